This is an optimization exercise on Yosys and OpenROAD, whose aim is small area, a short achievable clock period and few clock cycles per item, not a production implementation. At most, simulation tests tie the RTL to the original design; equivalence was not proved. Runs are listed by start time; runs that overlapped did not see each other's results, and the first one shown may already differ from the original design. Not every run is shown, and edits may drop behaviour that the tests do not exercise. Only the layout flow was run in runs 3 to 5, 10 and 12 to 15; the RTL was not checked for function there.

--- flow/run.sh ---
#!/bin/bash
# synth_recipe.tcl (not shown) runs the flow's synth.tcl, then flattens the netlist and writes it again
# the make line also repeats each setting of config.mk as NAME=value (left out here)
make -C /OpenROAD-flow-scripts/flow DESIGN_CONFIG=/design/flow/config.mk WORK_HOME=/design/flow/orfs CLKGATE_MAP_FILE= SYNTH_SCRIPT=/design/flow/synth_recipe.tcl finish
--- flow/config.mk ---
export PLATFORM = sky130hd
export DESIGN_NAME = des_core
export DESIGN_NICKNAME = des_core
export VERILOG_FILES = /design/flow/design.v
export SDC_FILE = /design/flow/constraint.sdc
export NUM_CORES = 4
export LEC_CHECK = 0
export CAP_MARGIN = 20
export CORE_MARGIN = 2
export CORE_UTILIZATION = 40
export SETUP_SLACK_MARGIN = 0.3
export SLEW_MARGIN = 20
--- flow/constraint.sdc ---
create_clock -name core_clock -period 4.8 [get_ports {clk_i}]
set_input_delay 0.9600 -clock core_clock [delete_from_list [all_inputs] [get_ports {clk_i}]]
set_output_delay 0.9600 -clock core_clock [all_outputs]
set_load 0.01 [all_outputs]
--- flow/design.v ---
    localparam [64*7-1:0] IP_TABLE = {
        7'd58, 7'd50, 7'd42, 7'd34, 7'd26, 7'd18, 7'd10, 7'd2, 7'd60, 7'd52, 7'd44, 7'd36, 7'd28, 7'd20, 7'd12, 7'd4,
        7'd62, 7'd54, 7'd46, 7'd38, 7'd30, 7'd22, 7'd14, 7'd6, 7'd64, 7'd56, 7'd48, 7'd40, 7'd32, 7'd24, 7'd16, 7'd8,
        7'd57, 7'd49, 7'd41, 7'd33, 7'd25, 7'd17, 7'd9, 7'd1, 7'd59, 7'd51, 7'd43, 7'd35, 7'd27, 7'd19, 7'd11, 7'd3,
        7'd61, 7'd53, 7'd45, 7'd37, 7'd29, 7'd21, 7'd13, 7'd5, 7'd63, 7'd55, 7'd47, 7'd39, 7'd31, 7'd23, 7'd15, 7'd7
    };
    localparam [64*7-1:0] FP_TABLE = {
        7'd40, 7'd8, 7'd48, 7'd16, 7'd56, 7'd24, 7'd64, 7'd32, 7'd39, 7'd7, 7'd47, 7'd15, 7'd55, 7'd23, 7'd63, 7'd31,
        7'd38, 7'd6, 7'd46, 7'd14, 7'd54, 7'd22, 7'd62, 7'd30, 7'd37, 7'd5, 7'd45, 7'd13, 7'd53, 7'd21, 7'd61, 7'd29,
        7'd36, 7'd4, 7'd44, 7'd12, 7'd52, 7'd20, 7'd60, 7'd28, 7'd35, 7'd3, 7'd43, 7'd11, 7'd51, 7'd19, 7'd59, 7'd27,
        7'd34, 7'd2, 7'd42, 7'd10, 7'd50, 7'd18, 7'd58, 7'd26, 7'd33, 7'd1, 7'd41, 7'd9, 7'd49, 7'd17, 7'd57, 7'd25
    };
    localparam [48*7-1:0] E_TABLE = {
        7'd32, 7'd1, 7'd2, 7'd3, 7'd4, 7'd5, 7'd4, 7'd5, 7'd6, 7'd7, 7'd8, 7'd9, 7'd8, 7'd9, 7'd10, 7'd11,
        7'd12, 7'd13, 7'd12, 7'd13, 7'd14, 7'd15, 7'd16, 7'd17, 7'd16, 7'd17, 7'd18, 7'd19, 7'd20, 7'd21, 7'd20, 7'd21,
        7'd22, 7'd23, 7'd24, 7'd25, 7'd24, 7'd25, 7'd26, 7'd27, 7'd28, 7'd29, 7'd28, 7'd29, 7'd30, 7'd31, 7'd32, 7'd1
    };
    localparam [32*7-1:0] P_TABLE = {
        7'd16, 7'd7, 7'd20, 7'd21, 7'd29, 7'd12, 7'd28, 7'd17, 7'd1, 7'd15, 7'd23, 7'd26, 7'd5, 7'd18, 7'd31, 7'd10,
        7'd2, 7'd8, 7'd24, 7'd14, 7'd32, 7'd27, 7'd3, 7'd9, 7'd19, 7'd13, 7'd30, 7'd6, 7'd22, 7'd11, 7'd4, 7'd25
    };
    localparam [56*7-1:0] PC1_TABLE = {
        7'd57, 7'd49, 7'd41, 7'd33, 7'd25, 7'd17, 7'd9, 7'd1, 7'd58, 7'd50, 7'd42, 7'd34, 7'd26, 7'd18, 7'd10, 7'd2,
        7'd59, 7'd51, 7'd43, 7'd35, 7'd27, 7'd19, 7'd11, 7'd3, 7'd60, 7'd52, 7'd44, 7'd36, 7'd63, 7'd55, 7'd47, 7'd39,
        7'd31, 7'd23, 7'd15, 7'd7, 7'd62, 7'd54, 7'd46, 7'd38, 7'd30, 7'd22, 7'd14, 7'd6, 7'd61, 7'd53, 7'd45, 7'd37,
        7'd29, 7'd21, 7'd13, 7'd5, 7'd28, 7'd20, 7'd12, 7'd4
    };
    localparam [48*7-1:0] PC2_TABLE = {
        7'd14, 7'd17, 7'd11, 7'd24, 7'd1, 7'd5, 7'd3, 7'd28, 7'd15, 7'd6, 7'd21, 7'd10, 7'd23, 7'd19, 7'd12, 7'd4,
        7'd26, 7'd8, 7'd16, 7'd7, 7'd27, 7'd20, 7'd13, 7'd2, 7'd41, 7'd52, 7'd31, 7'd37, 7'd47, 7'd55, 7'd30, 7'd40,
        7'd51, 7'd45, 7'd33, 7'd48, 7'd44, 7'd49, 7'd39, 7'd56, 7'd34, 7'd53, 7'd46, 7'd42, 7'd50, 7'd36, 7'd29, 7'd32
    };
    localparam [8*64*4-1:0] SBOX = {
        4'd11, 4'd6, 4'd5, 4'd3, 4'd0, 4'd9, 4'd12, 4'd15, 4'd13, 4'd8, 4'd10, 4'd4, 4'd7, 4'd14, 4'd1, 4'd2,
        4'd8, 4'd5, 4'd3, 4'd15, 4'd13, 4'd10, 4'd6, 4'd0, 4'd2, 4'd14, 4'd12, 4'd9, 4'd1, 4'd4, 4'd11, 4'd7,
        4'd2, 4'd9, 4'd14, 4'd0, 4'd11, 4'd6, 4'd5, 4'd12, 4'd4, 4'd7, 4'd3, 4'd10, 4'd8, 4'd13, 4'd15, 4'd1,
        4'd7, 4'd12, 4'd0, 4'd5, 4'd14, 4'd3, 4'd9, 4'd10, 4'd1, 4'd11, 4'd15, 4'd6, 4'd4, 4'd8, 4'd2, 4'd13,
        4'd12, 4'd3, 4'd2, 4'd14, 4'd15, 4'd0, 4'd5, 4'd9, 4'd7, 4'd10, 4'd4, 4'd1, 4'd8, 4'd13, 4'd11, 4'd6,
        4'd2, 4'd9, 4'd5, 4'd0, 4'd8, 4'd6, 4'd15, 4'd10, 4'd14, 4'd7, 4'd3, 4'd12, 4'd13, 4'd11, 4'd4, 4'd1,
        4'd6, 4'd8, 4'd15, 4'd2, 4'd12, 4'd5, 4'd3, 4'd14, 4'd10, 4'd1, 4'd9, 4'd4, 4'd7, 4'd11, 4'd0, 4'd13,
        4'd1, 4'd6, 4'd10, 4'd5, 4'd7, 4'd9, 4'd12, 4'd3, 4'd13, 4'd8, 4'd0, 4'd15, 4'd14, 4'd2, 4'd11, 4'd4,
        4'd13, 4'd8, 4'd0, 4'd6, 4'd7, 4'd1, 4'd14, 4'd11, 4'd10, 4'd15, 4'd5, 4'd9, 4'd12, 4'd2, 4'd3, 4'd4,
        4'd6, 4'd11, 4'd13, 4'd1, 4'd10, 4'd4, 4'd0, 4'd7, 4'd3, 4'd12, 4'd8, 4'd2, 4'd5, 4'd15, 4'd14, 4'd9,
        4'd8, 4'd3, 4'd11, 4'd0, 4'd14, 4'd13, 4'd1, 4'd6, 4'd5, 4'd9, 4'd12, 4'd7, 4'd2, 4'd4, 4'd15, 4'd10,
        4'd11, 4'd5, 4'd7, 4'd14, 4'd4, 4'd3, 4'd13, 4'd0, 4'd8, 4'd6, 4'd2, 4'd9, 4'd15, 4'd10, 4'd1, 4'd12,
        4'd3, 4'd5, 4'd4, 4'd10, 4'd9, 4'd0, 4'd15, 4'd6, 4'd13, 4'd2, 4'd14, 4'd1, 4'd7, 4'd12, 4'd8, 4'd11,
        4'd14, 4'd0, 4'd3, 4'd6, 4'd5, 4'd12, 4'd9, 4'd15, 4'd8, 4'd7, 4'd13, 4'd10, 4'd11, 4'd1, 4'd2, 4'd4,
        4'd6, 4'd8, 4'd9, 4'd3, 4'd10, 4'd15, 4'd0, 4'd5, 4'd1, 4'd13, 4'd7, 4'd4, 4'd12, 4'd2, 4'd11, 4'd14,
        4'd9, 4'd14, 4'd0, 4'd13, 4'd15, 4'd3, 4'd5, 4'd8, 4'd6, 4'd11, 4'd10, 4'd7, 4'd1, 4'd4, 4'd12, 4'd2,
        4'd14, 4'd2, 4'd7, 4'd12, 4'd11, 4'd5, 4'd4, 4'd9, 4'd8, 4'd13, 4'd1, 4'd10, 4'd6, 4'd0, 4'd15, 4'd3,
        4'd4, 4'd8, 4'd2, 4'd5, 4'd14, 4'd3, 4'd1, 4'd15, 4'd13, 4'd7, 4'd11, 4'd12, 4'd0, 4'd9, 4'd6, 4'd10,
        4'd9, 4'd14, 4'd10, 4'd1, 4'd12, 4'd2, 4'd7, 4'd4, 4'd3, 4'd0, 4'd15, 4'd6, 4'd5, 4'd11, 4'd8, 4'd13,
        4'd15, 4'd4, 4'd12, 4'd11, 4'd5, 4'd8, 4'd2, 4'd1, 4'd10, 4'd9, 4'd6, 4'd0, 4'd3, 4'd14, 4'd13, 4'd7,
        4'd12, 4'd2, 4'd5, 4'd11, 4'd3, 4'd14, 4'd15, 4'd4, 4'd7, 4'd8, 4'd9, 4'd6, 4'd0, 4'd13, 4'd10, 4'd1,
        4'd7, 4'd14, 4'd10, 4'd5, 4'd12, 4'd2, 4'd1, 4'd11, 4'd0, 4'd3, 4'd15, 4'd8, 4'd9, 4'd4, 4'd6, 4'd13,
        4'd1, 4'd15, 4'd11, 4'd12, 4'd14, 4'd5, 4'd8, 4'd2, 4'd10, 4'd6, 4'd4, 4'd3, 4'd9, 4'd0, 4'd7, 4'd13,
        4'd8, 4'd2, 4'd4, 4'd11, 4'd7, 4'd12, 4'd13, 4'd1, 4'd5, 4'd15, 4'd3, 4'd6, 4'd14, 4'd9, 4'd0, 4'd10,
        4'd9, 4'd14, 4'd5, 4'd0, 4'd12, 4'd7, 4'd6, 4'd11, 4'd2, 4'd4, 4'd15, 4'd3, 4'd1, 4'd10, 4'd8, 4'd13,
        4'd15, 4'd2, 4'd3, 4'd9, 4'd6, 4'd12, 4'd8, 4'd5, 4'd1, 4'd13, 4'd4, 4'd10, 4'd11, 4'd7, 4'd14, 4'd0,
        4'd5, 4'd11, 4'd9, 4'd6, 4'd10, 4'd1, 4'd0, 4'd12, 4'd14, 4'd8, 4'd2, 4'd15, 4'd7, 4'd4, 4'd13, 4'd3,
        4'd10, 4'd5, 4'd0, 4'd12, 4'd13, 4'd2, 4'd7, 4'd9, 4'd4, 4'd3, 4'd11, 4'd6, 4'd14, 4'd8, 4'd1, 4'd15,
        4'd13, 4'd6, 4'd0, 4'd10, 4'd14, 4'd3, 4'd11, 4'd5, 4'd7, 4'd1, 4'd9, 4'd4, 4'd2, 4'd8, 4'd12, 4'd15,
        4'd0, 4'd5, 4'd10, 4'd3, 4'd7, 4'd9, 4'd12, 4'd15, 4'd11, 4'd2, 4'd6, 4'd13, 4'd8, 4'd14, 4'd1, 4'd4,
        4'd8, 4'd3, 4'd5, 4'd9, 4'd11, 4'd12, 4'd6, 4'd10, 4'd1, 4'd13, 4'd2, 4'd14, 4'd4, 4'd7, 4'd15, 4'd0,
        4'd7, 4'd0, 4'd9, 4'd5, 4'd12, 4'd6, 4'd10, 4'd3, 4'd8, 4'd11, 4'd15, 4'd2, 4'd1, 4'd13, 4'd4, 4'd14
    };
    localparam [16*2-1:0] ENC_SHIFT = {
        2'd1, 2'd2, 2'd2, 2'd2, 2'd2, 2'd2, 2'd2, 2'd1, 2'd2, 2'd2, 2'd2, 2'd2, 2'd2, 2'd2, 2'd1, 2'd1
    };
    localparam [16*2-1:0] DEC_SHIFT = {
        2'd1, 2'd2, 2'd2, 2'd2, 2'd2, 2'd2, 2'd2, 2'd1, 2'd2, 2'd2, 2'd2, 2'd2, 2'd2, 2'd2, 2'd1, 2'd0
    };
    function automatic [63:0] des_ip(input [63:0] blk);
        integer i;
        for (i = 0; i < 64; i = i + 1) des_ip[63 - i] = blk[64 - IP_TABLE[(63 - i) * 7 +: 7]];
    endfunction
    function automatic [63:0] des_fp(input [63:0] blk);
        integer i;
        for (i = 0; i < 64; i = i + 1) des_fp[63 - i] = blk[64 - FP_TABLE[(63 - i) * 7 +: 7]];
    endfunction
    function automatic [55:0] des_pc1(input [63:0] key);
        integer i;
        for (i = 0; i < 56; i = i + 1) des_pc1[55 - i] = key[64 - PC1_TABLE[(55 - i) * 7 +: 7]];
    endfunction
    function automatic [47:0] des_pc2(input [55:0] cd);
        integer i;
        for (i = 0; i < 48; i = i + 1) des_pc2[47 - i] = cd[56 - PC2_TABLE[(47 - i) * 7 +: 7]];
    endfunction
    function automatic [31:0] des_feistel(input [31:0] r, input [47:0] k);
        reg [47:0] x;
        reg [31:0] s;
        reg [5:0]  grp;
        integer    i;
        integer    b;
        for (i = 0; i < 48; i = i + 1) x[47 - i] = r[32 - E_TABLE[(47 - i) * 7 +: 7]];
        x = x ^ k;
        for (b = 0; b < 8; b = b + 1) begin
            grp = x[47 - 6 * b -: 6];
            s[31 - 4 * b -: 4] = SBOX[{b[2:0], grp[5], grp[0], grp[4:1], 2'b00} +: 4];
        end
        for (i = 0; i < 32; i = i + 1) des_feistel[31 - i] = s[32 - P_TABLE[(31 - i) * 7 +: 7]];
    endfunction
`timescale 1ns/1ns
`default_nettype none
module des_sequencer #(
    parameter ROUNDS = 16
) (
    input  wire       clk_i,
    input  wire       reset_i,
    input  wire       valid_i,
    input  wire       mode_i,
    input  wire       accept_i,
    output reg        accept_o,
    output wire       load_o,        
    output reg        round_en_o,    
    output reg  [3:0] round_idx_o,   
    output reg        decrypt_o,
    output reg        finish_o       
);
    localparam [1:0] IDLE  = 2'd0;
    localparam [1:0] ROUND = 2'd1;
    localparam [1:0] DONE  = 2'd2;
    localparam [3:0] LAST_IDX = ROUNDS - 1;
    reg [1:0] state;
    assign load_o = valid_i & accept_o;
    always @(posedge clk_i or negedge reset_i) begin
        if (!reset_i) begin
            state       <= IDLE;
            accept_o    <= 1'b0;
            round_en_o  <= 1'b0;
            round_idx_o <= 4'd0;
            decrypt_o   <= 1'b0;
            finish_o    <= 1'b0;
        end else begin
            finish_o <= 1'b0;
            case (state)
                IDLE: begin
                    if (load_o) begin
                        state       <= ROUND;
                        accept_o    <= 1'b0;
                        round_en_o  <= 1'b1;
                        round_idx_o <= 4'd0;
                        decrypt_o   <= mode_i;
                    end else begin
                        accept_o <= 1'b1;
                    end
                end
                ROUND: begin
                    if (round_idx_o == LAST_IDX) begin
                        state      <= DONE;
                        round_en_o <= 1'b0;
                        finish_o   <= 1'b1;
                    end else begin
                        round_idx_o <= round_idx_o + 4'd1;
                    end
                end
                DONE: begin
                    if (!finish_o && accept_i) begin
                        state <= IDLE;
                    end
                end
                default: state <= IDLE;
            endcase
        end
    end
endmodule
`default_nettype wire
`timescale 1ns/1ns
`default_nettype none
module des_key_schedule (
    input  wire        clk_i,
    input  wire        reset_i,
    input  wire [63:0] key_i,
    input  wire        load_i,
    input  wire        round_en_i,
    input  wire [3:0]  round_idx_i,
    input  wire        decrypt_i,
    output wire [47:0] subkey_o
);
    localparam [64*7-1:0] IP_TABLE = {
        7'd58, 7'd50, 7'd42, 7'd34, 7'd26, 7'd18, 7'd10, 7'd2, 7'd60, 7'd52, 7'd44, 7'd36, 7'd28, 7'd20, 7'd12, 7'd4,
        7'd62, 7'd54, 7'd46, 7'd38, 7'd30, 7'd22, 7'd14, 7'd6, 7'd64, 7'd56, 7'd48, 7'd40, 7'd32, 7'd24, 7'd16, 7'd8,
        7'd57, 7'd49, 7'd41, 7'd33, 7'd25, 7'd17, 7'd9, 7'd1, 7'd59, 7'd51, 7'd43, 7'd35, 7'd27, 7'd19, 7'd11, 7'd3,
        7'd61, 7'd53, 7'd45, 7'd37, 7'd29, 7'd21, 7'd13, 7'd5, 7'd63, 7'd55, 7'd47, 7'd39, 7'd31, 7'd23, 7'd15, 7'd7
    };
    localparam [64*7-1:0] FP_TABLE = {
        7'd40, 7'd8, 7'd48, 7'd16, 7'd56, 7'd24, 7'd64, 7'd32, 7'd39, 7'd7, 7'd47, 7'd15, 7'd55, 7'd23, 7'd63, 7'd31,
        7'd38, 7'd6, 7'd46, 7'd14, 7'd54, 7'd22, 7'd62, 7'd30, 7'd37, 7'd5, 7'd45, 7'd13, 7'd53, 7'd21, 7'd61, 7'd29,
        7'd36, 7'd4, 7'd44, 7'd12, 7'd52, 7'd20, 7'd60, 7'd28, 7'd35, 7'd3, 7'd43, 7'd11, 7'd51, 7'd19, 7'd59, 7'd27,
        7'd34, 7'd2, 7'd42, 7'd10, 7'd50, 7'd18, 7'd58, 7'd26, 7'd33, 7'd1, 7'd41, 7'd9, 7'd49, 7'd17, 7'd57, 7'd25
    };
    localparam [48*7-1:0] E_TABLE = {
        7'd32, 7'd1, 7'd2, 7'd3, 7'd4, 7'd5, 7'd4, 7'd5, 7'd6, 7'd7, 7'd8, 7'd9, 7'd8, 7'd9, 7'd10, 7'd11,
        7'd12, 7'd13, 7'd12, 7'd13, 7'd14, 7'd15, 7'd16, 7'd17, 7'd16, 7'd17, 7'd18, 7'd19, 7'd20, 7'd21, 7'd20, 7'd21,
        7'd22, 7'd23, 7'd24, 7'd25, 7'd24, 7'd25, 7'd26, 7'd27, 7'd28, 7'd29, 7'd28, 7'd29, 7'd30, 7'd31, 7'd32, 7'd1
    };
    localparam [32*7-1:0] P_TABLE = {
        7'd16, 7'd7, 7'd20, 7'd21, 7'd29, 7'd12, 7'd28, 7'd17, 7'd1, 7'd15, 7'd23, 7'd26, 7'd5, 7'd18, 7'd31, 7'd10,
        7'd2, 7'd8, 7'd24, 7'd14, 7'd32, 7'd27, 7'd3, 7'd9, 7'd19, 7'd13, 7'd30, 7'd6, 7'd22, 7'd11, 7'd4, 7'd25
    };
    localparam [56*7-1:0] PC1_TABLE = {
        7'd57, 7'd49, 7'd41, 7'd33, 7'd25, 7'd17, 7'd9, 7'd1, 7'd58, 7'd50, 7'd42, 7'd34, 7'd26, 7'd18, 7'd10, 7'd2,
        7'd59, 7'd51, 7'd43, 7'd35, 7'd27, 7'd19, 7'd11, 7'd3, 7'd60, 7'd52, 7'd44, 7'd36, 7'd63, 7'd55, 7'd47, 7'd39,
        7'd31, 7'd23, 7'd15, 7'd7, 7'd62, 7'd54, 7'd46, 7'd38, 7'd30, 7'd22, 7'd14, 7'd6, 7'd61, 7'd53, 7'd45, 7'd37,
        7'd29, 7'd21, 7'd13, 7'd5, 7'd28, 7'd20, 7'd12, 7'd4
    };
    localparam [48*7-1:0] PC2_TABLE = {
        7'd14, 7'd17, 7'd11, 7'd24, 7'd1, 7'd5, 7'd3, 7'd28, 7'd15, 7'd6, 7'd21, 7'd10, 7'd23, 7'd19, 7'd12, 7'd4,
        7'd26, 7'd8, 7'd16, 7'd7, 7'd27, 7'd20, 7'd13, 7'd2, 7'd41, 7'd52, 7'd31, 7'd37, 7'd47, 7'd55, 7'd30, 7'd40,
        7'd51, 7'd45, 7'd33, 7'd48, 7'd44, 7'd49, 7'd39, 7'd56, 7'd34, 7'd53, 7'd46, 7'd42, 7'd50, 7'd36, 7'd29, 7'd32
    };
    localparam [8*64*4-1:0] SBOX = {
        4'd11, 4'd6, 4'd5, 4'd3, 4'd0, 4'd9, 4'd12, 4'd15, 4'd13, 4'd8, 4'd10, 4'd4, 4'd7, 4'd14, 4'd1, 4'd2,
        4'd8, 4'd5, 4'd3, 4'd15, 4'd13, 4'd10, 4'd6, 4'd0, 4'd2, 4'd14, 4'd12, 4'd9, 4'd1, 4'd4, 4'd11, 4'd7,
        4'd2, 4'd9, 4'd14, 4'd0, 4'd11, 4'd6, 4'd5, 4'd12, 4'd4, 4'd7, 4'd3, 4'd10, 4'd8, 4'd13, 4'd15, 4'd1,
        4'd7, 4'd12, 4'd0, 4'd5, 4'd14, 4'd3, 4'd9, 4'd10, 4'd1, 4'd11, 4'd15, 4'd6, 4'd4, 4'd8, 4'd2, 4'd13,
        4'd12, 4'd3, 4'd2, 4'd14, 4'd15, 4'd0, 4'd5, 4'd9, 4'd7, 4'd10, 4'd4, 4'd1, 4'd8, 4'd13, 4'd11, 4'd6,
        4'd2, 4'd9, 4'd5, 4'd0, 4'd8, 4'd6, 4'd15, 4'd10, 4'd14, 4'd7, 4'd3, 4'd12, 4'd13, 4'd11, 4'd4, 4'd1,
        4'd6, 4'd8, 4'd15, 4'd2, 4'd12, 4'd5, 4'd3, 4'd14, 4'd10, 4'd1, 4'd9, 4'd4, 4'd7, 4'd11, 4'd0, 4'd13,
        4'd1, 4'd6, 4'd10, 4'd5, 4'd7, 4'd9, 4'd12, 4'd3, 4'd13, 4'd8, 4'd0, 4'd15, 4'd14, 4'd2, 4'd11, 4'd4,
        4'd13, 4'd8, 4'd0, 4'd6, 4'd7, 4'd1, 4'd14, 4'd11, 4'd10, 4'd15, 4'd5, 4'd9, 4'd12, 4'd2, 4'd3, 4'd4,
        4'd6, 4'd11, 4'd13, 4'd1, 4'd10, 4'd4, 4'd0, 4'd7, 4'd3, 4'd12, 4'd8, 4'd2, 4'd5, 4'd15, 4'd14, 4'd9,
        4'd8, 4'd3, 4'd11, 4'd0, 4'd14, 4'd13, 4'd1, 4'd6, 4'd5, 4'd9, 4'd12, 4'd7, 4'd2, 4'd4, 4'd15, 4'd10,
        4'd11, 4'd5, 4'd7, 4'd14, 4'd4, 4'd3, 4'd13, 4'd0, 4'd8, 4'd6, 4'd2, 4'd9, 4'd15, 4'd10, 4'd1, 4'd12,
        4'd3, 4'd5, 4'd4, 4'd10, 4'd9, 4'd0, 4'd15, 4'd6, 4'd13, 4'd2, 4'd14, 4'd1, 4'd7, 4'd12, 4'd8, 4'd11,
        4'd14, 4'd0, 4'd3, 4'd6, 4'd5, 4'd12, 4'd9, 4'd15, 4'd8, 4'd7, 4'd13, 4'd10, 4'd11, 4'd1, 4'd2, 4'd4,
        4'd6, 4'd8, 4'd9, 4'd3, 4'd10, 4'd15, 4'd0, 4'd5, 4'd1, 4'd13, 4'd7, 4'd4, 4'd12, 4'd2, 4'd11, 4'd14,
        4'd9, 4'd14, 4'd0, 4'd13, 4'd15, 4'd3, 4'd5, 4'd8, 4'd6, 4'd11, 4'd10, 4'd7, 4'd1, 4'd4, 4'd12, 4'd2,
        4'd14, 4'd2, 4'd7, 4'd12, 4'd11, 4'd5, 4'd4, 4'd9, 4'd8, 4'd13, 4'd1, 4'd10, 4'd6, 4'd0, 4'd15, 4'd3,
        4'd4, 4'd8, 4'd2, 4'd5, 4'd14, 4'd3, 4'd1, 4'd15, 4'd13, 4'd7, 4'd11, 4'd12, 4'd0, 4'd9, 4'd6, 4'd10,
        4'd9, 4'd14, 4'd10, 4'd1, 4'd12, 4'd2, 4'd7, 4'd4, 4'd3, 4'd0, 4'd15, 4'd6, 4'd5, 4'd11, 4'd8, 4'd13,
        4'd15, 4'd4, 4'd12, 4'd11, 4'd5, 4'd8, 4'd2, 4'd1, 4'd10, 4'd9, 4'd6, 4'd0, 4'd3, 4'd14, 4'd13, 4'd7,
        4'd12, 4'd2, 4'd5, 4'd11, 4'd3, 4'd14, 4'd15, 4'd4, 4'd7, 4'd8, 4'd9, 4'd6, 4'd0, 4'd13, 4'd10, 4'd1,
        4'd7, 4'd14, 4'd10, 4'd5, 4'd12, 4'd2, 4'd1, 4'd11, 4'd0, 4'd3, 4'd15, 4'd8, 4'd9, 4'd4, 4'd6, 4'd13,
        4'd1, 4'd15, 4'd11, 4'd12, 4'd14, 4'd5, 4'd8, 4'd2, 4'd10, 4'd6, 4'd4, 4'd3, 4'd9, 4'd0, 4'd7, 4'd13,
        4'd8, 4'd2, 4'd4, 4'd11, 4'd7, 4'd12, 4'd13, 4'd1, 4'd5, 4'd15, 4'd3, 4'd6, 4'd14, 4'd9, 4'd0, 4'd10,
        4'd9, 4'd14, 4'd5, 4'd0, 4'd12, 4'd7, 4'd6, 4'd11, 4'd2, 4'd4, 4'd15, 4'd3, 4'd1, 4'd10, 4'd8, 4'd13,
        4'd15, 4'd2, 4'd3, 4'd9, 4'd6, 4'd12, 4'd8, 4'd5, 4'd1, 4'd13, 4'd4, 4'd10, 4'd11, 4'd7, 4'd14, 4'd0,
        4'd5, 4'd11, 4'd9, 4'd6, 4'd10, 4'd1, 4'd0, 4'd12, 4'd14, 4'd8, 4'd2, 4'd15, 4'd7, 4'd4, 4'd13, 4'd3,
        4'd10, 4'd5, 4'd0, 4'd12, 4'd13, 4'd2, 4'd7, 4'd9, 4'd4, 4'd3, 4'd11, 4'd6, 4'd14, 4'd8, 4'd1, 4'd15,
        4'd13, 4'd6, 4'd0, 4'd10, 4'd14, 4'd3, 4'd11, 4'd5, 4'd7, 4'd1, 4'd9, 4'd4, 4'd2, 4'd8, 4'd12, 4'd15,
        4'd0, 4'd5, 4'd10, 4'd3, 4'd7, 4'd9, 4'd12, 4'd15, 4'd11, 4'd2, 4'd6, 4'd13, 4'd8, 4'd14, 4'd1, 4'd4,
        4'd8, 4'd3, 4'd5, 4'd9, 4'd11, 4'd12, 4'd6, 4'd10, 4'd1, 4'd13, 4'd2, 4'd14, 4'd4, 4'd7, 4'd15, 4'd0,
        4'd7, 4'd0, 4'd9, 4'd5, 4'd12, 4'd6, 4'd10, 4'd3, 4'd8, 4'd11, 4'd15, 4'd2, 4'd1, 4'd13, 4'd4, 4'd14
    };
    localparam [16*2-1:0] ENC_SHIFT = {
        2'd1, 2'd2, 2'd2, 2'd2, 2'd2, 2'd2, 2'd2, 2'd1, 2'd2, 2'd2, 2'd2, 2'd2, 2'd2, 2'd2, 2'd1, 2'd1
    };
    localparam [16*2-1:0] DEC_SHIFT = {
        2'd1, 2'd2, 2'd2, 2'd2, 2'd2, 2'd2, 2'd2, 2'd1, 2'd2, 2'd2, 2'd2, 2'd2, 2'd2, 2'd2, 2'd1, 2'd0
    };
    function automatic [63:0] des_ip(input [63:0] blk);
        integer i;
        for (i = 0; i < 64; i = i + 1) des_ip[63 - i] = blk[64 - IP_TABLE[(63 - i) * 7 +: 7]];
    endfunction
    function automatic [63:0] des_fp(input [63:0] blk);
        integer i;
        for (i = 0; i < 64; i = i + 1) des_fp[63 - i] = blk[64 - FP_TABLE[(63 - i) * 7 +: 7]];
    endfunction
    function automatic [55:0] des_pc1(input [63:0] key);
        integer i;
        for (i = 0; i < 56; i = i + 1) des_pc1[55 - i] = key[64 - PC1_TABLE[(55 - i) * 7 +: 7]];
    endfunction
    function automatic [47:0] des_pc2(input [55:0] cd);
        integer i;
        for (i = 0; i < 48; i = i + 1) des_pc2[47 - i] = cd[56 - PC2_TABLE[(47 - i) * 7 +: 7]];
    endfunction
    function automatic [31:0] des_feistel(input [31:0] r, input [47:0] k);
        reg [47:0] x;
        reg [31:0] s;
        reg [5:0]  grp;
        integer    i;
        integer    b;
        for (i = 0; i < 48; i = i + 1) x[47 - i] = r[32 - E_TABLE[(47 - i) * 7 +: 7]];
        x = x ^ k;
        for (b = 0; b < 8; b = b + 1) begin
            grp = x[47 - 6 * b -: 6];
            s[31 - 4 * b -: 4] = SBOX[{b[2:0], grp[5], grp[0], grp[4:1], 2'b00} +: 4];
        end
        for (i = 0; i < 32; i = i + 1) des_feistel[31 - i] = s[32 - P_TABLE[(31 - i) * 7 +: 7]];
    endfunction
    reg  [27:0] c_q;
    reg  [27:0] d_q;
    wire [27:0] c_rot;
    wire [27:0] d_rot;
    wire [1:0]  shift;
    function automatic [27:0] rotate(input [27:0] x, input right, input [1:0] n);
        if (right) begin
            rotate = (x >> n) | (x << (28 - n));
        end else begin
            rotate = (x << n) | (x >> (28 - n));
        end
    endfunction
    assign shift = decrypt_i ? DEC_SHIFT[{round_idx_i, 1'b0} +: 2]
                             : ENC_SHIFT[{round_idx_i, 1'b0} +: 2];
    assign c_rot = rotate(c_q, decrypt_i, shift);
    assign d_rot = rotate(d_q, decrypt_i, shift);
    assign subkey_o = des_pc2({c_rot, d_rot});
    always @(posedge clk_i or negedge reset_i) begin
        if (!reset_i) begin
            c_q <= 28'd0;
            d_q <= 28'd0;
        end else if (load_i) begin
            {c_q, d_q} <= des_pc1(key_i);
        end else if (round_en_i) begin
            c_q <= c_rot;
            d_q <= d_rot;
        end
    end
endmodule
`default_nettype wire
`timescale 1ns/1ns
`default_nettype none
module des_round (
    input  wire        clk_i,
    input  wire        reset_i,
    input  wire [63:0] data_i,
    input  wire [47:0] subkey_i,
    input  wire        load_i,
    input  wire        round_en_i,
    output wire [63:0] preout_o
);
    localparam [64*7-1:0] IP_TABLE = {
        7'd58, 7'd50, 7'd42, 7'd34, 7'd26, 7'd18, 7'd10, 7'd2, 7'd60, 7'd52, 7'd44, 7'd36, 7'd28, 7'd20, 7'd12, 7'd4,
        7'd62, 7'd54, 7'd46, 7'd38, 7'd30, 7'd22, 7'd14, 7'd6, 7'd64, 7'd56, 7'd48, 7'd40, 7'd32, 7'd24, 7'd16, 7'd8,
        7'd57, 7'd49, 7'd41, 7'd33, 7'd25, 7'd17, 7'd9, 7'd1, 7'd59, 7'd51, 7'd43, 7'd35, 7'd27, 7'd19, 7'd11, 7'd3,
        7'd61, 7'd53, 7'd45, 7'd37, 7'd29, 7'd21, 7'd13, 7'd5, 7'd63, 7'd55, 7'd47, 7'd39, 7'd31, 7'd23, 7'd15, 7'd7
    };
    localparam [64*7-1:0] FP_TABLE = {
        7'd40, 7'd8, 7'd48, 7'd16, 7'd56, 7'd24, 7'd64, 7'd32, 7'd39, 7'd7, 7'd47, 7'd15, 7'd55, 7'd23, 7'd63, 7'd31,
        7'd38, 7'd6, 7'd46, 7'd14, 7'd54, 7'd22, 7'd62, 7'd30, 7'd37, 7'd5, 7'd45, 7'd13, 7'd53, 7'd21, 7'd61, 7'd29,
        7'd36, 7'd4, 7'd44, 7'd12, 7'd52, 7'd20, 7'd60, 7'd28, 7'd35, 7'd3, 7'd43, 7'd11, 7'd51, 7'd19, 7'd59, 7'd27,
        7'd34, 7'd2, 7'd42, 7'd10, 7'd50, 7'd18, 7'd58, 7'd26, 7'd33, 7'd1, 7'd41, 7'd9, 7'd49, 7'd17, 7'd57, 7'd25
    };
    localparam [48*7-1:0] E_TABLE = {
        7'd32, 7'd1, 7'd2, 7'd3, 7'd4, 7'd5, 7'd4, 7'd5, 7'd6, 7'd7, 7'd8, 7'd9, 7'd8, 7'd9, 7'd10, 7'd11,
        7'd12, 7'd13, 7'd12, 7'd13, 7'd14, 7'd15, 7'd16, 7'd17, 7'd16, 7'd17, 7'd18, 7'd19, 7'd20, 7'd21, 7'd20, 7'd21,
        7'd22, 7'd23, 7'd24, 7'd25, 7'd24, 7'd25, 7'd26, 7'd27, 7'd28, 7'd29, 7'd28, 7'd29, 7'd30, 7'd31, 7'd32, 7'd1
    };
    localparam [32*7-1:0] P_TABLE = {
        7'd16, 7'd7, 7'd20, 7'd21, 7'd29, 7'd12, 7'd28, 7'd17, 7'd1, 7'd15, 7'd23, 7'd26, 7'd5, 7'd18, 7'd31, 7'd10,
        7'd2, 7'd8, 7'd24, 7'd14, 7'd32, 7'd27, 7'd3, 7'd9, 7'd19, 7'd13, 7'd30, 7'd6, 7'd22, 7'd11, 7'd4, 7'd25
    };
    localparam [56*7-1:0] PC1_TABLE = {
        7'd57, 7'd49, 7'd41, 7'd33, 7'd25, 7'd17, 7'd9, 7'd1, 7'd58, 7'd50, 7'd42, 7'd34, 7'd26, 7'd18, 7'd10, 7'd2,
        7'd59, 7'd51, 7'd43, 7'd35, 7'd27, 7'd19, 7'd11, 7'd3, 7'd60, 7'd52, 7'd44, 7'd36, 7'd63, 7'd55, 7'd47, 7'd39,
        7'd31, 7'd23, 7'd15, 7'd7, 7'd62, 7'd54, 7'd46, 7'd38, 7'd30, 7'd22, 7'd14, 7'd6, 7'd61, 7'd53, 7'd45, 7'd37,
        7'd29, 7'd21, 7'd13, 7'd5, 7'd28, 7'd20, 7'd12, 7'd4
    };
    localparam [48*7-1:0] PC2_TABLE = {
        7'd14, 7'd17, 7'd11, 7'd24, 7'd1, 7'd5, 7'd3, 7'd28, 7'd15, 7'd6, 7'd21, 7'd10, 7'd23, 7'd19, 7'd12, 7'd4,
        7'd26, 7'd8, 7'd16, 7'd7, 7'd27, 7'd20, 7'd13, 7'd2, 7'd41, 7'd52, 7'd31, 7'd37, 7'd47, 7'd55, 7'd30, 7'd40,
        7'd51, 7'd45, 7'd33, 7'd48, 7'd44, 7'd49, 7'd39, 7'd56, 7'd34, 7'd53, 7'd46, 7'd42, 7'd50, 7'd36, 7'd29, 7'd32
    };
    localparam [8*64*4-1:0] SBOX = {
        4'd11, 4'd6, 4'd5, 4'd3, 4'd0, 4'd9, 4'd12, 4'd15, 4'd13, 4'd8, 4'd10, 4'd4, 4'd7, 4'd14, 4'd1, 4'd2,
        4'd8, 4'd5, 4'd3, 4'd15, 4'd13, 4'd10, 4'd6, 4'd0, 4'd2, 4'd14, 4'd12, 4'd9, 4'd1, 4'd4, 4'd11, 4'd7,
        4'd2, 4'd9, 4'd14, 4'd0, 4'd11, 4'd6, 4'd5, 4'd12, 4'd4, 4'd7, 4'd3, 4'd10, 4'd8, 4'd13, 4'd15, 4'd1,
        4'd7, 4'd12, 4'd0, 4'd5, 4'd14, 4'd3, 4'd9, 4'd10, 4'd1, 4'd11, 4'd15, 4'd6, 4'd4, 4'd8, 4'd2, 4'd13,
        4'd12, 4'd3, 4'd2, 4'd14, 4'd15, 4'd0, 4'd5, 4'd9, 4'd7, 4'd10, 4'd4, 4'd1, 4'd8, 4'd13, 4'd11, 4'd6,
        4'd2, 4'd9, 4'd5, 4'd0, 4'd8, 4'd6, 4'd15, 4'd10, 4'd14, 4'd7, 4'd3, 4'd12, 4'd13, 4'd11, 4'd4, 4'd1,
        4'd6, 4'd8, 4'd15, 4'd2, 4'd12, 4'd5, 4'd3, 4'd14, 4'd10, 4'd1, 4'd9, 4'd4, 4'd7, 4'd11, 4'd0, 4'd13,
        4'd1, 4'd6, 4'd10, 4'd5, 4'd7, 4'd9, 4'd12, 4'd3, 4'd13, 4'd8, 4'd0, 4'd15, 4'd14, 4'd2, 4'd11, 4'd4,
        4'd13, 4'd8, 4'd0, 4'd6, 4'd7, 4'd1, 4'd14, 4'd11, 4'd10, 4'd15, 4'd5, 4'd9, 4'd12, 4'd2, 4'd3, 4'd4,
        4'd6, 4'd11, 4'd13, 4'd1, 4'd10, 4'd4, 4'd0, 4'd7, 4'd3, 4'd12, 4'd8, 4'd2, 4'd5, 4'd15, 4'd14, 4'd9,
        4'd8, 4'd3, 4'd11, 4'd0, 4'd14, 4'd13, 4'd1, 4'd6, 4'd5, 4'd9, 4'd12, 4'd7, 4'd2, 4'd4, 4'd15, 4'd10,
        4'd11, 4'd5, 4'd7, 4'd14, 4'd4, 4'd3, 4'd13, 4'd0, 4'd8, 4'd6, 4'd2, 4'd9, 4'd15, 4'd10, 4'd1, 4'd12,
        4'd3, 4'd5, 4'd4, 4'd10, 4'd9, 4'd0, 4'd15, 4'd6, 4'd13, 4'd2, 4'd14, 4'd1, 4'd7, 4'd12, 4'd8, 4'd11,
        4'd14, 4'd0, 4'd3, 4'd6, 4'd5, 4'd12, 4'd9, 4'd15, 4'd8, 4'd7, 4'd13, 4'd10, 4'd11, 4'd1, 4'd2, 4'd4,
        4'd6, 4'd8, 4'd9, 4'd3, 4'd10, 4'd15, 4'd0, 4'd5, 4'd1, 4'd13, 4'd7, 4'd4, 4'd12, 4'd2, 4'd11, 4'd14,
        4'd9, 4'd14, 4'd0, 4'd13, 4'd15, 4'd3, 4'd5, 4'd8, 4'd6, 4'd11, 4'd10, 4'd7, 4'd1, 4'd4, 4'd12, 4'd2,
        4'd14, 4'd2, 4'd7, 4'd12, 4'd11, 4'd5, 4'd4, 4'd9, 4'd8, 4'd13, 4'd1, 4'd10, 4'd6, 4'd0, 4'd15, 4'd3,
        4'd4, 4'd8, 4'd2, 4'd5, 4'd14, 4'd3, 4'd1, 4'd15, 4'd13, 4'd7, 4'd11, 4'd12, 4'd0, 4'd9, 4'd6, 4'd10,
        4'd9, 4'd14, 4'd10, 4'd1, 4'd12, 4'd2, 4'd7, 4'd4, 4'd3, 4'd0, 4'd15, 4'd6, 4'd5, 4'd11, 4'd8, 4'd13,
        4'd15, 4'd4, 4'd12, 4'd11, 4'd5, 4'd8, 4'd2, 4'd1, 4'd10, 4'd9, 4'd6, 4'd0, 4'd3, 4'd14, 4'd13, 4'd7,
        4'd12, 4'd2, 4'd5, 4'd11, 4'd3, 4'd14, 4'd15, 4'd4, 4'd7, 4'd8, 4'd9, 4'd6, 4'd0, 4'd13, 4'd10, 4'd1,
        4'd7, 4'd14, 4'd10, 4'd5, 4'd12, 4'd2, 4'd1, 4'd11, 4'd0, 4'd3, 4'd15, 4'd8, 4'd9, 4'd4, 4'd6, 4'd13,
        4'd1, 4'd15, 4'd11, 4'd12, 4'd14, 4'd5, 4'd8, 4'd2, 4'd10, 4'd6, 4'd4, 4'd3, 4'd9, 4'd0, 4'd7, 4'd13,
        4'd8, 4'd2, 4'd4, 4'd11, 4'd7, 4'd12, 4'd13, 4'd1, 4'd5, 4'd15, 4'd3, 4'd6, 4'd14, 4'd9, 4'd0, 4'd10,
        4'd9, 4'd14, 4'd5, 4'd0, 4'd12, 4'd7, 4'd6, 4'd11, 4'd2, 4'd4, 4'd15, 4'd3, 4'd1, 4'd10, 4'd8, 4'd13,
        4'd15, 4'd2, 4'd3, 4'd9, 4'd6, 4'd12, 4'd8, 4'd5, 4'd1, 4'd13, 4'd4, 4'd10, 4'd11, 4'd7, 4'd14, 4'd0,
        4'd5, 4'd11, 4'd9, 4'd6, 4'd10, 4'd1, 4'd0, 4'd12, 4'd14, 4'd8, 4'd2, 4'd15, 4'd7, 4'd4, 4'd13, 4'd3,
        4'd10, 4'd5, 4'd0, 4'd12, 4'd13, 4'd2, 4'd7, 4'd9, 4'd4, 4'd3, 4'd11, 4'd6, 4'd14, 4'd8, 4'd1, 4'd15,
        4'd13, 4'd6, 4'd0, 4'd10, 4'd14, 4'd3, 4'd11, 4'd5, 4'd7, 4'd1, 4'd9, 4'd4, 4'd2, 4'd8, 4'd12, 4'd15,
        4'd0, 4'd5, 4'd10, 4'd3, 4'd7, 4'd9, 4'd12, 4'd15, 4'd11, 4'd2, 4'd6, 4'd13, 4'd8, 4'd14, 4'd1, 4'd4,
        4'd8, 4'd3, 4'd5, 4'd9, 4'd11, 4'd12, 4'd6, 4'd10, 4'd1, 4'd13, 4'd2, 4'd14, 4'd4, 4'd7, 4'd15, 4'd0,
        4'd7, 4'd0, 4'd9, 4'd5, 4'd12, 4'd6, 4'd10, 4'd3, 4'd8, 4'd11, 4'd15, 4'd2, 4'd1, 4'd13, 4'd4, 4'd14
    };
    localparam [16*2-1:0] ENC_SHIFT = {
        2'd1, 2'd2, 2'd2, 2'd2, 2'd2, 2'd2, 2'd2, 2'd1, 2'd2, 2'd2, 2'd2, 2'd2, 2'd2, 2'd2, 2'd1, 2'd1
    };
    localparam [16*2-1:0] DEC_SHIFT = {
        2'd1, 2'd2, 2'd2, 2'd2, 2'd2, 2'd2, 2'd2, 2'd1, 2'd2, 2'd2, 2'd2, 2'd2, 2'd2, 2'd2, 2'd1, 2'd0
    };
    function automatic [63:0] des_ip(input [63:0] blk);
        integer i;
        for (i = 0; i < 64; i = i + 1) des_ip[63 - i] = blk[64 - IP_TABLE[(63 - i) * 7 +: 7]];
    endfunction
    function automatic [63:0] des_fp(input [63:0] blk);
        integer i;
        for (i = 0; i < 64; i = i + 1) des_fp[63 - i] = blk[64 - FP_TABLE[(63 - i) * 7 +: 7]];
    endfunction
    function automatic [55:0] des_pc1(input [63:0] key);
        integer i;
        for (i = 0; i < 56; i = i + 1) des_pc1[55 - i] = key[64 - PC1_TABLE[(55 - i) * 7 +: 7]];
    endfunction
    function automatic [47:0] des_pc2(input [55:0] cd);
        integer i;
        for (i = 0; i < 48; i = i + 1) des_pc2[47 - i] = cd[56 - PC2_TABLE[(47 - i) * 7 +: 7]];
    endfunction
    function automatic [31:0] des_feistel(input [31:0] r, input [47:0] k);
        reg [47:0] x;
        reg [31:0] s;
        reg [5:0]  grp;
        integer    i;
        integer    b;
        for (i = 0; i < 48; i = i + 1) x[47 - i] = r[32 - E_TABLE[(47 - i) * 7 +: 7]];
        x = x ^ k;
        for (b = 0; b < 8; b = b + 1) begin
            grp = x[47 - 6 * b -: 6];
            s[31 - 4 * b -: 4] = SBOX[{b[2:0], grp[5], grp[0], grp[4:1], 2'b00} +: 4];
        end
        for (i = 0; i < 32; i = i + 1) des_feistel[31 - i] = s[32 - P_TABLE[(31 - i) * 7 +: 7]];
    endfunction
    reg  [31:0] l_q;
    reg  [31:0] r_q;
    wire [31:0] f_out;
    assign f_out = des_feistel(r_q, subkey_i);
    always @(posedge clk_i or negedge reset_i) begin
        if (!reset_i) begin
            l_q <= 32'd0;
            r_q <= 32'd0;
        end else if (load_i) begin
            {l_q, r_q} <= des_ip(data_i);
        end else if (round_en_i) begin
            l_q <= r_q;
            r_q <= l_q ^ f_out;
        end
    end
    assign preout_o = {r_q, l_q};
endmodule
`default_nettype wire
`timescale 1ns/1ns
`default_nettype none
module des_output (
    input  wire        clk_i,
    input  wire        reset_i,
    input  wire        accept_i,
    input  wire [63:0] preout_i,
    input  wire        finish_i,
    output reg  [63:0] data_o,
    output reg         valid_o
);
    localparam [64*7-1:0] IP_TABLE = {
        7'd58, 7'd50, 7'd42, 7'd34, 7'd26, 7'd18, 7'd10, 7'd2, 7'd60, 7'd52, 7'd44, 7'd36, 7'd28, 7'd20, 7'd12, 7'd4,
        7'd62, 7'd54, 7'd46, 7'd38, 7'd30, 7'd22, 7'd14, 7'd6, 7'd64, 7'd56, 7'd48, 7'd40, 7'd32, 7'd24, 7'd16, 7'd8,
        7'd57, 7'd49, 7'd41, 7'd33, 7'd25, 7'd17, 7'd9, 7'd1, 7'd59, 7'd51, 7'd43, 7'd35, 7'd27, 7'd19, 7'd11, 7'd3,
        7'd61, 7'd53, 7'd45, 7'd37, 7'd29, 7'd21, 7'd13, 7'd5, 7'd63, 7'd55, 7'd47, 7'd39, 7'd31, 7'd23, 7'd15, 7'd7
    };
    localparam [64*7-1:0] FP_TABLE = {
        7'd40, 7'd8, 7'd48, 7'd16, 7'd56, 7'd24, 7'd64, 7'd32, 7'd39, 7'd7, 7'd47, 7'd15, 7'd55, 7'd23, 7'd63, 7'd31,
        7'd38, 7'd6, 7'd46, 7'd14, 7'd54, 7'd22, 7'd62, 7'd30, 7'd37, 7'd5, 7'd45, 7'd13, 7'd53, 7'd21, 7'd61, 7'd29,
        7'd36, 7'd4, 7'd44, 7'd12, 7'd52, 7'd20, 7'd60, 7'd28, 7'd35, 7'd3, 7'd43, 7'd11, 7'd51, 7'd19, 7'd59, 7'd27,
        7'd34, 7'd2, 7'd42, 7'd10, 7'd50, 7'd18, 7'd58, 7'd26, 7'd33, 7'd1, 7'd41, 7'd9, 7'd49, 7'd17, 7'd57, 7'd25
    };
    localparam [48*7-1:0] E_TABLE = {
        7'd32, 7'd1, 7'd2, 7'd3, 7'd4, 7'd5, 7'd4, 7'd5, 7'd6, 7'd7, 7'd8, 7'd9, 7'd8, 7'd9, 7'd10, 7'd11,
        7'd12, 7'd13, 7'd12, 7'd13, 7'd14, 7'd15, 7'd16, 7'd17, 7'd16, 7'd17, 7'd18, 7'd19, 7'd20, 7'd21, 7'd20, 7'd21,
        7'd22, 7'd23, 7'd24, 7'd25, 7'd24, 7'd25, 7'd26, 7'd27, 7'd28, 7'd29, 7'd28, 7'd29, 7'd30, 7'd31, 7'd32, 7'd1
    };
    localparam [32*7-1:0] P_TABLE = {
        7'd16, 7'd7, 7'd20, 7'd21, 7'd29, 7'd12, 7'd28, 7'd17, 7'd1, 7'd15, 7'd23, 7'd26, 7'd5, 7'd18, 7'd31, 7'd10,
        7'd2, 7'd8, 7'd24, 7'd14, 7'd32, 7'd27, 7'd3, 7'd9, 7'd19, 7'd13, 7'd30, 7'd6, 7'd22, 7'd11, 7'd4, 7'd25
    };
    localparam [56*7-1:0] PC1_TABLE = {
        7'd57, 7'd49, 7'd41, 7'd33, 7'd25, 7'd17, 7'd9, 7'd1, 7'd58, 7'd50, 7'd42, 7'd34, 7'd26, 7'd18, 7'd10, 7'd2,
        7'd59, 7'd51, 7'd43, 7'd35, 7'd27, 7'd19, 7'd11, 7'd3, 7'd60, 7'd52, 7'd44, 7'd36, 7'd63, 7'd55, 7'd47, 7'd39,
        7'd31, 7'd23, 7'd15, 7'd7, 7'd62, 7'd54, 7'd46, 7'd38, 7'd30, 7'd22, 7'd14, 7'd6, 7'd61, 7'd53, 7'd45, 7'd37,
        7'd29, 7'd21, 7'd13, 7'd5, 7'd28, 7'd20, 7'd12, 7'd4
    };
    localparam [48*7-1:0] PC2_TABLE = {
        7'd14, 7'd17, 7'd11, 7'd24, 7'd1, 7'd5, 7'd3, 7'd28, 7'd15, 7'd6, 7'd21, 7'd10, 7'd23, 7'd19, 7'd12, 7'd4,
        7'd26, 7'd8, 7'd16, 7'd7, 7'd27, 7'd20, 7'd13, 7'd2, 7'd41, 7'd52, 7'd31, 7'd37, 7'd47, 7'd55, 7'd30, 7'd40,
        7'd51, 7'd45, 7'd33, 7'd48, 7'd44, 7'd49, 7'd39, 7'd56, 7'd34, 7'd53, 7'd46, 7'd42, 7'd50, 7'd36, 7'd29, 7'd32
    };
    localparam [8*64*4-1:0] SBOX = {
        4'd11, 4'd6, 4'd5, 4'd3, 4'd0, 4'd9, 4'd12, 4'd15, 4'd13, 4'd8, 4'd10, 4'd4, 4'd7, 4'd14, 4'd1, 4'd2,
        4'd8, 4'd5, 4'd3, 4'd15, 4'd13, 4'd10, 4'd6, 4'd0, 4'd2, 4'd14, 4'd12, 4'd9, 4'd1, 4'd4, 4'd11, 4'd7,
        4'd2, 4'd9, 4'd14, 4'd0, 4'd11, 4'd6, 4'd5, 4'd12, 4'd4, 4'd7, 4'd3, 4'd10, 4'd8, 4'd13, 4'd15, 4'd1,
        4'd7, 4'd12, 4'd0, 4'd5, 4'd14, 4'd3, 4'd9, 4'd10, 4'd1, 4'd11, 4'd15, 4'd6, 4'd4, 4'd8, 4'd2, 4'd13,
        4'd12, 4'd3, 4'd2, 4'd14, 4'd15, 4'd0, 4'd5, 4'd9, 4'd7, 4'd10, 4'd4, 4'd1, 4'd8, 4'd13, 4'd11, 4'd6,
        4'd2, 4'd9, 4'd5, 4'd0, 4'd8, 4'd6, 4'd15, 4'd10, 4'd14, 4'd7, 4'd3, 4'd12, 4'd13, 4'd11, 4'd4, 4'd1,
        4'd6, 4'd8, 4'd15, 4'd2, 4'd12, 4'd5, 4'd3, 4'd14, 4'd10, 4'd1, 4'd9, 4'd4, 4'd7, 4'd11, 4'd0, 4'd13,
        4'd1, 4'd6, 4'd10, 4'd5, 4'd7, 4'd9, 4'd12, 4'd3, 4'd13, 4'd8, 4'd0, 4'd15, 4'd14, 4'd2, 4'd11, 4'd4,
        4'd13, 4'd8, 4'd0, 4'd6, 4'd7, 4'd1, 4'd14, 4'd11, 4'd10, 4'd15, 4'd5, 4'd9, 4'd12, 4'd2, 4'd3, 4'd4,
        4'd6, 4'd11, 4'd13, 4'd1, 4'd10, 4'd4, 4'd0, 4'd7, 4'd3, 4'd12, 4'd8, 4'd2, 4'd5, 4'd15, 4'd14, 4'd9,
        4'd8, 4'd3, 4'd11, 4'd0, 4'd14, 4'd13, 4'd1, 4'd6, 4'd5, 4'd9, 4'd12, 4'd7, 4'd2, 4'd4, 4'd15, 4'd10,
        4'd11, 4'd5, 4'd7, 4'd14, 4'd4, 4'd3, 4'd13, 4'd0, 4'd8, 4'd6, 4'd2, 4'd9, 4'd15, 4'd10, 4'd1, 4'd12,
        4'd3, 4'd5, 4'd4, 4'd10, 4'd9, 4'd0, 4'd15, 4'd6, 4'd13, 4'd2, 4'd14, 4'd1, 4'd7, 4'd12, 4'd8, 4'd11,
        4'd14, 4'd0, 4'd3, 4'd6, 4'd5, 4'd12, 4'd9, 4'd15, 4'd8, 4'd7, 4'd13, 4'd10, 4'd11, 4'd1, 4'd2, 4'd4,
        4'd6, 4'd8, 4'd9, 4'd3, 4'd10, 4'd15, 4'd0, 4'd5, 4'd1, 4'd13, 4'd7, 4'd4, 4'd12, 4'd2, 4'd11, 4'd14,
        4'd9, 4'd14, 4'd0, 4'd13, 4'd15, 4'd3, 4'd5, 4'd8, 4'd6, 4'd11, 4'd10, 4'd7, 4'd1, 4'd4, 4'd12, 4'd2,
        4'd14, 4'd2, 4'd7, 4'd12, 4'd11, 4'd5, 4'd4, 4'd9, 4'd8, 4'd13, 4'd1, 4'd10, 4'd6, 4'd0, 4'd15, 4'd3,
        4'd4, 4'd8, 4'd2, 4'd5, 4'd14, 4'd3, 4'd1, 4'd15, 4'd13, 4'd7, 4'd11, 4'd12, 4'd0, 4'd9, 4'd6, 4'd10,
        4'd9, 4'd14, 4'd10, 4'd1, 4'd12, 4'd2, 4'd7, 4'd4, 4'd3, 4'd0, 4'd15, 4'd6, 4'd5, 4'd11, 4'd8, 4'd13,
        4'd15, 4'd4, 4'd12, 4'd11, 4'd5, 4'd8, 4'd2, 4'd1, 4'd10, 4'd9, 4'd6, 4'd0, 4'd3, 4'd14, 4'd13, 4'd7,
        4'd12, 4'd2, 4'd5, 4'd11, 4'd3, 4'd14, 4'd15, 4'd4, 4'd7, 4'd8, 4'd9, 4'd6, 4'd0, 4'd13, 4'd10, 4'd1,
        4'd7, 4'd14, 4'd10, 4'd5, 4'd12, 4'd2, 4'd1, 4'd11, 4'd0, 4'd3, 4'd15, 4'd8, 4'd9, 4'd4, 4'd6, 4'd13,
        4'd1, 4'd15, 4'd11, 4'd12, 4'd14, 4'd5, 4'd8, 4'd2, 4'd10, 4'd6, 4'd4, 4'd3, 4'd9, 4'd0, 4'd7, 4'd13,
        4'd8, 4'd2, 4'd4, 4'd11, 4'd7, 4'd12, 4'd13, 4'd1, 4'd5, 4'd15, 4'd3, 4'd6, 4'd14, 4'd9, 4'd0, 4'd10,
        4'd9, 4'd14, 4'd5, 4'd0, 4'd12, 4'd7, 4'd6, 4'd11, 4'd2, 4'd4, 4'd15, 4'd3, 4'd1, 4'd10, 4'd8, 4'd13,
        4'd15, 4'd2, 4'd3, 4'd9, 4'd6, 4'd12, 4'd8, 4'd5, 4'd1, 4'd13, 4'd4, 4'd10, 4'd11, 4'd7, 4'd14, 4'd0,
        4'd5, 4'd11, 4'd9, 4'd6, 4'd10, 4'd1, 4'd0, 4'd12, 4'd14, 4'd8, 4'd2, 4'd15, 4'd7, 4'd4, 4'd13, 4'd3,
        4'd10, 4'd5, 4'd0, 4'd12, 4'd13, 4'd2, 4'd7, 4'd9, 4'd4, 4'd3, 4'd11, 4'd6, 4'd14, 4'd8, 4'd1, 4'd15,
        4'd13, 4'd6, 4'd0, 4'd10, 4'd14, 4'd3, 4'd11, 4'd5, 4'd7, 4'd1, 4'd9, 4'd4, 4'd2, 4'd8, 4'd12, 4'd15,
        4'd0, 4'd5, 4'd10, 4'd3, 4'd7, 4'd9, 4'd12, 4'd15, 4'd11, 4'd2, 4'd6, 4'd13, 4'd8, 4'd14, 4'd1, 4'd4,
        4'd8, 4'd3, 4'd5, 4'd9, 4'd11, 4'd12, 4'd6, 4'd10, 4'd1, 4'd13, 4'd2, 4'd14, 4'd4, 4'd7, 4'd15, 4'd0,
        4'd7, 4'd0, 4'd9, 4'd5, 4'd12, 4'd6, 4'd10, 4'd3, 4'd8, 4'd11, 4'd15, 4'd2, 4'd1, 4'd13, 4'd4, 4'd14
    };
    localparam [16*2-1:0] ENC_SHIFT = {
        2'd1, 2'd2, 2'd2, 2'd2, 2'd2, 2'd2, 2'd2, 2'd1, 2'd2, 2'd2, 2'd2, 2'd2, 2'd2, 2'd2, 2'd1, 2'd1
    };
    localparam [16*2-1:0] DEC_SHIFT = {
        2'd1, 2'd2, 2'd2, 2'd2, 2'd2, 2'd2, 2'd2, 2'd1, 2'd2, 2'd2, 2'd2, 2'd2, 2'd2, 2'd2, 2'd1, 2'd0
    };
    function automatic [63:0] des_ip(input [63:0] blk);
        integer i;
        for (i = 0; i < 64; i = i + 1) des_ip[63 - i] = blk[64 - IP_TABLE[(63 - i) * 7 +: 7]];
    endfunction
    function automatic [63:0] des_fp(input [63:0] blk);
        integer i;
        for (i = 0; i < 64; i = i + 1) des_fp[63 - i] = blk[64 - FP_TABLE[(63 - i) * 7 +: 7]];
    endfunction
    function automatic [55:0] des_pc1(input [63:0] key);
        integer i;
        for (i = 0; i < 56; i = i + 1) des_pc1[55 - i] = key[64 - PC1_TABLE[(55 - i) * 7 +: 7]];
    endfunction
    function automatic [47:0] des_pc2(input [55:0] cd);
        integer i;
        for (i = 0; i < 48; i = i + 1) des_pc2[47 - i] = cd[56 - PC2_TABLE[(47 - i) * 7 +: 7]];
    endfunction
    function automatic [31:0] des_feistel(input [31:0] r, input [47:0] k);
        reg [47:0] x;
        reg [31:0] s;
        reg [5:0]  grp;
        integer    i;
        integer    b;
        for (i = 0; i < 48; i = i + 1) x[47 - i] = r[32 - E_TABLE[(47 - i) * 7 +: 7]];
        x = x ^ k;
        for (b = 0; b < 8; b = b + 1) begin
            grp = x[47 - 6 * b -: 6];
            s[31 - 4 * b -: 4] = SBOX[{b[2:0], grp[5], grp[0], grp[4:1], 2'b00} +: 4];
        end
        for (i = 0; i < 32; i = i + 1) des_feistel[31 - i] = s[32 - P_TABLE[(31 - i) * 7 +: 7]];
    endfunction
    always @(posedge clk_i or negedge reset_i) begin
        if (!reset_i) begin
            data_o  <= 64'd0;
            valid_o <= 1'b0;
        end else if (finish_i) begin
            data_o  <= des_fp(preout_i);
            valid_o <= 1'b1;
        end else if (valid_o && accept_i) begin
            valid_o <= 1'b0;
        end
    end
endmodule
`default_nettype wire
`timescale 1ns/1ns
`default_nettype none
module des_core (
    input  wire        clk_i,
    input  wire        reset_i,
    input  wire        mode_i,
    input  wire        valid_i,
    input  wire        accept_i,
    input  wire [63:0] key_i,
    input  wire [63:0] data_i,
    output wire        accept_o,
    output wire [63:0] data_o_o,
    output wire        valid_o_o
);
    wire        load;
    wire        round_en;
    wire [3:0]  round_idx;
    wire        decrypt;
    wire        finish;
    wire [47:0] subkey;
    wire [63:0] preout;
    des_sequencer #(.ROUNDS(16)) u_sequencer (
        .clk_i       (clk_i),
        .reset_i     (reset_i),
        .valid_i     (valid_i),
        .mode_i      (mode_i),
        .accept_i    (accept_i),
        .accept_o    (accept_o),
        .load_o      (load),
        .round_en_o  (round_en),
        .round_idx_o (round_idx),
        .decrypt_o   (decrypt),
        .finish_o    (finish)
    );
    des_key_schedule u_key_schedule (
        .clk_i       (clk_i),
        .reset_i     (reset_i),
        .key_i       (key_i),
        .load_i      (load),
        .round_en_i  (round_en),
        .round_idx_i (round_idx),
        .decrypt_i   (decrypt),
        .subkey_o    (subkey)
    );
    des_round u_round (
        .clk_i      (clk_i),
        .reset_i    (reset_i),
        .data_i     (data_i),
        .subkey_i   (subkey),
        .load_i     (load),
        .round_en_i (round_en),
        .preout_o   (preout)
    );
    des_output u_output (
        .clk_i    (clk_i),
        .reset_i  (reset_i),
        .accept_i (accept_i),
        .preout_i (preout),
        .finish_i (finish),
        .data_o   (data_o_o),
        .valid_o  (valid_o_o)
    );
endmodule
`default_nettype wire
==> impl_metrics.csv, run 1 <==
group,metric,value,unit
run_status,status,"complete, no violations",
global_route,grt_first_pass_wirelength,123000,microns
detailed_routing,antenna_left,0,
logic_synthesis,synthTopCellsByArea,"dfrtp_1 25%, mux2i_1 5.0%, mux2_2 4.9%",
detailed_routing,dr.pass1.iters,6,
run,cap_violations,0,
logic_synthesis,async_flop_share,100,%
clock_tree,cts.clk_slew.worst_paths,80,ps
place,hpwlAfterDp,57500,microns
timing,finalWorstSetupSlack,328,ps
detailed_routing,drtIter0Drc,2339,
setup_path,cp_common_cell,"mux2_4",
logic_synthesis,synth_area,0.0193,sq mm
clock_tree,cts_tree,"built",
logic_synthesis,yosysWarnings,4,
setup_path,cp_slowest_cell,"dfrtp_2",
logic_synthesis,synth_area_leader_cell,"dfrtp_1",
timing,slew_headroom,30.5,%
timing,whs,449,ps
logic_synthesis,syn_nets,2554,
detailed_routing,routed_wl,82000,microns
setup_path,startpoint_type,"flip-flop",
floorplan,die_w,224,microns
setup_path,worstPathCellList,"buf_6 -> or3_4 -> o22ai_4 -> inv_2 -> ha_4 -> mux2_4 -> a221oi_4 -> a211oi_2 -> or4_4 -> and2_4 -> ha_4 -> inv_6 -> a2111oi_4 -> a31oi_1 -> mux2_4 -> o22ai_4 -> a221oi_2 -> buf_4 -> mux2_4 -> o311ai_1",
global_route,grt_pass1_vias,19900,
timing,setup_viol,0,
clock_tree,cts_htree_levels,4,
floorplan,io_pins,199,
logic_synthesis,yosysTopAreaCellShare,25.2,%
logic_synthesis,synth_edf_count,0,
timing,rsz0062_at_grt,"yes",
logic_synthesis,synth_cell_types,113,
logic_synthesis,netlist_instances,2357,
timing,worst_slew_pin_slew,1040,ps
timing,fmax,224,MHz
logic_synthesis,synth_commonest_cells,"223 x nand2_1, 195 x dfrtp_1, 174 x o21ai_0, 124 x nor2_1, 117 x clkbuf_1",
timing,fin_crit,4470,ps
setup_path,cp-end-kind,"flip-flop",
clock_tree,insertion_delay,520,ps
global_route,grt_overflow,0,
floorplan,start_util,40.5,%
timing,finClkSkew,14.4,ps
setup_path,crit_required,5210,ps
final_layout,nets,2740,
floorplan,rows,80,
logic_synthesis,synth.most_common_cell,"nand2_1",
floorplan,core,0.0477,sq mm
worst_hold_path,hold_path_class,"in2async",
floorplan,dieArea,0.0501,sq mm
detailed_routing,vias,21100,
final_layout,drive_gt1_share,20.0,%
logic_synthesis,syn_avg_cell_area,8.20,sq um
floorplan,die_y,224,microns
setup_path,r2r_cells,20,
final_layout,area_delta_synth_final,24.4,%
setup_path,arrival,4880,ps
clock_tree,ctsHoldBuffers,0,
detailed_routing,viasPerCell,6.65,
logic_synthesis,synth-main-ff-cell,"dfrtp_1",
global_route,grt_use_total,31.8,%
logic_synthesis,synth-seq-cells,195,
place,place_congestion,0.973,
place,io_buffers,190,
timing,maxSlewViolCount,0,
setup_path,worstSetupPathType,"reg2reg",
setup_path,crit_fanout,6,
clock_tree,clock_sinks,195,
place,place_ws,-87.4,ps
setup_path,reg2reg_to,"u_round.r_q[11]",
global_route,antenna_found_initial,3,
setup_path,cpPeakStageDelay,470,ps
setup_path,r2r_start,"u_sequencer.round_idx_o[1]",
detailed_routing,drc,0,
timing,hold_viol_final,0,
clock_tree,cts_buffers,17,
detailed_routing,wl_per_cell,25.8,microns
logic_synthesis,synth_seq_area_share,25.2,%
global_route,grt_max_degree,96,
clock_tree,cts-root-buf,"clkbuf_16",
timing,period_share,93.2,%
setup_path,r2r_setup_slack,330,ps
clock_tree,cts_max_path_buffers,2,
[worst max-delay path, delay by kind of cell (launching register included)]
| family | cells | cell delay [ps] |
|---|---|---|
| buffers and inverters | 4 | 440 |
| AO/OA/AOI/OAI | 8 | 940 |
| multiplexers | 3 | 910 |
| AND/OR/NAND/NOR | 3 | 1020 |
| flip-flops | 1 | 470 |
| adder cells (fa/ha/maj) | 2 | 590 |
[how the worst max path moves through the flow]
stage                                    start               to  slack, ps  cells after the start
floorplan           u_sequencer.round_idx_o[1]   u_round.r_q[2]       -170                     28
detailed placement  u_sequencer.round_idx_o[1]  u_round.r_q[29]        -90                     14
global placement    u_sequencer.round_idx_o[1]  u_round.r_q[29]         -9                     14
global route        u_sequencer.round_idx_o[1]  u_round.r_q[29]        190                     18
finish              u_sequencer.round_idx_o[1]  u_round.r_q[11]        330                     20
CTS                 u_sequencer.round_idx_o[0]  u_round.r_q[29]        270                     19
[metal layers]
layer,share of wire [%],vias to the layer above,wire [microns],GRT usage [%]
met5,0,-,0,0
met4,6.0,0,4930,17.4
met3,7.2,257,5940,6.27
met2,47,1019,38300,51.3
met1,40,10400,32800,40.1
li1,-,9397,-,-
[layout by cell type, fill, tap and decap left out, types with 12 or more instances in the layout]
cell type        instances
clkdlybuf4s50_1        189
nand3b_1                12
a31oi_1                 37
dfrtp_1                188
mux4_2                  13
nor2_1                 120
o21ai_1                 15
buf_12                  12
clkbuf_16               20
a211o_1                 19
and2_1                  15
xnor2_1                 26
or3_1                   39
inv_1                   80
o22ai_1                 26
a21o_1                  16
ha_1                    51
nor3_1                  61
o31a_1                  13
nand3_1                 91
buf_4                  167
a311oi_1                13
a211oi_1                31
o2111ai_1               13
o221ai_1                29
o21ai_0                169
o211ai_1                53
a21oi_1                114
mux2_2                  80
a22oi_1                 15
o311ai_0                12
nand2_1                217
o32a_1                  12
and3_1                  27
mux2i_1                 96
nand4_1                 21
o31ai_1                 15
a221oi_1                20
[logic make-up (layout without fill, tap and decap cells)]
kind of cell               after synthesis  count (layout)  synth area share (%)
and+or+nand+nor                        705             706                  18.1
xor gates and xnor gates                37              37                  1.86
DFF                                    195             195                  25.2
adders and majority gates               64              64                  4.14
buffers and inverters                  316             514                  6.99
muxes                                  206             206                  12.2
AOI/OAI and AO/OA                      834             834                  31.4
other                                    0               4                     0
[area by class of cell]
cell class / count / area, sq um
Antenna cell: 4 / 10.0
Tap cell: 615 / 769
Clock buffer: 17 / 425
Multi-Input combinational cell: 1847 / 13700
Inverter: 98 / 398
Sequential cell: 195 / 4890
Fill cell: 4492 / 23700
Clock inverter: 15 / 195
Timing Repair Buffer: 384 / 3660
[what timing repair did]
item | in CTS | in global routing
setup buffers | 14 | 28
pin swaps | 13 | 29
gates cloned | 1 | 4
endpoints found under the hold margin | 0 | 0
setup endpoints to repair | 24 | 26
gates resized for setup | 32 | 62
[through the flow]
step / std cells / util, % / instance area, sq um / TNS (ps)
2_1_floorplan: 2357 / - / 19700 / -639
3_3_place_gp: 3092 / 47.2 / 22500 / -9.40
3_5_place_dp: 3092 / 47.2 / 22500 / -87.4
4_1_cts: 3139 / 49.1 / 23400 / 0
5_1_grt: 3174 / 50.3 / 24000 / 0
6_report: 3175 / 50.3 / 24000 / 0
[registers in the layout, indices dropped and copies added (netlist names)]
signal and cells:
u_output.data_o 64, u_round.l_q 32, u_round.r_q 32, u_key_schedule.c_q 28, u_key_schedule.d_q 28, u_sequencer.round_idx_o 4
u_sequencer.state 2, u_output.valid_o 1, u_sequencer.accept_o 1, u_sequencer.decrypt_o 1, u_sequencer.finish_o 1, u_sequencer.round_en_o 1
Testbench counts, summed over its fixed seeds: cycles 10,232, items 512.
Power of run 1 is not shown: default switching activity piles up to over one toggle a cycle in this logic, so the estimate is an artifact.
==> run 2: changes to the inputs <==
==> flow/design.v (replaced) <==
    localparam [64*7-1:0] IP_TABLE = {
        7'd58, 7'd50, 7'd42, 7'd34, 7'd26, 7'd18, 7'd10, 7'd2, 7'd60, 7'd52, 7'd44, 7'd36, 7'd28, 7'd20, 7'd12, 7'd4,
        7'd62, 7'd54, 7'd46, 7'd38, 7'd30, 7'd22, 7'd14, 7'd6, 7'd64, 7'd56, 7'd48, 7'd40, 7'd32, 7'd24, 7'd16, 7'd8,
        7'd57, 7'd49, 7'd41, 7'd33, 7'd25, 7'd17, 7'd9, 7'd1, 7'd59, 7'd51, 7'd43, 7'd35, 7'd27, 7'd19, 7'd11, 7'd3,
        7'd61, 7'd53, 7'd45, 7'd37, 7'd29, 7'd21, 7'd13, 7'd5, 7'd63, 7'd55, 7'd47, 7'd39, 7'd31, 7'd23, 7'd15, 7'd7
    };
    localparam [64*7-1:0] FP_TABLE = {
        7'd40, 7'd8, 7'd48, 7'd16, 7'd56, 7'd24, 7'd64, 7'd32, 7'd39, 7'd7, 7'd47, 7'd15, 7'd55, 7'd23, 7'd63, 7'd31,
        7'd38, 7'd6, 7'd46, 7'd14, 7'd54, 7'd22, 7'd62, 7'd30, 7'd37, 7'd5, 7'd45, 7'd13, 7'd53, 7'd21, 7'd61, 7'd29,
        7'd36, 7'd4, 7'd44, 7'd12, 7'd52, 7'd20, 7'd60, 7'd28, 7'd35, 7'd3, 7'd43, 7'd11, 7'd51, 7'd19, 7'd59, 7'd27,
        7'd34, 7'd2, 7'd42, 7'd10, 7'd50, 7'd18, 7'd58, 7'd26, 7'd33, 7'd1, 7'd41, 7'd9, 7'd49, 7'd17, 7'd57, 7'd25
    };
    localparam [48*7-1:0] E_TABLE = {
        7'd32, 7'd1, 7'd2, 7'd3, 7'd4, 7'd5, 7'd4, 7'd5, 7'd6, 7'd7, 7'd8, 7'd9, 7'd8, 7'd9, 7'd10, 7'd11,
        7'd12, 7'd13, 7'd12, 7'd13, 7'd14, 7'd15, 7'd16, 7'd17, 7'd16, 7'd17, 7'd18, 7'd19, 7'd20, 7'd21, 7'd20, 7'd21,
        7'd22, 7'd23, 7'd24, 7'd25, 7'd24, 7'd25, 7'd26, 7'd27, 7'd28, 7'd29, 7'd28, 7'd29, 7'd30, 7'd31, 7'd32, 7'd1
    };
    localparam [32*7-1:0] P_TABLE = {
        7'd16, 7'd7, 7'd20, 7'd21, 7'd29, 7'd12, 7'd28, 7'd17, 7'd1, 7'd15, 7'd23, 7'd26, 7'd5, 7'd18, 7'd31, 7'd10,
        7'd2, 7'd8, 7'd24, 7'd14, 7'd32, 7'd27, 7'd3, 7'd9, 7'd19, 7'd13, 7'd30, 7'd6, 7'd22, 7'd11, 7'd4, 7'd25
    };
    localparam [56*7-1:0] PC1_TABLE = {
        7'd57, 7'd49, 7'd41, 7'd33, 7'd25, 7'd17, 7'd9, 7'd1, 7'd58, 7'd50, 7'd42, 7'd34, 7'd26, 7'd18, 7'd10, 7'd2,
        7'd59, 7'd51, 7'd43, 7'd35, 7'd27, 7'd19, 7'd11, 7'd3, 7'd60, 7'd52, 7'd44, 7'd36, 7'd63, 7'd55, 7'd47, 7'd39,
        7'd31, 7'd23, 7'd15, 7'd7, 7'd62, 7'd54, 7'd46, 7'd38, 7'd30, 7'd22, 7'd14, 7'd6, 7'd61, 7'd53, 7'd45, 7'd37,
        7'd29, 7'd21, 7'd13, 7'd5, 7'd28, 7'd20, 7'd12, 7'd4
    };
    localparam [48*7-1:0] PC2_TABLE = {
        7'd14, 7'd17, 7'd11, 7'd24, 7'd1, 7'd5, 7'd3, 7'd28, 7'd15, 7'd6, 7'd21, 7'd10, 7'd23, 7'd19, 7'd12, 7'd4,
        7'd26, 7'd8, 7'd16, 7'd7, 7'd27, 7'd20, 7'd13, 7'd2, 7'd41, 7'd52, 7'd31, 7'd37, 7'd47, 7'd55, 7'd30, 7'd40,
        7'd51, 7'd45, 7'd33, 7'd48, 7'd44, 7'd49, 7'd39, 7'd56, 7'd34, 7'd53, 7'd46, 7'd42, 7'd50, 7'd36, 7'd29, 7'd32
    };
    localparam [8*64*4-1:0] SBOX = {
        4'd11, 4'd6, 4'd5, 4'd3, 4'd0, 4'd9, 4'd12, 4'd15, 4'd13, 4'd8, 4'd10, 4'd4, 4'd7, 4'd14, 4'd1, 4'd2,
        4'd8, 4'd5, 4'd3, 4'd15, 4'd13, 4'd10, 4'd6, 4'd0, 4'd2, 4'd14, 4'd12, 4'd9, 4'd1, 4'd4, 4'd11, 4'd7,
        4'd2, 4'd9, 4'd14, 4'd0, 4'd11, 4'd6, 4'd5, 4'd12, 4'd4, 4'd7, 4'd3, 4'd10, 4'd8, 4'd13, 4'd15, 4'd1,
        4'd7, 4'd12, 4'd0, 4'd5, 4'd14, 4'd3, 4'd9, 4'd10, 4'd1, 4'd11, 4'd15, 4'd6, 4'd4, 4'd8, 4'd2, 4'd13,
        4'd12, 4'd3, 4'd2, 4'd14, 4'd15, 4'd0, 4'd5, 4'd9, 4'd7, 4'd10, 4'd4, 4'd1, 4'd8, 4'd13, 4'd11, 4'd6,
        4'd2, 4'd9, 4'd5, 4'd0, 4'd8, 4'd6, 4'd15, 4'd10, 4'd14, 4'd7, 4'd3, 4'd12, 4'd13, 4'd11, 4'd4, 4'd1,
        4'd6, 4'd8, 4'd15, 4'd2, 4'd12, 4'd5, 4'd3, 4'd14, 4'd10, 4'd1, 4'd9, 4'd4, 4'd7, 4'd11, 4'd0, 4'd13,
        4'd1, 4'd6, 4'd10, 4'd5, 4'd7, 4'd9, 4'd12, 4'd3, 4'd13, 4'd8, 4'd0, 4'd15, 4'd14, 4'd2, 4'd11, 4'd4,
        4'd13, 4'd8, 4'd0, 4'd6, 4'd7, 4'd1, 4'd14, 4'd11, 4'd10, 4'd15, 4'd5, 4'd9, 4'd12, 4'd2, 4'd3, 4'd4,
        4'd6, 4'd11, 4'd13, 4'd1, 4'd10, 4'd4, 4'd0, 4'd7, 4'd3, 4'd12, 4'd8, 4'd2, 4'd5, 4'd15, 4'd14, 4'd9,
        4'd8, 4'd3, 4'd11, 4'd0, 4'd14, 4'd13, 4'd1, 4'd6, 4'd5, 4'd9, 4'd12, 4'd7, 4'd2, 4'd4, 4'd15, 4'd10,
        4'd11, 4'd5, 4'd7, 4'd14, 4'd4, 4'd3, 4'd13, 4'd0, 4'd8, 4'd6, 4'd2, 4'd9, 4'd15, 4'd10, 4'd1, 4'd12,
        4'd3, 4'd5, 4'd4, 4'd10, 4'd9, 4'd0, 4'd15, 4'd6, 4'd13, 4'd2, 4'd14, 4'd1, 4'd7, 4'd12, 4'd8, 4'd11,
        4'd14, 4'd0, 4'd3, 4'd6, 4'd5, 4'd12, 4'd9, 4'd15, 4'd8, 4'd7, 4'd13, 4'd10, 4'd11, 4'd1, 4'd2, 4'd4,
        4'd6, 4'd8, 4'd9, 4'd3, 4'd10, 4'd15, 4'd0, 4'd5, 4'd1, 4'd13, 4'd7, 4'd4, 4'd12, 4'd2, 4'd11, 4'd14,
        4'd9, 4'd14, 4'd0, 4'd13, 4'd15, 4'd3, 4'd5, 4'd8, 4'd6, 4'd11, 4'd10, 4'd7, 4'd1, 4'd4, 4'd12, 4'd2,
        4'd14, 4'd2, 4'd7, 4'd12, 4'd11, 4'd5, 4'd4, 4'd9, 4'd8, 4'd13, 4'd1, 4'd10, 4'd6, 4'd0, 4'd15, 4'd3,
        4'd4, 4'd8, 4'd2, 4'd5, 4'd14, 4'd3, 4'd1, 4'd15, 4'd13, 4'd7, 4'd11, 4'd12, 4'd0, 4'd9, 4'd6, 4'd10,
        4'd9, 4'd14, 4'd10, 4'd1, 4'd12, 4'd2, 4'd7, 4'd4, 4'd3, 4'd0, 4'd15, 4'd6, 4'd5, 4'd11, 4'd8, 4'd13,
        4'd15, 4'd4, 4'd12, 4'd11, 4'd5, 4'd8, 4'd2, 4'd1, 4'd10, 4'd9, 4'd6, 4'd0, 4'd3, 4'd14, 4'd13, 4'd7,
        4'd12, 4'd2, 4'd5, 4'd11, 4'd3, 4'd14, 4'd15, 4'd4, 4'd7, 4'd8, 4'd9, 4'd6, 4'd0, 4'd13, 4'd10, 4'd1,
        4'd7, 4'd14, 4'd10, 4'd5, 4'd12, 4'd2, 4'd1, 4'd11, 4'd0, 4'd3, 4'd15, 4'd8, 4'd9, 4'd4, 4'd6, 4'd13,
        4'd1, 4'd15, 4'd11, 4'd12, 4'd14, 4'd5, 4'd8, 4'd2, 4'd10, 4'd6, 4'd4, 4'd3, 4'd9, 4'd0, 4'd7, 4'd13,
        4'd8, 4'd2, 4'd4, 4'd11, 4'd7, 4'd12, 4'd13, 4'd1, 4'd5, 4'd15, 4'd3, 4'd6, 4'd14, 4'd9, 4'd0, 4'd10,
        4'd9, 4'd14, 4'd5, 4'd0, 4'd12, 4'd7, 4'd6, 4'd11, 4'd2, 4'd4, 4'd15, 4'd3, 4'd1, 4'd10, 4'd8, 4'd13,
        4'd15, 4'd2, 4'd3, 4'd9, 4'd6, 4'd12, 4'd8, 4'd5, 4'd1, 4'd13, 4'd4, 4'd10, 4'd11, 4'd7, 4'd14, 4'd0,
        4'd5, 4'd11, 4'd9, 4'd6, 4'd10, 4'd1, 4'd0, 4'd12, 4'd14, 4'd8, 4'd2, 4'd15, 4'd7, 4'd4, 4'd13, 4'd3,
        4'd10, 4'd5, 4'd0, 4'd12, 4'd13, 4'd2, 4'd7, 4'd9, 4'd4, 4'd3, 4'd11, 4'd6, 4'd14, 4'd8, 4'd1, 4'd15,
        4'd13, 4'd6, 4'd0, 4'd10, 4'd14, 4'd3, 4'd11, 4'd5, 4'd7, 4'd1, 4'd9, 4'd4, 4'd2, 4'd8, 4'd12, 4'd15,
        4'd0, 4'd5, 4'd10, 4'd3, 4'd7, 4'd9, 4'd12, 4'd15, 4'd11, 4'd2, 4'd6, 4'd13, 4'd8, 4'd14, 4'd1, 4'd4,
        4'd8, 4'd3, 4'd5, 4'd9, 4'd11, 4'd12, 4'd6, 4'd10, 4'd1, 4'd13, 4'd2, 4'd14, 4'd4, 4'd7, 4'd15, 4'd0,
        4'd7, 4'd0, 4'd9, 4'd5, 4'd12, 4'd6, 4'd10, 4'd3, 4'd8, 4'd11, 4'd15, 4'd2, 4'd1, 4'd13, 4'd4, 4'd14
    };
    localparam [16*2-1:0] ENC_SHIFT = {
        2'd1, 2'd2, 2'd2, 2'd2, 2'd2, 2'd2, 2'd2, 2'd1, 2'd2, 2'd2, 2'd2, 2'd2, 2'd2, 2'd2, 2'd1, 2'd1
    };
    localparam [16*2-1:0] DEC_SHIFT = {
        2'd1, 2'd2, 2'd2, 2'd2, 2'd2, 2'd2, 2'd2, 2'd1, 2'd2, 2'd2, 2'd2, 2'd2, 2'd2, 2'd2, 2'd1, 2'd0
    };
    function automatic [63:0] des_ip(input [63:0] blk);
        integer i;
        for (i = 0; i < 64; i = i + 1) des_ip[63 - i] = blk[64 - IP_TABLE[(63 - i) * 7 +: 7]];
    endfunction
    function automatic [63:0] des_fp(input [63:0] blk);
        integer i;
        for (i = 0; i < 64; i = i + 1) des_fp[63 - i] = blk[64 - FP_TABLE[(63 - i) * 7 +: 7]];
    endfunction
    function automatic [55:0] des_pc1(input [63:0] key);
        integer i;
        for (i = 0; i < 56; i = i + 1) des_pc1[55 - i] = key[64 - PC1_TABLE[(55 - i) * 7 +: 7]];
    endfunction
    function automatic [47:0] des_pc2(input [55:0] cd);
        integer i;
        for (i = 0; i < 48; i = i + 1) des_pc2[47 - i] = cd[56 - PC2_TABLE[(47 - i) * 7 +: 7]];
    endfunction
    function automatic [31:0] des_feistel(input [31:0] r, input [47:0] k);
        reg [47:0] x;
        reg [31:0] s;
        reg [5:0]  grp;
        integer    i;
        integer    b;
        for (i = 0; i < 48; i = i + 1) x[47 - i] = r[32 - E_TABLE[(47 - i) * 7 +: 7]];
        x = x ^ k;
        for (b = 0; b < 8; b = b + 1) begin
            grp = x[47 - 6 * b -: 6];
            s[31 - 4 * b -: 4] = SBOX[{b[2:0], grp[5], grp[0], grp[4:1], 2'b00} +: 4];
        end
        for (i = 0; i < 32; i = i + 1) des_feistel[31 - i] = s[32 - P_TABLE[(31 - i) * 7 +: 7]];
    endfunction
`timescale 1ns/1ns
`default_nettype none
module des_core (
    input  wire        clk_i,
    input  wire        reset_i,
    input  wire        mode_i,
    input  wire        valid_i,
    input  wire        accept_i,
    input  wire [63:0] key_i,
    input  wire [63:0] data_i,
    output wire        accept_o,
    output wire [63:0] data_o_o,
    output wire        valid_o_o
);
    localparam [64*7-1:0] IP_TABLE = {
        7'd58, 7'd50, 7'd42, 7'd34, 7'd26, 7'd18, 7'd10, 7'd2, 7'd60, 7'd52, 7'd44, 7'd36, 7'd28, 7'd20, 7'd12, 7'd4,
        7'd62, 7'd54, 7'd46, 7'd38, 7'd30, 7'd22, 7'd14, 7'd6, 7'd64, 7'd56, 7'd48, 7'd40, 7'd32, 7'd24, 7'd16, 7'd8,
        7'd57, 7'd49, 7'd41, 7'd33, 7'd25, 7'd17, 7'd9, 7'd1, 7'd59, 7'd51, 7'd43, 7'd35, 7'd27, 7'd19, 7'd11, 7'd3,
        7'd61, 7'd53, 7'd45, 7'd37, 7'd29, 7'd21, 7'd13, 7'd5, 7'd63, 7'd55, 7'd47, 7'd39, 7'd31, 7'd23, 7'd15, 7'd7
    };
    localparam [64*7-1:0] FP_TABLE = {
        7'd40, 7'd8, 7'd48, 7'd16, 7'd56, 7'd24, 7'd64, 7'd32, 7'd39, 7'd7, 7'd47, 7'd15, 7'd55, 7'd23, 7'd63, 7'd31,
        7'd38, 7'd6, 7'd46, 7'd14, 7'd54, 7'd22, 7'd62, 7'd30, 7'd37, 7'd5, 7'd45, 7'd13, 7'd53, 7'd21, 7'd61, 7'd29,
        7'd36, 7'd4, 7'd44, 7'd12, 7'd52, 7'd20, 7'd60, 7'd28, 7'd35, 7'd3, 7'd43, 7'd11, 7'd51, 7'd19, 7'd59, 7'd27,
        7'd34, 7'd2, 7'd42, 7'd10, 7'd50, 7'd18, 7'd58, 7'd26, 7'd33, 7'd1, 7'd41, 7'd9, 7'd49, 7'd17, 7'd57, 7'd25
    };
    localparam [48*7-1:0] E_TABLE = {
        7'd32, 7'd1, 7'd2, 7'd3, 7'd4, 7'd5, 7'd4, 7'd5, 7'd6, 7'd7, 7'd8, 7'd9, 7'd8, 7'd9, 7'd10, 7'd11,
        7'd12, 7'd13, 7'd12, 7'd13, 7'd14, 7'd15, 7'd16, 7'd17, 7'd16, 7'd17, 7'd18, 7'd19, 7'd20, 7'd21, 7'd20, 7'd21,
        7'd22, 7'd23, 7'd24, 7'd25, 7'd24, 7'd25, 7'd26, 7'd27, 7'd28, 7'd29, 7'd28, 7'd29, 7'd30, 7'd31, 7'd32, 7'd1
    };
    localparam [32*7-1:0] P_TABLE = {
        7'd16, 7'd7, 7'd20, 7'd21, 7'd29, 7'd12, 7'd28, 7'd17, 7'd1, 7'd15, 7'd23, 7'd26, 7'd5, 7'd18, 7'd31, 7'd10,
        7'd2, 7'd8, 7'd24, 7'd14, 7'd32, 7'd27, 7'd3, 7'd9, 7'd19, 7'd13, 7'd30, 7'd6, 7'd22, 7'd11, 7'd4, 7'd25
    };
    localparam [56*7-1:0] PC1_TABLE = {
        7'd57, 7'd49, 7'd41, 7'd33, 7'd25, 7'd17, 7'd9, 7'd1, 7'd58, 7'd50, 7'd42, 7'd34, 7'd26, 7'd18, 7'd10, 7'd2,
        7'd59, 7'd51, 7'd43, 7'd35, 7'd27, 7'd19, 7'd11, 7'd3, 7'd60, 7'd52, 7'd44, 7'd36, 7'd63, 7'd55, 7'd47, 7'd39,
        7'd31, 7'd23, 7'd15, 7'd7, 7'd62, 7'd54, 7'd46, 7'd38, 7'd30, 7'd22, 7'd14, 7'd6, 7'd61, 7'd53, 7'd45, 7'd37,
        7'd29, 7'd21, 7'd13, 7'd5, 7'd28, 7'd20, 7'd12, 7'd4
    };
    localparam [48*7-1:0] PC2_TABLE = {
        7'd14, 7'd17, 7'd11, 7'd24, 7'd1, 7'd5, 7'd3, 7'd28, 7'd15, 7'd6, 7'd21, 7'd10, 7'd23, 7'd19, 7'd12, 7'd4,
        7'd26, 7'd8, 7'd16, 7'd7, 7'd27, 7'd20, 7'd13, 7'd2, 7'd41, 7'd52, 7'd31, 7'd37, 7'd47, 7'd55, 7'd30, 7'd40,
        7'd51, 7'd45, 7'd33, 7'd48, 7'd44, 7'd49, 7'd39, 7'd56, 7'd34, 7'd53, 7'd46, 7'd42, 7'd50, 7'd36, 7'd29, 7'd32
    };
    localparam [8*64*4-1:0] SBOX = {
        4'd11, 4'd6, 4'd5, 4'd3, 4'd0, 4'd9, 4'd12, 4'd15, 4'd13, 4'd8, 4'd10, 4'd4, 4'd7, 4'd14, 4'd1, 4'd2,
        4'd8, 4'd5, 4'd3, 4'd15, 4'd13, 4'd10, 4'd6, 4'd0, 4'd2, 4'd14, 4'd12, 4'd9, 4'd1, 4'd4, 4'd11, 4'd7,
        4'd2, 4'd9, 4'd14, 4'd0, 4'd11, 4'd6, 4'd5, 4'd12, 4'd4, 4'd7, 4'd3, 4'd10, 4'd8, 4'd13, 4'd15, 4'd1,
        4'd7, 4'd12, 4'd0, 4'd5, 4'd14, 4'd3, 4'd9, 4'd10, 4'd1, 4'd11, 4'd15, 4'd6, 4'd4, 4'd8, 4'd2, 4'd13,
        4'd12, 4'd3, 4'd2, 4'd14, 4'd15, 4'd0, 4'd5, 4'd9, 4'd7, 4'd10, 4'd4, 4'd1, 4'd8, 4'd13, 4'd11, 4'd6,
        4'd2, 4'd9, 4'd5, 4'd0, 4'd8, 4'd6, 4'd15, 4'd10, 4'd14, 4'd7, 4'd3, 4'd12, 4'd13, 4'd11, 4'd4, 4'd1,
        4'd6, 4'd8, 4'd15, 4'd2, 4'd12, 4'd5, 4'd3, 4'd14, 4'd10, 4'd1, 4'd9, 4'd4, 4'd7, 4'd11, 4'd0, 4'd13,
        4'd1, 4'd6, 4'd10, 4'd5, 4'd7, 4'd9, 4'd12, 4'd3, 4'd13, 4'd8, 4'd0, 4'd15, 4'd14, 4'd2, 4'd11, 4'd4,
        4'd13, 4'd8, 4'd0, 4'd6, 4'd7, 4'd1, 4'd14, 4'd11, 4'd10, 4'd15, 4'd5, 4'd9, 4'd12, 4'd2, 4'd3, 4'd4,
        4'd6, 4'd11, 4'd13, 4'd1, 4'd10, 4'd4, 4'd0, 4'd7, 4'd3, 4'd12, 4'd8, 4'd2, 4'd5, 4'd15, 4'd14, 4'd9,
        4'd8, 4'd3, 4'd11, 4'd0, 4'd14, 4'd13, 4'd1, 4'd6, 4'd5, 4'd9, 4'd12, 4'd7, 4'd2, 4'd4, 4'd15, 4'd10,
        4'd11, 4'd5, 4'd7, 4'd14, 4'd4, 4'd3, 4'd13, 4'd0, 4'd8, 4'd6, 4'd2, 4'd9, 4'd15, 4'd10, 4'd1, 4'd12,
        4'd3, 4'd5, 4'd4, 4'd10, 4'd9, 4'd0, 4'd15, 4'd6, 4'd13, 4'd2, 4'd14, 4'd1, 4'd7, 4'd12, 4'd8, 4'd11,
        4'd14, 4'd0, 4'd3, 4'd6, 4'd5, 4'd12, 4'd9, 4'd15, 4'd8, 4'd7, 4'd13, 4'd10, 4'd11, 4'd1, 4'd2, 4'd4,
        4'd6, 4'd8, 4'd9, 4'd3, 4'd10, 4'd15, 4'd0, 4'd5, 4'd1, 4'd13, 4'd7, 4'd4, 4'd12, 4'd2, 4'd11, 4'd14,
        4'd9, 4'd14, 4'd0, 4'd13, 4'd15, 4'd3, 4'd5, 4'd8, 4'd6, 4'd11, 4'd10, 4'd7, 4'd1, 4'd4, 4'd12, 4'd2,
        4'd14, 4'd2, 4'd7, 4'd12, 4'd11, 4'd5, 4'd4, 4'd9, 4'd8, 4'd13, 4'd1, 4'd10, 4'd6, 4'd0, 4'd15, 4'd3,
        4'd4, 4'd8, 4'd2, 4'd5, 4'd14, 4'd3, 4'd1, 4'd15, 4'd13, 4'd7, 4'd11, 4'd12, 4'd0, 4'd9, 4'd6, 4'd10,
        4'd9, 4'd14, 4'd10, 4'd1, 4'd12, 4'd2, 4'd7, 4'd4, 4'd3, 4'd0, 4'd15, 4'd6, 4'd5, 4'd11, 4'd8, 4'd13,
        4'd15, 4'd4, 4'd12, 4'd11, 4'd5, 4'd8, 4'd2, 4'd1, 4'd10, 4'd9, 4'd6, 4'd0, 4'd3, 4'd14, 4'd13, 4'd7,
        4'd12, 4'd2, 4'd5, 4'd11, 4'd3, 4'd14, 4'd15, 4'd4, 4'd7, 4'd8, 4'd9, 4'd6, 4'd0, 4'd13, 4'd10, 4'd1,
        4'd7, 4'd14, 4'd10, 4'd5, 4'd12, 4'd2, 4'd1, 4'd11, 4'd0, 4'd3, 4'd15, 4'd8, 4'd9, 4'd4, 4'd6, 4'd13,
        4'd1, 4'd15, 4'd11, 4'd12, 4'd14, 4'd5, 4'd8, 4'd2, 4'd10, 4'd6, 4'd4, 4'd3, 4'd9, 4'd0, 4'd7, 4'd13,
        4'd8, 4'd2, 4'd4, 4'd11, 4'd7, 4'd12, 4'd13, 4'd1, 4'd5, 4'd15, 4'd3, 4'd6, 4'd14, 4'd9, 4'd0, 4'd10,
        4'd9, 4'd14, 4'd5, 4'd0, 4'd12, 4'd7, 4'd6, 4'd11, 4'd2, 4'd4, 4'd15, 4'd3, 4'd1, 4'd10, 4'd8, 4'd13,
        4'd15, 4'd2, 4'd3, 4'd9, 4'd6, 4'd12, 4'd8, 4'd5, 4'd1, 4'd13, 4'd4, 4'd10, 4'd11, 4'd7, 4'd14, 4'd0,
        4'd5, 4'd11, 4'd9, 4'd6, 4'd10, 4'd1, 4'd0, 4'd12, 4'd14, 4'd8, 4'd2, 4'd15, 4'd7, 4'd4, 4'd13, 4'd3,
        4'd10, 4'd5, 4'd0, 4'd12, 4'd13, 4'd2, 4'd7, 4'd9, 4'd4, 4'd3, 4'd11, 4'd6, 4'd14, 4'd8, 4'd1, 4'd15,
        4'd13, 4'd6, 4'd0, 4'd10, 4'd14, 4'd3, 4'd11, 4'd5, 4'd7, 4'd1, 4'd9, 4'd4, 4'd2, 4'd8, 4'd12, 4'd15,
        4'd0, 4'd5, 4'd10, 4'd3, 4'd7, 4'd9, 4'd12, 4'd15, 4'd11, 4'd2, 4'd6, 4'd13, 4'd8, 4'd14, 4'd1, 4'd4,
        4'd8, 4'd3, 4'd5, 4'd9, 4'd11, 4'd12, 4'd6, 4'd10, 4'd1, 4'd13, 4'd2, 4'd14, 4'd4, 4'd7, 4'd15, 4'd0,
        4'd7, 4'd0, 4'd9, 4'd5, 4'd12, 4'd6, 4'd10, 4'd3, 4'd8, 4'd11, 4'd15, 4'd2, 4'd1, 4'd13, 4'd4, 4'd14
    };
    localparam [16*2-1:0] ENC_SHIFT = {
        2'd1, 2'd2, 2'd2, 2'd2, 2'd2, 2'd2, 2'd2, 2'd1, 2'd2, 2'd2, 2'd2, 2'd2, 2'd2, 2'd2, 2'd1, 2'd1
    };
    localparam [16*2-1:0] DEC_SHIFT = {
        2'd1, 2'd2, 2'd2, 2'd2, 2'd2, 2'd2, 2'd2, 2'd1, 2'd2, 2'd2, 2'd2, 2'd2, 2'd2, 2'd2, 2'd1, 2'd0
    };
    function automatic [63:0] des_ip(input [63:0] blk);
        integer i;
        for (i = 0; i < 64; i = i + 1) des_ip[63 - i] = blk[64 - IP_TABLE[(63 - i) * 7 +: 7]];
    endfunction
    function automatic [63:0] des_fp(input [63:0] blk);
        integer i;
        for (i = 0; i < 64; i = i + 1) des_fp[63 - i] = blk[64 - FP_TABLE[(63 - i) * 7 +: 7]];
    endfunction
    function automatic [55:0] des_pc1(input [63:0] key);
        integer i;
        for (i = 0; i < 56; i = i + 1) des_pc1[55 - i] = key[64 - PC1_TABLE[(55 - i) * 7 +: 7]];
    endfunction
    function automatic [47:0] des_pc2(input [55:0] cd);
        integer i;
        for (i = 0; i < 48; i = i + 1) des_pc2[47 - i] = cd[56 - PC2_TABLE[(47 - i) * 7 +: 7]];
    endfunction
    function automatic [31:0] des_feistel(input [31:0] r, input [47:0] k);
        reg [47:0] x;
        reg [31:0] s;
        reg [5:0]  grp;
        integer    i;
        integer    b;
        for (i = 0; i < 48; i = i + 1) x[47 - i] = r[32 - E_TABLE[(47 - i) * 7 +: 7]];
        x = x ^ k;
        for (b = 0; b < 8; b = b + 1) begin
            grp = x[47 - 6 * b -: 6];
            s[31 - 4 * b -: 4] = SBOX[{b[2:0], grp[5], grp[0], grp[4:1], 2'b00} +: 4];
        end
        for (i = 0; i < 32; i = i + 1) des_feistel[31 - i] = s[32 - P_TABLE[(31 - i) * 7 +: 7]];
    endfunction
    reg         busy;       
    reg         vld;        
    reg  [3:0]  cnt;        
    reg         dec;
    reg  [31:0] l_q;
    reg  [31:0] r_q;
    reg  [27:0] c_q;        
    reg  [27:0] d_q;
    assign accept_o  = !busy && (!vld || accept_i);
    assign valid_o_o = vld;
    assign data_o_o  = des_fp({r_q, l_q});
    wire load = valid_i && accept_o;
    wire [55:0] cd0 = des_pc1(key_i);
    wire [27:0] c0  = cd0[55:28];
    wire [27:0] d0  = cd0[27:0];
    wire [47:0] k_in = mode_i ? des_pc2({c0, d0})
                              : des_pc2({c0[26:0], c0[27], d0[26:0], d0[27]});
    wire [63:0] ip    = des_ip(data_i);
    wire [31:0] l_src = busy ? l_q : ip[63:32];
    wire [31:0] r_src = busy ? r_q : ip[31:0];
    wire [47:0] k_src = busy ? des_pc2({c_q, d_q}) : k_in;
    wire [31:0] r_new = l_src ^ des_feistel(r_src, k_src);
    wire one = (cnt == 4'd6) || (cnt == 4'd13);
    reg  [27:0] c_nx;
    reg  [27:0] d_nx;
    always @(*) begin
        if (!busy) begin
            if (mode_i) begin
                c_nx = {c0[0], c0[27:1]};
                d_nx = {d0[0], d0[27:1]};
            end else begin
                c_nx = {c0[25:0], c0[27:26]};
                d_nx = {d0[25:0], d0[27:26]};
            end
        end else if (dec) begin
            c_nx = one ? {c_q[0], c_q[27:1]} : {c_q[1:0], c_q[27:2]};
            d_nx = one ? {d_q[0], d_q[27:1]} : {d_q[1:0], d_q[27:2]};
        end else begin
            c_nx = one ? {c_q[26:0], c_q[27]} : {c_q[25:0], c_q[27:26]};
            d_nx = one ? {d_q[26:0], d_q[27]} : {d_q[25:0], d_q[27:26]};
        end
    end
    always @(posedge clk_i) begin
        if (!(vld && !accept_i)) begin
            l_q <= r_src;
            r_q <= r_new;
        end
        c_q <= c_nx;
        d_q <= d_nx;
    end
    always @(posedge clk_i or negedge reset_i) begin
        if (!reset_i) begin
            busy <= 1'b0;
            vld  <= 1'b0;
            cnt  <= 4'd0;
            dec  <= 1'b0;
        end else if (busy) begin
            cnt <= cnt + 4'd1;
            if (cnt == 4'd14) begin
                busy <= 1'b0;
                vld  <= 1'b1;
            end
        end else if (load) begin
            busy <= 1'b1;
            vld  <= 1'b0;
            cnt  <= 4'd0;
            dec  <= mode_i;
        end else if (accept_i) begin
            vld <= 1'b0;
        end
    end
endmodule
`default_nettype wire
==> run 2 against run 1 <==
  * Still clean
  * Global-route usage fell by 8.0 points
  * Synthesized area fell by 28%
  * Critical path depth fell by 9
  * Sequential share of layout area fell by 1.3 points
  * Setup slack improved by 590 ps
  * Die area fell by 28%
  * Clock skew fell by 4.3 ps
  * Via count fell by 43%
  * Clock-buffer cell count rose by 8
  * Non-clock buffer count fell by 138
  * Critical path type is now in2reg
==> impl_metrics.csv, run 2 <==
group,metric,value,unit
setup_path,crit_fanout,20,
clock_tree,clock_sinks,127,
global_route,grt_use_total,23.8,%
global_route,grt_pass1_vias,11300,
logic_synthesis,synth_edf_count,64,
timing,period_share,80.8,%
timing,fin_crit,3880,ps
place,place_congestion,0.874,
floorplan,die_y,190,microns
floorplan,io_pins,199,
setup_path,r2r_setup_slack,1060,ps
detailed_routing,drc,0,
global_route,grt_first_pass_wirelength,66900,microns
timing,rsz0062_at_grt,"no",
final_layout,nets,1802,
final_layout,area_delta_synth_final,21.7,%
detailed_routing,drtIter0Drc,1058,
floorplan,dieArea,0.0362,sq mm
logic_synthesis,synth_commonest_cells,"258 x mux2i_1, 128 x nand2_1, 104 x xnor2_1, 85 x o21ai_0, 65 x ha_1",
floorplan,start_util,40.4,%
logic_synthesis,synth_area,0.0139,sq mm
global_route,grt_overflow,0,
place,hpwlAfterDp,32100,microns
logic_synthesis,yosysTopAreaCellShare,18.6,%
setup_path,worstSetupPathType,"in2reg",
setup_path,cp-startpoint,"mode_i",
logic_synthesis,synth.most_common_cell,"mux2i_1",
global_route,grt_max_degree,83,
setup_path,cp-end-kind,"flip-flop",
detailed_routing,antenna_left,0,
timing,fin_setup_tns,0,ps
clock_tree,cts_max_path_buffers,2,
detailed_routing,viasPerCell,5.77,
logic_synthesis,synthTopCellsByArea,"mux2i_1 19%, edfxtp_1 14%, mux4_2 9.6%",
setup_path,arrival,4060,ps
timing,fmax,258,MHz
place,dp_cells,2040,
clock_tree,cts_tree,"built",
setup_path,crit_required,4980,ps
logic_synthesis,synth-seq-cells,127,
detailed_routing,wl_per_cell,21.0,microns
final_layout,finalNonFillerCells,2072,
logic_synthesis,synth_area_leader_cell,"mux2i_1",
timing,maxSlewViolCount,0,
setup_path,r2r_start,"busy",
detailed_routing,vias,12000,
clock_tree,cts.clk_slew.worst_paths,60,ps
floorplan,rows,68,
clock_tree,cts-root-buf,"clkbuf_16",
timing,worst_slew_pin_slew,1050,ps
timing,setup_viol,0,
setup_path,r2r_cells,10,
global_route,antenna_found_initial,0,
clock_tree,ctsResizeCount,0,
logic_synthesis,synth_seq_area_share,23.2,%
setup_path,startpoint_type,"input pin",
final_layout,drive_gt1_share,14.1,%
detailed_routing,dr.pass1.iters,5,
clock_tree,insertion_delay,440,ps
clock_tree,ctsHoldBuffers,0,
clock_tree,cts_htree_levels,4,
run,cap_violations,0,
logic_synthesis,syn_nets,1643,
logic_synthesis,synth-main-ff-cell,"edfxtp_1",
timing,finalWorstSetupSlack,921,ps
logic_synthesis,yosysWarnings,1,
logic_synthesis,synth_cell_types,78,
floorplan,core,0.0344,sq mm
timing,finClkSkew,10.1,ps
timing,hold_viol_final,0,
final_layout,final_cell_mix,"258 x mux2i_1, 189 x clkdlybuf4s50_1, 128 x nand2_1",
final_layout,largest_registers,"l_q (32), r_q (32)",
run_status,status,"complete, no violations",
place,place_ws,543,ps
clock_tree,cts_buffers,17,
floorplan,die_w,190,microns
detailed_routing,routed_wl,43600,microns
final_layout,antenna-diode-count,0,
clock_tree,postCtsSetupRepairBufs,0,
final_layout,layout_commonest_cell,"mux2i_1",
logic_synthesis,netlist_instances,1445,
place,io_buffers,190,
timing,whs,563,ps
logic_synthesis,async_flop_share,5.51,%
logic_synthesis,syn_avg_cell_area,9.61,sq um
worst_hold_path,min_path_cells,1,
timing,slew_headroom,29.6,%
setup_path,setup.worst_path.end,"r_q[19]",
setup_path,reg2reg_to,"r_q[29]",
worst_hold_path,hold_path_class,"reg2reg",
## run 2: logic make-up after synthesis
group	count (synthesis)	share of synthesized area (%)
AOI/OAI and AO/OA	286	13.8
xor gates and xnor gates	153	9.65
muxes	378	33.4
buffers and inverters	153	5.06
DFF	127	23.2
and+or+nand+nor	283	9.11
adders and majority gates	65	5.85
## run 2: per-layer routing
layer / track usage, % / part of all wire (%) / wire (microns) / up-vias
li1: - / - / - / 5702
met1: 32.6 / 45 / 19600 / 5786
met2: 37.9 / 47 / 20400 / 418
met3: 4.38 / 5.7 / 2480 / 50
met4: 7.63 / 2.7 / 1170 / 0
met5: 0 / 0 / 0 / -
## run 2: per-stage QoR
step / util [%] / instance area [sq um]
floorplan: - / 13900
global placement: 47.5 / 16300
detailed placement: 47.5 / 16300
CTS: 49.2 / 16900
global route: 49.2 / 16900
finish: 49.2 / 16900
## run 2: worst min path at each step
| stage | startpoint | endpoint | slack [ps] |
|---|---|---|---|
| after floorplan | cnt[3] | cnt[3] | 500 |
| after global placement | cnt[3] | cnt[3] | 520 |
| after detailed placement | cnt[3] | cnt[3] | 550 |
| after CTS | cnt[3] | cnt[3] | 560 |
| after global routing | cnt[3] | cnt[3] | 590 |
| final | cnt[3] | cnt[3] | 560 |
## run 2: final cells by class
type,count,area (sq um)
Sequential cell,127,3220
Clock inverter,7,43.8
Fill cell,3209,17500
Clock buffer,25,539
Inverter,47,176
Timing Repair Buffer,246,2370
Multi-Input combinational cell,1165,9990
Tap cell,455,569
## run 2: worst max-delay path: stages
cell and delay [ps]:
buf_6 210, buf_4 300, buf_4 360, mux2i_1 260, xor2_1 150, mux2i_1 760
nor2_1 200, a221o_1 400, mux2i_1 140, mux2i_1 120, xor2_1 160
Testbench counts for the RTL of run 2, summed over its fixed seeds: cycles 8,200, items 512.
Power of run 2 is left out for the same reason.
==> run 3: changes to the inputs <==
--- a/flow/design.v
+++ b/flow/design.v
@@ -216,6 +216,7 @@
         end
         for (i = 0; i < 32; i = i + 1) des_feistel[31 - i] = s[32 - P_TABLE[(31 - i) * 7 +: 7]];
     endfunction
+    reg         idle;       
     reg         busy;       
     reg         vld;        
     reg  [3:0]  cnt;        
@@ -224,67 +225,63 @@
     reg  [31:0] r_q;
     reg  [27:0] c_q;        
     reg  [27:0] d_q;
-    assign accept_o  = !busy && (!vld || accept_i);
+    assign accept_o  = idle || (vld && accept_i);
     assign valid_o_o = vld;
     assign data_o_o  = des_fp({r_q, l_q});
     wire load = valid_i && accept_o;
+    wire [31:0] r_new = l_q ^ des_feistel(r_q, des_pc2({c_q, d_q}));
+    wire [63:0] ip    = des_ip(data_i);
+    always @(posedge clk_i) begin
+        if (busy) begin
+            l_q <= r_q;
+            r_q <= r_new;
+        end else if (!vld || accept_i) begin
+            l_q <= ip[63:32];
+            r_q <= ip[31:0];
+        end
+    end
     wire [55:0] cd0 = des_pc1(key_i);
     wire [27:0] c0  = cd0[55:28];
     wire [27:0] d0  = cd0[27:0];
-    wire [47:0] k_in = mode_i ? des_pc2({c0, d0})
-                              : des_pc2({c0[26:0], c0[27], d0[26:0], d0[27]});
-    wire [63:0] ip    = des_ip(data_i);
-    wire [31:0] l_src = busy ? l_q : ip[63:32];
-    wire [31:0] r_src = busy ? r_q : ip[31:0];
-    wire [47:0] k_src = busy ? des_pc2({c_q, d_q}) : k_in;
-    wire [31:0] r_new = l_src ^ des_feistel(r_src, k_src);
-    wire one = (cnt == 4'd6) || (cnt == 4'd13);
-    reg  [27:0] c_nx;
-    reg  [27:0] d_nx;
-    always @(*) begin
+    wire one = (cnt == 4'd0) || (cnt == 4'd7) || (cnt == 4'd14);
+    always @(posedge clk_i) begin
         if (!busy) begin
             if (mode_i) begin
-                c_nx = {c0[0], c0[27:1]};
-                d_nx = {d0[0], d0[27:1]};
+                c_q <= c0;
+                d_q <= d0;
             end else begin
-                c_nx = {c0[25:0], c0[27:26]};
-                d_nx = {d0[25:0], d0[27:26]};
+                c_q <= {c0[26:0], c0[27]};
+                d_q <= {d0[26:0], d0[27]};
             end
         end else if (dec) begin
-            c_nx = one ? {c_q[0], c_q[27:1]} : {c_q[1:0], c_q[27:2]};
-            d_nx = one ? {d_q[0], d_q[27:1]} : {d_q[1:0], d_q[27:2]};
+            c_q <= one ? {c_q[0], c_q[27:1]} : {c_q[1:0], c_q[27:2]};
+            d_q <= one ? {d_q[0], d_q[27:1]} : {d_q[1:0], d_q[27:2]};
         end else begin
-            c_nx = one ? {c_q[26:0], c_q[27]} : {c_q[25:0], c_q[27:26]};
-            d_nx = one ? {d_q[26:0], d_q[27]} : {d_q[25:0], d_q[27:26]};
-        end
-    end
-    always @(posedge clk_i) begin
-        if (!(vld && !accept_i)) begin
-            l_q <= r_src;
-            r_q <= r_new;
-        end
-        c_q <= c_nx;
-        d_q <= d_nx;
+            c_q <= one ? {c_q[26:0], c_q[27]} : {c_q[25:0], c_q[27:26]};
+            d_q <= one ? {d_q[26:0], d_q[27]} : {d_q[25:0], d_q[27:26]};
+        end
     end
     always @(posedge clk_i or negedge reset_i) begin
         if (!reset_i) begin
+            idle <= 1'b1;
             busy <= 1'b0;
             vld  <= 1'b0;
             cnt  <= 4'd0;
             dec  <= 1'b0;
         end else if (busy) begin
             cnt <= cnt + 4'd1;
-            if (cnt == 4'd14) begin
+            if (cnt == 4'd15) begin
                 busy <= 1'b0;
                 vld  <= 1'b1;
             end
         end else if (load) begin
+            idle <= 1'b0;
             busy <= 1'b1;
             vld  <= 1'b0;
-            cnt  <= 4'd0;
             dec  <= mode_i;
-        end else if (accept_i) begin
-            vld <= 1'b0;
+        end else if (vld && accept_i) begin
+            idle <= 1'b1;
+            vld  <= 1'b0;
         end
     end
 endmodule
==> run 3 against run 2 <==
  * Still clean
  * Die area is 9.2% lower
  * Final cell count is 11% lower
  * Synthesized cell count is 12% lower
  * Highest routed layer unchanged
  * Critical endpoint is now r_q[30]
==> impl_metrics.csv, run 3 <==
group,metric,value,unit
worst_hold_path,hold_path_class,"reg2reg",
final_layout,ff_latch_area,0.00325,sq mm
detailed_routing,routed_wl,38300,microns
timing,rsz0062_at_grt,"no",
worst_hold_path,min_to,"cnt[0]",
clock_tree,clock_sinks,128,
timing,setup_viol,0,
floorplan,dieArea,0.0329,sq mm
detailed_routing,drc,0,
setup_path,arrival,3680,ps
logic_synthesis,synth_commonest_cells,"140 x nand2_1, 109 x mux2i_1, 87 x o21ai_0, 82 x mux4_2, 65 x ha_1",
global_route,grt_use_total,23.2,%
final_layout,final_cell_mix,"189 x clkdlybuf4s50_1, 140 x nand2_1, 109 x mux2i_1",
logic_synthesis,synth_seq_area_share,25.8,%
logic_synthesis,syn_nets,1475,
timing,finClkSkew,15.4,ps
worst_hold_path,worstHoldStart,"cnt[0]",
logic_synthesis,synthTopCellsByArea,"edfxtp_1 15%, mux4_2 15%, dfxtp_1 8.9%",
final_layout,layout_commonest_cell,"clkdlybuf4s50_1",
timing,period_share,71.1,%
setup_path,crit_required,5070,ps
place,io_buffers,190,
global_route,antenna_found_initial,0,
logic_synthesis,synth_area_leader_cell,"edfxtp_1",
final_layout,antenna-diode-count,0,
final_layout,largest_registers,"l_q (32), r_q (32)",
setup_path,crit_fanout,9,
floorplan,io_pins,199,
setup_path,startpoint_type,"flip-flop",
clock_tree,ctsResizeCount,0,
setup_path,cpPeakStageDelay,810,ps
clock_tree,cts-root-buf,"clkbuf_16",
timing,hold_viol_final,0,
floorplan,rows,64,
detailed_routing,vias,10900,
logic_synthesis,syn_avg_cell_area,9.85,sq um
clock_tree,cts.clk_slew.worst_paths,60,ps
clock_tree,cts_buffers,17,
clock_tree,postCtsSetupRepairBufs,0,
detailed_routing,drtIter0Drc,819,
timing,maxSlewViolCount,0,
global_route,grt_overflow,0,
worst_hold_path,min_path_cells,1,
run,cap_violations,0,
clock_tree,ctsHoldBuffers,0,
timing,fin_setup_tns,0,ps
final_layout,drive_gt1_share,15.2,%
logic_synthesis,async_flop_share,6.25,%
setup_path,cp-end-kind,"flip-flop",
logic_synthesis,synth_cell_types,75,
detailed_routing,wl_per_cell,20.9,microns
final_layout,fillers,2860,
logic_synthesis,synth.most_common_cell,"nand2_1",
setup_path,worstPathCellList,"xor2_1 -> inv_1 -> ha_1 -> mux4_2 -> nor3_1 -> a41oi_1 -> a211o_1 -> o221ai_1",
setup_path,r2r_setup_slack,1390,ps
clock_tree,insertion_delay,440,ps
detailed_routing,viasPerCell,5.96,
setup_path,worstSetupPathType,"reg2reg",
global_route,grt_max_degree,163,
global_route,grt_pass1_vias,10100,
timing,worst_slew_pin_slew,1030,ps
logic_synthesis,netlist_instances,1277,
logic_synthesis,yosysWarnings,1,
place,hpwlAfterDp,28100,microns
setup_path,r2r_cells,8,
clock_tree,cts_max_path_buffers,2,
clock_tree,cts_htree_levels,4,
global_route,grt_first_pass_wirelength,59800,microns
timing,slew_headroom,31.2,%
final_layout,fin_util,50.2,%
setup_path,r2r_start,"r_q[24]",
final_layout,multi_input_area,0.00881,sq mm
floorplan,die_y,181,microns
logic_synthesis,synth_area,0.0126,sq mm
timing,fmax,293,MHz
logic_synthesis,synth_edf_count,64,
run_status,status,"complete, no violations",
floorplan,core,0.0307,sq mm
floorplan,start_util,40.9,%
final_layout,area_delta_synth_final,22.7,%
final_layout,nets,1623,
logic_synthesis,synth-main-ff-cell,"edfxtp_1",
detailed_routing,antenna_left,0,
floorplan,die_w,181,microns
logic_synthesis,yosysTopAreaCellShare,15.3,%
place,place_congestion,0.892,
setup_path,cp_slowest_cell,"xor2_1",
detailed_routing,dr.pass1.iters,5,
timing,fin_crit,3410,ps
logic_synthesis,synth-seq-cells,128,
setup_path,reg2reg_to,"r_q[30]",
clock_tree,cts_tree,"built",
run 3: cell types whose count changed in the layout (fill, tap and decap cells not counted), moves of 13 or more:
cell | previous run | this run
mux2i_1 | 258 | 109
xnor2_1 | 104 | 58
buf_4 | 52 | 24
mux4_2 | 59 | 82
nor3_1 | 25 | 38
run 3: worst max-delay path, delay by kind of cell, from the launching register on:
kind,cells,cell delay (ps)
buffers and inverters,1,380
adders and majority gates,1,320
xor gates and xnor gates,1,810
DFF,1,570
AOI/OAI and AO/OA,3,530
muxes,1,460
and+or+nand+nor,1,160
run 3: how the worst max path moves through the flow:
stage / end / start / slack [ps]
after floorplan: l_q[0] / busy / 1130
after global routing: r_q[18] / d_q[19] / 1220
after CTS: r_q[6] / r_q[17] / 1390
after detailed placement: r_q[6] / r_q[17] / 1400
after global placement: r_q[3] / r_q[9] / 1420
final: r_q[30] / r_q[24] / 1390
run 3: through the flow:
stage               cells  setup WS, ps  cell area (sq um)  hold slack, ps
floorplan            1277          1130              12600             486
global placement     1801          1420              14800             507
detailed placement   1801          1400              14800             513
CTS                  1833          1390              15400             523
global route         1834          1220              15400             537
finish               1834          1390              15400             519
run 3: final cells by class:
type	count	share of cell area, %
clock buffers	19	3.01
inverters	53	1.29
well taps	396	3.21
flip-flops and latches	128	21.1
clock inverters	13	0.705
repair buffers	215	13.7
multi-input cells	1010	57.1
run 3: layer usage:
| layer | vias to the layer above | share of wire, % | global-route usage, % |
|---|---|---|---|
| met5 | - | 0 | 0 |
| met4 | 0 | 0.79 | 3.87 |
| met3 | 22 | 5.9 | 3.83 |
| met2 | 368 | 47 | 36.7 |
| met1 | 5383 | 46 | 33.7 |
| li1 | 5157 | - | - |
run 3: cells by family (layout without fill, tap and decap cells):
group | after synthesis | count (layout) | share of synthesized area [%]
xor gates and xnor gates | 116 | 116 | 9.21
buffers and inverters | 139 | 300 | 4.43
adders and majority gates | 66 | 66 | 6.54
muxes | 240 | 240 | 28.0
and+or+nand+nor | 308 | 308 | 11.0
AOI/OAI and AO/OA | 280 | 280 | 15.1
DFF | 128 | 128 | 25.8
Power of run 3 is not shown: the default activity estimate is doubtful for this run.
==> run 4: changes to the inputs <==
--- a/flow/config.mk
+++ b/flow/config.mk
@@ -5,6 +5,7 @@
 export SDC_FILE = /design/flow/constraint.sdc
 export NUM_CORES = 4
 export LEC_CHECK = 0
+export ABC_AREA = 1
 export CAP_MARGIN = 20
 export CORE_MARGIN = 2
 export CORE_UTILIZATION = 40
==> run 4 against run 3 <==
  * Flip-flop and latch count did not move
  * Non-clock buffer count decreased by 13
  * Final cell count is 39% higher
  * Critical path type is now in2out
  * Critical endpoint is now accept_o
  * Largest cell class unchanged
==> impl_metrics.csv, run 4 <==
group,metric,value,unit
clock_tree,cts_buffers,17,
logic_synthesis,synth_edf_count,64,
logic_synthesis,async_flop_share,6.25,%
logic_synthesis,synthAdderAreaFrac,6.71,%
global_route,grt_overflow,0,
logic_synthesis,synth.most_common_cell,"nand2_1",
floorplan,start_util,40.8,%
final_layout,fin_util,49.9,%
clock_tree,cts_htree_levels,4,
logic_synthesis,yosysWarnings,1,
detailed_routing,routed_wl,41700,microns
floorplan,rows,63,
clock_tree,postCtsSetupRepairBufs,0,
setup_path,startpoint_type,"input pin",
clock_tree,ctsResizeCount,0,
logic_synthesis,syn_nets,2218,
floorplan,dieArea,0.0317,sq mm
timing,setup_viol,0,
detailed_routing,dr.pass1.iters,6,
floorplan,die_y,178,microns
timing,fin_crit,3090,ps
timing,maxSlewViolCount,0,
timing,whs,505,ps
clock_tree,ctsHoldBuffers,0,
detailed_routing,vias,13800,
final_layout,antenna-diode-count,0,
timing,period_share,64.4,%
detailed_routing,wl_met3,3260,microns
logic_synthesis,synthTopCellsByArea,"nand2_1 25%, nand3_1 21%, edfxtp_1 16%",
final_layout,nets,2352,
logic_synthesis,yosysTopAreaCellShare,24.7,%
final_layout,layout_commonest_cell,"nand2_1",
logic_synthesis,synth_area,0.0121,sq mm
final_layout,area_delta_synth_final,22.4,%
logic_synthesis,syn_avg_cell_area,6.00,sq um
detailed_routing,drtIter0Drc,1406,
logic_synthesis,synth-compound-area-share,6.95,%
final_layout,drive_gt1_share,3.23,%
setup_path,worstSetupPathType,"in2out",
place,dp_cells,2525,
worst_hold_path,hold_path_class,"reg2reg",
detailed_routing,drc,0,
logic_synthesis,synth_comb_area_leader,"simple AND/OR/NAND/NOR gates",
setup_path,cp-end-kind,"primary output",
place,hpwlAfterDp,31400,microns
timing,finClkSkew,16.8,ps
final_layout,largest_registers,"l_q (32), r_q (32)",
floorplan,core,0.0297,sq mm
logic_synthesis,synth-simple-area-share,48.4,%
clock_tree,cts-root-buf,"clkbuf_16",
clock_tree,clock_sinks,128,
logic_synthesis,synth_commonest_cells,"798 x nand2_1, 497 x nand3_1, 156 x inv_1, 147 x o21ai_0",
detailed_routing,routed.top_layer,"met4",
logic_synthesis,synth_cell_types,34,
timing,fmax,324,MHz
global_route,grt_use_total,26.4,%
setup_path,arrival,2130,ps
timing,fin_setup_tns,0,ps
logic_synthesis,synthMuxAreaShare,0,%
detailed_routing,wl_met1,18900,microns
detailed_routing,wl_per_cell,16.3,microns
logic_synthesis,synth-seq-cells,128,
timing,rsz0062_at_grt,"no",
global_route,grt_max_degree,81,
clock_tree,cts_tree,"built",
final_layout,final_cell_mix,"797 x nand2_1, 496 x nand3_1, 189 x clkdlybuf4s50_1",
run,cap_violations,0,
floorplan,die_w,178,microns
setup_path,crit_fanout,3,
timing,hold_viol_final,0,
place,place_congestion,0.899,
clock_tree,cts.clk_slew.worst_paths,60,ps
logic_synthesis,synth_seq_area_share,26.8,%
place,io_buffers,190,
clock_tree,insertion_delay,440,ps
clock_tree,cts_max_path_buffers,2,
floorplan,io_pins,199,
timing,worst_slew_pin_slew,1050,ps
logic_synthesis,synth_xor_area_share,2.92,%
global_route,antenna_found_initial,0,
logic_synthesis,synth-main-ff-cell,"edfxtp_1",
setup_path,crit_required,3840,ps
logic_synthesis,synth_area_leader_cell,"nand2_1",
final_layout,finalNonFillerCells,2557,
detailed_routing,wl_met2,18600,microns
run_status,status,"complete, no violations",
global_route,grt_pass1_vias,12500,
global_route,grt_first_pass_wirelength,65700,microns
detailed_routing,antenna_left,0,
timing,slew_headroom,29.3,%
detailed_routing,viasPerCell,5.40,
logic_synthesis,netlist_instances,2020,
-- run 4: layout make-up --
type                    instances  area (sq um)
clock inverters                 9          63.8
flip-flops and latches        128          3250
repair buffers                202          1990
well taps                     390           488
multi-input cells            1641          7890
inverters                     164           618
clock buffers                  23           533
fillers                      3042         14900
-- run 4: worst paths after layout --
check / from / endpoint / slack, ps / cells past startpoint
worst max-delay path: accept_i / accept_o / 1710 / 4
worst max register to register: cnt[0] / d_q[13] / 1860 / 11
min in group asynchronous: reset_i / cnt[1] / 820 / 1
worst min-delay path: cnt[0] / cnt[0] / 510 / 1
worst min register to register: cnt[0] / cnt[0] / 510 / 1
max in group asynchronous: reset_i / idle / 3670 / 1
-- run 4: worst max-delay path: stages --
cell	delay (ps)
clkdlybuf4s50_1	500
nand2_1	80
nand2_1	60
clkdlybuf4s50_1	530
-- run 4: stage by stage --
step	setup WS [ps]	instance area, sq um
floorplan	1980	12100
global placement	1720	14200
detailed placement	1720	14200
CTS	1710	14800
global route	1620	14800
finish	1710	14800
-- run 4: kinds of logic (layout without fill, tap and decap cells) --
group,Yosys count,in the layout
AO/OA/AOI/OAI,165,165
flip-flops,128,128
adder cells (fa/ha/maj),65,65
buffers and inverters,251,398
XOR/XNOR,31,31
AND/OR/NAND/NOR,1380,1380
-- run 4: metal layers --
layer | GRT usage (%) | vias to the layer above
met5 | 0 | -
met4 | 8.06 | 0
met3 | 3.94 | 58
met2 | 42.0 | 580
met1 | 36.8 | 6249
li1 | - | 6914
Power of run 4 is not shown: the default activity estimate is doubtful for this run.
==> run 5: changes to the inputs <==
--- a/flow/design.v
+++ b/flow/design.v
@@ -221,6 +221,7 @@
     reg         vld;        
     reg  [3:0]  cnt;        
     reg         dec;
+    reg         one;        
     reg  [31:0] l_q;
     reg  [31:0] r_q;
     reg  [27:0] c_q;        
@@ -243,7 +244,6 @@
     wire [55:0] cd0 = des_pc1(key_i);
     wire [27:0] c0  = cd0[55:28];
     wire [27:0] d0  = cd0[27:0];
-    wire one = (cnt == 4'd0) || (cnt == 4'd7) || (cnt == 4'd14);
     always @(posedge clk_i) begin
         if (!busy) begin
             if (mode_i) begin
@@ -268,8 +268,10 @@
             vld  <= 1'b0;
             cnt  <= 4'd0;
             dec  <= 1'b0;
+            one  <= 1'b0;
         end else if (busy) begin
             cnt <= cnt + 4'd1;
+            one <= (cnt == 4'd6) || (cnt == 4'd13);
             if (cnt == 4'd15) begin
                 busy <= 1'b0;
                 vld  <= 1'b1;
@@ -279,6 +281,7 @@
             busy <= 1'b1;
             vld  <= 1'b0;
             dec  <= mode_i;
+            one  <= 1'b1;
         end else if (vld && accept_i) begin
             idle <= 1'b1;
             vld  <= 1'b0;
--- a/flow/config.mk
+++ b/flow/config.mk
@@ -9,5 +9,6 @@
 export CAP_MARGIN = 20
 export CORE_MARGIN = 2
 export CORE_UTILIZATION = 40
+export CTS_BUF_LIST = sky130_fd_sc_hd__clkbuf_8
 export SETUP_SLACK_MARGIN = 0.3
 export SLEW_MARGIN = 20
==> run 5 against run 4 <==
  * Setup slack got worse by 120 ps
  * Synthesized cell count increased by 0.35%
  * First-iteration DRC count decreased by 9.4%
  * Global-route usage increased by 0.63 points
  * Via count increased by 0.49%
  * Design area decreased by 1.2%
  * Sequential share of layout area increased by 0.43 points
  * Die area about the same
  * Non-clock buffer count decreased by 1
  * Clock-buffer cell count decreased by 4
==> impl_metrics.csv, run 5 <==
group,metric,value,unit
logic_synthesis,synth_area_leader_cell,"nand2_1",
logic_synthesis,yosysWarnings,1,
global_route,antenna_found_initial,1,
setup_path,crit_fanout,3,
final_layout,largest_registers,"l_q (32), r_q (32)",
clock_tree,ctsResizeCount,0,
detailed_routing,drc,0,
timing,maxSlewViolCount,0,
final_layout,layout_commonest_cell,"nand2_1",
clock_tree,cts_htree_levels,4,
timing,setup_viol,0,
logic_synthesis,async_flop_share,6.98,%
final_layout,drive_gt1_share,2.95,%
worst_hold_path,hold_path_class,"reg2reg",
logic_synthesis,netlist_instances,2027,
global_route,busiest_layer,"met2",
detailed_routing,viasPerCell,5.41,
final_layout,final_cell_mix,"817 x nand2_1, 481 x nand3_1, 189 x clkdlybuf4s50_1",
logic_synthesis,synth_seq_area_share,27.0,%
detailed_routing,routed_wl,42800,microns
detailed_routing,vias,13900,
setup_path,startpoint_type,"input pin",
final_layout,nets,2357,
logic_synthesis,synth-main-ff-cell,"edfxtp_1",
logic_synthesis,synth_cell_types,29,
logic_synthesis,synth_edf_count,64,
setup_path,worstSetupPathType,"in2out",
timing,fmax,311,MHz
clock_tree,cts.clk_slew.worst_paths,80,ps
global_route,grt_pass1_vias,12700,
logic_synthesis,yosysTopAreaCellShare,25.4,%
floorplan,core,0.0297,sq mm
global_route,grt_util_met3,3.60,%
clock_tree,postCtsSetupRepairBufs,0,
timing,fin_crit,3210,ps
global_route,grt_max_degree,70,
detailed_routing,dr.pass1.iters,6,
clock_tree,ctsHoldBuffers,0,
place,dp_cells,2530,
worst_hold_path,min_path_cells,1,
floorplan,die_w,178,microns
setup_path,cp-end-kind,"primary output",
logic_synthesis,synth.most_common_cell,"nand2_1",
clock_tree,clock_sinks,129,
logic_synthesis,synthTopCellsByArea,"nand2_1 25%, nand3_1 20%, edfxtp_1 16%",
detailed_routing,drtIter0Drc,1274,
timing,slew_headroom,27.3,%
global_route,met2_usage,44.0,%
place,hpwlAfterDp,32500,microns
timing,hold_viol_final,0,
global_route,grt_first_pass_wirelength,67000,microns
timing,worst_slew_pin_slew,1090,ps
logic_synthesis,synth-seq-cells,129,
timing,fin_setup_tns,0,ps
place,io_buffers,190,
clock_tree,cts_tree,"built",
floorplan,dieArea,0.0317,sq mm
logic_synthesis,synth_area,0.0121,sq mm
global_route,grt_use_total,27.0,%
clock_tree,insertion_delay,490,ps
clock_tree,cts_buffers,17,
global_route,met1_usage,37.0,%
timing,rsz0062_at_grt,"no",
timing,period_share,66.9,%
logic_synthesis,syn_avg_cell_area,5.97,sq um
clock_tree,cts_max_path_buffers,2,
setup_path,r2r_setup_slack,2090,ps
floorplan,die_y,178,microns
final_layout,finalNonFillerCells,2563,
final_layout,area_delta_synth_final,21.0,%
logic_synthesis,synth_commonest_cells,"818 x nand2_1, 481 x nand3_1, 151 x inv_1, 149 x o21ai_0, 70 x nor2_1",
clock_tree,cts-root-buf,"clkbuf_8",
detailed_routing,wl_per_cell,16.7,microns
place,place_congestion,0.931,
setup_path,r2r_cells,12,
setup_path,arrival,2250,ps
setup_path,crit_required,3840,ps
global_route,grt_overflow,0,
logic_synthesis,syn_nets,2225,
floorplan,io_pins,199,
run,cap_violations,0,
floorplan,start_util,40.8,%
run_status,status,"complete, no violations",
floorplan,rows,63,
timing,finClkSkew,25.2,ps
detailed_routing,antenna_left,0,
[run 5: changes by cell type after synthesis, sizes merged, moves of 2 or more]
| cell | previous run | this run |
|---|---|---|
| a21oi | 7 | 9 |
| nand2 | 800 | 818 |
| xnor2 | 20 | 23 |
| nor2 | 65 | 70 |
| inv | 163 | 155 |
| nand3 | 497 | 481 |
| clkbuf | 47 | 63 |
| buf | 40 | 25 |
| xor2 | 11 | 13 |
[run 5: kinds of logic after synthesis]
kind of cell               share of synthesized area (%)
adders and majority gates                           6.72
and+or+nand+nor                                     48.4
DFF                                                 27.0
xor gates and xnor gates                            3.16
buffers and inverters                               7.67
AOI/OAI and AO/OA                                   7.05
[run 5: worst max-delay path: stages]
cell and delay (ps):
clkdlybuf4s50_1 540, nand2_1 90, nand2_1 120, clkdlybuf4s50_1 550
[run 5: through the flow]
step           setup WS (ps)  hold slack, ps  cell area (sq um)  util [%]
3_5_place_dp            1620             541              14200      47.9
2_1_floorplan           1850             510              12100         -
5_1_grt                 1540             579              14700      49.3
3_3_place_gp            1640             542              14200      47.9
4_1_cts                 1610             557              14600      49.3
6_report                1590             562              14700      49.3
[run 5: area by class of cell]
cell class	count	area [sq um]
timing repair buffer	201	1980
sequential	129	3270
tap	390	488
fill	3169	15100
multi-input combinational	1654	7930
clock buffer	19	262
antenna	1	2.50
clock inverter	13	134
inverter	156	588
[run 5: per-layer routing]
metal,wire length [microns],up-vias
li1,-,6912
met4,1090,0
met5,0,-
met1,19100,6366
met3,3070,56
met2,19500,534
[run 5: final timing paths]
| path | endpoint | start |
|---|---|---|
| worst max register to register | r_q[7] | r_q[12] |
| worst min register to register | cnt[0] | cnt[0] |
| min in group asynchronous | cnt[0] | reset_i |
| max in group asynchronous | busy | reset_i |
| worst max-delay path | accept_o | accept_i |
| worst min-delay path | cnt[0] | cnt[0] |
Power of run 5 is not shown: the default activity estimate is doubtful for this run.
==> run 6: changes to the inputs <==
--- a/flow/design.v
+++ b/flow/design.v
@@ -226,7 +226,7 @@
     reg  [31:0] r_q;
     reg  [27:0] c_q;        
     reg  [27:0] d_q;
-    assign accept_o  = idle || (vld && accept_i);
+    assign accept_o  = idle;
     assign valid_o_o = vld;
     assign data_o_o  = des_fp({r_q, l_q});
     wire load = valid_i && accept_o;
==> flow/flow/run.sh (new file) <==
#!/bin/bash
# Standard layout, with plain buffers on the ports instead of the resizer's
# default pick (a delay cell).
bash standard.sh "BUFFER_PORTS_ARGS=-buffer_cell sky130_fd_sc_hd__buf_1" finish > standard.log 2>&1
==> flow/standard.sh (new file) <==
#!/bin/bash
# synth_recipe.tcl (not shown) runs the flow's synth.tcl, then flattens the netlist and writes it again
# the make line also repeats each setting of config.mk as NAME=value (left out here)
make -C /OpenROAD-flow-scripts/flow DESIGN_CONFIG=/design/flow/config.mk WORK_HOME=/design/flow/orfs CLKGATE_MAP_FILE= SYNTH_SCRIPT=/design/flow/synth_recipe.tcl "${@:-finish}"
--- a/flow/config.mk
+++ b/flow/config.mk
@@ -10,5 +10,5 @@
 export CORE_MARGIN = 2
 export CORE_UTILIZATION = 40
 export CTS_BUF_LIST = sky130_fd_sc_hd__clkbuf_8
-export SETUP_SLACK_MARGIN = 0.3
+export SETUP_SLACK_MARGIN = 2.6
 export SLEW_MARGIN = 20
removed: flow/run.sh
==> run 6 against run 5 <==
  * Highest routed layer is now met5
  * Clock skew shrank 4.3 ps
  * Maximum frequency grew 43%
  * Synthesized area is essentially flat
  * Setup slack gained 960 ps
  * Final cell count grew 2.4%
  * Core utilization grew 1.8 points
  * Worst hold slack lost 150 ps
  * Critical path depth shrank 1
  * Synthesized cell count shrank 0.35%
==> impl_metrics.csv, run 6 <==
group,metric,value,unit
place,hpwlAfterDp,31200,microns
setup_path,cp-startpoint,"r_q[25]",
global_route,antenna_found_initial,3,
logic_synthesis,yosysWarnings,1,
detailed_routing,dr.pass1.iters,7,
logic_synthesis,synth.most_common_cell,"nand2_1",
floorplan,die_w,178,microns
final_layout,drive_gt1_share,14.5,%
logic_synthesis,synth_commonest_cells,"794 x nand2_1, 498 x nand3_1, 159 x inv_1, 148 x o21ai_0, 65 x ha_1",
clock_tree,insertion_delay,480,ps
timing,whs,416,ps
worst_hold_path,hold_path_class,"in2async",
global_route,grt_overflow,0,
clock_tree,cts_htree_levels,4,
clock_tree,cts.clk_slew.worst_paths,90,ps
setup_path,arrival,1290,ps
detailed_routing,antenna_left,0,
clock_tree,clock_sinks,129,
detailed_routing,drtIter0Drc,1481,
detailed_routing,wl_per_cell,16.7,microns
floorplan,io_pins,199,
timing,hold_viol_final,0,
detailed_routing,viasPerCell,5.43,
logic_synthesis,synth_area_leader_cell,"nand2_1",
final_layout,nets,2417,
timing,worst_slew_pin_slew,916,ps
detailed_routing,routed_wl,43800,microns
logic_synthesis,netlist_instances,2020,
logic_synthesis,synth_area,0.0121,sq mm
logic_synthesis,synth_seq_area_share,27.0,%
logic_synthesis,synth_edf_count,64,
place,io_buffers,190,
logic_synthesis,synth-main-ff-cell,"edfxtp_1",
logic_synthesis,syn_avg_cell_area,6.00,sq um
timing,fin_crit,2250,ps
global_route,grt_first_pass_wirelength,66300,microns
floorplan,die_y,178,microns
setup_path,r2r_start,"r_q[4]",
detailed_routing,vias,14300,
timing,rsz0062_at_grt,"yes",
floorplan,core,0.0297,sq mm
clock_tree,cts_buffers,17,
logic_synthesis,async_flop_share,6.98,%
global_route,grt_max_degree,91,
run,cap_violations,0,
global_route,grt_use_total,26.8,%
timing,fmax,445,MHz
logic_synthesis,synth-seq-cells,129,
detailed_routing,drc,0,
logic_synthesis,synth_cell_types,30,
timing,maxSlewViolCount,0,
timing,fin_setup_tns,0,ps
setup_path,startpoint_type,"flip-flop",
setup_path,cp-end-kind,"primary output",
timing,period_share,46.8,%
timing,slew_headroom,38.9,%
logic_synthesis,yosysTopAreaCellShare,24.6,%
final_layout,largest_registers,"l_q (32), r_q (32)",
place,place_congestion,0.947,
clock_tree,cts_tree,"built",
logic_synthesis,synthTopCellsByArea,"nand2_1 25%, nand3_1 21%, edfxtp_1 16%",
setup_path,crit_fanout,2,
place,place_ws,2120,ps
final_layout,layout_commonest_cell,"nand2_1",
timing,finalWorstSetupSlack,2550,ps
final_layout,fillers,3122,
floorplan,rows,63,
final_layout,final_cell_mix,"727 x nand2_1, 455 x nand3_1, 179 x buf_1",
timing,setup_viol,0,
setup_path,crit_required,3840,ps
clock_tree,ctsHoldBuffers,0,
global_route,grt_pass1_vias,12700,
logic_synthesis,syn_nets,2218,
final_layout,area_delta_synth_final,25.5,%
clock_tree,cts-root-buf,"clkbuf_8",
floorplan,start_util,40.8,%
run_status,status,"complete, no violations",
floorplan,dieArea,0.0317,sq mm
clock_tree,cts_max_path_buffers,2,
timing,finClkSkew,20.9,ps
setup_path,worstSetupPathType,"reg2out",
==> run 6: worst paths after layout <==
| path | endpoint | slack [ps] | depth (start not counted) |
|---|---|---|---|
| worst min register to register | idle | 480 | 2 |
| worst min-delay path | busy | 420 | 1 |
| worst max-delay path | data_o_o[54] | 2550 | 3 |
| worst max register to register | r_q[17] | 2620 | 8 |
| min in group core_clock | idle | 480 | 2 |
| max in group asynchronous | busy | 4000 | 1 |
==> run 6: timing repair <==
item / 4_1_cts / 5_1_grt
pin swaps: 6 / 44
endpoints found under the setup margin: 171 / 80
gates cloned: 1 / 2
gates resized for setup: 82 / 192
setup buffers: 29 / 41
==> run 6: critical path, stage by stage, from the launching register on <==
cell and delay [ps]:
edfxtp_1 450, buf_6 150, buf_6 110, buf_6 110
==> run 6: kinds of logic (layout without fill, tap and decap cells) <==
| logic type | after synthesis | in the layout | synth area share, % |
|---|---|---|---|
| other cells | 0 | 2 | 0 |
| fa+ha+maj | 65 | 65 | 6.71 |
| xor+xnor | 35 | 36 | 3.15 |
| simple gates | 1371 | 1371 | 48.0 |
| flops | 129 | 129 | 27.0 |
| buf+inv | 254 | 465 | 8.18 |
| compound gates | 166 | 166 | 6.97 |
==> run 6: metal layers <==
| metal | vias up | share of wire [%] | track usage [%] |
|---|---|---|---|
| met1 | 6622 | 45 | 36.7 |
| met3 | 68 | 7.2 | 5.35 |
| met5 | - | 0.037 | 0 |
| met2 | 527 | 45 | 42.6 |
| met4 | 2 | 2.3 | 8.20 |
| li1 | 7033 | - | - |
==> run 6: cell type report <==
class | count | area, sq um | area share [%]
tap | 390 | 488 | 3.21
clock inverter | 15 | 154 | 1.01
multi-input combinational | 1638 | 8860 | 58.3
sequential | 129 | 3290 | 21.7
timing repair buffer | 268 | 1500 | 9.87
antenna | 2 | 5.00 | 0.0329
inverter | 163 | 651 | 4.28
clock buffer | 17 | 234 | 1.54
timing repair inverter | 2 | 15.0 | 0.0988
==> run 6: per-stage QoR <==
step	cell area (sq um)	util, %	std cells
after floorplan	12100	-	2020
after global placement	13000	43.8	2517
after detailed placement	13000	43.8	2517
after CTS	14100	47.4	2579
after global routing	15200	51.1	2622
final	15200	51.2	2624
Testbench counts for the RTL of run 6, summed over its fixed seeds: cycles 9,216, items 512.
Power of run 6 is not shown: default switching activity piles up to over one toggle a cycle in this logic, so the estimate is an artifact.
==> run 7: changes to the inputs <==
--- a/flow/config.mk
+++ b/flow/config.mk
@@ -10,5 +10,5 @@
 export CORE_MARGIN = 2
 export CORE_UTILIZATION = 40
 export CTS_BUF_LIST = sky130_fd_sc_hd__clkbuf_8
-export SETUP_SLACK_MARGIN = 2.6
+export SETUP_SLACK_MARGIN = 0.3
 export SLEW_MARGIN = 20
==> run 7 against run 6 <==
  * Global-route usage fell by 0.19 points
  * Critical path depth rose by 9
  * Flip-flop and latch count did not move
  * Clock skew fell by 1.1 ps
  * Register-to-register slack got worse by 510 ps
  * Synthesized cell count did not move
  * Design area fell by 12%
  * Sequential share of layout area rose by 2.7 points
  * Worst hold slack improved by 11 ps
  * Via count fell by 2.1%
  * Die area did not move
  * Core utilization fell by 6.0 points
==> impl_metrics.csv, run 7 <==
group,metric,value,unit
run_status,status,"complete, no violations",
setup_path,worstPathCellList,"xor2_1 -> ha_1 -> inv_1 -> nand2_1 -> nand2_1 -> nand2_1 -> nand3_1 -> nand3_1 -> nand2_1 -> nand2_1 -> nand3_1 -> nand2_1",
clock_tree,cts-root-buf,"clkbuf_8",
floorplan,dieArea,0.0317,sq mm
setup_path,arrival,2920,ps
logic_synthesis,synth_area,0.0121,sq mm
clock_tree,cts.clk_slew.worst_paths,90,ps
final_layout,nets,2344,
timing,hold_viol_final,0,
global_route,grt_overflow,0,
global_route,grt_max_degree,100,
clock_tree,postCtsSetupRepairBufs,0,
clock_tree,cts_htree_levels,4,
clock_tree,insertion_delay,470,ps
setup_path,cp_common_cell,"nand2_1",
clock_tree,cts_max_path_buffers,2,
setup_path,r2r_start,"r_q[12]",
timing,worst_slew_pin_slew,1010,ps
global_route,grt_use_total,26.6,%
timing,slew_headroom,32.5,%
setup_path,cpPeakStageDelay,580,ps
detailed_routing,dr.pass1.iters,5,
timing,fmax,371,MHz
worst_hold_path,hold_path_class,"in2async",
place,io_buffers,190,
timing,setup_viol,0,
timing,fin_setup_tns,0,ps
setup_path,cp_slowest_cell,"xor2_1",
global_route,antenna_found_initial,2,
timing,whs,427,ps
global_route,grt_pass1_vias,12400,
global_route,met2_usage,42.9,%
setup_path,r2r_cells,12,
global_route,grt_first_pass_wirelength,66000,microns
setup_path,cp-end-kind,"flip-flop",
timing,rsz0062_at_grt,"no",
setup_path,cpLargestDelayFamily,"simple AND/OR/NAND/NOR gates",
floorplan,start_util,40.8,%
clock_tree,ctsResizeCount,0,
place,place_congestion,0.955,
setup_path,worstSetupPathType,"reg2reg",
run,cap_violations,0,
final_layout,final_cell_mix,"793 x nand2_1, 498 x nand3_1, 189 x buf_1",
floorplan,io_pins,199,
setup_path,critPathBufInv,1,
timing,period_share,56.1,%
timing,maxSlewViolCount,0,
setup_path,startpoint_type,"flip-flop",
logic_synthesis,async_flop_share,6.98,%
place,hpwlAfterDp,31700,microns
final_layout,area_delta_synth_final,10.8,%
logic_synthesis,synth_area_leader_cell,"nand2_1",
timing,fin_crit,2690,ps
setup_path,cp_num_cells,12,
floorplan,core,0.0297,sq mm
logic_synthesis,netlist_instances,2020,
logic_synthesis,synthTopCellsByArea,"nand2_1 25%, nand3_1 21%, edfxtp_1 16%",
setup_path,reg2reg_to,"r_q[18]",
global_route,met1_usage,36.9,%
logic_synthesis,syn_avg_cell_area,6.00,sq um
logic_synthesis,synth.most_common_cell,"nand2_1",
final_layout,multi_input_area,0.00788,sq mm
logic_synthesis,yosysWarnings,1,
final_layout,layout_commonest_cell,"nand2_1",
logic_synthesis,synth-main-ff-cell,"edfxtp_1",
detailed_routing,viasPerCell,5.47,
global_route,busiest_layer,"met2",
setup_path,setup.worst_path.end,"r_q[18]",
detailed_routing,antenna_left,0,
setup_path,crit_required,5030,ps
clock_tree,cts_buffers,17,
logic_synthesis,syn_nets,2218,
detailed_routing,routed_wl,42400,microns
clock_tree,clock_sinks,129,
clock_tree,cts_tree,"built",
global_route,grt_util_met3,4.05,%
timing,finClkSkew,19.8,ps
logic_synthesis,synth-seq-cells,129,
setup_path,r2r_setup_slack,2110,ps
final_layout,ff_latch_area,0.00327,sq mm
final_layout,largest_registers,"l_q (32), r_q (32)",
detailed_routing,drc,0,
floorplan,die_w,178,microns
clock_tree,ctsHoldBuffers,0,
floorplan,die_y,178,microns
setup_path,crit_fanout,8,
logic_synthesis,synth_commonest_cells,"794 x nand2_1, 498 x nand3_1, 159 x inv_1, 148 x o21ai_0, 65 x ha_1",
final_layout,drive_gt1_share,2.83,%
detailed_routing,vias,13900,
logic_synthesis,synth_seq_area_share,27.0,%
floorplan,rows,63,
setup_path,cp-startpoint,"r_q[12]",
final_layout,fillers,3263,
logic_synthesis,yosysTopAreaCellShare,24.6,%
detailed_routing,drtIter0Drc,1300,
detailed_routing,wl_per_cell,16.6,microns
logic_synthesis,synth_cell_types,30,
logic_synthesis,synth_edf_count,64,
## run 7: cell counts after synthesis
No cell type changed its count.
## run 7: cell type report
class | count | share of cell area, %
diodes | 1 | 0.0186
clock buffers | 17 | 1.74
clock inverters | 15 | 1.23
inverters | 163 | 4.57
multi-input cells | 1637 | 58.7
flip-flops and latches | 129 | 24.4
well taps | 390 | 3.63
repair buffers | 198 | 5.77
## run 7: worst min-delay path by stage
stage | startpoint | cells after the start | to | slack (ps)
floorplan | idle | 2 | idle | 480
global placement | idle | 2 | idle | 470
detailed placement | idle | 2 | idle | 470
CTS | reset_i | 1 | cnt[1] | 420
global route | reset_i | 1 | cnt[2] | 450
finish | reset_i | 1 | cnt[1] | 430
## run 7: metrics by stage
step                utilization (%)  worst slack, ps  instance area (sq um)  cells
finish                         45.2             2110                  13400   2550
global route                   45.2             1870                  13400   2549
CTS                            45.1             2020                  13400   2549
detailed placement             43.8             2050                  13000   2517
global placement               43.8             2070                  13000   2517
floorplan                         -             1870                  12100   2020
## run 7: cells by family (layout without fill, tap and decap cells)
| kind of cell | Yosys count | after routing | synth area share, % |
|---|---|---|---|
| buf+inv | 254 | 393 | 8.18 |
| other cells | 0 | 1 | 0 |
| xor+xnor | 35 | 35 | 3.15 |
| simple gates | 1371 | 1371 | 48.0 |
| fa+ha+maj | 65 | 65 | 6.71 |
| compound gates | 166 | 166 | 6.97 |
| flops | 129 | 129 | 27.0 |
## run 7: layer usage
layer  wire (microns)  vias to the layer above
met2            18900                      560
met4              979                        2
met3             2990                       54
met5               11                        -
li1                 -                     6878
met1            19500                     6452
Power of run 7 is left out for the same reason.
==> run 8: changes to the inputs <==
==> flow/flow/run.sh (replaced) <==
#!/bin/bash
# Standard ORFS layout with three changes:
#  - synthesis maps the logic with an area-oriented ABC script (abc_area2.script)
#    instead of ORFS's, and leaves XOR/AND pairs to ABC (no half-adder extraction);
#  - ports get plain buffers instead of the resizer's default pick (a delay cell).
# Each tool's output goes to standard.log; ORFS's own logs stay under orfs/logs.
set -euo pipefail
here=$(pwd)
{
  echo "proc abc {args} {"
  echo "  set i [lsearch -exact \$args -script]"
  echo "  if {\$i >= 0} { lset args [expr {\$i + 1}] $here/flow/abc_area2.script }"
  echo "  yosys abc {*}\$args"
  echo "}"
  cat synth_recipe.tcl
} > my_synth.tcl
bash standard.sh "SYNTH_SCRIPT=$here/my_synth.tcl" "ADDER_MAP_FILE=" \
  "BUFFER_PORTS_ARGS=-buffer_cell sky130_fd_sc_hd__buf_1" finish > standard.log 2>&1
==> flow/flow/abc_area2.script (new file) <==
strash
dch -f
map -a
strash
dch -f
map -a
topo
stime -c
==> run 8 against run 7 <==
  * Still clean on timing, DRC and antenna
  * Critical path depth is 1 higher
  * Clock skew is 0.86 ps lower
  * Synthesized area is 18% lower
  * Non-clock buffer count is 4 higher
  * Largest cell class unchanged
==> impl_metrics.csv, run 8 <==
group,metric,value,unit
global_route,antenna_found_initial,0,
setup_path,cp-end-kind,"flip-flop",
final_layout,drive_gt1_share,4.08,%
setup_path,startpoint_type,"flip-flop",
logic_synthesis,synth_area_leader_cell,"edfxtp_1",
floorplan,start_util,40.7,%
detailed_routing,dr.pass1.iters,6,
final_layout,final_cell_mix,"351 x nand2_1, 206 x o21ai_0, 204 x nor2_1, 204 x nand3_1, 189 x buf_1",
place,hpwlAfterDp,24600,microns
clock_tree,ctsHoldBuffers,0,
logic_synthesis,synth.most_common_cell,"nand2_1",
setup_path,cpPeakStageDelay,510,ps
clock_tree,insertion_delay,460,ps
global_route,grt_first_pass_wirelength,52100,microns
timing,slew_headroom,32.7,%
final_layout,nets,1910,
final_layout,area_delta_synth_final,16.9,%
place,io_buffers,190,
final_layout,layout_commonest_cell,"nand2_1",
floorplan,die_w,161,microns
clock_tree,cts.clk_slew.worst_paths,90,ps
floorplan,rows,57,
logic_synthesis,synth_cell_types,29,
timing,period_share,66.4,%
clock_tree,clock_sinks,129,
detailed_routing,viasPerCell,5.44,
global_route,grt_use_total,25.1,%
final_layout,fillers,2599,
clock_tree,cts_htree_levels,4,
global_route,grt_overflow,0,
logic_synthesis,synth_edf_count,64,
clock_tree,cts-root-buf,"clkbuf_8",
run,cap_violations,0,
logic_synthesis,synth_commonest_cells,"352 x nand2_1, 206 x o21ai_0, 204 x nand3_1, 204 x nor2_1, 169 x clkinv_1",
setup_path,critPathBufInv,5,
global_route,grt_max_degree,98,
timing,worst_slew_pin_slew,1010,ps
setup_path,reg2reg_to,"r_q[17]",
final_layout,antenna-diode-count,0,
detailed_routing,wl_per_cell,15.8,microns
setup_path,r2r_cells,13,
timing,fmax,314,MHz
logic_synthesis,syn_nets,1689,
detailed_routing,drtIter0Drc,1149,
timing,fin_setup_tns,0,ps
final_layout,largest_registers,"l_q (32), r_q (32)",
setup_path,cpLargestDelayFamily,"simple AND/OR/NAND/NOR gates",
setup_path,worstSetupPathType,"reg2reg",
floorplan,io_pins,199,
clock_tree,cts_max_path_buffers,2,
worst_hold_path,hold_path_class,"in2async",
detailed_routing,routed_wl,33300,microns
detailed_routing,antenna_left,0,
global_route,grt_pass1_vias,10300,
clock_tree,postCtsSetupRepairBufs,0,
logic_synthesis,yosysWarnings,1,
setup_path,cp_slowest_cell,"nor2_1",
logic_synthesis,synthTopCellsByArea,"edfxtp_1 19%, nand2_1 13%, dfxtp_1 11%",
timing,maxSlewViolCount,0,
clock_tree,cts_buffers,17,
timing,fin_crit,3190,ps
floorplan,core,0.0243,sq mm
logic_synthesis,yosysTopAreaCellShare,19.4,%
setup_path,arrival,3360,ps
logic_synthesis,netlist_instances,1556,
detailed_routing,drc,0,
setup_path,r2r_start,"r_q[3]",
setup_path,cp_common_cell,"clkinv_1",
setup_path,r2r_setup_slack,1610,ps
logic_synthesis,async_flop_share,6.98,%
logic_synthesis,synth_seq_area_share,33.0,%
setup_path,worstPathCellList,"clkinv_1 -> nand2_1 -> clkinv_1 -> nor2_1 -> clkinv_1 -> nor2_1 -> clkinv_1 -> nand2_1 -> clkinv_1 -> o311ai_0 -> o21ai_0 -> xor2_1 -> o21ai_0",
setup_path,crit_required,4980,ps
logic_synthesis,syn_avg_cell_area,6.37,sq um
run_status,status,"complete, no violations",
logic_synthesis,synth-main-ff-cell,"edfxtp_1",
floorplan,dieArea,0.0260,sq mm
setup_path,crit_fanout,9,
timing,rsz0062_at_grt,"no",
place,place_congestion,0.932,
timing,setup_viol,0,
detailed_routing,vias,11500,
clock_tree,ctsResizeCount,0,
logic_synthesis,synth-seq-cells,129,
setup_path,cp_num_cells,13,
clock_tree,cts_tree,"built",
floorplan,die_y,161,microns
timing,finClkSkew,18.9,ps
logic_synthesis,synth_area,0.00990,sq mm
timing,hold_viol_final,0,
run 8: layout make-up:
type	count	area, sq um	share of cell area (%)
well taps	324	405	3.50
flip-flops and latches	129	3270	28.3
repair buffers	202	802	6.93
inverters	169	634	5.48
clock buffers	17	234	2.02
multi-input cells	1258	6010	51.9
clock inverters	15	219	1.89
run 8: worst reg2reg max path, cell delays in order, from the launching register on:
cell and delay (ps):
edfxtp_1 470, clkinv_1 200, nand2_1 100, clkinv_1 50, nor2_1 510, clkinv_1 430, nor2_1 180, clkinv_1 110
nand2_1 80, clkinv_1 80, o311ai_0 290, o21ai_0 200, xor2_1 150, o21ai_0 80
run 8: kinds of logic after synthesis:
logic type	share of synthesized area, %
flip-flops	33.0
AND/OR/NAND/NOR	34.1
AO/OA/AOI/OAI	22.0
buffers and inverters	6.40
XOR/XNOR	4.42
run 8: per-layer routing:
metal / wire length, microns / track usage, %
met5: 0 / 0
met4: 1140 / 9.90
met3: 2090 / 4.31
met2: 15400 / 41.1
met1: 14700 / 33.2
run 8: worst max-delay path by stage:
stage | endpoint | slack [ps] | from
5_1_grt | r_q[21] | 1290 | r_q[9]
3_3_place_gp | r_q[17] | 1630 | r_q[3]
6_report | r_q[17] | 1610 | r_q[3]
2_1_floorplan | vld | 440 | busy
3_5_place_dp | r_q[17] | 1650 | r_q[3]
4_1_cts | r_q[17] | 1640 | r_q[3]
run 8: metrics by stage:
step	hold WS [ps]	util (%)	cell area (sq um)	setup WS, ps	instances
2_1_floorplan	468	-	9910	444	1556
3_3_place_gp	490	45.7	11100	1630	2081
3_5_place_dp	498	45.7	11100	1650	2081
4_1_cts	403	47.6	11600	1640	2113
5_1_grt	428	47.6	11600	1290	2114
6_report	421	47.6	11600	1610	2114
Power of run 8 is not shown: the default activity estimate is doubtful for this run.
==> run 9: changes to the inputs <==
--- a/flow/config.mk
+++ b/flow/config.mk
@@ -10,5 +10,5 @@
 export CORE_MARGIN = 2
 export CORE_UTILIZATION = 40
 export CTS_BUF_LIST = sky130_fd_sc_hd__clkbuf_8
-export SETUP_SLACK_MARGIN = 0.3
+export SETUP_SLACK_MARGIN = 2.6
 export SLEW_MARGIN = 20
==> run 9 against run 8 <==
  * Design area increased by 24%
  * Critical endpoint is now r_q[21]
  * Synthesized cell count unchanged
  * Wire length increased by 14%
  * Core utilization increased by 12 points
  * Register-to-register slack improved by 740 ps
  * Clock-buffer cell count increased by 3
  * Setup slack improved by 740 ps
  * First-iteration DRC count decreased by 1.7%
  * Still clean
  * Flip-flop and latch count unchanged
  * Synthesized area unchanged
==> impl_metrics.csv, run 9 <==
group,metric,value,unit
setup_path,cp-end-kind,"flip-flop",
floorplan,start_util,40.7,%
logic_synthesis,synth.most_common_cell,"nand2_1",
detailed_routing,viasPerCell,5.53,
timing,fin_setup_tns,0,ps
setup_path,cpLargestDelayFamily,"simple AND/OR/NAND/NOR gates",
global_route,grt_max_degree,70,
final_layout,fin_util,59.1,%
detailed_routing,vias,12300,
logic_synthesis,syn_nets,1689,
logic_synthesis,synth_cell_types,29,
setup_path,worstSetupPathType,"reg2reg",
timing,worst_slew_pin_slew,827,ps
clock_tree,clock_sinks,129,
timing,fin_crit,2450,ps
logic_synthesis,netlist_instances,1556,
timing,finClkSkew,19.2,ps
timing,period_share,51.0,%
logic_synthesis,synth-seq-cells,129,
detailed_routing,drtIter0Drc,1130,
setup_path,r2r_start,"r_q[8]",
setup_path,crit_fanout,3,
detailed_routing,dr.pass1.iters,8,
logic_synthesis,synth_area_leader_cell,"edfxtp_1",
timing,fmax,408,MHz
setup_path,cp_slowest_cell,"edfxtp_1",
global_route,grt_overflow,0,
logic_synthesis,synth-main-ff-cell,"edfxtp_1",
clock_tree,cts_buffers,17,
setup_path,reg2reg_to,"r_q[21]",
global_route,grt_first_pass_wirelength,57800,microns
final_layout,drive_gt1_share,26.7,%
worst_hold_path,hold_path_class,"in2async",
floorplan,die_w,161,microns
logic_synthesis,syn_avg_cell_area,6.37,sq um
final_layout,fillers,2314,
setup_path,worstPathCellList,"or2_4 -> nand2_4 -> clkinv_4 -> nor2_4 -> inv_4 -> nand2_4 -> buf_6 -> nor2_4 -> nor2_4 -> nand2_1 -> o211ai_1 -> nand3_1 -> o31ai_4 -> xnor2_1 -> o21ai_1",
clock_tree,cts_tree,"built",
floorplan,io_pins,199,
setup_path,startpoint_type,"flip-flop",
timing,setup_viol,0,
logic_synthesis,synthTopCellsByArea,"edfxtp_1 19%, nand2_1 13%, dfxtp_1 11%",
global_route,antenna_found_initial,1,
place,place_congestion,0.917,
run,cap_violations,0,
setup_path,r2r_setup_slack,2350,ps
logic_synthesis,synth_seq_area_share,33.0,%
detailed_routing,drc,0,
place,io_buffers,190,
logic_synthesis,async_flop_share,6.98,%
global_route,grt_pass1_vias,11400,
floorplan,rows,57,
final_layout,area_delta_synth_final,45.2,%
setup_path,critPathBufInv,3,
setup_path,crit_required,5010,ps
final_layout,finalInstanceArea,0.0144,sq mm
logic_synthesis,yosysWarnings,1,
clock_tree,ctsHoldBuffers,0,
clock_tree,cts_htree_levels,4,
timing,hold_viol_final,0,
run_status,status,"complete, no violations",
logic_synthesis,synth_edf_count,64,
detailed_routing,routed_wl,38000,microns
timing,maxSlewViolCount,0,
setup_path,cpPeakStageDelay,520,ps
clock_tree,cts-root-buf,"clkbuf_8",
clock_tree,cts.clk_slew.worst_paths,90,ps
logic_synthesis,yosysTopAreaCellShare,19.4,%
floorplan,die_y,161,microns
detailed_routing,wl_per_cell,17.0,microns
final_layout,layout_commonest_cell,"nand2_1",
place,hpwlAfterDp,24300,microns
timing,rsz0062_at_grt,"yes",
clock_tree,insertion_delay,470,ps
global_route,grt_use_total,27.8,%
clock_tree,cts_max_path_buffers,2,
final_layout,nets,2027,
floorplan,core,0.0243,sq mm
floorplan,dieArea,0.0260,sq mm
detailed_routing,antenna_left,0,
final_layout,final_cell_mix,"304 x nand2_1, 197 x nand3_1, 176 x buf_1",
setup_path,cp_common_cell,"nor2_4",
logic_synthesis,synth_area,0.00990,sq mm
final_layout,largest_registers,"l_q (32), r_q (32)",
setup_path,arrival,2660,ps
timing,slew_headroom,44.9,%
setup_path,r2r_cells,15,
place,place_area,0.0114,sq mm
logic_synthesis,synth_commonest_cells,"352 x nand2_1, 206 x o21ai_0, 204 x nand3_1, 204 x nor2_1, 169 x clkinv_1",
[run 9: cell counts after synthesis]
Identical to the previous run, type by type.
[run 9: worst register-to-register path, cell delays in order (launching register included)]
cell and delay, ps:
edfxtp_1 520, or2_4 290, nand2_4 100, clkinv_4 70, nor2_4 140, inv_4 60
nand2_4 80, buf_6 110, nor2_4 50, nor2_4 120, nand2_1 60, o211ai_1 90
nand3_1 150, o31ai_4 120, xnor2_1 150, o21ai_1 60
[run 9: timing repair]
item,in CTS,in global routing
setup buffers,79,44
setup endpoints to repair,95,84
pin swaps,92,83
gates cloned,0,0
gates resized for setup,279,196
[run 9: layer usage]
metal	routed length (microns)	vias to the layer above	GRT usage (%)
met5	0	-	0
met4	1240	0	11.1
met3	2180	59	3.62
met2	18800	470	48.3
met1	15700	5752	35.1
li1	-	6067	-
[run 9: stage by stage]
stage	cells	hold slack, ps	worst slack (ps)
floorplan	1556	468	2500
global placement	2076	492	1820
detailed placement	2076	494	1780
CTS	2187	418	2310
global route	2232	452	2230
finish	2232	413	2350
[run 9: cell type report]
| type | instances | area (sq um) | area share [%] |
|---|---|---|---|
| multi-input combinational | 1258 | 7520 | 52.3 |
| sequential | 129 | 3280 | 22.8 |
| timing repair buffer | 319 | 1910 | 13.3 |
| inverter | 169 | 860 | 5.98 |
| tap | 324 | 405 | 2.82 |
| clock buffer | 20 | 275 | 1.91 |
| clock inverter | 12 | 130 | 0.905 |
| antenna | 1 | 2.50 | 0.0174 |
[run 9: logic make-up (layout without fill, tap and decap cells)]
family                    Yosys count  after routing  synth area share (%)
AOI/OAI and AO/OA                 401            401                  22.0
buffers and inverters             169            520                  6.40
xor gates and xnor gates           50             50                  4.42
other                               0              1                     0
DFF                               129            129                  33.0
and+or+nand+nor                   807            807                  34.1
[run 9: worst max-delay path by stage]
| stage | from | endpoint | slack (ps) | depth (start not counted) |
|---|---|---|---|---|
| after floorplan | busy | vld | 2500 | 6 |
| after global placement | mode_i | d_q[22] | 1820 | 5 |
| after detailed placement | mode_i | d_q[22] | 1780 | 5 |
| after CTS | r_q[8] | r_q[21] | 2310 | 15 |
| after global routing | r_q[8] | r_q[3] | 2230 | 14 |
| final | r_q[8] | r_q[21] | 2350 | 15 |
Power of run 9 is not shown: the default activity estimate is doubtful for this run.
==> run 10: changes to the inputs <==
--- a/flow/design.v
+++ b/flow/design.v
@@ -226,7 +226,7 @@
     reg  [31:0] r_q;
     reg  [27:0] c_q;        
     reg  [27:0] d_q;
-    assign accept_o  = idle;
+    assign accept_o  = idle || (vld && accept_i);
     assign valid_o_o = vld;
     assign data_o_o  = des_fp({r_q, l_q});
     wire load = valid_i && accept_o;
==> run 10 against run 9 <==
  * Clock skew up 2.9 ps
  * Final cell count up 0.31%
  * Flip-flop and latch count unchanged
  * Core utilization up 0.83 points
  * Setup slack better by 16 ps
  * Clock-buffer cell count down 3
  * Critical path depth down 1
  * Register-to-register slack better by 20 ps
  * Non-clock buffer count up 21
  * Via count about the same
  * Maximum frequency up 0.64%
  * Critical endpoint is now r_q[3]
==> impl_metrics.csv, run 10 <==
group,metric,value,unit
run_status,status,"complete, no violations",
place,dp_cells,2059,
logic_synthesis,async_flop_share,6.98,%
setup_path,worstPathCellList,"or2_4 -> nand2_8 -> clkinv_4 -> nor2_4 -> clkinv_4 -> a21oi_4 -> nor2_2 -> inv_2 -> nor2_2 -> inv_2 -> o211ai_1 -> a32oi_2 -> xor2_1 -> o21ai_0",
setup_path,crit_fanout,4,
logic_synthesis,synth_edf_count,64,
setup_path,cp-startpoint,"r_q[8]",
global_route,grt_overflow,0,
setup_path,r2r_start,"r_q[8]",
logic_synthesis,synth_area_leader_cell,"edfxtp_1",
detailed_routing,wl_per_cell,16.9,microns
logic_synthesis,syn_avg_cell_area,6.42,sq um
final_layout,ff_latch_area,0.00328,sq mm
timing,finClkSkew,22.0,ps
logic_synthesis,synth-seq-cells,129,
final_layout,finalInstanceArea,0.0146,sq mm
logic_synthesis,synth-compound-area-share,22.6,%
setup_path,cp_slowest_cell,"edfxtp_1",
logic_synthesis,synth_comb_area_leader,"simple AND/OR/NAND/NOR gates",
setup_path,crit_required,5030,ps
final_layout,final_cell_mix,"270 x nand2_1, 193 x nand3_1, 177 x buf_1",
final_layout,largest_registers,"l_q (32), r_q (32)",
global_route,grt_first_pass_wirelength,57900,microns
setup_path,startpoint_type,"flip-flop",
detailed_routing,drtIter0Drc,969,
global_route,met1_usage,36.5,%
global_route,busiest_layer,"met2",
detailed_routing,dr.pass1.iters,7,
setup_path,critPathBufInv,4,
timing,setup_viol,0,
logic_synthesis,syn_nets,1673,
logic_synthesis,synthMuxAreaShare,0,%
logic_synthesis,synth-main-ff-cell,"edfxtp_1",
clock_tree,ctsHoldBuffers,0,
place,place_area,0.0114,sq mm
final_layout,fin_util,60.0,%
logic_synthesis,yosysWarnings,1,
global_route,antenna_found_initial,2,
logic_synthesis,synth_seq_area_share,33.1,%
place,place_congestion,0.896,
logic_synthesis,synth_area,0.00989,sq mm
detailed_routing,drc,0,
timing,fmax,411,MHz
logic_synthesis,synthTopCellsByArea,"edfxtp_1 19%, nand2_1 12%, dfxtp_1 11%",
timing,slew_headroom,28.8,%
global_route,grt_use_total,27.8,%
detailed_routing,viasPerCell,5.52,
timing,fin_crit,2430,ps
final_layout,fillers,2344,
floorplan,io_pins,199,
detailed_routing,routed_wl,37900,microns
logic_synthesis,yosysTopAreaCellShare,19.4,%
setup_path,r2r_setup_slack,2370,ps
clock_tree,cts_max_path_buffers,2,
floorplan,die_y,161,microns
final_layout,nets,2032,
final_layout,drive_gt1_share,28.7,%
setup_path,worstSetupPathType,"reg2reg",
logic_synthesis,synthAdderAreaFrac,0,%
setup_path,setup.worst_path.end,"r_q[3]",
global_route,grt_util_met3,3.65,%
clock_tree,cts_buffers,17,
setup_path,reg2reg_to,"r_q[3]",
logic_synthesis,synth_xor_area_share,4.87,%
clock_tree,insertion_delay,470,ps
final_layout,finalNonFillerCells,2239,
logic_synthesis,synth.most_common_cell,"nand2_1",
clock_tree,cts.clk_slew.worst_paths,100,ps
detailed_routing,vias,12400,
setup_path,r2r_cells,14,
setup_path,cpPeakStageDelay,470,ps
timing,rsz0062_at_grt,"yes",
logic_synthesis,netlist_instances,1540,
final_layout,multi_input_area,0.00760,sq mm
logic_synthesis,synth_commonest_cells,"315 x nand2_1, 238 x nor2_1, 198 x nand3_1, 183 x o21ai_0, 164 x clkinv_1",
timing,fin_setup_tns,0,ps
global_route,grt_pass1_vias,11400,
global_route,grt_max_degree,114,
setup_path,cpLargestDelayFamily,"compound AO/OA/AOI/OAI gates",
logic_synthesis,synth_cell_types,30,
floorplan,die_w,161,microns
logic_synthesis,synth-simple-area-share,33.3,%
floorplan,rows,57,
setup_path,arrival,2660,ps
floorplan,core,0.0243,sq mm
place,hpwlAfterDp,24600,microns
run,cap_violations,0,
clock_tree,cts_htree_levels,4,
setup_path,cp-end-kind,"flip-flop",
timing,hold_viol_final,0,
global_route,met2_usage,47.4,%
floorplan,dieArea,0.0260,sq mm
timing,period_share,50.7,%
clock_tree,cts-root-buf,"clkbuf_8",
detailed_routing,antenna_left,0,
place,io_buffers,190,
timing,maxSlewViolCount,0,
worst_hold_path,hold_path_class,"in2async",
floorplan,start_util,40.7,%
timing,worst_slew_pin_slew,1070,ps
clock_tree,cts_tree,"built",
final_layout,area_delta_synth_final,47.4,%
final_layout,layout_commonest_cell,"nand2_1",
clock_tree,clock_sinks,129,
setup_path,cp_num_cells,14,
[run 10: stage by stage]
| step | setup WS (ps) | hold slack [ps] |
|---|---|---|
| finish | 2370 | 419 |
| global route | 2240 | 435 |
| CTS | 2350 | 419 |
| detailed placement | 1960 | 460 |
| global placement | 1950 | 457 |
| floorplan | 2350 | 439 |
[run 10: worst register-to-register path, delay by kind of cell, from the launching register on]
kind                   cells  cell delay (ps)
AO/OA/AOI/OAI              4              650
AND/OR/NAND/NOR            5              610
flip-flops                 1              470
buffers and inverters      4              280
XOR/XNOR                   1              170
[run 10: final cells by class]
type                    count  area share [%]
diodes                      3          0.0515
clock buffers              17            1.60
clock inverters            15            1.15
inverters                 164            5.73
multi-input cells        1247            52.1
flip-flops and latches    129            22.5
well taps                 324            2.78
repair buffers            340            14.0
[run 10: cell families after synthesis]
group / Yosys count
buffers and inverters: 164
AOI/OAI and AO/OA: 403
and+or+nand+nor: 789
xor gates and xnor gates: 55
DFF: 129
[run 10: routing by layer]
metal / share of wire (%) / wire (microns)
met1: 43 / 16300
met2: 49 / 18500
met3: 5.3 / 2010
met4: 2.8 / 1050
met5: 0 / 0
[run 10: what timing repair did]
action,4_1_cts,5_1_grt
gates resized for setup,263,234
setup endpoints to repair,92,78
setup buffers,109,36
pin swaps,105,103
[run 10: worst min path at each step]
stage	from	end	slack (ps)	depth (start not counted)
CTS	reset_i	vld	420	1
global placement	idle	idle	460	2
global route	reset_i	cnt[2]	440	1
detailed placement	idle	idle	460	2
floorplan	idle	idle	440	2
finish	reset_i	cnt[3]	420	1
Power of run 10 is left out: the tool's default activity adds up to more than one toggle a clock period on the data nets, which glitch-free logic cannot reach.
==> run 11: changes to the inputs <==
--- a/flow/design.v
+++ b/flow/design.v
@@ -226,7 +226,7 @@
     reg  [31:0] r_q;
     reg  [27:0] c_q;        
     reg  [27:0] d_q;
-    assign accept_o  = idle || (vld && accept_i);
+    assign accept_o  = idle;
     assign valid_o_o = vld;
     assign data_o_o  = des_fp({r_q, l_q});
     wire load = valid_i && accept_o;
==> flow/flow/abc_area2.script (replaced) <==
strash
dch -f
map
strash
dch -f
map
topo
stime -c
==> run 11 against run 10 <==
  * Still clean on timing, DRC and antenna
  * Final cell count is 5.8% higher
  * Synthesized area is 9.6% higher
  * Via count is 12% higher
  * Register-to-register slack better by 200 ps
  * Flip-flop and latch count stayed put
  * Synthesized cell count is 11% higher
  * Sequential share of layout area is 0.31 points higher
  * Core utilization is 6.1 points lower
  * Global-route usage is 1.1 points higher
  * Non-clock buffer count is 60 lower
  * Critical path depth is 12 lower
  * Critical path type is now reg2out
  * Largest cell class unchanged
==> impl_metrics.csv, run 11 <==
group,metric,value,unit
final_layout,layout_commonest_cell,"nand2_1",
final_layout,drive_gt1_share,14.0,%
logic_synthesis,synth_xor_area_share,4.20,%
floorplan,rows,60,
floorplan,start_util,40.4,%
detailed_routing,vias,13900,
logic_synthesis,synth.most_common_cell,"nand2_1",
floorplan,io_pins,199,
setup_path,worstSetupPathType,"reg2out",
final_layout,final_cell_mix,"463 x nand2_1, 430 x nand3_1, 185 x buf_1",
timing,rsz0062_at_grt,"yes",
logic_synthesis,synth-simple-area-share,43.8,%
worst_hold_path,hold_path_class,"in2async",
floorplan,core,0.0268,sq mm
timing,fin_setup_tns,0,ps
logic_synthesis,async_flop_share,6.98,%
timing,maxSlewViolCount,0,
global_route,antenna_found_initial,1,
logic_synthesis,synth_area,0.0108,sq mm
timing,setup_viol,0,
run,cap_violations,0,
global_route,grt_use_total,28.9,%
setup_path,r2r_setup_slack,2570,ps
logic_synthesis,yosysWarnings,1,
logic_synthesis,synth_edf_count,64,
logic_synthesis,synthMuxAreaShare,0,%
global_route,grt_overflow,0,
setup_path,crit_fanout,3,
clock_tree,cts_buffers,17,
floorplan,die_w,169,microns
logic_synthesis,synth_area_leader_cell,"nand3_1",
final_layout,largest_registers,"l_q (32), r_q (32)",
clock_tree,insertion_delay,460,ps
final_layout,nets,2147,
timing,hold_viol_final,0,
run_status,status,"complete, no violations",
logic_synthesis,synth-compound-area-share,17.7,%
detailed_routing,viasPerCell,5.86,
clock_tree,cts.clk_slew.worst_paths,80,ps
clock_tree,cts_htree_levels,4,
timing,slew_headroom,45.1,%
logic_synthesis,netlist_instances,1713,
floorplan,dieArea,0.0284,sq mm
logic_synthesis,synth-main-ff-cell,"edfxtp_1",
place,place_congestion,0.948,
detailed_routing,antenna_left,0,
global_route,grt_first_pass_wirelength,65200,microns
logic_synthesis,synth_commonest_cells,"491 x nand2_1, 445 x nand3_1, 121 x o21ai_0, 119 x clkinv_1, 108 x a21oi_1",
timing,fin_crit,2250,ps
logic_synthesis,synthAdderAreaFrac,0,%
logic_synthesis,synth_comb_area_leader,"simple AND/OR/NAND/NOR gates",
logic_synthesis,syn_avg_cell_area,6.33,sq um
detailed_routing,routed_wl,42700,microns
setup_path,arrival,1290,ps
timing,finClkSkew,19.5,ps
final_layout,area_delta_synth_final,33.1,%
place,hpwlAfterDp,29800,microns
clock_tree,cts-root-buf,"clkbuf_8",
setup_path,cp-end-kind,"primary output",
global_route,grt_pass1_vias,11900,
clock_tree,cts_tree,"built",
logic_synthesis,syn_nets,1846,
logic_synthesis,synth-seq-cells,129,
logic_synthesis,synthTopCellsByArea,"nand3_1 21%, edfxtp_1 18%, nand2_1 17%",
timing,fmax,445,MHz
setup_path,crit_required,3840,ps
logic_synthesis,synth_cell_types,33,
detailed_routing,dr.pass1.iters,6,
final_layout,antenna-diode-count,0,
timing,period_share,46.8,%
setup_path,startpoint_type,"flip-flop",
logic_synthesis,yosysTopAreaCellShare,20.5,%
global_route,grt_max_degree,105,
place,io_buffers,190,
detailed_routing,drc,0,
floorplan,die_y,169,microns
timing,worst_slew_pin_slew,823,ps
clock_tree,cts_max_path_buffers,2,
clock_tree,clock_sinks,129,
detailed_routing,wl_per_cell,18.0,microns
detailed_routing,drtIter0Drc,1629,
logic_synthesis,synth_seq_area_share,30.2,%
-- run 11: cell types whose count changed after synthesis, moves of 22 or more --
| cell | previous run | this run |
|---|---|---|
| nand3_1 | 198 | 445 |
| nor2_1 | 238 | 85 |
| o21ai_0 | 183 | 121 |
| nand2_1 | 315 | 491 |
| a21oi_1 | 137 | 108 |
| o211ai_1 | 13 | 36 |
| clkinv_1 | 164 | 119 |
| or2_2 | 24 | 2 |
| a31oi_1 | 14 | 38 |
| nand4_1 | 0 | 45 |
-- run 11: metrics by stage --
step | setup WS (ps) | std cells | instance area, sq um | util (%) | hold WS, ps
detailed placement | 1860 | 2252 | 12100 | 45.2 | 530
CTS | 2460 | 2310 | 13300 | 49.5 | 419
global placement | 1830 | 2252 | 12100 | 45.2 | 522
global route | 2450 | 2368 | 14400 | 53.8 | 429
finish | 2550 | 2368 | 14400 | 53.8 | 427
floorplan | 2430 | 1713 | 10900 | - | 488
-- run 11: worst paths after layout --
check / startpoint / end / cells past startpoint
max in group asynchronous: reset_i / busy / 1
min in group core_clock: cnt[2] / cnt[2] / 1
max: r_q[2] / data_o_o[40] / 2
max reg2reg: r_q[20] / r_q[8] / 10
min reg2reg: cnt[2] / cnt[2] / 1
min: reset_i / cnt[2] / 1
-- run 11: metal layers --
metal	part of all wire, %	GRT usage (%)	vias up
met5	0.030	0	-
li1	-	-	6765
met3	7.8	4.35	53
met2	45	44.7	607
met4	2.1	7.27	2
met1	45	42.3	6452
-- run 11: final cells by class --
cell class                 count  area [sq um]
clock buffer                  18           248
clock inverter                14           136
fill                        2670         12400
inverter                     119           468
multi-input combinational   1466          8220
sequential                   129          3290
tap                          341           427
timing repair buffer         280          1630
timing repair inverter         1          5.00
-- run 11: logic make-up (layout without fill, tap and decap cells) --
kind of cell | Yosys count | count (layout)
buffers and inverters | 119 | 432
and+or+nand+nor | 1076 | 1076
xor gates and xnor gates | 52 | 53
DFF | 129 | 129
AOI/OAI and AO/OA | 337 | 337
-- run 11: what timing repair did --
action,in CTS,in global routing
gates cloned,0,2
gates resized for setup,59,140
setup buffers,26,56
hold buffers,0,0
endpoints found under the setup margin,56,41
pin swaps,3,39
-- run 11: worst max-delay path, stage by stage, from the launching register on --
cell	delay, ps
edfxtp_1	520
buf_4	190
buf_1	120
Testbench counts for the RTL of run 11, summed over its fixed seeds: cycles 9,216, items 512.
Power of run 11 is not shown: the default activity estimate is doubtful for this run.
==> run 12: changes to the inputs <==
--- a/flow/design.v
+++ b/flow/design.v
@@ -226,20 +226,19 @@
     reg  [31:0] r_q;
     reg  [27:0] c_q;        
     reg  [27:0] d_q;
-    assign accept_o  = idle;
+    assign accept_o  = idle || (vld && accept_i);
     assign valid_o_o = vld;
     assign data_o_o  = des_fp({r_q, l_q});
     wire load = valid_i && accept_o;
     wire [31:0] r_new = l_q ^ des_feistel(r_q, des_pc2({c_q, d_q}));
     wire [63:0] ip    = des_ip(data_i);
+    wire        upd   = busy || !vld || accept_i;
+    wire [31:0] l_nx  = busy ? r_q   : ip[63:32];
+    wire [31:0] r_nx  = busy ? r_new : ip[31:0];
+    wire [31:0] upd_v = {32{upd}};
     always @(posedge clk_i) begin
-        if (busy) begin
-            l_q <= r_q;
-            r_q <= r_new;
-        end else if (!vld || accept_i) begin
-            l_q <= ip[63:32];
-            r_q <= ip[31:0];
-        end
+        l_q <= (l_nx & upd_v) | (l_q & ~upd_v);
+        r_q <= (r_nx & upd_v) | (r_q & ~upd_v);
     end
     wire [55:0] cd0 = des_pc1(key_i);
     wire [27:0] c0  = cd0[55:28];
@@ -261,17 +260,22 @@
             d_q <= one ? {d_q[26:0], d_q[27]} : {d_q[25:0], d_q[27:26]};
         end
     end
+    always @(posedge clk_i) begin
+        if (busy) begin
+            cnt <= cnt + 4'd1;
+            one <= (cnt == 4'd6) || (cnt == 4'd13);
+        end else begin
+            cnt <= 4'd0;
+            one <= 1'b1;
+            dec <= mode_i;
+        end
+    end
     always @(posedge clk_i or negedge reset_i) begin
         if (!reset_i) begin
             idle <= 1'b1;
             busy <= 1'b0;
             vld  <= 1'b0;
-            cnt  <= 4'd0;
-            dec  <= 1'b0;
-            one  <= 1'b0;
         end else if (busy) begin
-            cnt <= cnt + 4'd1;
-            one <= (cnt == 4'd6) || (cnt == 4'd13);
             if (cnt == 4'd15) begin
                 busy <= 1'b0;
                 vld  <= 1'b1;
@@ -280,8 +284,6 @@
             idle <= 1'b0;
             busy <= 1'b1;
             vld  <= 1'b0;
-            dec  <= mode_i;
-            one  <= 1'b1;
         end else if (vld && accept_i) begin
             idle <= 1'b1;
             vld  <= 1'b0;
==> flow/flow/run.sh (replaced) <==
#!/bin/bash
# Standard ORFS layout with three changes:
#  - synthesis maps the logic with ABC script abc_map.script (choice-based
#    mapping with area recovery) instead of ORFS's;
#  - XOR/AND pairs are left to ABC (no half-adder extraction);
#  - ports get plain buffers instead of the resizer's default pick (a delay cell).
# The tools' output goes to standard.log; ORFS's own logs stay under orfs/logs.
set -euo pipefail
here=$(pwd)
{
  echo "proc abc {args} {"
  echo "  set i [lsearch -exact \$args -script]"
  echo "  if {\$i >= 0} { lset args [expr {\$i + 1}] $here/flow/abc_map.script }"
  echo "  yosys abc {*}\$args"
  echo "}"
  cat synth_recipe.tcl
} > my_synth.tcl
bash standard.sh "SYNTH_SCRIPT=$here/my_synth.tcl" "ADDER_MAP_FILE=" \
  "BUFFER_PORTS_ARGS=-buffer_cell sky130_fd_sc_hd__buf_1" finish > standard.log 2>&1
==> flow/flow/abc_map.script (new file) <==
strash
dch -f
map -a
strash
dch -f
map -a
topo
stime -c
removed: flow/flow/abc_area2.script
==> run 12 against run 11 <==
  * Die area fell by 8.3%
  * Design area rose by 1.0%
  * Critical path type is now reg2reg
  * First-iteration DRC count down 22%
  * Maximum frequency fell by 6.4%
  * Register-to-register slack got worse by 170 ps
  * Final cell count fell by 4.2%
  * Global-route usage is 0.99 points lower
  * Critical path depth up 13
  * Largest cell class unchanged
  * Still clean on timing, DRC and antenna
  * Synthesized area decreased by 8.5%
==> impl_metrics.csv, run 12 <==
group,metric,value,unit
floorplan,rows,57,
logic_synthesis,yosysTopAreaCellShare,19.7,%
timing,fin_crit,2400,ps
setup_path,arrival,2610,ps
floorplan,die_y,161,microns
floorplan,core,0.0243,sq mm
logic_synthesis,synth_area,0.00991,sq mm
final_layout,nets,2065,
clock_tree,cts_tree,"built",
logic_synthesis,netlist_instances,1568,
logic_synthesis,synth_cell_types,32,
setup_path,crit_required,5010,ps
global_route,antenna_found_initial,0,
setup_path,crit_fanout,3,
timing,whs,299,ps
timing,period_share,50.0,%
final_layout,fillers,2317,
final_layout,layout_commonest_cell,"nand2_1",
logic_synthesis,syn_avg_cell_area,6.32,sq um
detailed_routing,wl_per_cell,17.0,microns
global_route,grt_overflow,0,
logic_synthesis,synth_commonest_cells,"356 x nand2_1, 227 x nor2_1, 191 x nand3_1, 172 x o21ai_0, 170 x clkinv_1",
detailed_routing,dr.pass1.iters,7,
setup_path,worstSetupPathType,"reg2reg",
logic_synthesis,synth_seq_area_share,32.8,%
global_route,grt_pass1_vias,11300,
timing,worst_slew_pin_slew,870,ps
logic_synthesis,synthTopCellsByArea,"edfxtp_1 20%, nand2_1 13%, dfxtp_1 12%",
logic_synthesis,synth_area_leader_cell,"edfxtp_1",
clock_tree,cts_max_path_buffers,2,
place,hpwlAfterDp,25000,microns
logic_synthesis,synth_edf_count,65,
run_status,status,"complete, no violations",
detailed_routing,drtIter0Drc,1272,
place,io_buffers,190,
floorplan,dieArea,0.0261,sq mm
final_layout,antenna-diode-count,0,
clock_tree,insertion_delay,460,ps
timing,hold_viol_final,0,
timing,setup_viol,0,
global_route,grt_use_total,27.9,%
logic_synthesis,synth-main-ff-cell,"edfxtp_1",
run,cap_violations,0,
place,place_congestion,0.902,
floorplan,io_pins,199,
global_route,grt_first_pass_wirelength,58200,microns
final_layout,drive_gt1_share,27.1,%
timing,fmax,417,MHz
setup_path,startpoint_type,"flip-flop",
detailed_routing,vias,12500,
logic_synthesis,synth-seq-cells,129,
detailed_routing,viasPerCell,5.52,
logic_synthesis,yosysWarnings,1,
setup_path,cp-end-kind,"flip-flop",
clock_tree,clock_sinks,129,
floorplan,die_w,161,microns
floorplan,start_util,40.8,%
detailed_routing,antenna_left,0,
clock_tree,cts-root-buf,"clkbuf_8",
detailed_routing,routed_wl,38500,microns
final_layout,area_delta_synth_final,47.0,%
clock_tree,ctsHoldBuffers,0,
timing,maxSlewViolCount,0,
logic_synthesis,async_flop_share,2.33,%
clock_tree,cts_htree_levels,4,
logic_synthesis,syn_nets,1701,
worst_hold_path,hold_path_class,"in2async",
timing,finClkSkew,18.9,ps
timing,slew_headroom,42.0,%
final_layout,final_cell_mix,"307 x nand2_1, 187 x nand3_1, 180 x buf_1",
detailed_routing,drc,0,
clock_tree,cts_buffers,17,
timing,rsz0062_at_grt,"yes",
clock_tree,cts.clk_slew.worst_paths,90,ps
logic_synthesis,synth.most_common_cell,"nand2_1",
global_route,grt_max_degree,84,
timing,fin_setup_tns,0,ps
## run 12: timing repair
action,4_1_cts,5_1_grt
setup buffers,109,40
setup endpoints to repair,35,48
gates cloned,0,1
pin swaps,94,108
gates resized for setup,273,212
## run 12: path summary, 6_finish.rpt
kind | cells past startpoint | slack, ps | to | startpoint
min reg2reg | 1 | 470 | cnt[0] | cnt[0]
max in group asynchronous | 1 | 4260 | idle | reset_i
max | 15 | 2400 | flip-flop | flip-flop
min in group core_clock | 1 | 470 | cnt[0] | cnt[0]
min | 1 | 300 | vld | reset_i
max reg2reg | 15 | 2400 | flip-flop | flip-flop
## run 12: cells by family after synthesis
logic type | after synthesis | synth area share (%)
XOR/XNOR | 45 | 3.98
AND/OR/NAND/NOR | 822 | 34.5
buffers and inverters | 170 | 6.44
AO/OA/AOI/OAI | 402 | 22.3
flip-flops | 129 | 32.8
## run 12: worst max-delay path: stages, from the launching register on
cell and delay (ps):
edfxtp_1 440, inv_4 80, or2_4 240, nand2_4 110, clkinv_4 60, nor2_4 160
inv_4 60, nand2_4 80, clkinv_4 60, nor2_4 130, nor2_4 50, o221ai_2 140
nand2_2 90, o21ai_4 220, xnor2_1 140, o21ai_1 70
## run 12: layer usage
| layer | up-vias | wire [microns] | share of wire (%) | global-route usage [%] |
|---|---|---|---|---|
| met1 | 5872 | 16500 | 43 | 36.3 |
| met3 | 61 | 1840 | 4.8 | 2.70 |
| met4 | 0 | 1130 | 2.9 | 9.82 |
| met2 | 424 | 19000 | 49 | 48.3 |
| li1 | 6160 | - | - | - |
| met5 | - | 0 | 0 | 0 |
## run 12: area by class of cell
class	count	area [sq um]	share of cell area, %
multi-input cells	1270	7550	51.8
flip-flops and latches	129	3260	22.4
repair buffers	344	2080	14.2
inverters	170	868	5.96
well taps	324	405	2.78
clock buffers	18	248	1.70
clock inverters	14	164	1.12
## run 12: stage by stage
step / cell area [sq um] / setup slack, ps / instances / util, %
global route: 14600 / 2290 / 2269 / 59.9
global placement: 11400 / 1840 / 2087 / 47.0
finish: 14600 / 2400 / 2269 / 59.9
floorplan: 10300 / 2560 / 1568 / -
CTS: 13600 / 2390 / 2228 / 55.9
detailed placement: 11400 / 1820 / 2087 / 47.0
Power of run 12 is not shown: default switching activity piles up to over one toggle a cycle in this logic, so the estimate is an artifact.
==> run 13: changes to the inputs <==
==> flow/flow/abc_map.script (replaced) <==
strash
dch -f
map
strash
dch -f
map
topo
stime -c
==> run 13 against run 12 <==
  * Still clean on timing, DRC and antenna
  * Design area down 1.1%
  * First-iteration DRC count is 2.0% lower
  * Core utilization fell by 6.1 points
  * Global-route usage grew 0.76 points
  * Final cell count up 5.9%
==> impl_metrics.csv, run 13 <==
group,metric,value,unit
setup_path,crit_fanout,2,
logic_synthesis,synth-seq-cells,129,
timing,rsz0062_at_grt,"yes",
logic_synthesis,synth_cell_types,38,
logic_synthesis,async_flop_share,2.33,%
run,cap_violations,0,
clock_tree,cts-root-buf,"clkbuf_8",
floorplan,die_y,169,microns
global_route,grt_overflow,0,
timing,setup_viol,0,
final_layout,finalNonFillerCells,2402,
logic_synthesis,synth_edf_count,65,
place,dp_cells,2271,
detailed_routing,viasPerCell,5.83,
timing,whs,292,ps
timing,fmax,428,MHz
timing,fin_setup_tns,0,ps
logic_synthesis,synth_comb_area_leader,"simple AND/OR/NAND/NOR gates",
clock_tree,cts_tree,"built",
detailed_routing,antenna_left,0,
setup_path,startpoint_type,"input pin",
clock_tree,ctsHoldBuffers,0,
setup_path,crit_required,3840,ps
logic_synthesis,synth.most_common_cell,"nand2_1",
worst_hold_path,hold_path_class,"in2async",
setup_path,cp_slowest_cell,"a21oi_4",
detailed_routing,dr.pass1.iters,6,
logic_synthesis,syn_nets,1863,
setup_path,arrival,1380,ps
clock_tree,cts_max_path_buffers,2,
global_route,antenna_found_initial,0,
logic_synthesis,synthTopCellsByArea,"nand3_1 20%, edfxtp_1 18%, nand2_1 17%",
setup_path,cpPeakStageDelay,130,ps
timing,fin_crit,2340,ps
detailed_routing,routed_wl,42700,microns
final_layout,drive_gt1_share,14.6,%
logic_synthesis,netlist_instances,1730,
detailed_routing,drtIter0Drc,1246,
setup_path,worstPathCellList,"buf_8 -> a21oi_4 -> inv_2 -> buf_6",
setup_path,cp-end-kind,"primary output",
logic_synthesis,synth-compound-area-share,18.8,%
place,hpwlAfterDp,30300,microns
timing,finClkSkew,22.6,ps
logic_synthesis,synthMuxAreaShare,0,%
detailed_routing,vias,14000,
floorplan,dieArea,0.0285,sq mm
timing,period_share,48.7,%
final_layout,area_delta_synth_final,32.7,%
clock_tree,cts_buffers,17,
timing,slew_headroom,27.9,%
final_layout,fillers,2771,
place,place_congestion,0.885,
logic_synthesis,synth_xor_area_share,3.23,%
floorplan,core,0.0268,sq mm
final_layout,final_cell_mix,"458 x nand2_1, 405 x nand3_1, 185 x buf_1",
run_status,status,"complete, no violations",
setup_path,worstSetupPathType,"in2out",
logic_synthesis,synth_commonest_cells,"492 x nand2_1, 426 x nand3_1, 131 x a21oi_1, 126 x clkinv_1, 118 x nor2_1",
logic_synthesis,yosysWarnings,1,
logic_synthesis,yosysTopAreaCellShare,19.6,%
global_route,grt_max_degree,114,
global_route,grt_pass1_vias,12100,
global_route,grt_use_total,28.7,%
logic_synthesis,synth-main-ff-cell,"edfxtp_1",
clock_tree,clock_sinks,129,
logic_synthesis,synthAdderAreaFrac,0,%
final_layout,nets,2181,
logic_synthesis,synth-simple-area-share,43.7,%
detailed_routing,drc,0,
floorplan,rows,60,
timing,hold_viol_final,0,
floorplan,die_w,169,microns
logic_synthesis,synth_seq_area_share,29.9,%
logic_synthesis,synth_area,0.0109,sq mm
place,io_buffers,190,
logic_synthesis,synth_area_leader_cell,"nand3_1",
floorplan,io_pins,199,
clock_tree,insertion_delay,470,ps
logic_synthesis,syn_avg_cell_area,6.28,sq um
global_route,grt_first_pass_wirelength,64600,microns
timing,maxSlewViolCount,0,
final_layout,antenna-diode-count,0,
detailed_routing,wl_per_cell,17.8,microns
clock_tree,cts.clk_slew.worst_paths,70,ps
final_layout,layout_commonest_cell,"nand2_1",
timing,worst_slew_pin_slew,1080,ps
floorplan,start_util,40.5,%
clock_tree,cts_htree_levels,4,
-- run 13: cell types whose count changed after synthesis, sizes merged, moves of 25 or more --
cell	delta
o21ai	-77
nand3	+235
clkinv	-44
nand2	+136
nor2	-109
a31oi	+28
a21oi	-25
o211ai	+25
nand4	+35
-- run 13: cell type report --
type	count	area, sq um	share of cell area, %
Clock buffer	18	248	1.72
Clock inverter	14	164	1.14
Inverter	126	515	3.58
Multi-Input combinational cell	1477	8090	56.1
Sequential cell	129	3270	22.7
Tap cell	341	427	2.96
Timing Repair Buffer	297	1700	11.8
-- run 13: timing repair --
action / 4_1_cts / 5_1_grt
gates resized for setup: 60 / 149
hold endpoints to repair: 0 / 0
gates cloned: 0 / 2
pin swaps: 6 / 31
setup endpoints to repair: 100 / 47
setup buffers: 48 / 48
-- run 13: cells by family (layout without fill, tap and decap cells) --
logic type | count (synthesis) | in the layout
AO/OA/AOI/OAI | 349 | 349
XOR/XNOR | 40 | 42
flip-flops | 129 | 129
buffers and inverters | 126 | 455
AND/OR/NAND/NOR | 1086 | 1086
-- run 13: final timing paths --
check                            endpoint  cells after the start      start  slack [ps]
min in group core_clock            cnt[0]                      1     cnt[0]         470
worst max register to register  flip-flop                     10  flip-flop        2590
worst max-delay path             accept_o                      4   accept_i        2460
worst min-delay path                 busy                      1    reset_i         290
max in group asynchronous            idle                      1    reset_i        4310
worst min register to register     cnt[0]                      1     cnt[0]         470
-- run 13: stage by stage --
step           cell area [sq um]  worst slack [ps]  util, %
3_5_place_dp               12200              2100     45.5
4_1_cts                    13400              2470     49.9
5_1_grt                    14400              2450     53.8
6_report                   14400              2460     53.8
3_3_place_gp               12200              2140     45.5
2_1_floorplan              11000              2490        -
-- run 13: worst max-delay path: cells and delay by family --
kind / cells / cell delay (ps)
AOI/OAI and AO/OA: 1 / 130
buffers and inverters: 3 / 280
-- run 13: per-layer routing --
layer	track usage, %	share of wire, %	vias to the layer above	wire length [microns]
met1	38.5	43	6453	18500
met3	3.97	6.4	62	2750
met2	47.8	47	625	20200
met4	8.88	2.8	0	1200
li1	-	-	6870	-
met5	0	0	-	0
Power of run 13 is left out for the same reason.
==> run 14: changes to the inputs <==
--- a/flow/design.v
+++ b/flow/design.v
@@ -232,13 +232,14 @@
     wire load = valid_i && accept_o;
     wire [31:0] r_new = l_q ^ des_feistel(r_q, des_pc2({c_q, d_q}));
     wire [63:0] ip    = des_ip(data_i);
-    wire        upd   = busy || !vld || accept_i;
-    wire [31:0] l_nx  = busy ? r_q   : ip[63:32];
-    wire [31:0] r_nx  = busy ? r_new : ip[31:0];
-    wire [31:0] upd_v = {32{upd}};
     always @(posedge clk_i) begin
-        l_q <= (l_nx & upd_v) | (l_q & ~upd_v);
-        r_q <= (r_nx & upd_v) | (r_q & ~upd_v);
+        if (busy) begin
+            l_q <= r_q;
+            r_q <= r_new;
+        end else if (!vld || accept_i) begin
+            l_q <= ip[63:32];
+            r_q <= ip[31:0];
+        end
     end
     wire [55:0] cd0 = des_pc1(key_i);
     wire [27:0] c0  = cd0[55:28];
==> run 14 against run 13 <==
  * Still clean
  * Register-to-register slack got worse by 20 ps
  * Flip-flop and latch count did not move
  * Core utilization barely moved
  * Die area fell by 0.38%
  * Worst hold slack got worse by 5.0 ps
  * Sequential share of layout area barely moved
  * Non-clock buffer count fell by 4
  * Critical path type unchanged
  * Critical endpoint unchanged
  * Largest cell class unchanged
  * Highest routed layer unchanged
==> impl_metrics.csv, run 14 <==
group,metric,value,unit
logic_synthesis,netlist_instances,1708,
timing,hold_viol_final,0,
logic_synthesis,synth.most_common_cell,"nand2_1",
logic_synthesis,synth_area_leader_cell,"nand3_1",
final_layout,final_cell_mix,"435 x nand2_1, 401 x nand3_1, 185 x buf_1",
floorplan,core,0.0267,sq mm
setup_path,r2r_start,"r_q[21]",
place,hpwlAfterDp,29800,microns
clock_tree,cts_tree,"built",
floorplan,dieArea,0.0284,sq mm
global_route,grt_use_total,28.2,%
floorplan,io_pins,199,
timing,period_share,48.8,%
timing,finalWorstSetupSlack,2460,ps
clock_tree,cts-root-buf,"clkbuf_8",
logic_synthesis,yosysWarnings,1,
logic_synthesis,synth_seq_area_share,30.0,%
logic_synthesis,synthTopCellsByArea,"nand3_1 19%, edfxtp_1 18%, nand2_1 16%",
setup_path,crit_fanout,2,
floorplan,die_w,168,microns
clock_tree,insertion_delay,480,ps
detailed_routing,routed_wl,42700,microns
global_route,antenna_found_initial,0,
clock_tree,cts_max_path_buffers,2,
logic_synthesis,synth-main-ff-cell,"edfxtp_1",
floorplan,rows,60,
place,io_buffers,190,
clock_tree,cts.clk_slew.worst_paths,100,ps
timing,rsz0062_at_grt,"yes",
detailed_routing,drtIter0Drc,1469,
timing,maxSlewViolCount,0,
timing,fin_crit,2340,ps
final_layout,nets,2156,
clock_tree,cts_buffers,17,
clock_tree,ctsHoldBuffers,0,
logic_synthesis,async_flop_share,2.33,%
place,dp_cells,2249,
timing,worst_slew_pin_slew,1050,ps
place,place_congestion,0.918,
logic_synthesis,syn_nets,1841,
timing,slew_headroom,30.2,%
run_status,status,"complete, no violations",
detailed_routing,vias,13800,
global_route,grt_pass1_vias,11900,
timing,fmax,427,MHz
floorplan,die_y,168,microns
clock_tree,clock_sinks,129,
timing,fin_setup_tns,0,ps
setup_path,cp-startpoint,"accept_i",
place,place_ws,2060,ps
logic_synthesis,synth-seq-cells,129,
logic_synthesis,yosysTopAreaCellShare,19.3,%
logic_synthesis,synth_cell_types,35,
final_layout,fillers,2720,
floorplan,start_util,40.5,%
logic_synthesis,synth_commonest_cells,"462 x nand2_1, 418 x nand3_1, 141 x a21oi_1, 126 x clkinv_1, 117 x nor2_1",
timing,setup_viol,0,
detailed_routing,viasPerCell,5.82,
logic_synthesis,synth_area,0.0108,sq mm
detailed_routing,dr.pass1.iters,7,
worst_hold_path,hold_path_class,"in2async",
setup_path,startpoint_type,"input pin",
setup_path,crit_required,3840,ps
setup_path,arrival,1380,ps
clock_tree,cts_htree_levels,4,
setup_path,cp-end-kind,"primary output",
final_layout,drive_gt1_share,14.5,%
timing,finClkSkew,22.6,ps
detailed_routing,antenna_left,0,
final_layout,area_delta_synth_final,33.0,%
final_layout,largest_registers,"l_q (32), r_q (32)",
run,cap_violations,0,
global_route,grt_overflow,0,
logic_synthesis,synth_edf_count,65,
global_route,grt_first_pass_wirelength,63300,microns
logic_synthesis,syn_avg_cell_area,6.33,sq um
final_layout,layout_commonest_cell,"nand2_1",
final_layout,antenna-diode-count,0,
detailed_routing,wl_per_cell,17.9,microns
detailed_routing,drc,0,
setup_path,worstSetupPathType,"in2out",
final_layout,finalNonFillerCells,2377,
global_route,grt_max_degree,114,
==> run 14: per-layer routing <==
metal	up-vias	track usage [%]	wire, microns
met4	0	9.22	1090
li1	6795	-	-
met5	-	0	0
met2	602	44.1	19400
met1	6383	38.5	18800
met3	61	6.68	3390
==> run 14: critical path, stage by stage <==
cell      delay (ps)
buf_8            100
a21oi_4          130
clkinv_2          80
buf_6            120
==> run 14: path summary, 6_finish.rpt <==
check,end,slack [ps],depth (start not counted)
min,vld,290,1
max,accept_o,2460,4
max reg2reg,r_q[2],2570,7
min in group core_clock,cnt[0],470,1
min reg2reg,cnt[0],470,1
max in group asynchronous,idle,4250,1
==> run 14: logic make-up (layout without fill, tap and decap cells) <==
kind of cell,after synthesis,after routing,synth area share (%)
simple gates,1057,1059,43.0
compound gates,353,353,19.1
buf+inv,126,451,4.37
xor+xnor,43,44,3.48
flops,129,129,30.0
==> run 14: final cells by class <==
| class | instances | area [sq um] | area share [%] |
|---|---|---|---|
| Multi-Input combinational cell | 1456 | 8070 | 56.1 |
| Sequential cell | 129 | 3270 | 22.7 |
| Timing Repair Buffer | 293 | 1630 | 11.3 |
| Inverter | 126 | 515 | 3.58 |
| Tap cell | 341 | 427 | 2.97 |
| Clock buffer | 18 | 248 | 1.72 |
| Clock inverter | 14 | 225 | 1.57 |
==> run 14: what timing repair did <==
item,4_1_cts,5_1_grt
gates resized for setup,70,121
cloned,1,2
setup buffers,37,56
endpoints found under the setup margin,106,84
pin swaps,9,32
==> run 14: through the flow <==
stage          area [sq um]  hold WS (ps)  utilization, %
2_1_floorplan         10900           430               -
3_3_place_gp          12100           444            45.3
3_5_place_dp          12100           452            45.3
4_1_cts               13400           272            50.0
5_1_grt               14400           287            53.8
6_report              14400           287            53.8
Power of run 14 is left out for the same reason.
==> run 15: changes to the inputs <==
--- a/flow/config.mk
+++ b/flow/config.mk
@@ -10,5 +10,5 @@
 export CORE_MARGIN = 2
 export CORE_UTILIZATION = 40
 export CTS_BUF_LIST = sky130_fd_sc_hd__clkbuf_8
-export SETUP_SLACK_MARGIN = 2.6
+export SETUP_SLACK_MARGIN = 3.0
 export SLEW_MARGIN = 20
==> run 15 against run 14 <==
  * Still clean on timing, DRC and antenna
  * Global-route usage rose by 3.6 points
  * Non-clock buffer count rose by 174
  * Core utilization rose by 14 points
  * Wire length rose by 13%
  * Die area did not move
  * Critical endpoint unchanged
==> impl_metrics.csv, run 15 <==
group,metric,value,unit
run_status,status,"complete, no violations",
logic_synthesis,synth_area,0.0108,sq mm
logic_synthesis,synth-main-ff-cell,"edfxtp_1",
logic_synthesis,syn_nets,1841,
timing,period_share,48.9,%
final_layout,fin_util,67.7,%
final_layout,finalNonFillerCells,2558,
clock_tree,cts_htree_levels,4,
logic_synthesis,synth-seq-cells,129,
detailed_routing,viasPerCell,5.92,
clock_tree,insertion_delay,490,ps
floorplan,die_y,168,microns
clock_tree,clock_sinks,129,
logic_synthesis,synth.most_common_cell,"nand2_1",
worst_hold_path,hold_path_class,"in2async",
run,cap_violations,0,
logic_synthesis,yosysTopAreaCellShare,19.3,%
detailed_routing,wl_per_cell,18.9,microns
global_route,grt_overflow,0,
setup_path,startpoint_type,"input pin",
logic_synthesis,netlist_instances,1708,
timing,hold_viol_final,0,
final_layout,area_delta_synth_final,67.3,%
clock_tree,cts-root-buf,"clkbuf_8",
timing,worst_slew_pin_slew,621,ps
place,place_congestion,0.947,
clock_tree,cts.clk_slew.worst_paths,110,ps
logic_synthesis,synthTopCellsByArea,"nand3_1 19%, edfxtp_1 18%, nand2_1 16%",
place,io_buffers,190,
timing,fmax,426,MHz
final_layout,layout_commonest_cell,"nand2_1",
setup_path,crit_fanout,2,
global_route,grt_first_pass_wirelength,72300,microns
floorplan,die_w,168,microns
global_route,antenna_found_initial,1,
setup_path,reg2reg_to,"r_q[25]",
place,dp_cells,2246,
detailed_routing,dr.pass1.iters,6,
timing,fin_crit,2350,ps
detailed_routing,routed_wl,48300,microns
timing,finalWorstSetupSlack,2450,ps
logic_synthesis,async_flop_share,2.33,%
floorplan,start_util,40.5,%
floorplan,dieArea,0.0284,sq mm
detailed_routing,drc,0,
place,place_ws,2140,ps
detailed_routing,drtIter0Drc,1485,
place,hpwlAfterDp,30500,microns
global_route,grt_max_degree,114,
final_layout,final_cell_mix,"350 x nand2_1, 273 x nand3_1, 193 x buf_4",
timing,maxSlewViolCount,0,
setup_path,worstSetupPathType,"in2out",
final_layout,nets,2336,
timing,setup_viol,0,
timing,rsz0062_at_grt,"yes",
clock_tree,cts_max_path_buffers,2,
logic_synthesis,synth_cell_types,35,
detailed_routing,vias,15200,
logic_synthesis,synth_commonest_cells,"462 x nand2_1, 418 x nand3_1, 141 x a21oi_1, 126 x clkinv_1, 117 x nor2_1",
global_route,grt_use_total,31.8,%
setup_path,r2r_cells,9,
logic_synthesis,synth_edf_count,65,
clock_tree,ctsHoldBuffers,0,
setup_path,cp-startpoint,"accept_i",
clock_tree,cts_buffers,17,
floorplan,io_pins,199,
global_route,grt_pass1_vias,13600,
final_layout,largest_registers,"l_q (32), r_q (32)",
final_layout,fillers,2274,
clock_tree,cts_tree,"built",
timing,fin_setup_tns,0,ps
setup_path,r2r_start,"r_q[4]",
logic_synthesis,synth_seq_area_share,30.0,%
setup_path,arrival,1390,ps
final_layout,multi_input_area,0.00995,sq mm
timing,finClkSkew,24.6,ps
setup_path,cp-end-kind,"primary output",
logic_synthesis,yosysWarnings,1,
logic_synthesis,syn_avg_cell_area,6.33,sq um
final_layout,ff_latch_area,0.00328,sq mm
setup_path,r2r_setup_slack,2580,ps
final_layout,drive_gt1_share,37.5,%
detailed_routing,antenna_left,0,
logic_synthesis,synth_area_leader_cell,"nand3_1",
setup_path,crit_required,3840,ps
floorplan,core,0.0267,sq mm
timing,slew_headroom,58.6,%
floorplan,rows,60,
[run 15: what timing repair did]
action / in CTS / in global routing
endpoints found under the setup margin: 242 / 111
resized for setup: 358 / 290
pin swaps: 129 / 153
setup buffers: 198 / 72
cloned: 8 / 1
[run 15: critical path: stages]
cell,delay [ps]
buf_8,100
a21oi_4,130
clkinv_2,80
buf_6,120
[run 15: metrics by stage]
step,area (sq um),hold WS (ps)
CTS,16300,232
floorplan,11600,430
detailed placement,12700,455
finish,18100,247
global placement,12700,443
global route,18100,231
[run 15: layer usage]
| layer | part of all wire [%] | global-route usage (%) | vias up | wire length (microns) |
|---|---|---|---|---|
| met5 | 0 | 0 | - | 0 |
| met4 | 3.0 | 8.62 | 0 | 1440 |
| met3 | 7.2 | 4.65 | 120 | 3470 |
| met2 | 47 | 51.7 | 745 | 22600 |
| met1 | 43 | 44.2 | 7112 | 20800 |
| li1 | - | - | 7173 | - |
[run 15: kinds of logic after synthesis]
group | Yosys count | synth area share [%]
buffers and inverters | 126 | 4.37
and+or+nand+nor | 1057 | 43.0
AOI/OAI and AO/OA | 353 | 19.1
xor gates and xnor gates | 43 | 3.48
DFF | 129 | 30.0
[run 15: worst max path at each step]
stage | to | slack [ps] | cells after the start
4_1_cts | accept_o | 2440 | 4
2_1_floorplan | l_q[0] | 1960 | 2
6_report | accept_o | 2450 | 4
5_1_grt | accept_o | 2440 | 4
3_5_place_dp | r_q[25] | 2140 | 4
3_3_place_gp | r_q[25] | 2150 | 4
[run 15: layout make-up]
class	instances	share of cell area [%]
inverter	126	3.13
timing repair buffer	467	19.2
sequential	129	18.1
tap	341	2.36
clock buffer	17	1.29
antenna	1	0.0138
timing repair inverter	1	0.0277
clock inverter	15	0.865
multi-input combinational	1461	55.0
Power of run 15 is left out for the same reason.
==> run 16: changes to the inputs <==
--- a/flow/design.v
+++ b/flow/design.v
@@ -221,7 +221,6 @@
     reg         vld;        
     reg  [3:0]  cnt;        
     reg         dec;
-    reg         one;        
     reg  [31:0] l_q;
     reg  [31:0] r_q;
     reg  [27:0] c_q;        
@@ -244,47 +243,60 @@
     wire [55:0] cd0 = des_pc1(key_i);
     wire [27:0] c0  = cd0[55:28];
     wire [27:0] d0  = cd0[27:0];
+    reg         sl1, sl2, sr1, sr2;
+    wire        ld_d = !busy &&  mode_i;
+    wire        ld_e = !busy && !mode_i;
+    function automatic [27:0] key_next(input [27:0] x, input [27:0] x0,
+                                       input l1, input l2, input r1, input r2,
+                                       input ld, input le);
+        key_next = ({28{l1}} & {x[26:0], x[27]})    | ({28{l2}} & {x[25:0], x[27:26]})
+                 | ({28{r1}} & {x[0], x[27:1]})     | ({28{r2}} & {x[1:0], x[27:2]})
+                 | ({28{ld}} & x0)                  | ({28{le}} & {x0[26:0], x0[27]});
+    endfunction
     always @(posedge clk_i) begin
-        if (!busy) begin
-            if (mode_i) begin
-                c_q <= c0;
-                d_q <= d0;
-            end else begin
-                c_q <= {c0[26:0], c0[27]};
-                d_q <= {d0[26:0], d0[27]};
-            end
-        end else if (dec) begin
-            c_q <= one ? {c_q[0], c_q[27:1]} : {c_q[1:0], c_q[27:2]};
-            d_q <= one ? {d_q[0], d_q[27:1]} : {d_q[1:0], d_q[27:2]};
-        end else begin
-            c_q <= one ? {c_q[26:0], c_q[27]} : {c_q[25:0], c_q[27:26]};
-            d_q <= one ? {d_q[26:0], d_q[27]} : {d_q[25:0], d_q[27:26]};
-        end
+        c_q <= key_next(c_q, c0, sl1, sl2, sr1, sr2, ld_d, ld_e);
+        d_q <= key_next(d_q, d0, sl1, sl2, sr1, sr2, ld_d, ld_e);
     end
     always @(posedge clk_i) begin
         if (busy) begin
             cnt <= cnt + 4'd1;
-            one <= (cnt == 4'd6) || (cnt == 4'd13);
         end else begin
             cnt <= 4'd0;
-            one <= 1'b1;
             dec <= mode_i;
         end
     end
+    wire one = (cnt == 4'd6) || (cnt == 4'd13);
     always @(posedge clk_i or negedge reset_i) begin
         if (!reset_i) begin
             idle <= 1'b1;
             busy <= 1'b0;
             vld  <= 1'b0;
+            sl1  <= 1'b0;
+            sl2  <= 1'b0;
+            sr1  <= 1'b0;
+            sr2  <= 1'b0;
         end else if (busy) begin
             if (cnt == 4'd15) begin
                 busy <= 1'b0;
                 vld  <= 1'b1;
+                sl1  <= 1'b0;
+                sl2  <= 1'b0;
+                sr1  <= 1'b0;
+                sr2  <= 1'b0;
+            end else begin
+                sl1  <= !dec &&  one;
+                sl2  <= !dec && !one;
+                sr1  <=  dec &&  one;
+                sr2  <=  dec && !one;
             end
         end else if (load) begin
             idle <= 1'b0;
             busy <= 1'b1;
             vld  <= 1'b0;
+            sl1  <= !mode_i;
+            sl2  <= 1'b0;
+            sr1  <=  mode_i;
+            sr2  <= 1'b0;
         end else if (vld && accept_i) begin
             idle <= 1'b1;
             vld  <= 1'b0;
==> flow/flow/abc_map.script (replaced) <==
strash
dch -f
map -D 1600
strash
dch -f
map -D 1600
topo
stime -c
--- a/flow/config.mk
+++ b/flow/config.mk
@@ -10,5 +10,5 @@
 export CORE_MARGIN = 2
 export CORE_UTILIZATION = 40
 export CTS_BUF_LIST = sky130_fd_sc_hd__clkbuf_8
-export SETUP_SLACK_MARGIN = 3.0
+export SETUP_SLACK_MARGIN = 2.45
 export SLEW_MARGIN = 20
==> run 16 against run 15 <==
  * Still clean on timing, DRC and antenna
  * Synthesized area fell by 13%
  * Global-route usage fell by 5.4 points
  * Register-to-register slack got worse by 220 ps
  * Design area fell by 29%
  * Critical path depth rose by 6
  * Core utilization fell by 12 points
  * Die area fell by 13%
  * Maximum frequency fell by 3.7%
  * Wire length fell by 27%
  * Non-clock buffer count fell by 186
  * Clock-buffer cell count rose by 1
  * Critical path type is now reg2reg
  * Largest cell class unchanged
==> impl_metrics.csv, run 16 <==
group,metric,value,unit
run_status,status,"complete, no violations",
detailed_routing,viasPerCell,5.82,
final_layout,drive_gt1_share,24.5,%
timing,rsz0062_at_grt,"yes",
timing,hold_viol_final,0,
floorplan,start_util,40.4,%
logic_synthesis,synth.most_common_cell,"nand2_1",
place,place_congestion,0.951,
timing,fin_crit,2440,ps
setup_path,worstSetupPathType,"reg2reg",
detailed_routing,wl_per_cell,18.1,microns
clock_tree,cts_tree,"built",
setup_path,cp_slowest_cell,"o311ai_0",
clock_tree,cts_max_path_buffers,2,
timing,setup_viol,0,
place,io_buffers,190,
logic_synthesis,synth_cell_types,33,
setup_path,worstPathCellList,"buf_6 -> or2_4 -> nand2_4 -> buf_4 -> nor2_1 -> o311ai_0 -> nand2_1 -> o22ai_2 -> xor2_1 -> o21ai_1",
logic_synthesis,synthTopCellsByArea,"edfxtp_1 21%, a22oi_1 14%, dfxtp_1 13%",
place,hpwlAfterDp,22900,microns
timing,maxSlewViolCount,0,
logic_synthesis,synth-main-ff-cell,"edfxtp_1",
final_layout,finalNonFillerCells,1937,
final_layout,largest_registers,"l_q (32), r_q (32)",
logic_synthesis,syn_nets,1438,
floorplan,io_pins,199,
setup_path,startpoint_type,"flip-flop",
logic_synthesis,synth_edf_count,65,
final_layout,antenna-diode-count,0,
floorplan,die_y,157,microns
logic_synthesis,async_flop_share,5.30,%
clock_tree,cts-root-buf,"clkbuf_8",
global_route,grt_overflow,0,
detailed_routing,routed_wl,35100,microns
final_layout,layout_commonest_cell,"buf_1",
place,dp_cells,1822,
floorplan,dieArea,0.0247,sq mm
run,cap_violations,0,
timing,slew_headroom,35.1,%
setup_path,crit_fanout,3,
setup_path,arrival,2650,ps
logic_synthesis,synth-seq-cells,132,
timing,worst_slew_pin_slew,974,ps
timing,fin_setup_tns,0,ps
timing,fmax,410,MHz
floorplan,die_w,157,microns
logic_synthesis,synth_commonest_cells,"224 x nand2_1, 169 x a22oi_1, 164 x nor2_1, 132 x clkinv_1, 116 x o21ai_0",
global_route,grt_use_total,26.4,%
detailed_routing,vias,11300,
global_route,grt_pass1_vias,9700,
logic_synthesis,synth_area_leader_cell,"edfxtp_1",
worst_hold_path,hold_path_class,"in2async",
final_layout,nets,1738,
detailed_routing,drtIter0Drc,918,
setup_path,cpPeakStageDelay,440,ps
clock_tree,cts_htree_levels,4,
logic_synthesis,yosysTopAreaCellShare,20.8,%
floorplan,rows,56,
logic_synthesis,netlist_instances,1305,
detailed_routing,antenna_left,0,
logic_synthesis,syn_avg_cell_area,7.20,sq um
clock_tree,clock_sinks,132,
final_layout,final_cell_mix,"187 x buf_1, 169 x a22oi_1, 166 x nand2_1",
timing,finClkSkew,19.3,ps
logic_synthesis,synth_area,0.00939,sq mm
global_route,antenna_found_initial,0,
timing,period_share,50.8,%
logic_synthesis,synth_seq_area_share,35.5,%
detailed_routing,dr.pass1.iters,6,
floorplan,core,0.0233,sq mm
setup_path,crit_required,5010,ps
logic_synthesis,yosysWarnings,1,
global_route,grt_first_pass_wirelength,51200,microns
final_layout,area_delta_synth_final,37.7,%
clock_tree,cts.clk_slew.worst_paths,90,ps
detailed_routing,drc,0,
clock_tree,insertion_delay,460,ps
clock_tree,cts_buffers,17,
setup_path,cp-end-kind,"flip-flop",
global_route,grt_max_degree,65,
==> run 16: worst paths after layout <==
check                         from      end  slack [ps]  depth (start not counted)
hold reg to reg             cnt[0]   cnt[0]         450                          1
hold / removal             reset_i      sl1         400                          1
setup reg to reg            r_q[4]  r_q[10]        2360                         10
min in group core_clock     cnt[0]   cnt[0]         450                          1
setup / recovery            r_q[4]  r_q[10]        2360                         10
max in group asynchronous  reset_i     busy        4060                          1
==> run 16: critical path, delay by kind of cell (launching register included) <==
family | cells | cell delay [ps]
AOI/OAI and AO/OA | 3 | 720
xor gates and xnor gates | 1 | 200
buffers and inverters | 2 | 300
DFF | 1 | 430
and+or+nand+nor | 4 | 540
==> run 16: logic make-up after synthesis <==
group / count (synthesis) / synth area share (%)
muxes: 1 / 0.120
xor gates and xnor gates: 51 / 4.76
and+or+nand+nor: 523 / 23.1
DFF: 132 / 35.5
AOI/OAI and AO/OA: 466 / 31.3
buffers and inverters: 132 / 5.28
==> run 16: repair_timing <==
action / in CTS / in global routing
hold buffers: 0 / 0
cloned: 0 / 0
setup buffers: 39 / 44
resized for setup: 175 / 218
hold endpoints to repair: 0 / 0
pin swaps: 31 / 80
endpoints found under the setup margin: 69 / 36
==> run 16: metrics by stage <==
step | utilization, % | hold slack [ps] | setup slack (ps) | cell area, sq um
4_1_cts | 51.3 | 384 | 2380 | 11900
3_5_place_dp | 45.8 | 435 | 1840 | 10700
5_1_grt | 55.6 | 394 | 2280 | 12900
3_3_place_gp | 45.8 | 430 | 1800 | 10700
6_report | 55.6 | 401 | 2360 | 12900
2_1_floorplan | - | 417 | 2450 | 9480
==> run 16: area by class of cell <==
cell class | count | area (sq um)
repair buffers | 281 | 1470
clock buffers | 18 | 248
clock inverters | 14 | 163
flip-flops and latches | 132 | 3340
inverters | 132 | 612
fillers | 2246 | 10300
multi-input cells | 1041 | 6710
well taps | 319 | 399
==> run 16: metal layers <==
| metal | vias up | global-route usage, % | share of wire, % |
|---|---|---|---|
| li1 | 5376 | - | - |
| met1 | 5240 | 35.8 | 42 |
| met2 | 581 | 42.2 | 46 |
| met3 | 77 | 4.43 | 8.1 |
| met4 | 0 | 9.96 | 3.2 |
| met5 | - | 0 | 0 |
Testbench counts for the RTL of run 16, summed over its fixed seeds: cycles 8,712, items 512.
Power of run 16 is left out for the same reason.
==> run 17: changes to the inputs <==
==> flow/flow/abc_map.script (replaced) <==
strash
dch -f
map
strash
dch -f
map
topo
stime -c
--- a/flow/config.mk
+++ b/flow/config.mk
@@ -10,5 +10,5 @@
 export CORE_MARGIN = 2
 export CORE_UTILIZATION = 40
 export CTS_BUF_LIST = sky130_fd_sc_hd__clkbuf_8
-export SETUP_SLACK_MARGIN = 2.45
+export SETUP_SLACK_MARGIN = 2.6
 export SLEW_MARGIN = 20
==> run 17 against run 16 <==
  * Still clean
  * Non-clock buffer count increased by 17
  * Synthesized area grew 11%
  * Wire length grew 22%
  * Worst hold slack got worse by 46 ps
  * Sequential share of layout area fell by 2.0 points
  * First-iteration DRC count up 75%
  * Highest routed layer unchanged
==> impl_metrics.csv, run 17 <==
group,metric,value,unit
final_layout,largest_registers,"l_q (32), r_q (32)",
timing,worst_slew_pin_slew,1120,ps
floorplan,die_w,166,microns
detailed_routing,viasPerCell,6.18,
timing,fin_setup_tns,0,ps
logic_synthesis,synth_area,0.0105,sq mm
logic_synthesis,synth-main-ff-cell,"edfxtp_1",
timing,period_share,47.4,%
final_layout,multi_input_area,0.00778,sq mm
final_layout,ff_latch_area,0.00336,sq mm
timing,fmax,439,MHz
global_route,antenna_found_initial,0,
setup_path,cpPeakStageDelay,470,ps
final_layout,nets,1954,
timing,rsz0062_at_grt,"yes",
worst_hold_path,hold_path_class,"in2async",
detailed_routing,drc,0,
logic_synthesis,netlist_instances,1502,
final_layout,fillers,2541,
global_route,grt_pass1_vias,11700,
logic_synthesis,synth_seq_area_share,31.9,%
final_layout,finalInstanceArea,0.0141,sq mm
clock_tree,cts_buffers,17,
global_route,grt_first_pass_wirelength,65000,microns
final_layout,fin_util,54.5,%
setup_path,arrival,2470,ps
run,cap_violations,0,
clock_tree,cts.clk_slew.worst_paths,100,ps
logic_synthesis,yosysWarnings,1,
logic_synthesis,syn_nets,1635,
final_layout,layout_commonest_cell,"nand3_1",
clock_tree,insertion_delay,470,ps
detailed_routing,vias,13400,
logic_synthesis,synth_cell_types,36,
global_route,grt_max_degree,65,
place,io_buffers,190,
timing,fin_crit,2280,ps
timing,maxSlewViolCount,0,
global_route,grt_overflow,0,
detailed_routing,drtIter0Drc,1610,
timing,finClkSkew,17.5,ps
detailed_routing,dr.pass1.iters,7,
setup_path,crit_required,5000,ps
run_status,status,"complete, no violations",
floorplan,io_pins,199,
logic_synthesis,synth_edf_count,65,
clock_tree,cts_htree_levels,4,
setup_path,startpoint_type,"flip-flop",
logic_synthesis,synth_commonest_cells,"335 x nand3_1, 332 x nand2_1, 172 x a22oi_1, 100 x clkinv_1, 99 x nor2_1",
logic_synthesis,synth_area_leader_cell,"edfxtp_1",
detailed_routing,routed_wl,43000,microns
floorplan,dieArea,0.0274,sq mm
detailed_routing,antenna_left,0,
timing,hold_viol_final,0,
setup_path,cp_slowest_cell,"edfxtp_1",
place,place_area,0.0117,sq mm
timing,setup_viol,0,
final_layout,drive_gt1_share,16.7,%
logic_synthesis,synthTopCellsByArea,"edfxtp_1 19%, nand3_1 16%, a22oi_1 12%",
final_layout,antenna-diode-count,0,
floorplan,die_y,166,microns
detailed_routing,wl_per_cell,19.8,microns
clock_tree,cts_max_path_buffers,2,
setup_path,crit_fanout,4,
logic_synthesis,yosysTopAreaCellShare,18.7,%
place,hpwlAfterDp,29600,microns
logic_synthesis,synth-seq-cells,132,
clock_tree,clock_sinks,132,
setup_path,worstSetupPathType,"reg2reg",
final_layout,area_delta_synth_final,34.7,%
clock_tree,cts_tree,"built",
floorplan,rows,59,
clock_tree,cts-root-buf,"clkbuf_8",
global_route,grt_use_total,29.3,%
floorplan,core,0.0258,sq mm
setup_path,cp-end-kind,"flip-flop",
logic_synthesis,async_flop_share,5.30,%
floorplan,start_util,40.5,%
logic_synthesis,synth.most_common_cell,"nand3_1",
final_layout,final_cell_mix,"319 x nand3_1, 303 x nand2_1, 182 x buf_1",
logic_synthesis,syn_avg_cell_area,6.96,sq um
setup_path,worstPathCellList,"buf_6 -> or2b_4 -> nand4_1 -> nand3_1 -> nand4_1 -> a21oi_2 -> o22ai_2 -> a21oi_2 -> o22ai_2",
place,place_congestion,0.977,
timing,slew_headroom,25.0,%
[run 17: final cells by class]
type                    count  area share [%]
clock buffers              17            1.66
repair buffers            298            12.1
multi-input cells        1272            55.3
inverters                 100            2.90
flip-flops and latches    132            23.9
clock inverters            15            1.20
well taps                 335            2.98
[run 17: metal layers]
layer / track usage, % / vias up / share of wire (%)
met5: 0 / - / 0
met4: 11.7 / 0 / 4.3
met3: 3.66 / 111 / 7.3
met2: 47.7 / 731 / 47
met1: 39.7 / 6240 / 42
li1: - / 6333 / -
[run 17: metrics by stage]
step / hold WS [ps] / setup slack, ps / instances
detailed placement: 434 / 2060 / 2034
floorplan: 417 / 2670 / 1502
global placement: 427 / 1990 / 2034
finish: 356 / 2520 / 2169
global route: 363 / 2390 / 2169
CTS: 338 / 2460 / 2125
[run 17: critical path, delay by kind of cell (launching register included)]
kind	cells	cell delay, ps
AOI/OAI and AO/OA	4	580
buffers and inverters	1	180
DFF	1	470
and+or+nand+nor	4	770
[run 17: final timing paths]
kind | from | endpoint | slack, ps | depth (start not counted)
max in group asynchronous | reset_i | idle | 4140 | 1
min in group core_clock | cnt[0] | cnt[0] | 450 | 1
worst max register to register | r_q[21] | r_q[8] | 2520 | 9
worst min register to register | cnt[0] | cnt[0] | 450 | 1
worst max-delay path | r_q[21] | r_q[8] | 2520 | 9
worst min-delay path | reset_i | sr2 | 360 | 1
[run 17: cell families (layout without fill, tap and decap cells)]
kind of cell	after synthesis	count (layout)	share of synthesized area (%)
buffers and inverters	100	430	3.59
and+or+nand+nor	820	821	34.8
AOI/OAI and AO/OA	406	406	26.0
DFF	132	132	31.9
xor gates and xnor gates	43	44	3.60
muxes	1	1	0.108
[run 17: repair_timing]
action	CTS	global route
pin swaps	15	37
endpoints found under the hold margin	0	0
gates cloned	0	2
resized for setup	82	142
setup buffers	59	42
setup endpoints to repair	112	57
hold buffers	0	0
Power of run 17 is left out for the same reason.
==> run 18: changes to the inputs <==
--- a/flow/config.mk
+++ b/flow/config.mk
@@ -10,5 +10,5 @@
 export CORE_MARGIN = 2
 export CORE_UTILIZATION = 40
 export CTS_BUF_LIST = sky130_fd_sc_hd__clkbuf_8
-export SETUP_SLACK_MARGIN = 2.6
+export SETUP_SLACK_MARGIN = 2.25
 export SLEW_MARGIN = 20
==> run 18 against run 17 <==
  * Still clean
  * Critical path depth unchanged
  * Global-route usage down 0.99 points
  * Synthesized cell count is the same
  * Wire length is 5.7% lower
  * Core utilization decreased by 6.4 points
  * Synthesized area stayed put
  * Sequential share of layout area increased by 3.0 points
  * Register-to-register slack got worse by 200 ps
  * First-iteration DRC count shrank 9.1%
  * Setup slack worse by 200 ps
==> impl_metrics.csv, run 18 <==
group,metric,value,unit
logic_synthesis,synthTopCellsByArea,"edfxtp_1 19%, nand3_1 16%, a22oi_1 12%",
setup_path,cp-end-kind,"flip-flop",
logic_synthesis,synthMuxAreaShare,0.108,%
setup_path,arrival,2670,ps
floorplan,core,0.0258,sq mm
logic_synthesis,synth_commonest_cells,"335 x nand3_1, 332 x nand2_1, 172 x a22oi_1, 100 x clkinv_1, 99 x nor2_1",
setup_path,cpPeakStageDelay,530,ps
logic_synthesis,synth.most_common_cell,"nand3_1",
floorplan,start_util,40.5,%
logic_synthesis,synth_area,0.0105,sq mm
logic_synthesis,synth-simple-area-share,34.8,%
setup_path,r2r_cells,9,
final_layout,fin_util,48.1,%
floorplan,rows,59,
logic_synthesis,synth_edf_count,65,
logic_synthesis,synth_seq_area_share,31.9,%
setup_path,startpoint_type,"flip-flop",
timing,fmax,404,MHz
place,io_buffers,190,
setup_path,cp-startpoint,"r_q[21]",
floorplan,dieArea,0.0274,sq mm
setup_path,worstPathCellList,"clkinv_1 -> nand2_1 -> nand4_1 -> nand3_1 -> nand4_1 -> a21oi_1 -> o22ai_1 -> a21oi_1 -> o22ai_1",
clock_tree,cts_tree,"built",
timing,maxSlewViolCount,0,
timing,hold_viol_final,0,
setup_path,crit_required,4990,ps
logic_synthesis,syn_nets,1635,
timing,finClkSkew,17.8,ps
timing,period_share,51.6,%
logic_synthesis,synth-compound-area-share,26.0,%
final_layout,nets,1867,
clock_tree,ctsHoldBuffers,0,
place,hpwlAfterDp,29500,microns
detailed_routing,drtIter0Drc,1464,
timing,fin_setup_tns,0,ps
setup_path,crit_fanout,7,
run_status,status,"complete, no violations",
worst_hold_path,hold_path_class,"in2async",
floorplan,die_y,166,microns
detailed_routing,viasPerCell,6.18,
detailed_routing,drc,0,
logic_synthesis,synth-main-ff-cell,"edfxtp_1",
detailed_routing,antenna_left,0,
logic_synthesis,syn_avg_cell_area,6.96,sq um
clock_tree,cts-root-buf,"clkbuf_8",
detailed_routing,routed_wl,40500,microns
floorplan,io_pins,199,
logic_synthesis,synth_cell_types,36,
setup_path,cp_slowest_cell,"edfxtp_1",
timing,fin_crit,2480,ps
logic_synthesis,yosysTopAreaCellShare,18.7,%
timing,setup_viol,0,
detailed_routing,vias,12900,
logic_synthesis,yosysWarnings,1,
place,dp_cells,2038,
logic_synthesis,synth_xor_area_share,3.60,%
clock_tree,cts_buffers,17,
detailed_routing,dr.pass1.iters,7,
global_route,grt_overflow,0,
final_layout,antenna-diode-count,0,
logic_synthesis,netlist_instances,1502,
clock_tree,cts_max_path_buffers,2,
logic_synthesis,synth-seq-cells,132,
global_route,grt_first_pass_wirelength,63100,microns
global_route,grt_use_total,28.3,%
final_layout,final_cell_mix,"333 x nand3_1, 330 x nand2_1, 190 x buf_1",
floorplan,die_w,166,microns
timing,rsz0062_at_grt,"yes",
setup_path,r2r_start,"r_q[21]",
logic_synthesis,async_flop_share,5.30,%
logic_synthesis,synth_area_leader_cell,"edfxtp_1",
final_layout,layout_commonest_cell,"nand3_1",
timing,slew_headroom,28.5,%
global_route,grt_pass1_vias,11500,
timing,worst_slew_pin_slew,1070,ps
global_route,grt_max_degree,65,
final_layout,drive_gt1_share,5.72,%
place,place_congestion,0.927,
clock_tree,clock_sinks,132,
final_layout,area_delta_synth_final,18.9,%
detailed_routing,wl_per_cell,19.5,microns
global_route,antenna_found_initial,0,
final_layout,largest_registers,"l_q (32), r_q (32)",
logic_synthesis,synthAdderAreaFrac,0,%
clock_tree,cts.clk_slew.worst_paths,80,ps
logic_synthesis,synth_comb_area_leader,"simple AND/OR/NAND/NOR gates",
final_layout,finalNonFillerCells,2082,
run,cap_violations,0,
clock_tree,cts_htree_levels,4,
setup_path,worstSetupPathType,"reg2reg",
clock_tree,insertion_delay,470,ps
==> run 18: path summary, 6_finish.rpt <==
path / endpoint / slack [ps]
max: r_q[8] / 2320
min: vld / 380
max reg2reg: r_q[8] / 2320
min reg2reg: cnt[0] / 460
max in group asynchronous: busy / 4100
min in group core_clock: cnt[0] / 460
==> run 18: kinds of logic after synthesis <==
| family | count (synthesis) |
|---|---|
| mux | 1 |
| buf+inv | 100 |
| compound gates | 406 |
| flops | 132 |
| xor+xnor | 43 |
| simple gates | 820 |
==> run 18: worst max-delay path: cells and delay by family (launching register included) <==
family / cells / cell delay [ps]
buffers and inverters: 1 / 250
DFF: 1 / 530
AOI/OAI and AO/OA: 4 / 570
and+or+nand+nor: 4 / 850
==> run 18: per-layer routing <==
metal  track usage [%]  part of all wire (%)  vias up
met5                 0                     0        -
met4              8.81                   2.5        0
met3              4.30                   7.5       61
met2              44.3                    45      587
met1              40.3                    45     6089
li1                  -                     -     6140
==> run 18: timing repair <==
item,in CTS,in global routing
setup buffers,2,10
pin swaps,0,6
gates resized for setup,13,22
setup endpoints to repair,24,28
==> run 18: area by class of cell <==
| cell class | count | area [sq um] |
|---|---|---|
| inverters | 100 | 383 |
| repair buffers | 213 | 898 |
| fillers | 2771 | 13400 |
| flip-flops and latches | 132 | 3330 |
| clock inverters | 14 | 160 |
| clock buffers | 18 | 248 |
| multi-input cells | 1270 | 6980 |
| well taps | 335 | 419 |
==> run 18: per-stage QoR <==
| stage | instance area, sq um | setup slack (ps) | hold slack [ps] |
|---|---|---|---|
| CTS | 12200 | 2270 | 381 |
| finish | 12400 | 2320 | 380 |
| detailed placement | 11700 | 1750 | 444 |
| global placement | 11700 | 1720 | 430 |
| global route | 12400 | 2220 | 388 |
| floorplan | 10500 | 2340 | 417 |
Power of run 18 is left out for the same reason.
==> run 19: changes to the inputs <==
--- a/flow/config.mk
+++ b/flow/config.mk
@@ -8,7 +8,7 @@
 export ABC_AREA = 1
 export CAP_MARGIN = 20
 export CORE_MARGIN = 2
-export CORE_UTILIZATION = 40
+export CORE_UTILIZATION = 60
 export CTS_BUF_LIST = sky130_fd_sc_hd__clkbuf_8
-export SETUP_SLACK_MARGIN = 2.25
+export SETUP_SLACK_MARGIN = 2.45
 export SLEW_MARGIN = 20
==> run 19 against run 18 <==
  * Still clean
  * Design area is 3.4% higher
  * Sequential share of layout area decreased by 0.83 points
  * Via count rose by 4.4%
  * Critical path depth down 1
==> impl_metrics.csv, run 19 <==
group,metric,value,unit
global_route,grt_overflow,0,
logic_synthesis,synth_xor_area_share,3.60,%
place,hpwlAfterDp,27200,microns
run_status,status,"complete, no violations",
clock_tree,cts_tree,"built",
logic_synthesis,synth_area,0.0105,sq mm
final_layout,nets,1891,
logic_synthesis,synthMuxAreaShare,0.108,%
global_route,grt_max_degree,76,
timing,slew_headroom,29.1,%
place,io_buffers,190,
place,place_congestion,1.04,
floorplan,io_pins,199,
worst_hold_path,hold_path_class,"in2async",
timing,setup_viol,0,
clock_tree,cts_max_path_buffers,2,
floorplan,dieArea,0.0185,sq mm
final_layout,largest_registers,"l_q (32), r_q (32)",
global_route,grt_first_pass_wirelength,58900,microns
logic_synthesis,synth_cell_types,36,
clock_tree,cts-root-buf,"clkbuf_8",
logic_synthesis,synth_area_leader_cell,"edfxtp_1",
final_layout,antenna-diode-count,0,
timing,fmax,418,MHz
logic_synthesis,synth_seq_area_share,31.9,%
timing,period_share,49.8,%
logic_synthesis,synthAdderAreaFrac,0,%
logic_synthesis,async_flop_share,5.30,%
logic_synthesis,syn_avg_cell_area,6.96,sq um
global_route,grt_use_total,40.6,%
logic_synthesis,synth-main-ff-cell,"edfxtp_1",
timing,maxSlewViolCount,0,
logic_synthesis,synth-compound-area-share,26.0,%
logic_synthesis,synth_commonest_cells,"335 x nand3_1, 332 x nand2_1, 172 x a22oi_1, 100 x clkinv_1, 99 x nor2_1",
detailed_routing,wl_per_cell,19.8,microns
timing,fin_setup_tns,0,ps
timing,hold_viol_final,0,
final_layout,drive_gt1_share,8.92,%
global_route,antenna_found_initial,0,
detailed_routing,dr.pass1.iters,11,
setup_path,r2r_setup_slack,2410,ps
logic_synthesis,synthTopCellsByArea,"edfxtp_1 19%, nand3_1 16%, a22oi_1 12%",
run,cap_violations,0,
floorplan,core,0.0172,sq mm
floorplan,start_util,60.8,%
timing,fin_crit,2390,ps
detailed_routing,antenna_left,0,
timing,finClkSkew,14.0,ps
detailed_routing,vias,13400,
logic_synthesis,synth_comb_area_leader,"simple AND/OR/NAND/NOR gates",
setup_path,r2r_start,"r_q[28]",
place,place_area,0.0116,sq mm
setup_path,worstSetupPathType,"reg2reg",
final_layout,final_cell_mix,"332 x nand3_1, 323 x nand2_1, 187 x buf_1",
logic_synthesis,synth_edf_count,65,
setup_path,startpoint_type,"flip-flop",
timing,rsz0062_at_grt,"yes",
floorplan,rows,48,
logic_synthesis,netlist_instances,1502,
clock_tree,insertion_delay,470,ps
logic_synthesis,synth-simple-area-share,34.8,%
final_layout,layout_commonest_cell,"nand3_1",
final_layout,area_delta_synth_final,22.9,%
clock_tree,clock_sinks,132,
detailed_routing,drtIter0Drc,2122,
setup_path,arrival,2610,ps
detailed_routing,viasPerCell,6.73,
setup_path,r2r_cells,8,
setup_path,reg2reg_to,"r_q[14]",
final_layout,finalInstanceArea,0.0128,sq mm
floorplan,die_w,136,microns
logic_synthesis,synth-seq-cells,132,
logic_synthesis,yosysTopAreaCellShare,18.7,%
floorplan,die_y,136,microns
timing,worst_slew_pin_slew,1060,ps
setup_path,crit_required,5020,ps
setup_path,crit_fanout,8,
clock_tree,cts_buffers,17,
clock_tree,cts_htree_levels,4,
logic_synthesis,yosysWarnings,1,
global_route,grt_pass1_vias,11500,
detailed_routing,drc,0,
setup_path,cp-end-kind,"flip-flop",
logic_synthesis,synth.most_common_cell,"nand3_1",
clock_tree,cts.clk_slew.worst_paths,90,ps
detailed_routing,routed_wl,39600,microns
logic_synthesis,syn_nets,1635,
==> run 19: cell types whose count changed in the layout (fill, tap and decap cells not counted), sizes merged <==
cell / previous run / this run
buf: 213 / 235
bufinv: 3 / 2
clkbuf: 18 / 19
clkinv: 106 / 102
inv: 4 / 8
clkinvlp: 1 / 3
==> run 19: timing repair <==
item                                    CTS  global route
gates resized for setup                  32            59
hold endpoints to repair                  0             0
setup buffers                            11            26
hold buffers                              0             0
pin swaps                                 4            15
endpoints found under the setup margin   35            39
==> run 19: final cells by class <==
| cell class | instances | area, sq um |
|---|---|---|
| repair buffers | 237 | 1130 |
| clock buffers | 17 | 234 |
| multi-input cells | 1270 | 7310 |
| inverters | 100 | 390 |
| flip-flops and latches | 132 | 3340 |
| well taps | 225 | 282 |
| clock inverters | 15 | 158 |
| fillers | 1404 | 4330 |
==> run 19: critical path, stage by stage, from the launching register on <==
cell and delay, ps:
edfxtp_1 470, buf_4 250, nor2_1 90, nor2_1 460, clkinv_1 270, o311ai_0 230, nand3_1 190, nand2_1 100
o21ai_0 90
==> run 19: logic make-up after synthesis <==
logic type             Yosys count
XOR/XNOR                        43
flip-flops                     132
AO/OA/AOI/OAI                  406
buffers and inverters          100
AND/OR/NAND/NOR                820
multiplexers                     1
==> run 19: worst max path at each step <==
stage                     cells past startpoint       to  slack [ps]  startpoint
after floorplan                               4   c_q[0]        2380      mode_i
after global placement                        7  r_q[21]        2060      r_q[9]
after detailed placement                      7  r_q[21]        1990      r_q[7]
after CTS                                     7  r_q[21]        2310      r_q[9]
after global routing                          9  r_q[14]        2310     c_q[13]
final                                         8  r_q[14]        2410     r_q[28]
==> run 19: metrics by stage <==
stage	worst slack (ps)	instances	hold WS, ps	utilization (%)
after global placement	2060	1927	428	67.4
after floorplan	2380	1502	417	-
after global routing	2310	1996	402	74.8
after detailed placement	1990	1927	440	67.4
after CTS	2310	1970	362	71.4
final	2410	1996	372	74.8
==> run 19: per-layer routing <==
layer	routed length (microns)	GRT usage, %
met1	14900	53.6
met2	17600	62.0
met3	5240	11.3
met4	1860	18.5
met5	0	0
Power of run 19 is left out for the same reason.
==> run 20: changes to the inputs <==
--- a/flow/config.mk
+++ b/flow/config.mk
@@ -8,7 +8,7 @@
 export ABC_AREA = 1
 export CAP_MARGIN = 20
 export CORE_MARGIN = 2
-export CORE_UTILIZATION = 60
+export CORE_UTILIZATION = 40
 export CTS_BUF_LIST = sky130_fd_sc_hd__clkbuf_8
 export SETUP_SLACK_MARGIN = 2.45
 export SLEW_MARGIN = 20
==> run 20 against run 19 <==
  * Clock-buffer cell count up 1
  * Die area up 48%
  * Sequential share of layout area down 0.53 points
  * Global-route usage down 11 points
==> impl_metrics.csv, run 20 <==
group,metric,value,unit
timing,setup_viol,0,
logic_synthesis,synth_edf_count,65,
logic_synthesis,synth_seq_area_share,31.9,%
detailed_routing,wl_per_cell,20.1,microns
setup_path,r2r_setup_slack,2450,ps
setup_path,cpPeakStageDelay,510,ps
logic_synthesis,async_flop_share,5.30,%
floorplan,core,0.0258,sq mm
timing,fin_crit,2350,ps
logic_synthesis,synthMuxAreaShare,0.108,%
final_layout,antenna-diode-count,0,
logic_synthesis,synth_comb_area_leader,"simple AND/OR/NAND/NOR gates",
logic_synthesis,synth_cell_types,36,
floorplan,start_util,40.5,%
logic_synthesis,synthAdderAreaFrac,0,%
timing,hold_viol_final,0,
clock_tree,cts-root-buf,"clkbuf_8",
timing,slew_headroom,29.4,%
run,cap_violations,0,
final_layout,drive_gt1_share,10.0,%
logic_synthesis,netlist_instances,1502,
logic_synthesis,synth_area_leader_cell,"edfxtp_1",
detailed_routing,vias,13200,
timing,fmax,426,MHz
timing,worst_slew_pin_slew,1060,ps
setup_path,r2r_start,"r_q[14]",
final_layout,largest_registers,"l_q (32), r_q (32)",
detailed_routing,routed_wl,42600,microns
logic_synthesis,synth_area,0.0105,sq mm
floorplan,die_w,166,microns
logic_synthesis,syn_nets,1635,
clock_tree,cts_htree_levels,4,
place,io_buffers,190,
global_route,grt_overflow,0,
logic_synthesis,synth_commonest_cells,"335 x nand3_1, 332 x nand2_1, 172 x a22oi_1, 100 x clkinv_1, 99 x nor2_1",
setup_path,reg2reg_to,"r_q[24]",
timing,period_share,48.9,%
logic_synthesis,synth-simple-area-share,34.8,%
detailed_routing,wl_met2,19800,microns
timing,fin_setup_tns,0,ps
global_route,grt_pass1_vias,11600,
clock_tree,clock_sinks,132,
clock_tree,cts_tree,"built",
global_route,grt_max_degree,65,
setup_path,cp-startpoint,"r_q[14]",
setup_path,r2r_cells,8,
logic_synthesis,yosysWarnings,1,
final_layout,finalInstanceArea,0.0131,sq mm
final_layout,nets,1902,
logic_synthesis,synth-compound-area-share,26.0,%
global_route,grt_use_total,29.4,%
detailed_routing,dr.pass1.iters,8,
timing,finClkSkew,27.8,ps
setup_path,arrival,2580,ps
setup_path,cp-end-kind,"flip-flop",
final_layout,layout_commonest_cell,"nand3_1",
logic_synthesis,synth.most_common_cell,"nand3_1",
detailed_routing,drtIter0Drc,1669,
detailed_routing,viasPerCell,6.23,
final_layout,fillers,2723,
clock_tree,cts_buffers,17,
floorplan,die_y,166,microns
global_route,antenna_found_initial,0,
floorplan,rows,59,
setup_path,worstSetupPathType,"reg2reg",
final_layout,area_delta_synth_final,25.7,%
clock_tree,cts_max_path_buffers,2,
setup_path,setup.worst_path.end,"r_q[24]",
global_route,grt_first_pass_wirelength,65100,microns
logic_synthesis,synth_xor_area_share,3.60,%
detailed_routing,routed.top_layer,"met4",
final_layout,ff_latch_area,0.00334,sq mm
detailed_routing,wl_met3,3190,microns
place,hpwlAfterDp,30100,microns
timing,rsz0062_at_grt,"yes",
place,place_congestion,0.973,
setup_path,worstPathCellList,"buf_4 -> xnor2_4 -> nand2_2 -> o211ai_1 -> nand3_1 -> nand3_1 -> nand3_1 -> a31oi_1",
floorplan,dieArea,0.0274,sq mm
logic_synthesis,synth-main-ff-cell,"edfxtp_1",
detailed_routing,wl_met1,18300,microns
logic_synthesis,syn_avg_cell_area,6.96,sq um
setup_path,crit_fanout,9,
final_layout,final_cell_mix,"332 x nand3_1, 322 x nand2_1, 188 x buf_1",
setup_path,cp_common_cell,"nand3_1",
run_status,status,"complete, no violations",
setup_path,cp_slowest_cell,"edfxtp_1",
setup_path,crit_required,5030,ps
final_layout,multi_input_area,0.00741,sq mm
timing,maxSlewViolCount,0,
setup_path,startpoint_type,"flip-flop",
place,place_area,0.0117,sq mm
clock_tree,cts.clk_slew.worst_paths,110,ps
logic_synthesis,yosysTopAreaCellShare,18.7,%
logic_synthesis,synth-seq-cells,132,
detailed_routing,antenna_left,0,
clock_tree,insertion_delay,470,ps
worst_hold_path,hold_path_class,"in2async",
floorplan,io_pins,199,
logic_synthesis,synthTopCellsByArea,"edfxtp_1 19%, nand3_1 16%, a22oi_1 12%",
detailed_routing,drc,0,
run 20: cell counts after synthesis:
No cell type changed its count.
run 20: layout make-up:
type	instances	share of cell area [%]
Inverter	100	2.96
Sequential cell	132	25.5
Tap cell	335	3.19
Clock buffer	18	1.89
Clock inverter	14	0.762
Multi-Input combinational cell	1270	56.4
Timing Repair Buffer	248	9.34
run 20: cells by family after synthesis:
family / Yosys count
simple gates: 820
compound gates: 406
flops: 132
xor+xnor: 43
buf+inv: 100
mux: 1
run 20: per-stage QoR:
step                      instances  util, %  hold WS [ps]  worst slack [ps]
after floorplan                1502        -           417              2380
after global placement         2036     45.3           428              1900
after detailed placement       2036     45.3           433              1880
after CTS                      2084     47.9           358              2260
after global routing           2117     50.8           382              2320
final                          2117     50.8           376              2450
run 20: how the worst min path moves through the flow:
| stage | slack (ps) | endpoint | startpoint | cells after the start |
|---|---|---|---|---|
| floorplan | 420 | cnt[0] | cnt[0] | 1 |
| global placement | 430 | cnt[0] | cnt[0] | 1 |
| detailed placement | 430 | cnt[0] | cnt[0] | 1 |
| CTS | 360 | busy | reset_i | 1 |
| global route | 380 | vld | reset_i | 1 |
| finish | 380 | vld | reset_i | 1 |
run 20: worst max-delay path, delay by kind of cell (launching register included):
family / cells / cell delay, ps
AOI/OAI and AO/OA: 2 / 580
and+or+nand+nor: 4 / 490
xor gates and xnor gates: 1 / 310
buffers and inverters: 1 / 200
DFF: 1 / 510
run 20: layer usage:
metal,up-vias,global-route usage [%]
met4,0,10.4
met3,90,3.92
met5,-,0
met1,6195,40.6
li1,6208,-
met2,700,47.3
run 20: repair_timing:
item,CTS,global route
endpoints found under the setup margin,106,36
setup buffers,16,33
gates cloned,0,0
hold endpoints to repair,0,0
pin swaps,4,10
gates resized for setup,33,73
hold buffers,0,0
Power of run 20 is left out for the same reason.
==> run 21: changes to the inputs <==
--- a/flow/config.mk
+++ b/flow/config.mk
@@ -9,6 +9,8 @@
 export CAP_MARGIN = 20
 export CORE_MARGIN = 2
 export CORE_UTILIZATION = 40
-export CTS_BUF_LIST = sky130_fd_sc_hd__clkbuf_8
+export CTS_BUF_LIST = sky130_fd_sc_hd__clkbuf_16
+export CTS_CLUSTER_DIAMETER = 150
+export CTS_CLUSTER_SIZE = 40
 export SETUP_SLACK_MARGIN = 2.45
 export SLEW_MARGIN = 20
==> run 21 against run 20 <==
  * Still clean on timing, DRC and antenna
  * Synthesized area did not move
  * Critical path depth rose by 2
  * Sequential share of layout area fell by 0.25 points
  * Via count fell by 0.19%
  * First-iteration DRC count rose by 0.24%
  * Critical endpoint is now r_q[30]
==> impl_metrics.csv, run 21 <==
group,metric,value,unit
setup_path,worstPathCellList,"buf_4 -> inv_2 -> nand2_1 -> nand4_1 -> buf_4 -> nand3_1 -> o221ai_1 -> nand3_2 -> a31oi_1 -> a21oi_1",
setup_path,crit_required,4970,ps
detailed_routing,vias,13200,
logic_synthesis,synthTopCellsByArea,"edfxtp_1 19%, nand3_1 16%, a22oi_1 12%",
setup_path,cp-startpoint,"r_q[24]",
logic_synthesis,syn_nets,1635,
timing,fmax,427,MHz
detailed_routing,viasPerCell,6.24,
global_route,grt_use_total,29.5,%
detailed_routing,drc,0,
timing,worst_slew_pin_slew,1060,ps
final_layout,multi_input_area,0.00743,sq mm
final_layout,antenna-diode-count,0,
logic_synthesis,synth_commonest_cells,"335 x nand3_1, 332 x nand2_1, 172 x a22oi_1, 100 x clkinv_1, 99 x nor2_1",
clock_tree,cts_tree,"built",
final_layout,nets,1894,
global_route,antenna_found_initial,0,
logic_synthesis,yosysWarnings,1,
setup_path,critPathBufInv,3,
logic_synthesis,syn_avg_cell_area,6.96,sq um
logic_synthesis,synth_area,0.0105,sq mm
setup_path,cp_common_cell,"buf_4",
global_route,grt_max_degree,65,
setup_path,worstSetupPathType,"reg2reg",
setup_path,cp-end-kind,"flip-flop",
clock_tree,clock_sinks,132,
final_layout,largest_registers,"l_q (32), r_q (32)",
place,place_congestion,0.973,
setup_path,cpLargestDelayFamily,"simple AND/OR/NAND/NOR gates",
final_layout,fin_util,51.3,%
run_status,status,"complete, no violations",
setup_path,cp_slowest_cell,"edfxtp_1",
setup_path,startpoint_type,"flip-flop",
floorplan,core,0.0258,sq mm
final_layout,layout_commonest_cell,"nand3_1",
setup_path,r2r_cells,10,
floorplan,rows,59,
logic_synthesis,async_flop_share,5.30,%
setup_path,r2r_start,"r_q[24]",
place,place_ws,1880,ps
timing,rsz0062_at_grt,"yes",
logic_synthesis,synth-compound-area-share,26.0,%
clock_tree,cts-root-buf,"clkbuf_16",
logic_synthesis,synthAdderAreaFrac,0,%
detailed_routing,drtIter0Drc,1673,
clock_tree,ctsHoldBuffers,0,
logic_synthesis,yosysTopAreaCellShare,18.7,%
timing,period_share,48.7,%
setup_path,crit_fanout,7,
floorplan,start_util,40.5,%
logic_synthesis,synth-seq-cells,132,
clock_tree,insertion_delay,430,ps
timing,fin_setup_tns,0,ps
place,hpwlAfterDp,30100,microns
logic_synthesis,synth-simple-area-share,34.8,%
floorplan,die_y,166,microns
floorplan,io_pins,199,
timing,whs,409,ps
logic_synthesis,synth.most_common_cell,"nand3_1",
final_layout,fillers,2687,
setup_path,cpPeakStageDelay,430,ps
clock_tree,cts.clk_slew.worst_paths,70,ps
timing,maxSlewViolCount,0,
timing,finalWorstSetupSlack,2460,ps
logic_synthesis,synth_edf_count,65,
final_layout,ff_latch_area,0.00334,sq mm
timing,finClkSkew,18.0,ps
clock_tree,cts_buffers,17,
detailed_routing,dr.pass1.iters,8,
setup_path,reg2reg_to,"r_q[30]",
final_layout,area_delta_synth_final,26.9,%
place,io_buffers,190,
logic_synthesis,synthMuxAreaShare,0.108,%
setup_path,arrival,2510,ps
timing,slew_headroom,29.1,%
detailed_routing,wl_per_cell,20.0,microns
global_route,grt_pass1_vias,11600,
final_layout,drive_gt1_share,10.1,%
final_layout,final_cell_mix,"331 x nand3_1, 319 x nand2_1, 188 x buf_1",
logic_synthesis,synth_seq_area_share,31.9,%
global_route,grt_overflow,0,
timing,fin_crit,2340,ps
timing,hold_viol_final,0,
detailed_routing,routed_wl,42300,microns
logic_synthesis,synth_comb_area_leader,"simple AND/OR/NAND/NOR gates",
clock_tree,cts_max_path_buffers,2,
floorplan,die_w,166,microns
timing,setup_viol,0,
floorplan,dieArea,0.0274,sq mm
logic_synthesis,synth_xor_area_share,3.60,%
worst_hold_path,hold_path_class,"in2async",
detailed_routing,antenna_left,0,
setup_path,r2r_setup_slack,2460,ps
logic_synthesis,netlist_instances,1502,
global_route,grt_first_pass_wirelength,65200,microns
logic_synthesis,synth_cell_types,36,
run,cap_violations,0,
logic_synthesis,synth-main-ff-cell,"edfxtp_1",
clock_tree,cts_htree_levels,4,
logic_synthesis,synth_area_leader_cell,"edfxtp_1",
[run 21: cell counts after synthesis]
No cell type changed its count.
[run 21: final cells by class]
type	count	area share, %
Timing Repair Buffer	240	8.66
Clock inverter	15	0.783
Sequential cell	132	25.2
Tap cell	335	3.16
Clock buffer	17	3.21
Inverter	100	2.93
Multi-Input combinational cell	1270	56.0
[run 21: worst register-to-register path: cells and delay by family, from the launching register on]
| kind | cells | cell delay, ps |
|---|---|---|
| AOI/OAI and AO/OA | 3 | 540 |
| buffers and inverters | 3 | 420 |
| DFF | 1 | 430 |
| and+or+nand+nor | 4 | 690 |
[run 21: per-stage QoR]
step	instance area, sq um	instances
after floorplan	10500	1502
after global placement	11700	2036
after detailed placement	11700	2036
after CTS	12700	2088
after global routing	13300	2109
final	13300	2109
[run 21: worst max path at each step]
stage | end | cells after the start
3_3_place_gp | sr2 | 5
5_1_grt | r_q[24] | 10
6_report | r_q[30] | 10
4_1_cts | r_q[23] | 8
2_1_floorplan | c_q[0] | 4
3_5_place_dp | sr2 | 5
[run 21: timing repair]
item / 4_1_cts / 5_1_grt
setup endpoints to repair: 104 / 36
gates cloned: 0 / 0
setup buffers: 20 / 21
pin swaps: 3 / 9
resized for setup: 40 / 76
[run 21: per-layer routing]
layer  share of wire [%]  vias to the layer above  track usage (%)
li1                    -                     6196                -
met1                  43                     6198             40.7
met2                  46                      688             47.3
met3                 7.0                       86             3.99
met4                 3.1                        0             10.5
met5                   0                        -                0
[run 21: cells by family after synthesis]
kind of cell,after synthesis
DFF,132
xor gates and xnor gates,43
buffers and inverters,100
muxes,1
AOI/OAI and AO/OA,406
and+or+nand+nor,820
Power of run 21 is left out for the same reason.
==> run 22: changes to the inputs <==
==> flow/config.mk (replaced) <==
export PLATFORM = sky130hd
export DESIGN_NAME = des_core
export DESIGN_NICKNAME = des_core
export VERILOG_FILES = /design/flow/design.v
export SDC_FILE = /design/flow/constraint.sdc
export NUM_CORES = 4
export LEC_CHECK = 0
export ABC_AREA = 1
export CAP_MARGIN = 5
export CORE_MARGIN = 2
export CORE_UTILIZATION = 40
export CTS_BUF_LIST = sky130_fd_sc_hd__clkbuf_8
export SETUP_SLACK_MARGIN = 2.45
export SLEW_MARGIN = 5
==> run 22 against run 21 <==
  * First-iteration DRC count fell by 0.24%
  * Critical endpoint is now r_q[24]
  * Wire length up 0.84%
  * Clock-buffer cell count increased by 1
==> impl_metrics.csv, run 22 <==
group,metric,value,unit
run_status,status,"complete, no violations",
detailed_routing,dr.pass1.iters,8,
global_route,grt_first_pass_wirelength,65100,microns
place,hpwlAfterDp,30100,microns
clock_tree,ctsHoldBuffers,0,
final_layout,largest_registers,"l_q (32), r_q (32)",
logic_synthesis,synth_area_leader_cell,"edfxtp_1",
clock_tree,cts_htree_levels,4,
final_layout,finalInstanceArea,0.0131,sq mm
timing,rsz0062_at_grt,"yes",
detailed_routing,viasPerCell,6.23,
logic_synthesis,syn_nets,1635,
logic_synthesis,yosysTopAreaCellShare,18.7,%
logic_synthesis,netlist_instances,1502,
floorplan,start_util,40.5,%
final_layout,fin_util,50.8,%
run,cap_violations,0,
final_layout,drive_gt1_share,10.0,%
final_layout,antenna-diode-count,0,
global_route,antenna_found_initial,0,
final_layout,final_cell_mix,"332 x nand3_1, 322 x nand2_1, 188 x buf_1",
clock_tree,cts-root-buf,"clkbuf_8",
place,place_area,0.0117,sq mm
global_route,grt_use_total,29.4,%
place,io_buffers,190,
setup_path,cp-end-kind,"flip-flop",
timing,hold_viol_final,0,
final_layout,area_delta_synth_final,25.7,%
clock_tree,cts.clk_slew.worst_paths,110,ps
logic_synthesis,synth.most_common_cell,"nand3_1",
detailed_routing,routed.top_layer,"met4",
global_route,grt_pass1_vias,11600,
setup_path,startpoint_type,"flip-flop",
setup_path,crit_fanout,9,
clock_tree,cts_tree,"built",
global_route,grt_overflow,0,
floorplan,rows,59,
final_layout,nets,1902,
detailed_routing,drc,0,
floorplan,die_w,166,microns
logic_synthesis,synth-main-ff-cell,"edfxtp_1",
setup_path,worstSetupPathType,"reg2reg",
setup_path,crit_required,5030,ps
logic_synthesis,synth_commonest_cells,"335 x nand3_1, 332 x nand2_1, 172 x a22oi_1, 100 x clkinv_1, 99 x nor2_1",
clock_tree,clock_sinks,132,
timing,period_share,48.9,%
floorplan,dieArea,0.0274,sq mm
detailed_routing,wl_met2,19800,microns
logic_synthesis,yosysWarnings,1,
final_layout,multi_input_area,0.00741,sq mm
clock_tree,cts_max_path_buffers,2,
timing,slew_headroom,29.4,%
logic_synthesis,synth_cell_types,36,
detailed_routing,wl_per_cell,20.1,microns
detailed_routing,wl_met1,18300,microns
timing,fin_setup_tns,0,ps
timing,setup_viol,0,
place,place_congestion,0.973,
detailed_routing,routed_wl,42600,microns
logic_synthesis,synth_seq_area_share,31.9,%
detailed_routing,vias,13200,
final_layout,fillers,2723,
final_layout,ff_latch_area,0.00334,sq mm
timing,maxSlewViolCount,0,
timing,fin_crit,2350,ps
timing,whs,376,ps
floorplan,core,0.0258,sq mm
detailed_routing,antenna_left,0,
final_layout,layout_commonest_cell,"nand3_1",
clock_tree,insertion_delay,470,ps
logic_synthesis,synth_area,0.0105,sq mm
detailed_routing,wl_met3,3190,microns
clock_tree,cts_buffers,17,
timing,finClkSkew,27.8,ps
timing,worst_slew_pin_slew,1060,ps
logic_synthesis,synth_edf_count,65,
logic_synthesis,async_flop_share,5.30,%
logic_synthesis,syn_avg_cell_area,6.96,sq um
global_route,grt_max_degree,65,
worst_hold_path,hold_path_class,"in2async",
timing,fmax,426,MHz
setup_path,arrival,2580,ps
logic_synthesis,synthTopCellsByArea,"edfxtp_1 19%, nand3_1 16%, a22oi_1 12%",
logic_synthesis,synth-seq-cells,132,
floorplan,io_pins,199,
floorplan,die_y,166,microns
detailed_routing,drtIter0Drc,1669,
## run 22: cell types whose count changed in the layout (fill, tap and decap cells not counted), moves of 3 or more
cell       change
buf_4          +8
clkbuf_16     -17
clkbuf_8      +18
nand2_1        +3
nand2_2        -3
xor2_2         -3
## run 22: logic make-up after synthesis
group	count (synthesis)	synth area share (%)
mux	1	0.108
compound gates	406	26.0
flops	132	31.9
simple gates	820	34.8
buf+inv	100	3.59
xor+xnor	43	3.60
## run 22: stage by stage
step | setup slack (ps) | std cells
after CTS | 2260 | 2084
after floorplan | 2380 | 1502
after global placement | 1900 | 2036
final | 2450 | 2117
after detailed placement | 1880 | 2036
after global routing | 2320 | 2117
## run 22: path summary, 6_finish.rpt
check	start	endpoint	slack (ps)	depth (start not counted)
worst max-delay path	r_q[14]	r_q[24]	2450	8
worst min register to register	cnt[0]	cnt[0]	450	1
min in group core_clock	cnt[0]	cnt[0]	450	1
max in group asynchronous	reset_i	idle	4120	1
worst max register to register	r_q[14]	r_q[24]	2450	8
worst min-delay path	reset_i	vld	380	1
## run 22: worst max-delay path, stage by stage (launching register included)
cell      delay (ps)
edfxtp_1         510
buf_4            200
xnor2_4          310
nand2_2          200
o211ai_1         240
nand3_1          110
nand3_1          100
nand3_1           80
a31oi_1          340
## run 22: timing repair
item | in CTS | in global routing
endpoints found under the setup margin | 106 | 36
cloned | 0 | 0
setup buffers | 16 | 33
gates resized for setup | 33 | 73
pin swaps | 4 | 10
## run 22: area by class of cell
type	instances	share of cell area, %
clock buffers	18	1.89
clock inverters	14	0.762
inverters	100	2.96
multi-input cells	1270	56.4
flip-flops and latches	132	25.5
well taps	335	3.19
repair buffers	248	9.34
## run 22: per-layer routing
| metal | up-vias | global-route usage, % |
|---|---|---|
| met5 | - | 0 |
| met4 | 0 | 10.4 |
| met3 | 90 | 3.92 |
| met2 | 700 | 47.3 |
| met1 | 6195 | 40.6 |
| li1 | 6208 | - |
Power of run 22 is left out for the same reason.
==> run 23: changes to the inputs <==
==> flow/flow/abc_map.script (replaced) <==
strash
&get -n
&st
&dch
&nf -R 1000
&put
topo
stime -c
--- a/flow/config.mk
+++ b/flow/config.mk
@@ -6,9 +6,9 @@
 export NUM_CORES = 4
 export LEC_CHECK = 0
 export ABC_AREA = 1
-export CAP_MARGIN = 5
+export CAP_MARGIN = 20
 export CORE_MARGIN = 2
 export CORE_UTILIZATION = 40
 export CTS_BUF_LIST = sky130_fd_sc_hd__clkbuf_8
 export SETUP_SLACK_MARGIN = 2.45
-export SLEW_MARGIN = 5
+export SLEW_MARGIN = 20
==> run 23 against run 22 <==
  * Wire length fell by 19%
  * Synthesized cell count shrank 29%
  * Core utilization up 8.8 points
  * Final cell count shrank 20%
  * First-iteration DRC count decreased by 13%
  * Worst hold slack better by 20 ps
  * Sequential share of layout area down 0.47 points
  * Via count shrank 20%
  * Clock-buffer cell count increased by 2
  * Critical path depth increased by 1
  * Design area rose by 2.5%
  * Largest cell class unchanged
  * Highest routed layer unchanged
==> impl_metrics.csv, run 23 <==
group,metric,value,unit
run_status,status,"complete, no violations",
clock_tree,insertion_delay,460,ps
floorplan,die_w,155,microns
timing,maxSlewViolCount,0,
final_layout,fillers,1984,
detailed_routing,viasPerCell,6.24,
final_layout,finalNonFillerCells,1691,
place,io_buffers,190,
setup_path,r2r_setup_slack,2390,ps
timing,fmax,416,MHz
timing,fin_setup_tns,0,ps
final_layout,drive_gt1_share,27.6,%
final_layout,largest_registers,"l_q (32), r_q (32)",
global_route,grt_use_total,26.5,%
floorplan,rows,55,
place,place_congestion,0.963,
clock_tree,cts-root-buf,"clkbuf_8",
worst_hold_path,hold_path_class,"in2async",
global_route,grt_first_pass_wirelength,50400,microns
detailed_routing,drtIter0Drc,1458,
detailed_routing,wl_per_cell,20.5,microns
timing,rsz0062_at_grt,"yes",
final_layout,nets,1526,
logic_synthesis,synth_area,0.00915,sq mm
logic_synthesis,synth.most_common_cell,"nand2_1",
clock_tree,cts_htree_levels,4,
setup_path,cp-end-kind,"flip-flop",
logic_synthesis,yosysTopAreaCellShare,21.3,%
final_layout,ff_latch_area,0.00336,sq mm
timing,setup_viol,0,
timing,worst_slew_pin_slew,1080,ps
place,hpwlAfterDp,22200,microns
final_layout,multi_input_area,0.00752,sq mm
setup_path,worstSetupPathType,"reg2reg",
detailed_routing,vias,10600,
final_layout,final_cell_mix,"188 x buf_1, 113 x nand2_1, 99 x a21oi_1",
global_route,grt_max_degree,65,
floorplan,start_util,40.5,%
floorplan,io_pins,199,
place,dp_cells,1549,
final_layout,finalInstanceArea,0.0135,sq mm
logic_synthesis,synthTopCellsByArea,"edfxtp_1 21%, dfxtp_1 13%, a222oi_1 9.2%",
detailed_routing,routed_wl,34700,microns
final_layout,layout_commonest_cell,"buf_1",
floorplan,die_y,155,microns
run,cap_violations,0,
logic_synthesis,netlist_instances,1068,
setup_path,r2r_cells,9,
setup_path,startpoint_type,"flip-flop",
setup_path,reg2reg_to,"r_q[7]",
detailed_routing,drc,0,
logic_synthesis,synth_seq_area_share,36.4,%
logic_synthesis,synth_cell_types,45,
setup_path,arrival,2600,ps
logic_synthesis,synth_commonest_cells,"139 x nand2_1, 121 x nor2_1, 115 x a21oi_1, 95 x o21ai_0, 84 x a222oi_1",
clock_tree,cts_tree,"built",
timing,hold_viol_final,0,
setup_path,crit_required,4990,ps
floorplan,core,0.0226,sq mm
final_layout,antenna-diode-count,0,
logic_synthesis,synth-main-ff-cell,"edfxtp_1",
logic_synthesis,yosysWarnings,1,
logic_synthesis,synth_edf_count,65,
clock_tree,cts_max_path_buffers,2,
clock_tree,cts.clk_slew.worst_paths,90,ps
setup_path,r2r_start,"r_q[12]",
final_layout,area_delta_synth_final,47.1,%
timing,finClkSkew,18.2,ps
logic_synthesis,async_flop_share,5.30,%
clock_tree,clock_sinks,132,
timing,fin_crit,2410,ps
global_route,grt_pass1_vias,9096,
detailed_routing,antenna_left,0,
detailed_routing,dr.pass1.iters,14,
place,place_area,0.0104,sq mm
timing,slew_headroom,28.0,%
logic_synthesis,synth-seq-cells,132,
global_route,grt_overflow,0,
global_route,antenna_found_initial,0,
timing,period_share,50.1,%
floorplan,dieArea,0.0241,sq mm
logic_synthesis,synth_area_leader_cell,"edfxtp_1",
setup_path,crit_fanout,5,
clock_tree,ctsHoldBuffers,0,
clock_tree,cts_buffers,17,
logic_synthesis,syn_nets,1201,
logic_synthesis,syn_avg_cell_area,8.56,sq um
==> run 23: cell families (layout without fill, tap and decap cells) <==
family                    Yosys count  after routing  share of synthesized area (%)
xor gates and xnor gates          135            135                           12.9
DFF                               132            132                           36.4
and+or+nand+nor                   345            345                           15.7
muxes                              32             32                           3.94
buffers and inverters               5            343                          0.205
AOI/OAI and AO/OA                 419            419                           30.9
==> run 23: metal layers <==
metal / up-vias / global-route usage, % / routed length [microns] / part of all wire (%)
li1: 4875 / - / - / -
met1: 5037 / 37.9 / 14500 / 42
met2: 575 / 40.9 / 16100 / 46
met3: 72 / 3.51 / 2910 / 8.4
met4: 0 / 10.4 / 1230 / 3.5
met5: - / 0 / 0 / 0
==> run 23: repair_timing <==
action,in CTS,in global routing
setup buffers,59,51
pin swaps,38,113
gates resized for setup,145,211
endpoints found under the setup margin,33,83
==> run 23: layout make-up <==
type,instances,share of cell area [%]
well taps,285,2.65
clock inverters,12,1.48
flip-flops and latches,132,25.0
clock buffers,20,2.05
repair buffers,306,12.8
inverters,5,0.158
multi-input cells,931,55.9
==> run 23: worst max-delay path by stage <==
stage	start	end	slack, ps	cells after the start
2_1_floorplan	mode_i	c_q[12]	2320	3
5_1_grt	r_q[12]	r_q[7]	2300	9
4_1_cts	r_q[20]	r_q[8]	2290	10
3_5_place_dp	r_q[4]	r_q[25]	1800	10
3_3_place_gp	r_q[4]	r_q[25]	1790	10
6_report	r_q[12]	r_q[7]	2390	9
==> run 23: critical path, cell delays in order, from the launching register on <==
cell      delay [ps]
edfxtp_1         500
xor2_2           380
nor2_1           150
or2_4            280
o21ai_0          190
nor2_1            60
a211oi_1         200
a31oi_1          100
xnor2_1          200
a21oi_1           80
==> run 23: metrics by stage <==
stage	util (%)	setup WS, ps	hold WS [ps]
finish	59.6	2390	396
global route	59.6	2300	401
CTS	53.7	2290	378
detailed placement	46.0	1800	441
global placement	46.0	1790	431
floorplan	-	2320	414
Power of run 23 is left out for the same reason.
==> run 24: changes to the inputs <==
==> flow/flow/abc_map.script (replaced) <==
strash
&get -n
&st
&dch
&nf
&put
strash
dch -f
map
topo
stime -c
==> run 24 against run 23 <==
  * Clock-buffer cell count decreased by 3
  * Worst hold slack got worse by 0.85 ps
  * Register-to-register slack improved by 110 ps
  * Still clean on timing, DRC and antenna
  * Maximum frequency increased by 2.6%
  * Largest cell class unchanged
  * Critical path depth decreased by 5
  * Design area decreased by 4.7%
  * Non-clock buffer count decreased by 57
  * Synthesized cell count increased by 35%
  * Flip-flop and latch count unchanged
  * Critical path type is now in2out
  * Critical endpoint is now accept_o
  * Core utilization decreased by 8.4 points
==> impl_metrics.csv, run 24 <==
group,metric,value,unit
clock_tree,cts_buffers,17,
timing,setup_viol,0,
logic_synthesis,async_flop_share,5.30,%
setup_path,cp-end-kind,"primary output",
timing,hold_viol_final,0,
clock_tree,cts_htree_levels,4,
setup_path,critPathBufInv,3,
floorplan,rows,58,
clock_tree,ctsHoldBuffers,0,
detailed_routing,vias,12600,
logic_synthesis,synth_commonest_cells,"365 x nand2_1, 208 x nand3_1, 125 x a22oi_1, 118 x a21oi_1, 112 x clkinv_1",
timing,fin_setup_tns,0,ps
detailed_routing,drc,0,
run,cap_violations,0,
clock_tree,cts-root-buf,"clkbuf_8",
place,place_congestion,0.965,
setup_path,worstSetupPathType,"in2out",
logic_synthesis,synth_cell_types,36,
timing,finClkSkew,19.8,ps
worst_hold_path,hold_path_class,"in2async",
setup_path,r2r_start,"r_q[24]",
floorplan,die_y,163,microns
floorplan,die_w,163,microns
run_status,status,"complete, no violations",
logic_synthesis,synth_seq_area_share,32.9,%
logic_synthesis,synth_edf_count,65,
logic_synthesis,synth_area,0.0101,sq mm
logic_synthesis,synth-main-ff-cell,"edfxtp_1",
setup_path,worstPathCellList,"buf_8 -> a21oi_4 -> clkinv_2 -> buf_6",
timing,rsz0062_at_grt,"yes",
setup_path,cp_slowest_cell,"a21oi_4",
logic_synthesis,netlist_instances,1445,
detailed_routing,dr.pass1.iters,7,
place,io_buffers,190,
clock_tree,clock_sinks,132,
setup_path,r2r_cells,6,
detailed_routing,antenna_left,0,
logic_synthesis,synth.most_common_cell,"nand2_1",
final_layout,drive_gt1_share,11.8,%
timing,slew_headroom,27.3,%
setup_path,cpPeakStageDelay,140,ps
global_route,grt_max_degree,88,
setup_path,crit_required,3840,ps
setup_path,cpLargestDelayFamily,"buffers and inverters",
logic_synthesis,yosysTopAreaCellShare,19.3,%
logic_synthesis,yosysWarnings,1,
floorplan,start_util,40.4,%
clock_tree,cts_max_path_buffers,2,
setup_path,arrival,1380,ps
setup_path,crit_fanout,3,
detailed_routing,viasPerCell,6.11,
floorplan,io_pins,199,
floorplan,core,0.0250,sq mm
detailed_routing,routed_wl,40500,microns
logic_synthesis,syn_nets,1578,
timing,worst_slew_pin_slew,1090,ps
global_route,grt_use_total,29.7,%
final_layout,layout_commonest_cell,"nand2_1",
logic_synthesis,synth-seq-cells,132,
detailed_routing,wl_per_cell,19.6,microns
timing,fin_crit,2340,ps
final_layout,area_delta_synth_final,26.6,%
final_layout,final_cell_mix,"351 x nand2_1, 206 x nand3_1, 188 x buf_1",
global_route,grt_first_pass_wirelength,61100,microns
logic_synthesis,syn_avg_cell_area,7.01,sq um
place,hpwlAfterDp,29100,microns
setup_path,reg2reg_to,"r_q[26]",
setup_path,r2r_setup_slack,2500,ps
global_route,antenna_found_initial,2,
logic_synthesis,synth_area_leader_cell,"edfxtp_1",
setup_path,startpoint_type,"input pin",
timing,fmax,427,MHz
floorplan,dieArea,0.0266,sq mm
final_layout,nets,1847,
global_route,grt_overflow,0,
clock_tree,insertion_delay,460,ps
detailed_routing,drtIter0Drc,1439,
timing,maxSlewViolCount,0,
final_layout,largest_registers,"l_q (32), r_q (32)",
global_route,grt_pass1_vias,11100,
logic_synthesis,synthTopCellsByArea,"edfxtp_1 19%, nand2_1 14%, dfxtp_1 12%",
clock_tree,cts.clk_slew.worst_paths,90,ps
timing,period_share,48.8,%
clock_tree,cts_tree,"built",
[run 24: changes by cell type after synthesis, moves of 32 or more]
cell      before  now
o211ai_1       5   50
xor2_1        63   17
o21ai_0       95   54
mux2_1        32    0
nor2_1       121   86
nand3_1       43  208
xnor2_1       72   26
a222oi_1      84    0
clkinv_1       5  112
nand2_1      139  365
a22oi_1       31  125
[run 24: worst reg2reg max path, cell delays in order, from the launching register on]
cell and delay [ps]:
edfxtp_1 460, xnor2_1 660, clkinv_1 380, o211ai_1 230, o221ai_1 160, nand2_1 110, a21oi_1 70
[run 24: area by class of cell]
cell class | instances | area (sq um)
Tap cell | 330 | 413
Clock inverter | 15 | 130
Sequential cell | 132 | 3350
Clock buffer | 17 | 234
Timing Repair Buffer | 249 | 1200
Multi-Input combinational cell | 1202 | 7060
Antenna cell | 4 | 10.0
Fill cell | 2600 | 12200
Inverter | 112 | 428
[run 24: how the worst max path moves through the flow]
stage	start	endpoint	slack, ps	cells after the start
floorplan	busy	l_q[0]	2520	2
global placement	r_q[31]	r_q[17]	2010	6
detailed placement	r_q[31]	r_q[17]	1980	6
CTS	r_q[3]	r_q[17]	2400	9
global route	r_q[0]	r_q[17]	2380	8
finish	accept_i	accept_o	2460	4
[run 24: through the flow]
step	utilization (%)	std cells	hold WS (ps)	cell area [sq um]	setup slack, ps
after floorplan	-	1445	417	10200	2520
after global placement	45.4	1975	429	11400	2010
final	51.2	2061	395	12800	2460
after CTS	48.5	2026	379	12100	2400
after global routing	51.2	2059	394	12800	2380
after detailed placement	45.4	1975	438	11400	1980
[run 24: timing repair]
action / CTS / global route
setup buffers: 18 / 31
gates cloned: 1 / 0
endpoints found under the setup margin: 95 / 41
gates resized for setup: 45 / 84
pin swaps: 4 / 9
[run 24: routing by layer]
layer  wire length [microns]  track usage [%]
met1                   18100             42.0
met2                   17800             44.7
met3                    3370             5.87
met4                    1260             10.9
met5                       0                0
[run 24: kinds of logic (layout without fill, tap and decap cells)]
group                     after synthesis  in the layout  share of synthesized area (%)
DFF                                   132            132                           32.9
other                                   0              4                              0
buffers and inverters                 112            393                           4.15
and+or+nand+nor                       708            709                           30.2
AOI/OAI and AO/OA                     450            450                           29.1
xor gates and xnor gates               43             43                           3.72
Power of run 24 is left out for the same reason.
==> run 25: changes to the inputs <==
--- a/flow/config.mk
+++ b/flow/config.mk
@@ -10,5 +10,5 @@
 export CORE_MARGIN = 2
 export CORE_UTILIZATION = 40
 export CTS_BUF_LIST = sky130_fd_sc_hd__clkbuf_8
-export SETUP_SLACK_MARGIN = 2.45
+export SETUP_SLACK_MARGIN = 2.6
 export SLEW_MARGIN = 20
==> run 25 against run 24 <==
  * Sequential share of layout area decreased by 2.3 points
  * Clock-buffer cell count did not move
  * Flip-flop and latch count unchanged
  * Final cell count up 3.1%
  * First-iteration DRC count grew 3.8%
  * Synthesized cell count unchanged
  * Maximum frequency barely moved
  * Critical endpoint is now data_o_o[30]
  * Core utilization up 5.2 points
  * Worst hold slack worse by 20 ps
  * Register-to-register slack improved by 90 ps
  * Critical path depth is 1 lower
  * Synthesized area did not move
==> impl_metrics.csv, run 25 <==
group,metric,value,unit
logic_synthesis,synth_area_leader_cell,"edfxtp_1",
clock_tree,insertion_delay,480,ps
detailed_routing,routed_wl,43400,microns
clock_tree,cts.clk_slew.worst_paths,100,ps
global_route,grt_max_degree,75,
final_layout,layout_commonest_cell,"nand2_1",
timing,maxSlewViolCount,0,
timing,slew_headroom,37.8,%
logic_synthesis,synth-seq-cells,132,
final_layout,antenna-diode-count,0,
final_layout,fillers,2437,
run_status,status,"complete, no violations",
floorplan,core,0.0250,sq mm
clock_tree,cts_max_path_buffers,2,
logic_synthesis,synth-main-ff-cell,"edfxtp_1",
setup_path,r2r_cells,10,
final_layout,final_cell_mix,"315 x nand2_1, 195 x nand3_1, 181 x buf_1",
final_layout,ff_latch_area,0.00336,sq mm
detailed_routing,wl_met3,4220,microns
clock_tree,cts_htree_levels,4,
floorplan,io_pins,199,
clock_tree,cts_buffers,17,
detailed_routing,dr.pass1.iters,6,
logic_synthesis,yosysTopAreaCellShare,19.3,%
final_layout,largest_registers,"l_q (32), r_q (32)",
timing,fin_crit,2340,ps
worst_hold_path,hold_path_class,"in2async",
place,hpwlAfterDp,29300,microns
detailed_routing,wl_per_cell,20.4,microns
final_layout,drive_gt1_share,21.5,%
floorplan,die_y,163,microns
place,place_congestion,0.996,
final_layout,area_delta_synth_final,39.4,%
global_route,grt_pass1_vias,11400,
logic_synthesis,syn_avg_cell_area,7.01,sq um
timing,rsz0062_at_grt,"yes",
detailed_routing,drc,0,
logic_synthesis,synth_area,0.0101,sq mm
logic_synthesis,synthTopCellsByArea,"edfxtp_1 19%, nand2_1 14%, dfxtp_1 12%",
detailed_routing,wl_met2,19500,microns
final_layout,nets,1914,
detailed_routing,vias,13000,
timing,worst_slew_pin_slew,932,ps
detailed_routing,viasPerCell,6.12,
timing,hold_viol_final,0,
global_route,grt_use_total,30.7,%
setup_path,crit_required,3840,ps
logic_synthesis,synth_commonest_cells,"365 x nand2_1, 208 x nand3_1, 125 x a22oi_1, 118 x a21oi_1, 112 x clkinv_1",
setup_path,worstSetupPathType,"reg2out",
timing,fin_setup_tns,0,ps
logic_synthesis,synth_cell_types,36,
run,cap_violations,0,
clock_tree,clock_sinks,132,
logic_synthesis,netlist_instances,1445,
floorplan,die_w,163,microns
detailed_routing,drtIter0Drc,1493,
global_route,grt_overflow,0,
clock_tree,cts-root-buf,"clkbuf_8",
logic_synthesis,synth.most_common_cell,"nand2_1",
setup_path,arrival,1380,ps
setup_path,crit_fanout,4,
logic_synthesis,async_flop_share,5.30,%
detailed_routing,wl_met1,18500,microns
detailed_routing,antenna_left,0,
timing,fmax,427,MHz
logic_synthesis,yosysWarnings,1,
global_route,grt_first_pass_wirelength,63600,microns
floorplan,dieArea,0.0266,sq mm
clock_tree,cts_tree,"built",
logic_synthesis,synth_seq_area_share,32.9,%
setup_path,startpoint_type,"flip-flop",
timing,setup_viol,0,
place,io_buffers,190,
floorplan,start_util,40.4,%
detailed_routing,routed.top_layer,"met4",
final_layout,multi_input_area,0.00760,sq mm
timing,period_share,48.8,%
global_route,antenna_found_initial,0,
logic_synthesis,syn_nets,1578,
timing,finClkSkew,22.7,ps
floorplan,rows,58,
logic_synthesis,synth_edf_count,65,
setup_path,cp-end-kind,"primary output",
[run 25: worst max-delay path, stage by stage (launching register included)]
cell,delay (ps)
edfxtp_1,510
buf_4,190
buf_6,110
buf_6,110
[run 25: final timing paths]
| kind | end | start | slack [ps] |
|---|---|---|---|
| setup reg to reg | r_q[9] | r_q[28] | 2590 |
| max in group asynchronous | busy | reset_i | 4090 |
| hold / removal | vld | reset_i | 380 |
| setup / recovery | data_o_o[30] | r_q[28] | 2460 |
| min in group core_clock | cnt[0] | cnt[0] | 450 |
| hold reg to reg | cnt[0] | cnt[0] | 450 |
[run 25: kinds of logic (layout without fill, tap and decap cells)]
family	after synthesis	after routing	synth area share, %
AO/OA/AOI/OAI	450	450	29.1
XOR/XNOR	43	43	3.72
AND/OR/NAND/NOR	708	711	30.2
flip-flops	132	132	32.9
buffers and inverters	112	458	4.15
[run 25: routing by layer]
metal	vias to the layer above	GRT usage (%)
li1	6063	-
met1	6112	43.7
met2	743	48.0
met3	84	4.98
met4	0	9.09
met5	-	0
[run 25: layout make-up]
cell class                 instances  area share (%)
multi-input combinational       1204            53.8
clock buffer                      17            1.66
inverter                         112            3.23
tap                              330            2.93
timing repair buffer             314            13.2
sequential                       132            23.8
clock inverter                    15            1.29
[run 25: timing repair]
item                       4_1_cts  5_1_grt
setup buffers                   45       69
hold buffers                     0        0
gates resized for setup        105      213
setup endpoints to repair      119       84
gates cloned                     1        2
pin swaps                        9       56
[run 25: metrics by stage]
| step | area (sq um) | util, % | instances | worst slack [ps] | hold WS (ps) |
|---|---|---|---|---|---|
| 3_5_place_dp | 11400 | 45.4 | 1974 | 1960 | 432 |
| 5_1_grt | 14100 | 56.4 | 2124 | 2430 | 392 |
| 3_3_place_gp | 11400 | 45.4 | 1974 | 2020 | 429 |
| 6_report | 14100 | 56.4 | 2124 | 2460 | 376 |
| 2_1_floorplan | 10200 | - | 1445 | 2630 | 417 |
| 4_1_cts | 12700 | 50.9 | 2052 | 2400 | 383 |
Power of run 25 is left out for the same reason.
==> run 26: changes to the inputs <==
--- a/flow/config.mk
+++ b/flow/config.mk
@@ -10,5 +10,5 @@
 export CORE_MARGIN = 2
 export CORE_UTILIZATION = 40
 export CTS_BUF_LIST = sky130_fd_sc_hd__clkbuf_8
-export SETUP_SLACK_MARGIN = 2.6
+export SETUP_SLACK_MARGIN = 2.3
 export SLEW_MARGIN = 20
==> run 26 against run 25 <==
  * Design area shrank 12%
  * Core utilization decreased by 6.6 points
  * Clock-buffer cell count increased by 1
  * Still clean on timing, DRC and antenna
  * Highest routed layer unchanged
  * Worst hold slack worse by 0.56 ps
  * Setup slack worse by 96 ps
  * Clock skew fell by 4.5 ps
  * Non-clock buffer count down 92
==> impl_metrics.csv, run 26 <==
group,metric,value,unit
logic_synthesis,synth_area_leader_cell,"edfxtp_1",
timing,slew_headroom,26.3,%
timing,rsz0062_at_grt,"yes",
place,hpwlAfterDp,28800,microns
detailed_routing,dr.pass1.iters,6,
clock_tree,cts_buffers,17,
clock_tree,ctsHoldBuffers,0,
final_layout,area_delta_synth_final,23.1,%
clock_tree,cts_htree_levels,4,
final_layout,final_cell_mix,"359 x nand2_1, 207 x nand3_1, 190 x buf_1",
setup_path,cp-end-kind,"primary output",
setup_path,r2r_start,"r_q[27]",
global_route,grt_pass1_vias,11100,
detailed_routing,drc,0,
floorplan,start_util,40.4,%
final_layout,largest_registers,"l_q (32), r_q (32)",
logic_synthesis,synth_commonest_cells,"365 x nand2_1, 208 x nand3_1, 125 x a22oi_1, 118 x a21oi_1, 112 x clkinv_1",
timing,hold_viol_final,0,
global_route,grt_max_degree,82,
final_layout,layout_commonest_cell,"nand2_1",
logic_synthesis,synth_area,0.0101,sq mm
worst_hold_path,hold_path_class,"in2async",
setup_path,crit_required,3840,ps
logic_synthesis,synth_xor_area_share,3.72,%
detailed_routing,routed_wl,40600,microns
final_layout,drive_gt1_share,8.23,%
clock_tree,clock_sinks,132,
clock_tree,cts.clk_slew.worst_paths,90,ps
setup_path,crit_fanout,3,
timing,finClkSkew,18.1,ps
global_route,grt_use_total,30.0,%
setup_path,worstSetupPathType,"reg2out",
floorplan,dieArea,0.0266,sq mm
detailed_routing,antenna_left,0,
timing,fin_crit,2440,ps
setup_path,reg2reg_to,"r_q[14]",
floorplan,rows,58,
timing,setup_viol,0,
global_route,antenna_found_initial,1,
logic_synthesis,synthTopCellsByArea,"edfxtp_1 19%, nand2_1 14%, dfxtp_1 12%",
detailed_routing,drtIter0Drc,1323,
logic_synthesis,synth-seq-cells,132,
logic_synthesis,yosysTopAreaCellShare,19.3,%
clock_tree,insertion_delay,460,ps
logic_synthesis,synth_cell_types,36,
global_route,grt_first_pass_wirelength,62200,microns
setup_path,startpoint_type,"flip-flop",
global_route,grt_overflow,0,
floorplan,io_pins,199,
logic_synthesis,async_flop_share,5.30,%
logic_synthesis,synth-simple-area-share,30.2,%
logic_synthesis,synth.most_common_cell,"nand2_1",
timing,worst_slew_pin_slew,1100,ps
logic_synthesis,synthAdderAreaFrac,0,%
logic_synthesis,synth-main-ff-cell,"edfxtp_1",
setup_path,r2r_setup_slack,2380,ps
logic_synthesis,synth_seq_area_share,32.9,%
clock_tree,cts_tree,"built",
timing,maxSlewViolCount,0,
clock_tree,cts-root-buf,"clkbuf_8",
logic_synthesis,syn_avg_cell_area,7.01,sq um
run,cap_violations,0,
logic_synthesis,synth_comb_area_leader,"simple AND/OR/NAND/NOR gates",
place,place_congestion,0.963,
floorplan,core,0.0250,sq mm
logic_synthesis,synth-compound-area-share,29.1,%
timing,period_share,50.8,%
place,io_buffers,190,
timing,fmax,410,MHz
detailed_routing,vias,12300,
logic_synthesis,yosysWarnings,1,
logic_synthesis,syn_nets,1578,
final_layout,nets,1821,
floorplan,die_y,163,microns
logic_synthesis,synthMuxAreaShare,0,%
setup_path,arrival,1480,ps
run_status,status,"complete, no violations",
detailed_routing,wl_per_cell,20.0,microns
timing,fin_setup_tns,0,ps
logic_synthesis,synth_edf_count,65,
clock_tree,cts_max_path_buffers,2,
logic_synthesis,netlist_instances,1445,
detailed_routing,viasPerCell,6.07,
floorplan,die_w,163,microns
setup_path,r2r_cells,10,
[run 26: cell counts after synthesis]
No cell type changed its count.
[run 26: layout make-up]
class                      instances  area [sq um]
fill                            2590         12600
multi-input combinational       1203          6820
sequential                       132          3330
timing repair buffer             222           966
inverter                         112           427
tap                              330           413
clock inverter                    14           256
clock buffer                      18           248
antenna                            2          5.00
[run 26: cells by family after synthesis]
group,after synthesis
AND/OR/NAND/NOR,708
AO/OA/AOI/OAI,450
flip-flops,132
buffers and inverters,112
XOR/XNOR,43
[run 26: worst max-delay path, cell delays in order, from the launching register on]
cell	delay, ps
edfxtp_1	480
buf_4	240
buf_4	140
buf_1	140
[run 26: worst max path at each step]
stage	cells after the start	end	slack, ps	from
after global routing	9	r_q[17]	2160	r_q[3]
after floorplan	4	c_q[19]	2330	mode_i
after CTS	2	l_q[19]	2180	busy
after global placement	6	r_q[17]	1970	r_q[31]
after detailed placement	2	r_q[3]	2010	busy
final	3	data_o_o[6]	2360	r_q[31]
[run 26: through the flow]
step	cell area [sq um]	hold slack, ps	worst slack (ps)	cells	util (%)
after CTS	12000	368	2180	2012	48.0
after global routing	12500	393	2160	2032	49.8
final	12500	375	2360	2033	49.8
after detailed placement	11400	438	2010	1975	45.4
after global placement	11400	429	1970	1975	45.4
after floorplan	10200	417	2330	1445	-
[run 26: what timing repair did]
action	CTS	global route
setup buffers	3	19
endpoints found under the setup margin	80	69
resized for setup	17	50
pin swaps	3	5
gates cloned	2	0
[run 26: per-layer routing]
layer,up-vias,share of wire [%],track usage [%]
li1,5884,-,-
met1,5813,45,43.3
met2,597,45,46.4
met3,37,8.5,5.31
met4,0,1.3,7.36
met5,-,0,0
Power of run 26 is not shown: the default activity estimate is doubtful for this run.
==> run 27: changes to the inputs <==
--- a/flow/config.mk
+++ b/flow/config.mk
@@ -10,5 +10,6 @@
 export CORE_MARGIN = 2
 export CORE_UTILIZATION = 40
 export CTS_BUF_LIST = sky130_fd_sc_hd__clkbuf_8
-export SETUP_SLACK_MARGIN = 2.3
+export PLACE_DENSITY = 0.7
+export SETUP_SLACK_MARGIN = 2.45
 export SLEW_MARGIN = 20
==> run 27 against run 26 <==
  * Still clean
  * Setup slack gained 100 ps
  * Final cell count grew 1.4%
  * Wire length shrank 1.0%
  * Critical path depth shrank 1
  * Clock-buffer cell count shrank 1
  * Critical path type unchanged
==> impl_metrics.csv, run 27 <==
group,metric,value,unit
timing,period_share,48.7,%
logic_synthesis,synth-seq-cells,132,
logic_synthesis,yosysWarnings,1,
place,place_congestion,0.972,
setup_path,cpPeakStageDelay,560,ps
timing,whs,384,ps
logic_synthesis,synth_seq_area_share,32.9,%
worst_hold_path,hold_path_class,"in2async",
setup_path,critPathBufInv,2,
final_layout,fillers,2516,
final_layout,finalInstanceArea,0.0128,sq mm
global_route,antenna_found_initial,2,
floorplan,dieArea,0.0266,sq mm
detailed_routing,drc,0,
detailed_routing,viasPerCell,6.13,
clock_tree,cts_max_path_buffers,2,
setup_path,cp-end-kind,"primary output",
setup_path,crit_required,3840,ps
setup_path,crit_fanout,5,
logic_synthesis,syn_avg_cell_area,7.01,sq um
logic_synthesis,synthTopCellsByArea,"edfxtp_1 19%, nand2_1 14%, dfxtp_1 12%",
logic_synthesis,netlist_instances,1445,
timing,worst_slew_pin_slew,1050,ps
detailed_routing,drtIter0Drc,1594,
timing,fmax,428,MHz
clock_tree,cts.clk_slew.worst_paths,80,ps
place,io_buffers,190,
floorplan,die_w,163,microns
global_route,grt_first_pass_wirelength,60400,microns
setup_path,worstSetupPathType,"reg2out",
clock_tree,cts_htree_levels,4,
floorplan,io_pins,199,
setup_path,arrival,1380,ps
clock_tree,clock_sinks,132,
run,cap_violations,0,
run_status,status,"complete, no violations",
logic_synthesis,synth-main-ff-cell,"edfxtp_1",
logic_synthesis,synth.most_common_cell,"nand2_1",
timing,slew_headroom,29.7,%
logic_synthesis,yosysTopAreaCellShare,19.3,%
detailed_routing,vias,12600,
place,hpwlAfterDp,28700,microns
clock_tree,cts_tree,"built",
global_route,grt_overflow,0,
detailed_routing,antenna_left,0,
timing,setup_viol,0,
timing,finClkSkew,14.3,ps
detailed_routing,routed_wl,40200,microns
final_layout,area_delta_synth_final,26.3,%
logic_synthesis,synth_area_leader_cell,"edfxtp_1",
logic_synthesis,synth_edf_count,65,
global_route,grt_use_total,29.3,%
setup_path,cpLargestDelayFamily,"flip-flops",
timing,fin_setup_tns,0,ps
logic_synthesis,synth_area,0.0101,sq mm
place,place_area,0.0114,sq mm
final_layout,drive_gt1_share,11.0,%
clock_tree,cts-root-buf,"clkbuf_8",
clock_tree,insertion_delay,480,ps
timing,rsz0062_at_grt,"yes",
final_layout,layout_commonest_cell,"nand2_1",
detailed_routing,dr.pass1.iters,6,
logic_synthesis,async_flop_share,5.30,%
floorplan,core,0.0250,sq mm
place,place_ws,1920,ps
final_layout,largest_registers,"l_q (32), r_q (32)",
timing,hold_viol_final,0,
clock_tree,cts_buffers,17,
final_layout,nets,1850,
floorplan,die_y,163,microns
setup_path,worstPathCellList,"buf_4 -> buf_1",
logic_synthesis,syn_nets,1578,
global_route,grt_pass1_vias,11000,
detailed_routing,wl_per_cell,19.5,microns
logic_synthesis,synth_cell_types,36,
setup_path,cp_slowest_cell,"edfxtp_1",
setup_path,startpoint_type,"flip-flop",
logic_synthesis,synth_commonest_cells,"365 x nand2_1, 208 x nand3_1, 125 x a22oi_1, 118 x a21oi_1, 112 x clkinv_1",
timing,finalWorstSetupSlack,2460,ps
final_layout,final_cell_mix,"352 x nand2_1, 207 x nand3_1, 188 x buf_1",
timing,maxSlewViolCount,0,
global_route,grt_max_degree,48,
floorplan,rows,58,
floorplan,start_util,40.4,%
timing,fin_crit,2340,ps
-- run 27: cell counts after synthesis --
No cell type changed its count.
-- run 27: metrics by stage --
stage,util [%],cells
5_1_grt,51.1,2062
3_3_place_gp,45.4,1975
3_5_place_dp,45.4,1975
4_1_cts,48.5,2029
2_1_floorplan,-,1445
6_report,51.1,2062
-- run 27: worst register-to-register path, stage by stage (launching register included) --
cell and delay, ps:
edfxtp_1 370, buf_4 190, buf_12 140, xnor2_2 270, nand2_1 200, o211ai_1 130
o21ai_0 150, o211ai_1 290, a31oi_1 150, a21oi_2 240
-- run 27: final cells by class --
cell class / count / area (sq um) / share of cell area, %
inverter: 112 / 432 / 3.38
sequential: 132 / 3340 / 26.1
tap: 330 / 413 / 3.23
timing repair buffer: 251 / 1240 / 9.72
multi-input combinational: 1203 / 6980 / 54.6
clock inverter: 15 / 141 / 1.11
antenna: 2 / 5.00 / 0.0391
clock buffer: 17 / 234 / 1.83
-- run 27: logic make-up after synthesis --
logic type	share of synthesized area, %
buffers and inverters	4.15
AOI/OAI and AO/OA	29.1
DFF	32.9
xor gates and xnor gates	3.72
and+or+nand+nor	30.2
-- run 27: metal layers --
| metal | wire length, microns | GRT usage [%] | up-vias |
|---|---|---|---|
| li1 | - | - | 5929 |
| met1 | 16900 | 40.6 | 5876 |
| met2 | 17900 | 44.7 | 727 |
| met3 | 3860 | 5.00 | 101 |
| met4 | 1580 | 12.9 | 0 |
| met5 | 0 | 0 | - |
-- run 27: timing repair --
item / 4_1_cts / 5_1_grt
setup buffers: 21 / 30
setup endpoints to repair: 93 / 43
gates resized for setup: 33 / 74
cloned: 1 / 1
pin swaps: 3 / 7
hold buffers: 0 / 0
endpoints found under the hold margin: 0 / 0
-- run 27: path summary, 6_finish.rpt --
check / from / end / slack [ps] / cells past startpoint
setup / recovery: r_q[27] / data_o_o[38] / 2460 / 2
hold / removal: reset_i / busy / 380 / 1
setup reg to reg: r_q[0] / r_q[27] / 2480 / 9
hold reg to reg: cnt[0] / cnt[0] / 450 / 1
max in group asynchronous: reset_i / busy / 4090 / 1
min in group core_clock: cnt[0] / cnt[0] / 450 / 1
Power of run 27 is left out: the tool's default activity adds up to more than one toggle a clock period on the data nets, which glitch-free logic cannot reach.
==> run 28: changes to the inputs <==
--- a/flow/config.mk
+++ b/flow/config.mk
@@ -10,6 +10,5 @@
 export CORE_MARGIN = 2
 export CORE_UTILIZATION = 40
 export CTS_BUF_LIST = sky130_fd_sc_hd__clkbuf_8
-export PLACE_DENSITY = 0.7
-export SETUP_SLACK_MARGIN = 2.45
+export SETUP_SLACK_MARGIN = 2.5
 export SLEW_MARGIN = 20
==> run 28 against run 27 <==
  * Synthesized area stayed put
  * Core utilization is 0.82 points higher
  * Design area is 1.6% higher
  * Critical endpoint is now accept_o
  * Die area stayed put
  * Global-route usage is 0.38 points higher
==> impl_metrics.csv, run 28 <==
group,metric,value,unit
logic_synthesis,synthTopCellsByArea,"edfxtp_1 19%, nand2_1 14%, dfxtp_1 12%",
logic_synthesis,synth_seq_area_share,32.9,%
detailed_routing,viasPerCell,6.08,
final_layout,fin_util,51.9,%
global_route,grt_use_total,29.7,%
final_layout,ff_latch_area,0.00336,sq mm
setup_path,cp_slowest_cell,"a21oi_4",
setup_path,cpPeakStageDelay,140,ps
timing,fin_crit,2340,ps
timing,period_share,48.8,%
setup_path,cpLargestDelayFamily,"buffers and inverters",
setup_path,startpoint_type,"input pin",
global_route,grt_first_pass_wirelength,61100,microns
clock_tree,clock_sinks,132,
place,place_congestion,0.965,
place,hpwlAfterDp,29100,microns
logic_synthesis,syn_nets,1578,
final_layout,area_delta_synth_final,28.3,%
logic_synthesis,yosysTopAreaCellShare,19.3,%
detailed_routing,routed_wl,40600,microns
logic_synthesis,synth-compound-area-share,29.1,%
setup_path,worstSetupPathType,"in2out",
floorplan,die_y,163,microns
floorplan,core,0.0250,sq mm
clock_tree,ctsHoldBuffers,0,
final_layout,fillers,2568,
logic_synthesis,synth-main-ff-cell,"edfxtp_1",
floorplan,die_w,163,microns
floorplan,rows,58,
final_layout,drive_gt1_share,13.5,%
final_layout,final_cell_mix,"343 x nand2_1, 203 x nand3_1, 188 x buf_1",
timing,fmax,427,MHz
run,cap_violations,0,
logic_synthesis,synth_area,0.0101,sq mm
logic_synthesis,synthAdderAreaFrac,0,%
run_status,status,"complete, no violations",
logic_synthesis,yosysWarnings,1,
logic_synthesis,synth-seq-cells,132,
global_route,grt_overflow,0,
global_route,grt_pass1_vias,11100,
floorplan,start_util,40.4,%
timing,worst_slew_pin_slew,1090,ps
logic_synthesis,synth_edf_count,65,
logic_synthesis,synthMuxAreaShare,0,%
clock_tree,cts_tree,"built",
floorplan,dieArea,0.0266,sq mm
floorplan,io_pins,199,
setup_path,arrival,1380,ps
timing,setup_viol,0,
place,io_buffers,190,
detailed_routing,dr.pass1.iters,7,
logic_synthesis,synth_area_leader_cell,"edfxtp_1",
final_layout,largest_registers,"l_q (32), r_q (32)",
global_route,grt_max_degree,88,
setup_path,crit_fanout,3,
timing,maxSlewViolCount,0,
global_route,antenna_found_initial,2,
logic_synthesis,synth_cell_types,36,
final_layout,multi_input_area,0.00719,sq mm
clock_tree,cts_buffers,17,
setup_path,critPathBufInv,3,
clock_tree,cts.clk_slew.worst_paths,90,ps
logic_synthesis,syn_avg_cell_area,7.01,sq um
logic_synthesis,netlist_instances,1445,
clock_tree,cts_htree_levels,4,
logic_synthesis,async_flop_share,5.30,%
final_layout,layout_commonest_cell,"nand2_1",
detailed_routing,drc,0,
logic_synthesis,synth_commonest_cells,"365 x nand2_1, 208 x nand3_1, 125 x a22oi_1, 118 x a21oi_1, 112 x clkinv_1",
detailed_routing,antenna_left,0,
clock_tree,cts_max_path_buffers,2,
setup_path,worstPathCellList,"buf_8 -> a21oi_4 -> clkinv_2 -> buf_6",
logic_synthesis,synth_xor_area_share,3.72,%
setup_path,cp-end-kind,"primary output",
worst_hold_path,hold_path_class,"in2async",
detailed_routing,vias,12500,
clock_tree,insertion_delay,470,ps
timing,fin_setup_tns,0,ps
detailed_routing,drtIter0Drc,1388,
timing,finClkSkew,23.7,ps
final_layout,nets,1850,
logic_synthesis,synth-simple-area-share,30.2,%
setup_path,crit_required,3840,ps
timing,hold_viol_final,0,
timing,rsz0062_at_grt,"yes",
detailed_routing,wl_per_cell,19.7,microns
logic_synthesis,synth_comb_area_leader,"simple AND/OR/NAND/NOR gates",
clock_tree,cts-root-buf,"clkbuf_8",
logic_synthesis,synth.most_common_cell,"nand2_1",
timing,slew_headroom,27.4,%
==> run 28: layout make-up <==
type                    instances  share of cell area, %
clock buffers                  17                   1.80
multi-input cells            1202                   55.4
repair buffers                252                   9.41
diodes                          4                 0.0770
inverters                     112                   3.33
well taps                     330                   3.18
clock inverters                15                   1.00
flip-flops and latches        132                   25.8
==> run 28: what timing repair did <==
action | in CTS | in global routing
resized for setup | 56 | 110
hold endpoints to repair | 0 | 0
cloned | 1 | 0
endpoints found under the setup margin | 97 | 53
pin swaps | 4 | 13
setup buffers | 23 | 29
==> run 28: path summary, 6_finish.rpt <==
check                         start        to  slack, ps  cells after the start
setup / recovery           accept_i  accept_o       2460                      4
hold / removal              reset_i       sr2        390                      1
setup reg to reg               busy    d_q[5]       2510                      4
hold reg to reg              cnt[0]    cnt[0]        450                      1
max in group asynchronous   reset_i      busy       4080                      1
min in group core_clock      cnt[0]    cnt[0]        450                      1
==> run 28: metal layers <==
layer | global-route usage [%] | vias to the layer above | share of wire (%)
met5 | 0 | - | 0
met4 | 10.9 | 0 | 3.0
met3 | 5.87 | 75 | 8.6
li1 | - | 5947 | -
met1 | 42.1 | 5905 | 44
met2 | 44.7 | 619 | 44
==> run 28: through the flow <==
stage	hold slack, ps	std cells	setup WS, ps	instance area, sq um
final	391	2064	2460	13000
after global routing	394	2062	2430	13000
after CTS	379	2031	2400	12300
after detailed placement	438	1975	1980	11400
after global placement	429	1975	2010	11400
after floorplan	417	1445	2520	10200
==> run 28: logic make-up after synthesis <==
family | count (synthesis)
AND/OR/NAND/NOR | 708
flip-flops | 132
XOR/XNOR | 43
AO/OA/AOI/OAI | 450
buffers and inverters | 112
Power of run 28 is left out for the same reason.

afterwards: timing with drivers on the ports:
How much do the figures lean on ideal ports? The routed layouts below were timed once more, with nothing changed but the port constraints.
Step 1 assumes that a clkbuf_16 drives the clock port and a buf_2 every other input.
Step 2 also shifts input and output timing later by t, the mid clock arrival at the registers, as if the neighbouring blocks saw the same clock.
a / b / c = ideal ports / drivers / drivers and shift; a / b = the first two.
run | t (ns) | setup WS [ns] | worst setup path at the end | slew at the worst register clock pin (ns)
run 1 | 0.565 | 0.328 / 0.328 / 0.328 | register to register | 0.09 / 0.09
run 2 | 0.489 | 0.921 / 0.935 / 0.446 | input to register | 0.06 / 0.06
run 3 | 0.481 | 1.386 / 1.386 / 1.386 | register to register | 0.07 / 0.07
run 4 | 0.484 | 1.710 / 1.687 / 1.687 | input to output | 0.07 / 0.07
run 5 | 0.519 | 1.588 / 1.556 / 1.556 | input to output | 0.11 / 0.11
run 6 | 0.520 | 2.553 / 2.507 / 2.474 | input to register | 0.10 / 0.10
run 7 | 0.510 | 2.107 / 2.107 / 2.107 | register to register | 0.10 / 0.10
run 8 | 0.489 | 1.612 / 1.612 / 1.612 | register to register | 0.09 / 0.09
run 9 | 0.508 | 2.352 / 2.341 / 2.352 | register to register | 0.09 / 0.09
run 10 | 0.508 | 2.367 / 2.349 / 2.321 | input to register | 0.10 / 0.10
run 11 | 0.498 | 2.553 / 2.509 / 2.381 | input to register | 0.09 / 0.09
run 12 | 0.497 | 2.401 / 2.373 / 2.117 | input to register | 0.09 / 0.09
run 13 | 0.504 | 2.463 / 2.421 / 2.136 | input to register | 0.10 / 0.10
run 14 | 0.512 | 2.458 / 2.410 / 2.316 | input to register | 0.10 / 0.10
run 15 | 0.529 | 2.452 / 2.412 / 2.412 | input to output | 0.11 / 0.11
run 16 | 0.493 | 2.361 / 2.361 / 2.361 | register to register | 0.09 / 0.09
run 17 | 0.509 | 2.524 / 2.496 / 2.054 | input to register | 0.10 / 0.10
run 18 | 0.510 | 2.323 / 2.323 / 2.180 | input to register | 0.09 / 0.09
run 19 | 0.510 | 2.410 / 2.398 / 1.979 | input to register | 0.09 / 0.09
run 20 | 0.500 | 2.451 / 2.409 / 2.111 | input to register | 0.11 / 0.11
run 21 | 0.473 | 2.461 / 2.427 / 2.116 | input to register | 0.08 / 0.08
run 22 | 0.500 | 2.451 / 2.409 / 2.111 | input to register | 0.11 / 0.11
run 23 | 0.491 | 2.395 / 2.389 / 2.140 | input to register | 0.09 / 0.09
run 24 | 0.493 | 2.456 / 2.416 / 2.079 | input to register | 0.10 / 0.10
run 25 | 0.508 | 2.458 / 2.415 / 2.213 | input to register | 0.10 / 0.10
run 26 | 0.499 | 2.362 / 2.318 / 2.025 | input to register | 0.09 / 0.09
run 27 | 0.516 | 2.463 / 2.417 / 1.984 | input to register | 0.09 / 0.09
run 28 | 0.498 | 2.457 / 2.417 / 2.083 | input to register | 0.10 / 0.10
After both steps setup and hold are still met in every run listed. The setup slack of run 27, which loses most, moves by -0.046 ns with the drivers and by -0.479 ns with both steps.
